From an optimization exercise on the open Yosys and OpenROAD flow, aimed at a short achievable clock period; shortcuts taken in it are not production practice.
Where RTL was checked, it was by simulation tests only, not by an equivalence proof against the original.
The runs stand in the order in which they began. Some may have run side by side, so a run need not build on the results above it, and the first need not be the original design.
The series may have gaps, and a smaller design here may also do less where the tests do not look.
For runs 2 and 3, only the layout was checked, not whether the RTL still works.
Power is estimated from default activity; no workload was simulated.

==> config.mk <==
export PLATFORM = sky130hd
export DESIGN_NAME = branch_target_predictor
export DESIGN_NICKNAME = branch_target_predictor
export VERILOG_FILES = /design/flow/design.v
export SDC_FILE = /design/flow/constraint.sdc
export NUM_CORES = 4
export LEC_CHECK = 0
export ABC_CLOCK_PERIOD_IN_PS = 2500
export CAP_MARGIN = 20
export CORE_MARGIN = 2
export CORE_UTILIZATION = 40
export SETUP_SLACK_MARGIN = 2.0
export SLEW_MARGIN = 20
==> constraint.sdc <==
create_clock -name core_clock -period 7.0 [get_ports {clk}]
set_input_delay 1.4000 -clock core_clock [delete_from_list [all_inputs] [get_ports {clk}]]
set_output_delay 1.4000 -clock core_clock [all_outputs]
set_load 0.01 [all_outputs]
==> design.v <==
module branch_target_predictor #(
  parameter int unsigned ADDR_W   = 32,
  parameter int unsigned ENTRIES  = 16,
  parameter logic [1:0]  CTR_INIT = 2'b01,
  parameter int unsigned CNT_W    = 16
) (
  input  logic              clk,
  input  logic              reset,
  input  logic              enable,
  input  logic [ADDR_W-1:0] pc_f,
  output logic              pred_hit,
  output logic              pred_taken,
  output logic [ADDR_W-1:0] pred_target,
  input  logic              upd_valid,
  input  logic [ADDR_W-1:0] upd_pc,
  input  logic              upd_taken,
  input  logic [ADDR_W-1:0] upd_target,
  input  logic              upd_pred_taken,
  input  logic [ADDR_W-1:0] upd_pred_target,
  input  logic              flush_all,
  output logic              mispredict,
  output logic [CNT_W-1:0]  branch_cnt,
  output logic [CNT_W-1:0]  mispred_cnt
);
  localparam int unsigned IDX_W = $clog2(ENTRIES);
  localparam int unsigned TAG_W = ADDR_W - IDX_W - 2;
  logic [ENTRIES-1:0]             valid_q;
  logic [ENTRIES-1:0]             valid_d;
  logic [ENTRIES-1:0][TAG_W-1:0]  tag_q;
  logic [ENTRIES-1:0][TAG_W-1:0]  tag_d;
  logic [ENTRIES-1:0][ADDR_W-1:0] tgt_q;
  logic [ENTRIES-1:0][ADDR_W-1:0] tgt_d;
  logic [ENTRIES-1:0][1:0]        ctr_q;
  logic [ENTRIES-1:0][1:0]        ctr_d;
  logic [CNT_W-1:0]  branch_cnt_q, branch_cnt_d;
  logic [CNT_W-1:0]  mispred_cnt_q, mispred_cnt_d;
  logic [IDX_W-1:0]  f_idx;
  logic [TAG_W-1:0]  f_tag;
  logic [IDX_W-1:0]  u_idx;
  logic [TAG_W-1:0]  u_tag;
  logic              u_hit;
  logic              upd_pc_unused;
  assign upd_pc_unused = ^upd_pc[1:0];
  assign f_idx = pc_f[IDX_W+1:2];
  assign f_tag = pc_f[ADDR_W-1:IDX_W+2];
  assign u_idx = upd_pc[IDX_W+1:2];
  assign u_tag = upd_pc[ADDR_W-1:IDX_W+2];
  assign pred_hit    = valid_q[f_idx] && (tag_q[f_idx] == f_tag);
  assign pred_taken  = pred_hit && ctr_q[f_idx][1];
  assign pred_target = pred_taken ? tgt_q[f_idx] : pc_f + ADDR_W'(4);
  assign u_hit = valid_q[u_idx] && (tag_q[u_idx] == u_tag);
  assign mispredict = upd_valid &&
                      ((upd_taken != upd_pred_taken) ||
                       (upd_taken && (upd_target != upd_pred_target)));
  assign branch_cnt  = branch_cnt_q;
  assign mispred_cnt = mispred_cnt_q;
  always_comb begin
    valid_d       = valid_q;
    tag_d         = tag_q;
    tgt_d         = tgt_q;
    ctr_d         = ctr_q;
    branch_cnt_d  = branch_cnt_q;
    mispred_cnt_d = mispred_cnt_q;
    if (flush_all) begin
      for (int i = 0; i < int'(ENTRIES); i++) begin
        valid_d[i] = 1'b0;
      end
    end else if (upd_valid) begin
      if (u_hit) begin
        if (upd_taken) begin
          tgt_d[u_idx] = upd_target;
          if (ctr_q[u_idx] != 2'b11) ctr_d[u_idx] = ctr_q[u_idx] + 2'd1;
        end else begin
          if (ctr_q[u_idx] != 2'b00) ctr_d[u_idx] = ctr_q[u_idx] - 2'd1;
        end
      end else if (upd_taken) begin
        valid_d[u_idx] = 1'b1;
        tag_d[u_idx]   = u_tag;
        tgt_d[u_idx]   = upd_target;
        ctr_d[u_idx]   = 2'b10;
      end
    end
    if (upd_valid) begin
      if (branch_cnt_q != '1) branch_cnt_d = branch_cnt_q + CNT_W'(1);
      if (mispredict && (mispred_cnt_q != '1)) mispred_cnt_d = mispred_cnt_q + CNT_W'(1);
    end
  end
  always_ff @(posedge clk) begin
    if (reset) begin
      for (int i = 0; i < int'(ENTRIES); i++) begin
        valid_q[i] <= 1'b0;
        tag_q[i]   <= '0;
        tgt_q[i]   <= '0;
        ctr_q[i]   <= CTR_INIT;
      end
      branch_cnt_q  <= '0;
      mispred_cnt_q <= '0;
    end else if (enable) begin
      valid_q       <= valid_d;
      tag_q         <= tag_d;
      tgt_q         <= tgt_d;
      ctr_q         <= ctr_d;
      branch_cnt_q  <= branch_cnt_d;
      mispred_cnt_q <= mispred_cnt_d;
    end
  end
endmodule
==> run.sh <==
#!/bin/bash
# synth_recipe.tcl (not shown) runs the flow's synth.tcl, then flattens the netlist and writes it again
# the make line also repeats each setting of config.mk as NAME=value (left out here)
make -C /OpenROAD-flow-scripts/flow DESIGN_CONFIG=/design/flow/config.mk WORK_HOME=/design/flow/orfs CLKGATE_MAP_FILE= SYNTH_SCRIPT=/design/flow/synth_recipe.tcl finish
==> flow_summary.rst, run 1 <==
.. list-table::
   :header-rows: 1

   * - Metric
     - Value
   * - Mapped cell area
     - roughly 53000 sq um
   * - Count of flip-flops with a built-in enable after synthesis
     - 0
   * - Most used standard cell by instance count after synthesis
     - sky130_fd_sc_hd__dfxtp_1
   * - GPL Wtd Cong
     - 1.07
   * - Average wire length per cell after detail routing
     - 36.6 um
   * - Reported leakage power
     - 22.9 nW
   * - Switching share of total power
     - 0.347
   * - Fin crit period
     - 6.67 ns
   * - Count of mapped cells out of synthesis
     - 5451
   * - Count of final max-slew check failures
     - 0
   * - Buffer cell driving the clock tree root
     - sky130_fd_sc_hd__clkbuf_16
   * - Number of synthesized register bits
     - roughly 1000
   * - Top cells by instance count after synthesis
     - sky130_fd_sc_hd__dfxtp_1 (1008), sky130_fd_sc_hd__nor2_1 (602), sky130_fd_sc_hd__nand2_1 (488)
   * - Clock power frac
     - 0.394
   * - Number of max-capacitance violations reported
     - 0
   * - Kind of path behind the tightest hold check
     - flip-flop to flip-flop
   * - Number of nets with antenna violations after routing
     - 0
   * - Part of the total power dissipated in combinational logic
     - 0.247
   * - DP Worst Slack
     - -0.00557 ns
   * - Largest area contributor in the netlist
     - sky130_fd_sc_hd__dfxtp_1
   * - Status
     - complete, no violations
   * - Arrival time at the worst endpoint
     - 5.27 ns
   * - Overflow left after global routing
     - 0
   * - Number of nets in the layout
     - 5743
   * - Setup violation total in the final timing report
     - 0
   * - Setup repair after global routing missed its margin
     - true
   * - Yosys warns
     - 1
   * - Peak clock frequency supported by timing
     - 0.150 GHz
   * - DRT Wirelength
     - 273000 um
   * - Hold Buf Count CTS
     - 0
   * - Number of buffers created by CTS
     - ~110
   * - Global-route wire length before repair
     - 377000 um
   * - Clock transition time at the flip-flop clock pins of the worst setup and hold paths
     - 0.07 ns
   * - Post-route clock period utilization
     - 0.952
   * - Worst slew margin
     - 0.186
   * - Residual DRC
     - 0
   * - Maximum number of pins on one net before global-route repair
     - between 200 and 250
   * - CTS Sinks
     - 1008
   * - Layout-stage area growth over the synthesis result
     - 24.2%
   * - WS Path Type
     - input port to output port
   * - Post-synthesis cell type count
     - 93
   * - Number of cell rows
     - 134
   * - Mean post-synth cell area
     - 9.81 sq um
   * - Initial antenna violation count
     - 9
   * - P_int
     - 10.5 mW
   * - Vias per std cell
     - 6.99
   * - Core Area
     - 133000 sq um
   * - Setup skew after layout
     - 0.0527 ns
   * - Die span in y
     - 370 um
   * - Detailed placer's ending HPWL
     - 182000 um
   * - Vias in the first global route
     - between 40000 and 50000
   * - Critical Path Start Type
     - input port
   * - IO Count
     - 202
   * - Share of total power in sequential cells
     - 0.360
   * - Die width
     - between 300 and 400 um
   * - CP Capture Type
     - output port
   * - Slew at the pin with the worst max-slew slack
     - 1.22 ns
   * - Worst hold margin
     - 0.451 ns
   * - Share of async-settable or async-resettable flops after synthesis
     - 0
   * - Portion of the post-synthesis area used by sequential elements
     - 0.377
   * - CP Max Fanout
     - 8
   * - DRC violation total after the first TritonRoute iteration
     - 8121
   * - Number of port buffers
     - 199
   * - Iteration count of the initial detailed-routing pass
     - 9
   * - Post-synth top flop
     - sky130_fd_sc_hd__dfxtp_1
   * - Worst Setup Slack, final
     - 0.334 ns
   * - Post-layout utilization of the core
     - 0.499
   * - Initial core utilization
     - 0.402
   * - Power per cell area
     - 242 nW/um^2
   * - Required time at the worst-slack endpoint
     - about 5.6 ns
   * - TNS Setup
     - 0 ns
   * - Ranking of synthesized cells by area
     - sky130_fd_sc_hd__dfxtp_1 (38%), sky130_fd_sc_hd__mux4_2 (16%), sky130_fd_sc_hd__a22o_1 (5.4%)
   * - Worst IR drop on VDD
     - 0.262 mV
   * - Fraction of final layout cells with drive strength greater than 1
     - 0.267
   * - Net switching power figure
     - ~5.6 mW
   * - Area enclosed by the die boundary
     - 137000 sq um
   * - Source-to-sink clock delay at the later pin of the worst-skew pair
     - 0.78 ns
   * - Maximum buffer depth of the clock tree
     - 3
   * - Final Hold Viols
     - 0
   * - H-Tree Level Count
     - 3
   * - Share of the synthesized area in the top cell type
     - 0.377
   * - Global-route usage over all layers
     - 0.387
   * - Via Count
     - 52100
   * - CTS tree
     - done
==> registers in the layout, indices dropped and copies added (netlist names) <==
name,cells
branch_cnt_q,16
mispred_cnt_q,16
tag_q,416
ctr_q,32
valid_q,16
tgt_q,512
==> placed cells by master (no fill, tap or decap), types with 27 or more instances in the layout <==
master and n:
sky130_fd_sc_hd__buf_6 72, sky130_fd_sc_hd__clkdlybuf4s50_1 140, sky130_fd_sc_hd__nor2_1 552, sky130_fd_sc_hd__a31oi_1 67
sky130_fd_sc_hd__nor3_1 37, sky130_fd_sc_hd__nand2_1 456, sky130_fd_sc_hd__xnor2_1 67, sky130_fd_sc_hd__buf_4 293
sky130_fd_sc_hd__nand3_1 73, sky130_fd_sc_hd__o2bb2ai_1 33, sky130_fd_sc_hd__mux4_2 375, sky130_fd_sc_hd__dfxtp_1 1008
sky130_fd_sc_hd__mux2i_1 132, sky130_fd_sc_hd__xor2_1 75, sky130_fd_sc_hd__a31oi_4 28, sky130_fd_sc_hd__a21oi_1 235
sky130_fd_sc_hd__a32oi_1 266, sky130_fd_sc_hd__o21ai_1 62, sky130_fd_sc_hd__buf_12 46, sky130_fd_sc_hd__mux2_4 33
sky130_fd_sc_hd__inv_1 43, sky130_fd_sc_hd__a21oi_2 46, sky130_fd_sc_hd__a22oi_1 186, sky130_fd_sc_hd__a22o_1 327
sky130_fd_sc_hd__and3_1 27, sky130_fd_sc_hd__clkbuf_16 115, sky130_fd_sc_hd__nor2_4 43, sky130_fd_sc_hd__o21ai_0 38
sky130_fd_sc_hd__clkinv_2 30
==> what timing repair did <==
| action | 4_1_cts | 5_1_grt |
|---|---|---|
| setup endpoints to repair | 495 | 409 |
| pin swaps | 28 | 24 |
| gates cloned | 14 | 2 |
| setup buffers | 85 | 34 |
| gates resized for setup | 222 | 163 |
==> worst paths after layout <==
kind                    end       from  slack (ns)  cells past startpoint
max          pred_target[1]    pc_f[2]        0.33                     14
min               tgt_q[29]  tgt_q[29]        0.45                      2
max reg2reg      tag_q[179]  tag_q[22]        2.86                     13
min reg2reg       tgt_q[29]  tgt_q[29]        0.45                      2
==> routing by layer <==
layer  GRT usage  share of wire  vias to the layer above  wire length (um)
met1       0.499           0.37                    25900            101000
met3       0.123           0.13                      930             36000
met5           0        0.00031                        -                84
met4       0.263          0.083                       12             22600
li1            -              -                    21200                 -
met2       0.549           0.41                     4166            113000
==> area by class of cell <==
| class | instances | area, sq um |
|---|---|---|
| fillers | 12000 | 66700 |
| multi-input cells | 3806 | 33600 |
| flip-flops and latches | 1008 | 20200 |
| repair buffers | 601 | 6250 |
| clock buffers | 149 | 3140 |
| well taps | 1768 | 2210 |
| clock inverters | 60 | 773 |
| inverters | 53 | 225 |
| diodes | 8 | 20.0 |
==> power groups by stage <==
stage	Clock (mW)	Sequential, mW	Combinational [mW]
after floorplan	0	5.90	2.00
after global placement	0	5.91	3.53
after detailed placement	0	5.91	3.52
after CTS	6.37	5.79	3.68
after global routing	6.59	5.79	3.93
final	6.34	5.79	3.97
==> kinds of logic (layout without fill, tap and decap cells) <==
logic type               after synthesis  after routing  share of synthesized area
AO/OA/AOI/OAI                       1603           1604                      0.224
AND/OR/NAND/NOR                     1454           1455                      0.118
flip-flops                          1008           1008                      0.377
buffers and inverters                639            863                     0.0518
multiplexers                         564            564                      0.197
XOR/XNOR                             158            158                     0.0259
adder cells (fa/ha/maj)               25             25                    0.00599
other                                  0              8                          0
==> worst max-delay path, stage by stage <==
cell and delay [ns]:
sky130_fd_sc_hd__buf_16 0.13, sky130_fd_sc_hd__buf_16 0.16, sky130_fd_sc_hd__mux4_2 0.52, sky130_fd_sc_hd__mux4_2 0.60
sky130_fd_sc_hd__xnor2_2 0.18, sky130_fd_sc_hd__nand2_1 0.11, sky130_fd_sc_hd__or3b_1 0.38, sky130_fd_sc_hd__nor4b_2 0.24
sky130_fd_sc_hd__nand4_1 0.16, sky130_fd_sc_hd__or3_4 0.43, sky130_fd_sc_hd__buf_16 0.17, sky130_fd_sc_hd__buf_4 0.17
sky130_fd_sc_hd__mux2_4 0.30, sky130_fd_sc_hd__dlygate4sd2_1 0.28
==> per-stage QoR <==
| stage | power [mW] | instances | cell area (sq um) |
|---|---|---|---|
| after detailed placement | 9.43 | 7100 | 60100 |
| after global placement | 9.44 | 7098 | 60000 |
| after CTS | 15.8 | 7408 | 65700 |
| after global routing | 16.3 | 7445 | 66400 |
| final | 16.1 | 7453 | 66400 |
| after floorplan | 7.90 | 5451 | 56400 |
==> run 2: changes to the inputs <==
==> design.v (replaced) <==
module branch_target_predictor #(
  parameter int unsigned ADDR_W   = 32,
  parameter int unsigned ENTRIES  = 16,
  parameter logic [1:0]  CTR_INIT = 2'b01,
  parameter int unsigned CNT_W    = 16
) (
  input  logic              clk,
  input  logic              reset,
  input  logic              enable,
  input  logic [ADDR_W-1:0] pc_f,
  output logic              pred_hit,
  output logic              pred_taken,
  output logic [ADDR_W-1:0] pred_target,
  input  logic              upd_valid,
  input  logic [ADDR_W-1:0] upd_pc,
  input  logic              upd_taken,
  input  logic [ADDR_W-1:0] upd_target,
  input  logic              upd_pred_taken,
  input  logic [ADDR_W-1:0] upd_pred_target,
  input  logic              flush_all,
  output logic              mispredict,
  output logic [CNT_W-1:0]  branch_cnt,
  output logic [CNT_W-1:0]  mispred_cnt
);
  localparam int unsigned IDX_W = $clog2(ENTRIES);
  localparam int unsigned TAG_W = ADDR_W - IDX_W - 2;
  logic [ENTRIES-1:0]             valid_q;
  logic [ENTRIES-1:0][TAG_W-1:0]  tag_q;
  logic [ENTRIES-1:0][ADDR_W-1:0] tgt_q;
  logic [ENTRIES-1:0][1:0]        ctr_q;
  logic [CNT_W-1:0]  branch_cnt_q;
  logic [CNT_W-1:0]  mispred_cnt_q;
  logic [IDX_W-1:0]  f_idx;
  logic [TAG_W-1:0]  f_tag;
  logic [IDX_W-1:0]  u_idx;
  logic [TAG_W-1:0]  u_tag;
  assign f_idx = pc_f[IDX_W+1:2];
  assign f_tag = pc_f[ADDR_W-1:IDX_W+2];
  assign u_idx = upd_pc[IDX_W+1:2];
  assign u_tag = upd_pc[ADDR_W-1:IDX_W+2];
  logic [ENTRIES-1:0] f_dec;
  logic [ADDR_W-1:0]  f_tgt;
  logic [ADDR_W-1:0]  f_seq;
  logic [ENTRIES-1:0] e_tv;
  always_comb begin
    for (int i = 0; i < int'(ENTRIES); i++) begin
      f_dec[i] = (f_idx == IDX_W'(i));
      e_tv[i]  = valid_q[i] && ctr_q[i][1];
    end
  end
  always_comb begin
    f_tgt = '0;
    for (int i = 0; i < int'(ENTRIES); i++) begin
      f_tgt = f_tgt | (tgt_q[i] & {ADDR_W{f_dec[i]}});
    end
  end
  always_comb begin
    f_seq[1:0] = pc_f[1:0];
    for (int k = 2; k < int'(ADDR_W); k++) begin
      f_seq[k] = pc_f[k] ^ (&(pc_f | ~(ADDR_W'((64'd1 << k) - 64'd1) & ~ADDR_W'(3))));
    end
  end
  logic [IDX_W-1:0] f_idx_n;
  btb_g_inv u_idxn0 (.a(f_idx[0]), .y(f_idx_n[0]));
  btb_g_inv u_idxn1 (.a(f_idx[1]), .y(f_idx_n[1]));
  btb_g_inv u_idxn2 (.a(f_idx[2]), .y(f_idx_n[2]));
  btb_g_inv u_idxn3 (.a(f_idx[3]), .y(f_idx_n[3]));
  logic [26-1:0] m0;
  logic [9:0] g0;
  logic [4:0] p0;
  logic na0, nbh0, nbt0;
  btb_g_xnor2 u_m0_0 (.a(f_tag[0]), .b(tag_q[0][0]), .y(m0[0]));
  btb_g_xnor2 u_m0_1 (.a(f_tag[1]), .b(tag_q[0][1]), .y(m0[1]));
  btb_g_xnor2 u_m0_2 (.a(f_tag[2]), .b(tag_q[0][2]), .y(m0[2]));
  btb_g_xnor2 u_m0_3 (.a(f_tag[3]), .b(tag_q[0][3]), .y(m0[3]));
  btb_g_xnor2 u_m0_4 (.a(f_tag[4]), .b(tag_q[0][4]), .y(m0[4]));
  btb_g_xnor2 u_m0_5 (.a(f_tag[5]), .b(tag_q[0][5]), .y(m0[5]));
  btb_g_xnor2 u_m0_6 (.a(f_tag[6]), .b(tag_q[0][6]), .y(m0[6]));
  btb_g_xnor2 u_m0_7 (.a(f_tag[7]), .b(tag_q[0][7]), .y(m0[7]));
  btb_g_xnor2 u_m0_8 (.a(f_tag[8]), .b(tag_q[0][8]), .y(m0[8]));
  btb_g_xnor2 u_m0_9 (.a(f_tag[9]), .b(tag_q[0][9]), .y(m0[9]));
  btb_g_xnor2 u_m0_10 (.a(f_tag[10]), .b(tag_q[0][10]), .y(m0[10]));
  btb_g_xnor2 u_m0_11 (.a(f_tag[11]), .b(tag_q[0][11]), .y(m0[11]));
  btb_g_xnor2 u_m0_12 (.a(f_tag[12]), .b(tag_q[0][12]), .y(m0[12]));
  btb_g_xnor2 u_m0_13 (.a(f_tag[13]), .b(tag_q[0][13]), .y(m0[13]));
  btb_g_xnor2 u_m0_14 (.a(f_tag[14]), .b(tag_q[0][14]), .y(m0[14]));
  btb_g_xnor2 u_m0_15 (.a(f_tag[15]), .b(tag_q[0][15]), .y(m0[15]));
  btb_g_xnor2 u_m0_16 (.a(f_tag[16]), .b(tag_q[0][16]), .y(m0[16]));
  btb_g_xnor2 u_m0_17 (.a(f_tag[17]), .b(tag_q[0][17]), .y(m0[17]));
  btb_g_xnor2 u_m0_18 (.a(f_tag[18]), .b(tag_q[0][18]), .y(m0[18]));
  btb_g_xnor2 u_m0_19 (.a(f_tag[19]), .b(tag_q[0][19]), .y(m0[19]));
  btb_g_xnor2 u_m0_20 (.a(f_tag[20]), .b(tag_q[0][20]), .y(m0[20]));
  btb_g_xnor2 u_m0_21 (.a(f_tag[21]), .b(tag_q[0][21]), .y(m0[21]));
  btb_g_xnor2 u_m0_22 (.a(f_tag[22]), .b(tag_q[0][22]), .y(m0[22]));
  btb_g_xnor2 u_m0_23 (.a(f_tag[23]), .b(tag_q[0][23]), .y(m0[23]));
  btb_g_xnor2 u_m0_24 (.a(f_tag[24]), .b(tag_q[0][24]), .y(m0[24]));
  btb_g_xnor2 u_m0_25 (.a(f_tag[25]), .b(tag_q[0][25]), .y(m0[25]));
  btb_g_nand3 u_g0_0 (.a(m0[0]), .b(m0[1]), .c(m0[2]), .y(g0[0]));
  btb_g_nand3 u_g0_1 (.a(m0[3]), .b(m0[4]), .c(m0[5]), .y(g0[1]));
  btb_g_nand3 u_g0_2 (.a(m0[6]), .b(m0[7]), .c(m0[8]), .y(g0[2]));
  btb_g_nand3 u_g0_3 (.a(m0[9]), .b(m0[10]), .c(m0[11]), .y(g0[3]));
  btb_g_nand3 u_g0_4 (.a(m0[12]), .b(m0[13]), .c(m0[14]), .y(g0[4]));
  btb_g_nand3 u_g0_5 (.a(m0[15]), .b(m0[16]), .c(m0[17]), .y(g0[5]));
  btb_g_nand3 u_g0_6 (.a(m0[18]), .b(m0[19]), .c(m0[20]), .y(g0[6]));
  btb_g_nand3 u_g0_7 (.a(m0[21]), .b(m0[22]), .c(m0[23]), .y(g0[7]));
  btb_g_nand3 u_g0_8 (.a(m0[24]), .b(m0[25]), .c(f_idx_n[0]), .y(g0[8]));
  btb_g_nand3 u_g0_9 (.a(f_idx_n[1]), .b(f_idx_n[2]), .c(f_idx_n[3]), .y(g0[9]));
  btb_g_nor2 u_p0_0 (.a(g0[0]), .b(g0[1]), .y(p0[0]));
  btb_g_nor2 u_p0_1 (.a(g0[2]), .b(g0[3]), .y(p0[1]));
  btb_g_nor2 u_p0_2 (.a(g0[4]), .b(g0[5]), .y(p0[2]));
  btb_g_nor2 u_p0_3 (.a(g0[6]), .b(g0[7]), .y(p0[3]));
  btb_g_nor2 u_p0_4 (.a(g0[8]), .b(g0[9]), .y(p0[4]));
  btb_g_nand3 u_na0 (.a(p0[0]), .b(p0[1]), .c(p0[2]), .y(na0));
  btb_g_nand3 u_nbh0 (.a(p0[3]), .b(p0[4]), .c(valid_q[0]), .y(nbh0));
  btb_g_nand3 u_nbt0 (.a(p0[3]), .b(p0[4]), .c(e_tv[0]), .y(nbt0));
  logic [26-1:0] m1;
  logic [9:0] g1;
  logic [4:0] p1;
  logic na1, nbh1, nbt1;
  btb_g_xnor2 u_m1_0 (.a(f_tag[0]), .b(tag_q[1][0]), .y(m1[0]));
  btb_g_xnor2 u_m1_1 (.a(f_tag[1]), .b(tag_q[1][1]), .y(m1[1]));
  btb_g_xnor2 u_m1_2 (.a(f_tag[2]), .b(tag_q[1][2]), .y(m1[2]));
  btb_g_xnor2 u_m1_3 (.a(f_tag[3]), .b(tag_q[1][3]), .y(m1[3]));
  btb_g_xnor2 u_m1_4 (.a(f_tag[4]), .b(tag_q[1][4]), .y(m1[4]));
  btb_g_xnor2 u_m1_5 (.a(f_tag[5]), .b(tag_q[1][5]), .y(m1[5]));
  btb_g_xnor2 u_m1_6 (.a(f_tag[6]), .b(tag_q[1][6]), .y(m1[6]));
  btb_g_xnor2 u_m1_7 (.a(f_tag[7]), .b(tag_q[1][7]), .y(m1[7]));
  btb_g_xnor2 u_m1_8 (.a(f_tag[8]), .b(tag_q[1][8]), .y(m1[8]));
  btb_g_xnor2 u_m1_9 (.a(f_tag[9]), .b(tag_q[1][9]), .y(m1[9]));
  btb_g_xnor2 u_m1_10 (.a(f_tag[10]), .b(tag_q[1][10]), .y(m1[10]));
  btb_g_xnor2 u_m1_11 (.a(f_tag[11]), .b(tag_q[1][11]), .y(m1[11]));
  btb_g_xnor2 u_m1_12 (.a(f_tag[12]), .b(tag_q[1][12]), .y(m1[12]));
  btb_g_xnor2 u_m1_13 (.a(f_tag[13]), .b(tag_q[1][13]), .y(m1[13]));
  btb_g_xnor2 u_m1_14 (.a(f_tag[14]), .b(tag_q[1][14]), .y(m1[14]));
  btb_g_xnor2 u_m1_15 (.a(f_tag[15]), .b(tag_q[1][15]), .y(m1[15]));
  btb_g_xnor2 u_m1_16 (.a(f_tag[16]), .b(tag_q[1][16]), .y(m1[16]));
  btb_g_xnor2 u_m1_17 (.a(f_tag[17]), .b(tag_q[1][17]), .y(m1[17]));
  btb_g_xnor2 u_m1_18 (.a(f_tag[18]), .b(tag_q[1][18]), .y(m1[18]));
  btb_g_xnor2 u_m1_19 (.a(f_tag[19]), .b(tag_q[1][19]), .y(m1[19]));
  btb_g_xnor2 u_m1_20 (.a(f_tag[20]), .b(tag_q[1][20]), .y(m1[20]));
  btb_g_xnor2 u_m1_21 (.a(f_tag[21]), .b(tag_q[1][21]), .y(m1[21]));
  btb_g_xnor2 u_m1_22 (.a(f_tag[22]), .b(tag_q[1][22]), .y(m1[22]));
  btb_g_xnor2 u_m1_23 (.a(f_tag[23]), .b(tag_q[1][23]), .y(m1[23]));
  btb_g_xnor2 u_m1_24 (.a(f_tag[24]), .b(tag_q[1][24]), .y(m1[24]));
  btb_g_xnor2 u_m1_25 (.a(f_tag[25]), .b(tag_q[1][25]), .y(m1[25]));
  btb_g_nand3 u_g1_0 (.a(m1[0]), .b(m1[1]), .c(m1[2]), .y(g1[0]));
  btb_g_nand3 u_g1_1 (.a(m1[3]), .b(m1[4]), .c(m1[5]), .y(g1[1]));
  btb_g_nand3 u_g1_2 (.a(m1[6]), .b(m1[7]), .c(m1[8]), .y(g1[2]));
  btb_g_nand3 u_g1_3 (.a(m1[9]), .b(m1[10]), .c(m1[11]), .y(g1[3]));
  btb_g_nand3 u_g1_4 (.a(m1[12]), .b(m1[13]), .c(m1[14]), .y(g1[4]));
  btb_g_nand3 u_g1_5 (.a(m1[15]), .b(m1[16]), .c(m1[17]), .y(g1[5]));
  btb_g_nand3 u_g1_6 (.a(m1[18]), .b(m1[19]), .c(m1[20]), .y(g1[6]));
  btb_g_nand3 u_g1_7 (.a(m1[21]), .b(m1[22]), .c(m1[23]), .y(g1[7]));
  btb_g_nand3 u_g1_8 (.a(m1[24]), .b(m1[25]), .c(f_idx[0]), .y(g1[8]));
  btb_g_nand3 u_g1_9 (.a(f_idx_n[1]), .b(f_idx_n[2]), .c(f_idx_n[3]), .y(g1[9]));
  btb_g_nor2 u_p1_0 (.a(g1[0]), .b(g1[1]), .y(p1[0]));
  btb_g_nor2 u_p1_1 (.a(g1[2]), .b(g1[3]), .y(p1[1]));
  btb_g_nor2 u_p1_2 (.a(g1[4]), .b(g1[5]), .y(p1[2]));
  btb_g_nor2 u_p1_3 (.a(g1[6]), .b(g1[7]), .y(p1[3]));
  btb_g_nor2 u_p1_4 (.a(g1[8]), .b(g1[9]), .y(p1[4]));
  btb_g_nand3 u_na1 (.a(p1[0]), .b(p1[1]), .c(p1[2]), .y(na1));
  btb_g_nand3 u_nbh1 (.a(p1[3]), .b(p1[4]), .c(valid_q[1]), .y(nbh1));
  btb_g_nand3 u_nbt1 (.a(p1[3]), .b(p1[4]), .c(e_tv[1]), .y(nbt1));
  logic [26-1:0] m2;
  logic [9:0] g2;
  logic [4:0] p2;
  logic na2, nbh2, nbt2;
  btb_g_xnor2 u_m2_0 (.a(f_tag[0]), .b(tag_q[2][0]), .y(m2[0]));
  btb_g_xnor2 u_m2_1 (.a(f_tag[1]), .b(tag_q[2][1]), .y(m2[1]));
  btb_g_xnor2 u_m2_2 (.a(f_tag[2]), .b(tag_q[2][2]), .y(m2[2]));
  btb_g_xnor2 u_m2_3 (.a(f_tag[3]), .b(tag_q[2][3]), .y(m2[3]));
  btb_g_xnor2 u_m2_4 (.a(f_tag[4]), .b(tag_q[2][4]), .y(m2[4]));
  btb_g_xnor2 u_m2_5 (.a(f_tag[5]), .b(tag_q[2][5]), .y(m2[5]));
  btb_g_xnor2 u_m2_6 (.a(f_tag[6]), .b(tag_q[2][6]), .y(m2[6]));
  btb_g_xnor2 u_m2_7 (.a(f_tag[7]), .b(tag_q[2][7]), .y(m2[7]));
  btb_g_xnor2 u_m2_8 (.a(f_tag[8]), .b(tag_q[2][8]), .y(m2[8]));
  btb_g_xnor2 u_m2_9 (.a(f_tag[9]), .b(tag_q[2][9]), .y(m2[9]));
  btb_g_xnor2 u_m2_10 (.a(f_tag[10]), .b(tag_q[2][10]), .y(m2[10]));
  btb_g_xnor2 u_m2_11 (.a(f_tag[11]), .b(tag_q[2][11]), .y(m2[11]));
  btb_g_xnor2 u_m2_12 (.a(f_tag[12]), .b(tag_q[2][12]), .y(m2[12]));
  btb_g_xnor2 u_m2_13 (.a(f_tag[13]), .b(tag_q[2][13]), .y(m2[13]));
  btb_g_xnor2 u_m2_14 (.a(f_tag[14]), .b(tag_q[2][14]), .y(m2[14]));
  btb_g_xnor2 u_m2_15 (.a(f_tag[15]), .b(tag_q[2][15]), .y(m2[15]));
  btb_g_xnor2 u_m2_16 (.a(f_tag[16]), .b(tag_q[2][16]), .y(m2[16]));
  btb_g_xnor2 u_m2_17 (.a(f_tag[17]), .b(tag_q[2][17]), .y(m2[17]));
  btb_g_xnor2 u_m2_18 (.a(f_tag[18]), .b(tag_q[2][18]), .y(m2[18]));
  btb_g_xnor2 u_m2_19 (.a(f_tag[19]), .b(tag_q[2][19]), .y(m2[19]));
  btb_g_xnor2 u_m2_20 (.a(f_tag[20]), .b(tag_q[2][20]), .y(m2[20]));
  btb_g_xnor2 u_m2_21 (.a(f_tag[21]), .b(tag_q[2][21]), .y(m2[21]));
  btb_g_xnor2 u_m2_22 (.a(f_tag[22]), .b(tag_q[2][22]), .y(m2[22]));
  btb_g_xnor2 u_m2_23 (.a(f_tag[23]), .b(tag_q[2][23]), .y(m2[23]));
  btb_g_xnor2 u_m2_24 (.a(f_tag[24]), .b(tag_q[2][24]), .y(m2[24]));
  btb_g_xnor2 u_m2_25 (.a(f_tag[25]), .b(tag_q[2][25]), .y(m2[25]));
  btb_g_nand3 u_g2_0 (.a(m2[0]), .b(m2[1]), .c(m2[2]), .y(g2[0]));
  btb_g_nand3 u_g2_1 (.a(m2[3]), .b(m2[4]), .c(m2[5]), .y(g2[1]));
  btb_g_nand3 u_g2_2 (.a(m2[6]), .b(m2[7]), .c(m2[8]), .y(g2[2]));
  btb_g_nand3 u_g2_3 (.a(m2[9]), .b(m2[10]), .c(m2[11]), .y(g2[3]));
  btb_g_nand3 u_g2_4 (.a(m2[12]), .b(m2[13]), .c(m2[14]), .y(g2[4]));
  btb_g_nand3 u_g2_5 (.a(m2[15]), .b(m2[16]), .c(m2[17]), .y(g2[5]));
  btb_g_nand3 u_g2_6 (.a(m2[18]), .b(m2[19]), .c(m2[20]), .y(g2[6]));
  btb_g_nand3 u_g2_7 (.a(m2[21]), .b(m2[22]), .c(m2[23]), .y(g2[7]));
  btb_g_nand3 u_g2_8 (.a(m2[24]), .b(m2[25]), .c(f_idx_n[0]), .y(g2[8]));
  btb_g_nand3 u_g2_9 (.a(f_idx[1]), .b(f_idx_n[2]), .c(f_idx_n[3]), .y(g2[9]));
  btb_g_nor2 u_p2_0 (.a(g2[0]), .b(g2[1]), .y(p2[0]));
  btb_g_nor2 u_p2_1 (.a(g2[2]), .b(g2[3]), .y(p2[1]));
  btb_g_nor2 u_p2_2 (.a(g2[4]), .b(g2[5]), .y(p2[2]));
  btb_g_nor2 u_p2_3 (.a(g2[6]), .b(g2[7]), .y(p2[3]));
  btb_g_nor2 u_p2_4 (.a(g2[8]), .b(g2[9]), .y(p2[4]));
  btb_g_nand3 u_na2 (.a(p2[0]), .b(p2[1]), .c(p2[2]), .y(na2));
  btb_g_nand3 u_nbh2 (.a(p2[3]), .b(p2[4]), .c(valid_q[2]), .y(nbh2));
  btb_g_nand3 u_nbt2 (.a(p2[3]), .b(p2[4]), .c(e_tv[2]), .y(nbt2));
  logic [26-1:0] m3;
  logic [9:0] g3;
  logic [4:0] p3;
  logic na3, nbh3, nbt3;
  btb_g_xnor2 u_m3_0 (.a(f_tag[0]), .b(tag_q[3][0]), .y(m3[0]));
  btb_g_xnor2 u_m3_1 (.a(f_tag[1]), .b(tag_q[3][1]), .y(m3[1]));
  btb_g_xnor2 u_m3_2 (.a(f_tag[2]), .b(tag_q[3][2]), .y(m3[2]));
  btb_g_xnor2 u_m3_3 (.a(f_tag[3]), .b(tag_q[3][3]), .y(m3[3]));
  btb_g_xnor2 u_m3_4 (.a(f_tag[4]), .b(tag_q[3][4]), .y(m3[4]));
  btb_g_xnor2 u_m3_5 (.a(f_tag[5]), .b(tag_q[3][5]), .y(m3[5]));
  btb_g_xnor2 u_m3_6 (.a(f_tag[6]), .b(tag_q[3][6]), .y(m3[6]));
  btb_g_xnor2 u_m3_7 (.a(f_tag[7]), .b(tag_q[3][7]), .y(m3[7]));
  btb_g_xnor2 u_m3_8 (.a(f_tag[8]), .b(tag_q[3][8]), .y(m3[8]));
  btb_g_xnor2 u_m3_9 (.a(f_tag[9]), .b(tag_q[3][9]), .y(m3[9]));
  btb_g_xnor2 u_m3_10 (.a(f_tag[10]), .b(tag_q[3][10]), .y(m3[10]));
  btb_g_xnor2 u_m3_11 (.a(f_tag[11]), .b(tag_q[3][11]), .y(m3[11]));
  btb_g_xnor2 u_m3_12 (.a(f_tag[12]), .b(tag_q[3][12]), .y(m3[12]));
  btb_g_xnor2 u_m3_13 (.a(f_tag[13]), .b(tag_q[3][13]), .y(m3[13]));
  btb_g_xnor2 u_m3_14 (.a(f_tag[14]), .b(tag_q[3][14]), .y(m3[14]));
  btb_g_xnor2 u_m3_15 (.a(f_tag[15]), .b(tag_q[3][15]), .y(m3[15]));
  btb_g_xnor2 u_m3_16 (.a(f_tag[16]), .b(tag_q[3][16]), .y(m3[16]));
  btb_g_xnor2 u_m3_17 (.a(f_tag[17]), .b(tag_q[3][17]), .y(m3[17]));
  btb_g_xnor2 u_m3_18 (.a(f_tag[18]), .b(tag_q[3][18]), .y(m3[18]));
  btb_g_xnor2 u_m3_19 (.a(f_tag[19]), .b(tag_q[3][19]), .y(m3[19]));
  btb_g_xnor2 u_m3_20 (.a(f_tag[20]), .b(tag_q[3][20]), .y(m3[20]));
  btb_g_xnor2 u_m3_21 (.a(f_tag[21]), .b(tag_q[3][21]), .y(m3[21]));
  btb_g_xnor2 u_m3_22 (.a(f_tag[22]), .b(tag_q[3][22]), .y(m3[22]));
  btb_g_xnor2 u_m3_23 (.a(f_tag[23]), .b(tag_q[3][23]), .y(m3[23]));
  btb_g_xnor2 u_m3_24 (.a(f_tag[24]), .b(tag_q[3][24]), .y(m3[24]));
  btb_g_xnor2 u_m3_25 (.a(f_tag[25]), .b(tag_q[3][25]), .y(m3[25]));
  btb_g_nand3 u_g3_0 (.a(m3[0]), .b(m3[1]), .c(m3[2]), .y(g3[0]));
  btb_g_nand3 u_g3_1 (.a(m3[3]), .b(m3[4]), .c(m3[5]), .y(g3[1]));
  btb_g_nand3 u_g3_2 (.a(m3[6]), .b(m3[7]), .c(m3[8]), .y(g3[2]));
  btb_g_nand3 u_g3_3 (.a(m3[9]), .b(m3[10]), .c(m3[11]), .y(g3[3]));
  btb_g_nand3 u_g3_4 (.a(m3[12]), .b(m3[13]), .c(m3[14]), .y(g3[4]));
  btb_g_nand3 u_g3_5 (.a(m3[15]), .b(m3[16]), .c(m3[17]), .y(g3[5]));
  btb_g_nand3 u_g3_6 (.a(m3[18]), .b(m3[19]), .c(m3[20]), .y(g3[6]));
  btb_g_nand3 u_g3_7 (.a(m3[21]), .b(m3[22]), .c(m3[23]), .y(g3[7]));
  btb_g_nand3 u_g3_8 (.a(m3[24]), .b(m3[25]), .c(f_idx[0]), .y(g3[8]));
  btb_g_nand3 u_g3_9 (.a(f_idx[1]), .b(f_idx_n[2]), .c(f_idx_n[3]), .y(g3[9]));
  btb_g_nor2 u_p3_0 (.a(g3[0]), .b(g3[1]), .y(p3[0]));
  btb_g_nor2 u_p3_1 (.a(g3[2]), .b(g3[3]), .y(p3[1]));
  btb_g_nor2 u_p3_2 (.a(g3[4]), .b(g3[5]), .y(p3[2]));
  btb_g_nor2 u_p3_3 (.a(g3[6]), .b(g3[7]), .y(p3[3]));
  btb_g_nor2 u_p3_4 (.a(g3[8]), .b(g3[9]), .y(p3[4]));
  btb_g_nand3 u_na3 (.a(p3[0]), .b(p3[1]), .c(p3[2]), .y(na3));
  btb_g_nand3 u_nbh3 (.a(p3[3]), .b(p3[4]), .c(valid_q[3]), .y(nbh3));
  btb_g_nand3 u_nbt3 (.a(p3[3]), .b(p3[4]), .c(e_tv[3]), .y(nbt3));
  logic [26-1:0] m4;
  logic [9:0] g4;
  logic [4:0] p4;
  logic na4, nbh4, nbt4;
  btb_g_xnor2 u_m4_0 (.a(f_tag[0]), .b(tag_q[4][0]), .y(m4[0]));
  btb_g_xnor2 u_m4_1 (.a(f_tag[1]), .b(tag_q[4][1]), .y(m4[1]));
  btb_g_xnor2 u_m4_2 (.a(f_tag[2]), .b(tag_q[4][2]), .y(m4[2]));
  btb_g_xnor2 u_m4_3 (.a(f_tag[3]), .b(tag_q[4][3]), .y(m4[3]));
  btb_g_xnor2 u_m4_4 (.a(f_tag[4]), .b(tag_q[4][4]), .y(m4[4]));
  btb_g_xnor2 u_m4_5 (.a(f_tag[5]), .b(tag_q[4][5]), .y(m4[5]));
  btb_g_xnor2 u_m4_6 (.a(f_tag[6]), .b(tag_q[4][6]), .y(m4[6]));
  btb_g_xnor2 u_m4_7 (.a(f_tag[7]), .b(tag_q[4][7]), .y(m4[7]));
  btb_g_xnor2 u_m4_8 (.a(f_tag[8]), .b(tag_q[4][8]), .y(m4[8]));
  btb_g_xnor2 u_m4_9 (.a(f_tag[9]), .b(tag_q[4][9]), .y(m4[9]));
  btb_g_xnor2 u_m4_10 (.a(f_tag[10]), .b(tag_q[4][10]), .y(m4[10]));
  btb_g_xnor2 u_m4_11 (.a(f_tag[11]), .b(tag_q[4][11]), .y(m4[11]));
  btb_g_xnor2 u_m4_12 (.a(f_tag[12]), .b(tag_q[4][12]), .y(m4[12]));
  btb_g_xnor2 u_m4_13 (.a(f_tag[13]), .b(tag_q[4][13]), .y(m4[13]));
  btb_g_xnor2 u_m4_14 (.a(f_tag[14]), .b(tag_q[4][14]), .y(m4[14]));
  btb_g_xnor2 u_m4_15 (.a(f_tag[15]), .b(tag_q[4][15]), .y(m4[15]));
  btb_g_xnor2 u_m4_16 (.a(f_tag[16]), .b(tag_q[4][16]), .y(m4[16]));
  btb_g_xnor2 u_m4_17 (.a(f_tag[17]), .b(tag_q[4][17]), .y(m4[17]));
  btb_g_xnor2 u_m4_18 (.a(f_tag[18]), .b(tag_q[4][18]), .y(m4[18]));
  btb_g_xnor2 u_m4_19 (.a(f_tag[19]), .b(tag_q[4][19]), .y(m4[19]));
  btb_g_xnor2 u_m4_20 (.a(f_tag[20]), .b(tag_q[4][20]), .y(m4[20]));
  btb_g_xnor2 u_m4_21 (.a(f_tag[21]), .b(tag_q[4][21]), .y(m4[21]));
  btb_g_xnor2 u_m4_22 (.a(f_tag[22]), .b(tag_q[4][22]), .y(m4[22]));
  btb_g_xnor2 u_m4_23 (.a(f_tag[23]), .b(tag_q[4][23]), .y(m4[23]));
  btb_g_xnor2 u_m4_24 (.a(f_tag[24]), .b(tag_q[4][24]), .y(m4[24]));
  btb_g_xnor2 u_m4_25 (.a(f_tag[25]), .b(tag_q[4][25]), .y(m4[25]));
  btb_g_nand3 u_g4_0 (.a(m4[0]), .b(m4[1]), .c(m4[2]), .y(g4[0]));
  btb_g_nand3 u_g4_1 (.a(m4[3]), .b(m4[4]), .c(m4[5]), .y(g4[1]));
  btb_g_nand3 u_g4_2 (.a(m4[6]), .b(m4[7]), .c(m4[8]), .y(g4[2]));
  btb_g_nand3 u_g4_3 (.a(m4[9]), .b(m4[10]), .c(m4[11]), .y(g4[3]));
  btb_g_nand3 u_g4_4 (.a(m4[12]), .b(m4[13]), .c(m4[14]), .y(g4[4]));
  btb_g_nand3 u_g4_5 (.a(m4[15]), .b(m4[16]), .c(m4[17]), .y(g4[5]));
  btb_g_nand3 u_g4_6 (.a(m4[18]), .b(m4[19]), .c(m4[20]), .y(g4[6]));
  btb_g_nand3 u_g4_7 (.a(m4[21]), .b(m4[22]), .c(m4[23]), .y(g4[7]));
  btb_g_nand3 u_g4_8 (.a(m4[24]), .b(m4[25]), .c(f_idx_n[0]), .y(g4[8]));
  btb_g_nand3 u_g4_9 (.a(f_idx_n[1]), .b(f_idx[2]), .c(f_idx_n[3]), .y(g4[9]));
  btb_g_nor2 u_p4_0 (.a(g4[0]), .b(g4[1]), .y(p4[0]));
  btb_g_nor2 u_p4_1 (.a(g4[2]), .b(g4[3]), .y(p4[1]));
  btb_g_nor2 u_p4_2 (.a(g4[4]), .b(g4[5]), .y(p4[2]));
  btb_g_nor2 u_p4_3 (.a(g4[6]), .b(g4[7]), .y(p4[3]));
  btb_g_nor2 u_p4_4 (.a(g4[8]), .b(g4[9]), .y(p4[4]));
  btb_g_nand3 u_na4 (.a(p4[0]), .b(p4[1]), .c(p4[2]), .y(na4));
  btb_g_nand3 u_nbh4 (.a(p4[3]), .b(p4[4]), .c(valid_q[4]), .y(nbh4));
  btb_g_nand3 u_nbt4 (.a(p4[3]), .b(p4[4]), .c(e_tv[4]), .y(nbt4));
  logic [26-1:0] m5;
  logic [9:0] g5;
  logic [4:0] p5;
  logic na5, nbh5, nbt5;
  btb_g_xnor2 u_m5_0 (.a(f_tag[0]), .b(tag_q[5][0]), .y(m5[0]));
  btb_g_xnor2 u_m5_1 (.a(f_tag[1]), .b(tag_q[5][1]), .y(m5[1]));
  btb_g_xnor2 u_m5_2 (.a(f_tag[2]), .b(tag_q[5][2]), .y(m5[2]));
  btb_g_xnor2 u_m5_3 (.a(f_tag[3]), .b(tag_q[5][3]), .y(m5[3]));
  btb_g_xnor2 u_m5_4 (.a(f_tag[4]), .b(tag_q[5][4]), .y(m5[4]));
  btb_g_xnor2 u_m5_5 (.a(f_tag[5]), .b(tag_q[5][5]), .y(m5[5]));
  btb_g_xnor2 u_m5_6 (.a(f_tag[6]), .b(tag_q[5][6]), .y(m5[6]));
  btb_g_xnor2 u_m5_7 (.a(f_tag[7]), .b(tag_q[5][7]), .y(m5[7]));
  btb_g_xnor2 u_m5_8 (.a(f_tag[8]), .b(tag_q[5][8]), .y(m5[8]));
  btb_g_xnor2 u_m5_9 (.a(f_tag[9]), .b(tag_q[5][9]), .y(m5[9]));
  btb_g_xnor2 u_m5_10 (.a(f_tag[10]), .b(tag_q[5][10]), .y(m5[10]));
  btb_g_xnor2 u_m5_11 (.a(f_tag[11]), .b(tag_q[5][11]), .y(m5[11]));
  btb_g_xnor2 u_m5_12 (.a(f_tag[12]), .b(tag_q[5][12]), .y(m5[12]));
  btb_g_xnor2 u_m5_13 (.a(f_tag[13]), .b(tag_q[5][13]), .y(m5[13]));
  btb_g_xnor2 u_m5_14 (.a(f_tag[14]), .b(tag_q[5][14]), .y(m5[14]));
  btb_g_xnor2 u_m5_15 (.a(f_tag[15]), .b(tag_q[5][15]), .y(m5[15]));
  btb_g_xnor2 u_m5_16 (.a(f_tag[16]), .b(tag_q[5][16]), .y(m5[16]));
  btb_g_xnor2 u_m5_17 (.a(f_tag[17]), .b(tag_q[5][17]), .y(m5[17]));
  btb_g_xnor2 u_m5_18 (.a(f_tag[18]), .b(tag_q[5][18]), .y(m5[18]));
  btb_g_xnor2 u_m5_19 (.a(f_tag[19]), .b(tag_q[5][19]), .y(m5[19]));
  btb_g_xnor2 u_m5_20 (.a(f_tag[20]), .b(tag_q[5][20]), .y(m5[20]));
  btb_g_xnor2 u_m5_21 (.a(f_tag[21]), .b(tag_q[5][21]), .y(m5[21]));
  btb_g_xnor2 u_m5_22 (.a(f_tag[22]), .b(tag_q[5][22]), .y(m5[22]));
  btb_g_xnor2 u_m5_23 (.a(f_tag[23]), .b(tag_q[5][23]), .y(m5[23]));
  btb_g_xnor2 u_m5_24 (.a(f_tag[24]), .b(tag_q[5][24]), .y(m5[24]));
  btb_g_xnor2 u_m5_25 (.a(f_tag[25]), .b(tag_q[5][25]), .y(m5[25]));
  btb_g_nand3 u_g5_0 (.a(m5[0]), .b(m5[1]), .c(m5[2]), .y(g5[0]));
  btb_g_nand3 u_g5_1 (.a(m5[3]), .b(m5[4]), .c(m5[5]), .y(g5[1]));
  btb_g_nand3 u_g5_2 (.a(m5[6]), .b(m5[7]), .c(m5[8]), .y(g5[2]));
  btb_g_nand3 u_g5_3 (.a(m5[9]), .b(m5[10]), .c(m5[11]), .y(g5[3]));
  btb_g_nand3 u_g5_4 (.a(m5[12]), .b(m5[13]), .c(m5[14]), .y(g5[4]));
  btb_g_nand3 u_g5_5 (.a(m5[15]), .b(m5[16]), .c(m5[17]), .y(g5[5]));
  btb_g_nand3 u_g5_6 (.a(m5[18]), .b(m5[19]), .c(m5[20]), .y(g5[6]));
  btb_g_nand3 u_g5_7 (.a(m5[21]), .b(m5[22]), .c(m5[23]), .y(g5[7]));
  btb_g_nand3 u_g5_8 (.a(m5[24]), .b(m5[25]), .c(f_idx[0]), .y(g5[8]));
  btb_g_nand3 u_g5_9 (.a(f_idx_n[1]), .b(f_idx[2]), .c(f_idx_n[3]), .y(g5[9]));
  btb_g_nor2 u_p5_0 (.a(g5[0]), .b(g5[1]), .y(p5[0]));
  btb_g_nor2 u_p5_1 (.a(g5[2]), .b(g5[3]), .y(p5[1]));
  btb_g_nor2 u_p5_2 (.a(g5[4]), .b(g5[5]), .y(p5[2]));
  btb_g_nor2 u_p5_3 (.a(g5[6]), .b(g5[7]), .y(p5[3]));
  btb_g_nor2 u_p5_4 (.a(g5[8]), .b(g5[9]), .y(p5[4]));
  btb_g_nand3 u_na5 (.a(p5[0]), .b(p5[1]), .c(p5[2]), .y(na5));
  btb_g_nand3 u_nbh5 (.a(p5[3]), .b(p5[4]), .c(valid_q[5]), .y(nbh5));
  btb_g_nand3 u_nbt5 (.a(p5[3]), .b(p5[4]), .c(e_tv[5]), .y(nbt5));
  logic [26-1:0] m6;
  logic [9:0] g6;
  logic [4:0] p6;
  logic na6, nbh6, nbt6;
  btb_g_xnor2 u_m6_0 (.a(f_tag[0]), .b(tag_q[6][0]), .y(m6[0]));
  btb_g_xnor2 u_m6_1 (.a(f_tag[1]), .b(tag_q[6][1]), .y(m6[1]));
  btb_g_xnor2 u_m6_2 (.a(f_tag[2]), .b(tag_q[6][2]), .y(m6[2]));
  btb_g_xnor2 u_m6_3 (.a(f_tag[3]), .b(tag_q[6][3]), .y(m6[3]));
  btb_g_xnor2 u_m6_4 (.a(f_tag[4]), .b(tag_q[6][4]), .y(m6[4]));
  btb_g_xnor2 u_m6_5 (.a(f_tag[5]), .b(tag_q[6][5]), .y(m6[5]));
  btb_g_xnor2 u_m6_6 (.a(f_tag[6]), .b(tag_q[6][6]), .y(m6[6]));
  btb_g_xnor2 u_m6_7 (.a(f_tag[7]), .b(tag_q[6][7]), .y(m6[7]));
  btb_g_xnor2 u_m6_8 (.a(f_tag[8]), .b(tag_q[6][8]), .y(m6[8]));
  btb_g_xnor2 u_m6_9 (.a(f_tag[9]), .b(tag_q[6][9]), .y(m6[9]));
  btb_g_xnor2 u_m6_10 (.a(f_tag[10]), .b(tag_q[6][10]), .y(m6[10]));
  btb_g_xnor2 u_m6_11 (.a(f_tag[11]), .b(tag_q[6][11]), .y(m6[11]));
  btb_g_xnor2 u_m6_12 (.a(f_tag[12]), .b(tag_q[6][12]), .y(m6[12]));
  btb_g_xnor2 u_m6_13 (.a(f_tag[13]), .b(tag_q[6][13]), .y(m6[13]));
  btb_g_xnor2 u_m6_14 (.a(f_tag[14]), .b(tag_q[6][14]), .y(m6[14]));
  btb_g_xnor2 u_m6_15 (.a(f_tag[15]), .b(tag_q[6][15]), .y(m6[15]));
  btb_g_xnor2 u_m6_16 (.a(f_tag[16]), .b(tag_q[6][16]), .y(m6[16]));
  btb_g_xnor2 u_m6_17 (.a(f_tag[17]), .b(tag_q[6][17]), .y(m6[17]));
  btb_g_xnor2 u_m6_18 (.a(f_tag[18]), .b(tag_q[6][18]), .y(m6[18]));
  btb_g_xnor2 u_m6_19 (.a(f_tag[19]), .b(tag_q[6][19]), .y(m6[19]));
  btb_g_xnor2 u_m6_20 (.a(f_tag[20]), .b(tag_q[6][20]), .y(m6[20]));
  btb_g_xnor2 u_m6_21 (.a(f_tag[21]), .b(tag_q[6][21]), .y(m6[21]));
  btb_g_xnor2 u_m6_22 (.a(f_tag[22]), .b(tag_q[6][22]), .y(m6[22]));
  btb_g_xnor2 u_m6_23 (.a(f_tag[23]), .b(tag_q[6][23]), .y(m6[23]));
  btb_g_xnor2 u_m6_24 (.a(f_tag[24]), .b(tag_q[6][24]), .y(m6[24]));
  btb_g_xnor2 u_m6_25 (.a(f_tag[25]), .b(tag_q[6][25]), .y(m6[25]));
  btb_g_nand3 u_g6_0 (.a(m6[0]), .b(m6[1]), .c(m6[2]), .y(g6[0]));
  btb_g_nand3 u_g6_1 (.a(m6[3]), .b(m6[4]), .c(m6[5]), .y(g6[1]));
  btb_g_nand3 u_g6_2 (.a(m6[6]), .b(m6[7]), .c(m6[8]), .y(g6[2]));
  btb_g_nand3 u_g6_3 (.a(m6[9]), .b(m6[10]), .c(m6[11]), .y(g6[3]));
  btb_g_nand3 u_g6_4 (.a(m6[12]), .b(m6[13]), .c(m6[14]), .y(g6[4]));
  btb_g_nand3 u_g6_5 (.a(m6[15]), .b(m6[16]), .c(m6[17]), .y(g6[5]));
  btb_g_nand3 u_g6_6 (.a(m6[18]), .b(m6[19]), .c(m6[20]), .y(g6[6]));
  btb_g_nand3 u_g6_7 (.a(m6[21]), .b(m6[22]), .c(m6[23]), .y(g6[7]));
  btb_g_nand3 u_g6_8 (.a(m6[24]), .b(m6[25]), .c(f_idx_n[0]), .y(g6[8]));
  btb_g_nand3 u_g6_9 (.a(f_idx[1]), .b(f_idx[2]), .c(f_idx_n[3]), .y(g6[9]));
  btb_g_nor2 u_p6_0 (.a(g6[0]), .b(g6[1]), .y(p6[0]));
  btb_g_nor2 u_p6_1 (.a(g6[2]), .b(g6[3]), .y(p6[1]));
  btb_g_nor2 u_p6_2 (.a(g6[4]), .b(g6[5]), .y(p6[2]));
  btb_g_nor2 u_p6_3 (.a(g6[6]), .b(g6[7]), .y(p6[3]));
  btb_g_nor2 u_p6_4 (.a(g6[8]), .b(g6[9]), .y(p6[4]));
  btb_g_nand3 u_na6 (.a(p6[0]), .b(p6[1]), .c(p6[2]), .y(na6));
  btb_g_nand3 u_nbh6 (.a(p6[3]), .b(p6[4]), .c(valid_q[6]), .y(nbh6));
  btb_g_nand3 u_nbt6 (.a(p6[3]), .b(p6[4]), .c(e_tv[6]), .y(nbt6));
  logic [26-1:0] m7;
  logic [9:0] g7;
  logic [4:0] p7;
  logic na7, nbh7, nbt7;
  btb_g_xnor2 u_m7_0 (.a(f_tag[0]), .b(tag_q[7][0]), .y(m7[0]));
  btb_g_xnor2 u_m7_1 (.a(f_tag[1]), .b(tag_q[7][1]), .y(m7[1]));
  btb_g_xnor2 u_m7_2 (.a(f_tag[2]), .b(tag_q[7][2]), .y(m7[2]));
  btb_g_xnor2 u_m7_3 (.a(f_tag[3]), .b(tag_q[7][3]), .y(m7[3]));
  btb_g_xnor2 u_m7_4 (.a(f_tag[4]), .b(tag_q[7][4]), .y(m7[4]));
  btb_g_xnor2 u_m7_5 (.a(f_tag[5]), .b(tag_q[7][5]), .y(m7[5]));
  btb_g_xnor2 u_m7_6 (.a(f_tag[6]), .b(tag_q[7][6]), .y(m7[6]));
  btb_g_xnor2 u_m7_7 (.a(f_tag[7]), .b(tag_q[7][7]), .y(m7[7]));
  btb_g_xnor2 u_m7_8 (.a(f_tag[8]), .b(tag_q[7][8]), .y(m7[8]));
  btb_g_xnor2 u_m7_9 (.a(f_tag[9]), .b(tag_q[7][9]), .y(m7[9]));
  btb_g_xnor2 u_m7_10 (.a(f_tag[10]), .b(tag_q[7][10]), .y(m7[10]));
  btb_g_xnor2 u_m7_11 (.a(f_tag[11]), .b(tag_q[7][11]), .y(m7[11]));
  btb_g_xnor2 u_m7_12 (.a(f_tag[12]), .b(tag_q[7][12]), .y(m7[12]));
  btb_g_xnor2 u_m7_13 (.a(f_tag[13]), .b(tag_q[7][13]), .y(m7[13]));
  btb_g_xnor2 u_m7_14 (.a(f_tag[14]), .b(tag_q[7][14]), .y(m7[14]));
  btb_g_xnor2 u_m7_15 (.a(f_tag[15]), .b(tag_q[7][15]), .y(m7[15]));
  btb_g_xnor2 u_m7_16 (.a(f_tag[16]), .b(tag_q[7][16]), .y(m7[16]));
  btb_g_xnor2 u_m7_17 (.a(f_tag[17]), .b(tag_q[7][17]), .y(m7[17]));
  btb_g_xnor2 u_m7_18 (.a(f_tag[18]), .b(tag_q[7][18]), .y(m7[18]));
  btb_g_xnor2 u_m7_19 (.a(f_tag[19]), .b(tag_q[7][19]), .y(m7[19]));
  btb_g_xnor2 u_m7_20 (.a(f_tag[20]), .b(tag_q[7][20]), .y(m7[20]));
  btb_g_xnor2 u_m7_21 (.a(f_tag[21]), .b(tag_q[7][21]), .y(m7[21]));
  btb_g_xnor2 u_m7_22 (.a(f_tag[22]), .b(tag_q[7][22]), .y(m7[22]));
  btb_g_xnor2 u_m7_23 (.a(f_tag[23]), .b(tag_q[7][23]), .y(m7[23]));
  btb_g_xnor2 u_m7_24 (.a(f_tag[24]), .b(tag_q[7][24]), .y(m7[24]));
  btb_g_xnor2 u_m7_25 (.a(f_tag[25]), .b(tag_q[7][25]), .y(m7[25]));
  btb_g_nand3 u_g7_0 (.a(m7[0]), .b(m7[1]), .c(m7[2]), .y(g7[0]));
  btb_g_nand3 u_g7_1 (.a(m7[3]), .b(m7[4]), .c(m7[5]), .y(g7[1]));
  btb_g_nand3 u_g7_2 (.a(m7[6]), .b(m7[7]), .c(m7[8]), .y(g7[2]));
  btb_g_nand3 u_g7_3 (.a(m7[9]), .b(m7[10]), .c(m7[11]), .y(g7[3]));
  btb_g_nand3 u_g7_4 (.a(m7[12]), .b(m7[13]), .c(m7[14]), .y(g7[4]));
  btb_g_nand3 u_g7_5 (.a(m7[15]), .b(m7[16]), .c(m7[17]), .y(g7[5]));
  btb_g_nand3 u_g7_6 (.a(m7[18]), .b(m7[19]), .c(m7[20]), .y(g7[6]));
  btb_g_nand3 u_g7_7 (.a(m7[21]), .b(m7[22]), .c(m7[23]), .y(g7[7]));
  btb_g_nand3 u_g7_8 (.a(m7[24]), .b(m7[25]), .c(f_idx[0]), .y(g7[8]));
  btb_g_nand3 u_g7_9 (.a(f_idx[1]), .b(f_idx[2]), .c(f_idx_n[3]), .y(g7[9]));
  btb_g_nor2 u_p7_0 (.a(g7[0]), .b(g7[1]), .y(p7[0]));
  btb_g_nor2 u_p7_1 (.a(g7[2]), .b(g7[3]), .y(p7[1]));
  btb_g_nor2 u_p7_2 (.a(g7[4]), .b(g7[5]), .y(p7[2]));
  btb_g_nor2 u_p7_3 (.a(g7[6]), .b(g7[7]), .y(p7[3]));
  btb_g_nor2 u_p7_4 (.a(g7[8]), .b(g7[9]), .y(p7[4]));
  btb_g_nand3 u_na7 (.a(p7[0]), .b(p7[1]), .c(p7[2]), .y(na7));
  btb_g_nand3 u_nbh7 (.a(p7[3]), .b(p7[4]), .c(valid_q[7]), .y(nbh7));
  btb_g_nand3 u_nbt7 (.a(p7[3]), .b(p7[4]), .c(e_tv[7]), .y(nbt7));
  logic [26-1:0] m8;
  logic [9:0] g8;
  logic [4:0] p8;
  logic na8, nbh8, nbt8;
  btb_g_xnor2 u_m8_0 (.a(f_tag[0]), .b(tag_q[8][0]), .y(m8[0]));
  btb_g_xnor2 u_m8_1 (.a(f_tag[1]), .b(tag_q[8][1]), .y(m8[1]));
  btb_g_xnor2 u_m8_2 (.a(f_tag[2]), .b(tag_q[8][2]), .y(m8[2]));
  btb_g_xnor2 u_m8_3 (.a(f_tag[3]), .b(tag_q[8][3]), .y(m8[3]));
  btb_g_xnor2 u_m8_4 (.a(f_tag[4]), .b(tag_q[8][4]), .y(m8[4]));
  btb_g_xnor2 u_m8_5 (.a(f_tag[5]), .b(tag_q[8][5]), .y(m8[5]));
  btb_g_xnor2 u_m8_6 (.a(f_tag[6]), .b(tag_q[8][6]), .y(m8[6]));
  btb_g_xnor2 u_m8_7 (.a(f_tag[7]), .b(tag_q[8][7]), .y(m8[7]));
  btb_g_xnor2 u_m8_8 (.a(f_tag[8]), .b(tag_q[8][8]), .y(m8[8]));
  btb_g_xnor2 u_m8_9 (.a(f_tag[9]), .b(tag_q[8][9]), .y(m8[9]));
  btb_g_xnor2 u_m8_10 (.a(f_tag[10]), .b(tag_q[8][10]), .y(m8[10]));
  btb_g_xnor2 u_m8_11 (.a(f_tag[11]), .b(tag_q[8][11]), .y(m8[11]));
  btb_g_xnor2 u_m8_12 (.a(f_tag[12]), .b(tag_q[8][12]), .y(m8[12]));
  btb_g_xnor2 u_m8_13 (.a(f_tag[13]), .b(tag_q[8][13]), .y(m8[13]));
  btb_g_xnor2 u_m8_14 (.a(f_tag[14]), .b(tag_q[8][14]), .y(m8[14]));
  btb_g_xnor2 u_m8_15 (.a(f_tag[15]), .b(tag_q[8][15]), .y(m8[15]));
  btb_g_xnor2 u_m8_16 (.a(f_tag[16]), .b(tag_q[8][16]), .y(m8[16]));
  btb_g_xnor2 u_m8_17 (.a(f_tag[17]), .b(tag_q[8][17]), .y(m8[17]));
  btb_g_xnor2 u_m8_18 (.a(f_tag[18]), .b(tag_q[8][18]), .y(m8[18]));
  btb_g_xnor2 u_m8_19 (.a(f_tag[19]), .b(tag_q[8][19]), .y(m8[19]));
  btb_g_xnor2 u_m8_20 (.a(f_tag[20]), .b(tag_q[8][20]), .y(m8[20]));
  btb_g_xnor2 u_m8_21 (.a(f_tag[21]), .b(tag_q[8][21]), .y(m8[21]));
  btb_g_xnor2 u_m8_22 (.a(f_tag[22]), .b(tag_q[8][22]), .y(m8[22]));
  btb_g_xnor2 u_m8_23 (.a(f_tag[23]), .b(tag_q[8][23]), .y(m8[23]));
  btb_g_xnor2 u_m8_24 (.a(f_tag[24]), .b(tag_q[8][24]), .y(m8[24]));
  btb_g_xnor2 u_m8_25 (.a(f_tag[25]), .b(tag_q[8][25]), .y(m8[25]));
  btb_g_nand3 u_g8_0 (.a(m8[0]), .b(m8[1]), .c(m8[2]), .y(g8[0]));
  btb_g_nand3 u_g8_1 (.a(m8[3]), .b(m8[4]), .c(m8[5]), .y(g8[1]));
  btb_g_nand3 u_g8_2 (.a(m8[6]), .b(m8[7]), .c(m8[8]), .y(g8[2]));
  btb_g_nand3 u_g8_3 (.a(m8[9]), .b(m8[10]), .c(m8[11]), .y(g8[3]));
  btb_g_nand3 u_g8_4 (.a(m8[12]), .b(m8[13]), .c(m8[14]), .y(g8[4]));
  btb_g_nand3 u_g8_5 (.a(m8[15]), .b(m8[16]), .c(m8[17]), .y(g8[5]));
  btb_g_nand3 u_g8_6 (.a(m8[18]), .b(m8[19]), .c(m8[20]), .y(g8[6]));
  btb_g_nand3 u_g8_7 (.a(m8[21]), .b(m8[22]), .c(m8[23]), .y(g8[7]));
  btb_g_nand3 u_g8_8 (.a(m8[24]), .b(m8[25]), .c(f_idx_n[0]), .y(g8[8]));
  btb_g_nand3 u_g8_9 (.a(f_idx_n[1]), .b(f_idx_n[2]), .c(f_idx[3]), .y(g8[9]));
  btb_g_nor2 u_p8_0 (.a(g8[0]), .b(g8[1]), .y(p8[0]));
  btb_g_nor2 u_p8_1 (.a(g8[2]), .b(g8[3]), .y(p8[1]));
  btb_g_nor2 u_p8_2 (.a(g8[4]), .b(g8[5]), .y(p8[2]));
  btb_g_nor2 u_p8_3 (.a(g8[6]), .b(g8[7]), .y(p8[3]));
  btb_g_nor2 u_p8_4 (.a(g8[8]), .b(g8[9]), .y(p8[4]));
  btb_g_nand3 u_na8 (.a(p8[0]), .b(p8[1]), .c(p8[2]), .y(na8));
  btb_g_nand3 u_nbh8 (.a(p8[3]), .b(p8[4]), .c(valid_q[8]), .y(nbh8));
  btb_g_nand3 u_nbt8 (.a(p8[3]), .b(p8[4]), .c(e_tv[8]), .y(nbt8));
  logic [26-1:0] m9;
  logic [9:0] g9;
  logic [4:0] p9;
  logic na9, nbh9, nbt9;
  btb_g_xnor2 u_m9_0 (.a(f_tag[0]), .b(tag_q[9][0]), .y(m9[0]));
  btb_g_xnor2 u_m9_1 (.a(f_tag[1]), .b(tag_q[9][1]), .y(m9[1]));
  btb_g_xnor2 u_m9_2 (.a(f_tag[2]), .b(tag_q[9][2]), .y(m9[2]));
  btb_g_xnor2 u_m9_3 (.a(f_tag[3]), .b(tag_q[9][3]), .y(m9[3]));
  btb_g_xnor2 u_m9_4 (.a(f_tag[4]), .b(tag_q[9][4]), .y(m9[4]));
  btb_g_xnor2 u_m9_5 (.a(f_tag[5]), .b(tag_q[9][5]), .y(m9[5]));
  btb_g_xnor2 u_m9_6 (.a(f_tag[6]), .b(tag_q[9][6]), .y(m9[6]));
  btb_g_xnor2 u_m9_7 (.a(f_tag[7]), .b(tag_q[9][7]), .y(m9[7]));
  btb_g_xnor2 u_m9_8 (.a(f_tag[8]), .b(tag_q[9][8]), .y(m9[8]));
  btb_g_xnor2 u_m9_9 (.a(f_tag[9]), .b(tag_q[9][9]), .y(m9[9]));
  btb_g_xnor2 u_m9_10 (.a(f_tag[10]), .b(tag_q[9][10]), .y(m9[10]));
  btb_g_xnor2 u_m9_11 (.a(f_tag[11]), .b(tag_q[9][11]), .y(m9[11]));
  btb_g_xnor2 u_m9_12 (.a(f_tag[12]), .b(tag_q[9][12]), .y(m9[12]));
  btb_g_xnor2 u_m9_13 (.a(f_tag[13]), .b(tag_q[9][13]), .y(m9[13]));
  btb_g_xnor2 u_m9_14 (.a(f_tag[14]), .b(tag_q[9][14]), .y(m9[14]));
  btb_g_xnor2 u_m9_15 (.a(f_tag[15]), .b(tag_q[9][15]), .y(m9[15]));
  btb_g_xnor2 u_m9_16 (.a(f_tag[16]), .b(tag_q[9][16]), .y(m9[16]));
  btb_g_xnor2 u_m9_17 (.a(f_tag[17]), .b(tag_q[9][17]), .y(m9[17]));
  btb_g_xnor2 u_m9_18 (.a(f_tag[18]), .b(tag_q[9][18]), .y(m9[18]));
  btb_g_xnor2 u_m9_19 (.a(f_tag[19]), .b(tag_q[9][19]), .y(m9[19]));
  btb_g_xnor2 u_m9_20 (.a(f_tag[20]), .b(tag_q[9][20]), .y(m9[20]));
  btb_g_xnor2 u_m9_21 (.a(f_tag[21]), .b(tag_q[9][21]), .y(m9[21]));
  btb_g_xnor2 u_m9_22 (.a(f_tag[22]), .b(tag_q[9][22]), .y(m9[22]));
  btb_g_xnor2 u_m9_23 (.a(f_tag[23]), .b(tag_q[9][23]), .y(m9[23]));
  btb_g_xnor2 u_m9_24 (.a(f_tag[24]), .b(tag_q[9][24]), .y(m9[24]));
  btb_g_xnor2 u_m9_25 (.a(f_tag[25]), .b(tag_q[9][25]), .y(m9[25]));
  btb_g_nand3 u_g9_0 (.a(m9[0]), .b(m9[1]), .c(m9[2]), .y(g9[0]));
  btb_g_nand3 u_g9_1 (.a(m9[3]), .b(m9[4]), .c(m9[5]), .y(g9[1]));
  btb_g_nand3 u_g9_2 (.a(m9[6]), .b(m9[7]), .c(m9[8]), .y(g9[2]));
  btb_g_nand3 u_g9_3 (.a(m9[9]), .b(m9[10]), .c(m9[11]), .y(g9[3]));
  btb_g_nand3 u_g9_4 (.a(m9[12]), .b(m9[13]), .c(m9[14]), .y(g9[4]));
  btb_g_nand3 u_g9_5 (.a(m9[15]), .b(m9[16]), .c(m9[17]), .y(g9[5]));
  btb_g_nand3 u_g9_6 (.a(m9[18]), .b(m9[19]), .c(m9[20]), .y(g9[6]));
  btb_g_nand3 u_g9_7 (.a(m9[21]), .b(m9[22]), .c(m9[23]), .y(g9[7]));
  btb_g_nand3 u_g9_8 (.a(m9[24]), .b(m9[25]), .c(f_idx[0]), .y(g9[8]));
  btb_g_nand3 u_g9_9 (.a(f_idx_n[1]), .b(f_idx_n[2]), .c(f_idx[3]), .y(g9[9]));
  btb_g_nor2 u_p9_0 (.a(g9[0]), .b(g9[1]), .y(p9[0]));
  btb_g_nor2 u_p9_1 (.a(g9[2]), .b(g9[3]), .y(p9[1]));
  btb_g_nor2 u_p9_2 (.a(g9[4]), .b(g9[5]), .y(p9[2]));
  btb_g_nor2 u_p9_3 (.a(g9[6]), .b(g9[7]), .y(p9[3]));
  btb_g_nor2 u_p9_4 (.a(g9[8]), .b(g9[9]), .y(p9[4]));
  btb_g_nand3 u_na9 (.a(p9[0]), .b(p9[1]), .c(p9[2]), .y(na9));
  btb_g_nand3 u_nbh9 (.a(p9[3]), .b(p9[4]), .c(valid_q[9]), .y(nbh9));
  btb_g_nand3 u_nbt9 (.a(p9[3]), .b(p9[4]), .c(e_tv[9]), .y(nbt9));
  logic [26-1:0] m10;
  logic [9:0] g10;
  logic [4:0] p10;
  logic na10, nbh10, nbt10;
  btb_g_xnor2 u_m10_0 (.a(f_tag[0]), .b(tag_q[10][0]), .y(m10[0]));
  btb_g_xnor2 u_m10_1 (.a(f_tag[1]), .b(tag_q[10][1]), .y(m10[1]));
  btb_g_xnor2 u_m10_2 (.a(f_tag[2]), .b(tag_q[10][2]), .y(m10[2]));
  btb_g_xnor2 u_m10_3 (.a(f_tag[3]), .b(tag_q[10][3]), .y(m10[3]));
  btb_g_xnor2 u_m10_4 (.a(f_tag[4]), .b(tag_q[10][4]), .y(m10[4]));
  btb_g_xnor2 u_m10_5 (.a(f_tag[5]), .b(tag_q[10][5]), .y(m10[5]));
  btb_g_xnor2 u_m10_6 (.a(f_tag[6]), .b(tag_q[10][6]), .y(m10[6]));
  btb_g_xnor2 u_m10_7 (.a(f_tag[7]), .b(tag_q[10][7]), .y(m10[7]));
  btb_g_xnor2 u_m10_8 (.a(f_tag[8]), .b(tag_q[10][8]), .y(m10[8]));
  btb_g_xnor2 u_m10_9 (.a(f_tag[9]), .b(tag_q[10][9]), .y(m10[9]));
  btb_g_xnor2 u_m10_10 (.a(f_tag[10]), .b(tag_q[10][10]), .y(m10[10]));
  btb_g_xnor2 u_m10_11 (.a(f_tag[11]), .b(tag_q[10][11]), .y(m10[11]));
  btb_g_xnor2 u_m10_12 (.a(f_tag[12]), .b(tag_q[10][12]), .y(m10[12]));
  btb_g_xnor2 u_m10_13 (.a(f_tag[13]), .b(tag_q[10][13]), .y(m10[13]));
  btb_g_xnor2 u_m10_14 (.a(f_tag[14]), .b(tag_q[10][14]), .y(m10[14]));
  btb_g_xnor2 u_m10_15 (.a(f_tag[15]), .b(tag_q[10][15]), .y(m10[15]));
  btb_g_xnor2 u_m10_16 (.a(f_tag[16]), .b(tag_q[10][16]), .y(m10[16]));
  btb_g_xnor2 u_m10_17 (.a(f_tag[17]), .b(tag_q[10][17]), .y(m10[17]));
  btb_g_xnor2 u_m10_18 (.a(f_tag[18]), .b(tag_q[10][18]), .y(m10[18]));
  btb_g_xnor2 u_m10_19 (.a(f_tag[19]), .b(tag_q[10][19]), .y(m10[19]));
  btb_g_xnor2 u_m10_20 (.a(f_tag[20]), .b(tag_q[10][20]), .y(m10[20]));
  btb_g_xnor2 u_m10_21 (.a(f_tag[21]), .b(tag_q[10][21]), .y(m10[21]));
  btb_g_xnor2 u_m10_22 (.a(f_tag[22]), .b(tag_q[10][22]), .y(m10[22]));
  btb_g_xnor2 u_m10_23 (.a(f_tag[23]), .b(tag_q[10][23]), .y(m10[23]));
  btb_g_xnor2 u_m10_24 (.a(f_tag[24]), .b(tag_q[10][24]), .y(m10[24]));
  btb_g_xnor2 u_m10_25 (.a(f_tag[25]), .b(tag_q[10][25]), .y(m10[25]));
  btb_g_nand3 u_g10_0 (.a(m10[0]), .b(m10[1]), .c(m10[2]), .y(g10[0]));
  btb_g_nand3 u_g10_1 (.a(m10[3]), .b(m10[4]), .c(m10[5]), .y(g10[1]));
  btb_g_nand3 u_g10_2 (.a(m10[6]), .b(m10[7]), .c(m10[8]), .y(g10[2]));
  btb_g_nand3 u_g10_3 (.a(m10[9]), .b(m10[10]), .c(m10[11]), .y(g10[3]));
  btb_g_nand3 u_g10_4 (.a(m10[12]), .b(m10[13]), .c(m10[14]), .y(g10[4]));
  btb_g_nand3 u_g10_5 (.a(m10[15]), .b(m10[16]), .c(m10[17]), .y(g10[5]));
  btb_g_nand3 u_g10_6 (.a(m10[18]), .b(m10[19]), .c(m10[20]), .y(g10[6]));
  btb_g_nand3 u_g10_7 (.a(m10[21]), .b(m10[22]), .c(m10[23]), .y(g10[7]));
  btb_g_nand3 u_g10_8 (.a(m10[24]), .b(m10[25]), .c(f_idx_n[0]), .y(g10[8]));
  btb_g_nand3 u_g10_9 (.a(f_idx[1]), .b(f_idx_n[2]), .c(f_idx[3]), .y(g10[9]));
  btb_g_nor2 u_p10_0 (.a(g10[0]), .b(g10[1]), .y(p10[0]));
  btb_g_nor2 u_p10_1 (.a(g10[2]), .b(g10[3]), .y(p10[1]));
  btb_g_nor2 u_p10_2 (.a(g10[4]), .b(g10[5]), .y(p10[2]));
  btb_g_nor2 u_p10_3 (.a(g10[6]), .b(g10[7]), .y(p10[3]));
  btb_g_nor2 u_p10_4 (.a(g10[8]), .b(g10[9]), .y(p10[4]));
  btb_g_nand3 u_na10 (.a(p10[0]), .b(p10[1]), .c(p10[2]), .y(na10));
  btb_g_nand3 u_nbh10 (.a(p10[3]), .b(p10[4]), .c(valid_q[10]), .y(nbh10));
  btb_g_nand3 u_nbt10 (.a(p10[3]), .b(p10[4]), .c(e_tv[10]), .y(nbt10));
  logic [26-1:0] m11;
  logic [9:0] g11;
  logic [4:0] p11;
  logic na11, nbh11, nbt11;
  btb_g_xnor2 u_m11_0 (.a(f_tag[0]), .b(tag_q[11][0]), .y(m11[0]));
  btb_g_xnor2 u_m11_1 (.a(f_tag[1]), .b(tag_q[11][1]), .y(m11[1]));
  btb_g_xnor2 u_m11_2 (.a(f_tag[2]), .b(tag_q[11][2]), .y(m11[2]));
  btb_g_xnor2 u_m11_3 (.a(f_tag[3]), .b(tag_q[11][3]), .y(m11[3]));
  btb_g_xnor2 u_m11_4 (.a(f_tag[4]), .b(tag_q[11][4]), .y(m11[4]));
  btb_g_xnor2 u_m11_5 (.a(f_tag[5]), .b(tag_q[11][5]), .y(m11[5]));
  btb_g_xnor2 u_m11_6 (.a(f_tag[6]), .b(tag_q[11][6]), .y(m11[6]));
  btb_g_xnor2 u_m11_7 (.a(f_tag[7]), .b(tag_q[11][7]), .y(m11[7]));
  btb_g_xnor2 u_m11_8 (.a(f_tag[8]), .b(tag_q[11][8]), .y(m11[8]));
  btb_g_xnor2 u_m11_9 (.a(f_tag[9]), .b(tag_q[11][9]), .y(m11[9]));
  btb_g_xnor2 u_m11_10 (.a(f_tag[10]), .b(tag_q[11][10]), .y(m11[10]));
  btb_g_xnor2 u_m11_11 (.a(f_tag[11]), .b(tag_q[11][11]), .y(m11[11]));
  btb_g_xnor2 u_m11_12 (.a(f_tag[12]), .b(tag_q[11][12]), .y(m11[12]));
  btb_g_xnor2 u_m11_13 (.a(f_tag[13]), .b(tag_q[11][13]), .y(m11[13]));
  btb_g_xnor2 u_m11_14 (.a(f_tag[14]), .b(tag_q[11][14]), .y(m11[14]));
  btb_g_xnor2 u_m11_15 (.a(f_tag[15]), .b(tag_q[11][15]), .y(m11[15]));
  btb_g_xnor2 u_m11_16 (.a(f_tag[16]), .b(tag_q[11][16]), .y(m11[16]));
  btb_g_xnor2 u_m11_17 (.a(f_tag[17]), .b(tag_q[11][17]), .y(m11[17]));
  btb_g_xnor2 u_m11_18 (.a(f_tag[18]), .b(tag_q[11][18]), .y(m11[18]));
  btb_g_xnor2 u_m11_19 (.a(f_tag[19]), .b(tag_q[11][19]), .y(m11[19]));
  btb_g_xnor2 u_m11_20 (.a(f_tag[20]), .b(tag_q[11][20]), .y(m11[20]));
  btb_g_xnor2 u_m11_21 (.a(f_tag[21]), .b(tag_q[11][21]), .y(m11[21]));
  btb_g_xnor2 u_m11_22 (.a(f_tag[22]), .b(tag_q[11][22]), .y(m11[22]));
  btb_g_xnor2 u_m11_23 (.a(f_tag[23]), .b(tag_q[11][23]), .y(m11[23]));
  btb_g_xnor2 u_m11_24 (.a(f_tag[24]), .b(tag_q[11][24]), .y(m11[24]));
  btb_g_xnor2 u_m11_25 (.a(f_tag[25]), .b(tag_q[11][25]), .y(m11[25]));
  btb_g_nand3 u_g11_0 (.a(m11[0]), .b(m11[1]), .c(m11[2]), .y(g11[0]));
  btb_g_nand3 u_g11_1 (.a(m11[3]), .b(m11[4]), .c(m11[5]), .y(g11[1]));
  btb_g_nand3 u_g11_2 (.a(m11[6]), .b(m11[7]), .c(m11[8]), .y(g11[2]));
  btb_g_nand3 u_g11_3 (.a(m11[9]), .b(m11[10]), .c(m11[11]), .y(g11[3]));
  btb_g_nand3 u_g11_4 (.a(m11[12]), .b(m11[13]), .c(m11[14]), .y(g11[4]));
  btb_g_nand3 u_g11_5 (.a(m11[15]), .b(m11[16]), .c(m11[17]), .y(g11[5]));
  btb_g_nand3 u_g11_6 (.a(m11[18]), .b(m11[19]), .c(m11[20]), .y(g11[6]));
  btb_g_nand3 u_g11_7 (.a(m11[21]), .b(m11[22]), .c(m11[23]), .y(g11[7]));
  btb_g_nand3 u_g11_8 (.a(m11[24]), .b(m11[25]), .c(f_idx[0]), .y(g11[8]));
  btb_g_nand3 u_g11_9 (.a(f_idx[1]), .b(f_idx_n[2]), .c(f_idx[3]), .y(g11[9]));
  btb_g_nor2 u_p11_0 (.a(g11[0]), .b(g11[1]), .y(p11[0]));
  btb_g_nor2 u_p11_1 (.a(g11[2]), .b(g11[3]), .y(p11[1]));
  btb_g_nor2 u_p11_2 (.a(g11[4]), .b(g11[5]), .y(p11[2]));
  btb_g_nor2 u_p11_3 (.a(g11[6]), .b(g11[7]), .y(p11[3]));
  btb_g_nor2 u_p11_4 (.a(g11[8]), .b(g11[9]), .y(p11[4]));
  btb_g_nand3 u_na11 (.a(p11[0]), .b(p11[1]), .c(p11[2]), .y(na11));
  btb_g_nand3 u_nbh11 (.a(p11[3]), .b(p11[4]), .c(valid_q[11]), .y(nbh11));
  btb_g_nand3 u_nbt11 (.a(p11[3]), .b(p11[4]), .c(e_tv[11]), .y(nbt11));
  logic [26-1:0] m12;
  logic [9:0] g12;
  logic [4:0] p12;
  logic na12, nbh12, nbt12;
  btb_g_xnor2 u_m12_0 (.a(f_tag[0]), .b(tag_q[12][0]), .y(m12[0]));
  btb_g_xnor2 u_m12_1 (.a(f_tag[1]), .b(tag_q[12][1]), .y(m12[1]));
  btb_g_xnor2 u_m12_2 (.a(f_tag[2]), .b(tag_q[12][2]), .y(m12[2]));
  btb_g_xnor2 u_m12_3 (.a(f_tag[3]), .b(tag_q[12][3]), .y(m12[3]));
  btb_g_xnor2 u_m12_4 (.a(f_tag[4]), .b(tag_q[12][4]), .y(m12[4]));
  btb_g_xnor2 u_m12_5 (.a(f_tag[5]), .b(tag_q[12][5]), .y(m12[5]));
  btb_g_xnor2 u_m12_6 (.a(f_tag[6]), .b(tag_q[12][6]), .y(m12[6]));
  btb_g_xnor2 u_m12_7 (.a(f_tag[7]), .b(tag_q[12][7]), .y(m12[7]));
  btb_g_xnor2 u_m12_8 (.a(f_tag[8]), .b(tag_q[12][8]), .y(m12[8]));
  btb_g_xnor2 u_m12_9 (.a(f_tag[9]), .b(tag_q[12][9]), .y(m12[9]));
  btb_g_xnor2 u_m12_10 (.a(f_tag[10]), .b(tag_q[12][10]), .y(m12[10]));
  btb_g_xnor2 u_m12_11 (.a(f_tag[11]), .b(tag_q[12][11]), .y(m12[11]));
  btb_g_xnor2 u_m12_12 (.a(f_tag[12]), .b(tag_q[12][12]), .y(m12[12]));
  btb_g_xnor2 u_m12_13 (.a(f_tag[13]), .b(tag_q[12][13]), .y(m12[13]));
  btb_g_xnor2 u_m12_14 (.a(f_tag[14]), .b(tag_q[12][14]), .y(m12[14]));
  btb_g_xnor2 u_m12_15 (.a(f_tag[15]), .b(tag_q[12][15]), .y(m12[15]));
  btb_g_xnor2 u_m12_16 (.a(f_tag[16]), .b(tag_q[12][16]), .y(m12[16]));
  btb_g_xnor2 u_m12_17 (.a(f_tag[17]), .b(tag_q[12][17]), .y(m12[17]));
  btb_g_xnor2 u_m12_18 (.a(f_tag[18]), .b(tag_q[12][18]), .y(m12[18]));
  btb_g_xnor2 u_m12_19 (.a(f_tag[19]), .b(tag_q[12][19]), .y(m12[19]));
  btb_g_xnor2 u_m12_20 (.a(f_tag[20]), .b(tag_q[12][20]), .y(m12[20]));
  btb_g_xnor2 u_m12_21 (.a(f_tag[21]), .b(tag_q[12][21]), .y(m12[21]));
  btb_g_xnor2 u_m12_22 (.a(f_tag[22]), .b(tag_q[12][22]), .y(m12[22]));
  btb_g_xnor2 u_m12_23 (.a(f_tag[23]), .b(tag_q[12][23]), .y(m12[23]));
  btb_g_xnor2 u_m12_24 (.a(f_tag[24]), .b(tag_q[12][24]), .y(m12[24]));
  btb_g_xnor2 u_m12_25 (.a(f_tag[25]), .b(tag_q[12][25]), .y(m12[25]));
  btb_g_nand3 u_g12_0 (.a(m12[0]), .b(m12[1]), .c(m12[2]), .y(g12[0]));
  btb_g_nand3 u_g12_1 (.a(m12[3]), .b(m12[4]), .c(m12[5]), .y(g12[1]));
  btb_g_nand3 u_g12_2 (.a(m12[6]), .b(m12[7]), .c(m12[8]), .y(g12[2]));
  btb_g_nand3 u_g12_3 (.a(m12[9]), .b(m12[10]), .c(m12[11]), .y(g12[3]));
  btb_g_nand3 u_g12_4 (.a(m12[12]), .b(m12[13]), .c(m12[14]), .y(g12[4]));
  btb_g_nand3 u_g12_5 (.a(m12[15]), .b(m12[16]), .c(m12[17]), .y(g12[5]));
  btb_g_nand3 u_g12_6 (.a(m12[18]), .b(m12[19]), .c(m12[20]), .y(g12[6]));
  btb_g_nand3 u_g12_7 (.a(m12[21]), .b(m12[22]), .c(m12[23]), .y(g12[7]));
  btb_g_nand3 u_g12_8 (.a(m12[24]), .b(m12[25]), .c(f_idx_n[0]), .y(g12[8]));
  btb_g_nand3 u_g12_9 (.a(f_idx_n[1]), .b(f_idx[2]), .c(f_idx[3]), .y(g12[9]));
  btb_g_nor2 u_p12_0 (.a(g12[0]), .b(g12[1]), .y(p12[0]));
  btb_g_nor2 u_p12_1 (.a(g12[2]), .b(g12[3]), .y(p12[1]));
  btb_g_nor2 u_p12_2 (.a(g12[4]), .b(g12[5]), .y(p12[2]));
  btb_g_nor2 u_p12_3 (.a(g12[6]), .b(g12[7]), .y(p12[3]));
  btb_g_nor2 u_p12_4 (.a(g12[8]), .b(g12[9]), .y(p12[4]));
  btb_g_nand3 u_na12 (.a(p12[0]), .b(p12[1]), .c(p12[2]), .y(na12));
  btb_g_nand3 u_nbh12 (.a(p12[3]), .b(p12[4]), .c(valid_q[12]), .y(nbh12));
  btb_g_nand3 u_nbt12 (.a(p12[3]), .b(p12[4]), .c(e_tv[12]), .y(nbt12));
  logic [26-1:0] m13;
  logic [9:0] g13;
  logic [4:0] p13;
  logic na13, nbh13, nbt13;
  btb_g_xnor2 u_m13_0 (.a(f_tag[0]), .b(tag_q[13][0]), .y(m13[0]));
  btb_g_xnor2 u_m13_1 (.a(f_tag[1]), .b(tag_q[13][1]), .y(m13[1]));
  btb_g_xnor2 u_m13_2 (.a(f_tag[2]), .b(tag_q[13][2]), .y(m13[2]));
  btb_g_xnor2 u_m13_3 (.a(f_tag[3]), .b(tag_q[13][3]), .y(m13[3]));
  btb_g_xnor2 u_m13_4 (.a(f_tag[4]), .b(tag_q[13][4]), .y(m13[4]));
  btb_g_xnor2 u_m13_5 (.a(f_tag[5]), .b(tag_q[13][5]), .y(m13[5]));
  btb_g_xnor2 u_m13_6 (.a(f_tag[6]), .b(tag_q[13][6]), .y(m13[6]));
  btb_g_xnor2 u_m13_7 (.a(f_tag[7]), .b(tag_q[13][7]), .y(m13[7]));
  btb_g_xnor2 u_m13_8 (.a(f_tag[8]), .b(tag_q[13][8]), .y(m13[8]));
  btb_g_xnor2 u_m13_9 (.a(f_tag[9]), .b(tag_q[13][9]), .y(m13[9]));
  btb_g_xnor2 u_m13_10 (.a(f_tag[10]), .b(tag_q[13][10]), .y(m13[10]));
  btb_g_xnor2 u_m13_11 (.a(f_tag[11]), .b(tag_q[13][11]), .y(m13[11]));
  btb_g_xnor2 u_m13_12 (.a(f_tag[12]), .b(tag_q[13][12]), .y(m13[12]));
  btb_g_xnor2 u_m13_13 (.a(f_tag[13]), .b(tag_q[13][13]), .y(m13[13]));
  btb_g_xnor2 u_m13_14 (.a(f_tag[14]), .b(tag_q[13][14]), .y(m13[14]));
  btb_g_xnor2 u_m13_15 (.a(f_tag[15]), .b(tag_q[13][15]), .y(m13[15]));
  btb_g_xnor2 u_m13_16 (.a(f_tag[16]), .b(tag_q[13][16]), .y(m13[16]));
  btb_g_xnor2 u_m13_17 (.a(f_tag[17]), .b(tag_q[13][17]), .y(m13[17]));
  btb_g_xnor2 u_m13_18 (.a(f_tag[18]), .b(tag_q[13][18]), .y(m13[18]));
  btb_g_xnor2 u_m13_19 (.a(f_tag[19]), .b(tag_q[13][19]), .y(m13[19]));
  btb_g_xnor2 u_m13_20 (.a(f_tag[20]), .b(tag_q[13][20]), .y(m13[20]));
  btb_g_xnor2 u_m13_21 (.a(f_tag[21]), .b(tag_q[13][21]), .y(m13[21]));
  btb_g_xnor2 u_m13_22 (.a(f_tag[22]), .b(tag_q[13][22]), .y(m13[22]));
  btb_g_xnor2 u_m13_23 (.a(f_tag[23]), .b(tag_q[13][23]), .y(m13[23]));
  btb_g_xnor2 u_m13_24 (.a(f_tag[24]), .b(tag_q[13][24]), .y(m13[24]));
  btb_g_xnor2 u_m13_25 (.a(f_tag[25]), .b(tag_q[13][25]), .y(m13[25]));
  btb_g_nand3 u_g13_0 (.a(m13[0]), .b(m13[1]), .c(m13[2]), .y(g13[0]));
  btb_g_nand3 u_g13_1 (.a(m13[3]), .b(m13[4]), .c(m13[5]), .y(g13[1]));
  btb_g_nand3 u_g13_2 (.a(m13[6]), .b(m13[7]), .c(m13[8]), .y(g13[2]));
  btb_g_nand3 u_g13_3 (.a(m13[9]), .b(m13[10]), .c(m13[11]), .y(g13[3]));
  btb_g_nand3 u_g13_4 (.a(m13[12]), .b(m13[13]), .c(m13[14]), .y(g13[4]));
  btb_g_nand3 u_g13_5 (.a(m13[15]), .b(m13[16]), .c(m13[17]), .y(g13[5]));
  btb_g_nand3 u_g13_6 (.a(m13[18]), .b(m13[19]), .c(m13[20]), .y(g13[6]));
  btb_g_nand3 u_g13_7 (.a(m13[21]), .b(m13[22]), .c(m13[23]), .y(g13[7]));
  btb_g_nand3 u_g13_8 (.a(m13[24]), .b(m13[25]), .c(f_idx[0]), .y(g13[8]));
  btb_g_nand3 u_g13_9 (.a(f_idx_n[1]), .b(f_idx[2]), .c(f_idx[3]), .y(g13[9]));
  btb_g_nor2 u_p13_0 (.a(g13[0]), .b(g13[1]), .y(p13[0]));
  btb_g_nor2 u_p13_1 (.a(g13[2]), .b(g13[3]), .y(p13[1]));
  btb_g_nor2 u_p13_2 (.a(g13[4]), .b(g13[5]), .y(p13[2]));
  btb_g_nor2 u_p13_3 (.a(g13[6]), .b(g13[7]), .y(p13[3]));
  btb_g_nor2 u_p13_4 (.a(g13[8]), .b(g13[9]), .y(p13[4]));
  btb_g_nand3 u_na13 (.a(p13[0]), .b(p13[1]), .c(p13[2]), .y(na13));
  btb_g_nand3 u_nbh13 (.a(p13[3]), .b(p13[4]), .c(valid_q[13]), .y(nbh13));
  btb_g_nand3 u_nbt13 (.a(p13[3]), .b(p13[4]), .c(e_tv[13]), .y(nbt13));
  logic [26-1:0] m14;
  logic [9:0] g14;
  logic [4:0] p14;
  logic na14, nbh14, nbt14;
  btb_g_xnor2 u_m14_0 (.a(f_tag[0]), .b(tag_q[14][0]), .y(m14[0]));
  btb_g_xnor2 u_m14_1 (.a(f_tag[1]), .b(tag_q[14][1]), .y(m14[1]));
  btb_g_xnor2 u_m14_2 (.a(f_tag[2]), .b(tag_q[14][2]), .y(m14[2]));
  btb_g_xnor2 u_m14_3 (.a(f_tag[3]), .b(tag_q[14][3]), .y(m14[3]));
  btb_g_xnor2 u_m14_4 (.a(f_tag[4]), .b(tag_q[14][4]), .y(m14[4]));
  btb_g_xnor2 u_m14_5 (.a(f_tag[5]), .b(tag_q[14][5]), .y(m14[5]));
  btb_g_xnor2 u_m14_6 (.a(f_tag[6]), .b(tag_q[14][6]), .y(m14[6]));
  btb_g_xnor2 u_m14_7 (.a(f_tag[7]), .b(tag_q[14][7]), .y(m14[7]));
  btb_g_xnor2 u_m14_8 (.a(f_tag[8]), .b(tag_q[14][8]), .y(m14[8]));
  btb_g_xnor2 u_m14_9 (.a(f_tag[9]), .b(tag_q[14][9]), .y(m14[9]));
  btb_g_xnor2 u_m14_10 (.a(f_tag[10]), .b(tag_q[14][10]), .y(m14[10]));
  btb_g_xnor2 u_m14_11 (.a(f_tag[11]), .b(tag_q[14][11]), .y(m14[11]));
  btb_g_xnor2 u_m14_12 (.a(f_tag[12]), .b(tag_q[14][12]), .y(m14[12]));
  btb_g_xnor2 u_m14_13 (.a(f_tag[13]), .b(tag_q[14][13]), .y(m14[13]));
  btb_g_xnor2 u_m14_14 (.a(f_tag[14]), .b(tag_q[14][14]), .y(m14[14]));
  btb_g_xnor2 u_m14_15 (.a(f_tag[15]), .b(tag_q[14][15]), .y(m14[15]));
  btb_g_xnor2 u_m14_16 (.a(f_tag[16]), .b(tag_q[14][16]), .y(m14[16]));
  btb_g_xnor2 u_m14_17 (.a(f_tag[17]), .b(tag_q[14][17]), .y(m14[17]));
  btb_g_xnor2 u_m14_18 (.a(f_tag[18]), .b(tag_q[14][18]), .y(m14[18]));
  btb_g_xnor2 u_m14_19 (.a(f_tag[19]), .b(tag_q[14][19]), .y(m14[19]));
  btb_g_xnor2 u_m14_20 (.a(f_tag[20]), .b(tag_q[14][20]), .y(m14[20]));
  btb_g_xnor2 u_m14_21 (.a(f_tag[21]), .b(tag_q[14][21]), .y(m14[21]));
  btb_g_xnor2 u_m14_22 (.a(f_tag[22]), .b(tag_q[14][22]), .y(m14[22]));
  btb_g_xnor2 u_m14_23 (.a(f_tag[23]), .b(tag_q[14][23]), .y(m14[23]));
  btb_g_xnor2 u_m14_24 (.a(f_tag[24]), .b(tag_q[14][24]), .y(m14[24]));
  btb_g_xnor2 u_m14_25 (.a(f_tag[25]), .b(tag_q[14][25]), .y(m14[25]));
  btb_g_nand3 u_g14_0 (.a(m14[0]), .b(m14[1]), .c(m14[2]), .y(g14[0]));
  btb_g_nand3 u_g14_1 (.a(m14[3]), .b(m14[4]), .c(m14[5]), .y(g14[1]));
  btb_g_nand3 u_g14_2 (.a(m14[6]), .b(m14[7]), .c(m14[8]), .y(g14[2]));
  btb_g_nand3 u_g14_3 (.a(m14[9]), .b(m14[10]), .c(m14[11]), .y(g14[3]));
  btb_g_nand3 u_g14_4 (.a(m14[12]), .b(m14[13]), .c(m14[14]), .y(g14[4]));
  btb_g_nand3 u_g14_5 (.a(m14[15]), .b(m14[16]), .c(m14[17]), .y(g14[5]));
  btb_g_nand3 u_g14_6 (.a(m14[18]), .b(m14[19]), .c(m14[20]), .y(g14[6]));
  btb_g_nand3 u_g14_7 (.a(m14[21]), .b(m14[22]), .c(m14[23]), .y(g14[7]));
  btb_g_nand3 u_g14_8 (.a(m14[24]), .b(m14[25]), .c(f_idx_n[0]), .y(g14[8]));
  btb_g_nand3 u_g14_9 (.a(f_idx[1]), .b(f_idx[2]), .c(f_idx[3]), .y(g14[9]));
  btb_g_nor2 u_p14_0 (.a(g14[0]), .b(g14[1]), .y(p14[0]));
  btb_g_nor2 u_p14_1 (.a(g14[2]), .b(g14[3]), .y(p14[1]));
  btb_g_nor2 u_p14_2 (.a(g14[4]), .b(g14[5]), .y(p14[2]));
  btb_g_nor2 u_p14_3 (.a(g14[6]), .b(g14[7]), .y(p14[3]));
  btb_g_nor2 u_p14_4 (.a(g14[8]), .b(g14[9]), .y(p14[4]));
  btb_g_nand3 u_na14 (.a(p14[0]), .b(p14[1]), .c(p14[2]), .y(na14));
  btb_g_nand3 u_nbh14 (.a(p14[3]), .b(p14[4]), .c(valid_q[14]), .y(nbh14));
  btb_g_nand3 u_nbt14 (.a(p14[3]), .b(p14[4]), .c(e_tv[14]), .y(nbt14));
  logic [26-1:0] m15;
  logic [9:0] g15;
  logic [4:0] p15;
  logic na15, nbh15, nbt15;
  btb_g_xnor2 u_m15_0 (.a(f_tag[0]), .b(tag_q[15][0]), .y(m15[0]));
  btb_g_xnor2 u_m15_1 (.a(f_tag[1]), .b(tag_q[15][1]), .y(m15[1]));
  btb_g_xnor2 u_m15_2 (.a(f_tag[2]), .b(tag_q[15][2]), .y(m15[2]));
  btb_g_xnor2 u_m15_3 (.a(f_tag[3]), .b(tag_q[15][3]), .y(m15[3]));
  btb_g_xnor2 u_m15_4 (.a(f_tag[4]), .b(tag_q[15][4]), .y(m15[4]));
  btb_g_xnor2 u_m15_5 (.a(f_tag[5]), .b(tag_q[15][5]), .y(m15[5]));
  btb_g_xnor2 u_m15_6 (.a(f_tag[6]), .b(tag_q[15][6]), .y(m15[6]));
  btb_g_xnor2 u_m15_7 (.a(f_tag[7]), .b(tag_q[15][7]), .y(m15[7]));
  btb_g_xnor2 u_m15_8 (.a(f_tag[8]), .b(tag_q[15][8]), .y(m15[8]));
  btb_g_xnor2 u_m15_9 (.a(f_tag[9]), .b(tag_q[15][9]), .y(m15[9]));
  btb_g_xnor2 u_m15_10 (.a(f_tag[10]), .b(tag_q[15][10]), .y(m15[10]));
  btb_g_xnor2 u_m15_11 (.a(f_tag[11]), .b(tag_q[15][11]), .y(m15[11]));
  btb_g_xnor2 u_m15_12 (.a(f_tag[12]), .b(tag_q[15][12]), .y(m15[12]));
  btb_g_xnor2 u_m15_13 (.a(f_tag[13]), .b(tag_q[15][13]), .y(m15[13]));
  btb_g_xnor2 u_m15_14 (.a(f_tag[14]), .b(tag_q[15][14]), .y(m15[14]));
  btb_g_xnor2 u_m15_15 (.a(f_tag[15]), .b(tag_q[15][15]), .y(m15[15]));
  btb_g_xnor2 u_m15_16 (.a(f_tag[16]), .b(tag_q[15][16]), .y(m15[16]));
  btb_g_xnor2 u_m15_17 (.a(f_tag[17]), .b(tag_q[15][17]), .y(m15[17]));
  btb_g_xnor2 u_m15_18 (.a(f_tag[18]), .b(tag_q[15][18]), .y(m15[18]));
  btb_g_xnor2 u_m15_19 (.a(f_tag[19]), .b(tag_q[15][19]), .y(m15[19]));
  btb_g_xnor2 u_m15_20 (.a(f_tag[20]), .b(tag_q[15][20]), .y(m15[20]));
  btb_g_xnor2 u_m15_21 (.a(f_tag[21]), .b(tag_q[15][21]), .y(m15[21]));
  btb_g_xnor2 u_m15_22 (.a(f_tag[22]), .b(tag_q[15][22]), .y(m15[22]));
  btb_g_xnor2 u_m15_23 (.a(f_tag[23]), .b(tag_q[15][23]), .y(m15[23]));
  btb_g_xnor2 u_m15_24 (.a(f_tag[24]), .b(tag_q[15][24]), .y(m15[24]));
  btb_g_xnor2 u_m15_25 (.a(f_tag[25]), .b(tag_q[15][25]), .y(m15[25]));
  btb_g_nand3 u_g15_0 (.a(m15[0]), .b(m15[1]), .c(m15[2]), .y(g15[0]));
  btb_g_nand3 u_g15_1 (.a(m15[3]), .b(m15[4]), .c(m15[5]), .y(g15[1]));
  btb_g_nand3 u_g15_2 (.a(m15[6]), .b(m15[7]), .c(m15[8]), .y(g15[2]));
  btb_g_nand3 u_g15_3 (.a(m15[9]), .b(m15[10]), .c(m15[11]), .y(g15[3]));
  btb_g_nand3 u_g15_4 (.a(m15[12]), .b(m15[13]), .c(m15[14]), .y(g15[4]));
  btb_g_nand3 u_g15_5 (.a(m15[15]), .b(m15[16]), .c(m15[17]), .y(g15[5]));
  btb_g_nand3 u_g15_6 (.a(m15[18]), .b(m15[19]), .c(m15[20]), .y(g15[6]));
  btb_g_nand3 u_g15_7 (.a(m15[21]), .b(m15[22]), .c(m15[23]), .y(g15[7]));
  btb_g_nand3 u_g15_8 (.a(m15[24]), .b(m15[25]), .c(f_idx[0]), .y(g15[8]));
  btb_g_nand3 u_g15_9 (.a(f_idx[1]), .b(f_idx[2]), .c(f_idx[3]), .y(g15[9]));
  btb_g_nor2 u_p15_0 (.a(g15[0]), .b(g15[1]), .y(p15[0]));
  btb_g_nor2 u_p15_1 (.a(g15[2]), .b(g15[3]), .y(p15[1]));
  btb_g_nor2 u_p15_2 (.a(g15[4]), .b(g15[5]), .y(p15[2]));
  btb_g_nor2 u_p15_3 (.a(g15[6]), .b(g15[7]), .y(p15[3]));
  btb_g_nor2 u_p15_4 (.a(g15[8]), .b(g15[9]), .y(p15[4]));
  btb_g_nand3 u_na15 (.a(p15[0]), .b(p15[1]), .c(p15[2]), .y(na15));
  btb_g_nand3 u_nbh15 (.a(p15[3]), .b(p15[4]), .c(valid_q[15]), .y(nbh15));
  btb_g_nand3 u_nbt15 (.a(p15[3]), .b(p15[4]), .c(e_tv[15]), .y(nbt15));
  logic [8-1:0] hp, tp;
  btb_g_o22ai u_hp0 (.a1(na0), .a2(nbh0), .b1(na1), .b2(nbh1), .y(hp[0]));
  btb_g_o22ai u_tp0 (.a1(na0), .a2(nbt0), .b1(na1), .b2(nbt1), .y(tp[0]));
  btb_g_o22ai u_hp1 (.a1(na2), .a2(nbh2), .b1(na3), .b2(nbh3), .y(hp[1]));
  btb_g_o22ai u_tp1 (.a1(na2), .a2(nbt2), .b1(na3), .b2(nbt3), .y(tp[1]));
  btb_g_o22ai u_hp2 (.a1(na4), .a2(nbh4), .b1(na5), .b2(nbh5), .y(hp[2]));
  btb_g_o22ai u_tp2 (.a1(na4), .a2(nbt4), .b1(na5), .b2(nbt5), .y(tp[2]));
  btb_g_o22ai u_hp3 (.a1(na6), .a2(nbh6), .b1(na7), .b2(nbh7), .y(hp[3]));
  btb_g_o22ai u_tp3 (.a1(na6), .a2(nbt6), .b1(na7), .b2(nbt7), .y(tp[3]));
  btb_g_o22ai u_hp4 (.a1(na8), .a2(nbh8), .b1(na9), .b2(nbh9), .y(hp[4]));
  btb_g_o22ai u_tp4 (.a1(na8), .a2(nbt8), .b1(na9), .b2(nbt9), .y(tp[4]));
  btb_g_o22ai u_hp5 (.a1(na10), .a2(nbh10), .b1(na11), .b2(nbh11), .y(hp[5]));
  btb_g_o22ai u_tp5 (.a1(na10), .a2(nbt10), .b1(na11), .b2(nbt11), .y(tp[5]));
  btb_g_o22ai u_hp6 (.a1(na12), .a2(nbh12), .b1(na13), .b2(nbh13), .y(hp[6]));
  btb_g_o22ai u_tp6 (.a1(na12), .a2(nbt12), .b1(na13), .b2(nbt13), .y(tp[6]));
  btb_g_o22ai u_hp7 (.a1(na14), .a2(nbh14), .b1(na15), .b2(nbh15), .y(hp[7]));
  btb_g_o22ai u_tp7 (.a1(na14), .a2(nbt14), .b1(na15), .b2(nbt15), .y(tp[7]));
  logic [1:0] hn, tn;
  btb_g_nor4 u_hn0 (.a(hp[0]), .b(hp[1]), .c(hp[2]), .d(hp[3]), .y(hn[0]));
  btb_g_nor4 u_tn0 (.a(tp[0]), .b(tp[1]), .c(tp[2]), .d(tp[3]), .y(tn[0]));
  btb_g_nor4 u_hn1 (.a(hp[4]), .b(hp[5]), .c(hp[6]), .d(hp[7]), .y(hn[1]));
  btb_g_nor4 u_tn1 (.a(tp[4]), .b(tp[5]), .c(tp[6]), .d(tp[7]), .y(tn[1]));
  btb_g_nand2 u_phit (.a(hn[0]), .b(hn[1]), .y(pred_hit));
  btb_g_nand2 u_ptkn (.a(tn[0]), .b(tn[1]), .y(pred_taken));
  logic [4-1:0] tk;
  btb_g_nand2 u_tk0 (.a(tn[0]), .b(tn[1]), .y(tk[0]));
  btb_g_nand2 u_tk1 (.a(tn[0]), .b(tn[1]), .y(tk[1]));
  btb_g_nand2 u_tk2 (.a(tn[0]), .b(tn[1]), .y(tk[2]));
  btb_g_nand2 u_tk3 (.a(tn[0]), .b(tn[1]), .y(tk[3]));
  logic [ADDR_W-1:0] f_tgt_n, f_seq_n;
  assign f_tgt_n = ~f_tgt;
  assign f_seq_n = ~f_seq;
  btb_g_mux2i u_o0 (.s(tk[0]), .a1(f_tgt_n[0]), .a0(f_seq_n[0]), .y(pred_target[0]));
  btb_g_mux2i u_o1 (.s(tk[0]), .a1(f_tgt_n[1]), .a0(f_seq_n[1]), .y(pred_target[1]));
  btb_g_mux2i u_o2 (.s(tk[0]), .a1(f_tgt_n[2]), .a0(f_seq_n[2]), .y(pred_target[2]));
  btb_g_mux2i u_o3 (.s(tk[0]), .a1(f_tgt_n[3]), .a0(f_seq_n[3]), .y(pred_target[3]));
  btb_g_mux2i u_o4 (.s(tk[0]), .a1(f_tgt_n[4]), .a0(f_seq_n[4]), .y(pred_target[4]));
  btb_g_mux2i u_o5 (.s(tk[0]), .a1(f_tgt_n[5]), .a0(f_seq_n[5]), .y(pred_target[5]));
  btb_g_mux2i u_o6 (.s(tk[0]), .a1(f_tgt_n[6]), .a0(f_seq_n[6]), .y(pred_target[6]));
  btb_g_mux2i u_o7 (.s(tk[0]), .a1(f_tgt_n[7]), .a0(f_seq_n[7]), .y(pred_target[7]));
  btb_g_mux2i u_o8 (.s(tk[1]), .a1(f_tgt_n[8]), .a0(f_seq_n[8]), .y(pred_target[8]));
  btb_g_mux2i u_o9 (.s(tk[1]), .a1(f_tgt_n[9]), .a0(f_seq_n[9]), .y(pred_target[9]));
  btb_g_mux2i u_o10 (.s(tk[1]), .a1(f_tgt_n[10]), .a0(f_seq_n[10]), .y(pred_target[10]));
  btb_g_mux2i u_o11 (.s(tk[1]), .a1(f_tgt_n[11]), .a0(f_seq_n[11]), .y(pred_target[11]));
  btb_g_mux2i u_o12 (.s(tk[1]), .a1(f_tgt_n[12]), .a0(f_seq_n[12]), .y(pred_target[12]));
  btb_g_mux2i u_o13 (.s(tk[1]), .a1(f_tgt_n[13]), .a0(f_seq_n[13]), .y(pred_target[13]));
  btb_g_mux2i u_o14 (.s(tk[1]), .a1(f_tgt_n[14]), .a0(f_seq_n[14]), .y(pred_target[14]));
  btb_g_mux2i u_o15 (.s(tk[1]), .a1(f_tgt_n[15]), .a0(f_seq_n[15]), .y(pred_target[15]));
  btb_g_mux2i u_o16 (.s(tk[2]), .a1(f_tgt_n[16]), .a0(f_seq_n[16]), .y(pred_target[16]));
  btb_g_mux2i u_o17 (.s(tk[2]), .a1(f_tgt_n[17]), .a0(f_seq_n[17]), .y(pred_target[17]));
  btb_g_mux2i u_o18 (.s(tk[2]), .a1(f_tgt_n[18]), .a0(f_seq_n[18]), .y(pred_target[18]));
  btb_g_mux2i u_o19 (.s(tk[2]), .a1(f_tgt_n[19]), .a0(f_seq_n[19]), .y(pred_target[19]));
  btb_g_mux2i u_o20 (.s(tk[2]), .a1(f_tgt_n[20]), .a0(f_seq_n[20]), .y(pred_target[20]));
  btb_g_mux2i u_o21 (.s(tk[2]), .a1(f_tgt_n[21]), .a0(f_seq_n[21]), .y(pred_target[21]));
  btb_g_mux2i u_o22 (.s(tk[2]), .a1(f_tgt_n[22]), .a0(f_seq_n[22]), .y(pred_target[22]));
  btb_g_mux2i u_o23 (.s(tk[2]), .a1(f_tgt_n[23]), .a0(f_seq_n[23]), .y(pred_target[23]));
  btb_g_mux2i u_o24 (.s(tk[3]), .a1(f_tgt_n[24]), .a0(f_seq_n[24]), .y(pred_target[24]));
  btb_g_mux2i u_o25 (.s(tk[3]), .a1(f_tgt_n[25]), .a0(f_seq_n[25]), .y(pred_target[25]));
  btb_g_mux2i u_o26 (.s(tk[3]), .a1(f_tgt_n[26]), .a0(f_seq_n[26]), .y(pred_target[26]));
  btb_g_mux2i u_o27 (.s(tk[3]), .a1(f_tgt_n[27]), .a0(f_seq_n[27]), .y(pred_target[27]));
  btb_g_mux2i u_o28 (.s(tk[3]), .a1(f_tgt_n[28]), .a0(f_seq_n[28]), .y(pred_target[28]));
  btb_g_mux2i u_o29 (.s(tk[3]), .a1(f_tgt_n[29]), .a0(f_seq_n[29]), .y(pred_target[29]));
  btb_g_mux2i u_o30 (.s(tk[3]), .a1(f_tgt_n[30]), .a0(f_seq_n[30]), .y(pred_target[30]));
  btb_g_mux2i u_o31 (.s(tk[3]), .a1(f_tgt_n[31]), .a0(f_seq_n[31]), .y(pred_target[31]));
  logic [ENTRIES-1:0] u_dec;
  logic [ENTRIES-1:0] u_hit;
  always_comb begin
    for (int i = 0; i < int'(ENTRIES); i++) begin
      u_dec[i] = (u_idx == IDX_W'(i));
      u_hit[i] = valid_q[i] && (tag_q[i] == u_tag);
    end
  end
  assign mispredict = upd_valid &&
                      ((upd_taken != upd_pred_taken) ||
                       (upd_taken && (upd_target != upd_pred_target)));
  assign branch_cnt  = branch_cnt_q;
  assign mispred_cnt = mispred_cnt_q;
  always_ff @(posedge clk) begin
    for (int i = 0; i < int'(ENTRIES); i++) begin
      if (reset) begin
        valid_q[i] <= 1'b0;
      end else if (enable) begin
        if (flush_all) begin
          valid_q[i] <= 1'b0;
        end else if (upd_valid && upd_taken && u_dec[i]) begin
          valid_q[i] <= 1'b1;
        end
      end
      if (enable && upd_valid && upd_taken && u_dec[i]) begin
        tag_q[i] <= u_tag;
        tgt_q[i] <= upd_target;
      end
      if (enable && upd_valid && u_dec[i]) begin
        if (u_hit[i]) begin
          if (upd_taken) begin
            if (ctr_q[i] != 2'b11) ctr_q[i] <= ctr_q[i] + 2'd1;
          end else begin
            if (ctr_q[i] != 2'b00) ctr_q[i] <= ctr_q[i] - 2'd1;
          end
        end else if (upd_taken) begin
          ctr_q[i] <= 2'b10;
        end
      end
    end
  end
  logic [CNT_W-1:0] branch_cnt_inc;
  logic [CNT_W-1:0] mispred_cnt_inc;
  always_comb begin
    for (int k = 0; k < int'(CNT_W); k++) begin
      branch_cnt_inc[k]  = branch_cnt_q[k] ^
                           (&(branch_cnt_q | ~CNT_W'((64'd1 << k) - 64'd1)));
      mispred_cnt_inc[k] = mispred_cnt_q[k] ^
                           (&(mispred_cnt_q | ~CNT_W'((64'd1 << k) - 64'd1)));
    end
  end
  always_ff @(posedge clk) begin
    if (reset) begin
      branch_cnt_q  <= '0;
      mispred_cnt_q <= '0;
    end else if (enable && upd_valid) begin
      if (branch_cnt_q != '1) branch_cnt_q <= branch_cnt_inc;
      if (mispredict && (mispred_cnt_q != '1)) mispred_cnt_q <= mispred_cnt_inc;
    end
  end
endmodule
module btb_g_inv (input logic a, output logic y);
  assign y = ~a;
endmodule
module btb_g_nand2 (input logic a, input logic b, output logic y);
  assign y = ~(a & b);
endmodule
module btb_g_nand3 (input logic a, input logic b, input logic c, output logic y);
  assign y = ~(a & b & c);
endmodule
module btb_g_nor2 (input logic a, input logic b, output logic y);
  assign y = ~(a | b);
endmodule
module btb_g_nor4 (input logic a, input logic b, input logic c, input logic d,
                   output logic y);
  assign y = ~(a | b | c | d);
endmodule
module btb_g_xnor2 (input logic a, input logic b, output logic y);
  assign y = ~(a ^ b);
endmodule
module btb_g_o22ai (input logic a1, input logic a2, input logic b1, input logic b2,
                    output logic y);
  assign y = ~((a1 | a2) & (b1 | b2));
endmodule
module btb_g_mux2i (input logic s, input logic a1, input logic a0, output logic y);
  assign y = ~(s ? a1 : a0);
endmodule
==> flow/run.sh (new file) <==
#!/bin/bash
# Own layout flow: the standard synthesis unchanged, then the standard ORFS
# steps with delay cells kept out of buffering (so port buffers and repair
# buffers are real buffers) and port buffers of a fixed drive strength.
set -euo pipefail
PLAT_DU="sky130_fd_sc_hd__probe_p_8 sky130_fd_sc_hd__probec_p_8 sky130_fd_sc_hd__lpflow_bleeder_1 sky130_fd_sc_hd__lpflow_clkbufkapwr_1 sky130_fd_sc_hd__lpflow_clkbufkapwr_16 sky130_fd_sc_hd__lpflow_clkbufkapwr_2 sky130_fd_sc_hd__lpflow_clkbufkapwr_4 sky130_fd_sc_hd__lpflow_clkbufkapwr_8 sky130_fd_sc_hd__lpflow_clkinvkapwr_1 sky130_fd_sc_hd__lpflow_clkinvkapwr_16 sky130_fd_sc_hd__lpflow_clkinvkapwr_2 sky130_fd_sc_hd__lpflow_clkinvkapwr_4 sky130_fd_sc_hd__lpflow_clkinvkapwr_8 sky130_fd_sc_hd__lpflow_decapkapwr_12 sky130_fd_sc_hd__lpflow_decapkapwr_3 sky130_fd_sc_hd__lpflow_decapkapwr_4 sky130_fd_sc_hd__lpflow_decapkapwr_6 sky130_fd_sc_hd__lpflow_decapkapwr_8 sky130_fd_sc_hd__lpflow_inputiso0n_1 sky130_fd_sc_hd__lpflow_inputiso0p_1 sky130_fd_sc_hd__lpflow_inputiso1n_1 sky130_fd_sc_hd__lpflow_inputiso1p_1 sky130_fd_sc_hd__lpflow_inputisolatch_1 sky130_fd_sc_hd__lpflow_isobufsrc_1 sky130_fd_sc_hd__lpflow_isobufsrc_16 sky130_fd_sc_hd__lpflow_isobufsrc_2 sky130_fd_sc_hd__lpflow_isobufsrc_4 sky130_fd_sc_hd__lpflow_isobufsrc_8 sky130_fd_sc_hd__lpflow_isobufsrckapwr_16 sky130_fd_sc_hd__lpflow_lsbuf_lh_hl_isowell_tap_1 sky130_fd_sc_hd__lpflow_lsbuf_lh_hl_isowell_tap_2 sky130_fd_sc_hd__lpflow_lsbuf_lh_hl_isowell_tap_4 sky130_fd_sc_hd__lpflow_lsbuf_lh_isowell_4 sky130_fd_sc_hd__lpflow_lsbuf_lh_isowell_tap_1 sky130_fd_sc_hd__lpflow_lsbuf_lh_isowell_tap_2 sky130_fd_sc_hd__lpflow_lsbuf_lh_isowell_tap_4"
DU="$PLAT_DU sky130_fd_sc_hd__dlygate4sd1_1 sky130_fd_sc_hd__dlygate4sd2_1 sky130_fd_sc_hd__dlygate4sd3_1 sky130_fd_sc_hd__clkdlybuf4s15_1 sky130_fd_sc_hd__clkdlybuf4s15_2 sky130_fd_sc_hd__clkdlybuf4s18_1 sky130_fd_sc_hd__clkdlybuf4s18_2 sky130_fd_sc_hd__clkdlybuf4s25_1 sky130_fd_sc_hd__clkdlybuf4s25_2 sky130_fd_sc_hd__clkdlybuf4s50_1 sky130_fd_sc_hd__clkdlybuf4s50_2 sky130_fd_sc_hd__dlymetal6s2s_1 sky130_fd_sc_hd__dlymetal6s4s_1 sky130_fd_sc_hd__dlymetal6s6s_1"

bash standard.sh synth > flow_synth.log 2>&1
bash standard.sh "DONT_USE_CELLS=$DU" \
  "BUFFER_PORTS_ARGS=-buffer_cell sky130_fd_sc_hd__buf_6" \
  finish > flow_layout.log 2>&1
==> standard.sh (new file) <==
#!/bin/bash
# synth_recipe.tcl (not shown) runs the flow's synth.tcl, then flattens the netlist and writes it again
# the make line also repeats each setting of config.mk as NAME=value (left out here)
make -C /OpenROAD-flow-scripts/flow DESIGN_CONFIG=/design/flow/config.mk WORK_HOME=/design/flow/orfs CLKGATE_MAP_FILE= SYNTH_SCRIPT=/design/flow/synth_recipe.tcl "${@:-finish}"
--- a/config.mk
+++ b/config.mk
@@ -13 +13,3 @@
 export SLEW_MARGIN = 20
+export SYNTH_HIERARCHICAL = 1
+export SYNTH_MINIMUM_KEEP_SIZE = 0
removed: run.sh
==> run 2 against run 1 <==
  * Utilization decreased by 2.1 points
  * Clock skew decreased by 0.038 ns
  * Register-to-register slack better by 1.7 ns
  * Clock power fell by 14%
  * Critical path type unchanged
  * Non-clock buffer count shrank 278
  * Global-route usage shrank 13 points
  * Critical path depth fell by 1
  * Die area down 15%
  * First-iteration DRC count fell by 54%
==> flow_summary.rst, run 2 <==
.. list-table::
   :header-rows: 1

   * - Metric
     - Value
   * - Status
     - complete, no violations
   * - Slew at the pin with the worst max-slew slack
     - 1.10 ns (-0.116 ns)
   * - Largest area contributor in the netlist
     - sky130_fd_sc_hd__edfxtp_1
   * - Detailed placer's ending HPWL
     - 86700 um (-52%)
   * - Number of nets with antenna violations after routing
     - 0 (unchanged)
   * - Number of port buffers
     - 167 (-16%)
   * - Iteration count of the initial detailed-routing pass
     - 6 (-3)
   * - Post-layout utilization of the core
     - 0.478 (-0.0209)
   * - Maximum number of pins on one net before global-route repair
     - 60 (-71%)
   * - Clock transition time at the flip-flop clock pins of the worst setup and hold paths
     - 0.06 ns (about the same)
   * - Required time at the worst-slack endpoint
     - 5.60 ns (about the same)
   * - Worst slew margin
     - 0.262 (+0.0755)
   * - Top cells by instance count after synthesis
     - sky130_fd_sc_hd__edfxtp_1 (960), sky130_fd_sc_hd__xnor2_1 (711), sky130_fd_sc_hd__nand3_1 (267)
   * - CP Max Fanout
     - 17 (+9)
   * - Setup repair after global routing missed its margin
     - false
   * - Yosys warns
     - 7 (+6)
   * - Maximum buffer depth of the clock tree
     - 3 (unchanged)
   * - Reported leakage power
     - 16.5 nW (-28%)
   * - Source-to-sink clock delay at the later pin of the worst-skew pair
     - 0.69 ns (-0.09 ns)
   * - Number of cell rows
     - 123 (-8.2%)
   * - IO Count
     - 202 (unchanged)
   * - Count of final max-slew check failures
     - 0 (unchanged)
   * - Number of synthesized register bits
     - 976 (-3.2%)
   * - Core Area
     - 112000 sq um (-16%)
   * - Highest-count cells in the layout ignoring fill and taps
     - sky130_fd_sc_hd__edfxtp_1 (960), sky130_fd_sc_hd__xnor2_1 (707), sky130_fd_sc_hd__nand3_1 (260), sky130_fd_sc_hd__xor2_1 (214), sky130_fd_sc_hd__buf_6 (165)
   * - Portion of the post-synthesis area used by sequential elements
     - 0.644 (+0.267)
   * - Max reg flops
     - 512 (unchanged)
   * - Commonest non-fill, non-tap cell in the layout
     - sky130_fd_sc_hd__edfxtp_1
   * - Initial core utilization
     - 0.403 (+0.00100)
   * - Mean post-synth cell area
     - 14.2 sq um (+45%)
   * - Setup violation total in the final timing report
     - 0 (unchanged)
   * - CTS tree
     - done
   * - Area enclosed by the die boundary
     - 116000 sq um (-15%)
   * - Share of async-settable or async-resettable flops after synthesis
     - 0 (unchanged)
   * - Overflow left after global routing
     - 0 (unchanged)
   * - Vias per std cell
     - 5.75 (-18%)
   * - Via Count
     - 29200 (-44%)
   * - Peak clock frequency supported by timing
     - 0.199 GHz (+33%)
   * - Most used standard cell by instance count after synthesis
     - sky130_fd_sc_hd__edfxtp_1
   * - Kind of path behind the tightest hold check
     - flip-flop to flip-flop
   * - Fraction of the mapped netlist area in simple logic gates
     - 0.0838 (-0.0340)
   * - Ranking of synthesized cells by area
     - sky130_fd_sc_hd__edfxtp_1 (64%), sky130_fd_sc_hd__xnor2_1 (14%), sky130_fd_sc_hd__xor2_1 (4.1%)
   * - DRC violation total after the first TritonRoute iteration
     - 3752 (-54%)
   * - Arrival time at the worst endpoint
     - 3.61 ns (-1.66 ns)
   * - Registers with the highest flip-flop counts
     - tgt_q x512, tag_q x416, ctr_q x32
   * - Synthesized-area fraction occupied by xor and xnor cells
     - 0.179 (+0.154)
   * - Post-synth top flop
     - sky130_fd_sc_hd__edfxtp_1
   * - Power per cell area
     - 244 nW/um^2 (+0.62%)
   * - CP Capture Type
     - output port
   * - Vias in the first global route
     - 27900 (-42%)
   * - Final Hold Viols
     - 0 (unchanged)
   * - Post-route clock period utilization
     - 0.716 (-0.236)
   * - Share of cell area taken by muxes after synthesis
     - 0.0138 (-0.183)
   * - Global-route usage over all layers
     - 0.259 (-0.128)
   * - Mapped cell area
     - 45200 sq um (-15%)
   * - Post-synthesis cell type count
     - 55 (-41%)
   * - Die span in y
     - 340 um (-7.9%)
   * - Worst Setup Slack, final
     - 1.99 ns (+1.65 ns)
   * - Count of flip-flops with a built-in enable after synthesis
     - 960 (+960)
   * - Average wire length per cell after detail routing
     - 30.4 um (-17%)
   * - Hold Buf Count CTS
     - 0 (unchanged)
   * - Critical Path Start Type
     - input port
   * - Number of buffers created by CTS
     - 100 (-12%)
   * - Global-route wire length before repair
     - 212000 um (-44%)
   * - Register containing the most flip-flops in the final layout
     - tgt_q
   * - Largest family of logic cells by synthesized area
     - XOR/XNOR gates
   * - Worst IR drop on VDD
     - 0.222 mV (-15%)
   * - Number of nets in the layout
     - 3623 (-37%)
   * - Worst hold margin
     - 0.523 ns (+0.0721 ns)
   * - Total placed cells including tap cells
     - 4799 (-32%)
   * - Count of mapped cells out of synthesis
     - 3183 (-42%)
   * - Die width
     - 340 um (-7.9%)
   * - WS Path Type
     - input port to output port
   * - GPL Wtd Cong
     - 0.814 (-24%)
   * - Layout-stage area growth over the synthesis result
     - 18.7%
   * - CTS Sinks
     - 976 (-3.2%)
   * - Fraction of final layout cells with drive strength greater than 1
     - 0.154 (-0.112)
   * - Share of the synthesized area in the top cell type
     - 0.637 (+0.260)
   * - DRT Wirelength
     - 154000 um (-44%)
   * - Number of max-capacitance violations reported
     - 0 (unchanged)
   * - Buffer cell driving the clock tree root
     - sky130_fd_sc_hd__clkbuf_16
   * - Arithmetic-cell share of the synthesized area counting full adders, half adders and majority gates
     - 0 (-0.00599)
   * - Fin crit period
     - 5.01 ns (-1.65 ns)
   * - Non-filler cells in the finished layout
     - 5069 (-32%)
   * - Setup skew after layout
     - 0.0150 ns (-0.0377 ns)
   * - Share of the synthesized area in compound gates (AO/OA/AOI/OAI)
     - 0.0560 (-0.168)
   * - H-Tree Level Count
     - 3 (unchanged)
   * - DP Worst Slack
     - 0.844 ns (+0.849 ns)
   * - TNS Setup
     - 0 ns (unchanged)
   * - Initial antenna violation count
     - 3 (-6)
   * - Residual DRC
     - 0 (unchanged)
run 2: through the flow:
| step | power [mW] | instance area, sq um |
|---|---|---|
| 2_1_floorplan | 7.12 | 45300 |
| 4_1_cts | 13.1 | 53000 |
| 6_report | 13.1 | 53700 |
| 5_1_grt | 13.4 | 53700 |
| 3_3_place_gp | 7.68 | 48800 |
| 3_5_place_dp | 7.68 | 48800 |
run 2: what timing repair did:
action	4_1_cts	5_1_grt
resized for setup	155	63
endpoints found under the setup margin	34	32
pin swaps	9	11
cloned	6	1
setup buffers	22	58
run 2: cells by family (layout without fill, tap and decap cells):
logic type / count (synthesis) / after routing
XOR/XNOR: 926 / 926
flip-flops: 976 / 976
other: 1 / 33
multiplexers: 60 / 60
buffers and inverters: 164 / 516
AO/OA/AOI/OAI: 317 / 317
AND/OR/NAND/NOR: 739 / 741
run 2: metal layers:
metal	share of wire	wire length [um]	track usage
met1	0.42	64500	0.364
met2	0.46	71200	0.413
met3	0.087	13500	0.0410
met4	0.031	4800	0.0779
met5	0.00015	23	0
run 2: Yosys stat by module (local to each module, per instance), a selection:
module | copies in the design | cells | cell area [sq um]
branch_target_predictor | 1 | 2417 | 39700
btb_g_mux2i | 32 | 1 | 10.0
btb_g_nor2 | 80 | 1 | 3.75
btb_g_nor4 | 4 | 1 | 12.5
btb_g_o22ai | 16 | 1 | 6.26
btb_g_xnor2 | 416 | 1 | 8.76
run 2: layout make-up:
| type | instances | area, sq um |
|---|---|---|
| antenna | 1 | 2.50 |
| clock buffer | 142 | 2710 |
| clock inverter | 40 | 579 |
| fill | 9848 | 58600 |
| inverter | 11 | 56.3 |
| multi-input combinational | 2076 | 15900 |
| sequential | 976 | 29100 |
| tap | 1500 | 1880 |
| timing repair buffer | 323 | 3470 |
run 2: critical path: stages:
cell and delay [ns]:
sky130_fd_sc_hd__buf_16 0.14, sky130_fd_sc_hd__clkinvlp_4 0.11, sky130_fd_sc_hd__buf_6 0.14, sky130_fd_sc_hd__nand3_1 0.14, sky130_fd_sc_hd__nor2_1 0.17, sky130_fd_sc_hd__nand3_1 0.13, sky130_fd_sc_hd__o22ai_4 0.24, sky130_fd_sc_hd__nor4_4 0.09
sky130_fd_sc_hd__buf_6 0.14, sky130_fd_sc_hd__nand2_1 0.10, sky130_fd_sc_hd__buf_12 0.17, sky130_fd_sc_hd__mux2i_2 0.40, sky130_fd_sc_hd__buf_6 0.16
run 2: path summary, 6_finish.rpt:
kind / from / end / slack, ns / cells past startpoint
max: pc_f[3] / pred_target[14] / 1.99 / 13
min: valid_q[14] / valid_q[14] / 0.52 / 1
max reg2reg: tag_q[21] / ctr_q[0] / 4.54 / 5
min reg2reg: valid_q[14] / valid_q[14] / 0.52 / 1
run 2: power breakdown:
| group | switching [mW] | internal [mW] |
|---|---|---|
| logic | 0.754 | 0.447 |
| clock network | 2.31 | 3.12 |
| registers | 0.0188 | 6.45 |
| total | 3.09 | 10.0 |
==> run 3: changes to the inputs <==
--- a/config.mk
+++ b/config.mk
@@ -11,3 +11,3 @@
 export CORE_UTILIZATION = 40
-export SETUP_SLACK_MARGIN = 2.0
+export SETUP_SLACK_MARGIN = 3.0
 export SLEW_MARGIN = 20
@@ -15 +15,2 @@
 export SYNTH_MINIMUM_KEEP_SIZE = 0
+export TNS_END_PERCENT = 20
==> run 3 against run 2 <==
  * Synthesized area stayed put
  * Hold slack better by 0.0038 ns
  * Combinational power is 16% higher
  * Design area is 5.6% higher
  * Critical endpoint is now pred_target[21]
==> flow_summary.rst, run 3 <==
.. list-table::
   :header-rows: 1

   * - Metric
     - Value
   * - Worst setup slack for register-to-register paths
     - 4.56 ns (+0.02 ns)
   * - Area enclosed by the die boundary
     - 116000 sq um (unchanged)
   * - Worst Setup Slack, final
     - 2.11 ns (+0.123 ns)
   * - Required time at the worst-slack endpoint
     - 5.60 ns (about the same)
   * - Buffer cell driving the clock tree root
     - sky130_fd_sc_hd__clkbuf_16
   * - Kind of path behind the tightest hold check
     - flip-flop to flip-flop
   * - TNS Setup
     - 0 ns (unchanged)
   * - Top cells by instance count after synthesis
     - sky130_fd_sc_hd__edfxtp_1 (960), sky130_fd_sc_hd__xnor2_1 (711), sky130_fd_sc_hd__nand3_1 (267)
   * - Met3 capacity usage during global routing
     - 0.0478 (+0.00681)
   * - Maximum number of pins on one net before global-route repair
     - 60 (unchanged)
   * - Capture point of the worst reg-to-reg path
     - ctr_q[0]
   * - H-Tree Level Count
     - 3 (unchanged)
   * - DP Worst Slack
     - 0.793 ns (-0.0508 ns)
   * - DRC violation total after the first TritonRoute iteration
     - 4264 (+14%)
   * - CP Max Fanout
     - 11 (-6)
   * - Number of synthesized register bits
     - 976 (unchanged)
   * - Arrival time at the worst endpoint
     - 3.49 ns (-0.12 ns)
   * - Mapped cell area
     - 45200 sq um (unchanged)
   * - Setup repair after global routing missed its margin
     - true
   * - Post-route clock period utilization
     - 0.699 (-0.0175)
   * - Busiest metal layer after global routing
     - met2
   * - Power per cell area
     - 238 nW/um^2 (-2.6%)
   * - Hold Buf Count CTS
     - 0 (unchanged)
   * - Total design power
     - 13.5 mW (+2.8%)
   * - Maximum buffer depth of the clock tree
     - 3 (unchanged)
   * - Peak clock frequency supported by timing
     - 0.204 GHz (+2.5%)
   * - Highest-count cells in the layout ignoring fill and taps
     - sky130_fd_sc_hd__edfxtp_1 (960), sky130_fd_sc_hd__xnor2_1 (633), sky130_fd_sc_hd__nand3_1 (230), sky130_fd_sc_hd__xor2_1 (207), sky130_fd_sc_hd__buf_6 (173)
   * - Detailed placer's ending HPWL
     - 87100 um (+0.49%)
   * - Register containing the most flip-flops in the final layout
     - tgt_q
   * - CTS tree
     - done
   * - CTS Sinks
     - 976 (unchanged)
   * - Mean post-synth cell area
     - 14.2 sq um (unchanged)
   * - DRT Wirelength
     - 168000 um (+9.0%)
   * - Clock transition time at the flip-flop clock pins of the worst setup and hold paths
     - 0.06 ns (about the same)
   * - Count of cells along the worst hold path
     - 1 (unchanged)
   * - CP Capture Type
     - output port
   * - Fin crit period
     - 4.89 ns (-0.123 ns)
   * - GPL Wtd Cong
     - 0.821 (+0.87%)
   * - Initial antenna violation count
     - 4 (+1)
   * - Number of nets in the layout
     - 3729 (+2.9%)
   * - Source-to-sink clock delay at the later pin of the worst-skew pair
     - 0.69 ns (about the same)
   * - Number of nets with antenna violations after routing
     - 0 (unchanged)
   * - Initial core utilization
     - 0.403 (unchanged)
   * - Worst r2r path cells
     - 5 (unchanged)
   * - Die width
     - 340 um (unchanged)
   * - Yosys warns
     - 7 (unchanged)
   * - Share of async-settable or async-resettable flops after synthesis
     - 0 (unchanged)
   * - Status
     - complete, no violations
   * - Number of buffers created by CTS
     - 102 (+2.0%)
   * - Number of filler cells placed in the layout
     - 9510 (-3.4%)
   * - Setup violation total in the final timing report
     - 0 (unchanged)
   * - Reg-to-reg startpoint
     - tag_q[21]
   * - Worst IR drop on VDD
     - 0.212 mV (-4.7%)
   * - IO Count
     - 202 (unchanged)
   * - Worst hold margin
     - 0.527 ns (+0.00380 ns)
   * - Final Hold Viols
     - 0 (unchanged)
   * - Vias in the first global route
     - 29400 (+5.4%)
   * - Residual DRC
     - 0 (unchanged)
   * - Most used standard cell by instance count after synthesis
     - sky130_fd_sc_hd__edfxtp_1
   * - Max reg flops
     - 512 (unchanged)
   * - WS Path Type
     - input port to output port
   * - Number of port buffers
     - 167 (unchanged)
   * - Number of antenna diodes
     - 0 (-1)
   * - Commonest non-fill, non-tap cell in the layout
     - sky130_fd_sc_hd__edfxtp_1
   * - Overflow left after global routing
     - 0 (unchanged)
   * - Count of mapped cells out of synthesis
     - 3183 (unchanged)
   * - Post-synthesis cell type count
     - 55 (unchanged)
   * - Share of the synthesized area in the top cell type
     - 0.637 (unchanged)
   * - Sequence of cells on the critical path
     - buf_16, buf_1, nand2b_4, nor2_1, buf_2, a222oi_1, nor4b_4, mux2i_1, buf_4, buf_6
   * - Met2 Resource Use GR
     - 0.444 (+0.0313)
   * - Critical Path Start Type
     - input port
   * - Global-route wire length before repair
     - 229000 um (+8.0%)
   * - Layout-stage area growth over the synthesis result
     - 25.4%
   * - Portion of the post-synthesis area used by sequential elements
     - 0.644 (unchanged)
   * - Iteration count of the initial detailed-routing pass
     - 6 (unchanged)
   * - Number of cell rows
     - 123 (unchanged)
   * - Reported leakage power
     - 18.0 nW (+8.5%)
   * - Worst slew margin
     - 0.240 (-0.0217)
   * - Count of final max-slew check failures
     - 0 (unchanged)
   * - Fraction of final layout cells with drive strength greater than 1
     - 0.229 (+0.0741)
   * - Die span in y
     - 340 um (unchanged)
   * - Count of flip-flops with a built-in enable after synthesis
     - 960 (unchanged)
   * - Via Count
     - 30800 (+5.8%)
   * - Met1 Track Usage GR
     - 0.387 (+0.0232)
   * - CP max stage delay
     - 0.45 ns (+0.05 ns)
   * - Post-synth top flop
     - sky130_fd_sc_hd__edfxtp_1
   * - Slew at the pin with the worst max-slew slack
     - 1.14 ns (+0.0351 ns)
   * - WP buf/inv
     - 5 (-1)
   * - Registers with the highest flip-flop counts
     - tgt_q x512, tag_q x416, ctr_q x32
   * - Largest delay contributor family on the critical path
     - buffers and inverters
   * - Setup skew after layout
     - 0.0236 ns (+0.00861 ns)
   * - Critical path's slowest cell
     - sky130_fd_sc_hd__a222oi_1
   * - Vias per std cell
     - 5.95 (+3.4%)
   * - Endpoint with the worst hold slack
     - valid_q[8]
   * - Ranking of synthesized cells by area
     - sky130_fd_sc_hd__edfxtp_1 (64%), sky130_fd_sc_hd__xnor2_1 (14%), sky130_fd_sc_hd__xor2_1 (4.1%)
   * - Core Area
     - 112000 sq um (unchanged)
   * - Global-route usage over all layers
     - 0.281 (+0.0226)
   * - Startpoint of the worst hold path
     - valid_q[8]
   * - Average wire length per cell after detail routing
     - 32.4 um (+6.6%)
   * - Number of max-capacitance violations reported
     - 0 (unchanged)
   * - Largest area contributor in the netlist
     - sky130_fd_sc_hd__edfxtp_1
run 3: cell counts after synthesis:
Identical to the previous run, type by type.
run 3: area by class of cell:
type	instances	area (sq um)	share of cell area
inverter	11	61.3	0.00108
multi-input combinational	2076	17200	0.303
timing repair buffer	427	5020	0.0886
clock inverter	66	747	0.0132
sequential	976	29100	0.514
tap	1500	1880	0.0331
clock buffer	128	2680	0.0473
run 3: worst max-delay path by stage:
stage	startpoint	endpoint	slack (ns)	depth (start not counted)
after floorplan	upd_taken	tag_q[312]	2.24	3
after global placement	pc_f[2]	pred_target[13]	0.78	12
after detailed placement	pc_f[2]	pred_target[13]	0.79	12
after CTS	pc_f[12]	pred_target[13]	2.19	13
after global routing	pc_f[12]	pred_target[13]	2.07	13
final	pc_f[2]	pred_target[21]	2.11	10
run 3: worst register-to-register path: stages, from the launching register on:
cell and delay, ns:
sky130_fd_sc_hd__edfxtp_1 0.41, sky130_fd_sc_hd__xnor2_1 0.26, sky130_fd_sc_hd__nand4_1 0.13, sky130_fd_sc_hd__or4_1 0.58
sky130_fd_sc_hd__or3_1 0.43, sky130_fd_sc_hd__o311a_1 0.38
run 3: stage by stage:
| stage | utilization | area (sq um) | cells |
|---|---|---|---|
| after floorplan | - | 45400 | 3214 |
| after global placement | 0.434 | 48800 | 4802 |
| after detailed placement | 0.434 | 48800 | 4802 |
| after CTS | 0.498 | 55900 | 5150 |
| after global routing | 0.505 | 56700 | 5184 |
| final | 0.505 | 56700 | 5184 |
run 3: per-module statistics from Yosys, one instance, submodules excluded, a selection:
module / cells / times used / area, sq um / flops+latches
branch_target_predictor: 2417 / 1 / 39700 / 976
btb_g_nor4: 1 / 4 / 12.5 / 0
btb_g_mux2i: 1 / 32 / 10.0 / 0
btb_g_xnor2: 1 / 416 / 8.76 / 0
btb_g_o22ai: 1 / 16 / 6.26 / 0
btb_g_nand3: 1 / 208 / 5.00 / 0
btb_g_nand2: 1 / 6 / 3.75 / 0
btb_g_inv: 1 / 4 / 3.75 / 0
run 3: cells by family after synthesis:
kind of cell | share of synthesized area
compound gates | 0.0560
xor+xnor | 0.179
buf+inv | 0.0225
flops | 0.644
simple gates | 0.0838
mux | 0.0138
other cells | 0.0000829
run 3: power breakdown:
group | switching, mW | internal, mW | total, mW
registers | 0.0202 | 6.45 | 6.47
clock network | 2.39 | 3.22 | 5.61
logic | 0.837 | 0.557 | 1.39
total | 3.24 | 10.2 | 13.5
run 3: layer usage:
metal  routed length, um  vias up  part of all wire
met2               76900     1969              0.46
met5                  11        -          0.000065
met3               17200      367              0.10
li1                    -    12800                 -
met1               66000    15700              0.39
met4                7960        2             0.047
run 3: what timing repair did:
item	4_1_cts	5_1_grt
resized for setup	416	98
cloned	28	6
endpoints found under the setup margin	228	35
setup buffers	126	28
pin swaps	96	59
==> run 4: changes to the inputs <==
--- a/design.v
+++ b/design.v
@@ -56,8 +56,167 @@
   end
-  always_comb begin
-    f_seq[1:0] = pc_f[1:0];
-    for (int k = 2; k < int'(ADDR_W); k++) begin
-      f_seq[k] = pc_f[k] ^ (&(pc_f | ~(ADDR_W'((64'd1 << k) - 64'd1) & ~ADDR_W'(3))));
-    end
-  end
+  assign f_seq[1:0] = pc_f[1:0];
+  logic sq_0_1;
+  btb_g_and2 u_sq_0_1 (.a(pc_f[3]), .b(pc_f[2]), .y(sq_0_1));
+  logic sq_0_3;
+  btb_g_and2 u_sq_0_3 (.a(pc_f[5]), .b(pc_f[4]), .y(sq_0_3));
+  logic sq_0_5;
+  btb_g_and2 u_sq_0_5 (.a(pc_f[7]), .b(pc_f[6]), .y(sq_0_5));
+  logic sq_0_7;
+  btb_g_and2 u_sq_0_7 (.a(pc_f[9]), .b(pc_f[8]), .y(sq_0_7));
+  logic sq_0_9;
+  btb_g_and2 u_sq_0_9 (.a(pc_f[11]), .b(pc_f[10]), .y(sq_0_9));
+  logic sq_0_11;
+  btb_g_and2 u_sq_0_11 (.a(pc_f[13]), .b(pc_f[12]), .y(sq_0_11));
+  logic sq_0_13;
+  btb_g_and2 u_sq_0_13 (.a(pc_f[15]), .b(pc_f[14]), .y(sq_0_13));
+  logic sq_0_15;
+  btb_g_and2 u_sq_0_15 (.a(pc_f[17]), .b(pc_f[16]), .y(sq_0_15));
+  logic sq_0_17;
+  btb_g_and2 u_sq_0_17 (.a(pc_f[19]), .b(pc_f[18]), .y(sq_0_17));
+  logic sq_0_19;
+  btb_g_and2 u_sq_0_19 (.a(pc_f[21]), .b(pc_f[20]), .y(sq_0_19));
+  logic sq_0_21;
+  btb_g_and2 u_sq_0_21 (.a(pc_f[23]), .b(pc_f[22]), .y(sq_0_21));
+  logic sq_0_23;
+  btb_g_and2 u_sq_0_23 (.a(pc_f[25]), .b(pc_f[24]), .y(sq_0_23));
+  logic sq_0_25;
+  btb_g_and2 u_sq_0_25 (.a(pc_f[27]), .b(pc_f[26]), .y(sq_0_25));
+  logic sq_0_27;
+  btb_g_and2 u_sq_0_27 (.a(pc_f[29]), .b(pc_f[28]), .y(sq_0_27));
+  logic sq_1_2;
+  btb_g_and2 u_sq_1_2 (.a(pc_f[4]), .b(sq_0_1), .y(sq_1_2));
+  logic sq_1_3;
+  btb_g_and2 u_sq_1_3 (.a(sq_0_3), .b(sq_0_1), .y(sq_1_3));
+  logic sq_1_6;
+  btb_g_and2 u_sq_1_6 (.a(pc_f[8]), .b(sq_0_5), .y(sq_1_6));
+  logic sq_1_7;
+  btb_g_and2 u_sq_1_7 (.a(sq_0_7), .b(sq_0_5), .y(sq_1_7));
+  logic sq_1_10;
+  btb_g_and2 u_sq_1_10 (.a(pc_f[12]), .b(sq_0_9), .y(sq_1_10));
+  logic sq_1_11;
+  btb_g_and2 u_sq_1_11 (.a(sq_0_11), .b(sq_0_9), .y(sq_1_11));
+  logic sq_1_14;
+  btb_g_and2 u_sq_1_14 (.a(pc_f[16]), .b(sq_0_13), .y(sq_1_14));
+  logic sq_1_15;
+  btb_g_and2 u_sq_1_15 (.a(sq_0_15), .b(sq_0_13), .y(sq_1_15));
+  logic sq_1_18;
+  btb_g_and2 u_sq_1_18 (.a(pc_f[20]), .b(sq_0_17), .y(sq_1_18));
+  logic sq_1_19;
+  btb_g_and2 u_sq_1_19 (.a(sq_0_19), .b(sq_0_17), .y(sq_1_19));
+  logic sq_1_22;
+  btb_g_and2 u_sq_1_22 (.a(pc_f[24]), .b(sq_0_21), .y(sq_1_22));
+  logic sq_1_23;
+  btb_g_and2 u_sq_1_23 (.a(sq_0_23), .b(sq_0_21), .y(sq_1_23));
+  logic sq_1_26;
+  btb_g_and2 u_sq_1_26 (.a(pc_f[28]), .b(sq_0_25), .y(sq_1_26));
+  logic sq_1_27;
+  btb_g_and2 u_sq_1_27 (.a(sq_0_27), .b(sq_0_25), .y(sq_1_27));
+  logic sq_2_4;
+  btb_g_and2 u_sq_2_4 (.a(pc_f[6]), .b(sq_1_3), .y(sq_2_4));
+  logic sq_2_5;
+  btb_g_and2 u_sq_2_5 (.a(sq_0_5), .b(sq_1_3), .y(sq_2_5));
+  logic sq_2_6;
+  btb_g_and2 u_sq_2_6 (.a(sq_1_6), .b(sq_1_3), .y(sq_2_6));
+  logic sq_2_7;
+  btb_g_and2 u_sq_2_7 (.a(sq_1_7), .b(sq_1_3), .y(sq_2_7));
+  logic sq_2_12;
+  btb_g_and2 u_sq_2_12 (.a(pc_f[14]), .b(sq_1_11), .y(sq_2_12));
+  logic sq_2_13;
+  btb_g_and2 u_sq_2_13 (.a(sq_0_13), .b(sq_1_11), .y(sq_2_13));
+  logic sq_2_14;
+  btb_g_and2 u_sq_2_14 (.a(sq_1_14), .b(sq_1_11), .y(sq_2_14));
+  logic sq_2_15;
+  btb_g_and2 u_sq_2_15 (.a(sq_1_15), .b(sq_1_11), .y(sq_2_15));
+  logic sq_2_20;
+  btb_g_and2 u_sq_2_20 (.a(pc_f[22]), .b(sq_1_19), .y(sq_2_20));
+  logic sq_2_21;
+  btb_g_and2 u_sq_2_21 (.a(sq_0_21), .b(sq_1_19), .y(sq_2_21));
+  logic sq_2_22;
+  btb_g_and2 u_sq_2_22 (.a(sq_1_22), .b(sq_1_19), .y(sq_2_22));
+  logic sq_2_23;
+  btb_g_and2 u_sq_2_23 (.a(sq_1_23), .b(sq_1_19), .y(sq_2_23));
+  logic sq_2_28;
+  btb_g_and2 u_sq_2_28 (.a(pc_f[30]), .b(sq_1_27), .y(sq_2_28));
+  logic sq_3_8;
+  btb_g_and2 u_sq_3_8 (.a(pc_f[10]), .b(sq_2_7), .y(sq_3_8));
+  logic sq_3_9;
+  btb_g_and2 u_sq_3_9 (.a(sq_0_9), .b(sq_2_7), .y(sq_3_9));
+  logic sq_3_10;
+  btb_g_and2 u_sq_3_10 (.a(sq_1_10), .b(sq_2_7), .y(sq_3_10));
+  logic sq_3_11;
+  btb_g_and2 u_sq_3_11 (.a(sq_1_11), .b(sq_2_7), .y(sq_3_11));
+  logic sq_3_12;
+  btb_g_and2 u_sq_3_12 (.a(sq_2_12), .b(sq_2_7), .y(sq_3_12));
+  logic sq_3_13;
+  btb_g_and2 u_sq_3_13 (.a(sq_2_13), .b(sq_2_7), .y(sq_3_13));
+  logic sq_3_14;
+  btb_g_and2 u_sq_3_14 (.a(sq_2_14), .b(sq_2_7), .y(sq_3_14));
+  logic sq_3_15;
+  btb_g_and2 u_sq_3_15 (.a(sq_2_15), .b(sq_2_7), .y(sq_3_15));
+  logic sq_3_24;
+  btb_g_and2 u_sq_3_24 (.a(pc_f[26]), .b(sq_2_23), .y(sq_3_24));
+  logic sq_3_25;
+  btb_g_and2 u_sq_3_25 (.a(sq_0_25), .b(sq_2_23), .y(sq_3_25));
+  logic sq_3_26;
+  btb_g_and2 u_sq_3_26 (.a(sq_1_26), .b(sq_2_23), .y(sq_3_26));
+  logic sq_3_27;
+  btb_g_and2 u_sq_3_27 (.a(sq_1_27), .b(sq_2_23), .y(sq_3_27));
+  logic sq_3_28;
+  btb_g_and2 u_sq_3_28 (.a(sq_2_28), .b(sq_2_23), .y(sq_3_28));
+  logic sq_4_16;
+  btb_g_and2 u_sq_4_16 (.a(pc_f[18]), .b(sq_3_15), .y(sq_4_16));
+  logic sq_4_17;
+  btb_g_and2 u_sq_4_17 (.a(sq_0_17), .b(sq_3_15), .y(sq_4_17));
+  logic sq_4_18;
+  btb_g_and2 u_sq_4_18 (.a(sq_1_18), .b(sq_3_15), .y(sq_4_18));
+  logic sq_4_19;
+  btb_g_and2 u_sq_4_19 (.a(sq_1_19), .b(sq_3_15), .y(sq_4_19));
+  logic sq_4_20;
+  btb_g_and2 u_sq_4_20 (.a(sq_2_20), .b(sq_3_15), .y(sq_4_20));
+  logic sq_4_21;
+  btb_g_and2 u_sq_4_21 (.a(sq_2_21), .b(sq_3_15), .y(sq_4_21));
+  logic sq_4_22;
+  btb_g_and2 u_sq_4_22 (.a(sq_2_22), .b(sq_3_15), .y(sq_4_22));
+  logic sq_4_23;
+  btb_g_and2 u_sq_4_23 (.a(sq_2_23), .b(sq_3_15), .y(sq_4_23));
+  logic sq_4_24;
+  btb_g_and2 u_sq_4_24 (.a(sq_3_24), .b(sq_3_15), .y(sq_4_24));
+  logic sq_4_25;
+  btb_g_and2 u_sq_4_25 (.a(sq_3_25), .b(sq_3_15), .y(sq_4_25));
+  logic sq_4_26;
+  btb_g_and2 u_sq_4_26 (.a(sq_3_26), .b(sq_3_15), .y(sq_4_26));
+  logic sq_4_27;
+  btb_g_and2 u_sq_4_27 (.a(sq_3_27), .b(sq_3_15), .y(sq_4_27));
+  logic sq_4_28;
+  btb_g_and2 u_sq_4_28 (.a(sq_3_28), .b(sq_3_15), .y(sq_4_28));
+  btb_g_inv u_sq_b2 (.a(pc_f[2]), .y(f_seq[2]));
+  btb_g_xor2 u_sq_b3 (.a(pc_f[3]), .b(pc_f[2]), .y(f_seq[3]));
+  btb_g_xor2 u_sq_b4 (.a(pc_f[4]), .b(sq_0_1), .y(f_seq[4]));
+  btb_g_xor2 u_sq_b5 (.a(pc_f[5]), .b(sq_1_2), .y(f_seq[5]));
+  btb_g_xor2 u_sq_b6 (.a(pc_f[6]), .b(sq_1_3), .y(f_seq[6]));
+  btb_g_xor2 u_sq_b7 (.a(pc_f[7]), .b(sq_2_4), .y(f_seq[7]));
+  btb_g_xor2 u_sq_b8 (.a(pc_f[8]), .b(sq_2_5), .y(f_seq[8]));
+  btb_g_xor2 u_sq_b9 (.a(pc_f[9]), .b(sq_2_6), .y(f_seq[9]));
+  btb_g_xor2 u_sq_b10 (.a(pc_f[10]), .b(sq_2_7), .y(f_seq[10]));
+  btb_g_xor2 u_sq_b11 (.a(pc_f[11]), .b(sq_3_8), .y(f_seq[11]));
+  btb_g_xor2 u_sq_b12 (.a(pc_f[12]), .b(sq_3_9), .y(f_seq[12]));
+  btb_g_xor2 u_sq_b13 (.a(pc_f[13]), .b(sq_3_10), .y(f_seq[13]));
+  btb_g_xor2 u_sq_b14 (.a(pc_f[14]), .b(sq_3_11), .y(f_seq[14]));
+  btb_g_xor2 u_sq_b15 (.a(pc_f[15]), .b(sq_3_12), .y(f_seq[15]));
+  btb_g_xor2 u_sq_b16 (.a(pc_f[16]), .b(sq_3_13), .y(f_seq[16]));
+  btb_g_xor2 u_sq_b17 (.a(pc_f[17]), .b(sq_3_14), .y(f_seq[17]));
+  btb_g_xor2 u_sq_b18 (.a(pc_f[18]), .b(sq_3_15), .y(f_seq[18]));
+  btb_g_xor2 u_sq_b19 (.a(pc_f[19]), .b(sq_4_16), .y(f_seq[19]));
+  btb_g_xor2 u_sq_b20 (.a(pc_f[20]), .b(sq_4_17), .y(f_seq[20]));
+  btb_g_xor2 u_sq_b21 (.a(pc_f[21]), .b(sq_4_18), .y(f_seq[21]));
+  btb_g_xor2 u_sq_b22 (.a(pc_f[22]), .b(sq_4_19), .y(f_seq[22]));
+  btb_g_xor2 u_sq_b23 (.a(pc_f[23]), .b(sq_4_20), .y(f_seq[23]));
+  btb_g_xor2 u_sq_b24 (.a(pc_f[24]), .b(sq_4_21), .y(f_seq[24]));
+  btb_g_xor2 u_sq_b25 (.a(pc_f[25]), .b(sq_4_22), .y(f_seq[25]));
+  btb_g_xor2 u_sq_b26 (.a(pc_f[26]), .b(sq_4_23), .y(f_seq[26]));
+  btb_g_xor2 u_sq_b27 (.a(pc_f[27]), .b(sq_4_24), .y(f_seq[27]));
+  btb_g_xor2 u_sq_b28 (.a(pc_f[28]), .b(sq_4_25), .y(f_seq[28]));
+  btb_g_xor2 u_sq_b29 (.a(pc_f[29]), .b(sq_4_26), .y(f_seq[29]));
+  btb_g_xor2 u_sq_b30 (.a(pc_f[30]), .b(sq_4_27), .y(f_seq[30]));
+  btb_g_xor2 u_sq_b31 (.a(pc_f[31]), .b(sq_4_28), .y(f_seq[31]));
   logic [IDX_W-1:0] f_idx_n;
@@ -942,10 +1101,146 @@
   logic [CNT_W-1:0] mispred_cnt_inc;
-  always_comb begin
-    for (int k = 0; k < int'(CNT_W); k++) begin
-      branch_cnt_inc[k]  = branch_cnt_q[k] ^
-                           (&(branch_cnt_q | ~CNT_W'((64'd1 << k) - 64'd1)));
-      mispred_cnt_inc[k] = mispred_cnt_q[k] ^
-                           (&(mispred_cnt_q | ~CNT_W'((64'd1 << k) - 64'd1)));
-    end
-  end
+  logic bc_0_1;
+  btb_g_and2 u_bc_0_1 (.a(branch_cnt_q[1]), .b(branch_cnt_q[0]), .y(bc_0_1));
+  logic bc_0_3;
+  btb_g_and2 u_bc_0_3 (.a(branch_cnt_q[3]), .b(branch_cnt_q[2]), .y(bc_0_3));
+  logic bc_0_5;
+  btb_g_and2 u_bc_0_5 (.a(branch_cnt_q[5]), .b(branch_cnt_q[4]), .y(bc_0_5));
+  logic bc_0_7;
+  btb_g_and2 u_bc_0_7 (.a(branch_cnt_q[7]), .b(branch_cnt_q[6]), .y(bc_0_7));
+  logic bc_0_9;
+  btb_g_and2 u_bc_0_9 (.a(branch_cnt_q[9]), .b(branch_cnt_q[8]), .y(bc_0_9));
+  logic bc_0_11;
+  btb_g_and2 u_bc_0_11 (.a(branch_cnt_q[11]), .b(branch_cnt_q[10]), .y(bc_0_11));
+  logic bc_0_13;
+  btb_g_and2 u_bc_0_13 (.a(branch_cnt_q[13]), .b(branch_cnt_q[12]), .y(bc_0_13));
+  logic bc_1_2;
+  btb_g_and2 u_bc_1_2 (.a(branch_cnt_q[2]), .b(bc_0_1), .y(bc_1_2));
+  logic bc_1_3;
+  btb_g_and2 u_bc_1_3 (.a(bc_0_3), .b(bc_0_1), .y(bc_1_3));
+  logic bc_1_6;
+  btb_g_and2 u_bc_1_6 (.a(branch_cnt_q[6]), .b(bc_0_5), .y(bc_1_6));
+  logic bc_1_7;
+  btb_g_and2 u_bc_1_7 (.a(bc_0_7), .b(bc_0_5), .y(bc_1_7));
+  logic bc_1_10;
+  btb_g_and2 u_bc_1_10 (.a(branch_cnt_q[10]), .b(bc_0_9), .y(bc_1_10));
+  logic bc_1_11;
+  btb_g_and2 u_bc_1_11 (.a(bc_0_11), .b(bc_0_9), .y(bc_1_11));
+  logic bc_1_14;
+  btb_g_and2 u_bc_1_14 (.a(branch_cnt_q[14]), .b(bc_0_13), .y(bc_1_14));
+  logic bc_2_4;
+  btb_g_and2 u_bc_2_4 (.a(branch_cnt_q[4]), .b(bc_1_3), .y(bc_2_4));
+  logic bc_2_5;
+  btb_g_and2 u_bc_2_5 (.a(bc_0_5), .b(bc_1_3), .y(bc_2_5));
+  logic bc_2_6;
+  btb_g_and2 u_bc_2_6 (.a(bc_1_6), .b(bc_1_3), .y(bc_2_6));
+  logic bc_2_7;
+  btb_g_and2 u_bc_2_7 (.a(bc_1_7), .b(bc_1_3), .y(bc_2_7));
+  logic bc_2_12;
+  btb_g_and2 u_bc_2_12 (.a(branch_cnt_q[12]), .b(bc_1_11), .y(bc_2_12));
+  logic bc_2_13;
+  btb_g_and2 u_bc_2_13 (.a(bc_0_13), .b(bc_1_11), .y(bc_2_13));
+  logic bc_2_14;
+  btb_g_and2 u_bc_2_14 (.a(bc_1_14), .b(bc_1_11), .y(bc_2_14));
+  logic bc_3_8;
+  btb_g_and2 u_bc_3_8 (.a(branch_cnt_q[8]), .b(bc_2_7), .y(bc_3_8));
+  logic bc_3_9;
+  btb_g_and2 u_bc_3_9 (.a(bc_0_9), .b(bc_2_7), .y(bc_3_9));
+  logic bc_3_10;
+  btb_g_and2 u_bc_3_10 (.a(bc_1_10), .b(bc_2_7), .y(bc_3_10));
+  logic bc_3_11;
+  btb_g_and2 u_bc_3_11 (.a(bc_1_11), .b(bc_2_7), .y(bc_3_11));
+  logic bc_3_12;
+  btb_g_and2 u_bc_3_12 (.a(bc_2_12), .b(bc_2_7), .y(bc_3_12));
+  logic bc_3_13;
+  btb_g_and2 u_bc_3_13 (.a(bc_2_13), .b(bc_2_7), .y(bc_3_13));
+  logic bc_3_14;
+  btb_g_and2 u_bc_3_14 (.a(bc_2_14), .b(bc_2_7), .y(bc_3_14));
+  btb_g_inv u_bc_b0 (.a(branch_cnt_q[0]), .y(branch_cnt_inc[0]));
+  btb_g_xor2 u_bc_b1 (.a(branch_cnt_q[1]), .b(branch_cnt_q[0]), .y(branch_cnt_inc[1]));
+  btb_g_xor2 u_bc_b2 (.a(branch_cnt_q[2]), .b(bc_0_1), .y(branch_cnt_inc[2]));
+  btb_g_xor2 u_bc_b3 (.a(branch_cnt_q[3]), .b(bc_1_2), .y(branch_cnt_inc[3]));
+  btb_g_xor2 u_bc_b4 (.a(branch_cnt_q[4]), .b(bc_1_3), .y(branch_cnt_inc[4]));
+  btb_g_xor2 u_bc_b5 (.a(branch_cnt_q[5]), .b(bc_2_4), .y(branch_cnt_inc[5]));
+  btb_g_xor2 u_bc_b6 (.a(branch_cnt_q[6]), .b(bc_2_5), .y(branch_cnt_inc[6]));
+  btb_g_xor2 u_bc_b7 (.a(branch_cnt_q[7]), .b(bc_2_6), .y(branch_cnt_inc[7]));
+  btb_g_xor2 u_bc_b8 (.a(branch_cnt_q[8]), .b(bc_2_7), .y(branch_cnt_inc[8]));
+  btb_g_xor2 u_bc_b9 (.a(branch_cnt_q[9]), .b(bc_3_8), .y(branch_cnt_inc[9]));
+  btb_g_xor2 u_bc_b10 (.a(branch_cnt_q[10]), .b(bc_3_9), .y(branch_cnt_inc[10]));
+  btb_g_xor2 u_bc_b11 (.a(branch_cnt_q[11]), .b(bc_3_10), .y(branch_cnt_inc[11]));
+  btb_g_xor2 u_bc_b12 (.a(branch_cnt_q[12]), .b(bc_3_11), .y(branch_cnt_inc[12]));
+  btb_g_xor2 u_bc_b13 (.a(branch_cnt_q[13]), .b(bc_3_12), .y(branch_cnt_inc[13]));
+  btb_g_xor2 u_bc_b14 (.a(branch_cnt_q[14]), .b(bc_3_13), .y(branch_cnt_inc[14]));
+  btb_g_xor2 u_bc_b15 (.a(branch_cnt_q[15]), .b(bc_3_14), .y(branch_cnt_inc[15]));
+  logic mc_0_1;
+  btb_g_and2 u_mc_0_1 (.a(mispred_cnt_q[1]), .b(mispred_cnt_q[0]), .y(mc_0_1));
+  logic mc_0_3;
+  btb_g_and2 u_mc_0_3 (.a(mispred_cnt_q[3]), .b(mispred_cnt_q[2]), .y(mc_0_3));
+  logic mc_0_5;
+  btb_g_and2 u_mc_0_5 (.a(mispred_cnt_q[5]), .b(mispred_cnt_q[4]), .y(mc_0_5));
+  logic mc_0_7;
+  btb_g_and2 u_mc_0_7 (.a(mispred_cnt_q[7]), .b(mispred_cnt_q[6]), .y(mc_0_7));
+  logic mc_0_9;
+  btb_g_and2 u_mc_0_9 (.a(mispred_cnt_q[9]), .b(mispred_cnt_q[8]), .y(mc_0_9));
+  logic mc_0_11;
+  btb_g_and2 u_mc_0_11 (.a(mispred_cnt_q[11]), .b(mispred_cnt_q[10]), .y(mc_0_11));
+  logic mc_0_13;
+  btb_g_and2 u_mc_0_13 (.a(mispred_cnt_q[13]), .b(mispred_cnt_q[12]), .y(mc_0_13));
+  logic mc_1_2;
+  btb_g_and2 u_mc_1_2 (.a(mispred_cnt_q[2]), .b(mc_0_1), .y(mc_1_2));
+  logic mc_1_3;
+  btb_g_and2 u_mc_1_3 (.a(mc_0_3), .b(mc_0_1), .y(mc_1_3));
+  logic mc_1_6;
+  btb_g_and2 u_mc_1_6 (.a(mispred_cnt_q[6]), .b(mc_0_5), .y(mc_1_6));
+  logic mc_1_7;
+  btb_g_and2 u_mc_1_7 (.a(mc_0_7), .b(mc_0_5), .y(mc_1_7));
+  logic mc_1_10;
+  btb_g_and2 u_mc_1_10 (.a(mispred_cnt_q[10]), .b(mc_0_9), .y(mc_1_10));
+  logic mc_1_11;
+  btb_g_and2 u_mc_1_11 (.a(mc_0_11), .b(mc_0_9), .y(mc_1_11));
+  logic mc_1_14;
+  btb_g_and2 u_mc_1_14 (.a(mispred_cnt_q[14]), .b(mc_0_13), .y(mc_1_14));
+  logic mc_2_4;
+  btb_g_and2 u_mc_2_4 (.a(mispred_cnt_q[4]), .b(mc_1_3), .y(mc_2_4));
+  logic mc_2_5;
+  btb_g_and2 u_mc_2_5 (.a(mc_0_5), .b(mc_1_3), .y(mc_2_5));
+  logic mc_2_6;
+  btb_g_and2 u_mc_2_6 (.a(mc_1_6), .b(mc_1_3), .y(mc_2_6));
+  logic mc_2_7;
+  btb_g_and2 u_mc_2_7 (.a(mc_1_7), .b(mc_1_3), .y(mc_2_7));
+  logic mc_2_12;
+  btb_g_and2 u_mc_2_12 (.a(mispred_cnt_q[12]), .b(mc_1_11), .y(mc_2_12));
+  logic mc_2_13;
+  btb_g_and2 u_mc_2_13 (.a(mc_0_13), .b(mc_1_11), .y(mc_2_13));
+  logic mc_2_14;
+  btb_g_and2 u_mc_2_14 (.a(mc_1_14), .b(mc_1_11), .y(mc_2_14));
+  logic mc_3_8;
+  btb_g_and2 u_mc_3_8 (.a(mispred_cnt_q[8]), .b(mc_2_7), .y(mc_3_8));
+  logic mc_3_9;
+  btb_g_and2 u_mc_3_9 (.a(mc_0_9), .b(mc_2_7), .y(mc_3_9));
+  logic mc_3_10;
+  btb_g_and2 u_mc_3_10 (.a(mc_1_10), .b(mc_2_7), .y(mc_3_10));
+  logic mc_3_11;
+  btb_g_and2 u_mc_3_11 (.a(mc_1_11), .b(mc_2_7), .y(mc_3_11));
+  logic mc_3_12;
+  btb_g_and2 u_mc_3_12 (.a(mc_2_12), .b(mc_2_7), .y(mc_3_12));
+  logic mc_3_13;
+  btb_g_and2 u_mc_3_13 (.a(mc_2_13), .b(mc_2_7), .y(mc_3_13));
+  logic mc_3_14;
+  btb_g_and2 u_mc_3_14 (.a(mc_2_14), .b(mc_2_7), .y(mc_3_14));
+  btb_g_inv u_mc_b0 (.a(mispred_cnt_q[0]), .y(mispred_cnt_inc[0]));
+  btb_g_xor2 u_mc_b1 (.a(mispred_cnt_q[1]), .b(mispred_cnt_q[0]), .y(mispred_cnt_inc[1]));
+  btb_g_xor2 u_mc_b2 (.a(mispred_cnt_q[2]), .b(mc_0_1), .y(mispred_cnt_inc[2]));
+  btb_g_xor2 u_mc_b3 (.a(mispred_cnt_q[3]), .b(mc_1_2), .y(mispred_cnt_inc[3]));
+  btb_g_xor2 u_mc_b4 (.a(mispred_cnt_q[4]), .b(mc_1_3), .y(mispred_cnt_inc[4]));
+  btb_g_xor2 u_mc_b5 (.a(mispred_cnt_q[5]), .b(mc_2_4), .y(mispred_cnt_inc[5]));
+  btb_g_xor2 u_mc_b6 (.a(mispred_cnt_q[6]), .b(mc_2_5), .y(mispred_cnt_inc[6]));
+  btb_g_xor2 u_mc_b7 (.a(mispred_cnt_q[7]), .b(mc_2_6), .y(mispred_cnt_inc[7]));
+  btb_g_xor2 u_mc_b8 (.a(mispred_cnt_q[8]), .b(mc_2_7), .y(mispred_cnt_inc[8]));
+  btb_g_xor2 u_mc_b9 (.a(mispred_cnt_q[9]), .b(mc_3_8), .y(mispred_cnt_inc[9]));
+  btb_g_xor2 u_mc_b10 (.a(mispred_cnt_q[10]), .b(mc_3_9), .y(mispred_cnt_inc[10]));
+  btb_g_xor2 u_mc_b11 (.a(mispred_cnt_q[11]), .b(mc_3_10), .y(mispred_cnt_inc[11]));
+  btb_g_xor2 u_mc_b12 (.a(mispred_cnt_q[12]), .b(mc_3_11), .y(mispred_cnt_inc[12]));
+  btb_g_xor2 u_mc_b13 (.a(mispred_cnt_q[13]), .b(mc_3_12), .y(mispred_cnt_inc[13]));
+  btb_g_xor2 u_mc_b14 (.a(mispred_cnt_q[14]), .b(mc_3_13), .y(mispred_cnt_inc[14]));
+  btb_g_xor2 u_mc_b15 (.a(mispred_cnt_q[15]), .b(mc_3_14), .y(mispred_cnt_inc[15]));
   always_ff @(posedge clk) begin
@@ -976,2 +1271,8 @@
 endmodule
+module btb_g_and2 (input logic a, input logic b, output logic y);
+  assign y = a & b;
+endmodule
+module btb_g_xor2 (input logic a, input logic b, output logic y);
+  assign y = a ^ b;
+endmodule
 module btb_g_xnor2 (input logic a, input logic b, output logic y);
--- a/flow/run.sh
+++ b/flow/run.sh
@@ -3,4 +3,6 @@
 # steps with delay cells kept out of buffering (so port buffers and repair
-# buffers are real buffers) and port buffers of a fixed drive strength.
+# buffers are real buffers), port buffers of a fixed drive strength, and the
+# lookup's ports grouped on one edge (flow/io.tcl, before pin placement).
 set -euo pipefail
+HERE=$(pwd)
 PLAT_DU="sky130_fd_sc_hd__probe_p_8 sky130_fd_sc_hd__probec_p_8 sky130_fd_sc_hd__lpflow_bleeder_1 sky130_fd_sc_hd__lpflow_clkbufkapwr_1 sky130_fd_sc_hd__lpflow_clkbufkapwr_16 sky130_fd_sc_hd__lpflow_clkbufkapwr_2 sky130_fd_sc_hd__lpflow_clkbufkapwr_4 sky130_fd_sc_hd__lpflow_clkbufkapwr_8 sky130_fd_sc_hd__lpflow_clkinvkapwr_1 sky130_fd_sc_hd__lpflow_clkinvkapwr_16 sky130_fd_sc_hd__lpflow_clkinvkapwr_2 sky130_fd_sc_hd__lpflow_clkinvkapwr_4 sky130_fd_sc_hd__lpflow_clkinvkapwr_8 sky130_fd_sc_hd__lpflow_decapkapwr_12 sky130_fd_sc_hd__lpflow_decapkapwr_3 sky130_fd_sc_hd__lpflow_decapkapwr_4 sky130_fd_sc_hd__lpflow_decapkapwr_6 sky130_fd_sc_hd__lpflow_decapkapwr_8 sky130_fd_sc_hd__lpflow_inputiso0n_1 sky130_fd_sc_hd__lpflow_inputiso0p_1 sky130_fd_sc_hd__lpflow_inputiso1n_1 sky130_fd_sc_hd__lpflow_inputiso1p_1 sky130_fd_sc_hd__lpflow_inputisolatch_1 sky130_fd_sc_hd__lpflow_isobufsrc_1 sky130_fd_sc_hd__lpflow_isobufsrc_16 sky130_fd_sc_hd__lpflow_isobufsrc_2 sky130_fd_sc_hd__lpflow_isobufsrc_4 sky130_fd_sc_hd__lpflow_isobufsrc_8 sky130_fd_sc_hd__lpflow_isobufsrckapwr_16 sky130_fd_sc_hd__lpflow_lsbuf_lh_hl_isowell_tap_1 sky130_fd_sc_hd__lpflow_lsbuf_lh_hl_isowell_tap_2 sky130_fd_sc_hd__lpflow_lsbuf_lh_hl_isowell_tap_4 sky130_fd_sc_hd__lpflow_lsbuf_lh_isowell_4 sky130_fd_sc_hd__lpflow_lsbuf_lh_isowell_tap_1 sky130_fd_sc_hd__lpflow_lsbuf_lh_isowell_tap_2 sky130_fd_sc_hd__lpflow_lsbuf_lh_isowell_tap_4"
@@ -11,2 +13,4 @@
   "BUFFER_PORTS_ARGS=-buffer_cell sky130_fd_sc_hd__buf_6" \
+  "PRE_IO_PLACEMENT_TCL=$HERE/flow/io.tcl" \
+  "GLOBAL_PLACEMENT_ARGS=-timing_driven_net_weight_max 10 -timing_driven_nets_percentage 20" \
   finish > flow_layout.log 2>&1
==> flow/io.tcl (new file) <==
# Keep the lookup's ports together on the left edge: fetch PC bits interleaved
# with the predicted target bits, then the hit and taken outputs.
set btb_pins {}
for {set k 0} {$k < 32} {incr k} {
  lappend btb_pins "pc_f\[$k\]" "pred_target\[$k\]"
}
lappend btb_pins pred_hit pred_taken
set_io_pin_constraint -pin_names $btb_pins -region left:* -group -order
--- a/config.mk
+++ b/config.mk
@@ -10,3 +10,4 @@
 export CORE_MARGIN = 2
-export CORE_UTILIZATION = 40
+export CORE_UTILIZATION = 65
+export PLACE_DENSITY = 0.75
 export SETUP_SLACK_MARGIN = 3.0
==> run 4 against run 3 <==
  * Sequential power rose by 3%
  * Flip-flop and latch count up 32
  * Clock power grew 3%
  * Power increased by 3.0%
  * Via count up 13%
  * Largest power group unchanged
==> flow_summary.rst, run 4 <==
.. list-table::
   :header-rows: 1

   * - Metric
     - Value
   * - Number of nets in the layout
     - 4057 (+8.8%)
   * - Global-route wire length before repair
     - 240000 um (+4.7%)
   * - WS Path Type
     - input port to output port
   * - Top cells by instance count after synthesis
     - sky130_fd_sc_hd__edfxtp_1 (960), sky130_fd_sc_hd__xnor2_1 (868), sky130_fd_sc_hd__nand3_1 (250)
   * - Worst slew margin
     - 0.198 (-0.0423)
   * - Setup crit start
     - pc_f[4]
   * - Reported leakage power
     - 19.2 nW (+7.1%)
   * - Met2 wire length
     - 75700 um (-1.5%)
   * - IO Count
     - 202 (unchanged)
   * - Residual DRC
     - 0 (unchanged)
   * - Die span in y
     - 274 um (-19%)
   * - Portion of the post-synthesis area used by sequential elements
     - 0.627 (-0.0179)
   * - Status
     - complete, no violations
   * - Kind of path behind the tightest hold check
     - flip-flop to flip-flop
   * - Number of max-capacitance violations reported
     - 0 (unchanged)
   * - Vias per std cell
     - 7.01 (+18%)
   * - Worst IR drop on VDD
     - 0.270 mV (+28%)
   * - Instance area after placement
     - 50800 sq um (+4.0%)
   * - Critical path's slowest cell
     - sky130_fd_sc_hd__a222oi_1
   * - Wire length on met3
     - 28200 um (+65%)
   * - Ranking of synthesized cells by area
     - sky130_fd_sc_hd__edfxtp_1 (61%), sky130_fd_sc_hd__xnor2_1 (16%), sky130_fd_sc_hd__nand3_1 (2.6%)
   * - Setup skew after layout
     - 0.0322 ns (+0.00861 ns)
   * - H-Tree Level Count
     - 3 (unchanged)
   * - Initial core utilization
     - 0.654 (+0.251)
   * - Required time at the worst-slack endpoint
     - 5.60 ns (about the same)
   * - Critical Path Start Type
     - input port
   * - Area used by sequential logic in the layout
     - 29800 sq um (+2.2%)
   * - Share of the synthesized area in the top cell type
     - 0.606 (-0.0310)
   * - Switching share of total power
     - 0.238 (-0.00323)
   * - Post-route clock period utilization
     - 0.714 (+0.0153)
   * - Reg-to-reg startpoint
     - tag_q[331]
   * - Arrival time at the worst endpoint
     - 3.60 ns (+0.11 ns)
   * - Average wire length per cell after detail routing
     - 35.3 um (+9.0%)
   * - Global-route usage over all layers
     - 0.458 (+0.177)
   * - Maximum buffer depth of the clock tree
     - 3 (unchanged)
   * - Sum of routed wire segments on met1
     - 55800 um (-15%)
   * - Post-layout utilization of the core
     - 0.810 (+0.305)
   * - Final Hold Viols
     - 0 (unchanged)
   * - CP max stage delay
     - 0.57 ns (+0.12 ns)
   * - Highest-count cells in the layout ignoring fill and taps
     - sky130_fd_sc_hd__edfxtp_1 (960), sky130_fd_sc_hd__xnor2_1 (815), sky130_fd_sc_hd__nand3_1 (219), sky130_fd_sc_hd__buf_6 (211), sky130_fd_sc_hd__and2_1 (136)
   * - Power per cell area
     - 236 nW/um^2 (-0.83%)
   * - P_int
     - 10.6 mW (+3.5%)
   * - Post-synthesis cell type count
     - 55 (unchanged)
   * - Core Area
     - 72700 sq um (-35%)
   * - Number of buffers created by CTS
     - 101 (-0.98%)
   * - Die width
     - 274 um (-19%)
   * - Clock power frac
     - 0.416 (about the same)
   * - Area enclosed by the die boundary
     - 75300 sq um (-35%)
   * - Share of async-settable or async-resettable flops after synthesis
     - 0 (unchanged)
   * - Count of final max-slew check failures
     - 0 (unchanged)
   * - CTS Sinks
     - 1008 (+3.3%)
   * - Initial antenna violation count
     - 9 (+5)
   * - Largest delay contributor family on the critical path
     - simple AND/OR/NAND/NOR gates
   * - Slew at the pin with the worst max-slew slack
     - 1.20 ns (+0.0606 ns)
   * - Sequence of cells on the critical path
     - buf_16, nand2b_4, nor2_4, buf_4, a222oi_1, nand4_1, nor3_4, mux2i_4, buf_6
   * - Hold Buf Count CTS
     - 0 (unchanged)
   * - Setup repair after global routing missed its margin
     - true
   * - GPL Wtd Cong
     - 0.889 (+8.2%)
   * - Summed area of non-filler cells in the final layout
     - 58900 sq um (+3.9%)
   * - Via Count
     - 34900 (+13%)
   * - Registers with the highest flip-flop counts
     - tgt_q x512, tag_q x416, ctr_q x32
   * - Post-synth top flop
     - sky130_fd_sc_hd__edfxtp_1
   * - Number of nets with antenna violations after routing
     - 0 (unchanged)
   * - Maximum number of pins on one net before global-route repair
     - 60 (unchanged)
   * - Setup violation total in the final timing report
     - 0 (unchanged)
   * - Buffer cell driving the clock tree root
     - sky130_fd_sc_hd__clkbuf_16
   * - Part of the total power dissipated in combinational logic
     - 0.104 (about the same)
   * - Mapped cell area
     - 47500 sq um (+5.1%)
   * - Source-to-sink clock delay at the later pin of the worst-skew pair
     - 0.70 ns (about the same)
   * - Number of synthesized register bits
     - 1008 (+3.3%)
   * - Overflow left after global routing
     - 0 (unchanged)
   * - Number of filler cells placed in the layout
     - 3808 (-60%)
   * - Max reg flops
     - 512 (unchanged)
   * - Vias in the first global route
     - 33500 (+14%)
   * - Peak clock frequency supported by timing
     - 0.200 GHz (-2.1%)
   * - TNS Setup
     - 0 ns (unchanged)
   * - Iteration count of the initial detailed-routing pass
     - 9 (+3)
   * - CP Capture Type
     - output port
   * - Commonest non-fill, non-tap cell in the layout
     - sky130_fd_sc_hd__edfxtp_1
   * - Layout-stage area growth over the synthesis result
     - 23.9%
   * - Count of flip-flops with a built-in enable after synthesis
     - 960 (unchanged)
   * - DRT Wirelength
     - 176000 um (+4.6%)
   * - WP buf/inv
     - 3 (-2)
   * - Largest area contributor in the netlist
     - sky130_fd_sc_hd__edfxtp_1
   * - Yosys warns
     - 7 (unchanged)
   * - Share of total power in sequential cells
     - 0.480 (about the same)
   * - Highest metal layer with signal wires
     - met5
   * - Number of cell rows
     - 99 (-20%)
   * - Number of port buffers
     - 199 (+19%)
   * - DRC violation total after the first TritonRoute iteration
     - 6940 (+63%)
   * - Startpoint of the worst hold path
     - valid_q[0]
   * - Register containing the most flip-flops in the final layout
     - tgt_q
   * - Fin crit period
     - 5.00 ns (+0.107 ns)
   * - Fraction of final layout cells with drive strength greater than 1
     - 0.221 (-0.00780)
   * - Mean post-synth cell area
     - 13.8 sq um (-2.6%)
   * - CTS tree
     - done
   * - CP Max Fanout
     - 14 (+3)
   * - Net switching power figure
     - 3.30 mW (+1.6%)
   * - Multi-input gate area
     - 18700 sq um (+9.0%)
   * - Detailed placer's ending HPWL
     - 89900 um (+3.2%)
   * - Clock transition time at the flip-flop clock pins of the worst setup and hold paths
     - 0.05 ns (about the same)
   * - Most used standard cell by instance count after synthesis
     - sky130_fd_sc_hd__edfxtp_1
   * - Count of mapped cells out of synthesis
     - 3435 (+7.9%)
run 4: changes by cell type after synthesis, sizes merged, moves of 28 or more:
cell / change
xnor2: +156
xor2: -127
and2: +124
buf: -48
nand4: +45
dfxtp: +32
inv: +30
nand2b: +28
run 4: cell type report:
| type | instances | share of cell area |
|---|---|---|
| clock buffers | 133 | 0.0468 |
| diodes | 8 | 0.000340 |
| multi-input cells | 2264 | 0.318 |
| repair buffers | 506 | 0.0933 |
| well taps | 959 | 0.0204 |
| inverters | 41 | 0.00287 |
| clock inverters | 57 | 0.0130 |
| flip-flops and latches | 1008 | 0.506 |
run 4: per-layer routing:
layer / vias up / GRT usage
met1: 17100 / 0.555
met5: - / 0.0231
li1: 13700 / -
met3: 826 / 0.175
met4: 12 / 0.322
met2: 3262 / 0.676
run 4: worst paths after layout:
kind	cells past startpoint	slack, ns	to
worst max-delay path	9	2.00	pred_target[4]
worst min-delay path	1	0.54	valid_q[0]
worst max register to register	6	4.04	ctr_q[24]
worst min register to register	1	0.54	valid_q[0]
run 4: logic make-up (layout without fill, tap and decap cells):
logic type / count (synthesis) / in the layout / share of synthesized area
simple gates: 889 / 890 / 0.106
flops: 1008 / 1008 / 0.627
compound gates: 337 / 337 / 0.0549
buf+inv: 164 / 737 / 0.0192
xor+xnor: 955 / 955 / 0.176
mux: 82 / 82 / 0.0179
other cells: 0 / 8 / 0
run 4: power groups by stage:
stage	logic (mW)	registers, mW	clock network (mW)
6_report	1.44	6.66	5.78
5_1_grt	1.45	6.66	5.97
3_5_place_dp	1.07	6.79	0
3_3_place_gp	1.05	6.79	0
2_1_floorplan	0.530	6.79	0
4_1_cts	1.32	6.66	5.72
run 4: Yosys stat by module, one instance, submodules excluded, a selection:
| module | times used | flops+latches | area [sq um] | cells inside |
|---|---|---|---|---|
| branch_target_predictor | 1 | 1008 | 40800 | 2484 |
| btb_g_and2 | 123 | 0 | 6.26 | 1 |
| btb_g_inv | 7 | 0 | 3.75 | 1 |
| btb_g_nor2 | 80 | 0 | 3.75 | 1 |
| btb_g_nor4 | 4 | 0 | 12.5 | 1 |
| btb_g_xnor2 | 416 | 0 | 8.76 | 1 |
| btb_g_xor2 | 59 | 0 | 8.76 | 1 |
run 4: metrics by stage:
stage / hold WS, ns / std cells / setup slack, ns / power, mW
6_report: 0.537 / 4976 / 2.00 / 13.9
5_1_grt: 0.544 / 4968 / 2.04 / 14.1
4_1_cts: 0.517 / 4914 / 2.24 / 13.7
3_5_place_dp: 0.504 / 4536 / 0.996 / 7.86
3_3_place_gp: 0.491 / 4536 / 1.11 / 7.83
2_1_floorplan: 0.476 / 3435 / 2.04 / 7.32
run 4: worst register-to-register path, stage by stage (launching register included):
cell and delay [ns]:
sky130_fd_sc_hd__edfxtp_1 0.50, sky130_fd_sc_hd__xnor2_1 0.22, sky130_fd_sc_hd__nand4_1 0.14, sky130_fd_sc_hd__or4_4 0.54, sky130_fd_sc_hd__nor4_4 0.44, sky130_fd_sc_hd__o21ai_1 0.13, sky130_fd_sc_hd__a2111oi_1 0.63
run 4: what timing repair did:
action	CTS	global route
setup endpoints to repair	51	35
resized for setup	415	102
cloned	27	5
pin swaps	64	38
setup buffers	161	48
--- run 5: outline of the changes from run 4 ---
design.v: 1287 -> 2012 lines; modules unchanged: 10
  branch_target_predictor: edited, 1255 -> 1969 lines, shown in part
  btb_g_nand4: new, 4 lines
  btb_g_o21ai: new, 3 lines
  btb_g_a22oi: new, 4 lines
==> module branch_target_predictor, changes in run 5, first 47 of 1024 lines <==
@@ -40,5 +40,3 @@
   assign u_tag = upd_pc[ADDR_W-1:IDX_W+2];
-  logic [ENTRIES-1:0] f_dec;
-  logic [ADDR_W-1:0]  f_tgt;
-  logic [ADDR_W-1:0]  f_seq;
+  logic [ADDR_W-1:0]  f_seq_n;
   logic [ENTRIES-1:0] e_tv;
@@ -46,3 +44,2 @@
     for (int i = 0; i < int'(ENTRIES); i++) begin
-      f_dec[i] = (f_idx == IDX_W'(i));
       e_tv[i]  = valid_q[i] && ctr_q[i][1];
@@ -50,173 +47,323 @@
   end
-  always_comb begin
-    f_tgt = '0;
-    for (int i = 0; i < int'(ENTRIES); i++) begin
-      f_tgt = f_tgt | (tgt_q[i] & {ADDR_W{f_dec[i]}});
-    end
-  end
-  assign f_seq[1:0] = pc_f[1:0];
+  logic sq_0_0;
+  btb_g_inv u_sq_0_0 (.a(pc_f[2]), .y(sq_0_0));
   logic sq_0_1;
-  btb_g_and2 u_sq_0_1 (.a(pc_f[3]), .b(pc_f[2]), .y(sq_0_1));
+  btb_g_nand2 u_sq_0_1 (.a(pc_f[3]), .b(pc_f[2]), .y(sq_0_1));
+  logic sq_0_2;
+  btb_g_nand2 u_sq_0_2 (.a(pc_f[4]), .b(pc_f[3]), .y(sq_0_2));
   logic sq_0_3;
-  btb_g_and2 u_sq_0_3 (.a(pc_f[5]), .b(pc_f[4]), .y(sq_0_3));
+  btb_g_nand2 u_sq_0_3 (.a(pc_f[5]), .b(pc_f[4]), .y(sq_0_3));
+  logic sq_0_4;
+  btb_g_nand2 u_sq_0_4 (.a(pc_f[6]), .b(pc_f[5]), .y(sq_0_4));
   logic sq_0_5;
-  btb_g_and2 u_sq_0_5 (.a(pc_f[7]), .b(pc_f[6]), .y(sq_0_5));
+  btb_g_nand2 u_sq_0_5 (.a(pc_f[7]), .b(pc_f[6]), .y(sq_0_5));
+  logic sq_0_6;
+  btb_g_nand2 u_sq_0_6 (.a(pc_f[8]), .b(pc_f[7]), .y(sq_0_6));
   logic sq_0_7;
-  btb_g_and2 u_sq_0_7 (.a(pc_f[9]), .b(pc_f[8]), .y(sq_0_7));
+  btb_g_nand2 u_sq_0_7 (.a(pc_f[9]), .b(pc_f[8]), .y(sq_0_7));
+  logic sq_0_8;
+  btb_g_nand2 u_sq_0_8 (.a(pc_f[10]), .b(pc_f[9]), .y(sq_0_8));
   logic sq_0_9;
-  btb_g_and2 u_sq_0_9 (.a(pc_f[11]), .b(pc_f[10]), .y(sq_0_9));
+  btb_g_nand2 u_sq_0_9 (.a(pc_f[11]), .b(pc_f[10]), .y(sq_0_9));
+  logic sq_0_10;
+  btb_g_nand2 u_sq_0_10 (.a(pc_f[12]), .b(pc_f[11]), .y(sq_0_10));
==> module btb_g_nand4 as of run 5 <==
module btb_g_nand4 (input logic a, input logic b, input logic c, input logic d,
                    output logic y);
  assign y = ~(a & b & c & d);
endmodule
==> module btb_g_o21ai as of run 5 <==
module btb_g_o21ai (input logic a1, input logic a2, input logic b1, output logic y);
  assign y = ~((a1 | a2) & b1);
endmodule
==> module btb_g_a22oi as of run 5 <==
module btb_g_a22oi (input logic a1, input logic a2, input logic b1, input logic b2,
                    output logic y);
  assign y = ~((a1 & a2) | (b1 & b2));
endmodule
==> flow/io.tcl (replaced) <==
# Pin placement that keeps each critical cone compact: the fetch PC bits
# interleaved with the predicted target bits (and hit/taken) on the left edge;
# the resolved and predicted targets interleaved with the other mispredict
# inputs and output on the right edge. Other pins are placed freely.
set btb_pins {}
for {set k 0} {$k < 32} {incr k} {
  lappend btb_pins "pc_f\[$k\]" "pred_target\[$k\]"
}
lappend btb_pins pred_hit pred_taken
set_io_pin_constraint -pin_names $btb_pins -region left:* -group -order
set mis_pins {}
for {set k 0} {$k < 16} {incr k} {
  lappend mis_pins "upd_target\[$k\]" "upd_pred_target\[$k\]"
}
lappend mis_pins upd_taken upd_pred_taken upd_valid mispredict
for {set k 16} {$k < 32} {incr k} {
  lappend mis_pins "upd_target\[$k\]" "upd_pred_target\[$k\]"
}
set_io_pin_constraint -pin_names $mis_pins -region right:* -group -order
==> run 5 against run 4 <==
  * Still clean on timing, DRC and antenna
  * First-iteration DRC count shrank 25%
  * Global-route usage shrank 3.0 points
  * Non-clock buffer count shrank 81
  * Clock power shrank 4.5%
  * Sequential share of layout area shrank 0.75 points
  * Clock skew grew 0.017 ns
  * Wire length shrank 4.7%
  * Power shrank 1.1%
  * Worst setup slack gained 0.16 ns
  * Design area grew 1.5%
  * Via count shrank 1.6%
  * Largest cell class unchanged
  * Largest power group unchanged
==> flow_summary.rst, run 5 <==
.. list-table::
   :header-rows: 1

   * - Metric
     - Value
   * - Average wire length per cell after detail routing
     - 33.3 um (-5.6%)
   * - Setup violation total in the final timing report
     - 0 (unchanged)
   * - Number of synthesized register bits
     - 1008 (unchanged)
   * - Vias per std cell
     - 6.83 (-2.6%)
   * - TNS Setup
     - 0 ns (unchanged)
   * - Commonest non-fill, non-tap cell in the layout
     - sky130_fd_sc_hd__edfxtp_1
   * - Slew at the pin with the worst max-slew slack
     - 1.14 ns (-0.0574 ns)
   * - Maximum number of pins on one net before global-route repair
     - 42 (-30%)
   * - DRC violation total after the first TritonRoute iteration
     - 5204 (-25%)
   * - DRT Wirelength
     - 167000 um (-4.7%)
   * - WS Path Type
     - input port to output port
   * - Source-to-sink clock delay at the later pin of the worst-skew pair
     - 0.70 ns (about the same)
   * - Count of mapped cells out of synthesis
     - 3512 (+2.2%)
   * - Post-route clock period utilization
     - 0.691 (-0.0229)
   * - Largest delay contributor family on the critical path
     - buffers and inverters
   * - Worst r2r path cells
     - 5 (-1)
   * - Final Hold Viols
     - 0 (unchanged)
   * - Max reg flops
     - 512 (unchanged)
   * - Endpoint with the worst hold slack
     - valid_q[10]
   * - Ranking of synthesized cells by area
     - sky130_fd_sc_hd__edfxtp_1 (59%), sky130_fd_sc_hd__xnor2_1 (12%), sky130_fd_sc_hd__a22oi_2 (8.2%)
   * - Highest-count cells in the layout ignoring fill and taps
     - sky130_fd_sc_hd__edfxtp_1 (960), sky130_fd_sc_hd__xnor2_1 (644), sky130_fd_sc_hd__a22oi_2 (320), sky130_fd_sc_hd__xor2_1 (257), sky130_fd_sc_hd__nand2_1 (211)
   * - Share of async-settable or async-resettable flops after synthesis
     - 0 (unchanged)
   * - Crit-path most repeated cell
     - sky130_fd_sc_hd__buf_6
   * - WP buf/inv
     - 6 (+3)
   * - Arrival time at the worst endpoint
     - 3.44 ns (-0.16 ns)
   * - Count of flip-flops with a built-in enable after synthesis
     - 960 (unchanged)
   * - CTS tree
     - done
   * - Die width
     - 278 um (+1.2%)
   * - Setup repair after global routing missed its margin
     - true
   * - Mean post-synth cell area
     - 13.9 sq um (+0.22%)
   * - Core Area
     - 74300 sq um (+2.2%)
   * - H-Tree Level Count
     - 3 (unchanged)
   * - Total design power
     - 13.7 mW (-1.1%)
   * - Fraction of final layout cells with drive strength greater than 1
     - 0.274 (+0.0532)
   * - Residual DRC
     - 0 (unchanged)
   * - Iteration count of the initial detailed-routing pass
     - 6 (-3)
   * - Fin crit period
     - 4.84 ns (-0.160 ns)
   * - Capture point of the worst reg-to-reg path
     - ctr_q[6]
   * - CP Capture Type
     - output port
   * - Layout-stage area growth over the synthesis result
     - 22.7%
   * - Number of port buffers
     - 199 (unchanged)
   * - Number of max-capacitance violations reported
     - 0 (unchanged)
   * - Initial core utilization
     - 0.656 (+0.00164)
   * - Overflow left after global routing
     - 0 (unchanged)
   * - Detailed placer's ending HPWL
     - 87500 um (-2.6%)
   * - Number of buffers created by CTS
     - 101 (unchanged)
   * - Via Count
     - 34300 (-1.6%)
   * - Registers with the highest flip-flop counts
     - tgt_q x512, tag_q x416, ctr_q x32
   * - Setup skew after layout
     - 0.0488 ns (+0.0167 ns)
   * - Area enclosed by the die boundary
     - 77200 sq um (+2.4%)
   * - Startpoint of the worst hold path
     - valid_q[10]
   * - Area used by sequential logic in the layout
     - 29800 sq um (unchanged)
   * - Reg-to-reg startpoint
     - tag_q[103]
   * - Number of filler cells placed in the layout
     - 3997 (+5.0%)
   * - Count of cells along the worst hold path
     - 1 (unchanged)
   * - CP Max Fanout
     - 8 (-6)
   * - Yosys warns
     - 7 (unchanged)
   * - Worst setup slack for register-to-register paths
     - 4.50 ns (+0.46 ns)
   * - Peak clock frequency supported by timing
     - 0.207 GHz (+3.3%)
   * - Initial antenna violation count
     - 3 (-6)
   * - Critical Path Start Type
     - input port
   * - Number of nets in the layout
     - 4109 (+1.3%)
   * - Post-synth top flop
     - sky130_fd_sc_hd__edfxtp_1
   * - Register containing the most flip-flops in the final layout
     - tgt_q
   * - Vias in the first global route
     - 33700 (+0.74%)
   * - Maximum buffer depth of the clock tree
     - 3 (unchanged)
   * - Share of the synthesized area in the top cell type
     - 0.592 (-0.0146)
   * - Number of nets with antenna violations after routing
     - 0 (unchanged)
   * - Power per cell area
     - 230 nW/um^2 (-2.6%)
   * - Required time at the worst-slack endpoint
     - 5.60 ns (about the same)
   * - Multi-input gate area
     - 19900 sq um (+6.3%)
   * - Clock transition time at the flip-flop clock pins of the worst setup and hold paths
     - 0.06 ns (about the same)
   * - CP max stage delay
     - 0.29 ns (-0.28 ns)
   * - IO Count
     - 202 (unchanged)
   * - Count of final max-slew check failures
     - 0 (unchanged)
   * - Kind of path behind the tightest hold check
     - flip-flop to flip-flop
   * - Global-route usage over all layers
     - 0.428 (-0.0305)
   * - Number of antenna diodes
     - 0 (-8)
   * - CTS Sinks
     - 1008 (unchanged)
   * - Reported leakage power
     - 19.3 nW (+0.11%)
   * - Worst IR drop on VDD
     - 0.254 mV (-5.9%)
   * - Largest area contributor in the netlist
     - sky130_fd_sc_hd__edfxtp_1
   * - Worst slew margin
     - 0.236 (+0.0383)
   * - Buffer cell driving the clock tree root
     - sky130_fd_sc_hd__clkbuf_16
   * - Post-synthesis cell type count
     - 36 (-35%)
   * - Die span in y
     - 278 um (+1.2%)
   * - Portion of the post-synthesis area used by sequential elements
     - 0.611 (-0.0151)
   * - GPL Wtd Cong
     - 0.943 (+6.1%)
   * - Most used standard cell by instance count after synthesis
     - sky130_fd_sc_hd__edfxtp_1
   * - Number of cell rows
     - 100 (+1.0%)
   * - Mapped cell area
     - 48700 sq um (+2.5%)
   * - Global-route wire length before repair
     - 234000 um (-2.3%)
   * - Critical path's slowest cell
     - sky130_fd_sc_hd__mux2i_4
   * - Sequence of cells on the critical path
     - buf_16, clkinvlp_4, buf_1, buf_6, nand3_1, nor2_2, nand3_2, o22ai_4, nor4_4, buf_6, nand2_8, mux2i_4, buf_6
   * - Status
     - complete, no violations
   * - Top cells by instance count after synthesis
     - sky130_fd_sc_hd__edfxtp_1 (960), sky130_fd_sc_hd__xnor2_1 (695), sky130_fd_sc_hd__a22oi_2 (320)
run 5: cell count changes in the layout (fill, tap and decap cells not counted), sizes merged, moves of 38 or more:
cell	change
xnor2	-169
nand2	+154
a22o	-44
nor2	+78
a22oi	+206
nand4	-46
buf	-62
xor2	+170
and2	-38
run 5: per-module statistics from Yosys (local to each module, per instance), a selection:
module	cells	area, sq um
btb_g_o21ai	1	5.00
btb_g_nand3	1	5.00
btb_g_mux2i	1	10.0
btb_g_and2	1	6.26
btb_g_xnor2	1	8.76
btb_g_o22ai	1	6.26
btb_g_a22oi	1	12.5
run 5: per-stage QoR:
step	instance area (sq um)	utilization	hold slack (ns)	setup WS, ns	instances
6_report	59800	0.805	0.532	2.16	5025
5_1_grt	59800	0.805	0.547	2.14	5025
3_3_place_gp	52500	0.706	0.495	1.35	4656
3_5_place_dp	52500	0.706	0.507	1.32	4656
2_1_floorplan	48900	-	0.476	0.672	3512
4_1_cts	59300	0.797	0.521	2.38	4996
run 5: repair_timing:
action,CTS,global route
pin swaps,89,35
endpoints found under the setup margin,36,97
hold buffers,0,0
resized for setup,365,63
cloned,40,2
setup buffers,115,25
run 5: cell type report:
cell class | count | area share
sequential | 1008 | 0.498
inverter | 41 | 0.00282
timing repair inverter | 2 | 0.000251
multi-input combinational | 2395 | 0.333
tap | 969 | 0.0203
clock inverter | 63 | 0.0122
timing repair buffer | 425 | 0.0895
clock buffer | 122 | 0.0441
run 5: how the worst max path moves through the flow:
stage	startpoint	end	depth (start not counted)
2_1_floorplan	pc_f[3]	pred_target[0]	7
3_3_place_gp	pc_f[2]	pred_target[2]	10
3_5_place_dp	pc_f[2]	pred_target[6]	10
4_1_cts	pc_f[2]	pred_target[14]	12
5_1_grt	pc_f[3]	pred_target[6]	13
6_report	pc_f[3]	pred_target[25]	13
run 5: layer usage:
layer  wire (um)  GRT usage
met5         185     0.0150
met4       12100      0.252
met3       24000      0.120
met2       72500      0.633
met1       58700      0.567
run 5: cell families after synthesis:
kind of cell | after synthesis | synth area share
compound gates | 377 | 0.0918
xor+xnor | 956 | 0.172
buf+inv | 109 | 0.0118
flops | 1008 | 0.611
mux | 58 | 0.0119
simple gates | 1004 | 0.101
run 5: power breakdown:
part           internal (mW)  switching [mW]
Combinational          0.606           0.937
Clock                   3.09            2.43
Sequential              6.64          0.0294
Total                   10.3            3.39
--- run 6: outline of the changes from run 5 ---
design.v: 2012 -> 1907 lines; modules unchanged: 13
  branch_target_predictor: edited, 1969 -> 1864 lines, shown in part
==> module branch_target_predictor, changes in run 6, first 31 of 758 lines <==
@@ -374,5 +374,4 @@
   logic [26-1:0] m0;
-  logic [9:0] g0;
-  logic [4:0] p0;
-  logic na0, nbh0, nbt0;
+  logic [6:0] g0;
+  logic gh0, gt0, p0_0, p1h0, p1t0;
   btb_g_xnor2 u_m0_0 (.a(f_tag[0]), .b(tag_q[0][0]), .y(m0[0]));
@@ -403,24 +402,17 @@
   btb_g_xnor2 u_m0_25 (.a(f_tag[25]), .b(tag_q[0][25]), .y(m0[25]));
-  btb_g_nand3 u_g0_0 (.a(m0[0]), .b(m0[1]), .c(m0[2]), .y(g0[0]));
-  btb_g_nand3 u_g0_1 (.a(m0[3]), .b(m0[4]), .c(m0[5]), .y(g0[1]));
-  btb_g_nand3 u_g0_2 (.a(m0[6]), .b(m0[7]), .c(m0[8]), .y(g0[2]));
-  btb_g_nand3 u_g0_3 (.a(m0[9]), .b(m0[10]), .c(m0[11]), .y(g0[3]));
-  btb_g_nand3 u_g0_4 (.a(m0[12]), .b(m0[13]), .c(m0[14]), .y(g0[4]));
-  btb_g_nand3 u_g0_5 (.a(m0[15]), .b(m0[16]), .c(m0[17]), .y(g0[5]));
-  btb_g_nand3 u_g0_6 (.a(m0[18]), .b(m0[19]), .c(m0[20]), .y(g0[6]));
-  btb_g_nand3 u_g0_7 (.a(m0[21]), .b(m0[22]), .c(m0[23]), .y(g0[7]));
-  btb_g_nand3 u_g0_8 (.a(m0[24]), .b(m0[25]), .c(f_idx_n[0]), .y(g0[8]));
-  btb_g_nand3 u_g0_9 (.a(f_idx_n[1]), .b(f_idx_n[2]), .c(f_idx_n[3]), .y(g0[9]));
-  btb_g_nor2 u_p0_0 (.a(g0[0]), .b(g0[1]), .y(p0[0]));
-  btb_g_nor2 u_p0_1 (.a(g0[2]), .b(g0[3]), .y(p0[1]));
-  btb_g_nor2 u_p0_2 (.a(g0[4]), .b(g0[5]), .y(p0[2]));
-  btb_g_nor2 u_p0_3 (.a(g0[6]), .b(g0[7]), .y(p0[3]));
-  btb_g_nor2 u_p0_4 (.a(g0[8]), .b(g0[9]), .y(p0[4]));
-  btb_g_nand3 u_na0 (.a(p0[0]), .b(p0[1]), .c(p0[2]), .y(na0));
-  btb_g_nand3 u_nbh0 (.a(p0[3]), .b(p0[4]), .c(valid_q[0]), .y(nbh0));
-  btb_g_nand3 u_nbt0 (.a(p0[3]), .b(p0[4]), .c(e_tv[0]), .y(nbt0));
+  btb_g_nand4 u_g0_0 (.a(m0[0]), .b(m0[1]), .c(m0[2]), .d(m0[3]), .y(g0[0]));
+  btb_g_nand4 u_g0_1 (.a(m0[4]), .b(m0[5]), .c(m0[6]), .d(m0[7]), .y(g0[1]));
+  btb_g_nand4 u_g0_2 (.a(m0[8]), .b(m0[9]), .c(m0[10]), .d(m0[11]), .y(g0[2]));
==> run 6 against run 5 <==
  * Combinational power shrank 12%
  * Sequential power is essentially flat
  * Clock skew shrank 0.031 ns
  * Via count shrank 3.6%
  * Sequential share of layout area grew 2.0 points
  * Register-to-register slack is essentially flat
  * Worst setup slack lost 0.17 ns
  * Count of clock-buffer cells in the layout grew 14
  * Die area grew 0.44%
  * Global-route usage shrank 2.3 points
  * Fmax shrank 3.3%
  * Non-clock buffer count shrank 98
==> flow_summary.rst, run 6 <==
.. list-table::
   :header-rows: 1

   * - Metric
     - Value
   * - Most used standard cell by instance count after synthesis
     - sky130_fd_sc_hd__edfxtp_1
   * - Worst slew margin
     - 0.279 (+0.0432)
   * - Post-synth top flop
     - sky130_fd_sc_hd__edfxtp_1
   * - Vias in the first global route
     - 32400 (-3.9%)
   * - Arrival time at the worst endpoint
     - 3.61 ns (+0.17 ns)
   * - Highest-count cells in the layout ignoring fill and taps
     - sky130_fd_sc_hd__edfxtp_1 (960), sky130_fd_sc_hd__xnor2_1 (687), sky130_fd_sc_hd__a22oi_2 (336), sky130_fd_sc_hd__xor2_1 (257), sky130_fd_sc_hd__nand2_1 (209)
   * - Detailed placer's ending HPWL
     - 87400 um (-0.13%)
   * - Reg-to-reg startpoint
     - tag_q[336]
   * - Average wire length per cell after detail routing
     - 32.5 um (-2.5%)
   * - Source-to-sink clock delay at the later pin of the worst-skew pair
     - 0.68 ns (-0.02 ns)
   * - Power per cell area
     - 232 nW/um^2 (+1.1%)
   * - Status
     - complete, no violations
   * - CP Max Fanout
     - 12 (+4)
   * - CTS tree
     - done
   * - Yosys warns
     - 7 (unchanged)
   * - Ranking of synthesized cells by area
     - sky130_fd_sc_hd__edfxtp_1 (59%), sky130_fd_sc_hd__xnor2_1 (12%), sky130_fd_sc_hd__a22oi_2 (8.6%)
   * - Post-synthesis cell type count
     - 35 (-2.8%)
   * - Post-layout utilization of the core
     - 0.772 (-0.0321)
   * - CP Capture Type
     - output port
   * - H-Tree Level Count
     - 3 (unchanged)
   * - Count of flip-flops with a built-in enable after synthesis
     - 960 (unchanged)
   * - Peak clock frequency supported by timing
     - 0.200 GHz (-3.3%)
   * - Registers with the highest flip-flop counts
     - tgt_q x512, tag_q x416, ctr_q x32
   * - Number of port buffers
     - 199 (unchanged)
   * - Count of mapped cells out of synthesis
     - 3422 (-2.6%)
   * - Layout-stage area growth over the synthesis result
     - 17.5%
   * - Multi-input gate area
     - 19100 sq um (-3.7%)
   * - Reported leakage power
     - 18.2 nW (-5.4%)
   * - Number of max-capacitance violations reported
     - 0 (unchanged)
   * - Initial core utilization
     - 0.657 (+0.00182)
   * - Setup repair after global routing missed its margin
     - true
   * - Global-route usage over all layers
     - 0.405 (-0.0231)
   * - Kind of path behind the tightest hold check
     - flip-flop to flip-flop
   * - Via Count
     - 33100 (-3.6%)
   * - Worst IR drop on VDD
     - 0.219 mV (-14%)
   * - Slew at the pin with the worst max-slew slack
     - 1.08 ns (-0.0621 ns)
   * - TNS Setup
     - 0 ns (unchanged)
   * - Overflow left after global routing
     - 0 (unchanged)
   * - Max reg flops
     - 512 (unchanged)
   * - Count of cells along the worst hold path
     - 1 (unchanged)
   * - Required time at the worst-slack endpoint
     - 5.60 ns (about the same)
   * - Portion of the post-synthesis area used by sequential elements
     - 0.609 (-0.00272)
   * - Core Area
     - 74400 sq um (+0.17%)
   * - Count of final max-slew check failures
     - 0 (unchanged)
   * - Number of nets in the layout
     - 3922 (-4.6%)
   * - Buffer cell driving the clock tree root
     - sky130_fd_sc_hd__clkbuf_16
   * - Number of cell rows
     - 100 (unchanged)
   * - DRT Wirelength
     - 157000 um (-6.0%)
   * - Die span in y
     - 278 um (+0.22%)
   * - Capture point of the worst reg-to-reg path
     - ctr_q[24]
   * - Top cells by instance count after synthesis
     - sky130_fd_sc_hd__edfxtp_1 (960), sky130_fd_sc_hd__xnor2_1 (695), sky130_fd_sc_hd__a22oi_2 (336)
   * - Global-route wire length before repair
     - 224000 um (-4.5%)
   * - Hold Buf Count CTS
     - 0 (unchanged)
   * - Residual DRC
     - 0 (unchanged)
   * - Setup skew after layout
     - 0.0178 ns (-0.0310 ns)
   * - Maximum buffer depth of the clock tree
     - 3 (unchanged)
   * - Number of nets with antenna violations after routing
     - 0 (unchanged)
   * - Final Hold Viols
     - 0 (unchanged)
   * - Vias per std cell
     - 6.83 (about the same)
   * - Worst r2r path cells
     - 5 (unchanged)
   * - Number of buffers created by CTS
     - 104 (+3.0%)
   * - Initial antenna violation count
     - 8 (+5)
   * - Register containing the most flip-flops in the final layout
     - tgt_q
   * - Share of async-settable or async-resettable flops after synthesis
     - 0 (unchanged)
   * - Share of the synthesized area in the top cell type
     - 0.589 (-0.00263)
   * - Area enclosed by the die boundary
     - 77500 sq um (+0.44%)
   * - Iteration count of the initial detailed-routing pass
     - 6 (unchanged)
   * - Worst Setup Slack, final
     - 1.99 ns (-0.167 ns)
   * - GPL Wtd Cong
     - 0.925 (-1.9%)
   * - Number of filler cells placed in the layout
     - 4386 (+9.7%)
   * - Clock transition time at the flip-flop clock pins of the worst setup and hold paths
     - 0.06 ns (about the same)
   * - Largest area contributor in the netlist
     - sky130_fd_sc_hd__edfxtp_1
   * - Non-filler cells in the finished layout
     - 4844 (-3.6%)
   * - Fin crit period
     - 5.01 ns (+0.167 ns)
   * - CTS Sinks
     - 1008 (unchanged)
   * - Fraction of final layout cells with drive strength greater than 1
     - 0.241 (-0.0331)
   * - IO Count
     - 202 (unchanged)
   * - Post-route clock period utilization
     - 0.715 (+0.0239)
   * - Commonest non-fill, non-tap cell in the layout
     - sky130_fd_sc_hd__edfxtp_1
   * - Setup violation total in the final timing report
     - 0 (unchanged)
   * - Area used by sequential logic in the layout
     - 29800 sq um (unchanged)
   * - Number of synthesized register bits
     - 1008 (unchanged)
   * - Critical Path Start Type
     - input port
   * - Worst setup slack for register-to-register paths
     - 4.51 ns (about the same)
   * - Mean post-synth cell area
     - 14.3 sq um (+3.1%)
   * - DP Worst Slack
     - 1.04 ns (-0.281 ns)
   * - Die width
     - 278 um (+0.22%)
   * - Mapped cell area
     - 48900 sq um (+0.45%)
   * - Startpoint of the worst hold path
     - valid_q[0]
   * - WS Path Type
     - input port to output port
   * - Maximum number of pins on one net before global-route repair
     - 94 (+120%)
   * - Endpoint with the worst hold slack
     - valid_q[0]
   * - Total placed cells including tap cells
     - 4561 (-2.0%)
   * - DRC violation total after the first TritonRoute iteration
     - 5296 (+1.8%)
[run 6: through the flow]
| stage | hold WS (ns) | power (mW) | instance area (sq um) |
|---|---|---|---|
| finish | 0.531 | 13.3 | 57500 |
| CTS | 0.525 | 13.3 | 57400 |
| global route | 0.559 | 13.6 | 57500 |
| floorplan | 0.476 | 7.42 | 49100 |
| detailed placement | 0.508 | 7.99 | 52600 |
| global placement | 0.496 | 7.97 | 52600 |
[run 6: timing repair]
action                                  in CTS  in global routing
setup buffers                               70                  6
cloned                                      11                  0
gates resized for setup                    146                 17
pin swaps                                   28                 15
endpoints found under the setup margin      35                 50
[run 6: worst max-delay path by stage]
stage | from | to | slack, ns | depth (start not counted)
floorplan | pc_f[3] | pred_target[0] | 0.66 | 7
global placement | pc_f[2] | pred_target[28] | 1.18 | 10
detailed placement | pc_f[5] | pred_target[8] | 1.04 | 10
CTS | pc_f[2] | pred_target[29] | 2.05 | 12
global route | pc_f[2] | pred_target[26] | 1.99 | 13
finish | pc_f[4] | pred_target[26] | 1.99 | 14
[run 6: layout make-up]
| type | count | area share |
|---|---|---|
| Clock buffer | 136 | 0.0491 |
| Inverter | 43 | 0.00307 |
| Sequential cell | 1008 | 0.518 |
| Antenna cell | 1 | 0.0000435 |
| Timing Repair Buffer | 327 | 0.0683 |
| Tap cell | 969 | 0.0211 |
| Multi-Input combinational cell | 2303 | 0.333 |
| Clock inverter | 57 | 0.00738 |
[run 6: cell families after synthesis]
kind of cell,share of synthesized area
DFF,0.609
xor gates and xnor gates,0.172
and+or+nand+nor,0.102
AOI/OAI and AO/OA,0.0934
buffers and inverters,0.0119
muxes,0.0119
[run 6: per-module statistics from Yosys (local to each module, per instance)]
module | times used | cells inside | cell area (sq um) | flops+latches
branch_target_predictor | 1 | 1949 | 36700 | 1008
btb_g_a22oi | 336 | 1 | 12.5 | 0
btb_g_nor4 | 56 | 1 | 12.5 | 0
btb_g_mux2i | 32 | 1 | 10.0 | 0
btb_g_xnor2 | 416 | 1 | 8.76 | 0
btb_g_xor2 | 92 | 1 | 8.76 | 0
btb_g_and2 | 89 | 1 | 6.26 | 0
btb_g_nand4 | 118 | 1 | 6.26 | 0
btb_g_nand3 | 32 | 1 | 5.00 | 0
btb_g_o21ai | 1 | 1 | 5.00 | 0
btb_g_inv | 39 | 1 | 3.75 | 0
btb_g_nand2 | 196 | 1 | 3.75 | 0
btb_g_nor2 | 66 | 1 | 3.75 | 0
[run 6: where the power goes]
part           internal [mW]  leakage [nW]  switching [mW]
clock                   2.99          1.59            2.33
combinational          0.491          7.52           0.859
sequential              6.64          9.10          0.0287
[run 6: critical path, stage by stage]
cell                         delay (ns)
sky130_fd_sc_hd__buf_12            0.15
sky130_fd_sc_hd__clkinvlp_4        0.12
sky130_fd_sc_hd__buf_6             0.16
sky130_fd_sc_hd__buf_1             0.14
sky130_fd_sc_hd__nand3_2           0.09
sky130_fd_sc_hd__nor4_2            0.05
sky130_fd_sc_hd__a22oi_2           0.22
sky130_fd_sc_hd__nand4_1           0.14
sky130_fd_sc_hd__buf_6             0.17
sky130_fd_sc_hd__buf_12            0.14
sky130_fd_sc_hd__buf_16            0.14
sky130_fd_sc_hd__nor2_4            0.19
sky130_fd_sc_hd__mux2i_2           0.30
sky130_fd_sc_hd__buf_6             0.14
[run 6: per-layer routing]
metal	global-route usage	vias up	routed length, um	part of all wire
li1	-	13600	-	-
met5	0	-	17	0.00011
met3	0.105	408	23100	0.15
met2	0.609	2666	69500	0.44
met1	0.570	16400	58000	0.37
met4	0.153	2	6810	0.043
==> run 7: changes to the inputs <==
--- a/design.v
+++ b/design.v
@@ -375,3 +375,4 @@
   logic [6:0] g0;
-  logic gh0, gt0, p0_0, p1h0, p1t0;
+  logic [2:0] q0;
+  logic gh0, gt0, qh0, qt0, mh0, mt0;
   btb_g_xnor2 u_m0_0 (.a(f_tag[0]), .b(tag_q[0][0]), .y(m0[0]));
@@ -411,8 +412,13 @@
   btb_g_nand3 u_gt0 (.a(f_idx_n[2]), .b(f_idx_n[3]), .c(e_tv[0]), .y(gt0));
-  btb_g_nor4 u_p0_0 (.a(g0[0]), .b(g0[1]), .c(g0[2]), .d(g0[3]), .y(p0_0));
-  btb_g_nor4 u_p1h0 (.a(g0[4]), .b(g0[5]), .c(g0[6]), .d(gh0), .y(p1h0));
-  btb_g_nor4 u_p1t0 (.a(g0[4]), .b(g0[5]), .c(g0[6]), .d(gt0), .y(p1t0));
+  btb_g_nor2 u_q0_0 (.a(g0[0]), .b(g0[1]), .y(q0[0]));
+  btb_g_nor2 u_q0_1 (.a(g0[2]), .b(g0[3]), .y(q0[1]));
+  btb_g_nor2 u_q0_2 (.a(g0[4]), .b(g0[5]), .y(q0[2]));
+  btb_g_nor2 u_qh0 (.a(g0[6]), .b(gh0), .y(qh0));
+  btb_g_nor2 u_qt0 (.a(g0[6]), .b(gt0), .y(qt0));
+  btb_g_nand4 u_mh0 (.a(q0[0]), .b(q0[1]), .c(q0[2]), .d(qh0), .y(mh0));
+  btb_g_nand4 u_mt0 (.a(q0[0]), .b(q0[1]), .c(q0[2]), .d(qt0), .y(mt0));
   logic [26-1:0] m1;
   logic [6:0] g1;
-  logic gh1, gt1, p0_1, p1h1, p1t1;
+  logic [2:0] q1;
+  logic gh1, gt1, qh1, qt1, mh1, mt1;
   btb_g_xnor2 u_m1_0 (.a(f_tag[0]), .b(tag_q[1][0]), .y(m1[0]));
@@ -452,8 +458,13 @@
   btb_g_nand3 u_gt1 (.a(f_idx_n[2]), .b(f_idx_n[3]), .c(e_tv[1]), .y(gt1));
-  btb_g_nor4 u_p0_1 (.a(g1[0]), .b(g1[1]), .c(g1[2]), .d(g1[3]), .y(p0_1));
-  btb_g_nor4 u_p1h1 (.a(g1[4]), .b(g1[5]), .c(g1[6]), .d(gh1), .y(p1h1));
-  btb_g_nor4 u_p1t1 (.a(g1[4]), .b(g1[5]), .c(g1[6]), .d(gt1), .y(p1t1));
+  btb_g_nor2 u_q1_0 (.a(g1[0]), .b(g1[1]), .y(q1[0]));
+  btb_g_nor2 u_q1_1 (.a(g1[2]), .b(g1[3]), .y(q1[1]));
+  btb_g_nor2 u_q1_2 (.a(g1[4]), .b(g1[5]), .y(q1[2]));
+  btb_g_nor2 u_qh1 (.a(g1[6]), .b(gh1), .y(qh1));
+  btb_g_nor2 u_qt1 (.a(g1[6]), .b(gt1), .y(qt1));
+  btb_g_nand4 u_mh1 (.a(q1[0]), .b(q1[1]), .c(q1[2]), .d(qh1), .y(mh1));
+  btb_g_nand4 u_mt1 (.a(q1[0]), .b(q1[1]), .c(q1[2]), .d(qt1), .y(mt1));
   logic [26-1:0] m2;
   logic [6:0] g2;
-  logic gh2, gt2, p0_2, p1h2, p1t2;
+  logic [2:0] q2;
+  logic gh2, gt2, qh2, qt2, mh2, mt2;
   btb_g_xnor2 u_m2_0 (.a(f_tag[0]), .b(tag_q[2][0]), .y(m2[0]));
@@ -493,8 +504,13 @@
   btb_g_nand3 u_gt2 (.a(f_idx_n[2]), .b(f_idx_n[3]), .c(e_tv[2]), .y(gt2));
-  btb_g_nor4 u_p0_2 (.a(g2[0]), .b(g2[1]), .c(g2[2]), .d(g2[3]), .y(p0_2));
-  btb_g_nor4 u_p1h2 (.a(g2[4]), .b(g2[5]), .c(g2[6]), .d(gh2), .y(p1h2));
-  btb_g_nor4 u_p1t2 (.a(g2[4]), .b(g2[5]), .c(g2[6]), .d(gt2), .y(p1t2));
+  btb_g_nor2 u_q2_0 (.a(g2[0]), .b(g2[1]), .y(q2[0]));
+  btb_g_nor2 u_q2_1 (.a(g2[2]), .b(g2[3]), .y(q2[1]));
+  btb_g_nor2 u_q2_2 (.a(g2[4]), .b(g2[5]), .y(q2[2]));
+  btb_g_nor2 u_qh2 (.a(g2[6]), .b(gh2), .y(qh2));
+  btb_g_nor2 u_qt2 (.a(g2[6]), .b(gt2), .y(qt2));
+  btb_g_nand4 u_mh2 (.a(q2[0]), .b(q2[1]), .c(q2[2]), .d(qh2), .y(mh2));
+  btb_g_nand4 u_mt2 (.a(q2[0]), .b(q2[1]), .c(q2[2]), .d(qt2), .y(mt2));
   logic [26-1:0] m3;
   logic [6:0] g3;
-  logic gh3, gt3, p0_3, p1h3, p1t3;
+  logic [2:0] q3;
+  logic gh3, gt3, qh3, qt3, mh3, mt3;
   btb_g_xnor2 u_m3_0 (.a(f_tag[0]), .b(tag_q[3][0]), .y(m3[0]));
@@ -534,8 +550,13 @@
   btb_g_nand3 u_gt3 (.a(f_idx_n[2]), .b(f_idx_n[3]), .c(e_tv[3]), .y(gt3));
-  btb_g_nor4 u_p0_3 (.a(g3[0]), .b(g3[1]), .c(g3[2]), .d(g3[3]), .y(p0_3));
-  btb_g_nor4 u_p1h3 (.a(g3[4]), .b(g3[5]), .c(g3[6]), .d(gh3), .y(p1h3));
-  btb_g_nor4 u_p1t3 (.a(g3[4]), .b(g3[5]), .c(g3[6]), .d(gt3), .y(p1t3));
+  btb_g_nor2 u_q3_0 (.a(g3[0]), .b(g3[1]), .y(q3[0]));
+  btb_g_nor2 u_q3_1 (.a(g3[2]), .b(g3[3]), .y(q3[1]));
+  btb_g_nor2 u_q3_2 (.a(g3[4]), .b(g3[5]), .y(q3[2]));
+  btb_g_nor2 u_qh3 (.a(g3[6]), .b(gh3), .y(qh3));
+  btb_g_nor2 u_qt3 (.a(g3[6]), .b(gt3), .y(qt3));
+  btb_g_nand4 u_mh3 (.a(q3[0]), .b(q3[1]), .c(q3[2]), .d(qh3), .y(mh3));
+  btb_g_nand4 u_mt3 (.a(q3[0]), .b(q3[1]), .c(q3[2]), .d(qt3), .y(mt3));
   logic [26-1:0] m4;
   logic [6:0] g4;
-  logic gh4, gt4, p0_4, p1h4, p1t4;
+  logic [2:0] q4;
+  logic gh4, gt4, qh4, qt4, mh4, mt4;
   btb_g_xnor2 u_m4_0 (.a(f_tag[0]), .b(tag_q[4][0]), .y(m4[0]));
@@ -575,8 +596,13 @@
   btb_g_nand3 u_gt4 (.a(f_idx[2]), .b(f_idx_n[3]), .c(e_tv[4]), .y(gt4));
-  btb_g_nor4 u_p0_4 (.a(g4[0]), .b(g4[1]), .c(g4[2]), .d(g4[3]), .y(p0_4));
-  btb_g_nor4 u_p1h4 (.a(g4[4]), .b(g4[5]), .c(g4[6]), .d(gh4), .y(p1h4));
-  btb_g_nor4 u_p1t4 (.a(g4[4]), .b(g4[5]), .c(g4[6]), .d(gt4), .y(p1t4));
+  btb_g_nor2 u_q4_0 (.a(g4[0]), .b(g4[1]), .y(q4[0]));
+  btb_g_nor2 u_q4_1 (.a(g4[2]), .b(g4[3]), .y(q4[1]));
+  btb_g_nor2 u_q4_2 (.a(g4[4]), .b(g4[5]), .y(q4[2]));
+  btb_g_nor2 u_qh4 (.a(g4[6]), .b(gh4), .y(qh4));
+  btb_g_nor2 u_qt4 (.a(g4[6]), .b(gt4), .y(qt4));
+  btb_g_nand4 u_mh4 (.a(q4[0]), .b(q4[1]), .c(q4[2]), .d(qh4), .y(mh4));
+  btb_g_nand4 u_mt4 (.a(q4[0]), .b(q4[1]), .c(q4[2]), .d(qt4), .y(mt4));
   logic [26-1:0] m5;
   logic [6:0] g5;
-  logic gh5, gt5, p0_5, p1h5, p1t5;
+  logic [2:0] q5;
+  logic gh5, gt5, qh5, qt5, mh5, mt5;
   btb_g_xnor2 u_m5_0 (.a(f_tag[0]), .b(tag_q[5][0]), .y(m5[0]));
@@ -616,8 +642,13 @@
   btb_g_nand3 u_gt5 (.a(f_idx[2]), .b(f_idx_n[3]), .c(e_tv[5]), .y(gt5));
-  btb_g_nor4 u_p0_5 (.a(g5[0]), .b(g5[1]), .c(g5[2]), .d(g5[3]), .y(p0_5));
-  btb_g_nor4 u_p1h5 (.a(g5[4]), .b(g5[5]), .c(g5[6]), .d(gh5), .y(p1h5));
-  btb_g_nor4 u_p1t5 (.a(g5[4]), .b(g5[5]), .c(g5[6]), .d(gt5), .y(p1t5));
+  btb_g_nor2 u_q5_0 (.a(g5[0]), .b(g5[1]), .y(q5[0]));
+  btb_g_nor2 u_q5_1 (.a(g5[2]), .b(g5[3]), .y(q5[1]));
+  btb_g_nor2 u_q5_2 (.a(g5[4]), .b(g5[5]), .y(q5[2]));
+  btb_g_nor2 u_qh5 (.a(g5[6]), .b(gh5), .y(qh5));
+  btb_g_nor2 u_qt5 (.a(g5[6]), .b(gt5), .y(qt5));
+  btb_g_nand4 u_mh5 (.a(q5[0]), .b(q5[1]), .c(q5[2]), .d(qh5), .y(mh5));
+  btb_g_nand4 u_mt5 (.a(q5[0]), .b(q5[1]), .c(q5[2]), .d(qt5), .y(mt5));
   logic [26-1:0] m6;
   logic [6:0] g6;
-  logic gh6, gt6, p0_6, p1h6, p1t6;
+  logic [2:0] q6;
+  logic gh6, gt6, qh6, qt6, mh6, mt6;
   btb_g_xnor2 u_m6_0 (.a(f_tag[0]), .b(tag_q[6][0]), .y(m6[0]));
@@ -657,8 +688,13 @@
   btb_g_nand3 u_gt6 (.a(f_idx[2]), .b(f_idx_n[3]), .c(e_tv[6]), .y(gt6));
-  btb_g_nor4 u_p0_6 (.a(g6[0]), .b(g6[1]), .c(g6[2]), .d(g6[3]), .y(p0_6));
-  btb_g_nor4 u_p1h6 (.a(g6[4]), .b(g6[5]), .c(g6[6]), .d(gh6), .y(p1h6));
-  btb_g_nor4 u_p1t6 (.a(g6[4]), .b(g6[5]), .c(g6[6]), .d(gt6), .y(p1t6));
+  btb_g_nor2 u_q6_0 (.a(g6[0]), .b(g6[1]), .y(q6[0]));
+  btb_g_nor2 u_q6_1 (.a(g6[2]), .b(g6[3]), .y(q6[1]));
+  btb_g_nor2 u_q6_2 (.a(g6[4]), .b(g6[5]), .y(q6[2]));
+  btb_g_nor2 u_qh6 (.a(g6[6]), .b(gh6), .y(qh6));
+  btb_g_nor2 u_qt6 (.a(g6[6]), .b(gt6), .y(qt6));
+  btb_g_nand4 u_mh6 (.a(q6[0]), .b(q6[1]), .c(q6[2]), .d(qh6), .y(mh6));
+  btb_g_nand4 u_mt6 (.a(q6[0]), .b(q6[1]), .c(q6[2]), .d(qt6), .y(mt6));
   logic [26-1:0] m7;
   logic [6:0] g7;
-  logic gh7, gt7, p0_7, p1h7, p1t7;
+  logic [2:0] q7;
+  logic gh7, gt7, qh7, qt7, mh7, mt7;
   btb_g_xnor2 u_m7_0 (.a(f_tag[0]), .b(tag_q[7][0]), .y(m7[0]));
@@ -698,8 +734,13 @@
   btb_g_nand3 u_gt7 (.a(f_idx[2]), .b(f_idx_n[3]), .c(e_tv[7]), .y(gt7));
-  btb_g_nor4 u_p0_7 (.a(g7[0]), .b(g7[1]), .c(g7[2]), .d(g7[3]), .y(p0_7));
-  btb_g_nor4 u_p1h7 (.a(g7[4]), .b(g7[5]), .c(g7[6]), .d(gh7), .y(p1h7));
-  btb_g_nor4 u_p1t7 (.a(g7[4]), .b(g7[5]), .c(g7[6]), .d(gt7), .y(p1t7));
+  btb_g_nor2 u_q7_0 (.a(g7[0]), .b(g7[1]), .y(q7[0]));
+  btb_g_nor2 u_q7_1 (.a(g7[2]), .b(g7[3]), .y(q7[1]));
+  btb_g_nor2 u_q7_2 (.a(g7[4]), .b(g7[5]), .y(q7[2]));
+  btb_g_nor2 u_qh7 (.a(g7[6]), .b(gh7), .y(qh7));
+  btb_g_nor2 u_qt7 (.a(g7[6]), .b(gt7), .y(qt7));
+  btb_g_nand4 u_mh7 (.a(q7[0]), .b(q7[1]), .c(q7[2]), .d(qh7), .y(mh7));
+  btb_g_nand4 u_mt7 (.a(q7[0]), .b(q7[1]), .c(q7[2]), .d(qt7), .y(mt7));
   logic [26-1:0] m8;
   logic [6:0] g8;
-  logic gh8, gt8, p0_8, p1h8, p1t8;
+  logic [2:0] q8;
+  logic gh8, gt8, qh8, qt8, mh8, mt8;
   btb_g_xnor2 u_m8_0 (.a(f_tag[0]), .b(tag_q[8][0]), .y(m8[0]));
@@ -739,8 +780,13 @@
   btb_g_nand3 u_gt8 (.a(f_idx_n[2]), .b(f_idx[3]), .c(e_tv[8]), .y(gt8));
-  btb_g_nor4 u_p0_8 (.a(g8[0]), .b(g8[1]), .c(g8[2]), .d(g8[3]), .y(p0_8));
-  btb_g_nor4 u_p1h8 (.a(g8[4]), .b(g8[5]), .c(g8[6]), .d(gh8), .y(p1h8));
-  btb_g_nor4 u_p1t8 (.a(g8[4]), .b(g8[5]), .c(g8[6]), .d(gt8), .y(p1t8));
+  btb_g_nor2 u_q8_0 (.a(g8[0]), .b(g8[1]), .y(q8[0]));
+  btb_g_nor2 u_q8_1 (.a(g8[2]), .b(g8[3]), .y(q8[1]));
+  btb_g_nor2 u_q8_2 (.a(g8[4]), .b(g8[5]), .y(q8[2]));
+  btb_g_nor2 u_qh8 (.a(g8[6]), .b(gh8), .y(qh8));
+  btb_g_nor2 u_qt8 (.a(g8[6]), .b(gt8), .y(qt8));
+  btb_g_nand4 u_mh8 (.a(q8[0]), .b(q8[1]), .c(q8[2]), .d(qh8), .y(mh8));
+  btb_g_nand4 u_mt8 (.a(q8[0]), .b(q8[1]), .c(q8[2]), .d(qt8), .y(mt8));
   logic [26-1:0] m9;
   logic [6:0] g9;
-  logic gh9, gt9, p0_9, p1h9, p1t9;
+  logic [2:0] q9;
+  logic gh9, gt9, qh9, qt9, mh9, mt9;
   btb_g_xnor2 u_m9_0 (.a(f_tag[0]), .b(tag_q[9][0]), .y(m9[0]));
@@ -780,8 +826,13 @@
   btb_g_nand3 u_gt9 (.a(f_idx_n[2]), .b(f_idx[3]), .c(e_tv[9]), .y(gt9));
-  btb_g_nor4 u_p0_9 (.a(g9[0]), .b(g9[1]), .c(g9[2]), .d(g9[3]), .y(p0_9));
-  btb_g_nor4 u_p1h9 (.a(g9[4]), .b(g9[5]), .c(g9[6]), .d(gh9), .y(p1h9));
-  btb_g_nor4 u_p1t9 (.a(g9[4]), .b(g9[5]), .c(g9[6]), .d(gt9), .y(p1t9));
+  btb_g_nor2 u_q9_0 (.a(g9[0]), .b(g9[1]), .y(q9[0]));
+  btb_g_nor2 u_q9_1 (.a(g9[2]), .b(g9[3]), .y(q9[1]));
+  btb_g_nor2 u_q9_2 (.a(g9[4]), .b(g9[5]), .y(q9[2]));
+  btb_g_nor2 u_qh9 (.a(g9[6]), .b(gh9), .y(qh9));
+  btb_g_nor2 u_qt9 (.a(g9[6]), .b(gt9), .y(qt9));
+  btb_g_nand4 u_mh9 (.a(q9[0]), .b(q9[1]), .c(q9[2]), .d(qh9), .y(mh9));
+  btb_g_nand4 u_mt9 (.a(q9[0]), .b(q9[1]), .c(q9[2]), .d(qt9), .y(mt9));
   logic [26-1:0] m10;
   logic [6:0] g10;
-  logic gh10, gt10, p0_10, p1h10, p1t10;
+  logic [2:0] q10;
+  logic gh10, gt10, qh10, qt10, mh10, mt10;
   btb_g_xnor2 u_m10_0 (.a(f_tag[0]), .b(tag_q[10][0]), .y(m10[0]));
@@ -821,8 +872,13 @@
   btb_g_nand3 u_gt10 (.a(f_idx_n[2]), .b(f_idx[3]), .c(e_tv[10]), .y(gt10));
-  btb_g_nor4 u_p0_10 (.a(g10[0]), .b(g10[1]), .c(g10[2]), .d(g10[3]), .y(p0_10));
-  btb_g_nor4 u_p1h10 (.a(g10[4]), .b(g10[5]), .c(g10[6]), .d(gh10), .y(p1h10));
-  btb_g_nor4 u_p1t10 (.a(g10[4]), .b(g10[5]), .c(g10[6]), .d(gt10), .y(p1t10));
+  btb_g_nor2 u_q10_0 (.a(g10[0]), .b(g10[1]), .y(q10[0]));
+  btb_g_nor2 u_q10_1 (.a(g10[2]), .b(g10[3]), .y(q10[1]));
+  btb_g_nor2 u_q10_2 (.a(g10[4]), .b(g10[5]), .y(q10[2]));
+  btb_g_nor2 u_qh10 (.a(g10[6]), .b(gh10), .y(qh10));
+  btb_g_nor2 u_qt10 (.a(g10[6]), .b(gt10), .y(qt10));
+  btb_g_nand4 u_mh10 (.a(q10[0]), .b(q10[1]), .c(q10[2]), .d(qh10), .y(mh10));
+  btb_g_nand4 u_mt10 (.a(q10[0]), .b(q10[1]), .c(q10[2]), .d(qt10), .y(mt10));
   logic [26-1:0] m11;
   logic [6:0] g11;
-  logic gh11, gt11, p0_11, p1h11, p1t11;
+  logic [2:0] q11;
+  logic gh11, gt11, qh11, qt11, mh11, mt11;
   btb_g_xnor2 u_m11_0 (.a(f_tag[0]), .b(tag_q[11][0]), .y(m11[0]));
@@ -862,8 +918,13 @@
   btb_g_nand3 u_gt11 (.a(f_idx_n[2]), .b(f_idx[3]), .c(e_tv[11]), .y(gt11));
-  btb_g_nor4 u_p0_11 (.a(g11[0]), .b(g11[1]), .c(g11[2]), .d(g11[3]), .y(p0_11));
-  btb_g_nor4 u_p1h11 (.a(g11[4]), .b(g11[5]), .c(g11[6]), .d(gh11), .y(p1h11));
-  btb_g_nor4 u_p1t11 (.a(g11[4]), .b(g11[5]), .c(g11[6]), .d(gt11), .y(p1t11));
+  btb_g_nor2 u_q11_0 (.a(g11[0]), .b(g11[1]), .y(q11[0]));
+  btb_g_nor2 u_q11_1 (.a(g11[2]), .b(g11[3]), .y(q11[1]));
+  btb_g_nor2 u_q11_2 (.a(g11[4]), .b(g11[5]), .y(q11[2]));
+  btb_g_nor2 u_qh11 (.a(g11[6]), .b(gh11), .y(qh11));
+  btb_g_nor2 u_qt11 (.a(g11[6]), .b(gt11), .y(qt11));
+  btb_g_nand4 u_mh11 (.a(q11[0]), .b(q11[1]), .c(q11[2]), .d(qh11), .y(mh11));
+  btb_g_nand4 u_mt11 (.a(q11[0]), .b(q11[1]), .c(q11[2]), .d(qt11), .y(mt11));
   logic [26-1:0] m12;
   logic [6:0] g12;
-  logic gh12, gt12, p0_12, p1h12, p1t12;
+  logic [2:0] q12;
+  logic gh12, gt12, qh12, qt12, mh12, mt12;
   btb_g_xnor2 u_m12_0 (.a(f_tag[0]), .b(tag_q[12][0]), .y(m12[0]));
@@ -903,8 +964,13 @@
   btb_g_nand3 u_gt12 (.a(f_idx[2]), .b(f_idx[3]), .c(e_tv[12]), .y(gt12));
-  btb_g_nor4 u_p0_12 (.a(g12[0]), .b(g12[1]), .c(g12[2]), .d(g12[3]), .y(p0_12));
-  btb_g_nor4 u_p1h12 (.a(g12[4]), .b(g12[5]), .c(g12[6]), .d(gh12), .y(p1h12));
-  btb_g_nor4 u_p1t12 (.a(g12[4]), .b(g12[5]), .c(g12[6]), .d(gt12), .y(p1t12));
+  btb_g_nor2 u_q12_0 (.a(g12[0]), .b(g12[1]), .y(q12[0]));
+  btb_g_nor2 u_q12_1 (.a(g12[2]), .b(g12[3]), .y(q12[1]));
+  btb_g_nor2 u_q12_2 (.a(g12[4]), .b(g12[5]), .y(q12[2]));
+  btb_g_nor2 u_qh12 (.a(g12[6]), .b(gh12), .y(qh12));
+  btb_g_nor2 u_qt12 (.a(g12[6]), .b(gt12), .y(qt12));
+  btb_g_nand4 u_mh12 (.a(q12[0]), .b(q12[1]), .c(q12[2]), .d(qh12), .y(mh12));
+  btb_g_nand4 u_mt12 (.a(q12[0]), .b(q12[1]), .c(q12[2]), .d(qt12), .y(mt12));
   logic [26-1:0] m13;
   logic [6:0] g13;
-  logic gh13, gt13, p0_13, p1h13, p1t13;
+  logic [2:0] q13;
+  logic gh13, gt13, qh13, qt13, mh13, mt13;
   btb_g_xnor2 u_m13_0 (.a(f_tag[0]), .b(tag_q[13][0]), .y(m13[0]));
@@ -944,8 +1010,13 @@
   btb_g_nand3 u_gt13 (.a(f_idx[2]), .b(f_idx[3]), .c(e_tv[13]), .y(gt13));
-  btb_g_nor4 u_p0_13 (.a(g13[0]), .b(g13[1]), .c(g13[2]), .d(g13[3]), .y(p0_13));
-  btb_g_nor4 u_p1h13 (.a(g13[4]), .b(g13[5]), .c(g13[6]), .d(gh13), .y(p1h13));
-  btb_g_nor4 u_p1t13 (.a(g13[4]), .b(g13[5]), .c(g13[6]), .d(gt13), .y(p1t13));
+  btb_g_nor2 u_q13_0 (.a(g13[0]), .b(g13[1]), .y(q13[0]));
+  btb_g_nor2 u_q13_1 (.a(g13[2]), .b(g13[3]), .y(q13[1]));
+  btb_g_nor2 u_q13_2 (.a(g13[4]), .b(g13[5]), .y(q13[2]));
+  btb_g_nor2 u_qh13 (.a(g13[6]), .b(gh13), .y(qh13));
+  btb_g_nor2 u_qt13 (.a(g13[6]), .b(gt13), .y(qt13));
+  btb_g_nand4 u_mh13 (.a(q13[0]), .b(q13[1]), .c(q13[2]), .d(qh13), .y(mh13));
+  btb_g_nand4 u_mt13 (.a(q13[0]), .b(q13[1]), .c(q13[2]), .d(qt13), .y(mt13));
   logic [26-1:0] m14;
   logic [6:0] g14;
-  logic gh14, gt14, p0_14, p1h14, p1t14;
+  logic [2:0] q14;
+  logic gh14, gt14, qh14, qt14, mh14, mt14;
   btb_g_xnor2 u_m14_0 (.a(f_tag[0]), .b(tag_q[14][0]), .y(m14[0]));
@@ -985,8 +1056,13 @@
   btb_g_nand3 u_gt14 (.a(f_idx[2]), .b(f_idx[3]), .c(e_tv[14]), .y(gt14));
-  btb_g_nor4 u_p0_14 (.a(g14[0]), .b(g14[1]), .c(g14[2]), .d(g14[3]), .y(p0_14));
-  btb_g_nor4 u_p1h14 (.a(g14[4]), .b(g14[5]), .c(g14[6]), .d(gh14), .y(p1h14));
-  btb_g_nor4 u_p1t14 (.a(g14[4]), .b(g14[5]), .c(g14[6]), .d(gt14), .y(p1t14));
+  btb_g_nor2 u_q14_0 (.a(g14[0]), .b(g14[1]), .y(q14[0]));
+  btb_g_nor2 u_q14_1 (.a(g14[2]), .b(g14[3]), .y(q14[1]));
+  btb_g_nor2 u_q14_2 (.a(g14[4]), .b(g14[5]), .y(q14[2]));
+  btb_g_nor2 u_qh14 (.a(g14[6]), .b(gh14), .y(qh14));
+  btb_g_nor2 u_qt14 (.a(g14[6]), .b(gt14), .y(qt14));
+  btb_g_nand4 u_mh14 (.a(q14[0]), .b(q14[1]), .c(q14[2]), .d(qh14), .y(mh14));
+  btb_g_nand4 u_mt14 (.a(q14[0]), .b(q14[1]), .c(q14[2]), .d(qt14), .y(mt14));
   logic [26-1:0] m15;
   logic [6:0] g15;
-  logic gh15, gt15, p0_15, p1h15, p1t15;
+  logic [2:0] q15;
+  logic gh15, gt15, qh15, qt15, mh15, mt15;
   btb_g_xnor2 u_m15_0 (.a(f_tag[0]), .b(tag_q[15][0]), .y(m15[0]));
@@ -1026,41 +1102,34 @@
   btb_g_nand3 u_gt15 (.a(f_idx[2]), .b(f_idx[3]), .c(e_tv[15]), .y(gt15));
-  btb_g_nor4 u_p0_15 (.a(g15[0]), .b(g15[1]), .c(g15[2]), .d(g15[3]), .y(p0_15));
-  btb_g_nor4 u_p1h15 (.a(g15[4]), .b(g15[5]), .c(g15[6]), .d(gh15), .y(p1h15));
-  btb_g_nor4 u_p1t15 (.a(g15[4]), .b(g15[5]), .c(g15[6]), .d(gt15), .y(p1t15));
-  logic [8-1:0] hq, tq;
-  logic [1:0] hs, ts;
-  btb_g_a22oi u_hq0 (.a1(p0_0), .a2(p1h0), .b1(p0_1), .b2(p1h1), .y(hq[0]));
-  btb_g_a22oi u_tq0 (.a1(p0_0), .a2(p1t0), .b1(p0_1), .b2(p1t1), .y(tq[0]));
-  btb_g_a22oi u_hq1 (.a1(p0_2), .a2(p1h2), .b1(p0_3), .b2(p1h3), .y(hq[1]));
-  btb_g_a22oi u_tq1 (.a1(p0_2), .a2(p1t2), .b1(p0_3), .b2(p1t3), .y(tq[1]));
-  btb_g_a22oi u_hq2 (.a1(p0_4), .a2(p1h4), .b1(p0_5), .b2(p1h5), .y(hq[2]));
-  btb_g_a22oi u_tq2 (.a1(p0_4), .a2(p1t4), .b1(p0_5), .b2(p1t5), .y(tq[2]));
-  btb_g_a22oi u_hq3 (.a1(p0_6), .a2(p1h6), .b1(p0_7), .b2(p1h7), .y(hq[3]));
-  btb_g_a22oi u_tq3 (.a1(p0_6), .a2(p1t6), .b1(p0_7), .b2(p1t7), .y(tq[3]));
-  btb_g_a22oi u_hq4 (.a1(p0_8), .a2(p1h8), .b1(p0_9), .b2(p1h9), .y(hq[4]));
-  btb_g_a22oi u_tq4 (.a1(p0_8), .a2(p1t8), .b1(p0_9), .b2(p1t9), .y(tq[4]));
-  btb_g_a22oi u_hq5 (.a1(p0_10), .a2(p1h10), .b1(p0_11), .b2(p1h11), .y(hq[5]));
-  btb_g_a22oi u_tq5 (.a1(p0_10), .a2(p1t10), .b1(p0_11), .b2(p1t11), .y(tq[5]));
-  btb_g_a22oi u_hq6 (.a1(p0_12), .a2(p1h12), .b1(p0_13), .b2(p1h13), .y(hq[6]));
-  btb_g_a22oi u_tq6 (.a1(p0_12), .a2(p1t12), .b1(p0_13), .b2(p1t13), .y(tq[6]));
-  btb_g_a22oi u_hq7 (.a1(p0_14), .a2(p1h14), .b1(p0_15), .b2(p1h15), .y(hq[7]));
-  btb_g_a22oi u_tq7 (.a1(p0_14), .a2(p1t14), .b1(p0_15), .b2(p1t15), .y(tq[7]));
-  btb_g_nand4 u_hs0 (.a(hq[0]), .b(hq[1]), .c(hq[2]), .d(hq[3]), .y(hs[0]));
-  btb_g_nand4 u_ts0 (.a(tq[0]), .b(tq[1]), .c(tq[2]), .d(tq[3]), .y(ts[0]));
-  btb_g_nand4 u_hs1 (.a(hq[4]), .b(hq[5]), .c(hq[6]), .d(hq[7]), .y(hs[1]));
-  btb_g_nand4 u_ts1 (.a(tq[4]), .b(tq[5]), .c(tq[6]), .d(tq[7]), .y(ts[1]));
-  logic hnone, tnone;
-  btb_g_nor2 u_hnone (.a(hs[0]), .b(hs[1]), .y(hnone));
-  btb_g_nor2 u_tnone (.a(ts[0]), .b(ts[1]), .y(tnone));
-  btb_g_inv u_phit (.a(hnone), .y(pred_hit));
-  btb_g_inv u_ptkn (.a(tnone), .y(pred_taken));
+  btb_g_nor2 u_q15_0 (.a(g15[0]), .b(g15[1]), .y(q15[0]));
+  btb_g_nor2 u_q15_1 (.a(g15[2]), .b(g15[3]), .y(q15[1]));
+  btb_g_nor2 u_q15_2 (.a(g15[4]), .b(g15[5]), .y(q15[2]));
+  btb_g_nor2 u_qh15 (.a(g15[6]), .b(gh15), .y(qh15));
+  btb_g_nor2 u_qt15 (.a(g15[6]), .b(gt15), .y(qt15));
+  btb_g_nand4 u_mh15 (.a(q15[0]), .b(q15[1]), .c(q15[2]), .d(qh15), .y(mh15));
+  btb_g_nand4 u_mt15 (.a(q15[0]), .b(q15[1]), .c(q15[2]), .d(qt15), .y(mt15));
+  logic [3:0] hr, tr;
+  logic [1:0] hz, tz;
+  btb_g_nand4 u_hr0 (.a(mh0), .b(mh1), .c(mh2), .d(mh3), .y(hr[0]));
+  btb_g_nand4 u_tr0 (.a(mt0), .b(mt1), .c(mt2), .d(mt3), .y(tr[0]));
+  btb_g_nand4 u_hr1 (.a(mh4), .b(mh5), .c(mh6), .d(mh7), .y(hr[1]));
+  btb_g_nand4 u_tr1 (.a(mt4), .b(mt5), .c(mt6), .d(mt7), .y(tr[1]));
+  btb_g_nand4 u_hr2 (.a(mh8), .b(mh9), .c(mh10), .d(mh11), .y(hr[2]));
+  btb_g_nand4 u_tr2 (.a(mt8), .b(mt9), .c(mt10), .d(mt11), .y(tr[2]));
+  btb_g_nand4 u_hr3 (.a(mh12), .b(mh13), .c(mh14), .d(mh15), .y(hr[3]));
+  btb_g_nand4 u_tr3 (.a(mt12), .b(mt13), .c(mt14), .d(mt15), .y(tr[3]));
+  btb_g_nor2 u_hz0 (.a(hr[0]), .b(hr[1]), .y(hz[0]));
+  btb_g_nor2 u_tz0 (.a(tr[0]), .b(tr[1]), .y(tz[0]));
+  btb_g_nor2 u_hz1 (.a(hr[2]), .b(hr[3]), .y(hz[1]));
+  btb_g_nor2 u_tz1 (.a(tr[2]), .b(tr[3]), .y(tz[1]));
+  btb_g_nand2 u_phit (.a(hz[0]), .b(hz[1]), .y(pred_hit));
+  btb_g_nand2 u_ptkn (.a(tz[0]), .b(tz[1]), .y(pred_taken));
   logic [8-1:0] tk;
-  btb_g_nor2 u_tk0 (.a(ts[0]), .b(ts[1]), .y(tk[0]));
-  btb_g_nor2 u_tk1 (.a(ts[0]), .b(ts[1]), .y(tk[1]));
-  btb_g_nor2 u_tk2 (.a(ts[0]), .b(ts[1]), .y(tk[2]));
-  btb_g_nor2 u_tk3 (.a(ts[0]), .b(ts[1]), .y(tk[3]));
-  btb_g_nor2 u_tk4 (.a(ts[0]), .b(ts[1]), .y(tk[4]));
-  btb_g_nor2 u_tk5 (.a(ts[0]), .b(ts[1]), .y(tk[5]));
-  btb_g_nor2 u_tk6 (.a(ts[0]), .b(ts[1]), .y(tk[6]));
-  btb_g_nor2 u_tk7 (.a(ts[0]), .b(ts[1]), .y(tk[7]));
+  btb_g_nand2 u_tk0 (.a(tz[0]), .b(tz[1]), .y(tk[0]));
+  btb_g_nand2 u_tk1 (.a(tz[0]), .b(tz[1]), .y(tk[1]));
+  btb_g_nand2 u_tk2 (.a(tz[0]), .b(tz[1]), .y(tk[2]));
+  btb_g_nand2 u_tk3 (.a(tz[0]), .b(tz[1]), .y(tk[3]));
+  btb_g_nand2 u_tk4 (.a(tz[0]), .b(tz[1]), .y(tk[4]));
+  btb_g_nand2 u_tk5 (.a(tz[0]), .b(tz[1]), .y(tk[5]));
+  btb_g_nand2 u_tk6 (.a(tz[0]), .b(tz[1]), .y(tk[6]));
+  btb_g_nand2 u_tk7 (.a(tz[0]), .b(tz[1]), .y(tk[7]));
   logic [3:0] f_sa, f_sb;
@@ -1587,34 +1656,34 @@
   btb_g_and2 u_tgn31 (.a(tv31[0]), .b(tv31[1]), .y(f_tgt_n[31]));
-  btb_g_mux2i u_o0 (.s(tk[0]), .a1(f_seq_n[0]), .a0(f_tgt_n[0]), .y(pred_target[0]));
-  btb_g_mux2i u_o1 (.s(tk[0]), .a1(f_seq_n[1]), .a0(f_tgt_n[1]), .y(pred_target[1]));
-  btb_g_mux2i u_o2 (.s(tk[0]), .a1(f_seq_n[2]), .a0(f_tgt_n[2]), .y(pred_target[2]));
-  btb_g_mux2i u_o3 (.s(tk[0]), .a1(f_seq_n[3]), .a0(f_tgt_n[3]), .y(pred_target[3]));
-  btb_g_mux2i u_o4 (.s(tk[1]), .a1(f_seq_n[4]), .a0(f_tgt_n[4]), .y(pred_target[4]));
-  btb_g_mux2i u_o5 (.s(tk[1]), .a1(f_seq_n[5]), .a0(f_tgt_n[5]), .y(pred_target[5]));
-  btb_g_mux2i u_o6 (.s(tk[1]), .a1(f_seq_n[6]), .a0(f_tgt_n[6]), .y(pred_target[6]));
-  btb_g_mux2i u_o7 (.s(tk[1]), .a1(f_seq_n[7]), .a0(f_tgt_n[7]), .y(pred_target[7]));
-  btb_g_mux2i u_o8 (.s(tk[2]), .a1(f_seq_n[8]), .a0(f_tgt_n[8]), .y(pred_target[8]));
-  btb_g_mux2i u_o9 (.s(tk[2]), .a1(f_seq_n[9]), .a0(f_tgt_n[9]), .y(pred_target[9]));
-  btb_g_mux2i u_o10 (.s(tk[2]), .a1(f_seq_n[10]), .a0(f_tgt_n[10]), .y(pred_target[10]));
-  btb_g_mux2i u_o11 (.s(tk[2]), .a1(f_seq_n[11]), .a0(f_tgt_n[11]), .y(pred_target[11]));
-  btb_g_mux2i u_o12 (.s(tk[3]), .a1(f_seq_n[12]), .a0(f_tgt_n[12]), .y(pred_target[12]));
-  btb_g_mux2i u_o13 (.s(tk[3]), .a1(f_seq_n[13]), .a0(f_tgt_n[13]), .y(pred_target[13]));
-  btb_g_mux2i u_o14 (.s(tk[3]), .a1(f_seq_n[14]), .a0(f_tgt_n[14]), .y(pred_target[14]));
-  btb_g_mux2i u_o15 (.s(tk[3]), .a1(f_seq_n[15]), .a0(f_tgt_n[15]), .y(pred_target[15]));
-  btb_g_mux2i u_o16 (.s(tk[4]), .a1(f_seq_n[16]), .a0(f_tgt_n[16]), .y(pred_target[16]));
-  btb_g_mux2i u_o17 (.s(tk[4]), .a1(f_seq_n[17]), .a0(f_tgt_n[17]), .y(pred_target[17]));
-  btb_g_mux2i u_o18 (.s(tk[4]), .a1(f_seq_n[18]), .a0(f_tgt_n[18]), .y(pred_target[18]));
-  btb_g_mux2i u_o19 (.s(tk[4]), .a1(f_seq_n[19]), .a0(f_tgt_n[19]), .y(pred_target[19]));
-  btb_g_mux2i u_o20 (.s(tk[5]), .a1(f_seq_n[20]), .a0(f_tgt_n[20]), .y(pred_target[20]));
-  btb_g_mux2i u_o21 (.s(tk[5]), .a1(f_seq_n[21]), .a0(f_tgt_n[21]), .y(pred_target[21]));
-  btb_g_mux2i u_o22 (.s(tk[5]), .a1(f_seq_n[22]), .a0(f_tgt_n[22]), .y(pred_target[22]));
-  btb_g_mux2i u_o23 (.s(tk[5]), .a1(f_seq_n[23]), .a0(f_tgt_n[23]), .y(pred_target[23]));
-  btb_g_mux2i u_o24 (.s(tk[6]), .a1(f_seq_n[24]), .a0(f_tgt_n[24]), .y(pred_target[24]));
-  btb_g_mux2i u_o25 (.s(tk[6]), .a1(f_seq_n[25]), .a0(f_tgt_n[25]), .y(pred_target[25]));
-  btb_g_mux2i u_o26 (.s(tk[6]), .a1(f_seq_n[26]), .a0(f_tgt_n[26]), .y(pred_target[26]));
-  btb_g_mux2i u_o27 (.s(tk[6]), .a1(f_seq_n[27]), .a0(f_tgt_n[27]), .y(pred_target[27]));
-  btb_g_mux2i u_o28 (.s(tk[7]), .a1(f_seq_n[28]), .a0(f_tgt_n[28]), .y(pred_target[28]));
-  btb_g_mux2i u_o29 (.s(tk[7]), .a1(f_seq_n[29]), .a0(f_tgt_n[29]), .y(pred_target[29]));
-  btb_g_mux2i u_o30 (.s(tk[7]), .a1(f_seq_n[30]), .a0(f_tgt_n[30]), .y(pred_target[30]));
-  btb_g_mux2i u_o31 (.s(tk[7]), .a1(f_seq_n[31]), .a0(f_tgt_n[31]), .y(pred_target[31]));
+  btb_g_mux2i u_o0 (.s(tk[0]), .a1(f_tgt_n[0]), .a0(f_seq_n[0]), .y(pred_target[0]));
+  btb_g_mux2i u_o1 (.s(tk[0]), .a1(f_tgt_n[1]), .a0(f_seq_n[1]), .y(pred_target[1]));
+  btb_g_mux2i u_o2 (.s(tk[0]), .a1(f_tgt_n[2]), .a0(f_seq_n[2]), .y(pred_target[2]));
+  btb_g_mux2i u_o3 (.s(tk[0]), .a1(f_tgt_n[3]), .a0(f_seq_n[3]), .y(pred_target[3]));
+  btb_g_mux2i u_o4 (.s(tk[1]), .a1(f_tgt_n[4]), .a0(f_seq_n[4]), .y(pred_target[4]));
+  btb_g_mux2i u_o5 (.s(tk[1]), .a1(f_tgt_n[5]), .a0(f_seq_n[5]), .y(pred_target[5]));
+  btb_g_mux2i u_o6 (.s(tk[1]), .a1(f_tgt_n[6]), .a0(f_seq_n[6]), .y(pred_target[6]));
+  btb_g_mux2i u_o7 (.s(tk[1]), .a1(f_tgt_n[7]), .a0(f_seq_n[7]), .y(pred_target[7]));
+  btb_g_mux2i u_o8 (.s(tk[2]), .a1(f_tgt_n[8]), .a0(f_seq_n[8]), .y(pred_target[8]));
+  btb_g_mux2i u_o9 (.s(tk[2]), .a1(f_tgt_n[9]), .a0(f_seq_n[9]), .y(pred_target[9]));
+  btb_g_mux2i u_o10 (.s(tk[2]), .a1(f_tgt_n[10]), .a0(f_seq_n[10]), .y(pred_target[10]));
+  btb_g_mux2i u_o11 (.s(tk[2]), .a1(f_tgt_n[11]), .a0(f_seq_n[11]), .y(pred_target[11]));
+  btb_g_mux2i u_o12 (.s(tk[3]), .a1(f_tgt_n[12]), .a0(f_seq_n[12]), .y(pred_target[12]));
+  btb_g_mux2i u_o13 (.s(tk[3]), .a1(f_tgt_n[13]), .a0(f_seq_n[13]), .y(pred_target[13]));
+  btb_g_mux2i u_o14 (.s(tk[3]), .a1(f_tgt_n[14]), .a0(f_seq_n[14]), .y(pred_target[14]));
+  btb_g_mux2i u_o15 (.s(tk[3]), .a1(f_tgt_n[15]), .a0(f_seq_n[15]), .y(pred_target[15]));
+  btb_g_mux2i u_o16 (.s(tk[4]), .a1(f_tgt_n[16]), .a0(f_seq_n[16]), .y(pred_target[16]));
+  btb_g_mux2i u_o17 (.s(tk[4]), .a1(f_tgt_n[17]), .a0(f_seq_n[17]), .y(pred_target[17]));
+  btb_g_mux2i u_o18 (.s(tk[4]), .a1(f_tgt_n[18]), .a0(f_seq_n[18]), .y(pred_target[18]));
+  btb_g_mux2i u_o19 (.s(tk[4]), .a1(f_tgt_n[19]), .a0(f_seq_n[19]), .y(pred_target[19]));
+  btb_g_mux2i u_o20 (.s(tk[5]), .a1(f_tgt_n[20]), .a0(f_seq_n[20]), .y(pred_target[20]));
+  btb_g_mux2i u_o21 (.s(tk[5]), .a1(f_tgt_n[21]), .a0(f_seq_n[21]), .y(pred_target[21]));
+  btb_g_mux2i u_o22 (.s(tk[5]), .a1(f_tgt_n[22]), .a0(f_seq_n[22]), .y(pred_target[22]));
+  btb_g_mux2i u_o23 (.s(tk[5]), .a1(f_tgt_n[23]), .a0(f_seq_n[23]), .y(pred_target[23]));
+  btb_g_mux2i u_o24 (.s(tk[6]), .a1(f_tgt_n[24]), .a0(f_seq_n[24]), .y(pred_target[24]));
+  btb_g_mux2i u_o25 (.s(tk[6]), .a1(f_tgt_n[25]), .a0(f_seq_n[25]), .y(pred_target[25]));
+  btb_g_mux2i u_o26 (.s(tk[6]), .a1(f_tgt_n[26]), .a0(f_seq_n[26]), .y(pred_target[26]));
+  btb_g_mux2i u_o27 (.s(tk[6]), .a1(f_tgt_n[27]), .a0(f_seq_n[27]), .y(pred_target[27]));
+  btb_g_mux2i u_o28 (.s(tk[7]), .a1(f_tgt_n[28]), .a0(f_seq_n[28]), .y(pred_target[28]));
+  btb_g_mux2i u_o29 (.s(tk[7]), .a1(f_tgt_n[29]), .a0(f_seq_n[29]), .y(pred_target[29]));
+  btb_g_mux2i u_o30 (.s(tk[7]), .a1(f_tgt_n[30]), .a0(f_seq_n[30]), .y(pred_target[30]));
+  btb_g_mux2i u_o31 (.s(tk[7]), .a1(f_tgt_n[31]), .a0(f_seq_n[31]), .y(pred_target[31]));
   logic [ENTRIES-1:0] u_dec;
==> run 7 against run 6 <==
  * Worst setup slack improved by 0.093 ns
  * Fmax increased by 1.9%
  * Hold slack improved by 0.014 ns
  * Utilization increased by 2.7 points
  * Power increased by 3.9%
  * Register-to-register slack improved by 0.10 ns
  * Synthesized cell count increased by 1.6%
  * Largest power group unchanged
==> flow_summary.rst, run 7 <==
.. list-table::
   :header-rows: 1

   * - Metric
     - Value
   * - Worst IR drop on VDD
     - 0.224 mV (+2.4%)
   * - CTS Sinks
     - 1008 (unchanged)
   * - IO Count
     - 202 (unchanged)
   * - Critical path's slowest cell
     - sky130_fd_sc_hd__nand4_1
   * - Fraction of final layout cells with drive strength greater than 1
     - 0.261 (+0.0202)
   * - Initial core utilization
     - 0.655 (-0.00250)
   * - Source-to-sink clock delay at the later pin of the worst-skew pair
     - 0.68 ns (about the same)
   * - Count of final max-slew check failures
     - 0 (unchanged)
   * - Mean post-synth cell area
     - 14.0 sq um (-2.1%)
   * - Vias in the first global route
     - 33000 (+1.7%)
   * - Peak clock frequency supported by timing
     - 0.204 GHz (+1.9%)
   * - Overflow left after global routing
     - 0 (unchanged)
   * - Count of mapped cells out of synthesis
     - 3476 (+1.6%)
   * - Area enclosed by the die boundary
     - 77100 sq um (-0.54%)
   * - CP max stage delay
     - 0.30 ns (about the same)
   * - Setup repair after global routing missed its margin
     - true
   * - Register containing the most flip-flops in the final layout
     - tgt_q
   * - Largest area contributor in the netlist
     - sky130_fd_sc_hd__edfxtp_1
   * - Mapped cell area
     - 48700 sq um (-0.55%)
   * - Number of nets with antenna violations after routing
     - 0 (unchanged)
   * - Post-synth top flop
     - sky130_fd_sc_hd__edfxtp_1
   * - Required time at the worst-slack endpoint
     - 5.60 ns (about the same)
   * - GPL Wtd Cong
     - 0.917 (-0.92%)
   * - Most used standard cell by instance count after synthesis
     - sky130_fd_sc_hd__edfxtp_1
   * - Registers with the highest flip-flop counts
     - tgt_q x512, tag_q x416, ctr_q x32
   * - Largest delay contributor family on the critical path
     - simple AND/OR/NAND/NOR gates
   * - Max reg flops
     - 512 (unchanged)
   * - Global-route usage over all layers
     - 0.407 (+0.00189)
   * - Final Hold Viols
     - 0 (unchanged)
   * - Commonest non-fill, non-tap cell in the layout
     - sky130_fd_sc_hd__edfxtp_1
   * - Via Count
     - 34600 (+4.7%)
   * - Core Area
     - 74300 sq um (-0.17%)
   * - Worst Setup Slack, final
     - 2.09 ns (+0.0927 ns)
   * - Ranking of synthesized cells by area
     - sky130_fd_sc_hd__edfxtp_1 (59%), sky130_fd_sc_hd__xnor2_1 (13%), sky130_fd_sc_hd__a22oi_2 (8.2%)
   * - Yosys warns
     - 7 (unchanged)
   * - Global-route wire length before repair
     - 225000 um (+0.54%)
   * - TNS Setup
     - 0 ns (unchanged)
   * - Die span in y
     - 278 um (-0.27%)
   * - Setup skew after layout
     - 0.0245 ns (+0.00668 ns)
   * - DRC violation total after the first TritonRoute iteration
     - 5519 (+4.2%)
   * - Clock transition time at the flip-flop clock pins of the worst setup and hold paths
     - 0.06 ns (about the same)
   * - Maximum buffer depth of the clock tree
     - 3 (unchanged)
   * - Status
     - complete, no violations
   * - Critical Path Start Type
     - input port
   * - Maximum number of pins on one net before global-route repair
     - 88 (-6.4%)
   * - Layout-stage area growth over the synthesis result
     - 22.1%
   * - H-Tree Level Count
     - 3 (unchanged)
   * - Buffer cell driving the clock tree root
     - sky130_fd_sc_hd__clkbuf_16
   * - WS Path Type
     - input port to output port
   * - Setup violation total in the final timing report
     - 0 (unchanged)
   * - Vias per std cell
     - 6.88 (+0.79%)
   * - WP buf/inv
     - 3 (-5)
   * - Average wire length per cell after detail routing
     - 32.9 um (+1.2%)
   * - Portion of the post-synthesis area used by sequential elements
     - 0.612 (+0.00335)
   * - Reported leakage power
     - 19.2 nW (+5.4%)
   * - Iteration count of the initial detailed-routing pass
     - 7 (+1)
   * - CP Capture Type
     - output port
   * - Fin crit period
     - 4.91 ns (-0.0927 ns)
   * - Worst hold margin
     - 0.546 ns (+0.0141 ns)
   * - Share of async-settable or async-resettable flops after synthesis
     - 0 (unchanged)
   * - DRT Wirelength
     - 165000 um (+5.1%)
   * - Crit-path most repeated cell
     - sky130_fd_sc_hd__nand4_1
   * - DP Worst Slack
     - 1.25 ns (+0.207 ns)
   * - Number of max-capacitance violations reported
     - 0 (unchanged)
   * - Share of the synthesized area in the top cell type
     - 0.592 (+0.00324)
   * - Number of cell rows
     - 100 (unchanged)
   * - Post-synthesis cell type count
     - 35 (unchanged)
   * - Number of synthesized register bits
     - 1008 (unchanged)
   * - Count of flip-flops with a built-in enable after synthesis
     - 960 (unchanged)
   * - Highest-count cells in the layout ignoring fill and taps
     - sky130_fd_sc_hd__edfxtp_1 (960), sky130_fd_sc_hd__xnor2_1 (665), sky130_fd_sc_hd__a22oi_2 (320), sky130_fd_sc_hd__xor2_1 (257), sky130_fd_sc_hd__nand4_1 (226)
   * - Number of nets in the layout
     - 4105 (+4.7%)
   * - Slew at the pin with the worst max-slew slack
     - 1.15 ns (+0.0690 ns)
   * - Initial antenna violation count
     - 9 (+1)
   * - Arrival time at the worst endpoint
     - 3.51 ns (-0.10 ns)
   * - Residual DRC
     - 0 (unchanged)
   * - Number of port buffers
     - 199 (unchanged)
   * - Number of buffers created by CTS
     - 103 (-0.96%)
   * - Post-route clock period utilization
     - 0.702 (-0.0132)
   * - CP Max Fanout
     - 19 (+7)
   * - Sequence of cells on the critical path
     - buf_12, xnor2_1, nand4_1, nor2_2, nand4_1, nand4_1, nor2_4, buf_12, nand2_8, mux2i_4, buf_6
   * - Worst slew margin
     - 0.232 (-0.0478)
   * - CTS tree
     - done
   * - Die width
     - 278 um (-0.27%)
   * - Power per cell area
     - 233 nW/um^2 (+0.54%)
   * - Kind of path behind the tightest hold check
     - flip-flop to flip-flop
   * - Detailed placer's ending HPWL
     - 88400 um (+1.1%)
   * - Hold Buf Count CTS
     - 0 (unchanged)
   * - Top cells by instance count after synthesis
     - sky130_fd_sc_hd__edfxtp_1 (960), sky130_fd_sc_hd__xnor2_1 (695), sky130_fd_sc_hd__a22oi_2 (320)
-- run 7: cell count changes in the layout (fill, tap and decap cells not counted), sizes merged, moves of 11 or more --
cell / before / now
buf: 324 / 432
nor2: 167 / 242
nor4: 89 / 41
nand4: 190 / 226
a22oi: 336 / 320
clkbuf: 136 / 148
bufinv: 4 / 15
-- run 7: per-layer routing --
metal,track usage,part of all wire
met1,0.560,0.35
met2,0.590,0.43
met3,0.119,0.15
met4,0.210,0.065
met5,0,0.00074
-- run 7: logic make-up (layout without fill, tap and decap cells) --
group	count (synthesis)	count (layout)	share of synthesized area
AO/OA/AOI/OAI	361	361	0.0898
XOR/XNOR	956	956	0.173
buffers and inverters	109	692	0.0118
flip-flops	1008	1008	0.612
multiplexers	58	58	0.0119
other	0	2	0
AND/OR/NAND/NOR	984	985	0.102
-- run 7: stage by stage --
| stage | power (mW) | utilization | cells | cell area (sq um) |
|---|---|---|---|---|
| floorplan | 7.42 | - | 3476 | 48900 |
| global placement | 7.97 | 0.706 | 4623 | 52500 |
| detailed placement | 8.00 | 0.707 | 4625 | 52500 |
| CTS | 13.7 | 0.780 | 4942 | 57900 |
| global route | 14.1 | 0.800 | 5029 | 59400 |
| finish | 13.9 | 0.800 | 5031 | 59400 |
-- run 7: cell type report --
class                           count  area (sq um)
Multi-Input combinational cell   2360         19500
Inverter                           41           169
Sequential cell                  1008         29800
Clock buffer                      127          2700
Tap cell                          969          1210
Fill cell                        4116         14900
Antenna cell                        2          5.00
Timing Repair Buffer              456          5350
Clock inverter                     68           766
-- run 7: final timing paths --
| check | cells after the start | endpoint | slack (ns) | start |
|---|---|---|---|---|
| hold / removal | 1 | valid_q[11] | 0.55 | valid_q[11] |
| setup reg to reg | 5 | ctr_q[0] | 4.61 | tag_q[19] |
| setup / recovery | 11 | pred_target[9] | 2.09 | pc_f[9] |
| hold reg to reg | 1 | valid_q[11] | 0.55 | valid_q[11] |
-- run 7: power breakdown --
part	internal (mW)	switching (mW)
clock network	3.30	2.38
logic	0.591	0.922
registers	6.64	0.0290
total	10.5	3.33
-- run 7: per-module statistics from Yosys, one instance, submodules excluded --
module / flip-flops and latches / times used / cells / cell area (sq um)
btb_g_and2: 0 / 89 / 1 / 6.26
btb_g_inv: 0 / 37 / 1 / 3.75
btb_g_o21ai: 0 / 1 / 1 / 5.00
btb_g_nand4: 0 / 154 / 1 / 6.26
btb_g_nor4: 0 / 8 / 1 / 12.5
btb_g_mux2i: 0 / 32 / 1 / 10.0
btb_g_nand3: 0 / 32 / 1 / 5.00
btb_g_nand2: 0 / 206 / 1 / 3.75
btb_g_a22oi: 0 / 320 / 1 / 12.5
btb_g_nor2: 0 / 140 / 1 / 3.75
btb_g_xnor2: 0 / 416 / 1 / 8.76
btb_g_xor2: 0 / 92 / 1 / 8.76
branch_target_predictor: 1008 / 1 / 1949 / 36700
-- run 7: repair_timing --
item                                    4_1_cts  5_1_grt
resized for setup                           217      161
cloned                                       14       15
pin swaps                                    16       65
setup buffers                               108       71
endpoints found under the setup margin       35      141
==> run 8: changes to the inputs <==
--- a/design.v
+++ b/design.v
@@ -373,4 +373,21 @@
   btb_g_inv u_idxn3 (.a(f_idx[3]), .y(f_idx_n[3]));
+  logic [ENTRIES-1:0] c_ndec;
+  btb_g_nand4 u_cdec0 (.a(f_idx_n[0]), .b(f_idx_n[1]), .c(f_idx_n[2]), .d(f_idx_n[3]), .y(c_ndec[0]));
+  btb_g_nand4 u_cdec1 (.a(f_idx[0]), .b(f_idx_n[1]), .c(f_idx_n[2]), .d(f_idx_n[3]), .y(c_ndec[1]));
+  btb_g_nand4 u_cdec2 (.a(f_idx_n[0]), .b(f_idx[1]), .c(f_idx_n[2]), .d(f_idx_n[3]), .y(c_ndec[2]));
+  btb_g_nand4 u_cdec3 (.a(f_idx[0]), .b(f_idx[1]), .c(f_idx_n[2]), .d(f_idx_n[3]), .y(c_ndec[3]));
+  btb_g_nand4 u_cdec4 (.a(f_idx_n[0]), .b(f_idx_n[1]), .c(f_idx[2]), .d(f_idx_n[3]), .y(c_ndec[4]));
+  btb_g_nand4 u_cdec5 (.a(f_idx[0]), .b(f_idx_n[1]), .c(f_idx[2]), .d(f_idx_n[3]), .y(c_ndec[5]));
+  btb_g_nand4 u_cdec6 (.a(f_idx_n[0]), .b(f_idx[1]), .c(f_idx[2]), .d(f_idx_n[3]), .y(c_ndec[6]));
+  btb_g_nand4 u_cdec7 (.a(f_idx[0]), .b(f_idx[1]), .c(f_idx[2]), .d(f_idx_n[3]), .y(c_ndec[7]));
+  btb_g_nand4 u_cdec8 (.a(f_idx_n[0]), .b(f_idx_n[1]), .c(f_idx_n[2]), .d(f_idx[3]), .y(c_ndec[8]));
+  btb_g_nand4 u_cdec9 (.a(f_idx[0]), .b(f_idx_n[1]), .c(f_idx_n[2]), .d(f_idx[3]), .y(c_ndec[9]));
+  btb_g_nand4 u_cdec10 (.a(f_idx_n[0]), .b(f_idx[1]), .c(f_idx_n[2]), .d(f_idx[3]), .y(c_ndec[10]));
+  btb_g_nand4 u_cdec11 (.a(f_idx[0]), .b(f_idx[1]), .c(f_idx_n[2]), .d(f_idx[3]), .y(c_ndec[11]));
+  btb_g_nand4 u_cdec12 (.a(f_idx_n[0]), .b(f_idx_n[1]), .c(f_idx[2]), .d(f_idx[3]), .y(c_ndec[12]));
+  btb_g_nand4 u_cdec13 (.a(f_idx[0]), .b(f_idx_n[1]), .c(f_idx[2]), .d(f_idx[3]), .y(c_ndec[13]));
+  btb_g_nand4 u_cdec14 (.a(f_idx_n[0]), .b(f_idx[1]), .c(f_idx[2]), .d(f_idx[3]), .y(c_ndec[14]));
+  btb_g_nand4 u_cdec15 (.a(f_idx[0]), .b(f_idx[1]), .c(f_idx[2]), .d(f_idx[3]), .y(c_ndec[15]));
   logic [26-1:0] m0;
-  logic [6:0] g0;
+  logic [5:0] g0;
   logic [2:0] q0;
@@ -409,5 +426,4 @@
   btb_g_nand4 u_g0_5 (.a(m0[20]), .b(m0[21]), .c(m0[22]), .d(m0[23]), .y(g0[5]));
-  btb_g_nand4 u_g0_6 (.a(m0[24]), .b(m0[25]), .c(f_idx_n[0]), .d(f_idx_n[1]), .y(g0[6]));
-  btb_g_nand3 u_gh0 (.a(f_idx_n[2]), .b(f_idx_n[3]), .c(valid_q[0]), .y(gh0));
-  btb_g_nand3 u_gt0 (.a(f_idx_n[2]), .b(f_idx_n[3]), .c(e_tv[0]), .y(gt0));
+  btb_g_nand3 u_gh0 (.a(m0[24]), .b(m0[25]), .c(valid_q[0]), .y(gh0));
+  btb_g_nand3 u_gt0 (.a(m0[24]), .b(m0[25]), .c(e_tv[0]), .y(gt0));
   btb_g_nor2 u_q0_0 (.a(g0[0]), .b(g0[1]), .y(q0[0]));
@@ -415,4 +431,4 @@
   btb_g_nor2 u_q0_2 (.a(g0[4]), .b(g0[5]), .y(q0[2]));
-  btb_g_nor2 u_qh0 (.a(g0[6]), .b(gh0), .y(qh0));
-  btb_g_nor2 u_qt0 (.a(g0[6]), .b(gt0), .y(qt0));
+  btb_g_nor2 u_qh0 (.a(c_ndec[0]), .b(gh0), .y(qh0));
+  btb_g_nor2 u_qt0 (.a(c_ndec[0]), .b(gt0), .y(qt0));
   btb_g_nand4 u_mh0 (.a(q0[0]), .b(q0[1]), .c(q0[2]), .d(qh0), .y(mh0));
@@ -420,3 +436,3 @@
   logic [26-1:0] m1;
-  logic [6:0] g1;
+  logic [5:0] g1;
   logic [2:0] q1;
@@ -455,5 +471,4 @@
   btb_g_nand4 u_g1_5 (.a(m1[20]), .b(m1[21]), .c(m1[22]), .d(m1[23]), .y(g1[5]));
-  btb_g_nand4 u_g1_6 (.a(m1[24]), .b(m1[25]), .c(f_idx[0]), .d(f_idx_n[1]), .y(g1[6]));
-  btb_g_nand3 u_gh1 (.a(f_idx_n[2]), .b(f_idx_n[3]), .c(valid_q[1]), .y(gh1));
-  btb_g_nand3 u_gt1 (.a(f_idx_n[2]), .b(f_idx_n[3]), .c(e_tv[1]), .y(gt1));
+  btb_g_nand3 u_gh1 (.a(m1[24]), .b(m1[25]), .c(valid_q[1]), .y(gh1));
+  btb_g_nand3 u_gt1 (.a(m1[24]), .b(m1[25]), .c(e_tv[1]), .y(gt1));
   btb_g_nor2 u_q1_0 (.a(g1[0]), .b(g1[1]), .y(q1[0]));
@@ -461,4 +476,4 @@
   btb_g_nor2 u_q1_2 (.a(g1[4]), .b(g1[5]), .y(q1[2]));
-  btb_g_nor2 u_qh1 (.a(g1[6]), .b(gh1), .y(qh1));
-  btb_g_nor2 u_qt1 (.a(g1[6]), .b(gt1), .y(qt1));
+  btb_g_nor2 u_qh1 (.a(c_ndec[1]), .b(gh1), .y(qh1));
+  btb_g_nor2 u_qt1 (.a(c_ndec[1]), .b(gt1), .y(qt1));
   btb_g_nand4 u_mh1 (.a(q1[0]), .b(q1[1]), .c(q1[2]), .d(qh1), .y(mh1));
@@ -466,3 +481,3 @@
   logic [26-1:0] m2;
-  logic [6:0] g2;
+  logic [5:0] g2;
   logic [2:0] q2;
@@ -501,5 +516,4 @@
   btb_g_nand4 u_g2_5 (.a(m2[20]), .b(m2[21]), .c(m2[22]), .d(m2[23]), .y(g2[5]));
-  btb_g_nand4 u_g2_6 (.a(m2[24]), .b(m2[25]), .c(f_idx_n[0]), .d(f_idx[1]), .y(g2[6]));
-  btb_g_nand3 u_gh2 (.a(f_idx_n[2]), .b(f_idx_n[3]), .c(valid_q[2]), .y(gh2));
-  btb_g_nand3 u_gt2 (.a(f_idx_n[2]), .b(f_idx_n[3]), .c(e_tv[2]), .y(gt2));
+  btb_g_nand3 u_gh2 (.a(m2[24]), .b(m2[25]), .c(valid_q[2]), .y(gh2));
+  btb_g_nand3 u_gt2 (.a(m2[24]), .b(m2[25]), .c(e_tv[2]), .y(gt2));
   btb_g_nor2 u_q2_0 (.a(g2[0]), .b(g2[1]), .y(q2[0]));
@@ -507,4 +521,4 @@
   btb_g_nor2 u_q2_2 (.a(g2[4]), .b(g2[5]), .y(q2[2]));
-  btb_g_nor2 u_qh2 (.a(g2[6]), .b(gh2), .y(qh2));
-  btb_g_nor2 u_qt2 (.a(g2[6]), .b(gt2), .y(qt2));
+  btb_g_nor2 u_qh2 (.a(c_ndec[2]), .b(gh2), .y(qh2));
+  btb_g_nor2 u_qt2 (.a(c_ndec[2]), .b(gt2), .y(qt2));
   btb_g_nand4 u_mh2 (.a(q2[0]), .b(q2[1]), .c(q2[2]), .d(qh2), .y(mh2));
@@ -512,3 +526,3 @@
   logic [26-1:0] m3;
-  logic [6:0] g3;
+  logic [5:0] g3;
   logic [2:0] q3;
@@ -547,5 +561,4 @@
   btb_g_nand4 u_g3_5 (.a(m3[20]), .b(m3[21]), .c(m3[22]), .d(m3[23]), .y(g3[5]));
-  btb_g_nand4 u_g3_6 (.a(m3[24]), .b(m3[25]), .c(f_idx[0]), .d(f_idx[1]), .y(g3[6]));
-  btb_g_nand3 u_gh3 (.a(f_idx_n[2]), .b(f_idx_n[3]), .c(valid_q[3]), .y(gh3));
-  btb_g_nand3 u_gt3 (.a(f_idx_n[2]), .b(f_idx_n[3]), .c(e_tv[3]), .y(gt3));
+  btb_g_nand3 u_gh3 (.a(m3[24]), .b(m3[25]), .c(valid_q[3]), .y(gh3));
+  btb_g_nand3 u_gt3 (.a(m3[24]), .b(m3[25]), .c(e_tv[3]), .y(gt3));
   btb_g_nor2 u_q3_0 (.a(g3[0]), .b(g3[1]), .y(q3[0]));
@@ -553,4 +566,4 @@
   btb_g_nor2 u_q3_2 (.a(g3[4]), .b(g3[5]), .y(q3[2]));
-  btb_g_nor2 u_qh3 (.a(g3[6]), .b(gh3), .y(qh3));
-  btb_g_nor2 u_qt3 (.a(g3[6]), .b(gt3), .y(qt3));
+  btb_g_nor2 u_qh3 (.a(c_ndec[3]), .b(gh3), .y(qh3));
+  btb_g_nor2 u_qt3 (.a(c_ndec[3]), .b(gt3), .y(qt3));
   btb_g_nand4 u_mh3 (.a(q3[0]), .b(q3[1]), .c(q3[2]), .d(qh3), .y(mh3));
@@ -558,3 +571,3 @@
   logic [26-1:0] m4;
-  logic [6:0] g4;
+  logic [5:0] g4;
   logic [2:0] q4;
@@ -593,5 +606,4 @@
   btb_g_nand4 u_g4_5 (.a(m4[20]), .b(m4[21]), .c(m4[22]), .d(m4[23]), .y(g4[5]));
-  btb_g_nand4 u_g4_6 (.a(m4[24]), .b(m4[25]), .c(f_idx_n[0]), .d(f_idx_n[1]), .y(g4[6]));
-  btb_g_nand3 u_gh4 (.a(f_idx[2]), .b(f_idx_n[3]), .c(valid_q[4]), .y(gh4));
-  btb_g_nand3 u_gt4 (.a(f_idx[2]), .b(f_idx_n[3]), .c(e_tv[4]), .y(gt4));
+  btb_g_nand3 u_gh4 (.a(m4[24]), .b(m4[25]), .c(valid_q[4]), .y(gh4));
+  btb_g_nand3 u_gt4 (.a(m4[24]), .b(m4[25]), .c(e_tv[4]), .y(gt4));
   btb_g_nor2 u_q4_0 (.a(g4[0]), .b(g4[1]), .y(q4[0]));
@@ -599,4 +611,4 @@
   btb_g_nor2 u_q4_2 (.a(g4[4]), .b(g4[5]), .y(q4[2]));
-  btb_g_nor2 u_qh4 (.a(g4[6]), .b(gh4), .y(qh4));
-  btb_g_nor2 u_qt4 (.a(g4[6]), .b(gt4), .y(qt4));
+  btb_g_nor2 u_qh4 (.a(c_ndec[4]), .b(gh4), .y(qh4));
+  btb_g_nor2 u_qt4 (.a(c_ndec[4]), .b(gt4), .y(qt4));
   btb_g_nand4 u_mh4 (.a(q4[0]), .b(q4[1]), .c(q4[2]), .d(qh4), .y(mh4));
@@ -604,3 +616,3 @@
   logic [26-1:0] m5;
-  logic [6:0] g5;
+  logic [5:0] g5;
   logic [2:0] q5;
@@ -639,5 +651,4 @@
   btb_g_nand4 u_g5_5 (.a(m5[20]), .b(m5[21]), .c(m5[22]), .d(m5[23]), .y(g5[5]));
-  btb_g_nand4 u_g5_6 (.a(m5[24]), .b(m5[25]), .c(f_idx[0]), .d(f_idx_n[1]), .y(g5[6]));
-  btb_g_nand3 u_gh5 (.a(f_idx[2]), .b(f_idx_n[3]), .c(valid_q[5]), .y(gh5));
-  btb_g_nand3 u_gt5 (.a(f_idx[2]), .b(f_idx_n[3]), .c(e_tv[5]), .y(gt5));
+  btb_g_nand3 u_gh5 (.a(m5[24]), .b(m5[25]), .c(valid_q[5]), .y(gh5));
+  btb_g_nand3 u_gt5 (.a(m5[24]), .b(m5[25]), .c(e_tv[5]), .y(gt5));
   btb_g_nor2 u_q5_0 (.a(g5[0]), .b(g5[1]), .y(q5[0]));
@@ -645,4 +656,4 @@
   btb_g_nor2 u_q5_2 (.a(g5[4]), .b(g5[5]), .y(q5[2]));
-  btb_g_nor2 u_qh5 (.a(g5[6]), .b(gh5), .y(qh5));
-  btb_g_nor2 u_qt5 (.a(g5[6]), .b(gt5), .y(qt5));
+  btb_g_nor2 u_qh5 (.a(c_ndec[5]), .b(gh5), .y(qh5));
+  btb_g_nor2 u_qt5 (.a(c_ndec[5]), .b(gt5), .y(qt5));
   btb_g_nand4 u_mh5 (.a(q5[0]), .b(q5[1]), .c(q5[2]), .d(qh5), .y(mh5));
@@ -650,3 +661,3 @@
   logic [26-1:0] m6;
-  logic [6:0] g6;
+  logic [5:0] g6;
   logic [2:0] q6;
@@ -685,5 +696,4 @@
   btb_g_nand4 u_g6_5 (.a(m6[20]), .b(m6[21]), .c(m6[22]), .d(m6[23]), .y(g6[5]));
-  btb_g_nand4 u_g6_6 (.a(m6[24]), .b(m6[25]), .c(f_idx_n[0]), .d(f_idx[1]), .y(g6[6]));
-  btb_g_nand3 u_gh6 (.a(f_idx[2]), .b(f_idx_n[3]), .c(valid_q[6]), .y(gh6));
-  btb_g_nand3 u_gt6 (.a(f_idx[2]), .b(f_idx_n[3]), .c(e_tv[6]), .y(gt6));
+  btb_g_nand3 u_gh6 (.a(m6[24]), .b(m6[25]), .c(valid_q[6]), .y(gh6));
+  btb_g_nand3 u_gt6 (.a(m6[24]), .b(m6[25]), .c(e_tv[6]), .y(gt6));
   btb_g_nor2 u_q6_0 (.a(g6[0]), .b(g6[1]), .y(q6[0]));
@@ -691,4 +701,4 @@
   btb_g_nor2 u_q6_2 (.a(g6[4]), .b(g6[5]), .y(q6[2]));
-  btb_g_nor2 u_qh6 (.a(g6[6]), .b(gh6), .y(qh6));
-  btb_g_nor2 u_qt6 (.a(g6[6]), .b(gt6), .y(qt6));
+  btb_g_nor2 u_qh6 (.a(c_ndec[6]), .b(gh6), .y(qh6));
+  btb_g_nor2 u_qt6 (.a(c_ndec[6]), .b(gt6), .y(qt6));
   btb_g_nand4 u_mh6 (.a(q6[0]), .b(q6[1]), .c(q6[2]), .d(qh6), .y(mh6));
@@ -696,3 +706,3 @@
   logic [26-1:0] m7;
-  logic [6:0] g7;
+  logic [5:0] g7;
   logic [2:0] q7;
@@ -731,5 +741,4 @@
   btb_g_nand4 u_g7_5 (.a(m7[20]), .b(m7[21]), .c(m7[22]), .d(m7[23]), .y(g7[5]));
-  btb_g_nand4 u_g7_6 (.a(m7[24]), .b(m7[25]), .c(f_idx[0]), .d(f_idx[1]), .y(g7[6]));
-  btb_g_nand3 u_gh7 (.a(f_idx[2]), .b(f_idx_n[3]), .c(valid_q[7]), .y(gh7));
-  btb_g_nand3 u_gt7 (.a(f_idx[2]), .b(f_idx_n[3]), .c(e_tv[7]), .y(gt7));
+  btb_g_nand3 u_gh7 (.a(m7[24]), .b(m7[25]), .c(valid_q[7]), .y(gh7));
+  btb_g_nand3 u_gt7 (.a(m7[24]), .b(m7[25]), .c(e_tv[7]), .y(gt7));
   btb_g_nor2 u_q7_0 (.a(g7[0]), .b(g7[1]), .y(q7[0]));
@@ -737,4 +746,4 @@
   btb_g_nor2 u_q7_2 (.a(g7[4]), .b(g7[5]), .y(q7[2]));
-  btb_g_nor2 u_qh7 (.a(g7[6]), .b(gh7), .y(qh7));
-  btb_g_nor2 u_qt7 (.a(g7[6]), .b(gt7), .y(qt7));
+  btb_g_nor2 u_qh7 (.a(c_ndec[7]), .b(gh7), .y(qh7));
+  btb_g_nor2 u_qt7 (.a(c_ndec[7]), .b(gt7), .y(qt7));
   btb_g_nand4 u_mh7 (.a(q7[0]), .b(q7[1]), .c(q7[2]), .d(qh7), .y(mh7));
@@ -742,3 +751,3 @@
   logic [26-1:0] m8;
-  logic [6:0] g8;
+  logic [5:0] g8;
   logic [2:0] q8;
@@ -777,5 +786,4 @@
   btb_g_nand4 u_g8_5 (.a(m8[20]), .b(m8[21]), .c(m8[22]), .d(m8[23]), .y(g8[5]));
-  btb_g_nand4 u_g8_6 (.a(m8[24]), .b(m8[25]), .c(f_idx_n[0]), .d(f_idx_n[1]), .y(g8[6]));
-  btb_g_nand3 u_gh8 (.a(f_idx_n[2]), .b(f_idx[3]), .c(valid_q[8]), .y(gh8));
-  btb_g_nand3 u_gt8 (.a(f_idx_n[2]), .b(f_idx[3]), .c(e_tv[8]), .y(gt8));
+  btb_g_nand3 u_gh8 (.a(m8[24]), .b(m8[25]), .c(valid_q[8]), .y(gh8));
+  btb_g_nand3 u_gt8 (.a(m8[24]), .b(m8[25]), .c(e_tv[8]), .y(gt8));
   btb_g_nor2 u_q8_0 (.a(g8[0]), .b(g8[1]), .y(q8[0]));
@@ -783,4 +791,4 @@
   btb_g_nor2 u_q8_2 (.a(g8[4]), .b(g8[5]), .y(q8[2]));
-  btb_g_nor2 u_qh8 (.a(g8[6]), .b(gh8), .y(qh8));
-  btb_g_nor2 u_qt8 (.a(g8[6]), .b(gt8), .y(qt8));
+  btb_g_nor2 u_qh8 (.a(c_ndec[8]), .b(gh8), .y(qh8));
+  btb_g_nor2 u_qt8 (.a(c_ndec[8]), .b(gt8), .y(qt8));
   btb_g_nand4 u_mh8 (.a(q8[0]), .b(q8[1]), .c(q8[2]), .d(qh8), .y(mh8));
@@ -788,3 +796,3 @@
   logic [26-1:0] m9;
-  logic [6:0] g9;
+  logic [5:0] g9;
   logic [2:0] q9;
@@ -823,5 +831,4 @@
   btb_g_nand4 u_g9_5 (.a(m9[20]), .b(m9[21]), .c(m9[22]), .d(m9[23]), .y(g9[5]));
-  btb_g_nand4 u_g9_6 (.a(m9[24]), .b(m9[25]), .c(f_idx[0]), .d(f_idx_n[1]), .y(g9[6]));
-  btb_g_nand3 u_gh9 (.a(f_idx_n[2]), .b(f_idx[3]), .c(valid_q[9]), .y(gh9));
-  btb_g_nand3 u_gt9 (.a(f_idx_n[2]), .b(f_idx[3]), .c(e_tv[9]), .y(gt9));
+  btb_g_nand3 u_gh9 (.a(m9[24]), .b(m9[25]), .c(valid_q[9]), .y(gh9));
+  btb_g_nand3 u_gt9 (.a(m9[24]), .b(m9[25]), .c(e_tv[9]), .y(gt9));
   btb_g_nor2 u_q9_0 (.a(g9[0]), .b(g9[1]), .y(q9[0]));
@@ -829,4 +836,4 @@
   btb_g_nor2 u_q9_2 (.a(g9[4]), .b(g9[5]), .y(q9[2]));
-  btb_g_nor2 u_qh9 (.a(g9[6]), .b(gh9), .y(qh9));
-  btb_g_nor2 u_qt9 (.a(g9[6]), .b(gt9), .y(qt9));
+  btb_g_nor2 u_qh9 (.a(c_ndec[9]), .b(gh9), .y(qh9));
+  btb_g_nor2 u_qt9 (.a(c_ndec[9]), .b(gt9), .y(qt9));
   btb_g_nand4 u_mh9 (.a(q9[0]), .b(q9[1]), .c(q9[2]), .d(qh9), .y(mh9));
@@ -834,3 +841,3 @@
   logic [26-1:0] m10;
-  logic [6:0] g10;
+  logic [5:0] g10;
   logic [2:0] q10;
@@ -869,5 +876,4 @@
   btb_g_nand4 u_g10_5 (.a(m10[20]), .b(m10[21]), .c(m10[22]), .d(m10[23]), .y(g10[5]));
-  btb_g_nand4 u_g10_6 (.a(m10[24]), .b(m10[25]), .c(f_idx_n[0]), .d(f_idx[1]), .y(g10[6]));
-  btb_g_nand3 u_gh10 (.a(f_idx_n[2]), .b(f_idx[3]), .c(valid_q[10]), .y(gh10));
-  btb_g_nand3 u_gt10 (.a(f_idx_n[2]), .b(f_idx[3]), .c(e_tv[10]), .y(gt10));
+  btb_g_nand3 u_gh10 (.a(m10[24]), .b(m10[25]), .c(valid_q[10]), .y(gh10));
+  btb_g_nand3 u_gt10 (.a(m10[24]), .b(m10[25]), .c(e_tv[10]), .y(gt10));
   btb_g_nor2 u_q10_0 (.a(g10[0]), .b(g10[1]), .y(q10[0]));
@@ -875,4 +881,4 @@
   btb_g_nor2 u_q10_2 (.a(g10[4]), .b(g10[5]), .y(q10[2]));
-  btb_g_nor2 u_qh10 (.a(g10[6]), .b(gh10), .y(qh10));
-  btb_g_nor2 u_qt10 (.a(g10[6]), .b(gt10), .y(qt10));
+  btb_g_nor2 u_qh10 (.a(c_ndec[10]), .b(gh10), .y(qh10));
+  btb_g_nor2 u_qt10 (.a(c_ndec[10]), .b(gt10), .y(qt10));
   btb_g_nand4 u_mh10 (.a(q10[0]), .b(q10[1]), .c(q10[2]), .d(qh10), .y(mh10));
@@ -880,3 +886,3 @@
   logic [26-1:0] m11;
-  logic [6:0] g11;
+  logic [5:0] g11;
   logic [2:0] q11;
@@ -915,5 +921,4 @@
   btb_g_nand4 u_g11_5 (.a(m11[20]), .b(m11[21]), .c(m11[22]), .d(m11[23]), .y(g11[5]));
-  btb_g_nand4 u_g11_6 (.a(m11[24]), .b(m11[25]), .c(f_idx[0]), .d(f_idx[1]), .y(g11[6]));
-  btb_g_nand3 u_gh11 (.a(f_idx_n[2]), .b(f_idx[3]), .c(valid_q[11]), .y(gh11));
-  btb_g_nand3 u_gt11 (.a(f_idx_n[2]), .b(f_idx[3]), .c(e_tv[11]), .y(gt11));
+  btb_g_nand3 u_gh11 (.a(m11[24]), .b(m11[25]), .c(valid_q[11]), .y(gh11));
+  btb_g_nand3 u_gt11 (.a(m11[24]), .b(m11[25]), .c(e_tv[11]), .y(gt11));
   btb_g_nor2 u_q11_0 (.a(g11[0]), .b(g11[1]), .y(q11[0]));
@@ -921,4 +926,4 @@
   btb_g_nor2 u_q11_2 (.a(g11[4]), .b(g11[5]), .y(q11[2]));
-  btb_g_nor2 u_qh11 (.a(g11[6]), .b(gh11), .y(qh11));
-  btb_g_nor2 u_qt11 (.a(g11[6]), .b(gt11), .y(qt11));
+  btb_g_nor2 u_qh11 (.a(c_ndec[11]), .b(gh11), .y(qh11));
+  btb_g_nor2 u_qt11 (.a(c_ndec[11]), .b(gt11), .y(qt11));
   btb_g_nand4 u_mh11 (.a(q11[0]), .b(q11[1]), .c(q11[2]), .d(qh11), .y(mh11));
@@ -926,3 +931,3 @@
   logic [26-1:0] m12;
-  logic [6:0] g12;
+  logic [5:0] g12;
   logic [2:0] q12;
@@ -961,5 +966,4 @@
   btb_g_nand4 u_g12_5 (.a(m12[20]), .b(m12[21]), .c(m12[22]), .d(m12[23]), .y(g12[5]));
-  btb_g_nand4 u_g12_6 (.a(m12[24]), .b(m12[25]), .c(f_idx_n[0]), .d(f_idx_n[1]), .y(g12[6]));
-  btb_g_nand3 u_gh12 (.a(f_idx[2]), .b(f_idx[3]), .c(valid_q[12]), .y(gh12));
-  btb_g_nand3 u_gt12 (.a(f_idx[2]), .b(f_idx[3]), .c(e_tv[12]), .y(gt12));
+  btb_g_nand3 u_gh12 (.a(m12[24]), .b(m12[25]), .c(valid_q[12]), .y(gh12));
+  btb_g_nand3 u_gt12 (.a(m12[24]), .b(m12[25]), .c(e_tv[12]), .y(gt12));
   btb_g_nor2 u_q12_0 (.a(g12[0]), .b(g12[1]), .y(q12[0]));
@@ -967,4 +971,4 @@
   btb_g_nor2 u_q12_2 (.a(g12[4]), .b(g12[5]), .y(q12[2]));
-  btb_g_nor2 u_qh12 (.a(g12[6]), .b(gh12), .y(qh12));
-  btb_g_nor2 u_qt12 (.a(g12[6]), .b(gt12), .y(qt12));
+  btb_g_nor2 u_qh12 (.a(c_ndec[12]), .b(gh12), .y(qh12));
+  btb_g_nor2 u_qt12 (.a(c_ndec[12]), .b(gt12), .y(qt12));
   btb_g_nand4 u_mh12 (.a(q12[0]), .b(q12[1]), .c(q12[2]), .d(qh12), .y(mh12));
@@ -972,3 +976,3 @@
   logic [26-1:0] m13;
-  logic [6:0] g13;
+  logic [5:0] g13;
   logic [2:0] q13;
@@ -1007,5 +1011,4 @@
   btb_g_nand4 u_g13_5 (.a(m13[20]), .b(m13[21]), .c(m13[22]), .d(m13[23]), .y(g13[5]));
-  btb_g_nand4 u_g13_6 (.a(m13[24]), .b(m13[25]), .c(f_idx[0]), .d(f_idx_n[1]), .y(g13[6]));
-  btb_g_nand3 u_gh13 (.a(f_idx[2]), .b(f_idx[3]), .c(valid_q[13]), .y(gh13));
-  btb_g_nand3 u_gt13 (.a(f_idx[2]), .b(f_idx[3]), .c(e_tv[13]), .y(gt13));
+  btb_g_nand3 u_gh13 (.a(m13[24]), .b(m13[25]), .c(valid_q[13]), .y(gh13));
+  btb_g_nand3 u_gt13 (.a(m13[24]), .b(m13[25]), .c(e_tv[13]), .y(gt13));
   btb_g_nor2 u_q13_0 (.a(g13[0]), .b(g13[1]), .y(q13[0]));
@@ -1013,4 +1016,4 @@
   btb_g_nor2 u_q13_2 (.a(g13[4]), .b(g13[5]), .y(q13[2]));
-  btb_g_nor2 u_qh13 (.a(g13[6]), .b(gh13), .y(qh13));
-  btb_g_nor2 u_qt13 (.a(g13[6]), .b(gt13), .y(qt13));
+  btb_g_nor2 u_qh13 (.a(c_ndec[13]), .b(gh13), .y(qh13));
+  btb_g_nor2 u_qt13 (.a(c_ndec[13]), .b(gt13), .y(qt13));
   btb_g_nand4 u_mh13 (.a(q13[0]), .b(q13[1]), .c(q13[2]), .d(qh13), .y(mh13));
@@ -1018,3 +1021,3 @@
   logic [26-1:0] m14;
-  logic [6:0] g14;
+  logic [5:0] g14;
   logic [2:0] q14;
@@ -1053,5 +1056,4 @@
   btb_g_nand4 u_g14_5 (.a(m14[20]), .b(m14[21]), .c(m14[22]), .d(m14[23]), .y(g14[5]));
-  btb_g_nand4 u_g14_6 (.a(m14[24]), .b(m14[25]), .c(f_idx_n[0]), .d(f_idx[1]), .y(g14[6]));
-  btb_g_nand3 u_gh14 (.a(f_idx[2]), .b(f_idx[3]), .c(valid_q[14]), .y(gh14));
-  btb_g_nand3 u_gt14 (.a(f_idx[2]), .b(f_idx[3]), .c(e_tv[14]), .y(gt14));
+  btb_g_nand3 u_gh14 (.a(m14[24]), .b(m14[25]), .c(valid_q[14]), .y(gh14));
+  btb_g_nand3 u_gt14 (.a(m14[24]), .b(m14[25]), .c(e_tv[14]), .y(gt14));
   btb_g_nor2 u_q14_0 (.a(g14[0]), .b(g14[1]), .y(q14[0]));
@@ -1059,4 +1061,4 @@
   btb_g_nor2 u_q14_2 (.a(g14[4]), .b(g14[5]), .y(q14[2]));
-  btb_g_nor2 u_qh14 (.a(g14[6]), .b(gh14), .y(qh14));
-  btb_g_nor2 u_qt14 (.a(g14[6]), .b(gt14), .y(qt14));
+  btb_g_nor2 u_qh14 (.a(c_ndec[14]), .b(gh14), .y(qh14));
+  btb_g_nor2 u_qt14 (.a(c_ndec[14]), .b(gt14), .y(qt14));
   btb_g_nand4 u_mh14 (.a(q14[0]), .b(q14[1]), .c(q14[2]), .d(qh14), .y(mh14));
@@ -1064,3 +1066,3 @@
   logic [26-1:0] m15;
-  logic [6:0] g15;
+  logic [5:0] g15;
   logic [2:0] q15;
@@ -1099,5 +1101,4 @@
   btb_g_nand4 u_g15_5 (.a(m15[20]), .b(m15[21]), .c(m15[22]), .d(m15[23]), .y(g15[5]));
-  btb_g_nand4 u_g15_6 (.a(m15[24]), .b(m15[25]), .c(f_idx[0]), .d(f_idx[1]), .y(g15[6]));
-  btb_g_nand3 u_gh15 (.a(f_idx[2]), .b(f_idx[3]), .c(valid_q[15]), .y(gh15));
-  btb_g_nand3 u_gt15 (.a(f_idx[2]), .b(f_idx[3]), .c(e_tv[15]), .y(gt15));
+  btb_g_nand3 u_gh15 (.a(m15[24]), .b(m15[25]), .c(valid_q[15]), .y(gh15));
+  btb_g_nand3 u_gt15 (.a(m15[24]), .b(m15[25]), .c(e_tv[15]), .y(gt15));
   btb_g_nor2 u_q15_0 (.a(g15[0]), .b(g15[1]), .y(q15[0]));
@@ -1105,4 +1106,4 @@
   btb_g_nor2 u_q15_2 (.a(g15[4]), .b(g15[5]), .y(q15[2]));
-  btb_g_nor2 u_qh15 (.a(g15[6]), .b(gh15), .y(qh15));
-  btb_g_nor2 u_qt15 (.a(g15[6]), .b(gt15), .y(qt15));
+  btb_g_nor2 u_qh15 (.a(c_ndec[15]), .b(gh15), .y(qh15));
+  btb_g_nor2 u_qt15 (.a(c_ndec[15]), .b(gt15), .y(qt15));
   btb_g_nand4 u_mh15 (.a(q15[0]), .b(q15[1]), .c(q15[2]), .d(qh15), .y(mh15));
==> run 8 against run 7 <==
  * Still clean on timing, DRC and antenna
  * Critical path depth unchanged
  * Sequential share of layout area increased by 0.63 points
  * Via count decreased by 2.2%
  * First-iteration DRC count decreased by 20%
  * Wire length decreased by 4.4%
  * Die area unchanged
  * Sequential power about the same
  * Clock power about the same
  * Critical endpoint is now pred_target[19]
==> flow_summary.rst, run 8 <==
.. list-table::
   :header-rows: 1

   * - Metric
     - Value
   * - Status
     - complete, no violations
   * - Max reg flops
     - 512 (unchanged)
   * - Mapped cell area
     - 48700 sq um (unchanged)
   * - CTS Sinks
     - 1008 (unchanged)
   * - DP Worst Slack
     - 1.44 ns (+0.192 ns)
   * - Highest-count cells in the layout ignoring fill and taps
     - sky130_fd_sc_hd__edfxtp_1 (960), sky130_fd_sc_hd__xnor2_1 (687), sky130_fd_sc_hd__a22oi_2 (320), sky130_fd_sc_hd__xor2_1 (257), sky130_fd_sc_hd__nand4_1 (226)
   * - Worst setup slack for register-to-register paths
     - 4.61 ns (about the same)
   * - Count of mapped cells out of synthesis
     - 3476 (unchanged)
   * - Sequence of cells on the critical path
     - buf_12, xnor2_1, nand3_1, nor2_2, nand4_1, nand4_1, nor2_4, buf_12, nand2_8, mux2i_4, buf_6
   * - Non-filler cells in the finished layout
     - 4989 (-0.83%)
   * - Count of cells along the worst hold path
     - 1 (unchanged)
   * - Fraction of final layout cells with drive strength greater than 1
     - 0.242 (-0.0186)
   * - Die width
     - 278 um (unchanged)
   * - Number of port buffers
     - 199 (unchanged)
   * - Reg-to-reg startpoint
     - tag_q[336]
   * - Instance area after placement
     - 52400 sq um (-0.25%)
   * - Residual DRC
     - 0 (unchanged)
   * - Worst r2r path cells
     - 5 (unchanged)
   * - Final Hold Viols
     - 0 (unchanged)
   * - CP Capture Type
     - output port
   * - Slew at the pin with the worst max-slew slack
     - 1.19 ns (+0.0444 ns)
   * - IO Count
     - 202 (unchanged)
   * - Die span in y
     - 278 um (unchanged)
   * - Largest area contributor in the netlist
     - sky130_fd_sc_hd__edfxtp_1
   * - Portion of the post-synthesis area used by sequential elements
     - 0.612 (unchanged)
   * - Kind of path behind the tightest hold check
     - flip-flop to flip-flop
   * - Number of synthesized register bits
     - 1008 (unchanged)
   * - Number of cell rows
     - 100 (unchanged)
   * - Number of max-capacitance violations reported
     - 0 (unchanged)
   * - Total design power
     - 13.7 mW (-0.94%)
   * - Post-synthesis cell type count
     - 35 (unchanged)
   * - Peak clock frequency supported by timing
     - 0.201 GHz (-1.2%)
   * - CTS tree
     - done
   * - Core Area
     - 74300 sq um (unchanged)
   * - Critical Path Start Type
     - input port
   * - Via Count
     - 33900 (-2.2%)
   * - Average wire length per cell after detail routing
     - 31.7 um (-3.6%)
   * - Setup violation total in the final timing report
     - 0 (unchanged)
   * - DRT Wirelength
     - 158000 um (-4.4%)
   * - Arrival time at the worst endpoint
     - 3.57 ns (+0.06 ns)
   * - TNS Setup
     - 0 ns (unchanged)
   * - Number of nets in the layout
     - 4067 (-0.93%)
   * - Most used standard cell by instance count after synthesis
     - sky130_fd_sc_hd__edfxtp_1
   * - DRC violation total after the first TritonRoute iteration
     - 4412 (-20%)
   * - Setup skew after layout
     - 0.0127 ns (-0.0118 ns)
   * - Commonest non-fill, non-tap cell in the layout
     - sky130_fd_sc_hd__edfxtp_1
   * - Mean post-synth cell area
     - 14.0 sq um (unchanged)
   * - Registers with the highest flip-flop counts
     - tgt_q x512, tag_q x416, ctr_q x32
   * - Maximum number of pins on one net before global-route repair
     - 56 (-36%)
   * - Vias in the first global route
     - 33100 (+0.30%)
   * - Overflow left after global routing
     - 0 (unchanged)
   * - Reported leakage power
     - 18.7 nW (-2.4%)
   * - Share of the synthesized area in the top cell type
     - 0.592 (unchanged)
   * - Detailed placer's ending HPWL
     - 88900 um (+0.63%)
   * - Global-route usage over all layers
     - 0.398 (-0.00807)
   * - H-Tree Level Count
     - 3 (unchanged)
   * - Critical path's slowest cell
     - sky130_fd_sc_hd__xnor2_1
   * - Yosys warns
     - 7 (unchanged)
   * - Worst hold margin
     - 0.530 ns (-0.0151 ns)
   * - Maximum buffer depth of the clock tree
     - 3 (unchanged)
   * - Total placed cells including tap cells
     - 4619 (-0.13%)
   * - Ranking of synthesized cells by area
     - sky130_fd_sc_hd__edfxtp_1 (59%), sky130_fd_sc_hd__xnor2_1 (13%), sky130_fd_sc_hd__a22oi_2 (8.2%)
   * - Post-synth top flop
     - sky130_fd_sc_hd__edfxtp_1
   * - Setup repair after global routing missed its margin
     - true
   * - Area used by sequential logic in the layout
     - 29800 sq um (unchanged)
   * - Area enclosed by the die boundary
     - 77100 sq um (unchanged)
   * - Count of flip-flops with a built-in enable after synthesis
     - 960 (unchanged)
   * - Levels on crit path
     - 11 (unchanged)
   * - Worst IR drop on VDD
     - 0.254 mV (+14%)
   * - Capture point of the worst reg-to-reg path
     - ctr_q[25]
   * - Initial core utilization
     - 0.655 (unchanged)
   * - Worst Setup Slack, final
     - 2.03 ns (-0.0589 ns)
   * - Share of async-settable or async-resettable flops after synthesis
     - 0 (unchanged)
   * - Clock transition time at the flip-flop clock pins of the worst setup and hold paths
     - 0.06 ns (about the same)
   * - Endpoint with the worst hold slack
     - valid_q[0]
   * - Number of nets with antenna violations after routing
     - 0 (unchanged)
   * - Vias per std cell
     - 6.79 (-1.3%)
   * - Iteration count of the initial detailed-routing pass
     - 8 (+1)
   * - Top cells by instance count after synthesis
     - sky130_fd_sc_hd__edfxtp_1 (960), sky130_fd_sc_hd__xnor2_1 (695), sky130_fd_sc_hd__a22oi_2 (320)
   * - CP Max Fanout
     - 17 (-2)
   * - Fin crit period
     - 4.97 ns (+0.0589 ns)
   * - Source-to-sink clock delay at the later pin of the worst-skew pair
     - 0.67 ns (about the same)
   * - Required time at the worst-slack endpoint
     - 5.60 ns (about the same)
   * - Hold Buf Count CTS
     - 0 (unchanged)
   * - Number of buffers created by CTS
     - 100 (-2.9%)
   * - Largest delay contributor family on the critical path
     - simple AND/OR/NAND/NOR gates
   * - Count of final max-slew check failures
     - 0 (unchanged)
   * - WS Path Type
     - input port to output port
   * - Multi-input gate area
     - 19200 sq um (-1.5%)
   * - GPL Wtd Cong
     - 0.951 (+3.8%)
   * - Register containing the most flip-flops in the final layout
     - tgt_q
   * - Global-route wire length before repair
     - 221000 um (-1.9%)
   * - WP buf/inv
     - 3 (unchanged)
   * - CP max stage delay
     - 0.29 ns (about the same)
   * - Power per cell area
     - 234 nW/um^2 (+0.31%)
   * - Number of filler cells placed in the layout
     - 4203 (+2.1%)
   * - Worst slew margin
     - 0.204 (-0.0278)
   * - Layout-stage area growth over the synthesis result
     - 20.6%
   * - Post-route clock period utilization
     - 0.710 (+0.00841)
   * - Post-layout utilization of the core
     - 0.790 (-0.00992)
   * - Startpoint of the worst hold path
     - valid_q[0]
   * - Summed area of non-filler cells in the final layout
     - 58700 sq um (-1.2%)
   * - Buffer cell driving the clock tree root
     - sky130_fd_sc_hd__clkbuf_16
   * - Initial antenna violation count
     - 11 (+2)
run 8: cell types whose count changed in the layout (fill, tap and decap cells not counted), moves of 7 or more:
cell                        previous run  this run
sky130_fd_sc_hd__clkbuf_16           119       106
sky130_fd_sc_hd__xnor2_1             665       687
sky130_fd_sc_hd__nor2_2               32        15
sky130_fd_sc_hd__buf_12               20        27
sky130_fd_sc_hd__and2_2                2        28
sky130_fd_sc_hd__buf_2                42        29
sky130_fd_sc_hd__clkinv_2             25        16
sky130_fd_sc_hd__and2_4               29         1
sky130_fd_sc_hd__xnor2_2              33        11
sky130_fd_sc_hd__nor2_1              180       200
run 8: metal layers:
layer	global-route usage	up-vias	routed length, um
li1	-	13900	-
met1	0.528	16800	57300
met2	0.599	2600	69600
met3	0.126	589	22300
met4	0.196	10	8940
met5	0	-	55
run 8: worst max path at each step:
stage / start / slack, ns / endpoint
4_1_cts: pc_f[3] / 2.25 / pred_target[8]
5_1_grt: pc_f[9] / 2.10 / pred_target[2]
3_5_place_dp: pc_f[5] / 1.44 / pred_target[9]
6_report: pc_f[31] / 2.03 / pred_target[19]
3_3_place_gp: pc_f[5] / 1.50 / pred_target[7]
2_1_floorplan: pc_f[3] / 0.67 / pred_target[0]
run 8: power breakdown:
group / internal [mW] / switching, mW / total, mW
sequential: 6.64 / 0.0287 / 6.67
clock: 3.31 / 2.34 / 5.65
combinational: 0.551 / 0.872 / 1.42
run 8: timing repair:
item                                    4_1_cts  5_1_grt
cloned                                        7        5
setup buffers                               133       31
endpoints found under the setup margin       86      161
pin swaps                                    16       28
gates resized for setup                     178       80
run 8: area by class of cell:
class / instances / area share
flip-flops and latches: 1008 / 0.507
multi-input cells: 2359 / 0.326
repair buffers: 420 / 0.0836
clock buffers: 125 / 0.0454
well taps: 969 / 0.0207
clock inverters: 62 / 0.0133
inverters: 41 / 0.00288
repair inverters: 2 / 0.000256
diodes: 3 / 0.000128
run 8: Yosys stat by module, one instance, submodules excluded:
module,cells inside,times used
btb_g_nor4,1,8
btb_g_inv,1,37
btb_g_and2,1,89
btb_g_xor2,1,92
btb_g_nand2,1,206
branch_target_predictor,1949,1
btb_g_nor2,1,140
btb_g_xnor2,1,416
btb_g_nand4,1,154
btb_g_mux2i,1,32
btb_g_nand3,1,32
btb_g_o21ai,1,1
btb_g_a22oi,1,320
run 8: cells by family (layout without fill, tap and decap cells):
group | Yosys count | count (layout) | share of synthesized area
flip-flops | 1008 | 1008 | 0.612
XOR/XNOR | 956 | 956 | 0.173
buffers and inverters | 109 | 650 | 0.0118
AO/OA/AOI/OAI | 361 | 361 | 0.0898
multiplexers | 58 | 58 | 0.0119
AND/OR/NAND/NOR | 984 | 984 | 0.102
other | 0 | 3 | 0
run 8: worst reg2reg max path, cell delays in order (launching register included):
cell,delay [ns]
sky130_fd_sc_hd__edfxtp_1,0.45
sky130_fd_sc_hd__xnor2_1,0.20
sky130_fd_sc_hd__nand4_1,0.11
sky130_fd_sc_hd__or4_1,0.59
sky130_fd_sc_hd__or3_1,0.43
sky130_fd_sc_hd__o311a_1,0.38
==> run 9: changes to the inputs <==
--- a/design.v
+++ b/design.v
@@ -1126,11 +1126,16 @@
   btb_g_nand2 u_ptkn (.a(tz[0]), .b(tz[1]), .y(pred_taken));
+  logic [2-1:0][1:0] tzc;
   logic [8-1:0] tk;
-  btb_g_nand2 u_tk0 (.a(tz[0]), .b(tz[1]), .y(tk[0]));
-  btb_g_nand2 u_tk1 (.a(tz[0]), .b(tz[1]), .y(tk[1]));
-  btb_g_nand2 u_tk2 (.a(tz[0]), .b(tz[1]), .y(tk[2]));
-  btb_g_nand2 u_tk3 (.a(tz[0]), .b(tz[1]), .y(tk[3]));
-  btb_g_nand2 u_tk4 (.a(tz[0]), .b(tz[1]), .y(tk[4]));
-  btb_g_nand2 u_tk5 (.a(tz[0]), .b(tz[1]), .y(tk[5]));
-  btb_g_nand2 u_tk6 (.a(tz[0]), .b(tz[1]), .y(tk[6]));
-  btb_g_nand2 u_tk7 (.a(tz[0]), .b(tz[1]), .y(tk[7]));
+  btb_g_nor2 u_tzc0_0 (.a(tr[0]), .b(tr[1]), .y(tzc[0][0]));
+  btb_g_nor2 u_tzc0_1 (.a(tr[2]), .b(tr[3]), .y(tzc[0][1]));
+  btb_g_nor2 u_tzc1_0 (.a(tr[0]), .b(tr[1]), .y(tzc[1][0]));
+  btb_g_nor2 u_tzc1_1 (.a(tr[2]), .b(tr[3]), .y(tzc[1][1]));
+  btb_g_nand2 u_tk0 (.a(tzc[0][0]), .b(tzc[0][1]), .y(tk[0]));
+  btb_g_nand2 u_tk1 (.a(tzc[0][0]), .b(tzc[0][1]), .y(tk[1]));
+  btb_g_nand2 u_tk2 (.a(tzc[0][0]), .b(tzc[0][1]), .y(tk[2]));
+  btb_g_nand2 u_tk3 (.a(tzc[0][0]), .b(tzc[0][1]), .y(tk[3]));
+  btb_g_nand2 u_tk4 (.a(tzc[1][0]), .b(tzc[1][1]), .y(tk[4]));
+  btb_g_nand2 u_tk5 (.a(tzc[1][0]), .b(tzc[1][1]), .y(tk[5]));
+  btb_g_nand2 u_tk6 (.a(tzc[1][0]), .b(tzc[1][1]), .y(tk[6]));
+  btb_g_nand2 u_tk7 (.a(tzc[1][0]), .b(tzc[1][1]), .y(tk[7]));
   logic [3:0] f_sa, f_sb;
==> run 9 against run 8 <==
  * Still clean
  * Clock power decreased by 4%
  * Fmax increased by 2.3%
  * Cell count decreased by 1.0%
  * Combinational power decreased by 3%
  * Hold slack got worse by 0.0027 ns
  * Sequential share of layout area increased by 0.89 points
  * Via count about the same
  * Synthesized area about the same
  * Worst setup slack improved by 0.11 ns
  * Largest cell class unchanged
  * Highest routed layer unchanged
==> flow_summary.rst, run 9 <==
.. list-table::
   :header-rows: 1

   * - Metric
     - Value
   * - Total placed cells including tap cells
     - 4622 (+0.065%)
   * - IO Count
     - 202 (unchanged)
   * - Number of cell rows
     - 100 (unchanged)
   * - Vias in the first global route
     - 33000 (-0.091%)
   * - Capture point of the worst reg-to-reg path
     - ctr_q[1]
   * - Number of port buffers
     - 199 (unchanged)
   * - Die span in y
     - 278 um (about the same)
   * - CTS tree
     - done
   * - Registers with the highest flip-flop counts
     - tgt_q x512, tag_q x416, ctr_q x32
   * - Overflow left after global routing
     - 0 (unchanged)
   * - Critical Path Start Type
     - input port
   * - CP max stage delay
     - 0.30 ns (about the same)
   * - DP Worst Slack
     - 1.21 ns (-0.232 ns)
   * - H-Tree Level Count
     - 3 (unchanged)
   * - Detailed placer's ending HPWL
     - 90300 um (+1.5%)
   * - Setup repair after global routing missed its margin
     - true
   * - Reg-to-reg startpoint
     - tag_q[16]
   * - Largest area contributor in the netlist
     - sky130_fd_sc_hd__edfxtp_1
   * - DRC violation total after the first TritonRoute iteration
     - 5100 (+16%)
   * - Largest family of logic cells by synthesized area
     - XOR/XNOR gates
   * - Worst setup slack for register-to-register paths
     - 4.59 ns (-0.02 ns)
   * - Post-synthesis cell type count
     - 35 (unchanged)
   * - Worst r2r path cells
     - 5 (unchanged)
   * - Share of the synthesized area in compound gates (AO/OA/AOI/OAI)
     - 0.0898 (about the same)
   * - Fraction of the mapped netlist area in simple logic gates
     - 0.102 (+0.000277)
   * - Commonest non-fill, non-tap cell in the layout
     - sky130_fd_sc_hd__edfxtp_1
   * - Count of mapped cells out of synthesis
     - 3480 (+0.12%)
   * - Hold Buf Count CTS
     - 0 (unchanged)
   * - Number of buffers created by CTS
     - 101 (+1.0%)
   * - Status
     - complete, no violations
   * - Number of nets with antenna violations after routing
     - 0 (unchanged)
   * - Setup violation total in the final timing report
     - 0 (unchanged)
   * - Maximum buffer depth of the clock tree
     - 3 (unchanged)
   * - Area enclosed by the die boundary
     - 77100 sq um (about the same)
   * - Source-to-sink clock delay at the later pin of the worst-skew pair
     - 0.66 ns (about the same)
   * - Post-route clock period utilization
     - 0.694 (-0.0163)
   * - Iteration count of the initial detailed-routing pass
     - 6 (-2)
   * - Startpoint of the worst hold path
     - valid_q[13]
   * - Sequence of cells on the critical path
     - buf_16, xnor2_1, nand4_1, nor2_2, nand4_1, nand4_1, buf_6, nor2_4, nand2_4, mux2i_2, buf_6
   * - Share of async-settable or async-resettable flops after synthesis
     - 0 (unchanged)
   * - Mapped cell area
     - 48700 sq um (about the same)
   * - Worst slew margin
     - 0.238 (+0.0344)
   * - Number of nets in the layout
     - 4022 (-1.1%)
   * - Global-route wire length before repair
     - 224000 um (+1.6%)
   * - TNS Setup
     - 0 ns (unchanged)
   * - Residual DRC
     - 0 (unchanged)
   * - Non-filler cells in the finished layout
     - 4939 (-1.0%)
   * - Core Area
     - 74300 sq um (unchanged)
   * - Portion of the post-synthesis area used by sequential elements
     - 0.612 (about the same)
   * - Clock transition time at the flip-flop clock pins of the worst setup and hold paths
     - 0.07 ns (about the same)
   * - Power per cell area
     - 234 nW/um^2 (about the same)
   * - CP Max Fanout
     - 19 (+2)
   * - Max reg flops
     - 512 (unchanged)
   * - Count of flip-flops with a built-in enable after synthesis
     - 960 (unchanged)
   * - Final Hold Viols
     - 0 (unchanged)
   * - Setup skew after layout
     - 0.0151 ns (+0.00235 ns)
   * - Number of max-capacitance violations reported
     - 0 (unchanged)
   * - Vias per std cell
     - 6.85 (+0.91%)
   * - Count of final max-slew check failures
     - 0 (unchanged)
   * - Top cells by instance count after synthesis
     - sky130_fd_sc_hd__edfxtp_1 (960), sky130_fd_sc_hd__xnor2_1 (695), sky130_fd_sc_hd__a22oi_2 (320)
   * - Critical path's slowest cell
     - sky130_fd_sc_hd__mux2i_2
   * - Peak clock frequency supported by timing
     - 0.206 GHz (+2.3%)
   * - Highest-count cells in the layout ignoring fill and taps
     - sky130_fd_sc_hd__edfxtp_1 (960), sky130_fd_sc_hd__xnor2_1 (689), sky130_fd_sc_hd__a22oi_2 (320), sky130_fd_sc_hd__xor2_1 (255), sky130_fd_sc_hd__nand4_1 (226)
   * - Crit-path most repeated cell
     - sky130_fd_sc_hd__nand4_1
   * - Worst IR drop on VDD
     - 0.239 mV (-6.1%)
   * - Buffer cell driving the clock tree root
     - sky130_fd_sc_hd__clkbuf_16
   * - Ranking of synthesized cells by area
     - sky130_fd_sc_hd__edfxtp_1 (59%), sky130_fd_sc_hd__xnor2_1 (13%), sky130_fd_sc_hd__a22oi_2 (8.2%)
   * - Worst Setup Slack, final
     - 2.14 ns (+0.114 ns)
   * - Fraction of final layout cells with drive strength greater than 1
     - 0.233 (-0.00904)
   * - Post-synth top flop
     - sky130_fd_sc_hd__edfxtp_1
   * - Number of synthesized register bits
     - 1008 (unchanged)
   * - Arrival time at the worst endpoint
     - 3.46 ns (-0.11 ns)
   * - Most used standard cell by instance count after synthesis
     - sky130_fd_sc_hd__edfxtp_1
   * - Post-layout utilization of the core
     - 0.776 (-0.0136)
   * - WS Path Type
     - input port to output port
   * - GPL Wtd Cong
     - 0.930 (-2.2%)
   * - Total design power
     - 13.5 mW (-1.8%)
   * - Via Count
     - 33800 (-0.097%)
   * - Initial core utilization
     - 0.655 (about the same)
   * - Reported leakage power
     - 18.3 nW (-2.2%)
   * - Global-route usage over all layers
     - 0.405 (+0.00619)
   * - Kind of path behind the tightest hold check
     - flip-flop to flip-flop
   * - CP Capture Type
     - output port
   * - Initial antenna violation count
     - 4 (-7)
   * - Fin crit period
     - 4.86 ns (-0.114 ns)
   * - Mean post-synth cell area
     - 14.0 sq um (about the same)
   * - Synthesized-area fraction occupied by xor and xnor cells
     - 0.173 (about the same)
   * - Yosys warns
     - 7 (unchanged)
   * - Share of cell area taken by muxes after synthesis
     - 0.0119 (about the same)
   * - WP buf/inv
     - 3 (unchanged)
   * - Maximum number of pins on one net before global-route repair
     - 53 (-5.4%)
   * - Layout-stage area growth over the synthesis result
     - 18.5%
   * - DRT Wirelength
     - 159000 um (+0.75%)
   * - Die width
     - 278 um (about the same)
   * - CTS Sinks
     - 1008 (unchanged)
   * - Endpoint with the worst hold slack
     - valid_q[13]
   * - Slew at the pin with the worst max-slew slack
     - 1.14 ns (-0.0516 ns)
   * - Required time at the worst-slack endpoint
     - 5.60 ns (about the same)
   * - Average wire length per cell after detail routing
     - 32.3 um (+1.8%)
   * - Share of the synthesized area in the top cell type
     - 0.592 (about the same)
   * - Arithmetic-cell share of the synthesized area counting full adders, half adders and majority gates
     - 0 (unchanged)
   * - Largest delay contributor family on the critical path
     - simple AND/OR/NAND/NOR gates
   * - Count of cells along the worst hold path
     - 1 (unchanged)
   * - Register containing the most flip-flops in the final layout
     - tgt_q
-- run 9: per-module statistics from Yosys, one instance, submodules excluded, excerpt --
module,flip-flops and latches,cells inside
btb_g_and2,0,1
btb_g_a22oi,0,1
btb_g_xnor2,0,1
btb_g_inv,0,1
btb_g_nand3,0,1
btb_g_nand4,0,1
btb_g_xor2,0,1
btb_g_o21ai,0,1
btb_g_nand2,0,1
btb_g_nor2,0,1
branch_target_predictor,1008,1949
btb_g_mux2i,0,1
-- run 9: final cells by class --
| cell class | count | area [sq um] |
|---|---|---|
| clock buffers | 122 | 2750 |
| well taps | 969 | 1210 |
| repair buffers | 368 | 4250 |
| inverters | 41 | 169 |
| diodes | 3 | 7.51 |
| clock inverters | 61 | 558 |
| fillers | 4335 | 16600 |
| repair inverters | 2 | 15.0 |
| flip-flops and latches | 1008 | 29800 |
| multi-input cells | 2365 | 18900 |
-- run 9: kinds of logic (layout without fill, tap and decap cells) --
| group | after synthesis | after routing |
|---|---|---|
| flip-flops | 1008 | 1008 |
| AND/OR/NAND/NOR | 988 | 990 |
| XOR/XNOR | 956 | 956 |
| AO/OA/AOI/OAI | 361 | 361 |
| buffers and inverters | 109 | 594 |
| multiplexers | 58 | 58 |
| other | 0 | 3 |
-- run 9: repair_timing --
| item | 4_1_cts | 5_1_grt |
|---|---|---|
| setup buffers | 53 | 59 |
| pin swaps | 18 | 16 |
| endpoints found under the setup margin | 98 | 192 |
| cloned | 16 | 1 |
| resized for setup | 172 | 48 |
-- run 9: how the worst max path moves through the flow --
| stage | startpoint | endpoint | slack [ns] | cells past startpoint |
|---|---|---|---|---|
| 2_1_floorplan | pc_f[3] | pred_target[0] | 0.67 | 7 |
| 3_3_place_gp | pc_f[2] | pred_target[3] | 1.31 | 10 |
| 3_5_place_dp | pc_f[2] | pred_target[9] | 1.21 | 10 |
| 4_1_cts | pc_f[2] | pred_target[13] | 2.31 | 12 |
| 5_1_grt | pc_f[2] | pred_target[7] | 2.17 | 12 |
| 6_report | pc_f[22] | pred_target[24] | 2.14 | 11 |
-- run 9: where the power goes --
group	internal (mW)	total, mW	switching (mW)
Sequential	6.64	6.67	0.0292
Combinational	0.516	1.38	0.859
Clock	3.13	5.45	2.32
-- run 9: stage by stage --
step,hold slack (ns),instance area (sq um)
6_report,0.528,57700
5_1_grt,0.546,57700
4_1_cts,0.522,57100
3_5_place_dp,0.504,52400
3_3_place_gp,0.491,52400
2_1_floorplan,0.476,48900
-- run 9: metal layers --
metal / track usage / part of all wire / vias up
met5: 0 / 0.0011 / -
met4: 0.160 / 0.040 / 2
met3: 0.106 / 0.15 / 423
met2: 0.608 / 0.44 / 2680
met1: 0.568 / 0.37 / 17000
li1: - / - / 13800
==> run 10: changes to the inputs <==
--- a/design.v
+++ b/design.v
@@ -40,3 +40,3 @@
   assign u_tag = upd_pc[ADDR_W-1:IDX_W+2];
-  logic [ADDR_W-1:0]  f_seq_n;
+  logic [ADDR_W-1:0]  f_seq;
   logic [ENTRIES-1:0] e_tv;
@@ -337,33 +337,33 @@
   btb_g_nand2 u_sq_4_28 (.a(sq_3_28), .b(sq_3_12), .y(sq_4_28));
-  assign f_seq_n[1:0] = ~pc_f[1:0];
-  assign f_seq_n[2] = pc_f[2];
-  btb_g_xor2 u_sq_b3 (.a(pc_f[3]), .b(sq_4_0), .y(f_seq_n[3]));
-  btb_g_xor2 u_sq_b4 (.a(pc_f[4]), .b(sq_4_1), .y(f_seq_n[4]));
-  btb_g_xor2 u_sq_b5 (.a(pc_f[5]), .b(sq_4_2), .y(f_seq_n[5]));
-  btb_g_xor2 u_sq_b6 (.a(pc_f[6]), .b(sq_4_3), .y(f_seq_n[6]));
-  btb_g_xor2 u_sq_b7 (.a(pc_f[7]), .b(sq_4_4), .y(f_seq_n[7]));
-  btb_g_xor2 u_sq_b8 (.a(pc_f[8]), .b(sq_4_5), .y(f_seq_n[8]));
-  btb_g_xor2 u_sq_b9 (.a(pc_f[9]), .b(sq_4_6), .y(f_seq_n[9]));
-  btb_g_xor2 u_sq_b10 (.a(pc_f[10]), .b(sq_4_7), .y(f_seq_n[10]));
-  btb_g_xor2 u_sq_b11 (.a(pc_f[11]), .b(sq_4_8), .y(f_seq_n[11]));
-  btb_g_xor2 u_sq_b12 (.a(pc_f[12]), .b(sq_4_9), .y(f_seq_n[12]));
-  btb_g_xor2 u_sq_b13 (.a(pc_f[13]), .b(sq_4_10), .y(f_seq_n[13]));
-  btb_g_xor2 u_sq_b14 (.a(pc_f[14]), .b(sq_4_11), .y(f_seq_n[14]));
-  btb_g_xor2 u_sq_b15 (.a(pc_f[15]), .b(sq_4_12), .y(f_seq_n[15]));
-  btb_g_xor2 u_sq_b16 (.a(pc_f[16]), .b(sq_4_13), .y(f_seq_n[16]));
-  btb_g_xor2 u_sq_b17 (.a(pc_f[17]), .b(sq_4_14), .y(f_seq_n[17]));
-  btb_g_xor2 u_sq_b18 (.a(pc_f[18]), .b(sq_4_15), .y(f_seq_n[18]));
-  btb_g_xor2 u_sq_b19 (.a(pc_f[19]), .b(sq_4_16), .y(f_seq_n[19]));
-  btb_g_xor2 u_sq_b20 (.a(pc_f[20]), .b(sq_4_17), .y(f_seq_n[20]));
-  btb_g_xor2 u_sq_b21 (.a(pc_f[21]), .b(sq_4_18), .y(f_seq_n[21]));
-  btb_g_xor2 u_sq_b22 (.a(pc_f[22]), .b(sq_4_19), .y(f_seq_n[22]));
-  btb_g_xor2 u_sq_b23 (.a(pc_f[23]), .b(sq_4_20), .y(f_seq_n[23]));
-  btb_g_xor2 u_sq_b24 (.a(pc_f[24]), .b(sq_4_21), .y(f_seq_n[24]));
-  btb_g_xor2 u_sq_b25 (.a(pc_f[25]), .b(sq_4_22), .y(f_seq_n[25]));
-  btb_g_xor2 u_sq_b26 (.a(pc_f[26]), .b(sq_4_23), .y(f_seq_n[26]));
-  btb_g_xor2 u_sq_b27 (.a(pc_f[27]), .b(sq_4_24), .y(f_seq_n[27]));
-  btb_g_xor2 u_sq_b28 (.a(pc_f[28]), .b(sq_4_25), .y(f_seq_n[28]));
-  btb_g_xor2 u_sq_b29 (.a(pc_f[29]), .b(sq_4_26), .y(f_seq_n[29]));
-  btb_g_xor2 u_sq_b30 (.a(pc_f[30]), .b(sq_4_27), .y(f_seq_n[30]));
-  btb_g_xor2 u_sq_b31 (.a(pc_f[31]), .b(sq_4_28), .y(f_seq_n[31]));
+  assign f_seq[1:0] = pc_f[1:0];
+  btb_g_inv u_sq_b2 (.a(pc_f[2]), .y(f_seq[2]));
+  btb_g_xnor2 u_sq_b3 (.a(pc_f[3]), .b(sq_4_0), .y(f_seq[3]));
+  btb_g_xnor2 u_sq_b4 (.a(pc_f[4]), .b(sq_4_1), .y(f_seq[4]));
+  btb_g_xnor2 u_sq_b5 (.a(pc_f[5]), .b(sq_4_2), .y(f_seq[5]));
+  btb_g_xnor2 u_sq_b6 (.a(pc_f[6]), .b(sq_4_3), .y(f_seq[6]));
+  btb_g_xnor2 u_sq_b7 (.a(pc_f[7]), .b(sq_4_4), .y(f_seq[7]));
+  btb_g_xnor2 u_sq_b8 (.a(pc_f[8]), .b(sq_4_5), .y(f_seq[8]));
+  btb_g_xnor2 u_sq_b9 (.a(pc_f[9]), .b(sq_4_6), .y(f_seq[9]));
+  btb_g_xnor2 u_sq_b10 (.a(pc_f[10]), .b(sq_4_7), .y(f_seq[10]));
+  btb_g_xnor2 u_sq_b11 (.a(pc_f[11]), .b(sq_4_8), .y(f_seq[11]));
+  btb_g_xnor2 u_sq_b12 (.a(pc_f[12]), .b(sq_4_9), .y(f_seq[12]));
+  btb_g_xnor2 u_sq_b13 (.a(pc_f[13]), .b(sq_4_10), .y(f_seq[13]));
+  btb_g_xnor2 u_sq_b14 (.a(pc_f[14]), .b(sq_4_11), .y(f_seq[14]));
+  btb_g_xnor2 u_sq_b15 (.a(pc_f[15]), .b(sq_4_12), .y(f_seq[15]));
+  btb_g_xnor2 u_sq_b16 (.a(pc_f[16]), .b(sq_4_13), .y(f_seq[16]));
+  btb_g_xnor2 u_sq_b17 (.a(pc_f[17]), .b(sq_4_14), .y(f_seq[17]));
+  btb_g_xnor2 u_sq_b18 (.a(pc_f[18]), .b(sq_4_15), .y(f_seq[18]));
+  btb_g_xnor2 u_sq_b19 (.a(pc_f[19]), .b(sq_4_16), .y(f_seq[19]));
+  btb_g_xnor2 u_sq_b20 (.a(pc_f[20]), .b(sq_4_17), .y(f_seq[20]));
+  btb_g_xnor2 u_sq_b21 (.a(pc_f[21]), .b(sq_4_18), .y(f_seq[21]));
+  btb_g_xnor2 u_sq_b22 (.a(pc_f[22]), .b(sq_4_19), .y(f_seq[22]));
+  btb_g_xnor2 u_sq_b23 (.a(pc_f[23]), .b(sq_4_20), .y(f_seq[23]));
+  btb_g_xnor2 u_sq_b24 (.a(pc_f[24]), .b(sq_4_21), .y(f_seq[24]));
+  btb_g_xnor2 u_sq_b25 (.a(pc_f[25]), .b(sq_4_22), .y(f_seq[25]));
+  btb_g_xnor2 u_sq_b26 (.a(pc_f[26]), .b(sq_4_23), .y(f_seq[26]));
+  btb_g_xnor2 u_sq_b27 (.a(pc_f[27]), .b(sq_4_24), .y(f_seq[27]));
+  btb_g_xnor2 u_sq_b28 (.a(pc_f[28]), .b(sq_4_25), .y(f_seq[28]));
+  btb_g_xnor2 u_sq_b29 (.a(pc_f[29]), .b(sq_4_26), .y(f_seq[29]));
+  btb_g_xnor2 u_sq_b30 (.a(pc_f[30]), .b(sq_4_27), .y(f_seq[30]));
+  btb_g_xnor2 u_sq_b31 (.a(pc_f[31]), .b(sq_4_28), .y(f_seq[31]));
   logic [IDX_W-1:0] f_idx_n;
@@ -1126,3 +1126,3 @@
   btb_g_nand2 u_ptkn (.a(tz[0]), .b(tz[1]), .y(pred_taken));
-  logic [2-1:0][1:0] tzc;
+  logic [4-1:0][1:0] tzc;
   logic [8-1:0] tk;
@@ -1132,12 +1132,16 @@
   btb_g_nor2 u_tzc1_1 (.a(tr[2]), .b(tr[3]), .y(tzc[1][1]));
+  btb_g_nor2 u_tzc2_0 (.a(tr[0]), .b(tr[1]), .y(tzc[2][0]));
+  btb_g_nor2 u_tzc2_1 (.a(tr[2]), .b(tr[3]), .y(tzc[2][1]));
+  btb_g_nor2 u_tzc3_0 (.a(tr[0]), .b(tr[1]), .y(tzc[3][0]));
+  btb_g_nor2 u_tzc3_1 (.a(tr[2]), .b(tr[3]), .y(tzc[3][1]));
   btb_g_nand2 u_tk0 (.a(tzc[0][0]), .b(tzc[0][1]), .y(tk[0]));
   btb_g_nand2 u_tk1 (.a(tzc[0][0]), .b(tzc[0][1]), .y(tk[1]));
-  btb_g_nand2 u_tk2 (.a(tzc[0][0]), .b(tzc[0][1]), .y(tk[2]));
-  btb_g_nand2 u_tk3 (.a(tzc[0][0]), .b(tzc[0][1]), .y(tk[3]));
-  btb_g_nand2 u_tk4 (.a(tzc[1][0]), .b(tzc[1][1]), .y(tk[4]));
-  btb_g_nand2 u_tk5 (.a(tzc[1][0]), .b(tzc[1][1]), .y(tk[5]));
-  btb_g_nand2 u_tk6 (.a(tzc[1][0]), .b(tzc[1][1]), .y(tk[6]));
-  btb_g_nand2 u_tk7 (.a(tzc[1][0]), .b(tzc[1][1]), .y(tk[7]));
+  btb_g_nand2 u_tk2 (.a(tzc[1][0]), .b(tzc[1][1]), .y(tk[2]));
+  btb_g_nand2 u_tk3 (.a(tzc[1][0]), .b(tzc[1][1]), .y(tk[3]));
+  btb_g_nand2 u_tk4 (.a(tzc[2][0]), .b(tzc[2][1]), .y(tk[4]));
+  btb_g_nand2 u_tk5 (.a(tzc[2][0]), .b(tzc[2][1]), .y(tk[5]));
+  btb_g_nand2 u_tk6 (.a(tzc[3][0]), .b(tzc[3][1]), .y(tk[6]));
+  btb_g_nand2 u_tk7 (.a(tzc[3][0]), .b(tzc[3][1]), .y(tk[7]));
   logic [3:0] f_sa, f_sb;
-  logic [ADDR_W-1:0] f_tgt_n;
+  logic [ADDR_W-1:0] f_tgt;
   btb_g_nor2 u_sa0 (.a(f_idx[1]), .b(f_idx[0]), .y(f_sa[0]));
@@ -1165,3 +1169,3 @@
   btb_g_a22oi u_tv0_1 (.a1(f_sb[2]), .a2(tg0[2]), .b1(f_sb[3]), .b2(tg0[3]), .y(tv0[1]));
-  btb_g_and2 u_tgn0 (.a(tv0[0]), .b(tv0[1]), .y(f_tgt_n[0]));
+  btb_g_nand2 u_tgp0 (.a(tv0[0]), .b(tv0[1]), .y(f_tgt[0]));
   logic [3:0] tg1; logic [7:0] tu1; logic [1:0] tv1;
@@ -1181,3 +1185,3 @@
   btb_g_a22oi u_tv1_1 (.a1(f_sb[2]), .a2(tg1[2]), .b1(f_sb[3]), .b2(tg1[3]), .y(tv1[1]));
-  btb_g_and2 u_tgn1 (.a(tv1[0]), .b(tv1[1]), .y(f_tgt_n[1]));
+  btb_g_nand2 u_tgp1 (.a(tv1[0]), .b(tv1[1]), .y(f_tgt[1]));
   logic [3:0] tg2; logic [7:0] tu2; logic [1:0] tv2;
@@ -1197,3 +1201,3 @@
   btb_g_a22oi u_tv2_1 (.a1(f_sb[2]), .a2(tg2[2]), .b1(f_sb[3]), .b2(tg2[3]), .y(tv2[1]));
-  btb_g_and2 u_tgn2 (.a(tv2[0]), .b(tv2[1]), .y(f_tgt_n[2]));
+  btb_g_nand2 u_tgp2 (.a(tv2[0]), .b(tv2[1]), .y(f_tgt[2]));
   logic [3:0] tg3; logic [7:0] tu3; logic [1:0] tv3;
@@ -1213,3 +1217,3 @@
   btb_g_a22oi u_tv3_1 (.a1(f_sb[2]), .a2(tg3[2]), .b1(f_sb[3]), .b2(tg3[3]), .y(tv3[1]));
-  btb_g_and2 u_tgn3 (.a(tv3[0]), .b(tv3[1]), .y(f_tgt_n[3]));
+  btb_g_nand2 u_tgp3 (.a(tv3[0]), .b(tv3[1]), .y(f_tgt[3]));
   logic [3:0] tg4; logic [7:0] tu4; logic [1:0] tv4;
@@ -1229,3 +1233,3 @@
   btb_g_a22oi u_tv4_1 (.a1(f_sb[2]), .a2(tg4[2]), .b1(f_sb[3]), .b2(tg4[3]), .y(tv4[1]));
-  btb_g_and2 u_tgn4 (.a(tv4[0]), .b(tv4[1]), .y(f_tgt_n[4]));
+  btb_g_nand2 u_tgp4 (.a(tv4[0]), .b(tv4[1]), .y(f_tgt[4]));
   logic [3:0] tg5; logic [7:0] tu5; logic [1:0] tv5;
@@ -1245,3 +1249,3 @@
   btb_g_a22oi u_tv5_1 (.a1(f_sb[2]), .a2(tg5[2]), .b1(f_sb[3]), .b2(tg5[3]), .y(tv5[1]));
-  btb_g_and2 u_tgn5 (.a(tv5[0]), .b(tv5[1]), .y(f_tgt_n[5]));
+  btb_g_nand2 u_tgp5 (.a(tv5[0]), .b(tv5[1]), .y(f_tgt[5]));
   logic [3:0] tg6; logic [7:0] tu6; logic [1:0] tv6;
@@ -1261,3 +1265,3 @@
   btb_g_a22oi u_tv6_1 (.a1(f_sb[2]), .a2(tg6[2]), .b1(f_sb[3]), .b2(tg6[3]), .y(tv6[1]));
-  btb_g_and2 u_tgn6 (.a(tv6[0]), .b(tv6[1]), .y(f_tgt_n[6]));
+  btb_g_nand2 u_tgp6 (.a(tv6[0]), .b(tv6[1]), .y(f_tgt[6]));
   logic [3:0] tg7; logic [7:0] tu7; logic [1:0] tv7;
@@ -1277,3 +1281,3 @@
   btb_g_a22oi u_tv7_1 (.a1(f_sb[2]), .a2(tg7[2]), .b1(f_sb[3]), .b2(tg7[3]), .y(tv7[1]));
-  btb_g_and2 u_tgn7 (.a(tv7[0]), .b(tv7[1]), .y(f_tgt_n[7]));
+  btb_g_nand2 u_tgp7 (.a(tv7[0]), .b(tv7[1]), .y(f_tgt[7]));
   logic [3:0] tg8; logic [7:0] tu8; logic [1:0] tv8;
@@ -1293,3 +1297,3 @@
   btb_g_a22oi u_tv8_1 (.a1(f_sb[2]), .a2(tg8[2]), .b1(f_sb[3]), .b2(tg8[3]), .y(tv8[1]));
-  btb_g_and2 u_tgn8 (.a(tv8[0]), .b(tv8[1]), .y(f_tgt_n[8]));
+  btb_g_nand2 u_tgp8 (.a(tv8[0]), .b(tv8[1]), .y(f_tgt[8]));
   logic [3:0] tg9; logic [7:0] tu9; logic [1:0] tv9;
@@ -1309,3 +1313,3 @@
   btb_g_a22oi u_tv9_1 (.a1(f_sb[2]), .a2(tg9[2]), .b1(f_sb[3]), .b2(tg9[3]), .y(tv9[1]));
-  btb_g_and2 u_tgn9 (.a(tv9[0]), .b(tv9[1]), .y(f_tgt_n[9]));
+  btb_g_nand2 u_tgp9 (.a(tv9[0]), .b(tv9[1]), .y(f_tgt[9]));
   logic [3:0] tg10; logic [7:0] tu10; logic [1:0] tv10;
@@ -1325,3 +1329,3 @@
   btb_g_a22oi u_tv10_1 (.a1(f_sb[2]), .a2(tg10[2]), .b1(f_sb[3]), .b2(tg10[3]), .y(tv10[1]));
-  btb_g_and2 u_tgn10 (.a(tv10[0]), .b(tv10[1]), .y(f_tgt_n[10]));
+  btb_g_nand2 u_tgp10 (.a(tv10[0]), .b(tv10[1]), .y(f_tgt[10]));
   logic [3:0] tg11; logic [7:0] tu11; logic [1:0] tv11;
@@ -1341,3 +1345,3 @@
   btb_g_a22oi u_tv11_1 (.a1(f_sb[2]), .a2(tg11[2]), .b1(f_sb[3]), .b2(tg11[3]), .y(tv11[1]));
-  btb_g_and2 u_tgn11 (.a(tv11[0]), .b(tv11[1]), .y(f_tgt_n[11]));
+  btb_g_nand2 u_tgp11 (.a(tv11[0]), .b(tv11[1]), .y(f_tgt[11]));
   logic [3:0] tg12; logic [7:0] tu12; logic [1:0] tv12;
@@ -1357,3 +1361,3 @@
   btb_g_a22oi u_tv12_1 (.a1(f_sb[2]), .a2(tg12[2]), .b1(f_sb[3]), .b2(tg12[3]), .y(tv12[1]));
-  btb_g_and2 u_tgn12 (.a(tv12[0]), .b(tv12[1]), .y(f_tgt_n[12]));
+  btb_g_nand2 u_tgp12 (.a(tv12[0]), .b(tv12[1]), .y(f_tgt[12]));
   logic [3:0] tg13; logic [7:0] tu13; logic [1:0] tv13;
@@ -1373,3 +1377,3 @@
   btb_g_a22oi u_tv13_1 (.a1(f_sb[2]), .a2(tg13[2]), .b1(f_sb[3]), .b2(tg13[3]), .y(tv13[1]));
-  btb_g_and2 u_tgn13 (.a(tv13[0]), .b(tv13[1]), .y(f_tgt_n[13]));
+  btb_g_nand2 u_tgp13 (.a(tv13[0]), .b(tv13[1]), .y(f_tgt[13]));
   logic [3:0] tg14; logic [7:0] tu14; logic [1:0] tv14;
@@ -1389,3 +1393,3 @@
   btb_g_a22oi u_tv14_1 (.a1(f_sb[2]), .a2(tg14[2]), .b1(f_sb[3]), .b2(tg14[3]), .y(tv14[1]));
-  btb_g_and2 u_tgn14 (.a(tv14[0]), .b(tv14[1]), .y(f_tgt_n[14]));
+  btb_g_nand2 u_tgp14 (.a(tv14[0]), .b(tv14[1]), .y(f_tgt[14]));
   logic [3:0] tg15; logic [7:0] tu15; logic [1:0] tv15;
@@ -1405,3 +1409,3 @@
   btb_g_a22oi u_tv15_1 (.a1(f_sb[2]), .a2(tg15[2]), .b1(f_sb[3]), .b2(tg15[3]), .y(tv15[1]));
-  btb_g_and2 u_tgn15 (.a(tv15[0]), .b(tv15[1]), .y(f_tgt_n[15]));
+  btb_g_nand2 u_tgp15 (.a(tv15[0]), .b(tv15[1]), .y(f_tgt[15]));
   logic [3:0] tg16; logic [7:0] tu16; logic [1:0] tv16;
@@ -1421,3 +1425,3 @@
   btb_g_a22oi u_tv16_1 (.a1(f_sb[2]), .a2(tg16[2]), .b1(f_sb[3]), .b2(tg16[3]), .y(tv16[1]));
-  btb_g_and2 u_tgn16 (.a(tv16[0]), .b(tv16[1]), .y(f_tgt_n[16]));
+  btb_g_nand2 u_tgp16 (.a(tv16[0]), .b(tv16[1]), .y(f_tgt[16]));
   logic [3:0] tg17; logic [7:0] tu17; logic [1:0] tv17;
@@ -1437,3 +1441,3 @@
   btb_g_a22oi u_tv17_1 (.a1(f_sb[2]), .a2(tg17[2]), .b1(f_sb[3]), .b2(tg17[3]), .y(tv17[1]));
-  btb_g_and2 u_tgn17 (.a(tv17[0]), .b(tv17[1]), .y(f_tgt_n[17]));
+  btb_g_nand2 u_tgp17 (.a(tv17[0]), .b(tv17[1]), .y(f_tgt[17]));
   logic [3:0] tg18; logic [7:0] tu18; logic [1:0] tv18;
@@ -1453,3 +1457,3 @@
   btb_g_a22oi u_tv18_1 (.a1(f_sb[2]), .a2(tg18[2]), .b1(f_sb[3]), .b2(tg18[3]), .y(tv18[1]));
-  btb_g_and2 u_tgn18 (.a(tv18[0]), .b(tv18[1]), .y(f_tgt_n[18]));
+  btb_g_nand2 u_tgp18 (.a(tv18[0]), .b(tv18[1]), .y(f_tgt[18]));
   logic [3:0] tg19; logic [7:0] tu19; logic [1:0] tv19;
@@ -1469,3 +1473,3 @@
   btb_g_a22oi u_tv19_1 (.a1(f_sb[2]), .a2(tg19[2]), .b1(f_sb[3]), .b2(tg19[3]), .y(tv19[1]));
-  btb_g_and2 u_tgn19 (.a(tv19[0]), .b(tv19[1]), .y(f_tgt_n[19]));
+  btb_g_nand2 u_tgp19 (.a(tv19[0]), .b(tv19[1]), .y(f_tgt[19]));
   logic [3:0] tg20; logic [7:0] tu20; logic [1:0] tv20;
@@ -1485,3 +1489,3 @@
   btb_g_a22oi u_tv20_1 (.a1(f_sb[2]), .a2(tg20[2]), .b1(f_sb[3]), .b2(tg20[3]), .y(tv20[1]));
-  btb_g_and2 u_tgn20 (.a(tv20[0]), .b(tv20[1]), .y(f_tgt_n[20]));
+  btb_g_nand2 u_tgp20 (.a(tv20[0]), .b(tv20[1]), .y(f_tgt[20]));
   logic [3:0] tg21; logic [7:0] tu21; logic [1:0] tv21;
@@ -1501,3 +1505,3 @@
   btb_g_a22oi u_tv21_1 (.a1(f_sb[2]), .a2(tg21[2]), .b1(f_sb[3]), .b2(tg21[3]), .y(tv21[1]));
-  btb_g_and2 u_tgn21 (.a(tv21[0]), .b(tv21[1]), .y(f_tgt_n[21]));
+  btb_g_nand2 u_tgp21 (.a(tv21[0]), .b(tv21[1]), .y(f_tgt[21]));
   logic [3:0] tg22; logic [7:0] tu22; logic [1:0] tv22;
@@ -1517,3 +1521,3 @@
   btb_g_a22oi u_tv22_1 (.a1(f_sb[2]), .a2(tg22[2]), .b1(f_sb[3]), .b2(tg22[3]), .y(tv22[1]));
-  btb_g_and2 u_tgn22 (.a(tv22[0]), .b(tv22[1]), .y(f_tgt_n[22]));
+  btb_g_nand2 u_tgp22 (.a(tv22[0]), .b(tv22[1]), .y(f_tgt[22]));
   logic [3:0] tg23; logic [7:0] tu23; logic [1:0] tv23;
@@ -1533,3 +1537,3 @@
   btb_g_a22oi u_tv23_1 (.a1(f_sb[2]), .a2(tg23[2]), .b1(f_sb[3]), .b2(tg23[3]), .y(tv23[1]));
-  btb_g_and2 u_tgn23 (.a(tv23[0]), .b(tv23[1]), .y(f_tgt_n[23]));
+  btb_g_nand2 u_tgp23 (.a(tv23[0]), .b(tv23[1]), .y(f_tgt[23]));
   logic [3:0] tg24; logic [7:0] tu24; logic [1:0] tv24;
@@ -1549,3 +1553,3 @@
   btb_g_a22oi u_tv24_1 (.a1(f_sb[2]), .a2(tg24[2]), .b1(f_sb[3]), .b2(tg24[3]), .y(tv24[1]));
-  btb_g_and2 u_tgn24 (.a(tv24[0]), .b(tv24[1]), .y(f_tgt_n[24]));
+  btb_g_nand2 u_tgp24 (.a(tv24[0]), .b(tv24[1]), .y(f_tgt[24]));
   logic [3:0] tg25; logic [7:0] tu25; logic [1:0] tv25;
@@ -1565,3 +1569,3 @@
   btb_g_a22oi u_tv25_1 (.a1(f_sb[2]), .a2(tg25[2]), .b1(f_sb[3]), .b2(tg25[3]), .y(tv25[1]));
-  btb_g_and2 u_tgn25 (.a(tv25[0]), .b(tv25[1]), .y(f_tgt_n[25]));
+  btb_g_nand2 u_tgp25 (.a(tv25[0]), .b(tv25[1]), .y(f_tgt[25]));
   logic [3:0] tg26; logic [7:0] tu26; logic [1:0] tv26;
@@ -1581,3 +1585,3 @@
   btb_g_a22oi u_tv26_1 (.a1(f_sb[2]), .a2(tg26[2]), .b1(f_sb[3]), .b2(tg26[3]), .y(tv26[1]));
-  btb_g_and2 u_tgn26 (.a(tv26[0]), .b(tv26[1]), .y(f_tgt_n[26]));
+  btb_g_nand2 u_tgp26 (.a(tv26[0]), .b(tv26[1]), .y(f_tgt[26]));
   logic [3:0] tg27; logic [7:0] tu27; logic [1:0] tv27;
@@ -1597,3 +1601,3 @@
   btb_g_a22oi u_tv27_1 (.a1(f_sb[2]), .a2(tg27[2]), .b1(f_sb[3]), .b2(tg27[3]), .y(tv27[1]));
-  btb_g_and2 u_tgn27 (.a(tv27[0]), .b(tv27[1]), .y(f_tgt_n[27]));
+  btb_g_nand2 u_tgp27 (.a(tv27[0]), .b(tv27[1]), .y(f_tgt[27]));
   logic [3:0] tg28; logic [7:0] tu28; logic [1:0] tv28;
@@ -1613,3 +1617,3 @@
   btb_g_a22oi u_tv28_1 (.a1(f_sb[2]), .a2(tg28[2]), .b1(f_sb[3]), .b2(tg28[3]), .y(tv28[1]));
-  btb_g_and2 u_tgn28 (.a(tv28[0]), .b(tv28[1]), .y(f_tgt_n[28]));
+  btb_g_nand2 u_tgp28 (.a(tv28[0]), .b(tv28[1]), .y(f_tgt[28]));
   logic [3:0] tg29; logic [7:0] tu29; logic [1:0] tv29;
@@ -1629,3 +1633,3 @@
   btb_g_a22oi u_tv29_1 (.a1(f_sb[2]), .a2(tg29[2]), .b1(f_sb[3]), .b2(tg29[3]), .y(tv29[1]));
-  btb_g_and2 u_tgn29 (.a(tv29[0]), .b(tv29[1]), .y(f_tgt_n[29]));
+  btb_g_nand2 u_tgp29 (.a(tv29[0]), .b(tv29[1]), .y(f_tgt[29]));
   logic [3:0] tg30; logic [7:0] tu30; logic [1:0] tv30;
@@ -1645,3 +1649,3 @@
   btb_g_a22oi u_tv30_1 (.a1(f_sb[2]), .a2(tg30[2]), .b1(f_sb[3]), .b2(tg30[3]), .y(tv30[1]));
-  btb_g_and2 u_tgn30 (.a(tv30[0]), .b(tv30[1]), .y(f_tgt_n[30]));
+  btb_g_nand2 u_tgp30 (.a(tv30[0]), .b(tv30[1]), .y(f_tgt[30]));
   logic [3:0] tg31; logic [7:0] tu31; logic [1:0] tv31;
@@ -1661,35 +1665,100 @@
   btb_g_a22oi u_tv31_1 (.a1(f_sb[2]), .a2(tg31[2]), .b1(f_sb[3]), .b2(tg31[3]), .y(tv31[1]));
-  btb_g_and2 u_tgn31 (.a(tv31[0]), .b(tv31[1]), .y(f_tgt_n[31]));
-  btb_g_mux2i u_o0 (.s(tk[0]), .a1(f_tgt_n[0]), .a0(f_seq_n[0]), .y(pred_target[0]));
-  btb_g_mux2i u_o1 (.s(tk[0]), .a1(f_tgt_n[1]), .a0(f_seq_n[1]), .y(pred_target[1]));
-  btb_g_mux2i u_o2 (.s(tk[0]), .a1(f_tgt_n[2]), .a0(f_seq_n[2]), .y(pred_target[2]));
-  btb_g_mux2i u_o3 (.s(tk[0]), .a1(f_tgt_n[3]), .a0(f_seq_n[3]), .y(pred_target[3]));
-  btb_g_mux2i u_o4 (.s(tk[1]), .a1(f_tgt_n[4]), .a0(f_seq_n[4]), .y(pred_target[4]));
-  btb_g_mux2i u_o5 (.s(tk[1]), .a1(f_tgt_n[5]), .a0(f_seq_n[5]), .y(pred_target[5]));
-  btb_g_mux2i u_o6 (.s(tk[1]), .a1(f_tgt_n[6]), .a0(f_seq_n[6]), .y(pred_target[6]));
-  btb_g_mux2i u_o7 (.s(tk[1]), .a1(f_tgt_n[7]), .a0(f_seq_n[7]), .y(pred_target[7]));
-  btb_g_mux2i u_o8 (.s(tk[2]), .a1(f_tgt_n[8]), .a0(f_seq_n[8]), .y(pred_target[8]));
-  btb_g_mux2i u_o9 (.s(tk[2]), .a1(f_tgt_n[9]), .a0(f_seq_n[9]), .y(pred_target[9]));
-  btb_g_mux2i u_o10 (.s(tk[2]), .a1(f_tgt_n[10]), .a0(f_seq_n[10]), .y(pred_target[10]));
-  btb_g_mux2i u_o11 (.s(tk[2]), .a1(f_tgt_n[11]), .a0(f_seq_n[11]), .y(pred_target[11]));
-  btb_g_mux2i u_o12 (.s(tk[3]), .a1(f_tgt_n[12]), .a0(f_seq_n[12]), .y(pred_target[12]));
-  btb_g_mux2i u_o13 (.s(tk[3]), .a1(f_tgt_n[13]), .a0(f_seq_n[13]), .y(pred_target[13]));
-  btb_g_mux2i u_o14 (.s(tk[3]), .a1(f_tgt_n[14]), .a0(f_seq_n[14]), .y(pred_target[14]));
-  btb_g_mux2i u_o15 (.s(tk[3]), .a1(f_tgt_n[15]), .a0(f_seq_n[15]), .y(pred_target[15]));
-  btb_g_mux2i u_o16 (.s(tk[4]), .a1(f_tgt_n[16]), .a0(f_seq_n[16]), .y(pred_target[16]));
-  btb_g_mux2i u_o17 (.s(tk[4]), .a1(f_tgt_n[17]), .a0(f_seq_n[17]), .y(pred_target[17]));
-  btb_g_mux2i u_o18 (.s(tk[4]), .a1(f_tgt_n[18]), .a0(f_seq_n[18]), .y(pred_target[18]));
-  btb_g_mux2i u_o19 (.s(tk[4]), .a1(f_tgt_n[19]), .a0(f_seq_n[19]), .y(pred_target[19]));
-  btb_g_mux2i u_o20 (.s(tk[5]), .a1(f_tgt_n[20]), .a0(f_seq_n[20]), .y(pred_target[20]));
-  btb_g_mux2i u_o21 (.s(tk[5]), .a1(f_tgt_n[21]), .a0(f_seq_n[21]), .y(pred_target[21]));
-  btb_g_mux2i u_o22 (.s(tk[5]), .a1(f_tgt_n[22]), .a0(f_seq_n[22]), .y(pred_target[22]));
-  btb_g_mux2i u_o23 (.s(tk[5]), .a1(f_tgt_n[23]), .a0(f_seq_n[23]), .y(pred_target[23]));
-  btb_g_mux2i u_o24 (.s(tk[6]), .a1(f_tgt_n[24]), .a0(f_seq_n[24]), .y(pred_target[24]));
-  btb_g_mux2i u_o25 (.s(tk[6]), .a1(f_tgt_n[25]), .a0(f_seq_n[25]), .y(pred_target[25]));
-  btb_g_mux2i u_o26 (.s(tk[6]), .a1(f_tgt_n[26]), .a0(f_seq_n[26]), .y(pred_target[26]));
-  btb_g_mux2i u_o27 (.s(tk[6]), .a1(f_tgt_n[27]), .a0(f_seq_n[27]), .y(pred_target[27]));
-  btb_g_mux2i u_o28 (.s(tk[7]), .a1(f_tgt_n[28]), .a0(f_seq_n[28]), .y(pred_target[28]));
-  btb_g_mux2i u_o29 (.s(tk[7]), .a1(f_tgt_n[29]), .a0(f_seq_n[29]), .y(pred_target[29]));
-  btb_g_mux2i u_o30 (.s(tk[7]), .a1(f_tgt_n[30]), .a0(f_seq_n[30]), .y(pred_target[30]));
-  btb_g_mux2i u_o31 (.s(tk[7]), .a1(f_tgt_n[31]), .a0(f_seq_n[31]), .y(pred_target[31]));
+  btb_g_nand2 u_tgp31 (.a(tv31[0]), .b(tv31[1]), .y(f_tgt[31]));
+  logic [ADDR_W-1:0] o_t, o_s;
+  btb_g_nand2 u_ot0 (.a(tk[0]), .b(f_tgt[0]), .y(o_t[0]));
+  btb_g_nand3 u_os0 (.a(tzc[0][0]), .b(tzc[0][1]), .c(f_seq[0]), .y(o_s[0]));
+  btb_g_nand2 u_o0 (.a(o_t[0]), .b(o_s[0]), .y(pred_target[0]));
+  btb_g_nand2 u_ot1 (.a(tk[0]), .b(f_tgt[1]), .y(o_t[1]));
+  btb_g_nand3 u_os1 (.a(tzc[0][0]), .b(tzc[0][1]), .c(f_seq[1]), .y(o_s[1]));
+  btb_g_nand2 u_o1 (.a(o_t[1]), .b(o_s[1]), .y(pred_target[1]));
+  btb_g_nand2 u_ot2 (.a(tk[0]), .b(f_tgt[2]), .y(o_t[2]));
+  btb_g_nand3 u_os2 (.a(tzc[0][0]), .b(tzc[0][1]), .c(f_seq[2]), .y(o_s[2]));
+  btb_g_nand2 u_o2 (.a(o_t[2]), .b(o_s[2]), .y(pred_target[2]));
+  btb_g_nand2 u_ot3 (.a(tk[0]), .b(f_tgt[3]), .y(o_t[3]));
+  btb_g_nand3 u_os3 (.a(tzc[0][0]), .b(tzc[0][1]), .c(f_seq[3]), .y(o_s[3]));
+  btb_g_nand2 u_o3 (.a(o_t[3]), .b(o_s[3]), .y(pred_target[3]));
+  btb_g_nand2 u_ot4 (.a(tk[1]), .b(f_tgt[4]), .y(o_t[4]));
+  btb_g_nand3 u_os4 (.a(tzc[0][0]), .b(tzc[0][1]), .c(f_seq[4]), .y(o_s[4]));
+  btb_g_nand2 u_o4 (.a(o_t[4]), .b(o_s[4]), .y(pred_target[4]));
+  btb_g_nand2 u_ot5 (.a(tk[1]), .b(f_tgt[5]), .y(o_t[5]));
+  btb_g_nand3 u_os5 (.a(tzc[0][0]), .b(tzc[0][1]), .c(f_seq[5]), .y(o_s[5]));
+  btb_g_nand2 u_o5 (.a(o_t[5]), .b(o_s[5]), .y(pred_target[5]));
+  btb_g_nand2 u_ot6 (.a(tk[1]), .b(f_tgt[6]), .y(o_t[6]));
+  btb_g_nand3 u_os6 (.a(tzc[0][0]), .b(tzc[0][1]), .c(f_seq[6]), .y(o_s[6]));
+  btb_g_nand2 u_o6 (.a(o_t[6]), .b(o_s[6]), .y(pred_target[6]));
+  btb_g_nand2 u_ot7 (.a(tk[1]), .b(f_tgt[7]), .y(o_t[7]));
+  btb_g_nand3 u_os7 (.a(tzc[0][0]), .b(tzc[0][1]), .c(f_seq[7]), .y(o_s[7]));
+  btb_g_nand2 u_o7 (.a(o_t[7]), .b(o_s[7]), .y(pred_target[7]));
+  btb_g_nand2 u_ot8 (.a(tk[2]), .b(f_tgt[8]), .y(o_t[8]));
+  btb_g_nand3 u_os8 (.a(tzc[1][0]), .b(tzc[1][1]), .c(f_seq[8]), .y(o_s[8]));
+  btb_g_nand2 u_o8 (.a(o_t[8]), .b(o_s[8]), .y(pred_target[8]));
+  btb_g_nand2 u_ot9 (.a(tk[2]), .b(f_tgt[9]), .y(o_t[9]));
+  btb_g_nand3 u_os9 (.a(tzc[1][0]), .b(tzc[1][1]), .c(f_seq[9]), .y(o_s[9]));
+  btb_g_nand2 u_o9 (.a(o_t[9]), .b(o_s[9]), .y(pred_target[9]));
+  btb_g_nand2 u_ot10 (.a(tk[2]), .b(f_tgt[10]), .y(o_t[10]));
+  btb_g_nand3 u_os10 (.a(tzc[1][0]), .b(tzc[1][1]), .c(f_seq[10]), .y(o_s[10]));
+  btb_g_nand2 u_o10 (.a(o_t[10]), .b(o_s[10]), .y(pred_target[10]));
+  btb_g_nand2 u_ot11 (.a(tk[2]), .b(f_tgt[11]), .y(o_t[11]));
+  btb_g_nand3 u_os11 (.a(tzc[1][0]), .b(tzc[1][1]), .c(f_seq[11]), .y(o_s[11]));
+  btb_g_nand2 u_o11 (.a(o_t[11]), .b(o_s[11]), .y(pred_target[11]));
+  btb_g_nand2 u_ot12 (.a(tk[3]), .b(f_tgt[12]), .y(o_t[12]));
+  btb_g_nand3 u_os12 (.a(tzc[1][0]), .b(tzc[1][1]), .c(f_seq[12]), .y(o_s[12]));
+  btb_g_nand2 u_o12 (.a(o_t[12]), .b(o_s[12]), .y(pred_target[12]));
+  btb_g_nand2 u_ot13 (.a(tk[3]), .b(f_tgt[13]), .y(o_t[13]));
+  btb_g_nand3 u_os13 (.a(tzc[1][0]), .b(tzc[1][1]), .c(f_seq[13]), .y(o_s[13]));
+  btb_g_nand2 u_o13 (.a(o_t[13]), .b(o_s[13]), .y(pred_target[13]));
+  btb_g_nand2 u_ot14 (.a(tk[3]), .b(f_tgt[14]), .y(o_t[14]));
+  btb_g_nand3 u_os14 (.a(tzc[1][0]), .b(tzc[1][1]), .c(f_seq[14]), .y(o_s[14]));
+  btb_g_nand2 u_o14 (.a(o_t[14]), .b(o_s[14]), .y(pred_target[14]));
+  btb_g_nand2 u_ot15 (.a(tk[3]), .b(f_tgt[15]), .y(o_t[15]));
+  btb_g_nand3 u_os15 (.a(tzc[1][0]), .b(tzc[1][1]), .c(f_seq[15]), .y(o_s[15]));
+  btb_g_nand2 u_o15 (.a(o_t[15]), .b(o_s[15]), .y(pred_target[15]));
+  btb_g_nand2 u_ot16 (.a(tk[4]), .b(f_tgt[16]), .y(o_t[16]));
+  btb_g_nand3 u_os16 (.a(tzc[2][0]), .b(tzc[2][1]), .c(f_seq[16]), .y(o_s[16]));
+  btb_g_nand2 u_o16 (.a(o_t[16]), .b(o_s[16]), .y(pred_target[16]));
+  btb_g_nand2 u_ot17 (.a(tk[4]), .b(f_tgt[17]), .y(o_t[17]));
+  btb_g_nand3 u_os17 (.a(tzc[2][0]), .b(tzc[2][1]), .c(f_seq[17]), .y(o_s[17]));
+  btb_g_nand2 u_o17 (.a(o_t[17]), .b(o_s[17]), .y(pred_target[17]));
+  btb_g_nand2 u_ot18 (.a(tk[4]), .b(f_tgt[18]), .y(o_t[18]));
+  btb_g_nand3 u_os18 (.a(tzc[2][0]), .b(tzc[2][1]), .c(f_seq[18]), .y(o_s[18]));
+  btb_g_nand2 u_o18 (.a(o_t[18]), .b(o_s[18]), .y(pred_target[18]));
+  btb_g_nand2 u_ot19 (.a(tk[4]), .b(f_tgt[19]), .y(o_t[19]));
+  btb_g_nand3 u_os19 (.a(tzc[2][0]), .b(tzc[2][1]), .c(f_seq[19]), .y(o_s[19]));
+  btb_g_nand2 u_o19 (.a(o_t[19]), .b(o_s[19]), .y(pred_target[19]));
+  btb_g_nand2 u_ot20 (.a(tk[5]), .b(f_tgt[20]), .y(o_t[20]));
+  btb_g_nand3 u_os20 (.a(tzc[2][0]), .b(tzc[2][1]), .c(f_seq[20]), .y(o_s[20]));
+  btb_g_nand2 u_o20 (.a(o_t[20]), .b(o_s[20]), .y(pred_target[20]));
+  btb_g_nand2 u_ot21 (.a(tk[5]), .b(f_tgt[21]), .y(o_t[21]));
+  btb_g_nand3 u_os21 (.a(tzc[2][0]), .b(tzc[2][1]), .c(f_seq[21]), .y(o_s[21]));
+  btb_g_nand2 u_o21 (.a(o_t[21]), .b(o_s[21]), .y(pred_target[21]));
+  btb_g_nand2 u_ot22 (.a(tk[5]), .b(f_tgt[22]), .y(o_t[22]));
+  btb_g_nand3 u_os22 (.a(tzc[2][0]), .b(tzc[2][1]), .c(f_seq[22]), .y(o_s[22]));
+  btb_g_nand2 u_o22 (.a(o_t[22]), .b(o_s[22]), .y(pred_target[22]));
+  btb_g_nand2 u_ot23 (.a(tk[5]), .b(f_tgt[23]), .y(o_t[23]));
+  btb_g_nand3 u_os23 (.a(tzc[2][0]), .b(tzc[2][1]), .c(f_seq[23]), .y(o_s[23]));
+  btb_g_nand2 u_o23 (.a(o_t[23]), .b(o_s[23]), .y(pred_target[23]));
+  btb_g_nand2 u_ot24 (.a(tk[6]), .b(f_tgt[24]), .y(o_t[24]));
+  btb_g_nand3 u_os24 (.a(tzc[3][0]), .b(tzc[3][1]), .c(f_seq[24]), .y(o_s[24]));
+  btb_g_nand2 u_o24 (.a(o_t[24]), .b(o_s[24]), .y(pred_target[24]));
+  btb_g_nand2 u_ot25 (.a(tk[6]), .b(f_tgt[25]), .y(o_t[25]));
+  btb_g_nand3 u_os25 (.a(tzc[3][0]), .b(tzc[3][1]), .c(f_seq[25]), .y(o_s[25]));
+  btb_g_nand2 u_o25 (.a(o_t[25]), .b(o_s[25]), .y(pred_target[25]));
+  btb_g_nand2 u_ot26 (.a(tk[6]), .b(f_tgt[26]), .y(o_t[26]));
+  btb_g_nand3 u_os26 (.a(tzc[3][0]), .b(tzc[3][1]), .c(f_seq[26]), .y(o_s[26]));
+  btb_g_nand2 u_o26 (.a(o_t[26]), .b(o_s[26]), .y(pred_target[26]));
+  btb_g_nand2 u_ot27 (.a(tk[6]), .b(f_tgt[27]), .y(o_t[27]));
+  btb_g_nand3 u_os27 (.a(tzc[3][0]), .b(tzc[3][1]), .c(f_seq[27]), .y(o_s[27]));
+  btb_g_nand2 u_o27 (.a(o_t[27]), .b(o_s[27]), .y(pred_target[27]));
+  btb_g_nand2 u_ot28 (.a(tk[7]), .b(f_tgt[28]), .y(o_t[28]));
+  btb_g_nand3 u_os28 (.a(tzc[3][0]), .b(tzc[3][1]), .c(f_seq[28]), .y(o_s[28]));
+  btb_g_nand2 u_o28 (.a(o_t[28]), .b(o_s[28]), .y(pred_target[28]));
+  btb_g_nand2 u_ot29 (.a(tk[7]), .b(f_tgt[29]), .y(o_t[29]));
+  btb_g_nand3 u_os29 (.a(tzc[3][0]), .b(tzc[3][1]), .c(f_seq[29]), .y(o_s[29]));
+  btb_g_nand2 u_o29 (.a(o_t[29]), .b(o_s[29]), .y(pred_target[29]));
+  btb_g_nand2 u_ot30 (.a(tk[7]), .b(f_tgt[30]), .y(o_t[30]));
+  btb_g_nand3 u_os30 (.a(tzc[3][0]), .b(tzc[3][1]), .c(f_seq[30]), .y(o_s[30]));
+  btb_g_nand2 u_o30 (.a(o_t[30]), .b(o_s[30]), .y(pred_target[30]));
+  btb_g_nand2 u_ot31 (.a(tk[7]), .b(f_tgt[31]), .y(o_t[31]));
+  btb_g_nand3 u_os31 (.a(tzc[3][0]), .b(tzc[3][1]), .c(f_seq[31]), .y(o_s[31]));
+  btb_g_nand2 u_o31 (.a(o_t[31]), .b(o_s[31]), .y(pred_target[31]));
   logic [ENTRIES-1:0] u_dec;
==> run 10 against run 9 <==
  * Still clean on timing, DRC and antenna
  * Via count grew 0.59%
  * Combinational power is essentially flat
  * Synthesized area is essentially flat
  * Hold slack lost 0.012 ns
  * Design area grew 0.77%
  * First-iteration DRC count shrank 2.7%
  * Wire length is essentially flat
  * Critical path type unchanged
  * Critical endpoint is now pred_target[19]
==> flow_summary.rst, run 10 <==
.. list-table::
   :header-rows: 1

   * - Metric
     - Value
   * - Critical Path Start Type
     - input port
   * - Post-synth top flop
     - sky130_fd_sc_hd__edfxtp_1
   * - Fin crit period
     - 4.77 ns (-0.0848 ns)
   * - Number of port buffers
     - 199 (unchanged)
   * - Detailed placer's ending HPWL
     - 86300 um (-4.4%)
   * - Kind of path behind the tightest hold check
     - flip-flop to flip-flop
   * - CTS Sinks
     - 1008 (unchanged)
   * - Arrival time at the worst endpoint
     - 3.37 ns (-0.09 ns)
   * - Die span in y
     - 278 um (about the same)
   * - Worst r2r path cells
     - 5 (unchanged)
   * - Commonest non-fill, non-tap cell in the layout
     - sky130_fd_sc_hd__edfxtp_1
   * - Mean post-synth cell area
     - 13.7 sq um (-1.9%)
   * - Area enclosed by the die boundary
     - 77000 sq um (about the same)
   * - Met2 Resource Use GR
     - 0.609 (+0.00101)
   * - Setup violation total in the final timing report
     - 0 (unchanged)
   * - Largest family of logic cells by synthesized area
     - XOR/XNOR gates
   * - Fraction of the mapped netlist area in simple logic gates
     - 0.109 (+0.00669)
   * - CP Capture Type
     - output port
   * - Fraction of final layout cells with drive strength greater than 1
     - 0.241 (+0.00770)
   * - Worst IR drop on VDD
     - 0.259 mV (+8.6%)
   * - Required time at the worst-slack endpoint
     - 5.60 ns (about the same)
   * - Busiest metal layer after global routing
     - met2
   * - Number of synthesized register bits
     - 1008 (unchanged)
   * - Total design power
     - 13.6 mW (+0.48%)
   * - Vias in the first global route
     - 33200 (+0.44%)
   * - DRT Wirelength
     - 159000 um (about the same)
   * - Reg-to-reg startpoint
     - tag_q[209]
   * - Top cells by instance count after synthesis
     - sky130_fd_sc_hd__edfxtp_1 (960), sky130_fd_sc_hd__xnor2_1 (722), sky130_fd_sc_hd__a22oi_2 (320)
   * - Share of async-settable or async-resettable flops after synthesis
     - 0 (unchanged)
   * - Core Area
     - 74300 sq um (unchanged)
   * - Ranking of synthesized cells by area
     - sky130_fd_sc_hd__edfxtp_1 (59%), sky130_fd_sc_hd__xnor2_1 (13%), sky130_fd_sc_hd__a22oi_2 (8.2%)
   * - Most used standard cell by instance count after synthesis
     - sky130_fd_sc_hd__edfxtp_1
   * - Initial core utilization
     - 0.655 (about the same)
   * - Buffer cell driving the clock tree root
     - sky130_fd_sc_hd__clkbuf_16
   * - CP endpoint
     - pred_target[19]
   * - Layout-stage area growth over the synthesis result
     - 19.5%
   * - Initial antenna violation count
     - 8 (+4)
   * - Share of the synthesized area in compound gates (AO/OA/AOI/OAI)
     - 0.0901 (+0.000331)
   * - Number of buffers created by CTS
     - 104 (+3.0%)
   * - Power per cell area
     - 233 nW/um^2 (-0.29%)
   * - CP Max Fanout
     - 16 (-3)
   * - Registers with the highest flip-flop counts
     - tgt_q x512, tag_q x416, ctr_q x32
   * - Die width
     - 278 um (about the same)
   * - Maximum number of pins on one net before global-route repair
     - 65 (+23%)
   * - Number of nets with antenna violations after routing
     - 0 (unchanged)
   * - IO Count
     - 202 (unchanged)
   * - Final Hold Viols
     - 0 (unchanged)
   * - Number of filler cells placed in the layout
     - 4322 (-0.30%)
   * - Reported leakage power
     - 18.8 nW (+2.5%)
   * - Highest-count cells in the layout ignoring fill and taps
     - sky130_fd_sc_hd__edfxtp_1 (960), sky130_fd_sc_hd__xnor2_1 (719), sky130_fd_sc_hd__a22oi_2 (320), sky130_fd_sc_hd__nand2_1 (241), sky130_fd_sc_hd__xor2_1 (231)
   * - Vias per std cell
     - 6.77 (-1.2%)
   * - DRC violation total after the first TritonRoute iteration
     - 4963 (-2.7%)
   * - Met1 Track Usage GR
     - 0.554 (-0.0139)
   * - WS Path Type
     - input port to output port
   * - Met3 capacity usage during global routing
     - 0.122 (+0.0163)
   * - Overflow left after global routing
     - 0 (unchanged)
   * - Slew at the pin with the worst max-slew slack
     - 1.07 ns (-0.0766 ns)
   * - Share of the synthesized area in the top cell type
     - 0.593 (about the same)
   * - TNS Setup
     - 0 ns (unchanged)
   * - Number of cell rows
     - 100 (unchanged)
   * - Global-route wire length before repair
     - 224000 um (-0.15%)
   * - Peak clock frequency supported by timing
     - 0.210 GHz (+1.8%)
   * - Count of mapped cells out of synthesis
     - 3545 (+1.9%)
   * - Hold Buf Count CTS
     - 0 (unchanged)
   * - Count of final max-slew check failures
     - 0 (unchanged)
   * - Share of cell area taken by muxes after synthesis
     - 0.00514 (-0.00678)
   * - Setup skew after layout
     - 0.0108 ns (-0.00426 ns)
   * - Max reg flops
     - 512 (unchanged)
   * - Count of flip-flops with a built-in enable after synthesis
     - 960 (unchanged)
   * - Number of nets in the layout
     - 4107 (+2.1%)
   * - Largest area contributor in the netlist
     - sky130_fd_sc_hd__edfxtp_1
   * - Worst setup slack for register-to-register paths
     - 4.59 ns (about the same)
   * - Maximum buffer depth of the clock tree
     - 3 (unchanged)
   * - Setup crit start
     - pc_f[21]
   * - Post-synthesis cell type count
     - 39 (+11%)
   * - Non-filler cells in the finished layout
     - 5027 (+1.8%)
   * - Portion of the post-synthesis area used by sequential elements
     - 0.612 (about the same)
   * - Mapped cell area
     - 48600 sq um (about the same)
   * - Total placed cells including tap cells
     - 4682 (+1.3%)
   * - Synthesized-area fraction occupied by xor and xnor cells
     - 0.173 (about the same)
   * - Clock transition time at the flip-flop clock pins of the worst setup and hold paths
     - 0.06 ns (about the same)
   * - Setup repair after global routing missed its margin
     - true
   * - Average wire length per cell after detail routing
     - 31.7 um (-1.8%)
   * - Number of max-capacitance violations reported
     - 0 (unchanged)
   * - Register containing the most flip-flops in the final layout
     - tgt_q
   * - Global-route usage over all layers
     - 0.407 (+0.00238)
   * - Via Count
     - 34000 (+0.59%)
   * - Arithmetic-cell share of the synthesized area counting full adders, half adders and majority gates
     - 0 (unchanged)
   * - Status
     - complete, no violations
   * - Worst slew margin
     - 0.289 (+0.0511)
   * - Yosys warns
     - 7 (unchanged)
   * - Post-route clock period utilization
     - 0.682 (-0.0121)
   * - H-Tree Level Count
     - 3 (unchanged)
   * - Capture point of the worst reg-to-reg path
     - ctr_q[17]
   * - Source-to-sink clock delay at the later pin of the worst-skew pair
     - 0.68 ns (+0.02 ns)
   * - GPL Wtd Cong
     - 0.908 (-2.4%)
   * - Iteration count of the initial detailed-routing pass
     - 8 (+2)
   * - CTS tree
     - done
   * - Residual DRC
     - 0 (unchanged)
run 10: cell types whose count changed in the layout (fill, tap and decap cells not counted), moves of 9 or more:
cell / change
sky130_fd_sc_hd__nand2_1: +32
sky130_fd_sc_hd__and2_2: -11
sky130_fd_sc_hd__buf_1: -20
sky130_fd_sc_hd__xor2_1: -24
sky130_fd_sc_hd__buf_12: +12
sky130_fd_sc_hd__nand2_2: +55
sky130_fd_sc_hd__buf_6: +20
sky130_fd_sc_hd__xnor2_1: +30
sky130_fd_sc_hd__and2_1: -15
sky130_fd_sc_hd__nand3_2: +9
sky130_fd_sc_hd__mux2i_2: -26
sky130_fd_sc_hd__nand3_1: +24
run 10: area by class of cell:
class                      instances  area [sq um]  area share
tap                              969          1210      0.0209
inverter                          44           180     0.00310
clock inverter                    59           543     0.00934
timing repair buffer             384          4620      0.0795
sequential                      1008         29800       0.512
timing repair inverter             2          15.0    0.000258
multi-input combinational       2428         18900       0.326
antenna                            2          5.00   0.0000861
clock buffer                     131          2830      0.0486
run 10: critical path: stages:
cell and delay, ns:
sky130_fd_sc_hd__buf_16 0.17, sky130_fd_sc_hd__buf_12 0.16, sky130_fd_sc_hd__xnor2_1 0.18, sky130_fd_sc_hd__nand4_1 0.13, sky130_fd_sc_hd__nor2_2 0.17, sky130_fd_sc_hd__nand4_1 0.20, sky130_fd_sc_hd__nand4_1 0.19, sky130_fd_sc_hd__buf_6 0.20
sky130_fd_sc_hd__nor2_4 0.09, sky130_fd_sc_hd__buf_6 0.14, sky130_fd_sc_hd__nand3_1 0.07, sky130_fd_sc_hd__nand2_1 0.11, sky130_fd_sc_hd__buf_6 0.15
run 10: kinds of logic (layout without fill, tap and decap cells):
kind of cell              count (synthesis)  after routing
DFF                                    1008           1008
muxes                                    25             25
buffers and inverters                   110            620
and+or+nand+nor                        1084           1085
AOI/OAI and AO/OA                       362            362
xor gates and xnor gates                956            956
other                                     0              2
run 10: power by group:
part | internal, mW | total, mW | switching (mW) | leakage [nW]
logic | 0.519 | 1.40 | 0.883 | 8.04
registers | 6.64 | 6.67 | 0.0280 | 9.10
clock network | 3.13 | 5.49 | 2.36 | 1.64
run 10: worst min-delay path by stage:
| stage | cells after the start | startpoint | endpoint |
|---|---|---|---|
| after global placement | 1 | valid_q[12] | valid_q[12] |
| after CTS | 1 | valid_q[3] | valid_q[3] |
| after detailed placement | 1 | valid_q[3] | valid_q[3] |
| after global routing | 1 | valid_q[5] | valid_q[5] |
| final | 1 | valid_q[3] | valid_q[3] |
| after floorplan | 1 | valid_q[0] | valid_q[0] |
run 10: repair_timing:
action                     CTS  global route
resized for setup          199            79
setup buffers              106            21
pin swaps                   51            37
setup endpoints to repair   35           131
gates cloned                21             2
run 10: per-module statistics from Yosys, one instance, submodules excluded, a selection:
module | flops+latches | area, sq um | copies in the design | cells
btb_g_xnor2 | 0 | 8.76 | 445 | 1
btb_g_o21ai | 0 | 5.00 | 1 | 1
branch_target_predictor | 1008 | 36600 | 1 | 1945
btb_g_and2 | 0 | 6.26 | 57 | 1
btb_g_a22oi | 0 | 12.5 | 320 | 1
btb_g_nand2 | 0 | 3.75 | 302 | 1
btb_g_nand3 | 0 | 5.00 | 64 | 1
btb_g_nand4 | 0 | 6.26 | 154 | 1
btb_g_inv | 0 | 3.75 | 38 | 1
run 10: stage by stage:
step / util / setup WS, ns / area (sq um) / hold WS (ns)
6_report: 0.782 / 2.23 / 58100 / 0.516
5_1_grt: 0.782 / 2.23 / 58100 / 0.551
4_1_cts: 0.776 / 2.44 / 57700 / 0.516
3_5_place_dp: 0.704 / 1.58 / 52300 / 0.502
3_3_place_gp: 0.703 / 1.61 / 52300 / 0.491
2_1_floorplan: - / 0.842 / 48700 / 0.476
run 10: routing by layer:
metal  up-vias  routed length, um
met3       532              23000
met2      2686              69600
met4        14               8170
met1     16800              58500
met5         -                 62
li1      14000                  -
==> run 11: changes to the inputs <==
--- a/design.v
+++ b/design.v
@@ -373,19 +373,35 @@
   btb_g_inv u_idxn3 (.a(f_idx[3]), .y(f_idx_n[3]));
-  logic [ENTRIES-1:0] c_ndec;
-  btb_g_nand4 u_cdec0 (.a(f_idx_n[0]), .b(f_idx_n[1]), .c(f_idx_n[2]), .d(f_idx_n[3]), .y(c_ndec[0]));
-  btb_g_nand4 u_cdec1 (.a(f_idx[0]), .b(f_idx_n[1]), .c(f_idx_n[2]), .d(f_idx_n[3]), .y(c_ndec[1]));
-  btb_g_nand4 u_cdec2 (.a(f_idx_n[0]), .b(f_idx[1]), .c(f_idx_n[2]), .d(f_idx_n[3]), .y(c_ndec[2]));
-  btb_g_nand4 u_cdec3 (.a(f_idx[0]), .b(f_idx[1]), .c(f_idx_n[2]), .d(f_idx_n[3]), .y(c_ndec[3]));
-  btb_g_nand4 u_cdec4 (.a(f_idx_n[0]), .b(f_idx_n[1]), .c(f_idx[2]), .d(f_idx_n[3]), .y(c_ndec[4]));
-  btb_g_nand4 u_cdec5 (.a(f_idx[0]), .b(f_idx_n[1]), .c(f_idx[2]), .d(f_idx_n[3]), .y(c_ndec[5]));
-  btb_g_nand4 u_cdec6 (.a(f_idx_n[0]), .b(f_idx[1]), .c(f_idx[2]), .d(f_idx_n[3]), .y(c_ndec[6]));
-  btb_g_nand4 u_cdec7 (.a(f_idx[0]), .b(f_idx[1]), .c(f_idx[2]), .d(f_idx_n[3]), .y(c_ndec[7]));
-  btb_g_nand4 u_cdec8 (.a(f_idx_n[0]), .b(f_idx_n[1]), .c(f_idx_n[2]), .d(f_idx[3]), .y(c_ndec[8]));
-  btb_g_nand4 u_cdec9 (.a(f_idx[0]), .b(f_idx_n[1]), .c(f_idx_n[2]), .d(f_idx[3]), .y(c_ndec[9]));
-  btb_g_nand4 u_cdec10 (.a(f_idx_n[0]), .b(f_idx[1]), .c(f_idx_n[2]), .d(f_idx[3]), .y(c_ndec[10]));
-  btb_g_nand4 u_cdec11 (.a(f_idx[0]), .b(f_idx[1]), .c(f_idx_n[2]), .d(f_idx[3]), .y(c_ndec[11]));
-  btb_g_nand4 u_cdec12 (.a(f_idx_n[0]), .b(f_idx_n[1]), .c(f_idx[2]), .d(f_idx[3]), .y(c_ndec[12]));
-  btb_g_nand4 u_cdec13 (.a(f_idx[0]), .b(f_idx_n[1]), .c(f_idx[2]), .d(f_idx[3]), .y(c_ndec[13]));
-  btb_g_nand4 u_cdec14 (.a(f_idx_n[0]), .b(f_idx[1]), .c(f_idx[2]), .d(f_idx[3]), .y(c_ndec[14]));
-  btb_g_nand4 u_cdec15 (.a(f_idx[0]), .b(f_idx[1]), .c(f_idx[2]), .d(f_idx[3]), .y(c_ndec[15]));
+  logic [ENTRIES-1:0] c_ndech, c_ndect;
+  btb_g_nand4 u_cdech0 (.a(f_idx_n[0]), .b(f_idx_n[1]), .c(f_idx_n[2]), .d(f_idx_n[3]), .y(c_ndech[0]));
+  btb_g_nand4 u_cdect0 (.a(f_idx_n[0]), .b(f_idx_n[1]), .c(f_idx_n[2]), .d(f_idx_n[3]), .y(c_ndect[0]));
+  btb_g_nand4 u_cdech1 (.a(f_idx[0]), .b(f_idx_n[1]), .c(f_idx_n[2]), .d(f_idx_n[3]), .y(c_ndech[1]));
+  btb_g_nand4 u_cdect1 (.a(f_idx[0]), .b(f_idx_n[1]), .c(f_idx_n[2]), .d(f_idx_n[3]), .y(c_ndect[1]));
+  btb_g_nand4 u_cdech2 (.a(f_idx_n[0]), .b(f_idx[1]), .c(f_idx_n[2]), .d(f_idx_n[3]), .y(c_ndech[2]));
+  btb_g_nand4 u_cdect2 (.a(f_idx_n[0]), .b(f_idx[1]), .c(f_idx_n[2]), .d(f_idx_n[3]), .y(c_ndect[2]));
+  btb_g_nand4 u_cdech3 (.a(f_idx[0]), .b(f_idx[1]), .c(f_idx_n[2]), .d(f_idx_n[3]), .y(c_ndech[3]));
+  btb_g_nand4 u_cdect3 (.a(f_idx[0]), .b(f_idx[1]), .c(f_idx_n[2]), .d(f_idx_n[3]), .y(c_ndect[3]));
+  btb_g_nand4 u_cdech4 (.a(f_idx_n[0]), .b(f_idx_n[1]), .c(f_idx[2]), .d(f_idx_n[3]), .y(c_ndech[4]));
+  btb_g_nand4 u_cdect4 (.a(f_idx_n[0]), .b(f_idx_n[1]), .c(f_idx[2]), .d(f_idx_n[3]), .y(c_ndect[4]));
+  btb_g_nand4 u_cdech5 (.a(f_idx[0]), .b(f_idx_n[1]), .c(f_idx[2]), .d(f_idx_n[3]), .y(c_ndech[5]));
+  btb_g_nand4 u_cdect5 (.a(f_idx[0]), .b(f_idx_n[1]), .c(f_idx[2]), .d(f_idx_n[3]), .y(c_ndect[5]));
+  btb_g_nand4 u_cdech6 (.a(f_idx_n[0]), .b(f_idx[1]), .c(f_idx[2]), .d(f_idx_n[3]), .y(c_ndech[6]));
+  btb_g_nand4 u_cdect6 (.a(f_idx_n[0]), .b(f_idx[1]), .c(f_idx[2]), .d(f_idx_n[3]), .y(c_ndect[6]));
+  btb_g_nand4 u_cdech7 (.a(f_idx[0]), .b(f_idx[1]), .c(f_idx[2]), .d(f_idx_n[3]), .y(c_ndech[7]));
+  btb_g_nand4 u_cdect7 (.a(f_idx[0]), .b(f_idx[1]), .c(f_idx[2]), .d(f_idx_n[3]), .y(c_ndect[7]));
+  btb_g_nand4 u_cdech8 (.a(f_idx_n[0]), .b(f_idx_n[1]), .c(f_idx_n[2]), .d(f_idx[3]), .y(c_ndech[8]));
+  btb_g_nand4 u_cdect8 (.a(f_idx_n[0]), .b(f_idx_n[1]), .c(f_idx_n[2]), .d(f_idx[3]), .y(c_ndect[8]));
+  btb_g_nand4 u_cdech9 (.a(f_idx[0]), .b(f_idx_n[1]), .c(f_idx_n[2]), .d(f_idx[3]), .y(c_ndech[9]));
+  btb_g_nand4 u_cdect9 (.a(f_idx[0]), .b(f_idx_n[1]), .c(f_idx_n[2]), .d(f_idx[3]), .y(c_ndect[9]));
+  btb_g_nand4 u_cdech10 (.a(f_idx_n[0]), .b(f_idx[1]), .c(f_idx_n[2]), .d(f_idx[3]), .y(c_ndech[10]));
+  btb_g_nand4 u_cdect10 (.a(f_idx_n[0]), .b(f_idx[1]), .c(f_idx_n[2]), .d(f_idx[3]), .y(c_ndect[10]));
+  btb_g_nand4 u_cdech11 (.a(f_idx[0]), .b(f_idx[1]), .c(f_idx_n[2]), .d(f_idx[3]), .y(c_ndech[11]));
+  btb_g_nand4 u_cdect11 (.a(f_idx[0]), .b(f_idx[1]), .c(f_idx_n[2]), .d(f_idx[3]), .y(c_ndect[11]));
+  btb_g_nand4 u_cdech12 (.a(f_idx_n[0]), .b(f_idx_n[1]), .c(f_idx[2]), .d(f_idx[3]), .y(c_ndech[12]));
+  btb_g_nand4 u_cdect12 (.a(f_idx_n[0]), .b(f_idx_n[1]), .c(f_idx[2]), .d(f_idx[3]), .y(c_ndect[12]));
+  btb_g_nand4 u_cdech13 (.a(f_idx[0]), .b(f_idx_n[1]), .c(f_idx[2]), .d(f_idx[3]), .y(c_ndech[13]));
+  btb_g_nand4 u_cdect13 (.a(f_idx[0]), .b(f_idx_n[1]), .c(f_idx[2]), .d(f_idx[3]), .y(c_ndect[13]));
+  btb_g_nand4 u_cdech14 (.a(f_idx_n[0]), .b(f_idx[1]), .c(f_idx[2]), .d(f_idx[3]), .y(c_ndech[14]));
+  btb_g_nand4 u_cdect14 (.a(f_idx_n[0]), .b(f_idx[1]), .c(f_idx[2]), .d(f_idx[3]), .y(c_ndect[14]));
+  btb_g_nand4 u_cdech15 (.a(f_idx[0]), .b(f_idx[1]), .c(f_idx[2]), .d(f_idx[3]), .y(c_ndech[15]));
+  btb_g_nand4 u_cdect15 (.a(f_idx[0]), .b(f_idx[1]), .c(f_idx[2]), .d(f_idx[3]), .y(c_ndect[15]));
   logic [26-1:0] m0;
@@ -431,4 +447,4 @@
   btb_g_nor2 u_q0_2 (.a(g0[4]), .b(g0[5]), .y(q0[2]));
-  btb_g_nor2 u_qh0 (.a(c_ndec[0]), .b(gh0), .y(qh0));
-  btb_g_nor2 u_qt0 (.a(c_ndec[0]), .b(gt0), .y(qt0));
+  btb_g_nor2 u_qh0 (.a(c_ndech[0]), .b(gh0), .y(qh0));
+  btb_g_nor2 u_qt0 (.a(c_ndect[0]), .b(gt0), .y(qt0));
   btb_g_nand4 u_mh0 (.a(q0[0]), .b(q0[1]), .c(q0[2]), .d(qh0), .y(mh0));
@@ -476,4 +492,4 @@
   btb_g_nor2 u_q1_2 (.a(g1[4]), .b(g1[5]), .y(q1[2]));
-  btb_g_nor2 u_qh1 (.a(c_ndec[1]), .b(gh1), .y(qh1));
-  btb_g_nor2 u_qt1 (.a(c_ndec[1]), .b(gt1), .y(qt1));
+  btb_g_nor2 u_qh1 (.a(c_ndech[1]), .b(gh1), .y(qh1));
+  btb_g_nor2 u_qt1 (.a(c_ndect[1]), .b(gt1), .y(qt1));
   btb_g_nand4 u_mh1 (.a(q1[0]), .b(q1[1]), .c(q1[2]), .d(qh1), .y(mh1));
@@ -521,4 +537,4 @@
   btb_g_nor2 u_q2_2 (.a(g2[4]), .b(g2[5]), .y(q2[2]));
-  btb_g_nor2 u_qh2 (.a(c_ndec[2]), .b(gh2), .y(qh2));
-  btb_g_nor2 u_qt2 (.a(c_ndec[2]), .b(gt2), .y(qt2));
+  btb_g_nor2 u_qh2 (.a(c_ndech[2]), .b(gh2), .y(qh2));
+  btb_g_nor2 u_qt2 (.a(c_ndect[2]), .b(gt2), .y(qt2));
   btb_g_nand4 u_mh2 (.a(q2[0]), .b(q2[1]), .c(q2[2]), .d(qh2), .y(mh2));
@@ -566,4 +582,4 @@
   btb_g_nor2 u_q3_2 (.a(g3[4]), .b(g3[5]), .y(q3[2]));
-  btb_g_nor2 u_qh3 (.a(c_ndec[3]), .b(gh3), .y(qh3));
-  btb_g_nor2 u_qt3 (.a(c_ndec[3]), .b(gt3), .y(qt3));
+  btb_g_nor2 u_qh3 (.a(c_ndech[3]), .b(gh3), .y(qh3));
+  btb_g_nor2 u_qt3 (.a(c_ndect[3]), .b(gt3), .y(qt3));
   btb_g_nand4 u_mh3 (.a(q3[0]), .b(q3[1]), .c(q3[2]), .d(qh3), .y(mh3));
@@ -611,4 +627,4 @@
   btb_g_nor2 u_q4_2 (.a(g4[4]), .b(g4[5]), .y(q4[2]));
-  btb_g_nor2 u_qh4 (.a(c_ndec[4]), .b(gh4), .y(qh4));
-  btb_g_nor2 u_qt4 (.a(c_ndec[4]), .b(gt4), .y(qt4));
+  btb_g_nor2 u_qh4 (.a(c_ndech[4]), .b(gh4), .y(qh4));
+  btb_g_nor2 u_qt4 (.a(c_ndect[4]), .b(gt4), .y(qt4));
   btb_g_nand4 u_mh4 (.a(q4[0]), .b(q4[1]), .c(q4[2]), .d(qh4), .y(mh4));
@@ -656,4 +672,4 @@
   btb_g_nor2 u_q5_2 (.a(g5[4]), .b(g5[5]), .y(q5[2]));
-  btb_g_nor2 u_qh5 (.a(c_ndec[5]), .b(gh5), .y(qh5));
-  btb_g_nor2 u_qt5 (.a(c_ndec[5]), .b(gt5), .y(qt5));
+  btb_g_nor2 u_qh5 (.a(c_ndech[5]), .b(gh5), .y(qh5));
+  btb_g_nor2 u_qt5 (.a(c_ndect[5]), .b(gt5), .y(qt5));
   btb_g_nand4 u_mh5 (.a(q5[0]), .b(q5[1]), .c(q5[2]), .d(qh5), .y(mh5));
@@ -701,4 +717,4 @@
   btb_g_nor2 u_q6_2 (.a(g6[4]), .b(g6[5]), .y(q6[2]));
-  btb_g_nor2 u_qh6 (.a(c_ndec[6]), .b(gh6), .y(qh6));
-  btb_g_nor2 u_qt6 (.a(c_ndec[6]), .b(gt6), .y(qt6));
+  btb_g_nor2 u_qh6 (.a(c_ndech[6]), .b(gh6), .y(qh6));
+  btb_g_nor2 u_qt6 (.a(c_ndect[6]), .b(gt6), .y(qt6));
   btb_g_nand4 u_mh6 (.a(q6[0]), .b(q6[1]), .c(q6[2]), .d(qh6), .y(mh6));
@@ -746,4 +762,4 @@
   btb_g_nor2 u_q7_2 (.a(g7[4]), .b(g7[5]), .y(q7[2]));
-  btb_g_nor2 u_qh7 (.a(c_ndec[7]), .b(gh7), .y(qh7));
-  btb_g_nor2 u_qt7 (.a(c_ndec[7]), .b(gt7), .y(qt7));
+  btb_g_nor2 u_qh7 (.a(c_ndech[7]), .b(gh7), .y(qh7));
+  btb_g_nor2 u_qt7 (.a(c_ndect[7]), .b(gt7), .y(qt7));
   btb_g_nand4 u_mh7 (.a(q7[0]), .b(q7[1]), .c(q7[2]), .d(qh7), .y(mh7));
@@ -791,4 +807,4 @@
   btb_g_nor2 u_q8_2 (.a(g8[4]), .b(g8[5]), .y(q8[2]));
-  btb_g_nor2 u_qh8 (.a(c_ndec[8]), .b(gh8), .y(qh8));
-  btb_g_nor2 u_qt8 (.a(c_ndec[8]), .b(gt8), .y(qt8));
+  btb_g_nor2 u_qh8 (.a(c_ndech[8]), .b(gh8), .y(qh8));
+  btb_g_nor2 u_qt8 (.a(c_ndect[8]), .b(gt8), .y(qt8));
   btb_g_nand4 u_mh8 (.a(q8[0]), .b(q8[1]), .c(q8[2]), .d(qh8), .y(mh8));
@@ -836,4 +852,4 @@
   btb_g_nor2 u_q9_2 (.a(g9[4]), .b(g9[5]), .y(q9[2]));
-  btb_g_nor2 u_qh9 (.a(c_ndec[9]), .b(gh9), .y(qh9));
-  btb_g_nor2 u_qt9 (.a(c_ndec[9]), .b(gt9), .y(qt9));
+  btb_g_nor2 u_qh9 (.a(c_ndech[9]), .b(gh9), .y(qh9));
+  btb_g_nor2 u_qt9 (.a(c_ndect[9]), .b(gt9), .y(qt9));
   btb_g_nand4 u_mh9 (.a(q9[0]), .b(q9[1]), .c(q9[2]), .d(qh9), .y(mh9));
@@ -881,4 +897,4 @@
   btb_g_nor2 u_q10_2 (.a(g10[4]), .b(g10[5]), .y(q10[2]));
-  btb_g_nor2 u_qh10 (.a(c_ndec[10]), .b(gh10), .y(qh10));
-  btb_g_nor2 u_qt10 (.a(c_ndec[10]), .b(gt10), .y(qt10));
+  btb_g_nor2 u_qh10 (.a(c_ndech[10]), .b(gh10), .y(qh10));
+  btb_g_nor2 u_qt10 (.a(c_ndect[10]), .b(gt10), .y(qt10));
   btb_g_nand4 u_mh10 (.a(q10[0]), .b(q10[1]), .c(q10[2]), .d(qh10), .y(mh10));
@@ -926,4 +942,4 @@
   btb_g_nor2 u_q11_2 (.a(g11[4]), .b(g11[5]), .y(q11[2]));
-  btb_g_nor2 u_qh11 (.a(c_ndec[11]), .b(gh11), .y(qh11));
-  btb_g_nor2 u_qt11 (.a(c_ndec[11]), .b(gt11), .y(qt11));
+  btb_g_nor2 u_qh11 (.a(c_ndech[11]), .b(gh11), .y(qh11));
+  btb_g_nor2 u_qt11 (.a(c_ndect[11]), .b(gt11), .y(qt11));
   btb_g_nand4 u_mh11 (.a(q11[0]), .b(q11[1]), .c(q11[2]), .d(qh11), .y(mh11));
@@ -971,4 +987,4 @@
   btb_g_nor2 u_q12_2 (.a(g12[4]), .b(g12[5]), .y(q12[2]));
-  btb_g_nor2 u_qh12 (.a(c_ndec[12]), .b(gh12), .y(qh12));
-  btb_g_nor2 u_qt12 (.a(c_ndec[12]), .b(gt12), .y(qt12));
+  btb_g_nor2 u_qh12 (.a(c_ndech[12]), .b(gh12), .y(qh12));
+  btb_g_nor2 u_qt12 (.a(c_ndect[12]), .b(gt12), .y(qt12));
   btb_g_nand4 u_mh12 (.a(q12[0]), .b(q12[1]), .c(q12[2]), .d(qh12), .y(mh12));
@@ -1016,4 +1032,4 @@
   btb_g_nor2 u_q13_2 (.a(g13[4]), .b(g13[5]), .y(q13[2]));
-  btb_g_nor2 u_qh13 (.a(c_ndec[13]), .b(gh13), .y(qh13));
-  btb_g_nor2 u_qt13 (.a(c_ndec[13]), .b(gt13), .y(qt13));
+  btb_g_nor2 u_qh13 (.a(c_ndech[13]), .b(gh13), .y(qh13));
+  btb_g_nor2 u_qt13 (.a(c_ndect[13]), .b(gt13), .y(qt13));
   btb_g_nand4 u_mh13 (.a(q13[0]), .b(q13[1]), .c(q13[2]), .d(qh13), .y(mh13));
@@ -1061,4 +1077,4 @@
   btb_g_nor2 u_q14_2 (.a(g14[4]), .b(g14[5]), .y(q14[2]));
-  btb_g_nor2 u_qh14 (.a(c_ndec[14]), .b(gh14), .y(qh14));
-  btb_g_nor2 u_qt14 (.a(c_ndec[14]), .b(gt14), .y(qt14));
+  btb_g_nor2 u_qh14 (.a(c_ndech[14]), .b(gh14), .y(qh14));
+  btb_g_nor2 u_qt14 (.a(c_ndect[14]), .b(gt14), .y(qt14));
   btb_g_nand4 u_mh14 (.a(q14[0]), .b(q14[1]), .c(q14[2]), .d(qh14), .y(mh14));
@@ -1106,4 +1122,4 @@
   btb_g_nor2 u_q15_2 (.a(g15[4]), .b(g15[5]), .y(q15[2]));
-  btb_g_nor2 u_qh15 (.a(c_ndec[15]), .b(gh15), .y(qh15));
-  btb_g_nor2 u_qt15 (.a(c_ndec[15]), .b(gt15), .y(qt15));
+  btb_g_nor2 u_qh15 (.a(c_ndech[15]), .b(gh15), .y(qh15));
+  btb_g_nor2 u_qt15 (.a(c_ndect[15]), .b(gt15), .y(qt15));
   btb_g_nand4 u_mh15 (.a(q15[0]), .b(q15[1]), .c(q15[2]), .d(qh15), .y(mh15));
==> run 11 against run 10 <==
  * Still clean on timing, DRC and antenna
  * Hold slack gained 0.0045 ns
  * Count of clock-buffer cells in the layout increased by 6
  * Clock power about the same
  * Non-clock buffer count up 99
  * Wire length grew 0.43%
  * Critical endpoint is now pred_target[26]
==> flow_summary.rst, run 11 <==
.. list-table::
   :header-rows: 1

   * - Metric
     - Value
   * - Peak clock frequency supported by timing
     - 0.209 GHz (-0.14%)
   * - Fraction of final layout cells with drive strength greater than 1
     - 0.252 (+0.0110)
   * - Hold Buf Count CTS
     - 0 (unchanged)
   * - Max reg flops
     - 512 (unchanged)
   * - Top cells by instance count after synthesis
     - sky130_fd_sc_hd__edfxtp_1 (960), sky130_fd_sc_hd__xnor2_1 (722), sky130_fd_sc_hd__a22oi_2 (320)
   * - Maximum buffer depth of the clock tree
     - 3 (unchanged)
   * - Total placed cells including tap cells
     - 4713 (+0.66%)
   * - CP max stage delay
     - 0.26 ns (+0.06 ns)
   * - Vias in the first global route
     - 33500 (+0.92%)
   * - Clock power frac
     - 0.403 (-0.002)
   * - Number of buffers created by CTS
     - 102 (-1.9%)
   * - Vias per std cell
     - 6.75 (-0.28%)
   * - DRT Wirelength
     - 160000 um (+0.43%)
   * - IO Count
     - 202 (unchanged)
   * - Worst hold margin
     - 0.520 ns (+0.00447 ns)
   * - Initial antenna violation count
     - 12 (+4)
   * - CP Capture Type
     - output port
   * - Layout-stage area growth over the synthesis result
     - 21.0%
   * - Setup violation total in the final timing report
     - 0 (unchanged)
   * - Post-synth top flop
     - sky130_fd_sc_hd__edfxtp_1
   * - Worst IR drop on VDD
     - 0.195 mV (-25%)
   * - Net switching power figure
     - 3.26 mW (-0.29%)
   * - Initial core utilization
     - 0.656 (+0.00135)
   * - Setup skew after layout
     - 0.0196 ns (+0.00873 ns)
   * - Reported leakage power
     - 19.2 nW (+2.2%)
   * - Commonest non-fill, non-tap cell in the layout
     - sky130_fd_sc_hd__edfxtp_1
   * - Die width
     - 278 um (+0.10%)
   * - Ranking of synthesized cells by area
     - sky130_fd_sc_hd__edfxtp_1 (59%), sky130_fd_sc_hd__xnor2_1 (13%), sky130_fd_sc_hd__a22oi_2 (8.2%)
   * - Final Hold Viols
     - 0 (unchanged)
   * - Number of nets in the layout
     - 4219 (+2.7%)
   * - Mapped cell area
     - 48700 sq um (+0.21%)
   * - Share of total power in sequential cells
     - 0.491 (about the same)
   * - Critical Path Start Type
     - input port
   * - Register containing the most flip-flops in the final layout
     - tgt_q
   * - P_int
     - 10.3 mW (+0.27%)
   * - Largest area contributor in the netlist
     - sky130_fd_sc_hd__edfxtp_1
   * - Critical path's slowest cell
     - sky130_fd_sc_hd__nor2_2
   * - WP buf/inv
     - 5 (unchanged)
   * - Fin crit period
     - 4.78 ns (+0.00650 ns)
   * - TNS Setup
     - 0 ns (unchanged)
   * - Number of port buffers
     - 199 (unchanged)
   * - Registers with the highest flip-flop counts
     - tgt_q x512, tag_q x416, ctr_q x32
   * - Required time at the worst-slack endpoint
     - 5.60 ns (about the same)
   * - Summed area of non-filler cells in the final layout
     - 59000 sq um (+1.5%)
   * - Post-synthesis cell type count
     - 39 (unchanged)
   * - CTS Sinks
     - 1008 (unchanged)
   * - Yosys warns
     - 7 (unchanged)
   * - Status
     - complete, no violations
   * - Switching share of total power
     - 0.240 (-0.00104)
   * - Worst setup slack for register-to-register paths
     - 4.57 ns (-0.02 ns)
   * - GPL Wtd Cong
     - 0.942 (+3.7%)
   * - Slew at the pin with the worst max-slew slack
     - 1.03 ns (-0.0378 ns)
   * - WS Path Type
     - input port to output port
   * - Crit-path most repeated cell
     - sky130_fd_sc_hd__nand4_1
   * - Number of cell rows
     - 100 (unchanged)
   * - Number of max-capacitance violations reported
     - 0 (unchanged)
   * - Power per cell area
     - 230 nW/um^2 (-1.3%)
   * - Post-route clock period utilization
     - 0.683 (+0.000929)
   * - Worst slew margin
     - 0.313 (+0.0236)
   * - Non-filler cells in the finished layout
     - 5145 (+2.3%)
   * - Source-to-sink clock delay at the later pin of the worst-skew pair
     - 0.67 ns (about the same)
   * - Arrival time at the worst endpoint
     - 3.38 ns (about the same)
   * - Kind of path behind the tightest hold check
     - flip-flop to flip-flop
   * - Total design power
     - 13.6 mW (+0.14%)
   * - Residual DRC
     - 0 (unchanged)
   * - Core Area
     - 74300 sq um (unchanged)
   * - Portion of the post-synthesis area used by sequential elements
     - 0.611 (-0.00126)
   * - Highest-count cells in the layout ignoring fill and taps
     - sky130_fd_sc_hd__edfxtp_1 (960), sky130_fd_sc_hd__xnor2_1 (697), sky130_fd_sc_hd__a22oi_2 (320), sky130_fd_sc_hd__nand4_1 (242), sky130_fd_sc_hd__nand2_1 (239)
   * - Sequence of cells on the critical path
     - buf_16, buf_1, xnor2_1, nand4_1, nor2_2, nand4_1, nand4_1, buf_6, nor2_4, buf_4, nand3_1, nand2_2, buf_6
   * - Number of synthesized register bits
     - 1008 (unchanged)
   * - Average wire length per cell after detail routing
     - 31.1 um (-1.9%)
   * - Setup repair after global routing missed its margin
     - true
   * - Iteration count of the initial detailed-routing pass
     - 7 (-1)
   * - Share of async-settable or async-resettable flops after synthesis
     - 0 (unchanged)
   * - Via Count
     - 34700 (+2.1%)
   * - Count of mapped cells out of synthesis
     - 3561 (+0.45%)
   * - Area enclosed by the die boundary
     - 77200 sq um (+0.20%)
   * - Overflow left after global routing
     - 0 (unchanged)
   * - Largest delay contributor family on the critical path
     - simple AND/OR/NAND/NOR gates
   * - Instance area after placement
     - 52400 sq um (+0.29%)
   * - Buffer cell driving the clock tree root
     - sky130_fd_sc_hd__clkbuf_16
   * - Global-route wire length before repair
     - 224000 um (+0.23%)
   * - CTS tree
     - done
   * - Detailed placer's ending HPWL
     - 89200 um (+3.3%)
   * - Number of nets with antenna violations after routing
     - 0 (unchanged)
   * - Most used standard cell by instance count after synthesis
     - sky130_fd_sc_hd__edfxtp_1
   * - Global-route usage over all layers
     - 0.405 (-0.00206)
   * - Count of final max-slew check failures
     - 0 (unchanged)
   * - Mean post-synth cell area
     - 13.7 sq um (-0.24%)
   * - DRC violation total after the first TritonRoute iteration
     - 5398 (+8.8%)
   * - Clock transition time at the flip-flop clock pins of the worst setup and hold paths
     - 0.06 ns (about the same)
   * - Count of flip-flops with a built-in enable after synthesis
     - 960 (unchanged)
   * - H-Tree Level Count
     - 3 (unchanged)
   * - Die span in y
     - 278 um (+0.10%)
   * - Part of the total power dissipated in combinational logic
     - 0.106 (+0.003)
   * - CP Max Fanout
     - 14 (-2)
   * - Maximum number of pins on one net before global-route repair
     - 41 (-37%)
   * - Share of the synthesized area in the top cell type
     - 0.591 (-0.00122)
## run 11: changes by cell type after synthesis, sizes merged
cell,delta
nand4,+16
## run 11: worst paths after layout
kind	startpoint	endpoint	cells after the start
worst min register to register	valid_q[12]	valid_q[12]	1
worst max-delay path	pc_f[24]	pred_target[26]	13
worst max register to register	tag_q[230]	ctr_q[16]	5
worst min-delay path	valid_q[12]	valid_q[12]	1
## run 11: per-layer routing
| metal | share of wire | up-vias | track usage |
|---|---|---|---|
| li1 | - | 14300 | - |
| met1 | 0.36 | 17100 | 0.548 |
| met2 | 0.43 | 2673 | 0.595 |
| met3 | 0.14 | 665 | 0.116 |
| met4 | 0.066 | 16 | 0.221 |
| met5 | 0.00061 | - | 0 |
## run 11: Yosys stat by module, one instance, submodules excluded
module	flip-flops and latches	cell area, sq um	cells inside	copies in the design
btb_g_nand2	0	3.75	1	302
btb_g_xnor2	0	8.76	1	445
btb_g_a22oi	0	12.5	1	320
btb_g_xor2	0	8.76	1	63
btb_g_nand4	0	6.26	1	170
btb_g_nor4	0	12.5	1	8
btb_g_o21ai	0	5.00	1	1
btb_g_nor2	0	3.75	1	148
btb_g_inv	0	3.75	1	38
branch_target_predictor	1008	36600	1945	1
btb_g_nand3	0	5.00	1	64
btb_g_and2	0	6.26	1	57
## run 11: cell type report
cell class	count	area, sq um
inverters	44	180
multi-input cells	2445	19400
flip-flops and latches	1008	29800
diodes	3	7.51
repair buffers	483	5020
fillers	4207	15300
well taps	969	1210
clock buffers	137	2840
clock inverters	56	541
## run 11: timing repair
action,CTS,global route
endpoints found under the setup margin,35,139
resized for setup,263,105
setup buffers,143,81
gates cloned,11,1
pin swaps,52,56
## run 11: cells by family (layout without fill, tap and decap cells)
family,count (synthesis),count (layout),synth area share
AND/OR/NAND/NOR,1100,1102,0.111
AO/OA/AOI/OAI,362,362,0.0899
multiplexers,25,25,0.00513
XOR/XNOR,956,956,0.172
other,0,3,0
flip-flops,1008,1008,0.611
buffers and inverters,110,720,0.0111
## run 11: metrics by stage
stage / util / setup slack (ns)
after detailed placement: 0.706 / 1.25
final: 0.794 / 2.22
after CTS: 0.783 / 2.41
after global routing: 0.794 / 2.23
after global placement: 0.706 / 1.31
after floorplan: - / 0.726
## run 11: power by group through the flow
stage	sequential (mW)	clock, mW	combinational, mW
floorplan	6.79	0	0.619
global placement	6.79	0	1.17
detailed placement	6.79	0	1.20
CTS	6.66	5.49	1.35
global route	6.67	5.72	1.47
finish	6.67	5.47	1.44
==> run 12: changes to the inputs <==
--- a/design.v
+++ b/design.v
@@ -1142,3 +1142,3 @@
   btb_g_nand2 u_ptkn (.a(tz[0]), .b(tz[1]), .y(pred_taken));
-  logic [4-1:0][1:0] tzc;
+  logic [8-1:0][1:0] tzc;
   logic [8-1:0] tk;
@@ -1152,10 +1152,18 @@
   btb_g_nor2 u_tzc3_1 (.a(tr[2]), .b(tr[3]), .y(tzc[3][1]));
+  btb_g_nor2 u_tzc4_0 (.a(tr[0]), .b(tr[1]), .y(tzc[4][0]));
+  btb_g_nor2 u_tzc4_1 (.a(tr[2]), .b(tr[3]), .y(tzc[4][1]));
+  btb_g_nor2 u_tzc5_0 (.a(tr[0]), .b(tr[1]), .y(tzc[5][0]));
+  btb_g_nor2 u_tzc5_1 (.a(tr[2]), .b(tr[3]), .y(tzc[5][1]));
+  btb_g_nor2 u_tzc6_0 (.a(tr[0]), .b(tr[1]), .y(tzc[6][0]));
+  btb_g_nor2 u_tzc6_1 (.a(tr[2]), .b(tr[3]), .y(tzc[6][1]));
+  btb_g_nor2 u_tzc7_0 (.a(tr[0]), .b(tr[1]), .y(tzc[7][0]));
+  btb_g_nor2 u_tzc7_1 (.a(tr[2]), .b(tr[3]), .y(tzc[7][1]));
   btb_g_nand2 u_tk0 (.a(tzc[0][0]), .b(tzc[0][1]), .y(tk[0]));
-  btb_g_nand2 u_tk1 (.a(tzc[0][0]), .b(tzc[0][1]), .y(tk[1]));
-  btb_g_nand2 u_tk2 (.a(tzc[1][0]), .b(tzc[1][1]), .y(tk[2]));
-  btb_g_nand2 u_tk3 (.a(tzc[1][0]), .b(tzc[1][1]), .y(tk[3]));
-  btb_g_nand2 u_tk4 (.a(tzc[2][0]), .b(tzc[2][1]), .y(tk[4]));
-  btb_g_nand2 u_tk5 (.a(tzc[2][0]), .b(tzc[2][1]), .y(tk[5]));
-  btb_g_nand2 u_tk6 (.a(tzc[3][0]), .b(tzc[3][1]), .y(tk[6]));
-  btb_g_nand2 u_tk7 (.a(tzc[3][0]), .b(tzc[3][1]), .y(tk[7]));
+  btb_g_nand2 u_tk1 (.a(tzc[1][0]), .b(tzc[1][1]), .y(tk[1]));
+  btb_g_nand2 u_tk2 (.a(tzc[2][0]), .b(tzc[2][1]), .y(tk[2]));
+  btb_g_nand2 u_tk3 (.a(tzc[3][0]), .b(tzc[3][1]), .y(tk[3]));
+  btb_g_nand2 u_tk4 (.a(tzc[4][0]), .b(tzc[4][1]), .y(tk[4]));
+  btb_g_nand2 u_tk5 (.a(tzc[5][0]), .b(tzc[5][1]), .y(tk[5]));
+  btb_g_nand2 u_tk6 (.a(tzc[6][0]), .b(tzc[6][1]), .y(tk[6]));
+  btb_g_nand2 u_tk7 (.a(tzc[7][0]), .b(tzc[7][1]), .y(tk[7]));
   logic [3:0] f_sa, f_sb;
@@ -1696,84 +1704,84 @@
   btb_g_nand2 u_ot4 (.a(tk[1]), .b(f_tgt[4]), .y(o_t[4]));
-  btb_g_nand3 u_os4 (.a(tzc[0][0]), .b(tzc[0][1]), .c(f_seq[4]), .y(o_s[4]));
+  btb_g_nand3 u_os4 (.a(tzc[1][0]), .b(tzc[1][1]), .c(f_seq[4]), .y(o_s[4]));
   btb_g_nand2 u_o4 (.a(o_t[4]), .b(o_s[4]), .y(pred_target[4]));
   btb_g_nand2 u_ot5 (.a(tk[1]), .b(f_tgt[5]), .y(o_t[5]));
-  btb_g_nand3 u_os5 (.a(tzc[0][0]), .b(tzc[0][1]), .c(f_seq[5]), .y(o_s[5]));
+  btb_g_nand3 u_os5 (.a(tzc[1][0]), .b(tzc[1][1]), .c(f_seq[5]), .y(o_s[5]));
   btb_g_nand2 u_o5 (.a(o_t[5]), .b(o_s[5]), .y(pred_target[5]));
   btb_g_nand2 u_ot6 (.a(tk[1]), .b(f_tgt[6]), .y(o_t[6]));
-  btb_g_nand3 u_os6 (.a(tzc[0][0]), .b(tzc[0][1]), .c(f_seq[6]), .y(o_s[6]));
+  btb_g_nand3 u_os6 (.a(tzc[1][0]), .b(tzc[1][1]), .c(f_seq[6]), .y(o_s[6]));
   btb_g_nand2 u_o6 (.a(o_t[6]), .b(o_s[6]), .y(pred_target[6]));
   btb_g_nand2 u_ot7 (.a(tk[1]), .b(f_tgt[7]), .y(o_t[7]));
-  btb_g_nand3 u_os7 (.a(tzc[0][0]), .b(tzc[0][1]), .c(f_seq[7]), .y(o_s[7]));
+  btb_g_nand3 u_os7 (.a(tzc[1][0]), .b(tzc[1][1]), .c(f_seq[7]), .y(o_s[7]));
   btb_g_nand2 u_o7 (.a(o_t[7]), .b(o_s[7]), .y(pred_target[7]));
   btb_g_nand2 u_ot8 (.a(tk[2]), .b(f_tgt[8]), .y(o_t[8]));
-  btb_g_nand3 u_os8 (.a(tzc[1][0]), .b(tzc[1][1]), .c(f_seq[8]), .y(o_s[8]));
+  btb_g_nand3 u_os8 (.a(tzc[2][0]), .b(tzc[2][1]), .c(f_seq[8]), .y(o_s[8]));
   btb_g_nand2 u_o8 (.a(o_t[8]), .b(o_s[8]), .y(pred_target[8]));
   btb_g_nand2 u_ot9 (.a(tk[2]), .b(f_tgt[9]), .y(o_t[9]));
-  btb_g_nand3 u_os9 (.a(tzc[1][0]), .b(tzc[1][1]), .c(f_seq[9]), .y(o_s[9]));
+  btb_g_nand3 u_os9 (.a(tzc[2][0]), .b(tzc[2][1]), .c(f_seq[9]), .y(o_s[9]));
   btb_g_nand2 u_o9 (.a(o_t[9]), .b(o_s[9]), .y(pred_target[9]));
   btb_g_nand2 u_ot10 (.a(tk[2]), .b(f_tgt[10]), .y(o_t[10]));
-  btb_g_nand3 u_os10 (.a(tzc[1][0]), .b(tzc[1][1]), .c(f_seq[10]), .y(o_s[10]));
+  btb_g_nand3 u_os10 (.a(tzc[2][0]), .b(tzc[2][1]), .c(f_seq[10]), .y(o_s[10]));
   btb_g_nand2 u_o10 (.a(o_t[10]), .b(o_s[10]), .y(pred_target[10]));
   btb_g_nand2 u_ot11 (.a(tk[2]), .b(f_tgt[11]), .y(o_t[11]));
-  btb_g_nand3 u_os11 (.a(tzc[1][0]), .b(tzc[1][1]), .c(f_seq[11]), .y(o_s[11]));
+  btb_g_nand3 u_os11 (.a(tzc[2][0]), .b(tzc[2][1]), .c(f_seq[11]), .y(o_s[11]));
   btb_g_nand2 u_o11 (.a(o_t[11]), .b(o_s[11]), .y(pred_target[11]));
   btb_g_nand2 u_ot12 (.a(tk[3]), .b(f_tgt[12]), .y(o_t[12]));
-  btb_g_nand3 u_os12 (.a(tzc[1][0]), .b(tzc[1][1]), .c(f_seq[12]), .y(o_s[12]));
+  btb_g_nand3 u_os12 (.a(tzc[3][0]), .b(tzc[3][1]), .c(f_seq[12]), .y(o_s[12]));
   btb_g_nand2 u_o12 (.a(o_t[12]), .b(o_s[12]), .y(pred_target[12]));
   btb_g_nand2 u_ot13 (.a(tk[3]), .b(f_tgt[13]), .y(o_t[13]));
-  btb_g_nand3 u_os13 (.a(tzc[1][0]), .b(tzc[1][1]), .c(f_seq[13]), .y(o_s[13]));
+  btb_g_nand3 u_os13 (.a(tzc[3][0]), .b(tzc[3][1]), .c(f_seq[13]), .y(o_s[13]));
   btb_g_nand2 u_o13 (.a(o_t[13]), .b(o_s[13]), .y(pred_target[13]));
   btb_g_nand2 u_ot14 (.a(tk[3]), .b(f_tgt[14]), .y(o_t[14]));
-  btb_g_nand3 u_os14 (.a(tzc[1][0]), .b(tzc[1][1]), .c(f_seq[14]), .y(o_s[14]));
+  btb_g_nand3 u_os14 (.a(tzc[3][0]), .b(tzc[3][1]), .c(f_seq[14]), .y(o_s[14]));
   btb_g_nand2 u_o14 (.a(o_t[14]), .b(o_s[14]), .y(pred_target[14]));
   btb_g_nand2 u_ot15 (.a(tk[3]), .b(f_tgt[15]), .y(o_t[15]));
-  btb_g_nand3 u_os15 (.a(tzc[1][0]), .b(tzc[1][1]), .c(f_seq[15]), .y(o_s[15]));
+  btb_g_nand3 u_os15 (.a(tzc[3][0]), .b(tzc[3][1]), .c(f_seq[15]), .y(o_s[15]));
   btb_g_nand2 u_o15 (.a(o_t[15]), .b(o_s[15]), .y(pred_target[15]));
   btb_g_nand2 u_ot16 (.a(tk[4]), .b(f_tgt[16]), .y(o_t[16]));
-  btb_g_nand3 u_os16 (.a(tzc[2][0]), .b(tzc[2][1]), .c(f_seq[16]), .y(o_s[16]));
+  btb_g_nand3 u_os16 (.a(tzc[4][0]), .b(tzc[4][1]), .c(f_seq[16]), .y(o_s[16]));
   btb_g_nand2 u_o16 (.a(o_t[16]), .b(o_s[16]), .y(pred_target[16]));
   btb_g_nand2 u_ot17 (.a(tk[4]), .b(f_tgt[17]), .y(o_t[17]));
-  btb_g_nand3 u_os17 (.a(tzc[2][0]), .b(tzc[2][1]), .c(f_seq[17]), .y(o_s[17]));
+  btb_g_nand3 u_os17 (.a(tzc[4][0]), .b(tzc[4][1]), .c(f_seq[17]), .y(o_s[17]));
   btb_g_nand2 u_o17 (.a(o_t[17]), .b(o_s[17]), .y(pred_target[17]));
   btb_g_nand2 u_ot18 (.a(tk[4]), .b(f_tgt[18]), .y(o_t[18]));
-  btb_g_nand3 u_os18 (.a(tzc[2][0]), .b(tzc[2][1]), .c(f_seq[18]), .y(o_s[18]));
+  btb_g_nand3 u_os18 (.a(tzc[4][0]), .b(tzc[4][1]), .c(f_seq[18]), .y(o_s[18]));
   btb_g_nand2 u_o18 (.a(o_t[18]), .b(o_s[18]), .y(pred_target[18]));
   btb_g_nand2 u_ot19 (.a(tk[4]), .b(f_tgt[19]), .y(o_t[19]));
-  btb_g_nand3 u_os19 (.a(tzc[2][0]), .b(tzc[2][1]), .c(f_seq[19]), .y(o_s[19]));
+  btb_g_nand3 u_os19 (.a(tzc[4][0]), .b(tzc[4][1]), .c(f_seq[19]), .y(o_s[19]));
   btb_g_nand2 u_o19 (.a(o_t[19]), .b(o_s[19]), .y(pred_target[19]));
   btb_g_nand2 u_ot20 (.a(tk[5]), .b(f_tgt[20]), .y(o_t[20]));
-  btb_g_nand3 u_os20 (.a(tzc[2][0]), .b(tzc[2][1]), .c(f_seq[20]), .y(o_s[20]));
+  btb_g_nand3 u_os20 (.a(tzc[5][0]), .b(tzc[5][1]), .c(f_seq[20]), .y(o_s[20]));
   btb_g_nand2 u_o20 (.a(o_t[20]), .b(o_s[20]), .y(pred_target[20]));
   btb_g_nand2 u_ot21 (.a(tk[5]), .b(f_tgt[21]), .y(o_t[21]));
-  btb_g_nand3 u_os21 (.a(tzc[2][0]), .b(tzc[2][1]), .c(f_seq[21]), .y(o_s[21]));
+  btb_g_nand3 u_os21 (.a(tzc[5][0]), .b(tzc[5][1]), .c(f_seq[21]), .y(o_s[21]));
   btb_g_nand2 u_o21 (.a(o_t[21]), .b(o_s[21]), .y(pred_target[21]));
   btb_g_nand2 u_ot22 (.a(tk[5]), .b(f_tgt[22]), .y(o_t[22]));
-  btb_g_nand3 u_os22 (.a(tzc[2][0]), .b(tzc[2][1]), .c(f_seq[22]), .y(o_s[22]));
+  btb_g_nand3 u_os22 (.a(tzc[5][0]), .b(tzc[5][1]), .c(f_seq[22]), .y(o_s[22]));
   btb_g_nand2 u_o22 (.a(o_t[22]), .b(o_s[22]), .y(pred_target[22]));
   btb_g_nand2 u_ot23 (.a(tk[5]), .b(f_tgt[23]), .y(o_t[23]));
-  btb_g_nand3 u_os23 (.a(tzc[2][0]), .b(tzc[2][1]), .c(f_seq[23]), .y(o_s[23]));
+  btb_g_nand3 u_os23 (.a(tzc[5][0]), .b(tzc[5][1]), .c(f_seq[23]), .y(o_s[23]));
   btb_g_nand2 u_o23 (.a(o_t[23]), .b(o_s[23]), .y(pred_target[23]));
   btb_g_nand2 u_ot24 (.a(tk[6]), .b(f_tgt[24]), .y(o_t[24]));
-  btb_g_nand3 u_os24 (.a(tzc[3][0]), .b(tzc[3][1]), .c(f_seq[24]), .y(o_s[24]));
+  btb_g_nand3 u_os24 (.a(tzc[6][0]), .b(tzc[6][1]), .c(f_seq[24]), .y(o_s[24]));
   btb_g_nand2 u_o24 (.a(o_t[24]), .b(o_s[24]), .y(pred_target[24]));
   btb_g_nand2 u_ot25 (.a(tk[6]), .b(f_tgt[25]), .y(o_t[25]));
-  btb_g_nand3 u_os25 (.a(tzc[3][0]), .b(tzc[3][1]), .c(f_seq[25]), .y(o_s[25]));
+  btb_g_nand3 u_os25 (.a(tzc[6][0]), .b(tzc[6][1]), .c(f_seq[25]), .y(o_s[25]));
   btb_g_nand2 u_o25 (.a(o_t[25]), .b(o_s[25]), .y(pred_target[25]));
   btb_g_nand2 u_ot26 (.a(tk[6]), .b(f_tgt[26]), .y(o_t[26]));
-  btb_g_nand3 u_os26 (.a(tzc[3][0]), .b(tzc[3][1]), .c(f_seq[26]), .y(o_s[26]));
+  btb_g_nand3 u_os26 (.a(tzc[6][0]), .b(tzc[6][1]), .c(f_seq[26]), .y(o_s[26]));
   btb_g_nand2 u_o26 (.a(o_t[26]), .b(o_s[26]), .y(pred_target[26]));
   btb_g_nand2 u_ot27 (.a(tk[6]), .b(f_tgt[27]), .y(o_t[27]));
-  btb_g_nand3 u_os27 (.a(tzc[3][0]), .b(tzc[3][1]), .c(f_seq[27]), .y(o_s[27]));
+  btb_g_nand3 u_os27 (.a(tzc[6][0]), .b(tzc[6][1]), .c(f_seq[27]), .y(o_s[27]));
   btb_g_nand2 u_o27 (.a(o_t[27]), .b(o_s[27]), .y(pred_target[27]));
   btb_g_nand2 u_ot28 (.a(tk[7]), .b(f_tgt[28]), .y(o_t[28]));
-  btb_g_nand3 u_os28 (.a(tzc[3][0]), .b(tzc[3][1]), .c(f_seq[28]), .y(o_s[28]));
+  btb_g_nand3 u_os28 (.a(tzc[7][0]), .b(tzc[7][1]), .c(f_seq[28]), .y(o_s[28]));
   btb_g_nand2 u_o28 (.a(o_t[28]), .b(o_s[28]), .y(pred_target[28]));
   btb_g_nand2 u_ot29 (.a(tk[7]), .b(f_tgt[29]), .y(o_t[29]));
-  btb_g_nand3 u_os29 (.a(tzc[3][0]), .b(tzc[3][1]), .c(f_seq[29]), .y(o_s[29]));
+  btb_g_nand3 u_os29 (.a(tzc[7][0]), .b(tzc[7][1]), .c(f_seq[29]), .y(o_s[29]));
   btb_g_nand2 u_o29 (.a(o_t[29]), .b(o_s[29]), .y(pred_target[29]));
   btb_g_nand2 u_ot30 (.a(tk[7]), .b(f_tgt[30]), .y(o_t[30]));
-  btb_g_nand3 u_os30 (.a(tzc[3][0]), .b(tzc[3][1]), .c(f_seq[30]), .y(o_s[30]));
+  btb_g_nand3 u_os30 (.a(tzc[7][0]), .b(tzc[7][1]), .c(f_seq[30]), .y(o_s[30]));
   btb_g_nand2 u_o30 (.a(o_t[30]), .b(o_s[30]), .y(pred_target[30]));
   btb_g_nand2 u_ot31 (.a(tk[7]), .b(f_tgt[31]), .y(o_t[31]));
-  btb_g_nand3 u_os31 (.a(tzc[3][0]), .b(tzc[3][1]), .c(f_seq[31]), .y(o_s[31]));
+  btb_g_nand3 u_os31 (.a(tzc[7][0]), .b(tzc[7][1]), .c(f_seq[31]), .y(o_s[31]));
   btb_g_nand2 u_o31 (.a(o_t[31]), .b(o_s[31]), .y(pred_target[31]));
==> run 12 against run 11 <==
  * Largest power group unchanged
  * Sequential share of layout area increased by 0.071 points
  * Design area is 0.14% lower
  * Hold slack better by 0.0093 ns
  * Critical path type unchanged
  * Synthesized cell count up 0.22%
  * Still clean on timing, DRC and antenna
  * Highest routed layer unchanged
  * Die area about the same
  * Cell count is 0.93% higher
  * Via count rose by 0.75%
  * Count of clock-buffer cells in the layout is 4 higher
  * Clock power is 3% lower
==> flow_summary.rst, run 12 <==
.. list-table::
   :header-rows: 1

   * - Metric
     - Value
   * - H-Tree Level Count
     - 3 (unchanged)
   * - Peak clock frequency supported by timing
     - 0.207 GHz (-0.91%)
   * - WP buf/inv
     - 5 (unchanged)
   * - Ranking of synthesized cells by area
     - sky130_fd_sc_hd__edfxtp_1 (59%), sky130_fd_sc_hd__xnor2_1 (13%), sky130_fd_sc_hd__a22oi_2 (8.2%)
   * - CTS Sinks
     - 1008 (unchanged)
   * - Number of cell rows
     - 100 (unchanged)
   * - DRC violation total after the first TritonRoute iteration
     - 5608 (+3.9%)
   * - Post-route clock period utilization
     - 0.689 (+0.00626)
   * - CP Max Fanout
     - 17 (+3)
   * - CP Capture Type
     - output port
   * - Crit-path most repeated cell
     - sky130_fd_sc_hd__nand4_1
   * - Final Hold Viols
     - 0 (unchanged)
   * - Largest area contributor in the netlist
     - sky130_fd_sc_hd__edfxtp_1
   * - Number of max-capacitance violations reported
     - 0 (unchanged)
   * - Layout-stage area growth over the synthesis result
     - 20.8%
   * - CTS tree
     - done
   * - Clock transition time at the flip-flop clock pins of the worst setup and hold paths
     - 0.06 ns (about the same)
   * - Hold Buf Count CTS
     - 0 (unchanged)
   * - Number of port buffers
     - 199 (unchanged)
   * - Top cells by instance count after synthesis
     - sky130_fd_sc_hd__edfxtp_1 (960), sky130_fd_sc_hd__xnor2_1 (722), sky130_fd_sc_hd__a22oi_2 (320)
   * - DRT Wirelength
     - 165000 um (+3.1%)
   * - Status
     - complete, no violations
   * - Critical Path Start Type
     - input port
   * - Global-route usage over all layers
     - 0.403 (-0.00237)
   * - Share of the synthesized area in the top cell type
     - 0.591 (about the same)
   * - Worst r2r path cells
     - 5 (unchanged)
   * - Levels on crit path
     - 14 (+1)
   * - Required time at the worst-slack endpoint
     - 5.60 ns (about the same)
   * - Overflow left after global routing
     - 0 (unchanged)
   * - Number of synthesized register bits
     - 1008 (unchanged)
   * - Buffer cell driving the clock tree root
     - sky130_fd_sc_hd__clkbuf_16
   * - Number of nets in the layout
     - 4271 (+1.2%)
   * - Via Count
     - 35000 (+0.75%)
   * - Count of flip-flops with a built-in enable after synthesis
     - 960 (unchanged)
   * - Source-to-sink clock delay at the later pin of the worst-skew pair
     - 0.68 ns (about the same)
   * - Worst IR drop on VDD
     - 0.193 mV (-1.3%)
   * - Slew at the pin with the worst max-slew slack
     - 1.12 ns (+0.0892 ns)
   * - GPL Wtd Cong
     - 0.923 (-2.0%)
   * - Number of buffers created by CTS
     - 102 (unchanged)
   * - CP max stage delay
     - 0.28 ns (+0.02 ns)
   * - Fraction of final layout cells with drive strength greater than 1
     - 0.241 (-0.0113)
   * - Iteration count of the initial detailed-routing pass
     - 9 (+2)
   * - Share of async-settable or async-resettable flops after synthesis
     - 0 (unchanged)
   * - Count of final max-slew check failures
     - 0 (unchanged)
   * - Maximum number of pins on one net before global-route repair
     - 60 (+46%)
   * - Setup skew after layout
     - 0.0162 ns (-0.00337 ns)
   * - Critical path's slowest cell
     - sky130_fd_sc_hd__nor2_1
   * - Reported leakage power
     - 19.2 nW (about the same)
   * - Kind of path behind the tightest hold check
     - flip-flop to flip-flop
   * - Mean post-synth cell area
     - 13.7 sq um (-0.16%)
   * - Power per cell area
     - 228 nW/um^2 (-0.84%)
   * - Die width
     - 278 um (about the same)
   * - Initial antenna violation count
     - 2 (-10)
   * - Highest-count cells in the layout ignoring fill and taps
     - sky130_fd_sc_hd__edfxtp_1 (960), sky130_fd_sc_hd__xnor2_1 (712), sky130_fd_sc_hd__a22oi_2 (320), sky130_fd_sc_hd__nand2_1 (254), sky130_fd_sc_hd__nand4_1 (242)
   * - Post-synth top flop
     - sky130_fd_sc_hd__edfxtp_1
   * - Area used by sequential logic in the layout
     - 29800 sq um (unchanged)
   * - Average wire length per cell after detail routing
     - 31.8 um (+2.1%)
   * - Count of cells along the worst hold path
     - 1 (unchanged)
   * - Portion of the post-synthesis area used by sequential elements
     - 0.611 (about the same)
   * - Fin crit period
     - 4.82 ns (+0.0438 ns)
   * - Arrival time at the worst endpoint
     - 3.42 ns (+0.04 ns)
   * - Vias in the first global route
     - 32800 (-2.2%)
   * - Worst slew margin
     - 0.255 (-0.0579)
   * - Post-synthesis cell type count
     - 39 (unchanged)
   * - Most used standard cell by instance count after synthesis
     - sky130_fd_sc_hd__edfxtp_1
   * - Number of filler cells placed in the layout
     - 4293 (+2.0%)
   * - Register containing the most flip-flops in the final layout
     - tgt_q
   * - TNS Setup
     - 0 ns (unchanged)
   * - Sequence of cells on the critical path
     - buf_16, buf_1, xnor2_1, nand4_1, nor2_1, nand4_1, nand4_1, buf_4, clkbuf_16, nor2_4, nand2_2, nand2_1, nand2_1, buf_6
   * - Multi-input gate area
     - 19100 sq um (-1.5%)
   * - WS Path Type
     - input port to output port
   * - Die span in y
     - 278 um (about the same)
   * - Residual DRC
     - 0 (unchanged)
   * - Detailed placer's ending HPWL
     - 91800 um (+2.9%)
   * - Number of nets with antenna violations after routing
     - 0 (unchanged)
   * - Maximum buffer depth of the clock tree
     - 3 (unchanged)
   * - IO Count
     - 202 (unchanged)
   * - DP Worst Slack
     - 1.07 ns (-0.183 ns)
   * - Largest delay contributor family on the critical path
     - simple AND/OR/NAND/NOR gates
   * - Core Area
     - 74300 sq um (unchanged)
   * - Max reg flops
     - 512 (unchanged)
   * - Count of mapped cells out of synthesis
     - 3569 (+0.22%)
   * - Registers with the highest flip-flop counts
     - tgt_q x512, tag_q x416, ctr_q x32
   * - Initial core utilization
     - 0.656 (about the same)
   * - Setup repair after global routing missed its margin
     - true
   * - Mapped cell area
     - 48800 sq um (about the same)
   * - Setup violation total in the final timing report
     - 0 (unchanged)
   * - Area enclosed by the die boundary
     - 77200 sq um (about the same)
   * - Commonest non-fill, non-tap cell in the layout
     - sky130_fd_sc_hd__edfxtp_1
   * - Global-route wire length before repair
     - 222000 um (-1.0%)
   * - Vias per std cell
     - 6.74 (-0.18%)
   * - Worst Setup Slack, final
     - 2.18 ns (-0.0438 ns)
   * - Yosys warns
     - 7 (unchanged)
run 12: changes by cell type in the layout (fill, tap and decap cells not counted), moves of 10 or more:
| cell | change |
|---|---|
| sky130_fd_sc_hd__xnor2_1 | +15 |
| sky130_fd_sc_hd__buf_6 | -14 |
| sky130_fd_sc_hd__nor2_1 | +12 |
| sky130_fd_sc_hd__buf_2 | +35 |
| sky130_fd_sc_hd__nand3_1 | +14 |
| sky130_fd_sc_hd__xnor2_2 | -15 |
| sky130_fd_sc_hd__nand3_4 | -11 |
| sky130_fd_sc_hd__buf_1 | +20 |
| sky130_fd_sc_hd__buf_12 | +13 |
| sky130_fd_sc_hd__nand2_2 | -10 |
| sky130_fd_sc_hd__nor2_2 | -13 |
| sky130_fd_sc_hd__nand2_1 | +15 |
run 12: final cells by class:
class / instances / share of cell area
Timing Repair Buffer: 529 / 0.0912
Tap cell: 969 / 0.0206
Antenna cell: 4 / 0.000170
Sequential cell: 1008 / 0.506
Inverter: 44 / 0.00306
Clock buffer: 141 / 0.0473
Multi-Input combinational cell: 2451 / 0.325
Clock inverter: 47 / 0.00735
run 12: cell families after synthesis:
group,synth area share
buf+inv,0.0111
flops,0.611
compound gates,0.0899
mux,0.00513
xor+xnor,0.172
simple gates,0.111
run 12: path summary, 6_finish.rpt:
check | start | to | slack, ns
worst max-delay path | pc_f[8] | pred_target[30] | 2.18
worst min-delay path | valid_q[5] | valid_q[5] | 0.53
worst max register to register | tag_q[65] | ctr_q[4] | 4.60
worst min register to register | valid_q[5] | valid_q[5] | 0.53
run 12: repair_timing:
action | 4_1_cts | 5_1_grt
setup endpoints to repair | 35 | 75
pin swaps | 10 | 35
setup buffers | 42 | 211
gates cloned | 1 | 13
gates resized for setup | 160 | 131
run 12: metrics by stage:
step	util	hold slack, ns	total power [mW]	cells	cell area [sq um]
after global routing	0.793	0.559	13.7	5189	58900
final	0.793	0.530	13.4	5193	58900
after global placement	0.707	0.499	7.98	4729	52500
after detailed placement	0.708	0.514	8.01	4732	52600
after floorplan	-	0.476	7.41	3569	48800
after CTS	0.765	0.526	13.3	4963	56800
run 12: power breakdown:
part	total (mW)	switching (mW)	leakage [nW]	internal, mW
Combinational	1.45	0.903	8.50	0.551
Clock	5.32	2.31	1.58	3.01
Sequential	6.67	0.0283	9.10	6.64
run 12: Yosys stat by module, one instance, submodules excluded:
| module | times used | flops+latches | cell area, sq um | cells |
|---|---|---|---|---|
| btb_g_o21ai | 1 | 0 | 5.00 | 1 |
| btb_g_nor2 | 156 | 0 | 3.75 | 1 |
| branch_target_predictor | 1 | 1008 | 36600 | 1945 |
| btb_g_inv | 38 | 0 | 3.75 | 1 |
| btb_g_nand4 | 170 | 0 | 6.26 | 1 |
| btb_g_a22oi | 320 | 0 | 12.5 | 1 |
| btb_g_xnor2 | 445 | 0 | 8.76 | 1 |
| btb_g_xor2 | 63 | 0 | 8.76 | 1 |
| btb_g_nand2 | 302 | 0 | 3.75 | 1 |
| btb_g_and2 | 57 | 0 | 6.26 | 1 |
| btb_g_nand3 | 64 | 0 | 5.00 | 1 |
| btb_g_nor4 | 8 | 0 | 12.5 | 1 |
run 12: metal layers:
layer,wire length [um],vias up,global-route usage
met2,71300,2805,0.596
met4,9930,2,0.198
met5,13,-,0
met1,59600,17200,0.551
met3,24200,593,0.115
li1,-,14400,-
==> run 13: changes to the inputs <==
==> design.v: back to that of run 10 <==
--- a/config.mk
+++ b/config.mk
@@ -16,2 +16,2 @@
 export SYNTH_MINIMUM_KEEP_SIZE = 0
-export TNS_END_PERCENT = 20
+export TNS_END_PERCENT = 100
==> run 13 against run 12 <==
  * Power about the same
  * Non-clock buffer count down 49
  * Via count increased by 1.7%
  * Register-to-register slack about the same
  * Sequential power about the same
  * Still clean
  * Critical endpoint is now pred_target[3]
  * Sequential share of layout area is 0.48 points lower
  * Global-route usage up 1.6 points
  * Die area down 0.26%
==> flow_summary.rst, run 13 <==
.. list-table::
   :header-rows: 1

   * - Metric
     - Value
   * - Largest area contributor in the netlist
     - sky130_fd_sc_hd__edfxtp_1
   * - Arrival time at the worst endpoint
     - 3.31 ns (-0.11 ns)
   * - Setup skew after layout
     - 0.0287 ns (+0.0125 ns)
   * - Global-route wire length before repair
     - 231000 um (+3.9%)
   * - Initial core utilization
     - 0.655 (-0.00175)
   * - CTS tree
     - done
   * - Commonest non-fill, non-tap cell in the layout
     - sky130_fd_sc_hd__edfxtp_1
   * - Source-to-sink clock delay at the later pin of the worst-skew pair
     - 0.68 ns (about the same)
   * - Critical path's slowest cell
     - sky130_fd_sc_hd__nor2_4
   * - Setup repair after global routing missed its margin
     - true
   * - IO Count
     - 202 (unchanged)
   * - DRC violation total after the first TritonRoute iteration
     - 5867 (+4.6%)
   * - Number of synthesized register bits
     - 1008 (unchanged)
   * - Count of mapped cells out of synthesis
     - 3545 (-0.67%)
   * - Share of async-settable or async-resettable flops after synthesis
     - 0 (unchanged)
   * - Number of port buffers
     - 199 (unchanged)
   * - Number of nets with antenna violations after routing
     - 0 (unchanged)
   * - Portion of the post-synthesis area used by sequential elements
     - 0.612 (+0.00163)
   * - Die width
     - 278 um (-0.13%)
   * - Post-route clock period utilization
     - 0.673 (-0.0156)
   * - Number of max-capacitance violations reported
     - 0 (unchanged)
   * - Buffer cell driving the clock tree root
     - sky130_fd_sc_hd__clkbuf_16
   * - Vias per std cell
     - 6.95 (+3.1%)
   * - Worst IR drop on VDD
     - 0.241 mV (+25%)
   * - Iteration count of the initial detailed-routing pass
     - 9 (unchanged)
   * - Count of final max-slew check failures
     - 0 (unchanged)
   * - Maximum buffer depth of the clock tree
     - 3 (unchanged)
   * - H-Tree Level Count
     - 3 (unchanged)
   * - DRT Wirelength
     - 169000 um (+2.7%)
   * - Setup violation total in the final timing report
     - 0 (unchanged)
   * - Required time at the worst-slack endpoint
     - 5.60 ns (about the same)
   * - Post-synth top flop
     - sky130_fd_sc_hd__edfxtp_1
   * - Slew at the pin with the worst max-slew slack
     - 1.19 ns (+0.0709 ns)
   * - Mapped cell area
     - 48600 sq um (-0.27%)
   * - Number of filler cells placed in the layout
     - 4072 (-5.1%)
   * - Peak clock frequency supported by timing
     - 0.212 GHz (+2.3%)
   * - Highest metal layer with signal wires
     - met5
   * - Sum of routed wire segments on met1
     - 58800 um (-1.3%)
   * - Count of flip-flops with a built-in enable after synthesis
     - 960 (unchanged)
   * - DP Worst Slack
     - 1.62 ns (+0.552 ns)
   * - Average wire length per cell after detail routing
     - 33.1 um (+4.1%)
   * - Met2 wire length
     - 72100 um (+1.2%)
   * - Reported leakage power
     - 19.5 nW (+1.5%)
   * - Kind of path behind the tightest hold check
     - flip-flop to flip-flop
   * - Top cells by instance count after synthesis
     - sky130_fd_sc_hd__edfxtp_1 (960), sky130_fd_sc_hd__xnor2_1 (722), sky130_fd_sc_hd__a22oi_2 (320)
   * - Area used by sequential logic in the layout
     - 29800 sq um (unchanged)
   * - WP buf/inv
     - 6 (+1)
   * - Multi-input gate area
     - 19500 sq um (+1.9%)
   * - Initial antenna violation count
     - 8 (+6)
   * - Status
     - complete, no violations
   * - Worst slew margin
     - 0.208 (-0.0472)
   * - TNS Setup
     - 0 ns (unchanged)
   * - Fraction of final layout cells with drive strength greater than 1
     - 0.264 (+0.0229)
   * - CP max stage delay
     - 0.27 ns (about the same)
   * - Global-route usage over all layers
     - 0.419 (+0.0159)
   * - Post-layout utilization of the core
     - 0.800 (+0.00753)
   * - Number of cell rows
     - 100 (unchanged)
   * - Overflow left after global routing
     - 0 (unchanged)
   * - Die span in y
     - 278 um (-0.13%)
   * - Number of buffers created by CTS
     - 102 (unchanged)
   * - Highest-count cells in the layout ignoring fill and taps
     - sky130_fd_sc_hd__edfxtp_1 (960), sky130_fd_sc_hd__xnor2_1 (692), sky130_fd_sc_hd__a22oi_2 (320), sky130_fd_sc_hd__nand2_1 (231), sky130_fd_sc_hd__xor2_1 (228)
   * - Residual DRC
     - 0 (unchanged)
   * - Detailed placer's ending HPWL
     - 88300 um (-3.8%)
   * - Wire length on met3
     - 26700 um (+11%)
   * - Via Count
     - 35600 (+1.7%)
   * - Clock transition time at the flip-flop clock pins of the worst setup and hold paths
     - 0.06 ns (about the same)
   * - Fin crit period
     - 4.71 ns (-0.109 ns)
   * - Register containing the most flip-flops in the final layout
     - tgt_q
   * - WS Path Type
     - input port to output port
   * - Worst Setup Slack, final
     - 2.29 ns (+0.109 ns)
   * - Post-synthesis cell type count
     - 39 (unchanged)
   * - Core Area
     - 74300 sq um (unchanged)
   * - Layout-stage area growth over the synthesis result
     - 22.3%
   * - CTS Sinks
     - 1008 (unchanged)
   * - Max reg flops
     - 512 (unchanged)
   * - CP Capture Type
     - output port
   * - Number of nets in the layout
     - 4200 (-1.7%)
   * - Maximum number of pins on one net before global-route repair
     - 60 (unchanged)
   * - Critical Path Start Type
     - input port
   * - Most used standard cell by instance count after synthesis
     - sky130_fd_sc_hd__edfxtp_1
   * - Largest delay contributor family on the critical path
     - simple AND/OR/NAND/NOR gates
   * - Yosys warns
     - 7 (unchanged)
   * - Vias in the first global route
     - 33900 (+3.5%)
   * - Mean post-synth cell area
     - 13.7 sq um (+0.41%)
   * - Sequence of cells on the critical path
     - buf_16, clkinvlp_4, buf_6, nand4_1, nor2_1, nand4_1, nand4_1, buf_6, nor2_4, buf_6, nand3_1, nand2_1, buf_6
   * - CP Max Fanout
     - 11 (-6)
   * - Power per cell area
     - 226 nW/um^2 (-0.93%)
   * - GPL Wtd Cong
     - 0.948 (+2.7%)
   * - Ranking of synthesized cells by area
     - sky130_fd_sc_hd__edfxtp_1 (59%), sky130_fd_sc_hd__xnor2_1 (13%), sky130_fd_sc_hd__a22oi_2 (8.2%)
   * - Share of the synthesized area in the top cell type
     - 0.593 (+0.00158)
   * - Registers with the highest flip-flop counts
     - tgt_q x512, tag_q x416, ctr_q x32
   * - Final Hold Viols
     - 0 (unchanged)
   * - Crit-path most repeated cell
     - sky130_fd_sc_hd__buf_6
   * - Area enclosed by the die boundary
     - 77000 sq um (-0.26%)
## run 13: layout make-up
class	count	share of cell area
well taps	969	0.0204
flip-flops and latches	1008	0.501
clock buffers	150	0.0475
repair buffers	480	0.0946
diodes	5	0.000210
multi-input cells	2429	0.328
clock inverters	38	0.00585
inverters	44	0.00303
## run 13: per-layer routing
layer / vias up / track usage
li1: 14200 / -
met1: 17500 / 0.555
met2: 3130 / 0.616
met3: 745 / 0.137
met4: 4 / 0.226
met5: - / 0
## run 13: metrics by stage
stage | total power [mW] | hold WS (ns) | cell area, sq um | std cells
after floorplan | 7.41 | 0.476 | 48800 | 3545
after global placement | 7.96 | 0.493 | 52300 | 4689
after detailed placement | 7.99 | 0.507 | 52400 | 4692
after CTS | 13.3 | 0.517 | 58200 | 5031
after global routing | 13.7 | 0.562 | 59500 | 5118
final | 13.4 | 0.532 | 59500 | 5123
## run 13: per-module statistics from Yosys, one instance, submodules excluded, a selection
module | cells inside | times used | area (sq um) | flops+latches
btb_g_nand2 | 1 | 302 | 3.75 | 0
branch_target_predictor | 1945 | 1 | 36600 | 1008
btb_g_and2 | 1 | 57 | 6.26 | 0
btb_g_a22oi | 1 | 320 | 12.5 | 0
btb_g_nand4 | 1 | 154 | 6.26 | 0
btb_g_inv | 1 | 38 | 3.75 | 0
btb_g_nand3 | 1 | 64 | 5.00 | 0
btb_g_o21ai | 1 | 1 | 5.00 | 0
btb_g_xnor2 | 1 | 445 | 8.76 | 0
## run 13: cell families after synthesis
group / after synthesis / synth area share
compound gates: 362 / 0.0901
simple gates: 1084 / 0.109
mux: 25 / 0.00514
xor+xnor: 956 / 0.173
flops: 1008 / 0.612
buf+inv: 110 / 0.0111
## run 13: final timing paths
path / slack (ns) / to / cells past startpoint / from
hold reg to reg: 0.53 / valid_q[14] / 1 / valid_q[14]
hold / removal: 0.53 / valid_q[14] / 1 / valid_q[14]
setup / recovery: 2.29 / pred_target[3] / 13 / pc_f[5]
setup reg to reg: 4.61 / ctr_q[16] / 5 / tag_q[222]
## run 13: timing repair
action,CTS,global route
cloned,21,8
setup buffers,130,78
pin swaps,73,88
hold buffers,0,0
endpoints found under the setup margin,35,99
gates resized for setup,248,168
## run 13: power by group
| group | switching (mW) | internal [mW] | total [mW] |
|---|---|---|---|
| registers | 0.0288 | 6.64 | 6.67 |
| clock network | 2.32 | 2.94 | 5.26 |
| logic | 0.932 | 0.581 | 1.51 |
==> run 14: changes to the inputs <==
==> design.v: back to that of run 11 <==
--- a/config.mk
+++ b/config.mk
@@ -10,4 +10,4 @@
 export CORE_MARGIN = 2
-export CORE_UTILIZATION = 65
-export PLACE_DENSITY = 0.75
+export CORE_UTILIZATION = 50
+export PLACE_DENSITY = 0.62
 export SETUP_SLACK_MARGIN = 3.0
==> run 14 against run 13 <==
  * Critical path depth grew 3
  * Critical path type unchanged
  * Register-to-register slack gained 0.03 ns
  * Flip-flop and latch count is the same
  * Synthesized cell count grew 0.45%
  * Critical endpoint is now pred_target[12]
  * Utilization shrank 18 points
  * Sequential power is essentially flat
  * Fmax shrank 0.99%
  * Sequential share of layout area shrank 0.55 points
  * Worst setup slack lost 0.047 ns
  * First-iteration DRC count shrank 23%
  * Largest power group unchanged
  * Non-clock buffer count shrank 9
  * Still clean
==> flow_summary.rst, run 14 <==
.. list-table::
   :header-rows: 1

   * - Metric
     - Value
   * - DRC violation total after the first TritonRoute iteration
     - 4531 (-23%)
   * - Area enclosed by the die boundary
     - 100000 sq um (+30%)
   * - Critical path's slowest cell
     - sky130_fd_sc_hd__nor2_4
   * - Core Area
     - 96700 sq um (+30%)
   * - Kind of path behind the tightest hold check
     - flip-flop to flip-flop
   * - Post-route clock period utilization
     - 0.680 (+0.00674)
   * - Top cells by instance count after synthesis
     - sky130_fd_sc_hd__edfxtp_1 (960), sky130_fd_sc_hd__xnor2_1 (722), sky130_fd_sc_hd__a22oi_2 (320)
   * - Sequence of cells on the critical path
     - buf_16, clkinvlp_4, buf_6, buf_6, buf_6, nand4_1, nor2_1, nand4_1, nand4_1, buf_6, buf_6, nor2_4, nand2_2, nand2_1, nand2_2, buf_6
   * - Number of filler cells placed in the layout
     - 7187 (+76%)
   * - Max reg flops
     - 512 (unchanged)
   * - Register containing the most flip-flops in the final layout
     - tgt_q
   * - CP Capture Type
     - output port
   * - Ranking of synthesized cells by area
     - sky130_fd_sc_hd__edfxtp_1 (59%), sky130_fd_sc_hd__xnor2_1 (13%), sky130_fd_sc_hd__a22oi_2 (8.2%)
   * - Setup violation total in the final timing report
     - 0 (unchanged)
   * - H-Tree Level Count
     - 3 (unchanged)
   * - Worst slew margin
     - 0.258 (+0.0505)
   * - Die span in y
     - 316 um (+14%)
   * - Source-to-sink clock delay at the later pin of the worst-skew pair
     - 0.71 ns (+0.03 ns)
   * - Status
     - complete, no violations
   * - Die width
     - 316 um (+14%)
   * - Global-route wire length before repair
     - 246000 um (+6.6%)
   * - Share of the synthesized area in the top cell type
     - 0.591 (-0.00122)
   * - Number of cell rows
     - 114 (+14%)
   * - Count of flip-flops with a built-in enable after synthesis
     - 960 (unchanged)
   * - Iteration count of the initial detailed-routing pass
     - 7 (-2)
   * - Highest-count cells in the layout ignoring fill and taps
     - sky130_fd_sc_hd__edfxtp_1 (960), sky130_fd_sc_hd__xnor2_1 (707), sky130_fd_sc_hd__a22oi_2 (320), sky130_fd_sc_hd__nand4_1 (242), sky130_fd_sc_hd__nand2_1 (231)
   * - Critical Path Start Type
     - input port
   * - Post-synthesis cell type count
     - 39 (unchanged)
   * - Worst setup slack for register-to-register paths
     - 4.64 ns (+0.03 ns)
   * - Initial core utilization
     - 0.504 (-0.150)
   * - Fin crit period
     - 4.76 ns (+0.0472 ns)
   * - WS Path Type
     - input port to output port
   * - Yosys warns
     - 7 (unchanged)
   * - Share of total power in sequential cells
     - 0.488 (-0.008)
   * - CTS tree
     - done
   * - Power per cell area
     - 227 nW/um^2 (+0.59%)
   * - Final Hold Viols
     - 0 (unchanged)
   * - Part of the total power dissipated in combinational logic
     - 0.111 (-0.002)
   * - Clock power frac
     - 0.401 (+0.009)
   * - Count of mapped cells out of synthesis
     - 3561 (+0.45%)
   * - Vias in the first global route
     - 33700 (-0.59%)
   * - IO Count
     - 202 (unchanged)
   * - Worst IR drop on VDD
     - 0.224 mV (-7.0%)
   * - Number of port buffers
     - 199 (unchanged)
   * - Clock transition time at the flip-flop clock pins of the worst setup and hold paths
     - 0.06 ns (about the same)
   * - Count of final max-slew check failures
     - 0 (unchanged)
   * - WP buf/inv
     - 8 (+2)
   * - Number of synthesized register bits
     - 1008 (unchanged)
   * - Net switching power figure
     - 3.36 mW (+2.3%)
   * - Maximum buffer depth of the clock tree
     - 3 (unchanged)
   * - Reg-to-reg startpoint
     - tag_q[223]
   * - Setup skew after layout
     - 0.0259 ns (-0.00282 ns)
   * - Largest delay contributor family on the critical path
     - buffers and inverters
   * - Largest area contributor in the netlist
     - sky130_fd_sc_hd__edfxtp_1
   * - Switching share of total power
     - 0.245 (+0.00152)
   * - Average wire length per cell after detail routing
     - 32.7 um (-1.2%)
   * - Via Count
     - 34500 (-3.2%)
   * - Number of buffers created by CTS
     - 106 (+3.9%)
   * - CP max stage delay
     - 0.21 ns (-0.06 ns)
   * - P_int
     - 10.3 mW (+1.5%)
   * - GPL Wtd Cong
     - 0.870 (-8.2%)
   * - Residual DRC
     - 0 (unchanged)
   * - CTS Sinks
     - 1008 (unchanged)
   * - Initial antenna violation count
     - 9 (+1)
   * - CP Max Fanout
     - 6 (-5)
   * - Peak clock frequency supported by timing
     - 0.210 GHz (-0.99%)
   * - Slew at the pin with the worst max-slew slack
     - 1.11 ns (-0.0757 ns)
   * - Share of async-settable or async-resettable flops after synthesis
     - 0 (unchanged)
   * - Crit-path most repeated cell
     - sky130_fd_sc_hd__buf_6
   * - Worst hold margin
     - 0.542 ns (+0.00983 ns)
   * - Vias per std cell
     - 6.33 (-8.9%)
   * - Global-route usage over all layers
     - 0.352 (-0.0666)
   * - Mapped cell area
     - 48700 sq um (+0.21%)
   * - Detailed placer's ending HPWL
     - 94700 um (+7.3%)
   * - Most used standard cell by instance count after synthesis
     - sky130_fd_sc_hd__edfxtp_1
   * - Arrival time at the worst endpoint
     - 3.36 ns (+0.05 ns)
   * - Layout-stage area growth over the synthesis result
     - 23.4%
   * - Reported leakage power
     - 19.6 nW (+0.69%)
   * - Setup repair after global routing missed its margin
     - true
   * - Required time at the worst-slack endpoint
     - 5.60 ns (about the same)
   * - Number of nets with antenna violations after routing
     - 0 (unchanged)
   * - Overflow left after global routing
     - 0 (unchanged)
   * - Count of cells along the worst hold path
     - 1 (unchanged)
   * - Maximum number of pins on one net before global-route repair
     - 61 (+1.7%)
   * - Number of nets in the layout
     - 4214 (+0.33%)
   * - Mean post-synth cell area
     - 13.7 sq um (-0.24%)
   * - Endpoint with the worst hold slack
     - valid_q[1]
   * - Buffer cell driving the clock tree root
     - sky130_fd_sc_hd__clkbuf_16
   * - Startpoint of the worst hold path
     - valid_q[1]
   * - Worst r2r path cells
     - 5 (unchanged)
   * - Capture point of the worst reg-to-reg path
     - ctr_q[16]
   * - DRT Wirelength
     - 178000 um (+5.0%)
   * - Portion of the post-synthesis area used by sequential elements
     - 0.611 (-0.00126)
   * - Post-synth top flop
     - sky130_fd_sc_hd__edfxtp_1
   * - TNS Setup
     - 0 ns (unchanged)
   * - Fraction of final layout cells with drive strength greater than 1
     - 0.262 (-0.00120)
   * - Registers with the highest flip-flop counts
     - tgt_q x512, tag_q x416, ctr_q x32
   * - Number of max-capacitance violations reported
     - 0 (unchanged)
   * - Commonest non-fill, non-tap cell in the layout
     - sky130_fd_sc_hd__edfxtp_1
-- run 14: layout make-up --
type                            count  area (sq um)  area share
Inverter                           44           180     0.00300
Clock buffer                      144          2910      0.0483
Sequential cell                  1008         29800       0.495
Tap cell                         1276          1600      0.0265
Clock inverter                     53           415     0.00691
Antenna cell                        2          5.00   0.0000832
Timing Repair Buffer              471          5790      0.0963
Multi-Input combinational cell   2448         19500       0.324
-- run 14: worst max-delay path by stage --
stage            start               to  cells past startpoint
6_report       pc_f[3]  pred_target[12]                     16
5_1_grt        pc_f[3]  pred_target[12]                     16
4_1_cts        pc_f[3]   pred_target[6]                     15
3_5_place_dp   pc_f[2]  pred_target[11]                     11
3_3_place_gp   pc_f[3]  pred_target[11]                     11
2_1_floorplan  pc_f[3]   pred_target[0]                      8
-- run 14: metrics by stage --
step           std cells  setup WS, ns  total power, mW  utilization  area (sq um)
6_report            5446          2.24             13.7        0.622         60100
5_1_grt             5445          2.22             14.0        0.622         60100
4_1_cts             5422          2.37             13.6        0.616         59600
3_5_place_dp        5033          1.04             8.03        0.548         53000
3_3_place_gp        5029          1.08             8.01        0.547         52900
2_1_floorplan       3561         0.726             7.41            -         48900
-- run 14: power by group through the flow --
stage	clock (mW)	sequential, mW	combinational (mW)
floorplan	0	6.79	0.622
global placement	0	6.79	1.22
detailed placement	0	6.79	1.23
CTS	5.52	6.66	1.46
global route	5.75	6.67	1.56
finish	5.48	6.67	1.52
-- run 14: Yosys stat by module, one instance, submodules excluded, excerpt --
module	cell area (sq um)	cells inside	flip-flops and latches	copies in the design
btb_g_nand2	3.75	1	0	302
btb_g_nand3	5.00	1	0	64
btb_g_and2	6.26	1	0	57
btb_g_xnor2	8.76	1	0	445
btb_g_a22oi	12.5	1	0	320
btb_g_xor2	8.76	1	0	63
-- run 14: cell families after synthesis --
| kind of cell | share of synthesized area |
|---|---|
| AOI/OAI and AO/OA | 0.0899 |
| xor gates and xnor gates | 0.172 |
| buffers and inverters | 0.0111 |
| DFF | 0.611 |
| muxes | 0.00513 |
| and+or+nand+nor | 0.111 |
-- run 14: what timing repair did --
action	4_1_cts	5_1_grt
setup endpoints to repair	35	69
pin swaps	113	53
hold buffers	0	0
resized for setup	333	94
cloned	33	2
setup buffers	159	19
-- run 14: routing by layer --
metal	up-vias	track usage	share of wire
li1	14300	-	-
met1	17500	0.496	0.40
met2	2225	0.514	0.42
met3	473	0.0908	0.12
met4	6	0.159	0.053
met5	-	0	0.00021
-- run 14: worst reg2reg max path, delay by kind of cell, from the launching register on --
family                    cells  cell delay, ns
AOI/OAI and AO/OA             1            0.37
xor gates and xnor gates      1            0.20
DFF                           1            0.42
and+or+nand+nor               3            1.13
==> run 15: changes to the inputs <==
--- a/config.mk
+++ b/config.mk
@@ -10,4 +10,4 @@
 export CORE_MARGIN = 2
-export CORE_UTILIZATION = 50
-export PLACE_DENSITY = 0.62
+export CORE_UTILIZATION = 65
+export PLACE_DENSITY = 0.75
 export SETUP_SLACK_MARGIN = 3.0
==> run 15 against run 14 <==
  * Still clean
  * Critical path depth did not move
  * Die area fell by 23%
  * Design area shrank 1.8%
  * Clock skew down 0.0015 ns
  * Flip-flop and latch count unchanged
  * Synthesized cell count unchanged
  * Cell count decreased by 6.2%
  * Power is 1.8% lower
  * Worst setup slack got worse by 0.022 ns
  * Global-route usage is 6.4 points higher
  * Wire length fell by 7.4%
  * Largest power group unchanged
==> flow_summary.rst, run 15 <==
.. list-table::
   :header-rows: 1

   * - Metric
     - Value
   * - Count of flip-flops with a built-in enable after synthesis
     - 960 (unchanged)
   * - Switching share of total power
     - 0.244 (-0.00148)
   * - P_int
     - 10.1 mW (-1.6%)
   * - Worst slew margin
     - 0.177 (-0.0811)
   * - Die width
     - 278 um (-12%)
   * - Global-route usage over all layers
     - 0.416 (+0.0638)
   * - Total design power
     - 13.4 mW (-1.8%)
   * - Clock power frac
     - 0.392 (-0.009)
   * - Clock transition time at the flip-flop clock pins of the worst setup and hold paths
     - 0.06 ns (about the same)
   * - Vias in the first global route
     - 33500 (-0.66%)
   * - Final Hold Viols
     - 0 (unchanged)
   * - Sequence of cells on the critical path
     - buf_16, clkinvlp_4, buf_8, buf_8, buf_8, nor2_4, buf_2, buf_8, buf_16, a22oi_2, nand2_1, a22oi_2, nand2_2, nand2_1, nand2_1, buf_6
   * - Largest area contributor in the netlist
     - sky130_fd_sc_hd__edfxtp_1
   * - Count of final max-slew check failures
     - 0 (unchanged)
   * - Number of nets in the layout
     - 4182 (-0.76%)
   * - Die span in y
     - 278 um (-12%)
   * - DRC violation total after the first TritonRoute iteration
     - 5033 (+11%)
   * - Top cells by instance count after synthesis
     - sky130_fd_sc_hd__edfxtp_1 (960), sky130_fd_sc_hd__xnor2_1 (722), sky130_fd_sc_hd__a22oi_2 (320)
   * - Registers with the highest flip-flop counts
     - tgt_q x512, tag_q x416, ctr_q x32
   * - Hold Buf Count CTS
     - 0 (unchanged)
   * - Setup violation total in the final timing report
     - 0 (unchanged)
   * - Fraction of final layout cells with drive strength greater than 1
     - 0.253 (-0.00963)
   * - Commonest non-fill, non-tap cell in the layout
     - sky130_fd_sc_hd__edfxtp_1
   * - Register containing the most flip-flops in the final layout
     - tgt_q
   * - Power per cell area
     - 227 nW/um^2 (about the same)
   * - Global-route wire length before repair
     - 229000 um (-6.9%)
   * - Number of port buffers
     - 199 (unchanged)
   * - TNS Setup
     - 0 ns (unchanged)
   * - Worst IR drop on VDD
     - 0.278 mV (+24%)
   * - Vias per std cell
     - 6.87 (+8.5%)
   * - Detailed placer's ending HPWL
     - 88100 um (-7.0%)
   * - Residual DRC
     - 0 (unchanged)
   * - Critical Path Start Type
     - input port
   * - Overflow left after global routing
     - 0 (unchanged)
   * - Core Area
     - 74300 sq um (-23%)
   * - Source-to-sink clock delay at the later pin of the worst-skew pair
     - 0.68 ns (-0.03 ns)
   * - Number of synthesized register bits
     - 1008 (unchanged)
   * - IO Count
     - 202 (unchanged)
   * - WP buf/inv
     - 9 (+1)
   * - Worst setup slack for register-to-register paths
     - 4.62 ns (-0.02 ns)
   * - Largest delay contributor family on the critical path
     - buffers and inverters
   * - Via Count
     - 35100 (+1.8%)
   * - Max reg flops
     - 512 (unchanged)
   * - Average wire length per cell after detail routing
     - 32.3 um (-1.3%)
   * - Maximum number of pins on one net before global-route repair
     - 54 (-11%)
   * - Maximum buffer depth of the clock tree
     - 3 (unchanged)
   * - CTS tree
     - done
   * - Number of nets with antenna violations after routing
     - 0 (unchanged)
   * - Critical path's slowest cell
     - sky130_fd_sc_hd__nand2_2
   * - Status
     - complete, no violations
   * - Most used standard cell by instance count after synthesis
     - sky130_fd_sc_hd__edfxtp_1
   * - Met3 capacity usage during global routing
     - 0.117 (+0.0260)
   * - Net switching power figure
     - 3.27 mW (-2.4%)
   * - CTS Sinks
     - 1008 (unchanged)
   * - Layout-stage area growth over the synthesis result
     - 21.1%
   * - WS Path Type
     - input port to output port
   * - Initial core utilization
     - 0.656 (+0.152)
   * - Met1 Track Usage GR
     - 0.571 (+0.0748)
   * - Non-filler cells in the finished layout
     - 5109 (-6.2%)
   * - Ranking of synthesized cells by area
     - sky130_fd_sc_hd__edfxtp_1 (59%), sky130_fd_sc_hd__xnor2_1 (13%), sky130_fd_sc_hd__a22oi_2 (8.2%)
   * - CP Max Fanout
     - 7 (+1)
   * - Busiest metal layer after global routing
     - met2
   * - Fin crit period
     - 4.78 ns (+0.0222 ns)
   * - Number of cell rows
     - 100 (-12%)
   * - Mapped cell area
     - 48700 sq um (unchanged)
   * - Part of the total power dissipated in combinational logic
     - 0.111 (about the same)
   * - Setup repair after global routing missed its margin
     - true
   * - Arrival time at the worst endpoint
     - 3.38 ns (+0.02 ns)
   * - CP max stage delay
     - 0.21 ns (about the same)
   * - Number of buffers created by CTS
     - 100 (-5.7%)
   * - Portion of the post-synthesis area used by sequential elements
     - 0.611 (unchanged)
   * - Post-synth top flop
     - sky130_fd_sc_hd__edfxtp_1
   * - Area enclosed by the die boundary
     - 77200 sq um (-23%)
   * - Met2 Resource Use GR
     - 0.611 (+0.0976)
   * - Yosys warns
     - 7 (unchanged)
   * - Slew at the pin with the worst max-slew slack
     - 1.23 ns (+0.120 ns)
   * - CP Capture Type
     - output port
   * - Number of max-capacitance violations reported
     - 0 (unchanged)
   * - Iteration count of the initial detailed-routing pass
     - 11 (+4)
   * - Share of async-settable or async-resettable flops after synthesis
     - 0 (unchanged)
   * - Post-route clock period utilization
     - 0.683 (+0.00317)
   * - GPL Wtd Cong
     - 0.958 (+10%)
   * - DRT Wirelength
     - 165000 um (-7.4%)
   * - Buffer cell driving the clock tree root
     - sky130_fd_sc_hd__clkbuf_16
   * - Highest-count cells in the layout ignoring fill and taps
     - sky130_fd_sc_hd__edfxtp_1 (960), sky130_fd_sc_hd__xnor2_1 (714), sky130_fd_sc_hd__a22oi_2 (320), sky130_fd_sc_hd__nand4_1 (242), sky130_fd_sc_hd__xor2_1 (230)
   * - Share of the synthesized area in the top cell type
     - 0.591 (unchanged)
   * - Required time at the worst-slack endpoint
     - 5.60 ns (about the same)
   * - Peak clock frequency supported by timing
     - 0.209 GHz (-0.46%)
   * - H-Tree Level Count
     - 3 (unchanged)
   * - Count of mapped cells out of synthesis
     - 3561 (unchanged)
   * - Post-synthesis cell type count
     - 39 (unchanged)
   * - Kind of path behind the tightest hold check
     - flip-flop to flip-flop
   * - Mean post-synth cell area
     - 13.7 sq um (unchanged)
   * - Initial antenna violation count
     - 8 (-1)
   * - Setup skew after layout
     - 0.0244 ns (-0.00147 ns)
   * - Reported leakage power
     - 19.2 nW (-2.2%)
   * - Crit-path most repeated cell
     - sky130_fd_sc_hd__buf_8
   * - Total placed cells including tap cells
     - 4709 (-6.4%)
   * - Share of total power in sequential cells
     - 0.497 (+0.009)
run 15: final timing paths:
check	cells past startpoint	from	to
max reg2reg	5	tag_q[231]	ctr_q[16]
min	1	valid_q[0]	valid_q[0]
max	16	pc_f[2]	pred_target[12]
min reg2reg	1	valid_q[0]	valid_q[0]
run 15: metal layers:
metal | share of wire | vias up
met1 | 0.37 | 17400
met3 | 0.15 | 574
met2 | 0.43 | 2881
li1 | - | 14200
met4 | 0.060 | 8
met5 | 0.0011 | -
run 15: layout make-up:
cell class                 instances  area, sq um
inverter                          44          180
clock buffer                     132         2650
timing repair buffer             443         5460
clock inverter                    56          512
antenna                            7         17.5
multi-input combinational       2450        19200
fill                            4240        15300
sequential                      1008        29800
tap                              969         1210
run 15: timing repair:
item	CTS	global route
setup buffers	124	42
setup endpoints to repair	35	162
gates cloned	20	17
pin swaps	125	95
gates resized for setup	315	61
run 15: cells by family after synthesis:
kind of cell    synth area share
simple gates               0.111
mux                      0.00513
buf+inv                   0.0111
flops                      0.611
xor+xnor                   0.172
compound gates            0.0899
run 15: Yosys stat by module (local to each module, per instance):
module,cell area (sq um),cells,flops+latches
btb_g_nor4,12.5,1,0
btb_g_nor2,3.75,1,0
btb_g_o21ai,5.00,1,0
btb_g_nand2,3.75,1,0
btb_g_and2,6.26,1,0
btb_g_xnor2,8.76,1,0
btb_g_xor2,8.76,1,0
branch_target_predictor,36600,1945,1008
btb_g_nand4,6.26,1,0
btb_g_a22oi,12.5,1,0
btb_g_nand3,5.00,1,0
btb_g_inv,3.75,1,0
run 15: worst register-to-register path: cells and delay by family, from the launching register on:
kind                      cells  cell delay [ns]
and+or+nand+nor               3             1.07
DFF                           1             0.44
AOI/OAI and AO/OA             1             0.38
xor gates and xnor gates      1             0.24
run 15: power groups by stage:
| stage | sequential (mW) | clock (mW) | combinational (mW) |
|---|---|---|---|
| 2_1_floorplan | 6.79 | 0 | 0.622 |
| 3_3_place_gp | 6.79 | 0 | 1.18 |
| 3_5_place_dp | 6.79 | 0 | 1.20 |
| 4_1_cts | 6.66 | 5.26 | 1.39 |
| 5_1_grt | 6.66 | 5.52 | 1.52 |
| 6_report | 6.66 | 5.27 | 1.49 |
run 15: stage by stage:
step / hold WS (ns) / utilization / setup WS [ns] / area [sq um]
3_3_place_gp: 0.494 / 0.706 / 1.25 / 52500
6_report: 0.536 / 0.795 / 2.22 / 59000
4_1_cts: 0.525 / 0.784 / 2.33 / 58300
2_1_floorplan: 0.476 / - / 0.726 / 48900
3_5_place_dp: 0.511 / 0.706 / 1.15 / 52500
5_1_grt: 0.547 / 0.794 / 2.21 / 59000
==> run 16: changes to the inputs <==
==> design.v: back to that of run 10 <==
--- a/config.mk
+++ b/config.mk
@@ -10,4 +10,4 @@
 export CORE_MARGIN = 2
-export CORE_UTILIZATION = 65
-export PLACE_DENSITY = 0.75
+export CORE_UTILIZATION = 50
+export PLACE_DENSITY = 0.62
 export SETUP_SLACK_MARGIN = 3.0
==> run 16 against run 15 <==
  * Still clean on timing, DRC and antenna
  * Sequential power about the same
  * Critical path depth down 3
  * Combinational power about the same
  * Critical path type unchanged
  * Largest cell class unchanged
==> flow_summary.rst, run 16 <==
.. list-table::
   :header-rows: 1

   * - Metric
     - Value
   * - Average wire length per cell after detail routing
     - 31.6 um (-2.2%)
   * - Worst slew margin
     - 0.191 (+0.0138)
   * - WS Path Type
     - input port to output port
   * - Residual DRC
     - 0 (unchanged)
   * - H-Tree Level Count
     - 3 (unchanged)
   * - Highest-count cells in the layout ignoring fill and taps
     - sky130_fd_sc_hd__edfxtp_1 (960), sky130_fd_sc_hd__xnor2_1 (681), sky130_fd_sc_hd__a22oi_2 (320), sky130_fd_sc_hd__nand2_1 (232), sky130_fd_sc_hd__nand4_1 (226)
   * - Vias in the first global route
     - 33500 (+0.0030%)
   * - Power per cell area
     - 228 nW/um^2 (+0.26%)
   * - Share of async-settable or async-resettable flops after synthesis
     - 0 (unchanged)
   * - DRC violation total after the first TritonRoute iteration
     - 4691 (-6.8%)
   * - Top cells by instance count after synthesis
     - sky130_fd_sc_hd__edfxtp_1 (960), sky130_fd_sc_hd__xnor2_1 (722), sky130_fd_sc_hd__a22oi_2 (320)
   * - Status
     - complete, no violations
   * - Max reg flops
     - 512 (unchanged)
   * - Mapped cell area
     - 48600 sq um (-0.21%)
   * - Post-synth top flop
     - sky130_fd_sc_hd__edfxtp_1
   * - Layout-stage area growth over the synthesis result
     - 24.1%
   * - Detailed placer's ending HPWL
     - 94700 um (+7.5%)
   * - Largest family of logic cells by synthesized area
     - XOR/XNOR gates
   * - Global-route wire length before repair
     - 239000 um (+4.2%)
   * - Kind of path behind the tightest hold check
     - flip-flop to flip-flop
   * - Setup skew after layout
     - 0.0240 ns (-0.000396 ns)
   * - Count of mapped cells out of synthesis
     - 3545 (-0.45%)
   * - Sum of routed wire segments on met1
     - 67800 um (+13%)
   * - Net switching power figure
     - 3.35 mW (+2.2%)
   * - GPL Wtd Cong
     - 0.914 (-4.6%)
   * - Setup repair after global routing missed its margin
     - true
   * - Multi-input gate area
     - 19600 sq um (+1.9%)
   * - Required time at the worst-slack endpoint
     - 5.60 ns (about the same)
   * - Setup crit start
     - pc_f[19]
   * - Critical Path Start Type
     - input port
   * - Arithmetic-cell share of the synthesized area counting full adders, half adders and majority gates
     - 0 (unchanged)
   * - Met2 wire length
     - 75600 um (+7.4%)
   * - Die width
     - 316 um (+14%)
   * - Area enclosed by the die boundary
     - 99800 sq um (+29%)
   * - CP Max Fanout
     - 8 (+1)
   * - Post-route clock period utilization
     - 0.685 (+0.00135)
   * - Share of the synthesized area in compound gates (AO/OA/AOI/OAI)
     - 0.0901 (+0.000185)
   * - Vias per std cell
     - 6.25 (-9.0%)
   * - Startpoint of the worst hold path
     - valid_q[13]
   * - Number of nets with antenna violations after routing
     - 0 (unchanged)
   * - Via Count
     - 34400 (-2.1%)
   * - TNS Setup
     - 0 ns (unchanged)
   * - Ranking of synthesized cells by area
     - sky130_fd_sc_hd__edfxtp_1 (59%), sky130_fd_sc_hd__xnor2_1 (13%), sky130_fd_sc_hd__a22oi_2 (8.2%)
   * - Initial core utilization
     - 0.504 (-0.152)
   * - CTS Sinks
     - 1008 (unchanged)
   * - Number of cell rows
     - 114 (+14%)
   * - Count of final max-slew check failures
     - 0 (unchanged)
   * - Buffer cell driving the clock tree root
     - sky130_fd_sc_hd__clkbuf_16
   * - Reg-to-reg startpoint
     - tag_q[227]
   * - Fraction of the mapped netlist area in simple logic gates
     - 0.109 (-0.00183)
   * - P_int
     - 10.4 mW (+2.6%)
   * - IO Count
     - 202 (unchanged)
   * - Highest metal layer with signal wires
     - met5
   * - CP Capture Type
     - output port
   * - Mean post-synth cell area
     - 13.7 sq um (+0.25%)
   * - DRT Wirelength
     - 173000 um (+5.3%)
   * - Share of cell area taken by muxes after synthesis
     - 0.00514 (+0.0000106)
   * - Part of the total power dissipated in combinational logic
     - 0.110 (about the same)
   * - Share of total power in sequential cells
     - 0.485 (-0.012)
   * - Non-filler cells in the finished layout
     - 5497 (+7.6%)
   * - Yosys warns
     - 7 (unchanged)
   * - Most used standard cell by instance count after synthesis
     - sky130_fd_sc_hd__edfxtp_1
   * - Clock transition time at the flip-flop clock pins of the worst setup and hold paths
     - 0.06 ns (about the same)
   * - Synthesized-area fraction occupied by xor and xnor cells
     - 0.173 (+0.000354)
   * - Switching share of total power
     - 0.243 (-0.000681)
   * - Post-synthesis cell type count
     - 39 (unchanged)
   * - Total placed cells including tap cells
     - 5000 (+6.2%)
   * - Number of filler cells placed in the layout
     - 7184 (+69%)
   * - Area used by sequential logic in the layout
     - 29800 sq um (unchanged)
   * - Count of flip-flops with a built-in enable after synthesis
     - 960 (unchanged)
   * - Share of the synthesized area in the top cell type
     - 0.593 (+0.00122)
   * - Fraction of final layout cells with drive strength greater than 1
     - 0.272 (+0.0192)
   * - Number of synthesized register bits
     - 1008 (unchanged)
   * - Number of buffers created by CTS
     - 108 (+8.0%)
   * - Number of nets in the layout
     - 4260 (+1.9%)
   * - Maximum number of pins on one net before global-route repair
     - 70 (+30%)
   * - Number of max-capacitance violations reported
     - 0 (unchanged)
   * - Fin crit period
     - 4.79 ns (+0.00943 ns)
   * - Reported leakage power
     - 19.8 nW (+3.2%)
   * - Number of port buffers
     - 199 (unchanged)
   * - Arrival time at the worst endpoint
     - 3.39 ns (about the same)
   * - Maximum buffer depth of the clock tree
     - 3 (unchanged)
   * - Initial antenna violation count
     - 10 (+2)
   * - Registers with the highest flip-flop counts
     - tgt_q x512, tag_q x416, ctr_q x32
   * - Commonest non-fill, non-tap cell in the layout
     - sky130_fd_sc_hd__edfxtp_1
   * - Worst Setup Slack, final
     - 2.21 ns (-0.00943 ns)
   * - Register containing the most flip-flops in the final layout
     - tgt_q
   * - Global-route usage over all layers
     - 0.340 (-0.0756)
   * - Peak clock frequency supported by timing
     - 0.209 GHz (-0.20%)
   * - Die span in y
     - 316 um (+14%)
   * - Worst IR drop on VDD
     - 0.229 mV (-18%)
   * - Portion of the post-synthesis area used by sequential elements
     - 0.612 (+0.00126)
   * - Clock power frac
     - 0.405 (+0.013)
   * - Final Hold Viols
     - 0 (unchanged)
   * - Setup violation total in the final timing report
     - 0 (unchanged)
   * - Total design power
     - 13.8 mW (+2.5%)
   * - Source-to-sink clock delay at the later pin of the worst-skew pair
     - 0.70 ns (+0.02 ns)
   * - Largest area contributor in the netlist
     - sky130_fd_sc_hd__edfxtp_1
   * - Wire length on met3
     - 20800 um (-14%)
   * - CTS tree
     - done
   * - Iteration count of the initial detailed-routing pass
     - 6 (-5)
   * - Overflow left after global routing
     - 0 (unchanged)
   * - Slew at the pin with the worst max-slew slack
     - 1.21 ns (-0.0222 ns)
   * - Core Area
     - 96600 sq um (+30%)
   * - DP Worst Slack
     - 1.43 ns (+0.276 ns)
-- run 16: changes by cell type after synthesis --
cell | before | now
sky130_fd_sc_hd__nand4_1 | 242 | 226
-- run 16: area by class of cell --
cell class / count / area share
Timing Repair inverter: 1 / 0.000124
Multi-Input combinational cell: 2435 / 0.324
Tap cell: 1276 / 0.0264
Timing Repair Buffer: 527 / 0.0955
Antenna cell: 5 / 0.000207
Clock inverter: 55 / 0.00711
Clock buffer: 146 / 0.0498
Inverter: 44 / 0.00298
Sequential cell: 1008 / 0.493
-- run 16: kinds of logic (layout without fill, tap and decap cells) --
logic type	count (synthesis)	count (layout)
other	0	5
flip-flops	1008	1008
buffers and inverters	110	773
AO/OA/AOI/OAI	362	362
AND/OR/NAND/NOR	1084	1092
XOR/XNOR	956	956
multiplexers	25	25
-- run 16: per-module statistics from Yosys (local to each module, per instance) --
module | times used | cells inside | cell area [sq um]
btb_g_xnor2 | 445 | 1 | 8.76
btb_g_nor4 | 8 | 1 | 12.5
btb_g_nand3 | 64 | 1 | 5.00
btb_g_xor2 | 63 | 1 | 8.76
btb_g_nor2 | 148 | 1 | 3.75
btb_g_o21ai | 1 | 1 | 5.00
btb_g_and2 | 57 | 1 | 6.26
btb_g_nand4 | 154 | 1 | 6.26
branch_target_predictor | 1 | 1945 | 36600
btb_g_a22oi | 320 | 1 | 12.5
btb_g_inv | 38 | 1 | 3.75
btb_g_nand2 | 302 | 1 | 3.75
-- run 16: worst paths after layout --
kind,depth (start not counted),slack (ns),to
worst min register to register,1,0.53,valid_q[13]
worst min-delay path,1,0.53,valid_q[13]
worst max-delay path,13,2.21,pred_target[15]
worst max register to register,5,4.63,ctr_q[16]
-- run 16: per-stage QoR --
step | util | hold slack, ns | instance area (sq um)
6_report | 0.625 | 0.530 | 60400
5_1_grt | 0.625 | 0.534 | 60400
4_1_cts | 0.617 | 0.521 | 59600
3_5_place_dp | 0.546 | 0.506 | 52800
3_3_place_gp | 0.546 | 0.490 | 52700
2_1_floorplan | - | 0.476 | 48800
-- run 16: power by group through the flow --
| stage | clock, mW | combinational (mW) | sequential [mW] |
|---|---|---|---|
| after floorplan | 0 | 0.619 | 6.79 |
| after global placement | 0 | 1.21 | 6.79 |
| after detailed placement | 0 | 1.23 | 6.79 |
| after CTS | 5.64 | 1.44 | 6.66 |
| after global routing | 5.86 | 1.56 | 6.67 |
| final | 5.58 | 1.51 | 6.67 |
-- run 16: metal layers --
layer	vias to the layer above	track usage
li1	14300	-
met1	17300	0.461
met5	-	0
met2	2172	0.510
met3	518	0.0956
met4	8	0.156
-- run 16: critical path: stages --
cell and delay (ns):
sky130_fd_sc_hd__buf_16 0.15, sky130_fd_sc_hd__buf_8 0.15, sky130_fd_sc_hd__xnor2_1 0.12, sky130_fd_sc_hd__nand4_1 0.16
sky130_fd_sc_hd__nor2_2 0.07, sky130_fd_sc_hd__nand4_1 0.19, sky130_fd_sc_hd__nand4_1 0.22, sky130_fd_sc_hd__buf_2 0.20
sky130_fd_sc_hd__nor2_4 0.25, sky130_fd_sc_hd__nand2_2 0.14, sky130_fd_sc_hd__nand2_1 0.13, sky130_fd_sc_hd__nand2_2 0.07
sky130_fd_sc_hd__buf_6 0.12
-- run 16: timing repair --
| action | CTS | global route |
|---|---|---|
| hold buffers | 0 | 0 |
| resized for setup | 313 | 130 |
| endpoints found under the setup margin | 173 | 167 |
| setup buffers | 227 | 38 |
| pin swaps | 92 | 81 |
| gates cloned | 20 | 6 |

==> separate check: timing with driven ports <==
The flow's constraints put no driver on any port. The routed layouts listed below were extracted and timed again, unchanged, in two steps. Step 1 assumes that a clkbuf_16 drives the clock port and a buf_2 every other input. Step 2 times the ports against the registers' clock, not the clock port: input delays grow and output delays shrink by t, the midpoint of the rising clock arrivals with the driver on. Three values: no drivers, after step 1, after step 2; two values: the first two.
| run | t, ns | setup WS [ns] | worst setup path after step 2 |
|---|---|---|---|
| run 1 | 0.839 | 0.334 / 0.078 / 0.078 | input to output |
| run 2 | 0.754 | 1.986 / 1.752 / 1.752 | input to output |
| run 3 | 0.752 | 2.109 / 1.781 / 1.781 | input to output |
| run 4 | 0.752 | 2.002 / 1.715 / 1.715 | input to output |
| run 5 | 0.745 | 2.162 / 2.012 / 2.012 | input to output |
| run 6 | 0.740 | 1.995 / 1.752 / 1.752 | input to output |
| run 7 | 0.738 | 2.088 / 1.857 / 1.857 | input to output |
| run 8 | 0.744 | 2.029 / 1.917 / 1.917 | input to output |
| run 9 | 0.726 | 2.143 / 2.056 / 2.056 | input to output |
| run 10 | 0.742 | 2.227 / 2.166 / 2.166 | input to output |
| run 11 | 0.736 | 2.221 / 2.085 / 2.085 | input to output |
| run 12 | 0.736 | 2.177 / 1.956 / 1.956 | input to output |
| run 13 | 0.736 | 2.286 / 2.029 / 2.029 | input to output |
| run 14 | 0.767 | 2.239 / 1.993 / 1.993 | input to output |
| run 15 | 0.744 | 2.217 / 2.032 / 2.032 | input to output |
| run 16 | 0.762 | 2.208 / 1.993 / 1.993 | input to output |
After both steps every run listed still meets setup and hold. For run 3, which loses most, drivers alone change the setup slack by -0.328 ns; drivers and shift together by -0.328 ns.
